What follows belongs to an exercise in optimizing a design on an open flow for small area, a short achievable clock period and few clock cycles; a production flow would make more cautious choices. In this exercise RTL edits were held to simulation tests only and were not proved equivalent to the original. Order is by start time. A run may have started before the one above it ended, and the first run may already hold edits. Some runs may be left out. An edit can pass the tests and still lose a function that they never use. Power figures rest on the tool's default switching activity, not on a simulated workload.

## flow/design.v

```verilog
package dec_cfg_pkg;
    localparam int IN_W = 4;
    localparam int IN_H = 4;
    localparam int UP_W = 2 * IN_W;
    localparam int UP_H = 2 * IN_H;
    localparam int IN_CH   = 2;
    localparam int SKIP_CH = 2;
    localparam int CAT_CH  = IN_CH + SKIP_CH;
    localparam int OUT_CH  = 2;
    localparam int KSIZE = 3;
    localparam int KTAPS = KSIZE * KSIZE;
    localparam int IN_WORDS   = IN_W * IN_H * IN_CH;
    localparam int SKIP_WORDS = UP_W * UP_H * SKIP_CH;
    localparam int OUT_WORDS  = UP_W * UP_H * OUT_CH;
    localparam int BIAS_BASE  = CAT_CH * KTAPS * OUT_CH;
    localparam int WGT_WORDS  = BIAS_BASE + OUT_CH;
    localparam int IN_AW  = $clog2(IN_WORDS);
    localparam int MAP_AW = $clog2(SKIP_WORDS);
    localparam int WGT_AW = $clog2(WGT_WORDS);
    localparam int POS_W  = $clog2(UP_W);
    localparam int CH_W   = $clog2(CAT_CH);
    localparam int K_W    = $clog2(KSIZE);
    localparam int OC_W   = $clog2(OUT_CH);
    typedef logic signed [15:0] feat_t;
    typedef logic signed [7:0]  wgt_t;
    typedef logic signed [31:0] acc_t;
endpackage
package dec_bus_pkg;
    localparam int ADR_W = 9;
    localparam int DAT_W = 16;
    typedef struct packed {
        logic             cyc;
        logic             stb;
        logic             we;
        logic [ADR_W-1:0] adr;
        logic [DAT_W-1:0] dat_w;
    } wb_req_t;
    typedef struct packed {
        logic             ack;
        logic [DAT_W-1:0] dat_r;
    } wb_rsp_t;
    localparam logic [ADR_W-1:0] ADR_CTRL   = 9'h000;
    localparam logic [ADR_W-1:0] ADR_STATUS = 9'h001;
    localparam int CTRL_START = 0;
    localparam int STAT_BUSY  = 0;
    localparam int STAT_DONE  = 1;
    localparam logic [ADR_W-1:0] IN_BASE   = 9'h040;
    localparam logic [ADR_W-1:0] SKIP_BASE = 9'h080;
    localparam logic [ADR_W-1:0] WGT_BASE  = 9'h100;
    localparam logic [ADR_W-1:0] OUT_BASE  = 9'h180;
endpackage
`timescale 1ns/1ps
module mac_tree (
    input  logic [15:0] f0,
    input  logic [7:0]  w0,
    input  logic [15:0] f1,
    input  logic [7:0]  w1,
    input  logic [15:0] f2,
    input  logic [7:0]  w2,
    input  logic [15:0] f3,
    input  logic [7:0]  w3,
    input  logic [15:0] f4,
    input  logic [7:0]  w4,
    input  logic [15:0] f5,
    input  logic [7:0]  w5,
    input  logic [15:0] f6,
    input  logic [7:0]  w6,
    input  logic [15:0] f7,
    input  logic [7:0]  w7,
    input  logic [15:0] f8,
    input  logic [7:0]  w8,
    input  logic [15:0] x0,
    input  logic [9:0]  e0,
    input  logic [15:0] x1,
    input  logic [9:0]  e1,
    input  logic [15:0] x2,
    input  logic [9:0]  e2,
    input  logic [15:0] x3,
    input  logic [9:0]  e3,
    input  logic [7:0]  b,
    output logic [28:0] s,
    output logic [28:0] c
);
    wire p0 = (f0[0] & w0[0]);
    wire p1 = (f1[0] & w1[0]);
    wire p2 = (f2[0] & w2[0]);
    wire p3 = (f3[0] & w3[0]);
    wire p4 = (f4[0] & w4[0]);
    wire p5 = (f5[0] & w5[0]);
    wire p6 = (f6[0] & w6[0]);
    wire p7 = (f7[0] & w7[0]);
    wire p8 = (f8[0] & w8[0]);
    wire p9 = (x0[0] & e0[0]);
    wire p10 = (x1[0] & e1[0]);
    wire p11 = (x2[0] & e2[0]);
    wire p12 = (x3[0] & e3[0]);
    wire p13 = b[0];
    wire p14 = (f0[1] & w0[0]);
    wire p15 = (f0[0] & w0[1]);
    wire p16 = (f1[1] & w1[0]);
    wire p17 = (f1[0] & w1[1]);
    wire p18 = (f2[1] & w2[0]);
    wire p19 = (f2[0] & w2[1]);
    wire p20 = (f3[1] & w3[0]);
    wire p21 = (f3[0] & w3[1]);
    wire p22 = (f4[1] & w4[0]);
    wire p23 = (f4[0] & w4[1]);
    wire p24 = (f5[1] & w5[0]);
    wire p25 = (f5[0] & w5[1]);
    wire p26 = (f6[1] & w6[0]);
    wire p27 = (f6[0] & w6[1]);
    wire p28 = (f7[1] & w7[0]);
    wire p29 = (f7[0] & w7[1]);
    wire p30 = (f8[1] & w8[0]);
    wire p31 = (f8[0] & w8[1]);
    wire p32 = (x0[1] & e0[0]);
    wire p33 = (x0[0] & e0[1]);
    wire p34 = (x1[1] & e1[0]);
    wire p35 = (x1[0] & e1[1]);
    wire p36 = (x2[1] & e2[0]);
    wire p37 = (x2[0] & e2[1]);
    wire p38 = (x3[1] & e3[0]);
    wire p39 = (x3[0] & e3[1]);
    wire p40 = b[1];
    wire p41 = (f0[2] & w0[0]);
    wire p42 = (f0[1] & w0[1]);
    wire p43 = (f0[0] & w0[2]);
    wire p44 = (f1[2] & w1[0]);
    wire p45 = (f1[1] & w1[1]);
    wire p46 = (f1[0] & w1[2]);
    wire p47 = (f2[2] & w2[0]);
    wire p48 = (f2[1] & w2[1]);
    wire p49 = (f2[0] & w2[2]);
    wire p50 = (f3[2] & w3[0]);
    wire p51 = (f3[1] & w3[1]);
    wire p52 = (f3[0] & w3[2]);
    wire p53 = (f4[2] & w4[0]);
    wire p54 = (f4[1] & w4[1]);
    wire p55 = (f4[0] & w4[2]);
    wire p56 = (f5[2] & w5[0]);
    wire p57 = (f5[1] & w5[1]);
    wire p58 = (f5[0] & w5[2]);
    wire p59 = (f6[2] & w6[0]);
    wire p60 = (f6[1] & w6[1]);
    wire p61 = (f6[0] & w6[2]);
    wire p62 = (f7[2] & w7[0]);
    wire p63 = (f7[1] & w7[1]);
    wire p64 = (f7[0] & w7[2]);
    wire p65 = (f8[2] & w8[0]);
    wire p66 = (f8[1] & w8[1]);
    wire p67 = (f8[0] & w8[2]);
    wire p68 = (x0[2] & e0[0]);
    wire p69 = (x0[1] & e0[1]);
    wire p70 = (x0[0] & e0[2]);
    wire p71 = (x1[2] & e1[0]);
    wire p72 = (x1[1] & e1[1]);
    wire p73 = (x1[0] & e1[2]);
    wire p74 = (x2[2] & e2[0]);
    wire p75 = (x2[1] & e2[1]);
    wire p76 = (x2[0] & e2[2]);
    wire p77 = (x3[2] & e3[0]);
    wire p78 = (x3[1] & e3[1]);
    wire p79 = (x3[0] & e3[2]);
    wire p80 = b[2];
    wire p81 = (f0[3] & w0[0]);
    wire p82 = (f0[2] & w0[1]);
    wire p83 = (f0[1] & w0[2]);
    wire p84 = (f0[0] & w0[3]);
    wire p85 = (f1[3] & w1[0]);
    wire p86 = (f1[2] & w1[1]);
    wire p87 = (f1[1] & w1[2]);
    wire p88 = (f1[0] & w1[3]);
    wire p89 = (f2[3] & w2[0]);
    wire p90 = (f2[2] & w2[1]);
    wire p91 = (f2[1] & w2[2]);
    wire p92 = (f2[0] & w2[3]);
    wire p93 = (f3[3] & w3[0]);
    wire p94 = (f3[2] & w3[1]);
    wire p95 = (f3[1] & w3[2]);
    wire p96 = (f3[0] & w3[3]);
    wire p97 = (f4[3] & w4[0]);
    wire p98 = (f4[2] & w4[1]);
    wire p99 = (f4[1] & w4[2]);
    wire p100 = (f4[0] & w4[3]);
    wire p101 = (f5[3] & w5[0]);
    wire p102 = (f5[2] & w5[1]);
    wire p103 = (f5[1] & w5[2]);
    wire p104 = (f5[0] & w5[3]);
    wire p105 = (f6[3] & w6[0]);
    wire p106 = (f6[2] & w6[1]);
    wire p107 = (f6[1] & w6[2]);
    wire p108 = (f6[0] & w6[3]);
    wire p109 = (f7[3] & w7[0]);
    wire p110 = (f7[2] & w7[1]);
    wire p111 = (f7[1] & w7[2]);
    wire p112 = (f7[0] & w7[3]);
    wire p113 = (f8[3] & w8[0]);
    wire p114 = (f8[2] & w8[1]);
    wire p115 = (f8[1] & w8[2]);
    wire p116 = (f8[0] & w8[3]);
    wire p117 = (x0[3] & e0[0]);
    wire p118 = (x0[2] & e0[1]);
    wire p119 = (x0[1] & e0[2]);
    wire p120 = (x0[0] & e0[3]);
    wire p121 = (x1[3] & e1[0]);
    wire p122 = (x1[2] & e1[1]);
    wire p123 = (x1[1] & e1[2]);
    wire p124 = (x1[0] & e1[3]);
    wire p125 = (x2[3] & e2[0]);
    wire p126 = (x2[2] & e2[1]);
    wire p127 = (x2[1] & e2[2]);
    wire p128 = (x2[0] & e2[3]);
    wire p129 = (x3[3] & e3[0]);
    wire p130 = (x3[2] & e3[1]);
    wire p131 = (x3[1] & e3[2]);
    wire p132 = (x3[0] & e3[3]);
    wire p133 = b[3];
    wire p134 = (f0[4] & w0[0]);
    wire p135 = (f0[3] & w0[1]);
    wire p136 = (f0[2] & w0[2]);
    wire p137 = (f0[1] & w0[3]);
    wire p138 = (f0[0] & w0[4]);
    wire p139 = (f1[4] & w1[0]);
    wire p140 = (f1[3] & w1[1]);
    wire p141 = (f1[2] & w1[2]);
    wire p142 = (f1[1] & w1[3]);
    wire p143 = (f1[0] & w1[4]);
    wire p144 = (f2[4] & w2[0]);
    wire p145 = (f2[3] & w2[1]);
    wire p146 = (f2[2] & w2[2]);
    wire p147 = (f2[1] & w2[3]);
    wire p148 = (f2[0] & w2[4]);
    wire p149 = (f3[4] & w3[0]);
    wire p150 = (f3[3] & w3[1]);
    wire p151 = (f3[2] & w3[2]);
    wire p152 = (f3[1] & w3[3]);
    wire p153 = (f3[0] & w3[4]);
    wire p154 = (f4[4] & w4[0]);
    wire p155 = (f4[3] & w4[1]);
    wire p156 = (f4[2] & w4[2]);
    wire p157 = (f4[1] & w4[3]);
    wire p158 = (f4[0] & w4[4]);
    wire p159 = (f5[4] & w5[0]);
    wire p160 = (f5[3] & w5[1]);
    wire p161 = (f5[2] & w5[2]);
    wire p162 = (f5[1] & w5[3]);
    wire p163 = (f5[0] & w5[4]);
    wire p164 = (f6[4] & w6[0]);
    wire p165 = (f6[3] & w6[1]);
    wire p166 = (f6[2] & w6[2]);
    wire p167 = (f6[1] & w6[3]);
    wire p168 = (f6[0] & w6[4]);
    wire p169 = (f7[4] & w7[0]);
    wire p170 = (f7[3] & w7[1]);
    wire p171 = (f7[2] & w7[2]);
    wire p172 = (f7[1] & w7[3]);
    wire p173 = (f7[0] & w7[4]);
    wire p174 = (f8[4] & w8[0]);
    wire p175 = (f8[3] & w8[1]);
    wire p176 = (f8[2] & w8[2]);
    wire p177 = (f8[1] & w8[3]);
    wire p178 = (f8[0] & w8[4]);
    wire p179 = (x0[4] & e0[0]);
    wire p180 = (x0[3] & e0[1]);
    wire p181 = (x0[2] & e0[2]);
    wire p182 = (x0[1] & e0[3]);
    wire p183 = (x0[0] & e0[4]);
    wire p184 = (x1[4] & e1[0]);
    wire p185 = (x1[3] & e1[1]);
    wire p186 = (x1[2] & e1[2]);
    wire p187 = (x1[1] & e1[3]);
    wire p188 = (x1[0] & e1[4]);
    wire p189 = (x2[4] & e2[0]);
    wire p190 = (x2[3] & e2[1]);
    wire p191 = (x2[2] & e2[2]);
    wire p192 = (x2[1] & e2[3]);
    wire p193 = (x2[0] & e2[4]);
    wire p194 = (x3[4] & e3[0]);
    wire p195 = (x3[3] & e3[1]);
    wire p196 = (x3[2] & e3[2]);
    wire p197 = (x3[1] & e3[3]);
    wire p198 = (x3[0] & e3[4]);
    wire p199 = b[4];
    wire p200 = (f0[5] & w0[0]);
    wire p201 = (f0[4] & w0[1]);
    wire p202 = (f0[3] & w0[2]);
    wire p203 = (f0[2] & w0[3]);
    wire p204 = (f0[1] & w0[4]);
    wire p205 = (f0[0] & w0[5]);
    wire p206 = (f1[5] & w1[0]);
    wire p207 = (f1[4] & w1[1]);
    wire p208 = (f1[3] & w1[2]);
    wire p209 = (f1[2] & w1[3]);
    wire p210 = (f1[1] & w1[4]);
    wire p211 = (f1[0] & w1[5]);
    wire p212 = (f2[5] & w2[0]);
    wire p213 = (f2[4] & w2[1]);
    wire p214 = (f2[3] & w2[2]);
    wire p215 = (f2[2] & w2[3]);
    wire p216 = (f2[1] & w2[4]);
    wire p217 = (f2[0] & w2[5]);
    wire p218 = (f3[5] & w3[0]);
    wire p219 = (f3[4] & w3[1]);
    wire p220 = (f3[3] & w3[2]);
    wire p221 = (f3[2] & w3[3]);
    wire p222 = (f3[1] & w3[4]);
    wire p223 = (f3[0] & w3[5]);
    wire p224 = (f4[5] & w4[0]);
    wire p225 = (f4[4] & w4[1]);
    wire p226 = (f4[3] & w4[2]);
    wire p227 = (f4[2] & w4[3]);
    wire p228 = (f4[1] & w4[4]);
    wire p229 = (f4[0] & w4[5]);
    wire p230 = (f5[5] & w5[0]);
    wire p231 = (f5[4] & w5[1]);
    wire p232 = (f5[3] & w5[2]);
    wire p233 = (f5[2] & w5[3]);
    wire p234 = (f5[1] & w5[4]);
    wire p235 = (f5[0] & w5[5]);
    wire p236 = (f6[5] & w6[0]);
    wire p237 = (f6[4] & w6[1]);
    wire p238 = (f6[3] & w6[2]);
    wire p239 = (f6[2] & w6[3]);
    wire p240 = (f6[1] & w6[4]);
    wire p241 = (f6[0] & w6[5]);
    wire p242 = (f7[5] & w7[0]);
    wire p243 = (f7[4] & w7[1]);
    wire p244 = (f7[3] & w7[2]);
    wire p245 = (f7[2] & w7[3]);
    wire p246 = (f7[1] & w7[4]);
    wire p247 = (f7[0] & w7[5]);
    wire p248 = (f8[5] & w8[0]);
    wire p249 = (f8[4] & w8[1]);
    wire p250 = (f8[3] & w8[2]);
    wire p251 = (f8[2] & w8[3]);
    wire p252 = (f8[1] & w8[4]);
    wire p253 = (f8[0] & w8[5]);
    wire p254 = (x0[5] & e0[0]);
    wire p255 = (x0[4] & e0[1]);
    wire p256 = (x0[3] & e0[2]);
    wire p257 = (x0[2] & e0[3]);
    wire p258 = (x0[1] & e0[4]);
    wire p259 = (x0[0] & e0[5]);
    wire p260 = (x1[5] & e1[0]);
    wire p261 = (x1[4] & e1[1]);
    wire p262 = (x1[3] & e1[2]);
    wire p263 = (x1[2] & e1[3]);
    wire p264 = (x1[1] & e1[4]);
    wire p265 = (x1[0] & e1[5]);
    wire p266 = (x2[5] & e2[0]);
    wire p267 = (x2[4] & e2[1]);
    wire p268 = (x2[3] & e2[2]);
    wire p269 = (x2[2] & e2[3]);
    wire p270 = (x2[1] & e2[4]);
    wire p271 = (x2[0] & e2[5]);
    wire p272 = (x3[5] & e3[0]);
    wire p273 = (x3[4] & e3[1]);
    wire p274 = (x3[3] & e3[2]);
    wire p275 = (x3[2] & e3[3]);
    wire p276 = (x3[1] & e3[4]);
    wire p277 = (x3[0] & e3[5]);
    wire p278 = b[5];
    wire p279 = (f0[6] & w0[0]);
    wire p280 = (f0[5] & w0[1]);
    wire p281 = (f0[4] & w0[2]);
    wire p282 = (f0[3] & w0[3]);
    wire p283 = (f0[2] & w0[4]);
    wire p284 = (f0[1] & w0[5]);
    wire p285 = (f0[0] & w0[6]);
    wire p286 = (f1[6] & w1[0]);
    wire p287 = (f1[5] & w1[1]);
    wire p288 = (f1[4] & w1[2]);
    wire p289 = (f1[3] & w1[3]);
    wire p290 = (f1[2] & w1[4]);
    wire p291 = (f1[1] & w1[5]);
    wire p292 = (f1[0] & w1[6]);
    wire p293 = (f2[6] & w2[0]);
    wire p294 = (f2[5] & w2[1]);
    wire p295 = (f2[4] & w2[2]);
    wire p296 = (f2[3] & w2[3]);
    wire p297 = (f2[2] & w2[4]);
    wire p298 = (f2[1] & w2[5]);
    wire p299 = (f2[0] & w2[6]);
    wire p300 = (f3[6] & w3[0]);
    wire p301 = (f3[5] & w3[1]);
    wire p302 = (f3[4] & w3[2]);
    wire p303 = (f3[3] & w3[3]);
    wire p304 = (f3[2] & w3[4]);
    wire p305 = (f3[1] & w3[5]);
    wire p306 = (f3[0] & w3[6]);
    wire p307 = (f4[6] & w4[0]);
    wire p308 = (f4[5] & w4[1]);
    wire p309 = (f4[4] & w4[2]);
    wire p310 = (f4[3] & w4[3]);
    wire p311 = (f4[2] & w4[4]);
    wire p312 = (f4[1] & w4[5]);
    wire p313 = (f4[0] & w4[6]);
    wire p314 = (f5[6] & w5[0]);
    wire p315 = (f5[5] & w5[1]);
    wire p316 = (f5[4] & w5[2]);
    wire p317 = (f5[3] & w5[3]);
    wire p318 = (f5[2] & w5[4]);
    wire p319 = (f5[1] & w5[5]);
    wire p320 = (f5[0] & w5[6]);
    wire p321 = (f6[6] & w6[0]);
    wire p322 = (f6[5] & w6[1]);
    wire p323 = (f6[4] & w6[2]);
    wire p324 = (f6[3] & w6[3]);
    wire p325 = (f6[2] & w6[4]);
    wire p326 = (f6[1] & w6[5]);
    wire p327 = (f6[0] & w6[6]);
    wire p328 = (f7[6] & w7[0]);
    wire p329 = (f7[5] & w7[1]);
    wire p330 = (f7[4] & w7[2]);
    wire p331 = (f7[3] & w7[3]);
    wire p332 = (f7[2] & w7[4]);
    wire p333 = (f7[1] & w7[5]);
    wire p334 = (f7[0] & w7[6]);
    wire p335 = (f8[6] & w8[0]);
    wire p336 = (f8[5] & w8[1]);
    wire p337 = (f8[4] & w8[2]);
    wire p338 = (f8[3] & w8[3]);
    wire p339 = (f8[2] & w8[4]);
    wire p340 = (f8[1] & w8[5]);
    wire p341 = (f8[0] & w8[6]);
    wire p342 = (x0[6] & e0[0]);
    wire p343 = (x0[5] & e0[1]);
    wire p344 = (x0[4] & e0[2]);
    wire p345 = (x0[3] & e0[3]);
    wire p346 = (x0[2] & e0[4]);
    wire p347 = (x0[1] & e0[5]);
    wire p348 = (x0[0] & e0[6]);
    wire p349 = (x1[6] & e1[0]);
    wire p350 = (x1[5] & e1[1]);
    wire p351 = (x1[4] & e1[2]);
    wire p352 = (x1[3] & e1[3]);
    wire p353 = (x1[2] & e1[4]);
    wire p354 = (x1[1] & e1[5]);
    wire p355 = (x1[0] & e1[6]);
    wire p356 = (x2[6] & e2[0]);
    wire p357 = (x2[5] & e2[1]);
    wire p358 = (x2[4] & e2[2]);
    wire p359 = (x2[3] & e2[3]);
    wire p360 = (x2[2] & e2[4]);
    wire p361 = (x2[1] & e2[5]);
    wire p362 = (x2[0] & e2[6]);
    wire p363 = (x3[6] & e3[0]);
    wire p364 = (x3[5] & e3[1]);
    wire p365 = (x3[4] & e3[2]);
    wire p366 = (x3[3] & e3[3]);
    wire p367 = (x3[2] & e3[4]);
    wire p368 = (x3[1] & e3[5]);
    wire p369 = (x3[0] & e3[6]);
    wire p370 = b[6];
    wire p371 = (f0[7] & w0[0]);
    wire p372 = (f0[6] & w0[1]);
    wire p373 = (f0[5] & w0[2]);
    wire p374 = (f0[4] & w0[3]);
    wire p375 = (f0[3] & w0[4]);
    wire p376 = (f0[2] & w0[5]);
    wire p377 = (f0[1] & w0[6]);
    wire p378 = ~(f0[0] & w0[7]);
    wire p379 = (f1[7] & w1[0]);
    wire p380 = (f1[6] & w1[1]);
    wire p381 = (f1[5] & w1[2]);
    wire p382 = (f1[4] & w1[3]);
    wire p383 = (f1[3] & w1[4]);
    wire p384 = (f1[2] & w1[5]);
    wire p385 = (f1[1] & w1[6]);
    wire p386 = ~(f1[0] & w1[7]);
    wire p387 = (f2[7] & w2[0]);
    wire p388 = (f2[6] & w2[1]);
    wire p389 = (f2[5] & w2[2]);
    wire p390 = (f2[4] & w2[3]);
    wire p391 = (f2[3] & w2[4]);
    wire p392 = (f2[2] & w2[5]);
    wire p393 = (f2[1] & w2[6]);
    wire p394 = ~(f2[0] & w2[7]);
    wire p395 = (f3[7] & w3[0]);
    wire p396 = (f3[6] & w3[1]);
    wire p397 = (f3[5] & w3[2]);
    wire p398 = (f3[4] & w3[3]);
    wire p399 = (f3[3] & w3[4]);
    wire p400 = (f3[2] & w3[5]);
    wire p401 = (f3[1] & w3[6]);
    wire p402 = ~(f3[0] & w3[7]);
    wire p403 = (f4[7] & w4[0]);
    wire p404 = (f4[6] & w4[1]);
    wire p405 = (f4[5] & w4[2]);
    wire p406 = (f4[4] & w4[3]);
    wire p407 = (f4[3] & w4[4]);
    wire p408 = (f4[2] & w4[5]);
    wire p409 = (f4[1] & w4[6]);
    wire p410 = ~(f4[0] & w4[7]);
    wire p411 = (f5[7] & w5[0]);
    wire p412 = (f5[6] & w5[1]);
    wire p413 = (f5[5] & w5[2]);
    wire p414 = (f5[4] & w5[3]);
    wire p415 = (f5[3] & w5[4]);
    wire p416 = (f5[2] & w5[5]);
    wire p417 = (f5[1] & w5[6]);
    wire p418 = ~(f5[0] & w5[7]);
    wire p419 = (f6[7] & w6[0]);
    wire p420 = (f6[6] & w6[1]);
    wire p421 = (f6[5] & w6[2]);
    wire p422 = (f6[4] & w6[3]);
    wire p423 = (f6[3] & w6[4]);
    wire p424 = (f6[2] & w6[5]);
    wire p425 = (f6[1] & w6[6]);
    wire p426 = ~(f6[0] & w6[7]);
    wire p427 = (f7[7] & w7[0]);
    wire p428 = (f7[6] & w7[1]);
    wire p429 = (f7[5] & w7[2]);
    wire p430 = (f7[4] & w7[3]);
    wire p431 = (f7[3] & w7[4]);
    wire p432 = (f7[2] & w7[5]);
    wire p433 = (f7[1] & w7[6]);
    wire p434 = ~(f7[0] & w7[7]);
    wire p435 = (f8[7] & w8[0]);
    wire p436 = (f8[6] & w8[1]);
    wire p437 = (f8[5] & w8[2]);
    wire p438 = (f8[4] & w8[3]);
    wire p439 = (f8[3] & w8[4]);
    wire p440 = (f8[2] & w8[5]);
    wire p441 = (f8[1] & w8[6]);
    wire p442 = ~(f8[0] & w8[7]);
    wire p443 = (x0[7] & e0[0]);
    wire p444 = (x0[6] & e0[1]);
    wire p445 = (x0[5] & e0[2]);
    wire p446 = (x0[4] & e0[3]);
    wire p447 = (x0[3] & e0[4]);
    wire p448 = (x0[2] & e0[5]);
    wire p449 = (x0[1] & e0[6]);
    wire p450 = (x0[0] & e0[7]);
    wire p451 = (x1[7] & e1[0]);
    wire p452 = (x1[6] & e1[1]);
    wire p453 = (x1[5] & e1[2]);
    wire p454 = (x1[4] & e1[3]);
    wire p455 = (x1[3] & e1[4]);
    wire p456 = (x1[2] & e1[5]);
    wire p457 = (x1[1] & e1[6]);
    wire p458 = (x1[0] & e1[7]);
    wire p459 = (x2[7] & e2[0]);
    wire p460 = (x2[6] & e2[1]);
    wire p461 = (x2[5] & e2[2]);
    wire p462 = (x2[4] & e2[3]);
    wire p463 = (x2[3] & e2[4]);
    wire p464 = (x2[2] & e2[5]);
    wire p465 = (x2[1] & e2[6]);
    wire p466 = (x2[0] & e2[7]);
    wire p467 = (x3[7] & e3[0]);
    wire p468 = (x3[6] & e3[1]);
    wire p469 = (x3[5] & e3[2]);
    wire p470 = (x3[4] & e3[3]);
    wire p471 = (x3[3] & e3[4]);
    wire p472 = (x3[2] & e3[5]);
    wire p473 = (x3[1] & e3[6]);
    wire p474 = (x3[0] & e3[7]);
    wire p475 = ~b[7];
    wire p476 = (f0[8] & w0[0]);
    wire p477 = (f0[7] & w0[1]);
    wire p478 = (f0[6] & w0[2]);
    wire p479 = (f0[5] & w0[3]);
    wire p480 = (f0[4] & w0[4]);
    wire p481 = (f0[3] & w0[5]);
    wire p482 = (f0[2] & w0[6]);
    wire p483 = ~(f0[1] & w0[7]);
    wire p484 = (f1[8] & w1[0]);
    wire p485 = (f1[7] & w1[1]);
    wire p486 = (f1[6] & w1[2]);
    wire p487 = (f1[5] & w1[3]);
    wire p488 = (f1[4] & w1[4]);
    wire p489 = (f1[3] & w1[5]);
    wire p490 = (f1[2] & w1[6]);
    wire p491 = ~(f1[1] & w1[7]);
    wire p492 = (f2[8] & w2[0]);
    wire p493 = (f2[7] & w2[1]);
    wire p494 = (f2[6] & w2[2]);
    wire p495 = (f2[5] & w2[3]);
    wire p496 = (f2[4] & w2[4]);
    wire p497 = (f2[3] & w2[5]);
    wire p498 = (f2[2] & w2[6]);
    wire p499 = ~(f2[1] & w2[7]);
    wire p500 = (f3[8] & w3[0]);
    wire p501 = (f3[7] & w3[1]);
    wire p502 = (f3[6] & w3[2]);
    wire p503 = (f3[5] & w3[3]);
    wire p504 = (f3[4] & w3[4]);
    wire p505 = (f3[3] & w3[5]);
    wire p506 = (f3[2] & w3[6]);
    wire p507 = ~(f3[1] & w3[7]);
    wire p508 = (f4[8] & w4[0]);
    wire p509 = (f4[7] & w4[1]);
    wire p510 = (f4[6] & w4[2]);
    wire p511 = (f4[5] & w4[3]);
    wire p512 = (f4[4] & w4[4]);
    wire p513 = (f4[3] & w4[5]);
    wire p514 = (f4[2] & w4[6]);
    wire p515 = ~(f4[1] & w4[7]);
    wire p516 = (f5[8] & w5[0]);
    wire p517 = (f5[7] & w5[1]);
    wire p518 = (f5[6] & w5[2]);
    wire p519 = (f5[5] & w5[3]);
    wire p520 = (f5[4] & w5[4]);
    wire p521 = (f5[3] & w5[5]);
    wire p522 = (f5[2] & w5[6]);
    wire p523 = ~(f5[1] & w5[7]);
    wire p524 = (f6[8] & w6[0]);
    wire p525 = (f6[7] & w6[1]);
    wire p526 = (f6[6] & w6[2]);
    wire p527 = (f6[5] & w6[3]);
    wire p528 = (f6[4] & w6[4]);
    wire p529 = (f6[3] & w6[5]);
    wire p530 = (f6[2] & w6[6]);
    wire p531 = ~(f6[1] & w6[7]);
    wire p532 = (f7[8] & w7[0]);
    wire p533 = (f7[7] & w7[1]);
    wire p534 = (f7[6] & w7[2]);
    wire p535 = (f7[5] & w7[3]);
    wire p536 = (f7[4] & w7[4]);
    wire p537 = (f7[3] & w7[5]);
    wire p538 = (f7[2] & w7[6]);
    wire p539 = ~(f7[1] & w7[7]);
    wire p540 = (f8[8] & w8[0]);
    wire p541 = (f8[7] & w8[1]);
    wire p542 = (f8[6] & w8[2]);
    wire p543 = (f8[5] & w8[3]);
    wire p544 = (f8[4] & w8[4]);
    wire p545 = (f8[3] & w8[5]);
    wire p546 = (f8[2] & w8[6]);
    wire p547 = ~(f8[1] & w8[7]);
    wire p548 = (x0[8] & e0[0]);
    wire p549 = (x0[7] & e0[1]);
    wire p550 = (x0[6] & e0[2]);
    wire p551 = (x0[5] & e0[3]);
    wire p552 = (x0[4] & e0[4]);
    wire p553 = (x0[3] & e0[5]);
    wire p554 = (x0[2] & e0[6]);
    wire p555 = (x0[1] & e0[7]);
    wire p556 = (x0[0] & e0[8]);
    wire p557 = (x1[8] & e1[0]);
    wire p558 = (x1[7] & e1[1]);
    wire p559 = (x1[6] & e1[2]);
    wire p560 = (x1[5] & e1[3]);
    wire p561 = (x1[4] & e1[4]);
    wire p562 = (x1[3] & e1[5]);
    wire p563 = (x1[2] & e1[6]);
    wire p564 = (x1[1] & e1[7]);
    wire p565 = (x1[0] & e1[8]);
    wire p566 = (x2[8] & e2[0]);
    wire p567 = (x2[7] & e2[1]);
    wire p568 = (x2[6] & e2[2]);
    wire p569 = (x2[5] & e2[3]);
    wire p570 = (x2[4] & e2[4]);
    wire p571 = (x2[3] & e2[5]);
    wire p572 = (x2[2] & e2[6]);
    wire p573 = (x2[1] & e2[7]);
    wire p574 = (x2[0] & e2[8]);
    wire p575 = (x3[8] & e3[0]);
    wire p576 = (x3[7] & e3[1]);
    wire p577 = (x3[6] & e3[2]);
    wire p578 = (x3[5] & e3[3]);
    wire p579 = (x3[4] & e3[4]);
    wire p580 = (x3[3] & e3[5]);
    wire p581 = (x3[2] & e3[6]);
    wire p582 = (x3[1] & e3[7]);
    wire p583 = (x3[0] & e3[8]);
    wire p584 = (f0[9] & w0[0]);
    wire p585 = (f0[8] & w0[1]);
    wire p586 = (f0[7] & w0[2]);
    wire p587 = (f0[6] & w0[3]);
    wire p588 = (f0[5] & w0[4]);
    wire p589 = (f0[4] & w0[5]);
    wire p590 = (f0[3] & w0[6]);
    wire p591 = ~(f0[2] & w0[7]);
    wire p592 = (f1[9] & w1[0]);
    wire p593 = (f1[8] & w1[1]);
    wire p594 = (f1[7] & w1[2]);
    wire p595 = (f1[6] & w1[3]);
    wire p596 = (f1[5] & w1[4]);
    wire p597 = (f1[4] & w1[5]);
    wire p598 = (f1[3] & w1[6]);
    wire p599 = ~(f1[2] & w1[7]);
    wire p600 = (f2[9] & w2[0]);
    wire p601 = (f2[8] & w2[1]);
    wire p602 = (f2[7] & w2[2]);
    wire p603 = (f2[6] & w2[3]);
    wire p604 = (f2[5] & w2[4]);
    wire p605 = (f2[4] & w2[5]);
    wire p606 = (f2[3] & w2[6]);
    wire p607 = ~(f2[2] & w2[7]);
    wire p608 = (f3[9] & w3[0]);
    wire p609 = (f3[8] & w3[1]);
    wire p610 = (f3[7] & w3[2]);
    wire p611 = (f3[6] & w3[3]);
    wire p612 = (f3[5] & w3[4]);
    wire p613 = (f3[4] & w3[5]);
    wire p614 = (f3[3] & w3[6]);
    wire p615 = ~(f3[2] & w3[7]);
    wire p616 = (f4[9] & w4[0]);
    wire p617 = (f4[8] & w4[1]);
    wire p618 = (f4[7] & w4[2]);
    wire p619 = (f4[6] & w4[3]);
    wire p620 = (f4[5] & w4[4]);
    wire p621 = (f4[4] & w4[5]);
    wire p622 = (f4[3] & w4[6]);
    wire p623 = ~(f4[2] & w4[7]);
    wire p624 = (f5[9] & w5[0]);
    wire p625 = (f5[8] & w5[1]);
    wire p626 = (f5[7] & w5[2]);
    wire p627 = (f5[6] & w5[3]);
    wire p628 = (f5[5] & w5[4]);
    wire p629 = (f5[4] & w5[5]);
    wire p630 = (f5[3] & w5[6]);
    wire p631 = ~(f5[2] & w5[7]);
    wire p632 = (f6[9] & w6[0]);
    wire p633 = (f6[8] & w6[1]);
    wire p634 = (f6[7] & w6[2]);
    wire p635 = (f6[6] & w6[3]);
    wire p636 = (f6[5] & w6[4]);
    wire p637 = (f6[4] & w6[5]);
    wire p638 = (f6[3] & w6[6]);
    wire p639 = ~(f6[2] & w6[7]);
    wire p640 = (f7[9] & w7[0]);
    wire p641 = (f7[8] & w7[1]);
    wire p642 = (f7[7] & w7[2]);
    wire p643 = (f7[6] & w7[3]);
    wire p644 = (f7[5] & w7[4]);
    wire p645 = (f7[4] & w7[5]);
    wire p646 = (f7[3] & w7[6]);
    wire p647 = ~(f7[2] & w7[7]);
    wire p648 = (f8[9] & w8[0]);
    wire p649 = (f8[8] & w8[1]);
    wire p650 = (f8[7] & w8[2]);
    wire p651 = (f8[6] & w8[3]);
    wire p652 = (f8[5] & w8[4]);
    wire p653 = (f8[4] & w8[5]);
    wire p654 = (f8[3] & w8[6]);
    wire p655 = ~(f8[2] & w8[7]);
    wire p656 = (x0[9] & e0[0]);
    wire p657 = (x0[8] & e0[1]);
    wire p658 = (x0[7] & e0[2]);
    wire p659 = (x0[6] & e0[3]);
    wire p660 = (x0[5] & e0[4]);
    wire p661 = (x0[4] & e0[5]);
    wire p662 = (x0[3] & e0[6]);
    wire p663 = (x0[2] & e0[7]);
    wire p664 = (x0[1] & e0[8]);
    wire p665 = ~(x0[0] & e0[9]);
    wire p666 = (x1[9] & e1[0]);
    wire p667 = (x1[8] & e1[1]);
    wire p668 = (x1[7] & e1[2]);
    wire p669 = (x1[6] & e1[3]);
    wire p670 = (x1[5] & e1[4]);
    wire p671 = (x1[4] & e1[5]);
    wire p672 = (x1[3] & e1[6]);
    wire p673 = (x1[2] & e1[7]);
    wire p674 = (x1[1] & e1[8]);
    wire p675 = ~(x1[0] & e1[9]);
    wire p676 = (x2[9] & e2[0]);
    wire p677 = (x2[8] & e2[1]);
    wire p678 = (x2[7] & e2[2]);
    wire p679 = (x2[6] & e2[3]);
    wire p680 = (x2[5] & e2[4]);
    wire p681 = (x2[4] & e2[5]);
    wire p682 = (x2[3] & e2[6]);
    wire p683 = (x2[2] & e2[7]);
    wire p684 = (x2[1] & e2[8]);
    wire p685 = ~(x2[0] & e2[9]);
    wire p686 = (x3[9] & e3[0]);
    wire p687 = (x3[8] & e3[1]);
    wire p688 = (x3[7] & e3[2]);
    wire p689 = (x3[6] & e3[3]);
    wire p690 = (x3[5] & e3[4]);
    wire p691 = (x3[4] & e3[5]);
    wire p692 = (x3[3] & e3[6]);
    wire p693 = (x3[2] & e3[7]);
    wire p694 = (x3[1] & e3[8]);
    wire p695 = ~(x3[0] & e3[9]);
    wire p696 = (f0[10] & w0[0]);
    wire p697 = (f0[9] & w0[1]);
    wire p698 = (f0[8] & w0[2]);
    wire p699 = (f0[7] & w0[3]);
    wire p700 = (f0[6] & w0[4]);
    wire p701 = (f0[5] & w0[5]);
    wire p702 = (f0[4] & w0[6]);
    wire p703 = ~(f0[3] & w0[7]);
    wire p704 = (f1[10] & w1[0]);
    wire p705 = (f1[9] & w1[1]);
    wire p706 = (f1[8] & w1[2]);
    wire p707 = (f1[7] & w1[3]);
    wire p708 = (f1[6] & w1[4]);
    wire p709 = (f1[5] & w1[5]);
    wire p710 = (f1[4] & w1[6]);
    wire p711 = ~(f1[3] & w1[7]);
    wire p712 = (f2[10] & w2[0]);
    wire p713 = (f2[9] & w2[1]);
    wire p714 = (f2[8] & w2[2]);
    wire p715 = (f2[7] & w2[3]);
    wire p716 = (f2[6] & w2[4]);
    wire p717 = (f2[5] & w2[5]);
    wire p718 = (f2[4] & w2[6]);
    wire p719 = ~(f2[3] & w2[7]);
    wire p720 = (f3[10] & w3[0]);
    wire p721 = (f3[9] & w3[1]);
    wire p722 = (f3[8] & w3[2]);
    wire p723 = (f3[7] & w3[3]);
    wire p724 = (f3[6] & w3[4]);
    wire p725 = (f3[5] & w3[5]);
    wire p726 = (f3[4] & w3[6]);
    wire p727 = ~(f3[3] & w3[7]);
    wire p728 = (f4[10] & w4[0]);
    wire p729 = (f4[9] & w4[1]);
    wire p730 = (f4[8] & w4[2]);
    wire p731 = (f4[7] & w4[3]);
    wire p732 = (f4[6] & w4[4]);
    wire p733 = (f4[5] & w4[5]);
    wire p734 = (f4[4] & w4[6]);
    wire p735 = ~(f4[3] & w4[7]);
    wire p736 = (f5[10] & w5[0]);
    wire p737 = (f5[9] & w5[1]);
    wire p738 = (f5[8] & w5[2]);
    wire p739 = (f5[7] & w5[3]);
    wire p740 = (f5[6] & w5[4]);
    wire p741 = (f5[5] & w5[5]);
    wire p742 = (f5[4] & w5[6]);
    wire p743 = ~(f5[3] & w5[7]);
    wire p744 = (f6[10] & w6[0]);
    wire p745 = (f6[9] & w6[1]);
    wire p746 = (f6[8] & w6[2]);
    wire p747 = (f6[7] & w6[3]);
    wire p748 = (f6[6] & w6[4]);
    wire p749 = (f6[5] & w6[5]);
    wire p750 = (f6[4] & w6[6]);
    wire p751 = ~(f6[3] & w6[7]);
    wire p752 = (f7[10] & w7[0]);
    wire p753 = (f7[9] & w7[1]);
    wire p754 = (f7[8] & w7[2]);
    wire p755 = (f7[7] & w7[3]);
    wire p756 = (f7[6] & w7[4]);
    wire p757 = (f7[5] & w7[5]);
    wire p758 = (f7[4] & w7[6]);
    wire p759 = ~(f7[3] & w7[7]);
    wire p760 = (f8[10] & w8[0]);
    wire p761 = (f8[9] & w8[1]);
    wire p762 = (f8[8] & w8[2]);
    wire p763 = (f8[7] & w8[3]);
    wire p764 = (f8[6] & w8[4]);
    wire p765 = (f8[5] & w8[5]);
    wire p766 = (f8[4] & w8[6]);
    wire p767 = ~(f8[3] & w8[7]);
    wire p768 = (x0[10] & e0[0]);
    wire p769 = (x0[9] & e0[1]);
    wire p770 = (x0[8] & e0[2]);
    wire p771 = (x0[7] & e0[3]);
    wire p772 = (x0[6] & e0[4]);
    wire p773 = (x0[5] & e0[5]);
    wire p774 = (x0[4] & e0[6]);
    wire p775 = (x0[3] & e0[7]);
    wire p776 = (x0[2] & e0[8]);
    wire p777 = ~(x0[1] & e0[9]);
    wire p778 = (x1[10] & e1[0]);
    wire p779 = (x1[9] & e1[1]);
    wire p780 = (x1[8] & e1[2]);
    wire p781 = (x1[7] & e1[3]);
    wire p782 = (x1[6] & e1[4]);
    wire p783 = (x1[5] & e1[5]);
    wire p784 = (x1[4] & e1[6]);
    wire p785 = (x1[3] & e1[7]);
    wire p786 = (x1[2] & e1[8]);
    wire p787 = ~(x1[1] & e1[9]);
    wire p788 = (x2[10] & e2[0]);
    wire p789 = (x2[9] & e2[1]);
    wire p790 = (x2[8] & e2[2]);
    wire p791 = (x2[7] & e2[3]);
    wire p792 = (x2[6] & e2[4]);
    wire p793 = (x2[5] & e2[5]);
    wire p794 = (x2[4] & e2[6]);
    wire p795 = (x2[3] & e2[7]);
    wire p796 = (x2[2] & e2[8]);
    wire p797 = ~(x2[1] & e2[9]);
    wire p798 = (x3[10] & e3[0]);
    wire p799 = (x3[9] & e3[1]);
    wire p800 = (x3[8] & e3[2]);
    wire p801 = (x3[7] & e3[3]);
    wire p802 = (x3[6] & e3[4]);
    wire p803 = (x3[5] & e3[5]);
    wire p804 = (x3[4] & e3[6]);
    wire p805 = (x3[3] & e3[7]);
    wire p806 = (x3[2] & e3[8]);
    wire p807 = ~(x3[1] & e3[9]);
    wire p808 = 1'b1;
    wire p809 = (f0[11] & w0[0]);
    wire p810 = (f0[10] & w0[1]);
    wire p811 = (f0[9] & w0[2]);
    wire p812 = (f0[8] & w0[3]);
    wire p813 = (f0[7] & w0[4]);
    wire p814 = (f0[6] & w0[5]);
    wire p815 = (f0[5] & w0[6]);
    wire p816 = ~(f0[4] & w0[7]);
    wire p817 = (f1[11] & w1[0]);
    wire p818 = (f1[10] & w1[1]);
    wire p819 = (f1[9] & w1[2]);
    wire p820 = (f1[8] & w1[3]);
    wire p821 = (f1[7] & w1[4]);
    wire p822 = (f1[6] & w1[5]);
    wire p823 = (f1[5] & w1[6]);
    wire p824 = ~(f1[4] & w1[7]);
    wire p825 = (f2[11] & w2[0]);
    wire p826 = (f2[10] & w2[1]);
    wire p827 = (f2[9] & w2[2]);
    wire p828 = (f2[8] & w2[3]);
    wire p829 = (f2[7] & w2[4]);
    wire p830 = (f2[6] & w2[5]);
    wire p831 = (f2[5] & w2[6]);
    wire p832 = ~(f2[4] & w2[7]);
    wire p833 = (f3[11] & w3[0]);
    wire p834 = (f3[10] & w3[1]);
    wire p835 = (f3[9] & w3[2]);
    wire p836 = (f3[8] & w3[3]);
    wire p837 = (f3[7] & w3[4]);
    wire p838 = (f3[6] & w3[5]);
    wire p839 = (f3[5] & w3[6]);
    wire p840 = ~(f3[4] & w3[7]);
    wire p841 = (f4[11] & w4[0]);
    wire p842 = (f4[10] & w4[1]);
    wire p843 = (f4[9] & w4[2]);
    wire p844 = (f4[8] & w4[3]);
    wire p845 = (f4[7] & w4[4]);
    wire p846 = (f4[6] & w4[5]);
    wire p847 = (f4[5] & w4[6]);
    wire p848 = ~(f4[4] & w4[7]);
    wire p849 = (f5[11] & w5[0]);
    wire p850 = (f5[10] & w5[1]);
    wire p851 = (f5[9] & w5[2]);
    wire p852 = (f5[8] & w5[3]);
    wire p853 = (f5[7] & w5[4]);
    wire p854 = (f5[6] & w5[5]);
    wire p855 = (f5[5] & w5[6]);
    wire p856 = ~(f5[4] & w5[7]);
    wire p857 = (f6[11] & w6[0]);
    wire p858 = (f6[10] & w6[1]);
    wire p859 = (f6[9] & w6[2]);
    wire p860 = (f6[8] & w6[3]);
    wire p861 = (f6[7] & w6[4]);
    wire p862 = (f6[6] & w6[5]);
    wire p863 = (f6[5] & w6[6]);
    wire p864 = ~(f6[4] & w6[7]);
    wire p865 = (f7[11] & w7[0]);
    wire p866 = (f7[10] & w7[1]);
    wire p867 = (f7[9] & w7[2]);
    wire p868 = (f7[8] & w7[3]);
    wire p869 = (f7[7] & w7[4]);
    wire p870 = (f7[6] & w7[5]);
    wire p871 = (f7[5] & w7[6]);
    wire p872 = ~(f7[4] & w7[7]);
    wire p873 = (f8[11] & w8[0]);
    wire p874 = (f8[10] & w8[1]);
    wire p875 = (f8[9] & w8[2]);
    wire p876 = (f8[8] & w8[3]);
    wire p877 = (f8[7] & w8[4]);
    wire p878 = (f8[6] & w8[5]);
    wire p879 = (f8[5] & w8[6]);
    wire p880 = ~(f8[4] & w8[7]);
    wire p881 = (x0[11] & e0[0]);
    wire p882 = (x0[10] & e0[1]);
    wire p883 = (x0[9] & e0[2]);
    wire p884 = (x0[8] & e0[3]);
    wire p885 = (x0[7] & e0[4]);
    wire p886 = (x0[6] & e0[5]);
    wire p887 = (x0[5] & e0[6]);
    wire p888 = (x0[4] & e0[7]);
    wire p889 = (x0[3] & e0[8]);
    wire p890 = ~(x0[2] & e0[9]);
    wire p891 = (x1[11] & e1[0]);
    wire p892 = (x1[10] & e1[1]);
    wire p893 = (x1[9] & e1[2]);
    wire p894 = (x1[8] & e1[3]);
    wire p895 = (x1[7] & e1[4]);
    wire p896 = (x1[6] & e1[5]);
    wire p897 = (x1[5] & e1[6]);
    wire p898 = (x1[4] & e1[7]);
    wire p899 = (x1[3] & e1[8]);
    wire p900 = ~(x1[2] & e1[9]);
    wire p901 = (x2[11] & e2[0]);
    wire p902 = (x2[10] & e2[1]);
    wire p903 = (x2[9] & e2[2]);
    wire p904 = (x2[8] & e2[3]);
    wire p905 = (x2[7] & e2[4]);
    wire p906 = (x2[6] & e2[5]);
    wire p907 = (x2[5] & e2[6]);
    wire p908 = (x2[4] & e2[7]);
    wire p909 = (x2[3] & e2[8]);
    wire p910 = ~(x2[2] & e2[9]);
    wire p911 = (x3[11] & e3[0]);
    wire p912 = (x3[10] & e3[1]);
    wire p913 = (x3[9] & e3[2]);
    wire p914 = (x3[8] & e3[3]);
    wire p915 = (x3[7] & e3[4]);
    wire p916 = (x3[6] & e3[5]);
    wire p917 = (x3[5] & e3[6]);
    wire p918 = (x3[4] & e3[7]);
    wire p919 = (x3[3] & e3[8]);
    wire p920 = ~(x3[2] & e3[9]);
    wire p921 = 1'b1;
    wire p922 = (f0[12] & w0[0]);
    wire p923 = (f0[11] & w0[1]);
    wire p924 = (f0[10] & w0[2]);
    wire p925 = (f0[9] & w0[3]);
    wire p926 = (f0[8] & w0[4]);
    wire p927 = (f0[7] & w0[5]);
    wire p928 = (f0[6] & w0[6]);
    wire p929 = ~(f0[5] & w0[7]);
    wire p930 = (f1[12] & w1[0]);
    wire p931 = (f1[11] & w1[1]);
    wire p932 = (f1[10] & w1[2]);
    wire p933 = (f1[9] & w1[3]);
    wire p934 = (f1[8] & w1[4]);
    wire p935 = (f1[7] & w1[5]);
    wire p936 = (f1[6] & w1[6]);
    wire p937 = ~(f1[5] & w1[7]);
    wire p938 = (f2[12] & w2[0]);
    wire p939 = (f2[11] & w2[1]);
    wire p940 = (f2[10] & w2[2]);
    wire p941 = (f2[9] & w2[3]);
    wire p942 = (f2[8] & w2[4]);
    wire p943 = (f2[7] & w2[5]);
    wire p944 = (f2[6] & w2[6]);
    wire p945 = ~(f2[5] & w2[7]);
    wire p946 = (f3[12] & w3[0]);
    wire p947 = (f3[11] & w3[1]);
    wire p948 = (f3[10] & w3[2]);
    wire p949 = (f3[9] & w3[3]);
    wire p950 = (f3[8] & w3[4]);
    wire p951 = (f3[7] & w3[5]);
    wire p952 = (f3[6] & w3[6]);
    wire p953 = ~(f3[5] & w3[7]);
    wire p954 = (f4[12] & w4[0]);
    wire p955 = (f4[11] & w4[1]);
    wire p956 = (f4[10] & w4[2]);
    wire p957 = (f4[9] & w4[3]);
    wire p958 = (f4[8] & w4[4]);
    wire p959 = (f4[7] & w4[5]);
    wire p960 = (f4[6] & w4[6]);
    wire p961 = ~(f4[5] & w4[7]);
    wire p962 = (f5[12] & w5[0]);
    wire p963 = (f5[11] & w5[1]);
    wire p964 = (f5[10] & w5[2]);
    wire p965 = (f5[9] & w5[3]);
    wire p966 = (f5[8] & w5[4]);
    wire p967 = (f5[7] & w5[5]);
    wire p968 = (f5[6] & w5[6]);
    wire p969 = ~(f5[5] & w5[7]);
    wire p970 = (f6[12] & w6[0]);
    wire p971 = (f6[11] & w6[1]);
    wire p972 = (f6[10] & w6[2]);
    wire p973 = (f6[9] & w6[3]);
    wire p974 = (f6[8] & w6[4]);
    wire p975 = (f6[7] & w6[5]);
    wire p976 = (f6[6] & w6[6]);
    wire p977 = ~(f6[5] & w6[7]);
    wire p978 = (f7[12] & w7[0]);
    wire p979 = (f7[11] & w7[1]);
    wire p980 = (f7[10] & w7[2]);
    wire p981 = (f7[9] & w7[3]);
    wire p982 = (f7[8] & w7[4]);
    wire p983 = (f7[7] & w7[5]);
    wire p984 = (f7[6] & w7[6]);
    wire p985 = ~(f7[5] & w7[7]);
    wire p986 = (f8[12] & w8[0]);
    wire p987 = (f8[11] & w8[1]);
    wire p988 = (f8[10] & w8[2]);
    wire p989 = (f8[9] & w8[3]);
    wire p990 = (f8[8] & w8[4]);
    wire p991 = (f8[7] & w8[5]);
    wire p992 = (f8[6] & w8[6]);
    wire p993 = ~(f8[5] & w8[7]);
    wire p994 = (x0[12] & e0[0]);
    wire p995 = (x0[11] & e0[1]);
    wire p996 = (x0[10] & e0[2]);
    wire p997 = (x0[9] & e0[3]);
    wire p998 = (x0[8] & e0[4]);
    wire p999 = (x0[7] & e0[5]);
    wire p1000 = (x0[6] & e0[6]);
    wire p1001 = (x0[5] & e0[7]);
    wire p1002 = (x0[4] & e0[8]);
    wire p1003 = ~(x0[3] & e0[9]);
    wire p1004 = (x1[12] & e1[0]);
    wire p1005 = (x1[11] & e1[1]);
    wire p1006 = (x1[10] & e1[2]);
    wire p1007 = (x1[9] & e1[3]);
    wire p1008 = (x1[8] & e1[4]);
    wire p1009 = (x1[7] & e1[5]);
    wire p1010 = (x1[6] & e1[6]);
    wire p1011 = (x1[5] & e1[7]);
    wire p1012 = (x1[4] & e1[8]);
    wire p1013 = ~(x1[3] & e1[9]);
    wire p1014 = (x2[12] & e2[0]);
    wire p1015 = (x2[11] & e2[1]);
    wire p1016 = (x2[10] & e2[2]);
    wire p1017 = (x2[9] & e2[3]);
    wire p1018 = (x2[8] & e2[4]);
    wire p1019 = (x2[7] & e2[5]);
    wire p1020 = (x2[6] & e2[6]);
    wire p1021 = (x2[5] & e2[7]);
    wire p1022 = (x2[4] & e2[8]);
    wire p1023 = ~(x2[3] & e2[9]);
    wire p1024 = (x3[12] & e3[0]);
    wire p1025 = (x3[11] & e3[1]);
    wire p1026 = (x3[10] & e3[2]);
    wire p1027 = (x3[9] & e3[3]);
    wire p1028 = (x3[8] & e3[4]);
    wire p1029 = (x3[7] & e3[5]);
    wire p1030 = (x3[6] & e3[6]);
    wire p1031 = (x3[5] & e3[7]);
    wire p1032 = (x3[4] & e3[8]);
    wire p1033 = ~(x3[3] & e3[9]);
    wire p1034 = (f0[13] & w0[0]);
    wire p1035 = (f0[12] & w0[1]);
    wire p1036 = (f0[11] & w0[2]);
    wire p1037 = (f0[10] & w0[3]);
    wire p1038 = (f0[9] & w0[4]);
    wire p1039 = (f0[8] & w0[5]);
    wire p1040 = (f0[7] & w0[6]);
    wire p1041 = ~(f0[6] & w0[7]);
    wire p1042 = (f1[13] & w1[0]);
    wire p1043 = (f1[12] & w1[1]);
    wire p1044 = (f1[11] & w1[2]);
    wire p1045 = (f1[10] & w1[3]);
    wire p1046 = (f1[9] & w1[4]);
    wire p1047 = (f1[8] & w1[5]);
    wire p1048 = (f1[7] & w1[6]);
    wire p1049 = ~(f1[6] & w1[7]);
    wire p1050 = (f2[13] & w2[0]);
    wire p1051 = (f2[12] & w2[1]);
    wire p1052 = (f2[11] & w2[2]);
    wire p1053 = (f2[10] & w2[3]);
    wire p1054 = (f2[9] & w2[4]);
    wire p1055 = (f2[8] & w2[5]);
    wire p1056 = (f2[7] & w2[6]);
    wire p1057 = ~(f2[6] & w2[7]);
    wire p1058 = (f3[13] & w3[0]);
    wire p1059 = (f3[12] & w3[1]);
    wire p1060 = (f3[11] & w3[2]);
    wire p1061 = (f3[10] & w3[3]);
    wire p1062 = (f3[9] & w3[4]);
    wire p1063 = (f3[8] & w3[5]);
    wire p1064 = (f3[7] & w3[6]);
    wire p1065 = ~(f3[6] & w3[7]);
    wire p1066 = (f4[13] & w4[0]);
    wire p1067 = (f4[12] & w4[1]);
    wire p1068 = (f4[11] & w4[2]);
    wire p1069 = (f4[10] & w4[3]);
    wire p1070 = (f4[9] & w4[4]);
    wire p1071 = (f4[8] & w4[5]);
    wire p1072 = (f4[7] & w4[6]);
    wire p1073 = ~(f4[6] & w4[7]);
    wire p1074 = (f5[13] & w5[0]);
    wire p1075 = (f5[12] & w5[1]);
    wire p1076 = (f5[11] & w5[2]);
    wire p1077 = (f5[10] & w5[3]);
    wire p1078 = (f5[9] & w5[4]);
    wire p1079 = (f5[8] & w5[5]);
    wire p1080 = (f5[7] & w5[6]);
    wire p1081 = ~(f5[6] & w5[7]);
    wire p1082 = (f6[13] & w6[0]);
    wire p1083 = (f6[12] & w6[1]);
    wire p1084 = (f6[11] & w6[2]);
    wire p1085 = (f6[10] & w6[3]);
    wire p1086 = (f6[9] & w6[4]);
    wire p1087 = (f6[8] & w6[5]);
    wire p1088 = (f6[7] & w6[6]);
    wire p1089 = ~(f6[6] & w6[7]);
    wire p1090 = (f7[13] & w7[0]);
    wire p1091 = (f7[12] & w7[1]);
    wire p1092 = (f7[11] & w7[2]);
    wire p1093 = (f7[10] & w7[3]);
    wire p1094 = (f7[9] & w7[4]);
    wire p1095 = (f7[8] & w7[5]);
    wire p1096 = (f7[7] & w7[6]);
    wire p1097 = ~(f7[6] & w7[7]);
    wire p1098 = (f8[13] & w8[0]);
    wire p1099 = (f8[12] & w8[1]);
    wire p1100 = (f8[11] & w8[2]);
    wire p1101 = (f8[10] & w8[3]);
    wire p1102 = (f8[9] & w8[4]);
    wire p1103 = (f8[8] & w8[5]);
    wire p1104 = (f8[7] & w8[6]);
    wire p1105 = ~(f8[6] & w8[7]);
    wire p1106 = (x0[13] & e0[0]);
    wire p1107 = (x0[12] & e0[1]);
    wire p1108 = (x0[11] & e0[2]);
    wire p1109 = (x0[10] & e0[3]);
    wire p1110 = (x0[9] & e0[4]);
    wire p1111 = (x0[8] & e0[5]);
    wire p1112 = (x0[7] & e0[6]);
    wire p1113 = (x0[6] & e0[7]);
    wire p1114 = (x0[5] & e0[8]);
    wire p1115 = ~(x0[4] & e0[9]);
    wire p1116 = (x1[13] & e1[0]);
    wire p1117 = (x1[12] & e1[1]);
    wire p1118 = (x1[11] & e1[2]);
    wire p1119 = (x1[10] & e1[3]);
    wire p1120 = (x1[9] & e1[4]);
    wire p1121 = (x1[8] & e1[5]);
    wire p1122 = (x1[7] & e1[6]);
    wire p1123 = (x1[6] & e1[7]);
    wire p1124 = (x1[5] & e1[8]);
    wire p1125 = ~(x1[4] & e1[9]);
    wire p1126 = (x2[13] & e2[0]);
    wire p1127 = (x2[12] & e2[1]);
    wire p1128 = (x2[11] & e2[2]);
    wire p1129 = (x2[10] & e2[3]);
    wire p1130 = (x2[9] & e2[4]);
    wire p1131 = (x2[8] & e2[5]);
    wire p1132 = (x2[7] & e2[6]);
    wire p1133 = (x2[6] & e2[7]);
    wire p1134 = (x2[5] & e2[8]);
    wire p1135 = ~(x2[4] & e2[9]);
    wire p1136 = (x3[13] & e3[0]);
    wire p1137 = (x3[12] & e3[1]);
    wire p1138 = (x3[11] & e3[2]);
    wire p1139 = (x3[10] & e3[3]);
    wire p1140 = (x3[9] & e3[4]);
    wire p1141 = (x3[8] & e3[5]);
    wire p1142 = (x3[7] & e3[6]);
    wire p1143 = (x3[6] & e3[7]);
    wire p1144 = (x3[5] & e3[8]);
    wire p1145 = ~(x3[4] & e3[9]);
    wire p1146 = (f0[14] & w0[0]);
    wire p1147 = (f0[13] & w0[1]);
    wire p1148 = (f0[12] & w0[2]);
    wire p1149 = (f0[11] & w0[3]);
    wire p1150 = (f0[10] & w0[4]);
    wire p1151 = (f0[9] & w0[5]);
    wire p1152 = (f0[8] & w0[6]);
    wire p1153 = ~(f0[7] & w0[7]);
    wire p1154 = (f1[14] & w1[0]);
    wire p1155 = (f1[13] & w1[1]);
    wire p1156 = (f1[12] & w1[2]);
    wire p1157 = (f1[11] & w1[3]);
    wire p1158 = (f1[10] & w1[4]);
    wire p1159 = (f1[9] & w1[5]);
    wire p1160 = (f1[8] & w1[6]);
    wire p1161 = ~(f1[7] & w1[7]);
    wire p1162 = (f2[14] & w2[0]);
    wire p1163 = (f2[13] & w2[1]);
    wire p1164 = (f2[12] & w2[2]);
    wire p1165 = (f2[11] & w2[3]);
    wire p1166 = (f2[10] & w2[4]);
    wire p1167 = (f2[9] & w2[5]);
    wire p1168 = (f2[8] & w2[6]);
    wire p1169 = ~(f2[7] & w2[7]);
    wire p1170 = (f3[14] & w3[0]);
    wire p1171 = (f3[13] & w3[1]);
    wire p1172 = (f3[12] & w3[2]);
    wire p1173 = (f3[11] & w3[3]);
    wire p1174 = (f3[10] & w3[4]);
    wire p1175 = (f3[9] & w3[5]);
    wire p1176 = (f3[8] & w3[6]);
    wire p1177 = ~(f3[7] & w3[7]);
    wire p1178 = (f4[14] & w4[0]);
    wire p1179 = (f4[13] & w4[1]);
    wire p1180 = (f4[12] & w4[2]);
    wire p1181 = (f4[11] & w4[3]);
    wire p1182 = (f4[10] & w4[4]);
    wire p1183 = (f4[9] & w4[5]);
    wire p1184 = (f4[8] & w4[6]);
    wire p1185 = ~(f4[7] & w4[7]);
    wire p1186 = (f5[14] & w5[0]);
    wire p1187 = (f5[13] & w5[1]);
    wire p1188 = (f5[12] & w5[2]);
    wire p1189 = (f5[11] & w5[3]);
    wire p1190 = (f5[10] & w5[4]);
    wire p1191 = (f5[9] & w5[5]);
    wire p1192 = (f5[8] & w5[6]);
    wire p1193 = ~(f5[7] & w5[7]);
    wire p1194 = (f6[14] & w6[0]);
    wire p1195 = (f6[13] & w6[1]);
    wire p1196 = (f6[12] & w6[2]);
    wire p1197 = (f6[11] & w6[3]);
    wire p1198 = (f6[10] & w6[4]);
    wire p1199 = (f6[9] & w6[5]);
    wire p1200 = (f6[8] & w6[6]);
    wire p1201 = ~(f6[7] & w6[7]);
    wire p1202 = (f7[14] & w7[0]);
    wire p1203 = (f7[13] & w7[1]);
    wire p1204 = (f7[12] & w7[2]);
    wire p1205 = (f7[11] & w7[3]);
    wire p1206 = (f7[10] & w7[4]);
    wire p1207 = (f7[9] & w7[5]);
    wire p1208 = (f7[8] & w7[6]);
    wire p1209 = ~(f7[7] & w7[7]);
    wire p1210 = (f8[14] & w8[0]);
    wire p1211 = (f8[13] & w8[1]);
    wire p1212 = (f8[12] & w8[2]);
    wire p1213 = (f8[11] & w8[3]);
    wire p1214 = (f8[10] & w8[4]);
    wire p1215 = (f8[9] & w8[5]);
    wire p1216 = (f8[8] & w8[6]);
    wire p1217 = ~(f8[7] & w8[7]);
    wire p1218 = (x0[14] & e0[0]);
    wire p1219 = (x0[13] & e0[1]);
    wire p1220 = (x0[12] & e0[2]);
    wire p1221 = (x0[11] & e0[3]);
    wire p1222 = (x0[10] & e0[4]);
    wire p1223 = (x0[9] & e0[5]);
    wire p1224 = (x0[8] & e0[6]);
    wire p1225 = (x0[7] & e0[7]);
    wire p1226 = (x0[6] & e0[8]);
    wire p1227 = ~(x0[5] & e0[9]);
    wire p1228 = (x1[14] & e1[0]);
    wire p1229 = (x1[13] & e1[1]);
    wire p1230 = (x1[12] & e1[2]);
    wire p1231 = (x1[11] & e1[3]);
    wire p1232 = (x1[10] & e1[4]);
    wire p1233 = (x1[9] & e1[5]);
    wire p1234 = (x1[8] & e1[6]);
    wire p1235 = (x1[7] & e1[7]);
    wire p1236 = (x1[6] & e1[8]);
    wire p1237 = ~(x1[5] & e1[9]);
    wire p1238 = (x2[14] & e2[0]);
    wire p1239 = (x2[13] & e2[1]);
    wire p1240 = (x2[12] & e2[2]);
    wire p1241 = (x2[11] & e2[3]);
    wire p1242 = (x2[10] & e2[4]);
    wire p1243 = (x2[9] & e2[5]);
    wire p1244 = (x2[8] & e2[6]);
    wire p1245 = (x2[7] & e2[7]);
    wire p1246 = (x2[6] & e2[8]);
    wire p1247 = ~(x2[5] & e2[9]);
    wire p1248 = (x3[14] & e3[0]);
    wire p1249 = (x3[13] & e3[1]);
    wire p1250 = (x3[12] & e3[2]);
    wire p1251 = (x3[11] & e3[3]);
    wire p1252 = (x3[10] & e3[4]);
    wire p1253 = (x3[9] & e3[5]);
    wire p1254 = (x3[8] & e3[6]);
    wire p1255 = (x3[7] & e3[7]);
    wire p1256 = (x3[6] & e3[8]);
    wire p1257 = ~(x3[5] & e3[9]);
    wire p1258 = ~(f0[15] & w0[0]);
    wire p1259 = (f0[14] & w0[1]);
    wire p1260 = (f0[13] & w0[2]);
    wire p1261 = (f0[12] & w0[3]);
    wire p1262 = (f0[11] & w0[4]);
    wire p1263 = (f0[10] & w0[5]);
    wire p1264 = (f0[9] & w0[6]);
    wire p1265 = ~(f0[8] & w0[7]);
    wire p1266 = ~(f1[15] & w1[0]);
    wire p1267 = (f1[14] & w1[1]);
    wire p1268 = (f1[13] & w1[2]);
    wire p1269 = (f1[12] & w1[3]);
    wire p1270 = (f1[11] & w1[4]);
    wire p1271 = (f1[10] & w1[5]);
    wire p1272 = (f1[9] & w1[6]);
    wire p1273 = ~(f1[8] & w1[7]);
    wire p1274 = ~(f2[15] & w2[0]);
    wire p1275 = (f2[14] & w2[1]);
    wire p1276 = (f2[13] & w2[2]);
    wire p1277 = (f2[12] & w2[3]);
    wire p1278 = (f2[11] & w2[4]);
    wire p1279 = (f2[10] & w2[5]);
    wire p1280 = (f2[9] & w2[6]);
    wire p1281 = ~(f2[8] & w2[7]);
    wire p1282 = ~(f3[15] & w3[0]);
    wire p1283 = (f3[14] & w3[1]);
    wire p1284 = (f3[13] & w3[2]);
    wire p1285 = (f3[12] & w3[3]);
    wire p1286 = (f3[11] & w3[4]);
    wire p1287 = (f3[10] & w3[5]);
    wire p1288 = (f3[9] & w3[6]);
    wire p1289 = ~(f3[8] & w3[7]);
    wire p1290 = ~(f4[15] & w4[0]);
    wire p1291 = (f4[14] & w4[1]);
    wire p1292 = (f4[13] & w4[2]);
    wire p1293 = (f4[12] & w4[3]);
    wire p1294 = (f4[11] & w4[4]);
    wire p1295 = (f4[10] & w4[5]);
    wire p1296 = (f4[9] & w4[6]);
    wire p1297 = ~(f4[8] & w4[7]);
    wire p1298 = ~(f5[15] & w5[0]);
    wire p1299 = (f5[14] & w5[1]);
    wire p1300 = (f5[13] & w5[2]);
    wire p1301 = (f5[12] & w5[3]);
    wire p1302 = (f5[11] & w5[4]);
    wire p1303 = (f5[10] & w5[5]);
    wire p1304 = (f5[9] & w5[6]);
    wire p1305 = ~(f5[8] & w5[7]);
    wire p1306 = ~(f6[15] & w6[0]);
    wire p1307 = (f6[14] & w6[1]);
    wire p1308 = (f6[13] & w6[2]);
    wire p1309 = (f6[12] & w6[3]);
    wire p1310 = (f6[11] & w6[4]);
    wire p1311 = (f6[10] & w6[5]);
    wire p1312 = (f6[9] & w6[6]);
    wire p1313 = ~(f6[8] & w6[7]);
    wire p1314 = ~(f7[15] & w7[0]);
    wire p1315 = (f7[14] & w7[1]);
    wire p1316 = (f7[13] & w7[2]);
    wire p1317 = (f7[12] & w7[3]);
    wire p1318 = (f7[11] & w7[4]);
    wire p1319 = (f7[10] & w7[5]);
    wire p1320 = (f7[9] & w7[6]);
    wire p1321 = ~(f7[8] & w7[7]);
    wire p1322 = ~(f8[15] & w8[0]);
    wire p1323 = (f8[14] & w8[1]);
    wire p1324 = (f8[13] & w8[2]);
    wire p1325 = (f8[12] & w8[3]);
    wire p1326 = (f8[11] & w8[4]);
    wire p1327 = (f8[10] & w8[5]);
    wire p1328 = (f8[9] & w8[6]);
    wire p1329 = ~(f8[8] & w8[7]);
    wire p1330 = ~(x0[15] & e0[0]);
    wire p1331 = (x0[14] & e0[1]);
    wire p1332 = (x0[13] & e0[2]);
    wire p1333 = (x0[12] & e0[3]);
    wire p1334 = (x0[11] & e0[4]);
    wire p1335 = (x0[10] & e0[5]);
    wire p1336 = (x0[9] & e0[6]);
    wire p1337 = (x0[8] & e0[7]);
    wire p1338 = (x0[7] & e0[8]);
    wire p1339 = ~(x0[6] & e0[9]);
    wire p1340 = ~(x1[15] & e1[0]);
    wire p1341 = (x1[14] & e1[1]);
    wire p1342 = (x1[13] & e1[2]);
    wire p1343 = (x1[12] & e1[3]);
    wire p1344 = (x1[11] & e1[4]);
    wire p1345 = (x1[10] & e1[5]);
    wire p1346 = (x1[9] & e1[6]);
    wire p1347 = (x1[8] & e1[7]);
    wire p1348 = (x1[7] & e1[8]);
    wire p1349 = ~(x1[6] & e1[9]);
    wire p1350 = ~(x2[15] & e2[0]);
    wire p1351 = (x2[14] & e2[1]);
    wire p1352 = (x2[13] & e2[2]);
    wire p1353 = (x2[12] & e2[3]);
    wire p1354 = (x2[11] & e2[4]);
    wire p1355 = (x2[10] & e2[5]);
    wire p1356 = (x2[9] & e2[6]);
    wire p1357 = (x2[8] & e2[7]);
    wire p1358 = (x2[7] & e2[8]);
    wire p1359 = ~(x2[6] & e2[9]);
    wire p1360 = ~(x3[15] & e3[0]);
    wire p1361 = (x3[14] & e3[1]);
    wire p1362 = (x3[13] & e3[2]);
    wire p1363 = (x3[12] & e3[3]);
    wire p1364 = (x3[11] & e3[4]);
    wire p1365 = (x3[10] & e3[5]);
    wire p1366 = (x3[9] & e3[6]);
    wire p1367 = (x3[8] & e3[7]);
    wire p1368 = (x3[7] & e3[8]);
    wire p1369 = ~(x3[6] & e3[9]);
    wire p1370 = 1'b1;
    wire p1371 = ~(f0[15] & w0[1]);
    wire p1372 = (f0[14] & w0[2]);
    wire p1373 = (f0[13] & w0[3]);
    wire p1374 = (f0[12] & w0[4]);
    wire p1375 = (f0[11] & w0[5]);
    wire p1376 = (f0[10] & w0[6]);
    wire p1377 = ~(f0[9] & w0[7]);
    wire p1378 = ~(f1[15] & w1[1]);
    wire p1379 = (f1[14] & w1[2]);
    wire p1380 = (f1[13] & w1[3]);
    wire p1381 = (f1[12] & w1[4]);
    wire p1382 = (f1[11] & w1[5]);
    wire p1383 = (f1[10] & w1[6]);
    wire p1384 = ~(f1[9] & w1[7]);
    wire p1385 = ~(f2[15] & w2[1]);
    wire p1386 = (f2[14] & w2[2]);
    wire p1387 = (f2[13] & w2[3]);
    wire p1388 = (f2[12] & w2[4]);
    wire p1389 = (f2[11] & w2[5]);
    wire p1390 = (f2[10] & w2[6]);
    wire p1391 = ~(f2[9] & w2[7]);
    wire p1392 = ~(f3[15] & w3[1]);
    wire p1393 = (f3[14] & w3[2]);
    wire p1394 = (f3[13] & w3[3]);
    wire p1395 = (f3[12] & w3[4]);
    wire p1396 = (f3[11] & w3[5]);
    wire p1397 = (f3[10] & w3[6]);
    wire p1398 = ~(f3[9] & w3[7]);
    wire p1399 = ~(f4[15] & w4[1]);
    wire p1400 = (f4[14] & w4[2]);
    wire p1401 = (f4[13] & w4[3]);
    wire p1402 = (f4[12] & w4[4]);
    wire p1403 = (f4[11] & w4[5]);
    wire p1404 = (f4[10] & w4[6]);
    wire p1405 = ~(f4[9] & w4[7]);
    wire p1406 = ~(f5[15] & w5[1]);
    wire p1407 = (f5[14] & w5[2]);
    wire p1408 = (f5[13] & w5[3]);
    wire p1409 = (f5[12] & w5[4]);
    wire p1410 = (f5[11] & w5[5]);
    wire p1411 = (f5[10] & w5[6]);
    wire p1412 = ~(f5[9] & w5[7]);
    wire p1413 = ~(f6[15] & w6[1]);
    wire p1414 = (f6[14] & w6[2]);
    wire p1415 = (f6[13] & w6[3]);
    wire p1416 = (f6[12] & w6[4]);
    wire p1417 = (f6[11] & w6[5]);
    wire p1418 = (f6[10] & w6[6]);
    wire p1419 = ~(f6[9] & w6[7]);
    wire p1420 = ~(f7[15] & w7[1]);
    wire p1421 = (f7[14] & w7[2]);
    wire p1422 = (f7[13] & w7[3]);
    wire p1423 = (f7[12] & w7[4]);
    wire p1424 = (f7[11] & w7[5]);
    wire p1425 = (f7[10] & w7[6]);
    wire p1426 = ~(f7[9] & w7[7]);
    wire p1427 = ~(f8[15] & w8[1]);
    wire p1428 = (f8[14] & w8[2]);
    wire p1429 = (f8[13] & w8[3]);
    wire p1430 = (f8[12] & w8[4]);
    wire p1431 = (f8[11] & w8[5]);
    wire p1432 = (f8[10] & w8[6]);
    wire p1433 = ~(f8[9] & w8[7]);
    wire p1434 = ~(x0[15] & e0[1]);
    wire p1435 = (x0[14] & e0[2]);
    wire p1436 = (x0[13] & e0[3]);
    wire p1437 = (x0[12] & e0[4]);
    wire p1438 = (x0[11] & e0[5]);
    wire p1439 = (x0[10] & e0[6]);
    wire p1440 = (x0[9] & e0[7]);
    wire p1441 = (x0[8] & e0[8]);
    wire p1442 = ~(x0[7] & e0[9]);
    wire p1443 = ~(x1[15] & e1[1]);
    wire p1444 = (x1[14] & e1[2]);
    wire p1445 = (x1[13] & e1[3]);
    wire p1446 = (x1[12] & e1[4]);
    wire p1447 = (x1[11] & e1[5]);
    wire p1448 = (x1[10] & e1[6]);
    wire p1449 = (x1[9] & e1[7]);
    wire p1450 = (x1[8] & e1[8]);
    wire p1451 = ~(x1[7] & e1[9]);
    wire p1452 = ~(x2[15] & e2[1]);
    wire p1453 = (x2[14] & e2[2]);
    wire p1454 = (x2[13] & e2[3]);
    wire p1455 = (x2[12] & e2[4]);
    wire p1456 = (x2[11] & e2[5]);
    wire p1457 = (x2[10] & e2[6]);
    wire p1458 = (x2[9] & e2[7]);
    wire p1459 = (x2[8] & e2[8]);
    wire p1460 = ~(x2[7] & e2[9]);
    wire p1461 = ~(x3[15] & e3[1]);
    wire p1462 = (x3[14] & e3[2]);
    wire p1463 = (x3[13] & e3[3]);
    wire p1464 = (x3[12] & e3[4]);
    wire p1465 = (x3[11] & e3[5]);
    wire p1466 = (x3[10] & e3[6]);
    wire p1467 = (x3[9] & e3[7]);
    wire p1468 = (x3[8] & e3[8]);
    wire p1469 = ~(x3[7] & e3[9]);
    wire p1470 = ~(f0[15] & w0[2]);
    wire p1471 = (f0[14] & w0[3]);
    wire p1472 = (f0[13] & w0[4]);
    wire p1473 = (f0[12] & w0[5]);
    wire p1474 = (f0[11] & w0[6]);
    wire p1475 = ~(f0[10] & w0[7]);
    wire p1476 = ~(f1[15] & w1[2]);
    wire p1477 = (f1[14] & w1[3]);
    wire p1478 = (f1[13] & w1[4]);
    wire p1479 = (f1[12] & w1[5]);
    wire p1480 = (f1[11] & w1[6]);
    wire p1481 = ~(f1[10] & w1[7]);
    wire p1482 = ~(f2[15] & w2[2]);
    wire p1483 = (f2[14] & w2[3]);
    wire p1484 = (f2[13] & w2[4]);
    wire p1485 = (f2[12] & w2[5]);
    wire p1486 = (f2[11] & w2[6]);
    wire p1487 = ~(f2[10] & w2[7]);
    wire p1488 = ~(f3[15] & w3[2]);
    wire p1489 = (f3[14] & w3[3]);
    wire p1490 = (f3[13] & w3[4]);
    wire p1491 = (f3[12] & w3[5]);
    wire p1492 = (f3[11] & w3[6]);
    wire p1493 = ~(f3[10] & w3[7]);
    wire p1494 = ~(f4[15] & w4[2]);
    wire p1495 = (f4[14] & w4[3]);
    wire p1496 = (f4[13] & w4[4]);
    wire p1497 = (f4[12] & w4[5]);
    wire p1498 = (f4[11] & w4[6]);
    wire p1499 = ~(f4[10] & w4[7]);
    wire p1500 = ~(f5[15] & w5[2]);
    wire p1501 = (f5[14] & w5[3]);
    wire p1502 = (f5[13] & w5[4]);
    wire p1503 = (f5[12] & w5[5]);
    wire p1504 = (f5[11] & w5[6]);
    wire p1505 = ~(f5[10] & w5[7]);
    wire p1506 = ~(f6[15] & w6[2]);
    wire p1507 = (f6[14] & w6[3]);
    wire p1508 = (f6[13] & w6[4]);
    wire p1509 = (f6[12] & w6[5]);
    wire p1510 = (f6[11] & w6[6]);
    wire p1511 = ~(f6[10] & w6[7]);
    wire p1512 = ~(f7[15] & w7[2]);
    wire p1513 = (f7[14] & w7[3]);
    wire p1514 = (f7[13] & w7[4]);
    wire p1515 = (f7[12] & w7[5]);
    wire p1516 = (f7[11] & w7[6]);
    wire p1517 = ~(f7[10] & w7[7]);
    wire p1518 = ~(f8[15] & w8[2]);
    wire p1519 = (f8[14] & w8[3]);
    wire p1520 = (f8[13] & w8[4]);
    wire p1521 = (f8[12] & w8[5]);
    wire p1522 = (f8[11] & w8[6]);
    wire p1523 = ~(f8[10] & w8[7]);
    wire p1524 = ~(x0[15] & e0[2]);
    wire p1525 = (x0[14] & e0[3]);
    wire p1526 = (x0[13] & e0[4]);
    wire p1527 = (x0[12] & e0[5]);
    wire p1528 = (x0[11] & e0[6]);
    wire p1529 = (x0[10] & e0[7]);
    wire p1530 = (x0[9] & e0[8]);
    wire p1531 = ~(x0[8] & e0[9]);
    wire p1532 = ~(x1[15] & e1[2]);
    wire p1533 = (x1[14] & e1[3]);
    wire p1534 = (x1[13] & e1[4]);
    wire p1535 = (x1[12] & e1[5]);
    wire p1536 = (x1[11] & e1[6]);
    wire p1537 = (x1[10] & e1[7]);
    wire p1538 = (x1[9] & e1[8]);
    wire p1539 = ~(x1[8] & e1[9]);
    wire p1540 = ~(x2[15] & e2[2]);
    wire p1541 = (x2[14] & e2[3]);
    wire p1542 = (x2[13] & e2[4]);
    wire p1543 = (x2[12] & e2[5]);
    wire p1544 = (x2[11] & e2[6]);
    wire p1545 = (x2[10] & e2[7]);
    wire p1546 = (x2[9] & e2[8]);
    wire p1547 = ~(x2[8] & e2[9]);
    wire p1548 = ~(x3[15] & e3[2]);
    wire p1549 = (x3[14] & e3[3]);
    wire p1550 = (x3[13] & e3[4]);
    wire p1551 = (x3[12] & e3[5]);
    wire p1552 = (x3[11] & e3[6]);
    wire p1553 = (x3[10] & e3[7]);
    wire p1554 = (x3[9] & e3[8]);
    wire p1555 = ~(x3[8] & e3[9]);
    wire p1556 = 1'b1;
    wire p1557 = ~(f0[15] & w0[3]);
    wire p1558 = (f0[14] & w0[4]);
    wire p1559 = (f0[13] & w0[5]);
    wire p1560 = (f0[12] & w0[6]);
    wire p1561 = ~(f0[11] & w0[7]);
    wire p1562 = ~(f1[15] & w1[3]);
    wire p1563 = (f1[14] & w1[4]);
    wire p1564 = (f1[13] & w1[5]);
    wire p1565 = (f1[12] & w1[6]);
    wire p1566 = ~(f1[11] & w1[7]);
    wire p1567 = ~(f2[15] & w2[3]);
    wire p1568 = (f2[14] & w2[4]);
    wire p1569 = (f2[13] & w2[5]);
    wire p1570 = (f2[12] & w2[6]);
    wire p1571 = ~(f2[11] & w2[7]);
    wire p1572 = ~(f3[15] & w3[3]);
    wire p1573 = (f3[14] & w3[4]);
    wire p1574 = (f3[13] & w3[5]);
    wire p1575 = (f3[12] & w3[6]);
    wire p1576 = ~(f3[11] & w3[7]);
    wire p1577 = ~(f4[15] & w4[3]);
    wire p1578 = (f4[14] & w4[4]);
    wire p1579 = (f4[13] & w4[5]);
    wire p1580 = (f4[12] & w4[6]);
    wire p1581 = ~(f4[11] & w4[7]);
    wire p1582 = ~(f5[15] & w5[3]);
    wire p1583 = (f5[14] & w5[4]);
    wire p1584 = (f5[13] & w5[5]);
    wire p1585 = (f5[12] & w5[6]);
    wire p1586 = ~(f5[11] & w5[7]);
    wire p1587 = ~(f6[15] & w6[3]);
    wire p1588 = (f6[14] & w6[4]);
    wire p1589 = (f6[13] & w6[5]);
    wire p1590 = (f6[12] & w6[6]);
    wire p1591 = ~(f6[11] & w6[7]);
    wire p1592 = ~(f7[15] & w7[3]);
    wire p1593 = (f7[14] & w7[4]);
    wire p1594 = (f7[13] & w7[5]);
    wire p1595 = (f7[12] & w7[6]);
    wire p1596 = ~(f7[11] & w7[7]);
    wire p1597 = ~(f8[15] & w8[3]);
    wire p1598 = (f8[14] & w8[4]);
    wire p1599 = (f8[13] & w8[5]);
    wire p1600 = (f8[12] & w8[6]);
    wire p1601 = ~(f8[11] & w8[7]);
    wire p1602 = ~(x0[15] & e0[3]);
    wire p1603 = (x0[14] & e0[4]);
    wire p1604 = (x0[13] & e0[5]);
    wire p1605 = (x0[12] & e0[6]);
    wire p1606 = (x0[11] & e0[7]);
    wire p1607 = (x0[10] & e0[8]);
    wire p1608 = ~(x0[9] & e0[9]);
    wire p1609 = ~(x1[15] & e1[3]);
    wire p1610 = (x1[14] & e1[4]);
    wire p1611 = (x1[13] & e1[5]);
    wire p1612 = (x1[12] & e1[6]);
    wire p1613 = (x1[11] & e1[7]);
    wire p1614 = (x1[10] & e1[8]);
    wire p1615 = ~(x1[9] & e1[9]);
    wire p1616 = ~(x2[15] & e2[3]);
    wire p1617 = (x2[14] & e2[4]);
    wire p1618 = (x2[13] & e2[5]);
    wire p1619 = (x2[12] & e2[6]);
    wire p1620 = (x2[11] & e2[7]);
    wire p1621 = (x2[10] & e2[8]);
    wire p1622 = ~(x2[9] & e2[9]);
    wire p1623 = ~(x3[15] & e3[3]);
    wire p1624 = (x3[14] & e3[4]);
    wire p1625 = (x3[13] & e3[5]);
    wire p1626 = (x3[12] & e3[6]);
    wire p1627 = (x3[11] & e3[7]);
    wire p1628 = (x3[10] & e3[8]);
    wire p1629 = ~(x3[9] & e3[9]);
    wire p1630 = 1'b1;
    wire p1631 = ~(f0[15] & w0[4]);
    wire p1632 = (f0[14] & w0[5]);
    wire p1633 = (f0[13] & w0[6]);
    wire p1634 = ~(f0[12] & w0[7]);
    wire p1635 = ~(f1[15] & w1[4]);
    wire p1636 = (f1[14] & w1[5]);
    wire p1637 = (f1[13] & w1[6]);
    wire p1638 = ~(f1[12] & w1[7]);
    wire p1639 = ~(f2[15] & w2[4]);
    wire p1640 = (f2[14] & w2[5]);
    wire p1641 = (f2[13] & w2[6]);
    wire p1642 = ~(f2[12] & w2[7]);
    wire p1643 = ~(f3[15] & w3[4]);
    wire p1644 = (f3[14] & w3[5]);
    wire p1645 = (f3[13] & w3[6]);
    wire p1646 = ~(f3[12] & w3[7]);
    wire p1647 = ~(f4[15] & w4[4]);
    wire p1648 = (f4[14] & w4[5]);
    wire p1649 = (f4[13] & w4[6]);
    wire p1650 = ~(f4[12] & w4[7]);
    wire p1651 = ~(f5[15] & w5[4]);
    wire p1652 = (f5[14] & w5[5]);
    wire p1653 = (f5[13] & w5[6]);
    wire p1654 = ~(f5[12] & w5[7]);
    wire p1655 = ~(f6[15] & w6[4]);
    wire p1656 = (f6[14] & w6[5]);
    wire p1657 = (f6[13] & w6[6]);
    wire p1658 = ~(f6[12] & w6[7]);
    wire p1659 = ~(f7[15] & w7[4]);
    wire p1660 = (f7[14] & w7[5]);
    wire p1661 = (f7[13] & w7[6]);
    wire p1662 = ~(f7[12] & w7[7]);
    wire p1663 = ~(f8[15] & w8[4]);
    wire p1664 = (f8[14] & w8[5]);
    wire p1665 = (f8[13] & w8[6]);
    wire p1666 = ~(f8[12] & w8[7]);
    wire p1667 = ~(x0[15] & e0[4]);
    wire p1668 = (x0[14] & e0[5]);
    wire p1669 = (x0[13] & e0[6]);
    wire p1670 = (x0[12] & e0[7]);
    wire p1671 = (x0[11] & e0[8]);
    wire p1672 = ~(x0[10] & e0[9]);
    wire p1673 = ~(x1[15] & e1[4]);
    wire p1674 = (x1[14] & e1[5]);
    wire p1675 = (x1[13] & e1[6]);
    wire p1676 = (x1[12] & e1[7]);
    wire p1677 = (x1[11] & e1[8]);
    wire p1678 = ~(x1[10] & e1[9]);
    wire p1679 = ~(x2[15] & e2[4]);
    wire p1680 = (x2[14] & e2[5]);
    wire p1681 = (x2[13] & e2[6]);
    wire p1682 = (x2[12] & e2[7]);
    wire p1683 = (x2[11] & e2[8]);
    wire p1684 = ~(x2[10] & e2[9]);
    wire p1685 = ~(x3[15] & e3[4]);
    wire p1686 = (x3[14] & e3[5]);
    wire p1687 = (x3[13] & e3[6]);
    wire p1688 = (x3[12] & e3[7]);
    wire p1689 = (x3[11] & e3[8]);
    wire p1690 = ~(x3[10] & e3[9]);
    wire p1691 = ~(f0[15] & w0[5]);
    wire p1692 = (f0[14] & w0[6]);
    wire p1693 = ~(f0[13] & w0[7]);
    wire p1694 = ~(f1[15] & w1[5]);
    wire p1695 = (f1[14] & w1[6]);
    wire p1696 = ~(f1[13] & w1[7]);
    wire p1697 = ~(f2[15] & w2[5]);
    wire p1698 = (f2[14] & w2[6]);
    wire p1699 = ~(f2[13] & w2[7]);
    wire p1700 = ~(f3[15] & w3[5]);
    wire p1701 = (f3[14] & w3[6]);
    wire p1702 = ~(f3[13] & w3[7]);
    wire p1703 = ~(f4[15] & w4[5]);
    wire p1704 = (f4[14] & w4[6]);
    wire p1705 = ~(f4[13] & w4[7]);
    wire p1706 = ~(f5[15] & w5[5]);
    wire p1707 = (f5[14] & w5[6]);
    wire p1708 = ~(f5[13] & w5[7]);
    wire p1709 = ~(f6[15] & w6[5]);
    wire p1710 = (f6[14] & w6[6]);
    wire p1711 = ~(f6[13] & w6[7]);
    wire p1712 = ~(f7[15] & w7[5]);
    wire p1713 = (f7[14] & w7[6]);
    wire p1714 = ~(f7[13] & w7[7]);
    wire p1715 = ~(f8[15] & w8[5]);
    wire p1716 = (f8[14] & w8[6]);
    wire p1717 = ~(f8[13] & w8[7]);
    wire p1718 = ~(x0[15] & e0[5]);
    wire p1719 = (x0[14] & e0[6]);
    wire p1720 = (x0[13] & e0[7]);
    wire p1721 = (x0[12] & e0[8]);
    wire p1722 = ~(x0[11] & e0[9]);
    wire p1723 = ~(x1[15] & e1[5]);
    wire p1724 = (x1[14] & e1[6]);
    wire p1725 = (x1[13] & e1[7]);
    wire p1726 = (x1[12] & e1[8]);
    wire p1727 = ~(x1[11] & e1[9]);
    wire p1728 = ~(x2[15] & e2[5]);
    wire p1729 = (x2[14] & e2[6]);
    wire p1730 = (x2[13] & e2[7]);
    wire p1731 = (x2[12] & e2[8]);
    wire p1732 = ~(x2[11] & e2[9]);
    wire p1733 = ~(x3[15] & e3[5]);
    wire p1734 = (x3[14] & e3[6]);
    wire p1735 = (x3[13] & e3[7]);
    wire p1736 = (x3[12] & e3[8]);
    wire p1737 = ~(x3[11] & e3[9]);
    wire p1738 = ~(f0[15] & w0[6]);
    wire p1739 = ~(f0[14] & w0[7]);
    wire p1740 = ~(f1[15] & w1[6]);
    wire p1741 = ~(f1[14] & w1[7]);
    wire p1742 = ~(f2[15] & w2[6]);
    wire p1743 = ~(f2[14] & w2[7]);
    wire p1744 = ~(f3[15] & w3[6]);
    wire p1745 = ~(f3[14] & w3[7]);
    wire p1746 = ~(f4[15] & w4[6]);
    wire p1747 = ~(f4[14] & w4[7]);
    wire p1748 = ~(f5[15] & w5[6]);
    wire p1749 = ~(f5[14] & w5[7]);
    wire p1750 = ~(f6[15] & w6[6]);
    wire p1751 = ~(f6[14] & w6[7]);
    wire p1752 = ~(f7[15] & w7[6]);
    wire p1753 = ~(f7[14] & w7[7]);
    wire p1754 = ~(f8[15] & w8[6]);
    wire p1755 = ~(f8[14] & w8[7]);
    wire p1756 = ~(x0[15] & e0[6]);
    wire p1757 = (x0[14] & e0[7]);
    wire p1758 = (x0[13] & e0[8]);
    wire p1759 = ~(x0[12] & e0[9]);
    wire p1760 = ~(x1[15] & e1[6]);
    wire p1761 = (x1[14] & e1[7]);
    wire p1762 = (x1[13] & e1[8]);
    wire p1763 = ~(x1[12] & e1[9]);
    wire p1764 = ~(x2[15] & e2[6]);
    wire p1765 = (x2[14] & e2[7]);
    wire p1766 = (x2[13] & e2[8]);
    wire p1767 = ~(x2[12] & e2[9]);
    wire p1768 = ~(x3[15] & e3[6]);
    wire p1769 = (x3[14] & e3[7]);
    wire p1770 = (x3[13] & e3[8]);
    wire p1771 = ~(x3[12] & e3[9]);
    wire p1772 = (f0[15] & w0[7]);
    wire p1773 = (f1[15] & w1[7]);
    wire p1774 = (f2[15] & w2[7]);
    wire p1775 = (f3[15] & w3[7]);
    wire p1776 = (f4[15] & w4[7]);
    wire p1777 = (f5[15] & w5[7]);
    wire p1778 = (f6[15] & w6[7]);
    wire p1779 = (f7[15] & w7[7]);
    wire p1780 = (f8[15] & w8[7]);
    wire p1781 = ~(x0[15] & e0[7]);
    wire p1782 = (x0[14] & e0[8]);
    wire p1783 = ~(x0[13] & e0[9]);
    wire p1784 = ~(x1[15] & e1[7]);
    wire p1785 = (x1[14] & e1[8]);
    wire p1786 = ~(x1[13] & e1[9]);
    wire p1787 = ~(x2[15] & e2[7]);
    wire p1788 = (x2[14] & e2[8]);
    wire p1789 = ~(x2[13] & e2[9]);
    wire p1790 = ~(x3[15] & e3[7]);
    wire p1791 = (x3[14] & e3[8]);
    wire p1792 = ~(x3[13] & e3[9]);
    wire p1793 = ~(x0[15] & e0[8]);
    wire p1794 = ~(x0[14] & e0[9]);
    wire p1795 = ~(x1[15] & e1[8]);
    wire p1796 = ~(x1[14] & e1[9]);
    wire p1797 = ~(x2[15] & e2[8]);
    wire p1798 = ~(x2[14] & e2[9]);
    wire p1799 = ~(x3[15] & e3[8]);
    wire p1800 = ~(x3[14] & e3[9]);
    wire p1801 = 1'b1;
    wire p1802 = (x0[15] & e0[9]);
    wire p1803 = (x1[15] & e1[9]);
    wire p1804 = (x2[15] & e2[9]);
    wire p1805 = (x3[15] & e3[9]);
    wire p1806 = 1'b1;
    wire p1807 = 1'b1;
    wire p1808 = 1'b1;
    wire s1809 = p371 ^ p372 ^ p373;
    wire c1809 = (p371 & p372) | (p371 & p373) | (p372 & p373);
    wire s1810 = p374 ^ p375 ^ p376;
    wire c1810 = (p374 & p375) | (p374 & p376) | (p375 & p376);
    wire s1811 = p377 ^ p378 ^ p379;
    wire c1811 = (p377 & p378) | (p377 & p379) | (p378 & p379);
    wire s1812 = p380 ^ p381 ^ p382;
    wire c1812 = (p380 & p381) | (p380 & p382) | (p381 & p382);
    wire s1813 = p383 ^ p384 ^ p385;
    wire c1813 = (p383 & p384) | (p383 & p385) | (p384 & p385);
    wire s1814 = p386 ^ p387;
    wire c1814 = p386 & p387;
    wire s1815 = p476 ^ p477 ^ p478;
    wire c1815 = (p476 & p477) | (p476 & p478) | (p477 & p478);
    wire s1816 = p479 ^ p480 ^ p481;
    wire c1816 = (p479 & p480) | (p479 & p481) | (p480 & p481);
    wire s1817 = p482 ^ p483 ^ p484;
    wire c1817 = (p482 & p483) | (p482 & p484) | (p483 & p484);
    wire s1818 = p485 ^ p486 ^ p487;
    wire c1818 = (p485 & p486) | (p485 & p487) | (p486 & p487);
    wire s1819 = p488 ^ p489 ^ p490;
    wire c1819 = (p488 & p489) | (p488 & p490) | (p489 & p490);
    wire s1820 = p491 ^ p492 ^ p493;
    wire c1820 = (p491 & p492) | (p491 & p493) | (p492 & p493);
    wire s1821 = p494 ^ p495 ^ p496;
    wire c1821 = (p494 & p495) | (p494 & p496) | (p495 & p496);
    wire s1822 = p497 ^ p498 ^ p499;
    wire c1822 = (p497 & p498) | (p497 & p499) | (p498 & p499);
    wire s1823 = p500 ^ p501 ^ p502;
    wire c1823 = (p500 & p501) | (p500 & p502) | (p501 & p502);
    wire s1824 = p503 ^ p504 ^ p505;
    wire c1824 = (p503 & p504) | (p503 & p505) | (p504 & p505);
    wire s1825 = p584 ^ p585 ^ p586;
    wire c1825 = (p584 & p585) | (p584 & p586) | (p585 & p586);
    wire s1826 = p587 ^ p588 ^ p589;
    wire c1826 = (p587 & p588) | (p587 & p589) | (p588 & p589);
    wire s1827 = p590 ^ p591 ^ p592;
    wire c1827 = (p590 & p591) | (p590 & p592) | (p591 & p592);
    wire s1828 = p593 ^ p594 ^ p595;
    wire c1828 = (p593 & p594) | (p593 & p595) | (p594 & p595);
    wire s1829 = p596 ^ p597 ^ p598;
    wire c1829 = (p596 & p597) | (p596 & p598) | (p597 & p598);
    wire s1830 = p599 ^ p600 ^ p601;
    wire c1830 = (p599 & p600) | (p599 & p601) | (p600 & p601);
    wire s1831 = p602 ^ p603 ^ p604;
    wire c1831 = (p602 & p603) | (p602 & p604) | (p603 & p604);
    wire s1832 = p605 ^ p606 ^ p607;
    wire c1832 = (p605 & p606) | (p605 & p607) | (p606 & p607);
    wire s1833 = p608 ^ p609 ^ p610;
    wire c1833 = (p608 & p609) | (p608 & p610) | (p609 & p610);
    wire s1834 = p611 ^ p612 ^ p613;
    wire c1834 = (p611 & p612) | (p611 & p613) | (p612 & p613);
    wire s1835 = p614 ^ p615 ^ p616;
    wire c1835 = (p614 & p615) | (p614 & p616) | (p615 & p616);
    wire s1836 = p617 ^ p618 ^ p619;
    wire c1836 = (p617 & p618) | (p617 & p619) | (p618 & p619);
    wire s1837 = p620 ^ p621 ^ p622;
    wire c1837 = (p620 & p621) | (p620 & p622) | (p621 & p622);
    wire s1838 = p623 ^ p624 ^ p625;
    wire c1838 = (p623 & p624) | (p623 & p625) | (p624 & p625);
    wire s1839 = p696 ^ p697 ^ p698;
    wire c1839 = (p696 & p697) | (p696 & p698) | (p697 & p698);
    wire s1840 = p699 ^ p700 ^ p701;
    wire c1840 = (p699 & p700) | (p699 & p701) | (p700 & p701);
    wire s1841 = p702 ^ p703 ^ p704;
    wire c1841 = (p702 & p703) | (p702 & p704) | (p703 & p704);
    wire s1842 = p705 ^ p706 ^ p707;
    wire c1842 = (p705 & p706) | (p705 & p707) | (p706 & p707);
    wire s1843 = p708 ^ p709 ^ p710;
    wire c1843 = (p708 & p709) | (p708 & p710) | (p709 & p710);
    wire s1844 = p711 ^ p712 ^ p713;
    wire c1844 = (p711 & p712) | (p711 & p713) | (p712 & p713);
    wire s1845 = p714 ^ p715 ^ p716;
    wire c1845 = (p714 & p715) | (p714 & p716) | (p715 & p716);
    wire s1846 = p717 ^ p718 ^ p719;
    wire c1846 = (p717 & p718) | (p717 & p719) | (p718 & p719);
    wire s1847 = p720 ^ p721 ^ p722;
    wire c1847 = (p720 & p721) | (p720 & p722) | (p721 & p722);
    wire s1848 = p723 ^ p724 ^ p725;
    wire c1848 = (p723 & p724) | (p723 & p725) | (p724 & p725);
    wire s1849 = p726 ^ p727 ^ p728;
    wire c1849 = (p726 & p727) | (p726 & p728) | (p727 & p728);
    wire s1850 = p729 ^ p730 ^ p731;
    wire c1850 = (p729 & p730) | (p729 & p731) | (p730 & p731);
    wire s1851 = p732 ^ p733 ^ p734;
    wire c1851 = (p732 & p733) | (p732 & p734) | (p733 & p734);
    wire s1852 = p735 ^ p736 ^ p737;
    wire c1852 = (p735 & p736) | (p735 & p737) | (p736 & p737);
    wire s1853 = p738 ^ p739 ^ p740;
    wire c1853 = (p738 & p739) | (p738 & p740) | (p739 & p740);
    wire s1854 = p741 ^ p742 ^ p743;
    wire c1854 = (p741 & p742) | (p741 & p743) | (p742 & p743);
    wire s1855 = p744 ^ p745;
    wire c1855 = p744 & p745;
    wire s1856 = p809 ^ p810 ^ p811;
    wire c1856 = (p809 & p810) | (p809 & p811) | (p810 & p811);
    wire s1857 = p812 ^ p813 ^ p814;
    wire c1857 = (p812 & p813) | (p812 & p814) | (p813 & p814);
    wire s1858 = p815 ^ p816 ^ p817;
    wire c1858 = (p815 & p816) | (p815 & p817) | (p816 & p817);
    wire s1859 = p818 ^ p819 ^ p820;
    wire c1859 = (p818 & p819) | (p818 & p820) | (p819 & p820);
    wire s1860 = p821 ^ p822 ^ p823;
    wire c1860 = (p821 & p822) | (p821 & p823) | (p822 & p823);
    wire s1861 = p824 ^ p825 ^ p826;
    wire c1861 = (p824 & p825) | (p824 & p826) | (p825 & p826);
    wire s1862 = p827 ^ p828 ^ p829;
    wire c1862 = (p827 & p828) | (p827 & p829) | (p828 & p829);
    wire s1863 = p830 ^ p831 ^ p832;
    wire c1863 = (p830 & p831) | (p830 & p832) | (p831 & p832);
    wire s1864 = p833 ^ p834 ^ p835;
    wire c1864 = (p833 & p834) | (p833 & p835) | (p834 & p835);
    wire s1865 = p836 ^ p837 ^ p838;
    wire c1865 = (p836 & p837) | (p836 & p838) | (p837 & p838);
    wire s1866 = p839 ^ p840 ^ p841;
    wire c1866 = (p839 & p840) | (p839 & p841) | (p840 & p841);
    wire s1867 = p842 ^ p843 ^ p844;
    wire c1867 = (p842 & p843) | (p842 & p844) | (p843 & p844);
    wire s1868 = p845 ^ p846 ^ p847;
    wire c1868 = (p845 & p846) | (p845 & p847) | (p846 & p847);
    wire s1869 = p848 ^ p849 ^ p850;
    wire c1869 = (p848 & p849) | (p848 & p850) | (p849 & p850);
    wire s1870 = p851 ^ p852 ^ p853;
    wire c1870 = (p851 & p852) | (p851 & p853) | (p852 & p853);
    wire s1871 = p854 ^ p855 ^ p856;
    wire c1871 = (p854 & p855) | (p854 & p856) | (p855 & p856);
    wire s1872 = p857 ^ p858 ^ p859;
    wire c1872 = (p857 & p858) | (p857 & p859) | (p858 & p859);
    wire s1873 = p860 ^ p861 ^ p862;
    wire c1873 = (p860 & p861) | (p860 & p862) | (p861 & p862);
    wire s1874 = p922 ^ p923 ^ p924;
    wire c1874 = (p922 & p923) | (p922 & p924) | (p923 & p924);
    wire s1875 = p925 ^ p926 ^ p927;
    wire c1875 = (p925 & p926) | (p925 & p927) | (p926 & p927);
    wire s1876 = p928 ^ p929 ^ p930;
    wire c1876 = (p928 & p929) | (p928 & p930) | (p929 & p930);
    wire s1877 = p931 ^ p932 ^ p933;
    wire c1877 = (p931 & p932) | (p931 & p933) | (p932 & p933);
    wire s1878 = p934 ^ p935 ^ p936;
    wire c1878 = (p934 & p935) | (p934 & p936) | (p935 & p936);
    wire s1879 = p937 ^ p938 ^ p939;
    wire c1879 = (p937 & p938) | (p937 & p939) | (p938 & p939);
    wire s1880 = p940 ^ p941 ^ p942;
    wire c1880 = (p940 & p941) | (p940 & p942) | (p941 & p942);
    wire s1881 = p943 ^ p944 ^ p945;
    wire c1881 = (p943 & p944) | (p943 & p945) | (p944 & p945);
    wire s1882 = p946 ^ p947 ^ p948;
    wire c1882 = (p946 & p947) | (p946 & p948) | (p947 & p948);
    wire s1883 = p949 ^ p950 ^ p951;
    wire c1883 = (p949 & p950) | (p949 & p951) | (p950 & p951);
    wire s1884 = p952 ^ p953 ^ p954;
    wire c1884 = (p952 & p953) | (p952 & p954) | (p953 & p954);
    wire s1885 = p955 ^ p956 ^ p957;
    wire c1885 = (p955 & p956) | (p955 & p957) | (p956 & p957);
    wire s1886 = p958 ^ p959 ^ p960;
    wire c1886 = (p958 & p959) | (p958 & p960) | (p959 & p960);
    wire s1887 = p961 ^ p962 ^ p963;
    wire c1887 = (p961 & p962) | (p961 & p963) | (p962 & p963);
    wire s1888 = p964 ^ p965 ^ p966;
    wire c1888 = (p964 & p965) | (p964 & p966) | (p965 & p966);
    wire s1889 = p967 ^ p968 ^ p969;
    wire c1889 = (p967 & p968) | (p967 & p969) | (p968 & p969);
    wire s1890 = p970 ^ p971 ^ p972;
    wire c1890 = (p970 & p971) | (p970 & p972) | (p971 & p972);
    wire s1891 = p973 ^ p974 ^ p975;
    wire c1891 = (p973 & p974) | (p973 & p975) | (p974 & p975);
    wire s1892 = p1034 ^ p1035 ^ p1036;
    wire c1892 = (p1034 & p1035) | (p1034 & p1036) | (p1035 & p1036);
    wire s1893 = p1037 ^ p1038 ^ p1039;
    wire c1893 = (p1037 & p1038) | (p1037 & p1039) | (p1038 & p1039);
    wire s1894 = p1040 ^ p1041 ^ p1042;
    wire c1894 = (p1040 & p1041) | (p1040 & p1042) | (p1041 & p1042);
    wire s1895 = p1043 ^ p1044 ^ p1045;
    wire c1895 = (p1043 & p1044) | (p1043 & p1045) | (p1044 & p1045);
    wire s1896 = p1046 ^ p1047 ^ p1048;
    wire c1896 = (p1046 & p1047) | (p1046 & p1048) | (p1047 & p1048);
    wire s1897 = p1049 ^ p1050 ^ p1051;
    wire c1897 = (p1049 & p1050) | (p1049 & p1051) | (p1050 & p1051);
    wire s1898 = p1052 ^ p1053 ^ p1054;
    wire c1898 = (p1052 & p1053) | (p1052 & p1054) | (p1053 & p1054);
    wire s1899 = p1055 ^ p1056 ^ p1057;
    wire c1899 = (p1055 & p1056) | (p1055 & p1057) | (p1056 & p1057);
    wire s1900 = p1058 ^ p1059 ^ p1060;
    wire c1900 = (p1058 & p1059) | (p1058 & p1060) | (p1059 & p1060);
    wire s1901 = p1061 ^ p1062 ^ p1063;
    wire c1901 = (p1061 & p1062) | (p1061 & p1063) | (p1062 & p1063);
    wire s1902 = p1064 ^ p1065 ^ p1066;
    wire c1902 = (p1064 & p1065) | (p1064 & p1066) | (p1065 & p1066);
    wire s1903 = p1067 ^ p1068 ^ p1069;
    wire c1903 = (p1067 & p1068) | (p1067 & p1069) | (p1068 & p1069);
    wire s1904 = p1070 ^ p1071 ^ p1072;
    wire c1904 = (p1070 & p1071) | (p1070 & p1072) | (p1071 & p1072);
    wire s1905 = p1073 ^ p1074 ^ p1075;
    wire c1905 = (p1073 & p1074) | (p1073 & p1075) | (p1074 & p1075);
    wire s1906 = p1076 ^ p1077 ^ p1078;
    wire c1906 = (p1076 & p1077) | (p1076 & p1078) | (p1077 & p1078);
    wire s1907 = p1079 ^ p1080 ^ p1081;
    wire c1907 = (p1079 & p1080) | (p1079 & p1081) | (p1080 & p1081);
    wire s1908 = p1082 ^ p1083 ^ p1084;
    wire c1908 = (p1082 & p1083) | (p1082 & p1084) | (p1083 & p1084);
    wire s1909 = p1085 ^ p1086 ^ p1087;
    wire c1909 = (p1085 & p1086) | (p1085 & p1087) | (p1086 & p1087);
    wire s1910 = p1146 ^ p1147 ^ p1148;
    wire c1910 = (p1146 & p1147) | (p1146 & p1148) | (p1147 & p1148);
    wire s1911 = p1149 ^ p1150 ^ p1151;
    wire c1911 = (p1149 & p1150) | (p1149 & p1151) | (p1150 & p1151);
    wire s1912 = p1152 ^ p1153 ^ p1154;
    wire c1912 = (p1152 & p1153) | (p1152 & p1154) | (p1153 & p1154);
    wire s1913 = p1155 ^ p1156 ^ p1157;
    wire c1913 = (p1155 & p1156) | (p1155 & p1157) | (p1156 & p1157);
    wire s1914 = p1158 ^ p1159 ^ p1160;
    wire c1914 = (p1158 & p1159) | (p1158 & p1160) | (p1159 & p1160);
    wire s1915 = p1161 ^ p1162 ^ p1163;
    wire c1915 = (p1161 & p1162) | (p1161 & p1163) | (p1162 & p1163);
    wire s1916 = p1164 ^ p1165 ^ p1166;
    wire c1916 = (p1164 & p1165) | (p1164 & p1166) | (p1165 & p1166);
    wire s1917 = p1167 ^ p1168 ^ p1169;
    wire c1917 = (p1167 & p1168) | (p1167 & p1169) | (p1168 & p1169);
    wire s1918 = p1170 ^ p1171 ^ p1172;
    wire c1918 = (p1170 & p1171) | (p1170 & p1172) | (p1171 & p1172);
    wire s1919 = p1173 ^ p1174 ^ p1175;
    wire c1919 = (p1173 & p1174) | (p1173 & p1175) | (p1174 & p1175);
    wire s1920 = p1176 ^ p1177 ^ p1178;
    wire c1920 = (p1176 & p1177) | (p1176 & p1178) | (p1177 & p1178);
    wire s1921 = p1179 ^ p1180 ^ p1181;
    wire c1921 = (p1179 & p1180) | (p1179 & p1181) | (p1180 & p1181);
    wire s1922 = p1182 ^ p1183 ^ p1184;
    wire c1922 = (p1182 & p1183) | (p1182 & p1184) | (p1183 & p1184);
    wire s1923 = p1185 ^ p1186 ^ p1187;
    wire c1923 = (p1185 & p1186) | (p1185 & p1187) | (p1186 & p1187);
    wire s1924 = p1188 ^ p1189 ^ p1190;
    wire c1924 = (p1188 & p1189) | (p1188 & p1190) | (p1189 & p1190);
    wire s1925 = p1191 ^ p1192 ^ p1193;
    wire c1925 = (p1191 & p1192) | (p1191 & p1193) | (p1192 & p1193);
    wire s1926 = p1194 ^ p1195 ^ p1196;
    wire c1926 = (p1194 & p1195) | (p1194 & p1196) | (p1195 & p1196);
    wire s1927 = p1197 ^ p1198 ^ p1199;
    wire c1927 = (p1197 & p1198) | (p1197 & p1199) | (p1198 & p1199);
    wire s1928 = p1258 ^ p1259 ^ p1260;
    wire c1928 = (p1258 & p1259) | (p1258 & p1260) | (p1259 & p1260);
    wire s1929 = p1261 ^ p1262 ^ p1263;
    wire c1929 = (p1261 & p1262) | (p1261 & p1263) | (p1262 & p1263);
    wire s1930 = p1264 ^ p1265 ^ p1266;
    wire c1930 = (p1264 & p1265) | (p1264 & p1266) | (p1265 & p1266);
    wire s1931 = p1267 ^ p1268 ^ p1269;
    wire c1931 = (p1267 & p1268) | (p1267 & p1269) | (p1268 & p1269);
    wire s1932 = p1270 ^ p1271 ^ p1272;
    wire c1932 = (p1270 & p1271) | (p1270 & p1272) | (p1271 & p1272);
    wire s1933 = p1273 ^ p1274 ^ p1275;
    wire c1933 = (p1273 & p1274) | (p1273 & p1275) | (p1274 & p1275);
    wire s1934 = p1276 ^ p1277 ^ p1278;
    wire c1934 = (p1276 & p1277) | (p1276 & p1278) | (p1277 & p1278);
    wire s1935 = p1279 ^ p1280 ^ p1281;
    wire c1935 = (p1279 & p1280) | (p1279 & p1281) | (p1280 & p1281);
    wire s1936 = p1282 ^ p1283 ^ p1284;
    wire c1936 = (p1282 & p1283) | (p1282 & p1284) | (p1283 & p1284);
    wire s1937 = p1285 ^ p1286 ^ p1287;
    wire c1937 = (p1285 & p1286) | (p1285 & p1287) | (p1286 & p1287);
    wire s1938 = p1288 ^ p1289 ^ p1290;
    wire c1938 = (p1288 & p1289) | (p1288 & p1290) | (p1289 & p1290);
    wire s1939 = p1291 ^ p1292 ^ p1293;
    wire c1939 = (p1291 & p1292) | (p1291 & p1293) | (p1292 & p1293);
    wire s1940 = p1294 ^ p1295 ^ p1296;
    wire c1940 = (p1294 & p1295) | (p1294 & p1296) | (p1295 & p1296);
    wire s1941 = p1297 ^ p1298 ^ p1299;
    wire c1941 = (p1297 & p1298) | (p1297 & p1299) | (p1298 & p1299);
    wire s1942 = p1300 ^ p1301 ^ p1302;
    wire c1942 = (p1300 & p1301) | (p1300 & p1302) | (p1301 & p1302);
    wire s1943 = p1303 ^ p1304 ^ p1305;
    wire c1943 = (p1303 & p1304) | (p1303 & p1305) | (p1304 & p1305);
    wire s1944 = p1306 ^ p1307 ^ p1308;
    wire c1944 = (p1306 & p1307) | (p1306 & p1308) | (p1307 & p1308);
    wire s1945 = p1309 ^ p1310 ^ p1311;
    wire c1945 = (p1309 & p1310) | (p1309 & p1311) | (p1310 & p1311);
    wire s1946 = p1312 ^ p1313;
    wire c1946 = p1312 & p1313;
    wire s1947 = p1371 ^ p1372 ^ p1373;
    wire c1947 = (p1371 & p1372) | (p1371 & p1373) | (p1372 & p1373);
    wire s1948 = p1374 ^ p1375 ^ p1376;
    wire c1948 = (p1374 & p1375) | (p1374 & p1376) | (p1375 & p1376);
    wire s1949 = p1377 ^ p1378 ^ p1379;
    wire c1949 = (p1377 & p1378) | (p1377 & p1379) | (p1378 & p1379);
    wire s1950 = p1380 ^ p1381 ^ p1382;
    wire c1950 = (p1380 & p1381) | (p1380 & p1382) | (p1381 & p1382);
    wire s1951 = p1383 ^ p1384 ^ p1385;
    wire c1951 = (p1383 & p1384) | (p1383 & p1385) | (p1384 & p1385);
    wire s1952 = p1386 ^ p1387 ^ p1388;
    wire c1952 = (p1386 & p1387) | (p1386 & p1388) | (p1387 & p1388);
    wire s1953 = p1389 ^ p1390 ^ p1391;
    wire c1953 = (p1389 & p1390) | (p1389 & p1391) | (p1390 & p1391);
    wire s1954 = p1392 ^ p1393 ^ p1394;
    wire c1954 = (p1392 & p1393) | (p1392 & p1394) | (p1393 & p1394);
    wire s1955 = p1395 ^ p1396 ^ p1397;
    wire c1955 = (p1395 & p1396) | (p1395 & p1397) | (p1396 & p1397);
    wire s1956 = p1398 ^ p1399 ^ p1400;
    wire c1956 = (p1398 & p1399) | (p1398 & p1400) | (p1399 & p1400);
    wire s1957 = p1401 ^ p1402 ^ p1403;
    wire c1957 = (p1401 & p1402) | (p1401 & p1403) | (p1402 & p1403);
    wire s1958 = p1404 ^ p1405 ^ p1406;
    wire c1958 = (p1404 & p1405) | (p1404 & p1406) | (p1405 & p1406);
    wire s1959 = p1470 ^ p1471 ^ p1472;
    wire c1959 = (p1470 & p1471) | (p1470 & p1472) | (p1471 & p1472);
    wire s1960 = p1473 ^ p1474 ^ p1475;
    wire c1960 = (p1473 & p1474) | (p1473 & p1475) | (p1474 & p1475);
    wire s1961 = p1476 ^ p1477;
    wire c1961 = p1476 & p1477;
    wire s1962 = p134 ^ p135 ^ p136;
    wire c1962 = (p134 & p135) | (p134 & p136) | (p135 & p136);
    wire s1963 = p137 ^ p138;
    wire c1963 = p137 & p138;
    wire s1964 = p200 ^ p201 ^ p202;
    wire c1964 = (p200 & p201) | (p200 & p202) | (p201 & p202);
    wire s1965 = p203 ^ p204 ^ p205;
    wire c1965 = (p203 & p204) | (p203 & p205) | (p204 & p205);
    wire s1966 = p206 ^ p207 ^ p208;
    wire c1966 = (p206 & p207) | (p206 & p208) | (p207 & p208);
    wire s1967 = p209 ^ p210 ^ p211;
    wire c1967 = (p209 & p210) | (p209 & p211) | (p210 & p211);
    wire s1968 = p212 ^ p213 ^ p214;
    wire c1968 = (p212 & p213) | (p212 & p214) | (p213 & p214);
    wire s1969 = p215 ^ p216 ^ p217;
    wire c1969 = (p215 & p216) | (p215 & p217) | (p216 & p217);
    wire s1970 = p218 ^ p219 ^ p220;
    wire c1970 = (p218 & p219) | (p218 & p220) | (p219 & p220);
    wire s1971 = p221 ^ p222 ^ p223;
    wire c1971 = (p221 & p222) | (p221 & p223) | (p222 & p223);
    wire s1972 = p224 ^ p225 ^ p226;
    wire c1972 = (p224 & p225) | (p224 & p226) | (p225 & p226);
    wire s1973 = p279 ^ p280 ^ p281;
    wire c1973 = (p279 & p280) | (p279 & p281) | (p280 & p281);
    wire s1974 = p282 ^ p283 ^ p284;
    wire c1974 = (p282 & p283) | (p282 & p284) | (p283 & p284);
    wire s1975 = p285 ^ p286 ^ p287;
    wire c1975 = (p285 & p286) | (p285 & p287) | (p286 & p287);
    wire s1976 = p288 ^ p289 ^ p290;
    wire c1976 = (p288 & p289) | (p288 & p290) | (p289 & p290);
    wire s1977 = p291 ^ p292 ^ p293;
    wire c1977 = (p291 & p292) | (p291 & p293) | (p292 & p293);
    wire s1978 = p294 ^ p295 ^ p296;
    wire c1978 = (p294 & p295) | (p294 & p296) | (p295 & p296);
    wire s1979 = p297 ^ p298 ^ p299;
    wire c1979 = (p297 & p298) | (p297 & p299) | (p298 & p299);
    wire s1980 = p300 ^ p301 ^ p302;
    wire c1980 = (p300 & p301) | (p300 & p302) | (p301 & p302);
    wire s1981 = p303 ^ p304 ^ p305;
    wire c1981 = (p303 & p304) | (p303 & p305) | (p304 & p305);
    wire s1982 = p306 ^ p307 ^ p308;
    wire c1982 = (p306 & p307) | (p306 & p308) | (p307 & p308);
    wire s1983 = p309 ^ p310 ^ p311;
    wire c1983 = (p309 & p310) | (p309 & p311) | (p310 & p311);
    wire s1984 = p312 ^ p313 ^ p314;
    wire c1984 = (p312 & p313) | (p312 & p314) | (p313 & p314);
    wire s1985 = p315 ^ p316 ^ p317;
    wire c1985 = (p315 & p316) | (p315 & p317) | (p316 & p317);
    wire s1986 = p318 ^ p319 ^ p320;
    wire c1986 = (p318 & p319) | (p318 & p320) | (p319 & p320);
    wire s1987 = p321 ^ p322 ^ p323;
    wire c1987 = (p321 & p322) | (p321 & p323) | (p322 & p323);
    wire s1988 = p324 ^ p325 ^ p326;
    wire c1988 = (p324 & p325) | (p324 & p326) | (p325 & p326);
    wire s1989 = p327 ^ p328 ^ p329;
    wire c1989 = (p327 & p328) | (p327 & p329) | (p328 & p329);
    wire s1990 = p330 ^ p331 ^ p332;
    wire c1990 = (p330 & p331) | (p330 & p332) | (p331 & p332);
    wire s1991 = p333 ^ p334 ^ p335;
    wire c1991 = (p333 & p334) | (p333 & p335) | (p334 & p335);
    wire s1992 = s1809 ^ s1810 ^ s1811;
    wire c1992 = (s1809 & s1810) | (s1809 & s1811) | (s1810 & s1811);
    wire s1993 = s1812 ^ s1813 ^ s1814;
    wire c1993 = (s1812 & s1813) | (s1812 & s1814) | (s1813 & s1814);
    wire s1994 = p388 ^ p389 ^ p390;
    wire c1994 = (p388 & p389) | (p388 & p390) | (p389 & p390);
    wire s1995 = p391 ^ p392 ^ p393;
    wire c1995 = (p391 & p392) | (p391 & p393) | (p392 & p393);
    wire s1996 = p394 ^ p395 ^ p396;
    wire c1996 = (p394 & p395) | (p394 & p396) | (p395 & p396);
    wire s1997 = p397 ^ p398 ^ p399;
    wire c1997 = (p397 & p398) | (p397 & p399) | (p398 & p399);
    wire s1998 = p400 ^ p401 ^ p402;
    wire c1998 = (p400 & p401) | (p400 & p402) | (p401 & p402);
    wire s1999 = p403 ^ p404 ^ p405;
    wire c1999 = (p403 & p404) | (p403 & p405) | (p404 & p405);
    wire s2000 = p406 ^ p407 ^ p408;
    wire c2000 = (p406 & p407) | (p406 & p408) | (p407 & p408);
    wire s2001 = p409 ^ p410 ^ p411;
    wire c2001 = (p409 & p410) | (p409 & p411) | (p410 & p411);
    wire s2002 = p412 ^ p413 ^ p414;
    wire c2002 = (p412 & p413) | (p412 & p414) | (p413 & p414);
    wire s2003 = p415 ^ p416 ^ p417;
    wire c2003 = (p415 & p416) | (p415 & p417) | (p416 & p417);
    wire s2004 = p418 ^ p419 ^ p420;
    wire c2004 = (p418 & p419) | (p418 & p420) | (p419 & p420);
    wire s2005 = p421 ^ p422 ^ p423;
    wire c2005 = (p421 & p422) | (p421 & p423) | (p422 & p423);
    wire s2006 = p424 ^ p425 ^ p426;
    wire c2006 = (p424 & p425) | (p424 & p426) | (p425 & p426);
    wire s2007 = p427 ^ p428 ^ p429;
    wire c2007 = (p427 & p428) | (p427 & p429) | (p428 & p429);
    wire s2008 = p430 ^ p431 ^ p432;
    wire c2008 = (p430 & p431) | (p430 & p432) | (p431 & p432);
    wire s2009 = p433 ^ p434 ^ p435;
    wire c2009 = (p433 & p434) | (p433 & p435) | (p434 & p435);
    wire s2010 = p436 ^ p437 ^ p438;
    wire c2010 = (p436 & p437) | (p436 & p438) | (p437 & p438);
    wire s2011 = p439 ^ p440 ^ p441;
    wire c2011 = (p439 & p440) | (p439 & p441) | (p440 & p441);
    wire s2012 = p442 ^ p443 ^ p444;
    wire c2012 = (p442 & p443) | (p442 & p444) | (p443 & p444);
    wire s2013 = p445 ^ p446 ^ p447;
    wire c2013 = (p445 & p446) | (p445 & p447) | (p446 & p447);
    wire s2014 = p448 ^ p449 ^ p450;
    wire c2014 = (p448 & p449) | (p448 & p450) | (p449 & p450);
    wire s2015 = p451 ^ p452 ^ p453;
    wire c2015 = (p451 & p452) | (p451 & p453) | (p452 & p453);
    wire s2016 = p454 ^ p455 ^ p456;
    wire c2016 = (p454 & p455) | (p454 & p456) | (p455 & p456);
    wire s2017 = c1809 ^ c1810 ^ c1811;
    wire c2017 = (c1809 & c1810) | (c1809 & c1811) | (c1810 & c1811);
    wire s2018 = c1812 ^ c1813 ^ c1814;
    wire c2018 = (c1812 & c1813) | (c1812 & c1814) | (c1813 & c1814);
    wire s2019 = s1815 ^ s1816 ^ s1817;
    wire c2019 = (s1815 & s1816) | (s1815 & s1817) | (s1816 & s1817);
    wire s2020 = s1818 ^ s1819 ^ s1820;
    wire c2020 = (s1818 & s1819) | (s1818 & s1820) | (s1819 & s1820);
    wire s2021 = s1821 ^ s1822 ^ s1823;
    wire c2021 = (s1821 & s1822) | (s1821 & s1823) | (s1822 & s1823);
    wire s2022 = s1824 ^ p506 ^ p507;
    wire c2022 = (s1824 & p506) | (s1824 & p507) | (p506 & p507);
    wire s2023 = p508 ^ p509 ^ p510;
    wire c2023 = (p508 & p509) | (p508 & p510) | (p509 & p510);
    wire s2024 = p511 ^ p512 ^ p513;
    wire c2024 = (p511 & p512) | (p511 & p513) | (p512 & p513);
    wire s2025 = p514 ^ p515 ^ p516;
    wire c2025 = (p514 & p515) | (p514 & p516) | (p515 & p516);
    wire s2026 = p517 ^ p518 ^ p519;
    wire c2026 = (p517 & p518) | (p517 & p519) | (p518 & p519);
    wire s2027 = p520 ^ p521 ^ p522;
    wire c2027 = (p520 & p521) | (p520 & p522) | (p521 & p522);
    wire s2028 = p523 ^ p524 ^ p525;
    wire c2028 = (p523 & p524) | (p523 & p525) | (p524 & p525);
    wire s2029 = p526 ^ p527 ^ p528;
    wire c2029 = (p526 & p527) | (p526 & p528) | (p527 & p528);
    wire s2030 = p529 ^ p530 ^ p531;
    wire c2030 = (p529 & p530) | (p529 & p531) | (p530 & p531);
    wire s2031 = p532 ^ p533 ^ p534;
    wire c2031 = (p532 & p533) | (p532 & p534) | (p533 & p534);
    wire s2032 = p535 ^ p536 ^ p537;
    wire c2032 = (p535 & p536) | (p535 & p537) | (p536 & p537);
    wire s2033 = p538 ^ p539 ^ p540;
    wire c2033 = (p538 & p539) | (p538 & p540) | (p539 & p540);
    wire s2034 = p541 ^ p542 ^ p543;
    wire c2034 = (p541 & p542) | (p541 & p543) | (p542 & p543);
    wire s2035 = p544 ^ p545 ^ p546;
    wire c2035 = (p544 & p545) | (p544 & p546) | (p545 & p546);
    wire s2036 = p547 ^ p548 ^ p549;
    wire c2036 = (p547 & p548) | (p547 & p549) | (p548 & p549);
    wire s2037 = p550 ^ p551 ^ p552;
    wire c2037 = (p550 & p551) | (p550 & p552) | (p551 & p552);
    wire s2038 = p553 ^ p554 ^ p555;
    wire c2038 = (p553 & p554) | (p553 & p555) | (p554 & p555);
    wire s2039 = p556 ^ p557 ^ p558;
    wire c2039 = (p556 & p557) | (p556 & p558) | (p557 & p558);
    wire s2040 = p559 ^ p560 ^ p561;
    wire c2040 = (p559 & p560) | (p559 & p561) | (p560 & p561);
    wire s2041 = p562 ^ p563 ^ p564;
    wire c2041 = (p562 & p563) | (p562 & p564) | (p563 & p564);
    wire s2042 = p565 ^ p566 ^ p567;
    wire c2042 = (p565 & p566) | (p565 & p567) | (p566 & p567);
    wire s2043 = p568 ^ p569 ^ p570;
    wire c2043 = (p568 & p569) | (p568 & p570) | (p569 & p570);
    wire s2044 = p571 ^ p572 ^ p573;
    wire c2044 = (p571 & p572) | (p571 & p573) | (p572 & p573);
    wire s2045 = c1815 ^ c1816 ^ c1817;
    wire c2045 = (c1815 & c1816) | (c1815 & c1817) | (c1816 & c1817);
    wire s2046 = c1818 ^ c1819 ^ c1820;
    wire c2046 = (c1818 & c1819) | (c1818 & c1820) | (c1819 & c1820);
    wire s2047 = c1821 ^ c1822 ^ c1823;
    wire c2047 = (c1821 & c1822) | (c1821 & c1823) | (c1822 & c1823);
    wire s2048 = c1824 ^ s1825 ^ s1826;
    wire c2048 = (c1824 & s1825) | (c1824 & s1826) | (s1825 & s1826);
    wire s2049 = s1827 ^ s1828 ^ s1829;
    wire c2049 = (s1827 & s1828) | (s1827 & s1829) | (s1828 & s1829);
    wire s2050 = s1830 ^ s1831 ^ s1832;
    wire c2050 = (s1830 & s1831) | (s1830 & s1832) | (s1831 & s1832);
    wire s2051 = s1833 ^ s1834 ^ s1835;
    wire c2051 = (s1833 & s1834) | (s1833 & s1835) | (s1834 & s1835);
    wire s2052 = s1836 ^ s1837 ^ s1838;
    wire c2052 = (s1836 & s1837) | (s1836 & s1838) | (s1837 & s1838);
    wire s2053 = p626 ^ p627 ^ p628;
    wire c2053 = (p626 & p627) | (p626 & p628) | (p627 & p628);
    wire s2054 = p629 ^ p630 ^ p631;
    wire c2054 = (p629 & p630) | (p629 & p631) | (p630 & p631);
    wire s2055 = p632 ^ p633 ^ p634;
    wire c2055 = (p632 & p633) | (p632 & p634) | (p633 & p634);
    wire s2056 = p635 ^ p636 ^ p637;
    wire c2056 = (p635 & p636) | (p635 & p637) | (p636 & p637);
    wire s2057 = p638 ^ p639 ^ p640;
    wire c2057 = (p638 & p639) | (p638 & p640) | (p639 & p640);
    wire s2058 = p641 ^ p642 ^ p643;
    wire c2058 = (p641 & p642) | (p641 & p643) | (p642 & p643);
    wire s2059 = p644 ^ p645 ^ p646;
    wire c2059 = (p644 & p645) | (p644 & p646) | (p645 & p646);
    wire s2060 = p647 ^ p648 ^ p649;
    wire c2060 = (p647 & p648) | (p647 & p649) | (p648 & p649);
    wire s2061 = p650 ^ p651 ^ p652;
    wire c2061 = (p650 & p651) | (p650 & p652) | (p651 & p652);
    wire s2062 = p653 ^ p654 ^ p655;
    wire c2062 = (p653 & p654) | (p653 & p655) | (p654 & p655);
    wire s2063 = p656 ^ p657 ^ p658;
    wire c2063 = (p656 & p657) | (p656 & p658) | (p657 & p658);
    wire s2064 = p659 ^ p660 ^ p661;
    wire c2064 = (p659 & p660) | (p659 & p661) | (p660 & p661);
    wire s2065 = p662 ^ p663 ^ p664;
    wire c2065 = (p662 & p663) | (p662 & p664) | (p663 & p664);
    wire s2066 = p665 ^ p666 ^ p667;
    wire c2066 = (p665 & p666) | (p665 & p667) | (p666 & p667);
    wire s2067 = p668 ^ p669 ^ p670;
    wire c2067 = (p668 & p669) | (p668 & p670) | (p669 & p670);
    wire s2068 = p671 ^ p672 ^ p673;
    wire c2068 = (p671 & p672) | (p671 & p673) | (p672 & p673);
    wire s2069 = p674 ^ p675 ^ p676;
    wire c2069 = (p674 & p675) | (p674 & p676) | (p675 & p676);
    wire s2070 = p677 ^ p678 ^ p679;
    wire c2070 = (p677 & p678) | (p677 & p679) | (p678 & p679);
    wire s2071 = p680 ^ p681 ^ p682;
    wire c2071 = (p680 & p681) | (p680 & p682) | (p681 & p682);
    wire s2072 = p683 ^ p684 ^ p685;
    wire c2072 = (p683 & p684) | (p683 & p685) | (p684 & p685);
    wire s2073 = p686 ^ p687 ^ p688;
    wire c2073 = (p686 & p687) | (p686 & p688) | (p687 & p688);
    wire s2074 = p689 ^ p690;
    wire c2074 = p689 & p690;
    wire s2075 = c1825 ^ c1826 ^ c1827;
    wire c2075 = (c1825 & c1826) | (c1825 & c1827) | (c1826 & c1827);
    wire s2076 = c1828 ^ c1829 ^ c1830;
    wire c2076 = (c1828 & c1829) | (c1828 & c1830) | (c1829 & c1830);
    wire s2077 = c1831 ^ c1832 ^ c1833;
    wire c2077 = (c1831 & c1832) | (c1831 & c1833) | (c1832 & c1833);
    wire s2078 = c1834 ^ c1835 ^ c1836;
    wire c2078 = (c1834 & c1835) | (c1834 & c1836) | (c1835 & c1836);
    wire s2079 = c1837 ^ c1838 ^ s1839;
    wire c2079 = (c1837 & c1838) | (c1837 & s1839) | (c1838 & s1839);
    wire s2080 = s1840 ^ s1841 ^ s1842;
    wire c2080 = (s1840 & s1841) | (s1840 & s1842) | (s1841 & s1842);
    wire s2081 = s1843 ^ s1844 ^ s1845;
    wire c2081 = (s1843 & s1844) | (s1843 & s1845) | (s1844 & s1845);
    wire s2082 = s1846 ^ s1847 ^ s1848;
    wire c2082 = (s1846 & s1847) | (s1846 & s1848) | (s1847 & s1848);
    wire s2083 = s1849 ^ s1850 ^ s1851;
    wire c2083 = (s1849 & s1850) | (s1849 & s1851) | (s1850 & s1851);
    wire s2084 = s1852 ^ s1853 ^ s1854;
    wire c2084 = (s1852 & s1853) | (s1852 & s1854) | (s1853 & s1854);
    wire s2085 = s1855 ^ p746 ^ p747;
    wire c2085 = (s1855 & p746) | (s1855 & p747) | (p746 & p747);
    wire s2086 = p748 ^ p749 ^ p750;
    wire c2086 = (p748 & p749) | (p748 & p750) | (p749 & p750);
    wire s2087 = p751 ^ p752 ^ p753;
    wire c2087 = (p751 & p752) | (p751 & p753) | (p752 & p753);
    wire s2088 = p754 ^ p755 ^ p756;
    wire c2088 = (p754 & p755) | (p754 & p756) | (p755 & p756);
    wire s2089 = p757 ^ p758 ^ p759;
    wire c2089 = (p757 & p758) | (p757 & p759) | (p758 & p759);
    wire s2090 = p760 ^ p761 ^ p762;
    wire c2090 = (p760 & p761) | (p760 & p762) | (p761 & p762);
    wire s2091 = p763 ^ p764 ^ p765;
    wire c2091 = (p763 & p764) | (p763 & p765) | (p764 & p765);
    wire s2092 = p766 ^ p767 ^ p768;
    wire c2092 = (p766 & p767) | (p766 & p768) | (p767 & p768);
    wire s2093 = p769 ^ p770 ^ p771;
    wire c2093 = (p769 & p770) | (p769 & p771) | (p770 & p771);
    wire s2094 = p772 ^ p773 ^ p774;
    wire c2094 = (p772 & p773) | (p772 & p774) | (p773 & p774);
    wire s2095 = p775 ^ p776 ^ p777;
    wire c2095 = (p775 & p776) | (p775 & p777) | (p776 & p777);
    wire s2096 = p778 ^ p779 ^ p780;
    wire c2096 = (p778 & p779) | (p778 & p780) | (p779 & p780);
    wire s2097 = p781 ^ p782 ^ p783;
    wire c2097 = (p781 & p782) | (p781 & p783) | (p782 & p783);
    wire s2098 = p784 ^ p785 ^ p786;
    wire c2098 = (p784 & p785) | (p784 & p786) | (p785 & p786);
    wire s2099 = p787 ^ p788 ^ p789;
    wire c2099 = (p787 & p788) | (p787 & p789) | (p788 & p789);
    wire s2100 = p790 ^ p791 ^ p792;
    wire c2100 = (p790 & p791) | (p790 & p792) | (p791 & p792);
    wire s2101 = p793 ^ p794 ^ p795;
    wire c2101 = (p793 & p794) | (p793 & p795) | (p794 & p795);
    wire s2102 = p796 ^ p797 ^ p798;
    wire c2102 = (p796 & p797) | (p796 & p798) | (p797 & p798);
    wire s2103 = p799 ^ p800 ^ p801;
    wire c2103 = (p799 & p800) | (p799 & p801) | (p800 & p801);
    wire s2104 = p802 ^ p803 ^ p804;
    wire c2104 = (p802 & p803) | (p802 & p804) | (p803 & p804);
    wire s2105 = p805 ^ p806;
    wire c2105 = p805 & p806;
    wire s2106 = c1839 ^ c1840 ^ c1841;
    wire c2106 = (c1839 & c1840) | (c1839 & c1841) | (c1840 & c1841);
    wire s2107 = c1842 ^ c1843 ^ c1844;
    wire c2107 = (c1842 & c1843) | (c1842 & c1844) | (c1843 & c1844);
    wire s2108 = c1845 ^ c1846 ^ c1847;
    wire c2108 = (c1845 & c1846) | (c1845 & c1847) | (c1846 & c1847);
    wire s2109 = c1848 ^ c1849 ^ c1850;
    wire c2109 = (c1848 & c1849) | (c1848 & c1850) | (c1849 & c1850);
    wire s2110 = c1851 ^ c1852 ^ c1853;
    wire c2110 = (c1851 & c1852) | (c1851 & c1853) | (c1852 & c1853);
    wire s2111 = c1854 ^ c1855 ^ s1856;
    wire c2111 = (c1854 & c1855) | (c1854 & s1856) | (c1855 & s1856);
    wire s2112 = s1857 ^ s1858 ^ s1859;
    wire c2112 = (s1857 & s1858) | (s1857 & s1859) | (s1858 & s1859);
    wire s2113 = s1860 ^ s1861 ^ s1862;
    wire c2113 = (s1860 & s1861) | (s1860 & s1862) | (s1861 & s1862);
    wire s2114 = s1863 ^ s1864 ^ s1865;
    wire c2114 = (s1863 & s1864) | (s1863 & s1865) | (s1864 & s1865);
    wire s2115 = s1866 ^ s1867 ^ s1868;
    wire c2115 = (s1866 & s1867) | (s1866 & s1868) | (s1867 & s1868);
    wire s2116 = s1869 ^ s1870 ^ s1871;
    wire c2116 = (s1869 & s1870) | (s1869 & s1871) | (s1870 & s1871);
    wire s2117 = s1872 ^ s1873 ^ p863;
    wire c2117 = (s1872 & s1873) | (s1872 & p863) | (s1873 & p863);
    wire s2118 = p864 ^ p865 ^ p866;
    wire c2118 = (p864 & p865) | (p864 & p866) | (p865 & p866);
    wire s2119 = p867 ^ p868 ^ p869;
    wire c2119 = (p867 & p868) | (p867 & p869) | (p868 & p869);
    wire s2120 = p870 ^ p871 ^ p872;
    wire c2120 = (p870 & p871) | (p870 & p872) | (p871 & p872);
    wire s2121 = p873 ^ p874 ^ p875;
    wire c2121 = (p873 & p874) | (p873 & p875) | (p874 & p875);
    wire s2122 = p876 ^ p877 ^ p878;
    wire c2122 = (p876 & p877) | (p876 & p878) | (p877 & p878);
    wire s2123 = p879 ^ p880 ^ p881;
    wire c2123 = (p879 & p880) | (p879 & p881) | (p880 & p881);
    wire s2124 = p882 ^ p883 ^ p884;
    wire c2124 = (p882 & p883) | (p882 & p884) | (p883 & p884);
    wire s2125 = p885 ^ p886 ^ p887;
    wire c2125 = (p885 & p886) | (p885 & p887) | (p886 & p887);
    wire s2126 = p888 ^ p889 ^ p890;
    wire c2126 = (p888 & p889) | (p888 & p890) | (p889 & p890);
    wire s2127 = p891 ^ p892 ^ p893;
    wire c2127 = (p891 & p892) | (p891 & p893) | (p892 & p893);
    wire s2128 = p894 ^ p895 ^ p896;
    wire c2128 = (p894 & p895) | (p894 & p896) | (p895 & p896);
    wire s2129 = p897 ^ p898 ^ p899;
    wire c2129 = (p897 & p898) | (p897 & p899) | (p898 & p899);
    wire s2130 = p900 ^ p901 ^ p902;
    wire c2130 = (p900 & p901) | (p900 & p902) | (p901 & p902);
    wire s2131 = p903 ^ p904 ^ p905;
    wire c2131 = (p903 & p904) | (p903 & p905) | (p904 & p905);
    wire s2132 = p906 ^ p907 ^ p908;
    wire c2132 = (p906 & p907) | (p906 & p908) | (p907 & p908);
    wire s2133 = p909 ^ p910 ^ p911;
    wire c2133 = (p909 & p910) | (p909 & p911) | (p910 & p911);
    wire s2134 = p912 ^ p913 ^ p914;
    wire c2134 = (p912 & p913) | (p912 & p914) | (p913 & p914);
    wire s2135 = p915 ^ p916 ^ p917;
    wire c2135 = (p915 & p916) | (p915 & p917) | (p916 & p917);
    wire s2136 = p918 ^ p919 ^ p920;
    wire c2136 = (p918 & p919) | (p918 & p920) | (p919 & p920);
    wire s2137 = c1856 ^ c1857 ^ c1858;
    wire c2137 = (c1856 & c1857) | (c1856 & c1858) | (c1857 & c1858);
    wire s2138 = c1859 ^ c1860 ^ c1861;
    wire c2138 = (c1859 & c1860) | (c1859 & c1861) | (c1860 & c1861);
    wire s2139 = c1862 ^ c1863 ^ c1864;
    wire c2139 = (c1862 & c1863) | (c1862 & c1864) | (c1863 & c1864);
    wire s2140 = c1865 ^ c1866 ^ c1867;
    wire c2140 = (c1865 & c1866) | (c1865 & c1867) | (c1866 & c1867);
    wire s2141 = c1868 ^ c1869 ^ c1870;
    wire c2141 = (c1868 & c1869) | (c1868 & c1870) | (c1869 & c1870);
    wire s2142 = c1871 ^ c1872 ^ c1873;
    wire c2142 = (c1871 & c1872) | (c1871 & c1873) | (c1872 & c1873);
    wire s2143 = s1874 ^ s1875 ^ s1876;
    wire c2143 = (s1874 & s1875) | (s1874 & s1876) | (s1875 & s1876);
    wire s2144 = s1877 ^ s1878 ^ s1879;
    wire c2144 = (s1877 & s1878) | (s1877 & s1879) | (s1878 & s1879);
    wire s2145 = s1880 ^ s1881 ^ s1882;
    wire c2145 = (s1880 & s1881) | (s1880 & s1882) | (s1881 & s1882);
    wire s2146 = s1883 ^ s1884 ^ s1885;
    wire c2146 = (s1883 & s1884) | (s1883 & s1885) | (s1884 & s1885);
    wire s2147 = s1886 ^ s1887 ^ s1888;
    wire c2147 = (s1886 & s1887) | (s1886 & s1888) | (s1887 & s1888);
    wire s2148 = s1889 ^ s1890 ^ s1891;
    wire c2148 = (s1889 & s1890) | (s1889 & s1891) | (s1890 & s1891);
    wire s2149 = p976 ^ p977 ^ p978;
    wire c2149 = (p976 & p977) | (p976 & p978) | (p977 & p978);
    wire s2150 = p979 ^ p980 ^ p981;
    wire c2150 = (p979 & p980) | (p979 & p981) | (p980 & p981);
    wire s2151 = p982 ^ p983 ^ p984;
    wire c2151 = (p982 & p983) | (p982 & p984) | (p983 & p984);
    wire s2152 = p985 ^ p986 ^ p987;
    wire c2152 = (p985 & p986) | (p985 & p987) | (p986 & p987);
    wire s2153 = p988 ^ p989 ^ p990;
    wire c2153 = (p988 & p989) | (p988 & p990) | (p989 & p990);
    wire s2154 = p991 ^ p992 ^ p993;
    wire c2154 = (p991 & p992) | (p991 & p993) | (p992 & p993);
    wire s2155 = p994 ^ p995 ^ p996;
    wire c2155 = (p994 & p995) | (p994 & p996) | (p995 & p996);
    wire s2156 = p997 ^ p998 ^ p999;
    wire c2156 = (p997 & p998) | (p997 & p999) | (p998 & p999);
    wire s2157 = p1000 ^ p1001 ^ p1002;
    wire c2157 = (p1000 & p1001) | (p1000 & p1002) | (p1001 & p1002);
    wire s2158 = p1003 ^ p1004 ^ p1005;
    wire c2158 = (p1003 & p1004) | (p1003 & p1005) | (p1004 & p1005);
    wire s2159 = p1006 ^ p1007 ^ p1008;
    wire c2159 = (p1006 & p1007) | (p1006 & p1008) | (p1007 & p1008);
    wire s2160 = p1009 ^ p1010 ^ p1011;
    wire c2160 = (p1009 & p1010) | (p1009 & p1011) | (p1010 & p1011);
    wire s2161 = p1012 ^ p1013 ^ p1014;
    wire c2161 = (p1012 & p1013) | (p1012 & p1014) | (p1013 & p1014);
    wire s2162 = p1015 ^ p1016 ^ p1017;
    wire c2162 = (p1015 & p1016) | (p1015 & p1017) | (p1016 & p1017);
    wire s2163 = p1018 ^ p1019 ^ p1020;
    wire c2163 = (p1018 & p1019) | (p1018 & p1020) | (p1019 & p1020);
    wire s2164 = p1021 ^ p1022 ^ p1023;
    wire c2164 = (p1021 & p1022) | (p1021 & p1023) | (p1022 & p1023);
    wire s2165 = p1024 ^ p1025 ^ p1026;
    wire c2165 = (p1024 & p1025) | (p1024 & p1026) | (p1025 & p1026);
    wire s2166 = p1027 ^ p1028 ^ p1029;
    wire c2166 = (p1027 & p1028) | (p1027 & p1029) | (p1028 & p1029);
    wire s2167 = p1030 ^ p1031 ^ p1032;
    wire c2167 = (p1030 & p1031) | (p1030 & p1032) | (p1031 & p1032);
    wire s2168 = c1874 ^ c1875 ^ c1876;
    wire c2168 = (c1874 & c1875) | (c1874 & c1876) | (c1875 & c1876);
    wire s2169 = c1877 ^ c1878 ^ c1879;
    wire c2169 = (c1877 & c1878) | (c1877 & c1879) | (c1878 & c1879);
    wire s2170 = c1880 ^ c1881 ^ c1882;
    wire c2170 = (c1880 & c1881) | (c1880 & c1882) | (c1881 & c1882);
    wire s2171 = c1883 ^ c1884 ^ c1885;
    wire c2171 = (c1883 & c1884) | (c1883 & c1885) | (c1884 & c1885);
    wire s2172 = c1886 ^ c1887 ^ c1888;
    wire c2172 = (c1886 & c1887) | (c1886 & c1888) | (c1887 & c1888);
    wire s2173 = c1889 ^ c1890 ^ c1891;
    wire c2173 = (c1889 & c1890) | (c1889 & c1891) | (c1890 & c1891);
    wire s2174 = s1892 ^ s1893 ^ s1894;
    wire c2174 = (s1892 & s1893) | (s1892 & s1894) | (s1893 & s1894);
    wire s2175 = s1895 ^ s1896 ^ s1897;
    wire c2175 = (s1895 & s1896) | (s1895 & s1897) | (s1896 & s1897);
    wire s2176 = s1898 ^ s1899 ^ s1900;
    wire c2176 = (s1898 & s1899) | (s1898 & s1900) | (s1899 & s1900);
    wire s2177 = s1901 ^ s1902 ^ s1903;
    wire c2177 = (s1901 & s1902) | (s1901 & s1903) | (s1902 & s1903);
    wire s2178 = s1904 ^ s1905 ^ s1906;
    wire c2178 = (s1904 & s1905) | (s1904 & s1906) | (s1905 & s1906);
    wire s2179 = s1907 ^ s1908 ^ s1909;
    wire c2179 = (s1907 & s1908) | (s1907 & s1909) | (s1908 & s1909);
    wire s2180 = p1088 ^ p1089 ^ p1090;
    wire c2180 = (p1088 & p1089) | (p1088 & p1090) | (p1089 & p1090);
    wire s2181 = p1091 ^ p1092 ^ p1093;
    wire c2181 = (p1091 & p1092) | (p1091 & p1093) | (p1092 & p1093);
    wire s2182 = p1094 ^ p1095 ^ p1096;
    wire c2182 = (p1094 & p1095) | (p1094 & p1096) | (p1095 & p1096);
    wire s2183 = p1097 ^ p1098 ^ p1099;
    wire c2183 = (p1097 & p1098) | (p1097 & p1099) | (p1098 & p1099);
    wire s2184 = p1100 ^ p1101 ^ p1102;
    wire c2184 = (p1100 & p1101) | (p1100 & p1102) | (p1101 & p1102);
    wire s2185 = p1103 ^ p1104 ^ p1105;
    wire c2185 = (p1103 & p1104) | (p1103 & p1105) | (p1104 & p1105);
    wire s2186 = p1106 ^ p1107 ^ p1108;
    wire c2186 = (p1106 & p1107) | (p1106 & p1108) | (p1107 & p1108);
    wire s2187 = p1109 ^ p1110 ^ p1111;
    wire c2187 = (p1109 & p1110) | (p1109 & p1111) | (p1110 & p1111);
    wire s2188 = p1112 ^ p1113 ^ p1114;
    wire c2188 = (p1112 & p1113) | (p1112 & p1114) | (p1113 & p1114);
    wire s2189 = p1115 ^ p1116 ^ p1117;
    wire c2189 = (p1115 & p1116) | (p1115 & p1117) | (p1116 & p1117);
    wire s2190 = p1118 ^ p1119 ^ p1120;
    wire c2190 = (p1118 & p1119) | (p1118 & p1120) | (p1119 & p1120);
    wire s2191 = p1121 ^ p1122 ^ p1123;
    wire c2191 = (p1121 & p1122) | (p1121 & p1123) | (p1122 & p1123);
    wire s2192 = p1124 ^ p1125 ^ p1126;
    wire c2192 = (p1124 & p1125) | (p1124 & p1126) | (p1125 & p1126);
    wire s2193 = p1127 ^ p1128 ^ p1129;
    wire c2193 = (p1127 & p1128) | (p1127 & p1129) | (p1128 & p1129);
    wire s2194 = p1130 ^ p1131 ^ p1132;
    wire c2194 = (p1130 & p1131) | (p1130 & p1132) | (p1131 & p1132);
    wire s2195 = p1133 ^ p1134 ^ p1135;
    wire c2195 = (p1133 & p1134) | (p1133 & p1135) | (p1134 & p1135);
    wire s2196 = p1136 ^ p1137 ^ p1138;
    wire c2196 = (p1136 & p1137) | (p1136 & p1138) | (p1137 & p1138);
    wire s2197 = p1139 ^ p1140 ^ p1141;
    wire c2197 = (p1139 & p1140) | (p1139 & p1141) | (p1140 & p1141);
    wire s2198 = p1142 ^ p1143 ^ p1144;
    wire c2198 = (p1142 & p1143) | (p1142 & p1144) | (p1143 & p1144);
    wire s2199 = c1892 ^ c1893 ^ c1894;
    wire c2199 = (c1892 & c1893) | (c1892 & c1894) | (c1893 & c1894);
    wire s2200 = c1895 ^ c1896 ^ c1897;
    wire c2200 = (c1895 & c1896) | (c1895 & c1897) | (c1896 & c1897);
    wire s2201 = c1898 ^ c1899 ^ c1900;
    wire c2201 = (c1898 & c1899) | (c1898 & c1900) | (c1899 & c1900);
    wire s2202 = c1901 ^ c1902 ^ c1903;
    wire c2202 = (c1901 & c1902) | (c1901 & c1903) | (c1902 & c1903);
    wire s2203 = c1904 ^ c1905 ^ c1906;
    wire c2203 = (c1904 & c1905) | (c1904 & c1906) | (c1905 & c1906);
    wire s2204 = c1907 ^ c1908 ^ c1909;
    wire c2204 = (c1907 & c1908) | (c1907 & c1909) | (c1908 & c1909);
    wire s2205 = s1910 ^ s1911 ^ s1912;
    wire c2205 = (s1910 & s1911) | (s1910 & s1912) | (s1911 & s1912);
    wire s2206 = s1913 ^ s1914 ^ s1915;
    wire c2206 = (s1913 & s1914) | (s1913 & s1915) | (s1914 & s1915);
    wire s2207 = s1916 ^ s1917 ^ s1918;
    wire c2207 = (s1916 & s1917) | (s1916 & s1918) | (s1917 & s1918);
    wire s2208 = s1919 ^ s1920 ^ s1921;
    wire c2208 = (s1919 & s1920) | (s1919 & s1921) | (s1920 & s1921);
    wire s2209 = s1922 ^ s1923 ^ s1924;
    wire c2209 = (s1922 & s1923) | (s1922 & s1924) | (s1923 & s1924);
    wire s2210 = s1925 ^ s1926 ^ s1927;
    wire c2210 = (s1925 & s1926) | (s1925 & s1927) | (s1926 & s1927);
    wire s2211 = p1200 ^ p1201 ^ p1202;
    wire c2211 = (p1200 & p1201) | (p1200 & p1202) | (p1201 & p1202);
    wire s2212 = p1203 ^ p1204 ^ p1205;
    wire c2212 = (p1203 & p1204) | (p1203 & p1205) | (p1204 & p1205);
    wire s2213 = p1206 ^ p1207 ^ p1208;
    wire c2213 = (p1206 & p1207) | (p1206 & p1208) | (p1207 & p1208);
    wire s2214 = p1209 ^ p1210 ^ p1211;
    wire c2214 = (p1209 & p1210) | (p1209 & p1211) | (p1210 & p1211);
    wire s2215 = p1212 ^ p1213 ^ p1214;
    wire c2215 = (p1212 & p1213) | (p1212 & p1214) | (p1213 & p1214);
    wire s2216 = p1215 ^ p1216 ^ p1217;
    wire c2216 = (p1215 & p1216) | (p1215 & p1217) | (p1216 & p1217);
    wire s2217 = p1218 ^ p1219 ^ p1220;
    wire c2217 = (p1218 & p1219) | (p1218 & p1220) | (p1219 & p1220);
    wire s2218 = p1221 ^ p1222 ^ p1223;
    wire c2218 = (p1221 & p1222) | (p1221 & p1223) | (p1222 & p1223);
    wire s2219 = p1224 ^ p1225 ^ p1226;
    wire c2219 = (p1224 & p1225) | (p1224 & p1226) | (p1225 & p1226);
    wire s2220 = p1227 ^ p1228 ^ p1229;
    wire c2220 = (p1227 & p1228) | (p1227 & p1229) | (p1228 & p1229);
    wire s2221 = p1230 ^ p1231 ^ p1232;
    wire c2221 = (p1230 & p1231) | (p1230 & p1232) | (p1231 & p1232);
    wire s2222 = p1233 ^ p1234 ^ p1235;
    wire c2222 = (p1233 & p1234) | (p1233 & p1235) | (p1234 & p1235);
    wire s2223 = p1236 ^ p1237 ^ p1238;
    wire c2223 = (p1236 & p1237) | (p1236 & p1238) | (p1237 & p1238);
    wire s2224 = p1239 ^ p1240 ^ p1241;
    wire c2224 = (p1239 & p1240) | (p1239 & p1241) | (p1240 & p1241);
    wire s2225 = p1242 ^ p1243 ^ p1244;
    wire c2225 = (p1242 & p1243) | (p1242 & p1244) | (p1243 & p1244);
    wire s2226 = p1245 ^ p1246 ^ p1247;
    wire c2226 = (p1245 & p1246) | (p1245 & p1247) | (p1246 & p1247);
    wire s2227 = p1248 ^ p1249 ^ p1250;
    wire c2227 = (p1248 & p1249) | (p1248 & p1250) | (p1249 & p1250);
    wire s2228 = p1251 ^ p1252 ^ p1253;
    wire c2228 = (p1251 & p1252) | (p1251 & p1253) | (p1252 & p1253);
    wire s2229 = p1254 ^ p1255 ^ p1256;
    wire c2229 = (p1254 & p1255) | (p1254 & p1256) | (p1255 & p1256);
    wire s2230 = c1910 ^ c1911 ^ c1912;
    wire c2230 = (c1910 & c1911) | (c1910 & c1912) | (c1911 & c1912);
    wire s2231 = c1913 ^ c1914 ^ c1915;
    wire c2231 = (c1913 & c1914) | (c1913 & c1915) | (c1914 & c1915);
    wire s2232 = c1916 ^ c1917 ^ c1918;
    wire c2232 = (c1916 & c1917) | (c1916 & c1918) | (c1917 & c1918);
    wire s2233 = c1919 ^ c1920 ^ c1921;
    wire c2233 = (c1919 & c1920) | (c1919 & c1921) | (c1920 & c1921);
    wire s2234 = c1922 ^ c1923 ^ c1924;
    wire c2234 = (c1922 & c1923) | (c1922 & c1924) | (c1923 & c1924);
    wire s2235 = c1925 ^ c1926 ^ c1927;
    wire c2235 = (c1925 & c1926) | (c1925 & c1927) | (c1926 & c1927);
    wire s2236 = s1928 ^ s1929 ^ s1930;
    wire c2236 = (s1928 & s1929) | (s1928 & s1930) | (s1929 & s1930);
    wire s2237 = s1931 ^ s1932 ^ s1933;
    wire c2237 = (s1931 & s1932) | (s1931 & s1933) | (s1932 & s1933);
    wire s2238 = s1934 ^ s1935 ^ s1936;
    wire c2238 = (s1934 & s1935) | (s1934 & s1936) | (s1935 & s1936);
    wire s2239 = s1937 ^ s1938 ^ s1939;
    wire c2239 = (s1937 & s1938) | (s1937 & s1939) | (s1938 & s1939);
    wire s2240 = s1940 ^ s1941 ^ s1942;
    wire c2240 = (s1940 & s1941) | (s1940 & s1942) | (s1941 & s1942);
    wire s2241 = s1943 ^ s1944 ^ s1945;
    wire c2241 = (s1943 & s1944) | (s1943 & s1945) | (s1944 & s1945);
    wire s2242 = s1946 ^ p1314 ^ p1315;
    wire c2242 = (s1946 & p1314) | (s1946 & p1315) | (p1314 & p1315);
    wire s2243 = p1316 ^ p1317 ^ p1318;
    wire c2243 = (p1316 & p1317) | (p1316 & p1318) | (p1317 & p1318);
    wire s2244 = p1319 ^ p1320 ^ p1321;
    wire c2244 = (p1319 & p1320) | (p1319 & p1321) | (p1320 & p1321);
    wire s2245 = p1322 ^ p1323 ^ p1324;
    wire c2245 = (p1322 & p1323) | (p1322 & p1324) | (p1323 & p1324);
    wire s2246 = p1325 ^ p1326 ^ p1327;
    wire c2246 = (p1325 & p1326) | (p1325 & p1327) | (p1326 & p1327);
    wire s2247 = p1328 ^ p1329 ^ p1330;
    wire c2247 = (p1328 & p1329) | (p1328 & p1330) | (p1329 & p1330);
    wire s2248 = p1331 ^ p1332 ^ p1333;
    wire c2248 = (p1331 & p1332) | (p1331 & p1333) | (p1332 & p1333);
    wire s2249 = p1334 ^ p1335 ^ p1336;
    wire c2249 = (p1334 & p1335) | (p1334 & p1336) | (p1335 & p1336);
    wire s2250 = p1337 ^ p1338 ^ p1339;
    wire c2250 = (p1337 & p1338) | (p1337 & p1339) | (p1338 & p1339);
    wire s2251 = p1340 ^ p1341 ^ p1342;
    wire c2251 = (p1340 & p1341) | (p1340 & p1342) | (p1341 & p1342);
    wire s2252 = p1343 ^ p1344 ^ p1345;
    wire c2252 = (p1343 & p1344) | (p1343 & p1345) | (p1344 & p1345);
    wire s2253 = p1346 ^ p1347 ^ p1348;
    wire c2253 = (p1346 & p1347) | (p1346 & p1348) | (p1347 & p1348);
    wire s2254 = p1349 ^ p1350 ^ p1351;
    wire c2254 = (p1349 & p1350) | (p1349 & p1351) | (p1350 & p1351);
    wire s2255 = p1352 ^ p1353 ^ p1354;
    wire c2255 = (p1352 & p1353) | (p1352 & p1354) | (p1353 & p1354);
    wire s2256 = p1355 ^ p1356 ^ p1357;
    wire c2256 = (p1355 & p1356) | (p1355 & p1357) | (p1356 & p1357);
    wire s2257 = p1358 ^ p1359 ^ p1360;
    wire c2257 = (p1358 & p1359) | (p1358 & p1360) | (p1359 & p1360);
    wire s2258 = p1361 ^ p1362 ^ p1363;
    wire c2258 = (p1361 & p1362) | (p1361 & p1363) | (p1362 & p1363);
    wire s2259 = p1364 ^ p1365 ^ p1366;
    wire c2259 = (p1364 & p1365) | (p1364 & p1366) | (p1365 & p1366);
    wire s2260 = p1367 ^ p1368 ^ p1369;
    wire c2260 = (p1367 & p1368) | (p1367 & p1369) | (p1368 & p1369);
    wire s2261 = c1928 ^ c1929 ^ c1930;
    wire c2261 = (c1928 & c1929) | (c1928 & c1930) | (c1929 & c1930);
    wire s2262 = c1931 ^ c1932 ^ c1933;
    wire c2262 = (c1931 & c1932) | (c1931 & c1933) | (c1932 & c1933);
    wire s2263 = c1934 ^ c1935 ^ c1936;
    wire c2263 = (c1934 & c1935) | (c1934 & c1936) | (c1935 & c1936);
    wire s2264 = c1937 ^ c1938 ^ c1939;
    wire c2264 = (c1937 & c1938) | (c1937 & c1939) | (c1938 & c1939);
    wire s2265 = c1940 ^ c1941 ^ c1942;
    wire c2265 = (c1940 & c1941) | (c1940 & c1942) | (c1941 & c1942);
    wire s2266 = c1943 ^ c1944 ^ c1945;
    wire c2266 = (c1943 & c1944) | (c1943 & c1945) | (c1944 & c1945);
    wire s2267 = c1946 ^ s1947 ^ s1948;
    wire c2267 = (c1946 & s1947) | (c1946 & s1948) | (s1947 & s1948);
    wire s2268 = s1949 ^ s1950 ^ s1951;
    wire c2268 = (s1949 & s1950) | (s1949 & s1951) | (s1950 & s1951);
    wire s2269 = s1952 ^ s1953 ^ s1954;
    wire c2269 = (s1952 & s1953) | (s1952 & s1954) | (s1953 & s1954);
    wire s2270 = s1955 ^ s1956 ^ s1957;
    wire c2270 = (s1955 & s1956) | (s1955 & s1957) | (s1956 & s1957);
    wire s2271 = s1958 ^ p1407 ^ p1408;
    wire c2271 = (s1958 & p1407) | (s1958 & p1408) | (p1407 & p1408);
    wire s2272 = p1409 ^ p1410 ^ p1411;
    wire c2272 = (p1409 & p1410) | (p1409 & p1411) | (p1410 & p1411);
    wire s2273 = p1412 ^ p1413 ^ p1414;
    wire c2273 = (p1412 & p1413) | (p1412 & p1414) | (p1413 & p1414);
    wire s2274 = p1415 ^ p1416 ^ p1417;
    wire c2274 = (p1415 & p1416) | (p1415 & p1417) | (p1416 & p1417);
    wire s2275 = p1418 ^ p1419 ^ p1420;
    wire c2275 = (p1418 & p1419) | (p1418 & p1420) | (p1419 & p1420);
    wire s2276 = p1421 ^ p1422 ^ p1423;
    wire c2276 = (p1421 & p1422) | (p1421 & p1423) | (p1422 & p1423);
    wire s2277 = p1424 ^ p1425 ^ p1426;
    wire c2277 = (p1424 & p1425) | (p1424 & p1426) | (p1425 & p1426);
    wire s2278 = p1427 ^ p1428 ^ p1429;
    wire c2278 = (p1427 & p1428) | (p1427 & p1429) | (p1428 & p1429);
    wire s2279 = p1430 ^ p1431 ^ p1432;
    wire c2279 = (p1430 & p1431) | (p1430 & p1432) | (p1431 & p1432);
    wire s2280 = p1433 ^ p1434 ^ p1435;
    wire c2280 = (p1433 & p1434) | (p1433 & p1435) | (p1434 & p1435);
    wire s2281 = p1436 ^ p1437 ^ p1438;
    wire c2281 = (p1436 & p1437) | (p1436 & p1438) | (p1437 & p1438);
    wire s2282 = p1439 ^ p1440 ^ p1441;
    wire c2282 = (p1439 & p1440) | (p1439 & p1441) | (p1440 & p1441);
    wire s2283 = p1442 ^ p1443 ^ p1444;
    wire c2283 = (p1442 & p1443) | (p1442 & p1444) | (p1443 & p1444);
    wire s2284 = p1445 ^ p1446 ^ p1447;
    wire c2284 = (p1445 & p1446) | (p1445 & p1447) | (p1446 & p1447);
    wire s2285 = p1448 ^ p1449 ^ p1450;
    wire c2285 = (p1448 & p1449) | (p1448 & p1450) | (p1449 & p1450);
    wire s2286 = p1451 ^ p1452 ^ p1453;
    wire c2286 = (p1451 & p1452) | (p1451 & p1453) | (p1452 & p1453);
    wire s2287 = p1454 ^ p1455 ^ p1456;
    wire c2287 = (p1454 & p1455) | (p1454 & p1456) | (p1455 & p1456);
    wire s2288 = p1457 ^ p1458 ^ p1459;
    wire c2288 = (p1457 & p1458) | (p1457 & p1459) | (p1458 & p1459);
    wire s2289 = p1460 ^ p1461 ^ p1462;
    wire c2289 = (p1460 & p1461) | (p1460 & p1462) | (p1461 & p1462);
    wire s2290 = p1463 ^ p1464 ^ p1465;
    wire c2290 = (p1463 & p1464) | (p1463 & p1465) | (p1464 & p1465);
    wire s2291 = p1466 ^ p1467 ^ p1468;
    wire c2291 = (p1466 & p1467) | (p1466 & p1468) | (p1467 & p1468);
    wire s2292 = c1947 ^ c1948 ^ c1949;
    wire c2292 = (c1947 & c1948) | (c1947 & c1949) | (c1948 & c1949);
    wire s2293 = c1950 ^ c1951 ^ c1952;
    wire c2293 = (c1950 & c1951) | (c1950 & c1952) | (c1951 & c1952);
    wire s2294 = c1953 ^ c1954 ^ c1955;
    wire c2294 = (c1953 & c1954) | (c1953 & c1955) | (c1954 & c1955);
    wire s2295 = c1956 ^ c1957 ^ c1958;
    wire c2295 = (c1956 & c1957) | (c1956 & c1958) | (c1957 & c1958);
    wire s2296 = s1959 ^ s1960 ^ s1961;
    wire c2296 = (s1959 & s1960) | (s1959 & s1961) | (s1960 & s1961);
    wire s2297 = p1478 ^ p1479 ^ p1480;
    wire c2297 = (p1478 & p1479) | (p1478 & p1480) | (p1479 & p1480);
    wire s2298 = p1481 ^ p1482 ^ p1483;
    wire c2298 = (p1481 & p1482) | (p1481 & p1483) | (p1482 & p1483);
    wire s2299 = p1484 ^ p1485 ^ p1486;
    wire c2299 = (p1484 & p1485) | (p1484 & p1486) | (p1485 & p1486);
    wire s2300 = p1487 ^ p1488 ^ p1489;
    wire c2300 = (p1487 & p1488) | (p1487 & p1489) | (p1488 & p1489);
    wire s2301 = p1490 ^ p1491 ^ p1492;
    wire c2301 = (p1490 & p1491) | (p1490 & p1492) | (p1491 & p1492);
    wire s2302 = p1493 ^ p1494 ^ p1495;
    wire c2302 = (p1493 & p1494) | (p1493 & p1495) | (p1494 & p1495);
    wire s2303 = p1496 ^ p1497 ^ p1498;
    wire c2303 = (p1496 & p1497) | (p1496 & p1498) | (p1497 & p1498);
    wire s2304 = p1499 ^ p1500 ^ p1501;
    wire c2304 = (p1499 & p1500) | (p1499 & p1501) | (p1500 & p1501);
    wire s2305 = p1502 ^ p1503 ^ p1504;
    wire c2305 = (p1502 & p1503) | (p1502 & p1504) | (p1503 & p1504);
    wire s2306 = p1505 ^ p1506 ^ p1507;
    wire c2306 = (p1505 & p1506) | (p1505 & p1507) | (p1506 & p1507);
    wire s2307 = p1508 ^ p1509 ^ p1510;
    wire c2307 = (p1508 & p1509) | (p1508 & p1510) | (p1509 & p1510);
    wire s2308 = p1511 ^ p1512 ^ p1513;
    wire c2308 = (p1511 & p1512) | (p1511 & p1513) | (p1512 & p1513);
    wire s2309 = p1514 ^ p1515 ^ p1516;
    wire c2309 = (p1514 & p1515) | (p1514 & p1516) | (p1515 & p1516);
    wire s2310 = p1517 ^ p1518 ^ p1519;
    wire c2310 = (p1517 & p1518) | (p1517 & p1519) | (p1518 & p1519);
    wire s2311 = p1520 ^ p1521 ^ p1522;
    wire c2311 = (p1520 & p1521) | (p1520 & p1522) | (p1521 & p1522);
    wire s2312 = p1523 ^ p1524 ^ p1525;
    wire c2312 = (p1523 & p1524) | (p1523 & p1525) | (p1524 & p1525);
    wire s2313 = p1526 ^ p1527 ^ p1528;
    wire c2313 = (p1526 & p1527) | (p1526 & p1528) | (p1527 & p1528);
    wire s2314 = p1529 ^ p1530 ^ p1531;
    wire c2314 = (p1529 & p1530) | (p1529 & p1531) | (p1530 & p1531);
    wire s2315 = p1532 ^ p1533 ^ p1534;
    wire c2315 = (p1532 & p1533) | (p1532 & p1534) | (p1533 & p1534);
    wire s2316 = p1535 ^ p1536 ^ p1537;
    wire c2316 = (p1535 & p1536) | (p1535 & p1537) | (p1536 & p1537);
    wire s2317 = p1538 ^ p1539 ^ p1540;
    wire c2317 = (p1538 & p1539) | (p1538 & p1540) | (p1539 & p1540);
    wire s2318 = p1541 ^ p1542 ^ p1543;
    wire c2318 = (p1541 & p1542) | (p1541 & p1543) | (p1542 & p1543);
    wire s2319 = p1544 ^ p1545 ^ p1546;
    wire c2319 = (p1544 & p1545) | (p1544 & p1546) | (p1545 & p1546);
    wire s2320 = p1547 ^ p1548 ^ p1549;
    wire c2320 = (p1547 & p1548) | (p1547 & p1549) | (p1548 & p1549);
    wire s2321 = p1550 ^ p1551 ^ p1552;
    wire c2321 = (p1550 & p1551) | (p1550 & p1552) | (p1551 & p1552);
    wire s2322 = p1553 ^ p1554 ^ p1555;
    wire c2322 = (p1553 & p1554) | (p1553 & p1555) | (p1554 & p1555);
    wire s2323 = c1959 ^ c1960 ^ c1961;
    wire c2323 = (c1959 & c1960) | (c1959 & c1961) | (c1960 & c1961);
    wire s2324 = p1557 ^ p1558 ^ p1559;
    wire c2324 = (p1557 & p1558) | (p1557 & p1559) | (p1558 & p1559);
    wire s2325 = p1560 ^ p1561 ^ p1562;
    wire c2325 = (p1560 & p1561) | (p1560 & p1562) | (p1561 & p1562);
    wire s2326 = p1563 ^ p1564 ^ p1565;
    wire c2326 = (p1563 & p1564) | (p1563 & p1565) | (p1564 & p1565);
    wire s2327 = p1566 ^ p1567 ^ p1568;
    wire c2327 = (p1566 & p1567) | (p1566 & p1568) | (p1567 & p1568);
    wire s2328 = p1569 ^ p1570 ^ p1571;
    wire c2328 = (p1569 & p1570) | (p1569 & p1571) | (p1570 & p1571);
    wire s2329 = p1572 ^ p1573 ^ p1574;
    wire c2329 = (p1572 & p1573) | (p1572 & p1574) | (p1573 & p1574);
    wire s2330 = p1575 ^ p1576 ^ p1577;
    wire c2330 = (p1575 & p1576) | (p1575 & p1577) | (p1576 & p1577);
    wire s2331 = p1578 ^ p1579 ^ p1580;
    wire c2331 = (p1578 & p1579) | (p1578 & p1580) | (p1579 & p1580);
    wire s2332 = p1581 ^ p1582 ^ p1583;
    wire c2332 = (p1581 & p1582) | (p1581 & p1583) | (p1582 & p1583);
    wire s2333 = p1584 ^ p1585 ^ p1586;
    wire c2333 = (p1584 & p1585) | (p1584 & p1586) | (p1585 & p1586);
    wire s2334 = p1587 ^ p1588 ^ p1589;
    wire c2334 = (p1587 & p1588) | (p1587 & p1589) | (p1588 & p1589);
    wire s2335 = p1590 ^ p1591 ^ p1592;
    wire c2335 = (p1590 & p1591) | (p1590 & p1592) | (p1591 & p1592);
    wire s2336 = p1593 ^ p1594 ^ p1595;
    wire c2336 = (p1593 & p1594) | (p1593 & p1595) | (p1594 & p1595);
    wire s2337 = p1596 ^ p1597 ^ p1598;
    wire c2337 = (p1596 & p1597) | (p1596 & p1598) | (p1597 & p1598);
    wire s2338 = p1599 ^ p1600 ^ p1601;
    wire c2338 = (p1599 & p1600) | (p1599 & p1601) | (p1600 & p1601);
    wire s2339 = p1602 ^ p1603 ^ p1604;
    wire c2339 = (p1602 & p1603) | (p1602 & p1604) | (p1603 & p1604);
    wire s2340 = p1605 ^ p1606 ^ p1607;
    wire c2340 = (p1605 & p1606) | (p1605 & p1607) | (p1606 & p1607);
    wire s2341 = p1608 ^ p1609 ^ p1610;
    wire c2341 = (p1608 & p1609) | (p1608 & p1610) | (p1609 & p1610);
    wire s2342 = p1611 ^ p1612 ^ p1613;
    wire c2342 = (p1611 & p1612) | (p1611 & p1613) | (p1612 & p1613);
    wire s2343 = p1614 ^ p1615 ^ p1616;
    wire c2343 = (p1614 & p1615) | (p1614 & p1616) | (p1615 & p1616);
    wire s2344 = p1617 ^ p1618 ^ p1619;
    wire c2344 = (p1617 & p1618) | (p1617 & p1619) | (p1618 & p1619);
    wire s2345 = p1620 ^ p1621;
    wire c2345 = p1620 & p1621;
    wire s2346 = p1631 ^ p1632 ^ p1633;
    wire c2346 = (p1631 & p1632) | (p1631 & p1633) | (p1632 & p1633);
    wire s2347 = p1634 ^ p1635 ^ p1636;
    wire c2347 = (p1634 & p1635) | (p1634 & p1636) | (p1635 & p1636);
    wire s2348 = p1637 ^ p1638 ^ p1639;
    wire c2348 = (p1637 & p1638) | (p1637 & p1639) | (p1638 & p1639);
    wire s2349 = p1640 ^ p1641 ^ p1642;
    wire c2349 = (p1640 & p1641) | (p1640 & p1642) | (p1641 & p1642);
    wire s2350 = p1643 ^ p1644 ^ p1645;
    wire c2350 = (p1643 & p1644) | (p1643 & p1645) | (p1644 & p1645);
    wire s2351 = p1646 ^ p1647 ^ p1648;
    wire c2351 = (p1646 & p1647) | (p1646 & p1648) | (p1647 & p1648);
    wire s2352 = p1649 ^ p1650 ^ p1651;
    wire c2352 = (p1649 & p1650) | (p1649 & p1651) | (p1650 & p1651);
    wire s2353 = p1652 ^ p1653 ^ p1654;
    wire c2353 = (p1652 & p1653) | (p1652 & p1654) | (p1653 & p1654);
    wire s2354 = p1655 ^ p1656 ^ p1657;
    wire c2354 = (p1655 & p1656) | (p1655 & p1657) | (p1656 & p1657);
    wire s2355 = p1658 ^ p1659 ^ p1660;
    wire c2355 = (p1658 & p1659) | (p1658 & p1660) | (p1659 & p1660);
    wire s2356 = p81 ^ p82 ^ p83;
    wire c2356 = (p81 & p82) | (p81 & p83) | (p82 & p83);
    wire s2357 = p84 ^ p85 ^ p86;
    wire c2357 = (p84 & p85) | (p84 & p86) | (p85 & p86);
    wire s2358 = p87 ^ p88 ^ p89;
    wire c2358 = (p87 & p88) | (p87 & p89) | (p88 & p89);
    wire s2359 = p90 ^ p91 ^ p92;
    wire c2359 = (p90 & p91) | (p90 & p92) | (p91 & p92);
    wire s2360 = p93 ^ p94 ^ p95;
    wire c2360 = (p93 & p94) | (p93 & p95) | (p94 & p95);
    wire s2361 = p96 ^ p97;
    wire c2361 = p96 & p97;
    wire s2362 = s1962 ^ s1963 ^ p139;
    wire c2362 = (s1962 & s1963) | (s1962 & p139) | (s1963 & p139);
    wire s2363 = p140 ^ p141 ^ p142;
    wire c2363 = (p140 & p141) | (p140 & p142) | (p141 & p142);
    wire s2364 = p143 ^ p144 ^ p145;
    wire c2364 = (p143 & p144) | (p143 & p145) | (p144 & p145);
    wire s2365 = p146 ^ p147 ^ p148;
    wire c2365 = (p146 & p147) | (p146 & p148) | (p147 & p148);
    wire s2366 = p149 ^ p150 ^ p151;
    wire c2366 = (p149 & p150) | (p149 & p151) | (p150 & p151);
    wire s2367 = p152 ^ p153 ^ p154;
    wire c2367 = (p152 & p153) | (p152 & p154) | (p153 & p154);
    wire s2368 = p155 ^ p156 ^ p157;
    wire c2368 = (p155 & p156) | (p155 & p157) | (p156 & p157);
    wire s2369 = p158 ^ p159 ^ p160;
    wire c2369 = (p158 & p159) | (p158 & p160) | (p159 & p160);
    wire s2370 = p161 ^ p162 ^ p163;
    wire c2370 = (p161 & p162) | (p161 & p163) | (p162 & p163);
    wire s2371 = p164 ^ p165 ^ p166;
    wire c2371 = (p164 & p165) | (p164 & p166) | (p165 & p166);
    wire s2372 = p167 ^ p168 ^ p169;
    wire c2372 = (p167 & p168) | (p167 & p169) | (p168 & p169);
    wire s2373 = p170 ^ p171 ^ p172;
    wire c2373 = (p170 & p171) | (p170 & p172) | (p171 & p172);
    wire s2374 = p173 ^ p174 ^ p175;
    wire c2374 = (p173 & p174) | (p173 & p175) | (p174 & p175);
    wire s2375 = p176 ^ p177;
    wire c2375 = p176 & p177;
    wire s2376 = c1962 ^ c1963 ^ s1964;
    wire c2376 = (c1962 & c1963) | (c1962 & s1964) | (c1963 & s1964);
    wire s2377 = s1965 ^ s1966 ^ s1967;
    wire c2377 = (s1965 & s1966) | (s1965 & s1967) | (s1966 & s1967);
    wire s2378 = s1968 ^ s1969 ^ s1970;
    wire c2378 = (s1968 & s1969) | (s1968 & s1970) | (s1969 & s1970);
    wire s2379 = s1971 ^ s1972 ^ p227;
    wire c2379 = (s1971 & s1972) | (s1971 & p227) | (s1972 & p227);
    wire s2380 = p228 ^ p229 ^ p230;
    wire c2380 = (p228 & p229) | (p228 & p230) | (p229 & p230);
    wire s2381 = p231 ^ p232 ^ p233;
    wire c2381 = (p231 & p232) | (p231 & p233) | (p232 & p233);
    wire s2382 = p234 ^ p235 ^ p236;
    wire c2382 = (p234 & p235) | (p234 & p236) | (p235 & p236);
    wire s2383 = p237 ^ p238 ^ p239;
    wire c2383 = (p237 & p238) | (p237 & p239) | (p238 & p239);
    wire s2384 = p240 ^ p241 ^ p242;
    wire c2384 = (p240 & p241) | (p240 & p242) | (p241 & p242);
    wire s2385 = p243 ^ p244 ^ p245;
    wire c2385 = (p243 & p244) | (p243 & p245) | (p244 & p245);
    wire s2386 = p246 ^ p247 ^ p248;
    wire c2386 = (p246 & p247) | (p246 & p248) | (p247 & p248);
    wire s2387 = p249 ^ p250 ^ p251;
    wire c2387 = (p249 & p250) | (p249 & p251) | (p250 & p251);
    wire s2388 = p252 ^ p253 ^ p254;
    wire c2388 = (p252 & p253) | (p252 & p254) | (p253 & p254);
    wire s2389 = p255 ^ p256 ^ p257;
    wire c2389 = (p255 & p256) | (p255 & p257) | (p256 & p257);
    wire s2390 = p258 ^ p259 ^ p260;
    wire c2390 = (p258 & p259) | (p258 & p260) | (p259 & p260);
    wire s2391 = p261 ^ p262 ^ p263;
    wire c2391 = (p261 & p262) | (p261 & p263) | (p262 & p263);
    wire s2392 = p264 ^ p265 ^ p266;
    wire c2392 = (p264 & p265) | (p264 & p266) | (p265 & p266);
    wire s2393 = p267 ^ p268;
    wire c2393 = p267 & p268;
    wire s2394 = c1964 ^ c1965 ^ c1966;
    wire c2394 = (c1964 & c1965) | (c1964 & c1966) | (c1965 & c1966);
    wire s2395 = c1967 ^ c1968 ^ c1969;
    wire c2395 = (c1967 & c1968) | (c1967 & c1969) | (c1968 & c1969);
    wire s2396 = c1970 ^ c1971 ^ c1972;
    wire c2396 = (c1970 & c1971) | (c1970 & c1972) | (c1971 & c1972);
    wire s2397 = s1973 ^ s1974 ^ s1975;
    wire c2397 = (s1973 & s1974) | (s1973 & s1975) | (s1974 & s1975);
    wire s2398 = s1976 ^ s1977 ^ s1978;
    wire c2398 = (s1976 & s1977) | (s1976 & s1978) | (s1977 & s1978);
    wire s2399 = s1979 ^ s1980 ^ s1981;
    wire c2399 = (s1979 & s1980) | (s1979 & s1981) | (s1980 & s1981);
    wire s2400 = s1982 ^ s1983 ^ s1984;
    wire c2400 = (s1982 & s1983) | (s1982 & s1984) | (s1983 & s1984);
    wire s2401 = s1985 ^ s1986 ^ s1987;
    wire c2401 = (s1985 & s1986) | (s1985 & s1987) | (s1986 & s1987);
    wire s2402 = s1988 ^ s1989 ^ s1990;
    wire c2402 = (s1988 & s1989) | (s1988 & s1990) | (s1989 & s1990);
    wire s2403 = s1991 ^ p336 ^ p337;
    wire c2403 = (s1991 & p336) | (s1991 & p337) | (p336 & p337);
    wire s2404 = p338 ^ p339 ^ p340;
    wire c2404 = (p338 & p339) | (p338 & p340) | (p339 & p340);
    wire s2405 = p341 ^ p342 ^ p343;
    wire c2405 = (p341 & p342) | (p341 & p343) | (p342 & p343);
    wire s2406 = p344 ^ p345 ^ p346;
    wire c2406 = (p344 & p345) | (p344 & p346) | (p345 & p346);
    wire s2407 = p347 ^ p348 ^ p349;
    wire c2407 = (p347 & p348) | (p347 & p349) | (p348 & p349);
    wire s2408 = p350 ^ p351 ^ p352;
    wire c2408 = (p350 & p351) | (p350 & p352) | (p351 & p352);
    wire s2409 = p353 ^ p354 ^ p355;
    wire c2409 = (p353 & p354) | (p353 & p355) | (p354 & p355);
    wire s2410 = p356 ^ p357 ^ p358;
    wire c2410 = (p356 & p357) | (p356 & p358) | (p357 & p358);
    wire s2411 = p359 ^ p360 ^ p361;
    wire c2411 = (p359 & p360) | (p359 & p361) | (p360 & p361);
    wire s2412 = p362 ^ p363 ^ p364;
    wire c2412 = (p362 & p363) | (p362 & p364) | (p363 & p364);
    wire s2413 = p365 ^ p366;
    wire c2413 = p365 & p366;
    wire s2414 = c1973 ^ c1974 ^ c1975;
    wire c2414 = (c1973 & c1974) | (c1973 & c1975) | (c1974 & c1975);
    wire s2415 = c1976 ^ c1977 ^ c1978;
    wire c2415 = (c1976 & c1977) | (c1976 & c1978) | (c1977 & c1978);
    wire s2416 = c1979 ^ c1980 ^ c1981;
    wire c2416 = (c1979 & c1980) | (c1979 & c1981) | (c1980 & c1981);
    wire s2417 = c1982 ^ c1983 ^ c1984;
    wire c2417 = (c1982 & c1983) | (c1982 & c1984) | (c1983 & c1984);
    wire s2418 = c1985 ^ c1986 ^ c1987;
    wire c2418 = (c1985 & c1986) | (c1985 & c1987) | (c1986 & c1987);
    wire s2419 = c1988 ^ c1989 ^ c1990;
    wire c2419 = (c1988 & c1989) | (c1988 & c1990) | (c1989 & c1990);
    wire s2420 = c1991 ^ s1992 ^ s1993;
    wire c2420 = (c1991 & s1992) | (c1991 & s1993) | (s1992 & s1993);
    wire s2421 = s1994 ^ s1995 ^ s1996;
    wire c2421 = (s1994 & s1995) | (s1994 & s1996) | (s1995 & s1996);
    wire s2422 = s1997 ^ s1998 ^ s1999;
    wire c2422 = (s1997 & s1998) | (s1997 & s1999) | (s1998 & s1999);
    wire s2423 = s2000 ^ s2001 ^ s2002;
    wire c2423 = (s2000 & s2001) | (s2000 & s2002) | (s2001 & s2002);
    wire s2424 = s2003 ^ s2004 ^ s2005;
    wire c2424 = (s2003 & s2004) | (s2003 & s2005) | (s2004 & s2005);
    wire s2425 = s2006 ^ s2007 ^ s2008;
    wire c2425 = (s2006 & s2007) | (s2006 & s2008) | (s2007 & s2008);
    wire s2426 = s2009 ^ s2010 ^ s2011;
    wire c2426 = (s2009 & s2010) | (s2009 & s2011) | (s2010 & s2011);
    wire s2427 = s2012 ^ s2013 ^ s2014;
    wire c2427 = (s2012 & s2013) | (s2012 & s2014) | (s2013 & s2014);
    wire s2428 = s2015 ^ s2016 ^ p457;
    wire c2428 = (s2015 & s2016) | (s2015 & p457) | (s2016 & p457);
    wire s2429 = p458 ^ p459 ^ p460;
    wire c2429 = (p458 & p459) | (p458 & p460) | (p459 & p460);
    wire s2430 = p461 ^ p462 ^ p463;
    wire c2430 = (p461 & p462) | (p461 & p463) | (p462 & p463);
    wire s2431 = p464 ^ p465 ^ p466;
    wire c2431 = (p464 & p465) | (p464 & p466) | (p465 & p466);
    wire s2432 = p467 ^ p468 ^ p469;
    wire c2432 = (p467 & p468) | (p467 & p469) | (p468 & p469);
    wire s2433 = p470 ^ p471 ^ p472;
    wire c2433 = (p470 & p471) | (p470 & p472) | (p471 & p472);
    wire s2434 = p473 ^ p474;
    wire c2434 = p473 & p474;
    wire s2435 = c1992 ^ c1993 ^ c1994;
    wire c2435 = (c1992 & c1993) | (c1992 & c1994) | (c1993 & c1994);
    wire s2436 = c1995 ^ c1996 ^ c1997;
    wire c2436 = (c1995 & c1996) | (c1995 & c1997) | (c1996 & c1997);
    wire s2437 = c1998 ^ c1999 ^ c2000;
    wire c2437 = (c1998 & c1999) | (c1998 & c2000) | (c1999 & c2000);
    wire s2438 = c2001 ^ c2002 ^ c2003;
    wire c2438 = (c2001 & c2002) | (c2001 & c2003) | (c2002 & c2003);
    wire s2439 = c2004 ^ c2005 ^ c2006;
    wire c2439 = (c2004 & c2005) | (c2004 & c2006) | (c2005 & c2006);
    wire s2440 = c2007 ^ c2008 ^ c2009;
    wire c2440 = (c2007 & c2008) | (c2007 & c2009) | (c2008 & c2009);
    wire s2441 = c2010 ^ c2011 ^ c2012;
    wire c2441 = (c2010 & c2011) | (c2010 & c2012) | (c2011 & c2012);
    wire s2442 = c2013 ^ c2014 ^ c2015;
    wire c2442 = (c2013 & c2014) | (c2013 & c2015) | (c2014 & c2015);
    wire s2443 = c2016 ^ s2017 ^ s2018;
    wire c2443 = (c2016 & s2017) | (c2016 & s2018) | (s2017 & s2018);
    wire s2444 = s2019 ^ s2020 ^ s2021;
    wire c2444 = (s2019 & s2020) | (s2019 & s2021) | (s2020 & s2021);
    wire s2445 = s2022 ^ s2023 ^ s2024;
    wire c2445 = (s2022 & s2023) | (s2022 & s2024) | (s2023 & s2024);
    wire s2446 = s2025 ^ s2026 ^ s2027;
    wire c2446 = (s2025 & s2026) | (s2025 & s2027) | (s2026 & s2027);
    wire s2447 = s2028 ^ s2029 ^ s2030;
    wire c2447 = (s2028 & s2029) | (s2028 & s2030) | (s2029 & s2030);
    wire s2448 = s2031 ^ s2032 ^ s2033;
    wire c2448 = (s2031 & s2032) | (s2031 & s2033) | (s2032 & s2033);
    wire s2449 = s2034 ^ s2035 ^ s2036;
    wire c2449 = (s2034 & s2035) | (s2034 & s2036) | (s2035 & s2036);
    wire s2450 = s2037 ^ s2038 ^ s2039;
    wire c2450 = (s2037 & s2038) | (s2037 & s2039) | (s2038 & s2039);
    wire s2451 = s2040 ^ s2041 ^ s2042;
    wire c2451 = (s2040 & s2041) | (s2040 & s2042) | (s2041 & s2042);
    wire s2452 = s2043 ^ s2044 ^ p574;
    wire c2452 = (s2043 & s2044) | (s2043 & p574) | (s2044 & p574);
    wire s2453 = p575 ^ p576 ^ p577;
    wire c2453 = (p575 & p576) | (p575 & p577) | (p576 & p577);
    wire s2454 = p578 ^ p579 ^ p580;
    wire c2454 = (p578 & p579) | (p578 & p580) | (p579 & p580);
    wire s2455 = p581 ^ p582 ^ p583;
    wire c2455 = (p581 & p582) | (p581 & p583) | (p582 & p583);
    wire s2456 = c2017 ^ c2018 ^ c2019;
    wire c2456 = (c2017 & c2018) | (c2017 & c2019) | (c2018 & c2019);
    wire s2457 = c2020 ^ c2021 ^ c2022;
    wire c2457 = (c2020 & c2021) | (c2020 & c2022) | (c2021 & c2022);
    wire s2458 = c2023 ^ c2024 ^ c2025;
    wire c2458 = (c2023 & c2024) | (c2023 & c2025) | (c2024 & c2025);
    wire s2459 = c2026 ^ c2027 ^ c2028;
    wire c2459 = (c2026 & c2027) | (c2026 & c2028) | (c2027 & c2028);
    wire s2460 = c2029 ^ c2030 ^ c2031;
    wire c2460 = (c2029 & c2030) | (c2029 & c2031) | (c2030 & c2031);
    wire s2461 = c2032 ^ c2033 ^ c2034;
    wire c2461 = (c2032 & c2033) | (c2032 & c2034) | (c2033 & c2034);
    wire s2462 = c2035 ^ c2036 ^ c2037;
    wire c2462 = (c2035 & c2036) | (c2035 & c2037) | (c2036 & c2037);
    wire s2463 = c2038 ^ c2039 ^ c2040;
    wire c2463 = (c2038 & c2039) | (c2038 & c2040) | (c2039 & c2040);
    wire s2464 = c2041 ^ c2042 ^ c2043;
    wire c2464 = (c2041 & c2042) | (c2041 & c2043) | (c2042 & c2043);
    wire s2465 = c2044 ^ s2045 ^ s2046;
    wire c2465 = (c2044 & s2045) | (c2044 & s2046) | (s2045 & s2046);
    wire s2466 = s2047 ^ s2048 ^ s2049;
    wire c2466 = (s2047 & s2048) | (s2047 & s2049) | (s2048 & s2049);
    wire s2467 = s2050 ^ s2051 ^ s2052;
    wire c2467 = (s2050 & s2051) | (s2050 & s2052) | (s2051 & s2052);
    wire s2468 = s2053 ^ s2054 ^ s2055;
    wire c2468 = (s2053 & s2054) | (s2053 & s2055) | (s2054 & s2055);
    wire s2469 = s2056 ^ s2057 ^ s2058;
    wire c2469 = (s2056 & s2057) | (s2056 & s2058) | (s2057 & s2058);
    wire s2470 = s2059 ^ s2060 ^ s2061;
    wire c2470 = (s2059 & s2060) | (s2059 & s2061) | (s2060 & s2061);
    wire s2471 = s2062 ^ s2063 ^ s2064;
    wire c2471 = (s2062 & s2063) | (s2062 & s2064) | (s2063 & s2064);
    wire s2472 = s2065 ^ s2066 ^ s2067;
    wire c2472 = (s2065 & s2066) | (s2065 & s2067) | (s2066 & s2067);
    wire s2473 = s2068 ^ s2069 ^ s2070;
    wire c2473 = (s2068 & s2069) | (s2068 & s2070) | (s2069 & s2070);
    wire s2474 = s2071 ^ s2072 ^ s2073;
    wire c2474 = (s2071 & s2072) | (s2071 & s2073) | (s2072 & s2073);
    wire s2475 = s2074 ^ p691 ^ p692;
    wire c2475 = (s2074 & p691) | (s2074 & p692) | (p691 & p692);
    wire s2476 = p693 ^ p694 ^ p695;
    wire c2476 = (p693 & p694) | (p693 & p695) | (p694 & p695);
    wire s2477 = c2045 ^ c2046 ^ c2047;
    wire c2477 = (c2045 & c2046) | (c2045 & c2047) | (c2046 & c2047);
    wire s2478 = c2048 ^ c2049 ^ c2050;
    wire c2478 = (c2048 & c2049) | (c2048 & c2050) | (c2049 & c2050);
    wire s2479 = c2051 ^ c2052 ^ c2053;
    wire c2479 = (c2051 & c2052) | (c2051 & c2053) | (c2052 & c2053);
    wire s2480 = c2054 ^ c2055 ^ c2056;
    wire c2480 = (c2054 & c2055) | (c2054 & c2056) | (c2055 & c2056);
    wire s2481 = c2057 ^ c2058 ^ c2059;
    wire c2481 = (c2057 & c2058) | (c2057 & c2059) | (c2058 & c2059);
    wire s2482 = c2060 ^ c2061 ^ c2062;
    wire c2482 = (c2060 & c2061) | (c2060 & c2062) | (c2061 & c2062);
    wire s2483 = c2063 ^ c2064 ^ c2065;
    wire c2483 = (c2063 & c2064) | (c2063 & c2065) | (c2064 & c2065);
    wire s2484 = c2066 ^ c2067 ^ c2068;
    wire c2484 = (c2066 & c2067) | (c2066 & c2068) | (c2067 & c2068);
    wire s2485 = c2069 ^ c2070 ^ c2071;
    wire c2485 = (c2069 & c2070) | (c2069 & c2071) | (c2070 & c2071);
    wire s2486 = c2072 ^ c2073 ^ c2074;
    wire c2486 = (c2072 & c2073) | (c2072 & c2074) | (c2073 & c2074);
    wire s2487 = s2075 ^ s2076 ^ s2077;
    wire c2487 = (s2075 & s2076) | (s2075 & s2077) | (s2076 & s2077);
    wire s2488 = s2078 ^ s2079 ^ s2080;
    wire c2488 = (s2078 & s2079) | (s2078 & s2080) | (s2079 & s2080);
    wire s2489 = s2081 ^ s2082 ^ s2083;
    wire c2489 = (s2081 & s2082) | (s2081 & s2083) | (s2082 & s2083);
    wire s2490 = s2084 ^ s2085 ^ s2086;
    wire c2490 = (s2084 & s2085) | (s2084 & s2086) | (s2085 & s2086);
    wire s2491 = s2087 ^ s2088 ^ s2089;
    wire c2491 = (s2087 & s2088) | (s2087 & s2089) | (s2088 & s2089);
    wire s2492 = s2090 ^ s2091 ^ s2092;
    wire c2492 = (s2090 & s2091) | (s2090 & s2092) | (s2091 & s2092);
    wire s2493 = s2093 ^ s2094 ^ s2095;
    wire c2493 = (s2093 & s2094) | (s2093 & s2095) | (s2094 & s2095);
    wire s2494 = s2096 ^ s2097 ^ s2098;
    wire c2494 = (s2096 & s2097) | (s2096 & s2098) | (s2097 & s2098);
    wire s2495 = s2099 ^ s2100 ^ s2101;
    wire c2495 = (s2099 & s2100) | (s2099 & s2101) | (s2100 & s2101);
    wire s2496 = s2102 ^ s2103 ^ s2104;
    wire c2496 = (s2102 & s2103) | (s2102 & s2104) | (s2103 & s2104);
    wire s2497 = s2105 ^ p807 ^ p808;
    wire c2497 = (s2105 & p807) | (s2105 & p808) | (p807 & p808);
    wire s2498 = c2075 ^ c2076 ^ c2077;
    wire c2498 = (c2075 & c2076) | (c2075 & c2077) | (c2076 & c2077);
    wire s2499 = c2078 ^ c2079 ^ c2080;
    wire c2499 = (c2078 & c2079) | (c2078 & c2080) | (c2079 & c2080);
    wire s2500 = c2081 ^ c2082 ^ c2083;
    wire c2500 = (c2081 & c2082) | (c2081 & c2083) | (c2082 & c2083);
    wire s2501 = c2084 ^ c2085 ^ c2086;
    wire c2501 = (c2084 & c2085) | (c2084 & c2086) | (c2085 & c2086);
    wire s2502 = c2087 ^ c2088 ^ c2089;
    wire c2502 = (c2087 & c2088) | (c2087 & c2089) | (c2088 & c2089);
    wire s2503 = c2090 ^ c2091 ^ c2092;
    wire c2503 = (c2090 & c2091) | (c2090 & c2092) | (c2091 & c2092);
    wire s2504 = c2093 ^ c2094 ^ c2095;
    wire c2504 = (c2093 & c2094) | (c2093 & c2095) | (c2094 & c2095);
    wire s2505 = c2096 ^ c2097 ^ c2098;
    wire c2505 = (c2096 & c2097) | (c2096 & c2098) | (c2097 & c2098);
    wire s2506 = c2099 ^ c2100 ^ c2101;
    wire c2506 = (c2099 & c2100) | (c2099 & c2101) | (c2100 & c2101);
    wire s2507 = c2102 ^ c2103 ^ c2104;
    wire c2507 = (c2102 & c2103) | (c2102 & c2104) | (c2103 & c2104);
    wire s2508 = c2105 ^ s2106 ^ s2107;
    wire c2508 = (c2105 & s2106) | (c2105 & s2107) | (s2106 & s2107);
    wire s2509 = s2108 ^ s2109 ^ s2110;
    wire c2509 = (s2108 & s2109) | (s2108 & s2110) | (s2109 & s2110);
    wire s2510 = s2111 ^ s2112 ^ s2113;
    wire c2510 = (s2111 & s2112) | (s2111 & s2113) | (s2112 & s2113);
    wire s2511 = s2114 ^ s2115 ^ s2116;
    wire c2511 = (s2114 & s2115) | (s2114 & s2116) | (s2115 & s2116);
    wire s2512 = s2117 ^ s2118 ^ s2119;
    wire c2512 = (s2117 & s2118) | (s2117 & s2119) | (s2118 & s2119);
    wire s2513 = s2120 ^ s2121 ^ s2122;
    wire c2513 = (s2120 & s2121) | (s2120 & s2122) | (s2121 & s2122);
    wire s2514 = s2123 ^ s2124 ^ s2125;
    wire c2514 = (s2123 & s2124) | (s2123 & s2125) | (s2124 & s2125);
    wire s2515 = s2126 ^ s2127 ^ s2128;
    wire c2515 = (s2126 & s2127) | (s2126 & s2128) | (s2127 & s2128);
    wire s2516 = s2129 ^ s2130 ^ s2131;
    wire c2516 = (s2129 & s2130) | (s2129 & s2131) | (s2130 & s2131);
    wire s2517 = s2132 ^ s2133 ^ s2134;
    wire c2517 = (s2132 & s2133) | (s2132 & s2134) | (s2133 & s2134);
    wire s2518 = s2135 ^ s2136 ^ p921;
    wire c2518 = (s2135 & s2136) | (s2135 & p921) | (s2136 & p921);
    wire s2519 = c2106 ^ c2107 ^ c2108;
    wire c2519 = (c2106 & c2107) | (c2106 & c2108) | (c2107 & c2108);
    wire s2520 = c2109 ^ c2110 ^ c2111;
    wire c2520 = (c2109 & c2110) | (c2109 & c2111) | (c2110 & c2111);
    wire s2521 = c2112 ^ c2113 ^ c2114;
    wire c2521 = (c2112 & c2113) | (c2112 & c2114) | (c2113 & c2114);
    wire s2522 = c2115 ^ c2116 ^ c2117;
    wire c2522 = (c2115 & c2116) | (c2115 & c2117) | (c2116 & c2117);
    wire s2523 = c2118 ^ c2119 ^ c2120;
    wire c2523 = (c2118 & c2119) | (c2118 & c2120) | (c2119 & c2120);
    wire s2524 = c2121 ^ c2122 ^ c2123;
    wire c2524 = (c2121 & c2122) | (c2121 & c2123) | (c2122 & c2123);
    wire s2525 = c2124 ^ c2125 ^ c2126;
    wire c2525 = (c2124 & c2125) | (c2124 & c2126) | (c2125 & c2126);
    wire s2526 = c2127 ^ c2128 ^ c2129;
    wire c2526 = (c2127 & c2128) | (c2127 & c2129) | (c2128 & c2129);
    wire s2527 = c2130 ^ c2131 ^ c2132;
    wire c2527 = (c2130 & c2131) | (c2130 & c2132) | (c2131 & c2132);
    wire s2528 = c2133 ^ c2134 ^ c2135;
    wire c2528 = (c2133 & c2134) | (c2133 & c2135) | (c2134 & c2135);
    wire s2529 = c2136 ^ s2137 ^ s2138;
    wire c2529 = (c2136 & s2137) | (c2136 & s2138) | (s2137 & s2138);
    wire s2530 = s2139 ^ s2140 ^ s2141;
    wire c2530 = (s2139 & s2140) | (s2139 & s2141) | (s2140 & s2141);
    wire s2531 = s2142 ^ s2143 ^ s2144;
    wire c2531 = (s2142 & s2143) | (s2142 & s2144) | (s2143 & s2144);
    wire s2532 = s2145 ^ s2146 ^ s2147;
    wire c2532 = (s2145 & s2146) | (s2145 & s2147) | (s2146 & s2147);
    wire s2533 = s2148 ^ s2149 ^ s2150;
    wire c2533 = (s2148 & s2149) | (s2148 & s2150) | (s2149 & s2150);
    wire s2534 = s2151 ^ s2152 ^ s2153;
    wire c2534 = (s2151 & s2152) | (s2151 & s2153) | (s2152 & s2153);
    wire s2535 = s2154 ^ s2155 ^ s2156;
    wire c2535 = (s2154 & s2155) | (s2154 & s2156) | (s2155 & s2156);
    wire s2536 = s2157 ^ s2158 ^ s2159;
    wire c2536 = (s2157 & s2158) | (s2157 & s2159) | (s2158 & s2159);
    wire s2537 = s2160 ^ s2161 ^ s2162;
    wire c2537 = (s2160 & s2161) | (s2160 & s2162) | (s2161 & s2162);
    wire s2538 = s2163 ^ s2164 ^ s2165;
    wire c2538 = (s2163 & s2164) | (s2163 & s2165) | (s2164 & s2165);
    wire s2539 = s2166 ^ s2167 ^ p1033;
    wire c2539 = (s2166 & s2167) | (s2166 & p1033) | (s2167 & p1033);
    wire s2540 = c2137 ^ c2138 ^ c2139;
    wire c2540 = (c2137 & c2138) | (c2137 & c2139) | (c2138 & c2139);
    wire s2541 = c2140 ^ c2141 ^ c2142;
    wire c2541 = (c2140 & c2141) | (c2140 & c2142) | (c2141 & c2142);
    wire s2542 = c2143 ^ c2144 ^ c2145;
    wire c2542 = (c2143 & c2144) | (c2143 & c2145) | (c2144 & c2145);
    wire s2543 = c2146 ^ c2147 ^ c2148;
    wire c2543 = (c2146 & c2147) | (c2146 & c2148) | (c2147 & c2148);
    wire s2544 = c2149 ^ c2150 ^ c2151;
    wire c2544 = (c2149 & c2150) | (c2149 & c2151) | (c2150 & c2151);
    wire s2545 = c2152 ^ c2153 ^ c2154;
    wire c2545 = (c2152 & c2153) | (c2152 & c2154) | (c2153 & c2154);
    wire s2546 = c2155 ^ c2156 ^ c2157;
    wire c2546 = (c2155 & c2156) | (c2155 & c2157) | (c2156 & c2157);
    wire s2547 = c2158 ^ c2159 ^ c2160;
    wire c2547 = (c2158 & c2159) | (c2158 & c2160) | (c2159 & c2160);
    wire s2548 = c2161 ^ c2162 ^ c2163;
    wire c2548 = (c2161 & c2162) | (c2161 & c2163) | (c2162 & c2163);
    wire s2549 = c2164 ^ c2165 ^ c2166;
    wire c2549 = (c2164 & c2165) | (c2164 & c2166) | (c2165 & c2166);
    wire s2550 = c2167 ^ s2168 ^ s2169;
    wire c2550 = (c2167 & s2168) | (c2167 & s2169) | (s2168 & s2169);
    wire s2551 = s2170 ^ s2171 ^ s2172;
    wire c2551 = (s2170 & s2171) | (s2170 & s2172) | (s2171 & s2172);
    wire s2552 = s2173 ^ s2174 ^ s2175;
    wire c2552 = (s2173 & s2174) | (s2173 & s2175) | (s2174 & s2175);
    wire s2553 = s2176 ^ s2177 ^ s2178;
    wire c2553 = (s2176 & s2177) | (s2176 & s2178) | (s2177 & s2178);
    wire s2554 = s2179 ^ s2180 ^ s2181;
    wire c2554 = (s2179 & s2180) | (s2179 & s2181) | (s2180 & s2181);
    wire s2555 = s2182 ^ s2183 ^ s2184;
    wire c2555 = (s2182 & s2183) | (s2182 & s2184) | (s2183 & s2184);
    wire s2556 = s2185 ^ s2186 ^ s2187;
    wire c2556 = (s2185 & s2186) | (s2185 & s2187) | (s2186 & s2187);
    wire s2557 = s2188 ^ s2189 ^ s2190;
    wire c2557 = (s2188 & s2189) | (s2188 & s2190) | (s2189 & s2190);
    wire s2558 = s2191 ^ s2192 ^ s2193;
    wire c2558 = (s2191 & s2192) | (s2191 & s2193) | (s2192 & s2193);
    wire s2559 = s2194 ^ s2195 ^ s2196;
    wire c2559 = (s2194 & s2195) | (s2194 & s2196) | (s2195 & s2196);
    wire s2560 = s2197 ^ s2198 ^ p1145;
    wire c2560 = (s2197 & s2198) | (s2197 & p1145) | (s2198 & p1145);
    wire s2561 = c2168 ^ c2169 ^ c2170;
    wire c2561 = (c2168 & c2169) | (c2168 & c2170) | (c2169 & c2170);
    wire s2562 = c2171 ^ c2172 ^ c2173;
    wire c2562 = (c2171 & c2172) | (c2171 & c2173) | (c2172 & c2173);
    wire s2563 = c2174 ^ c2175 ^ c2176;
    wire c2563 = (c2174 & c2175) | (c2174 & c2176) | (c2175 & c2176);
    wire s2564 = c2177 ^ c2178 ^ c2179;
    wire c2564 = (c2177 & c2178) | (c2177 & c2179) | (c2178 & c2179);
    wire s2565 = c2180 ^ c2181 ^ c2182;
    wire c2565 = (c2180 & c2181) | (c2180 & c2182) | (c2181 & c2182);
    wire s2566 = c2183 ^ c2184 ^ c2185;
    wire c2566 = (c2183 & c2184) | (c2183 & c2185) | (c2184 & c2185);
    wire s2567 = c2186 ^ c2187 ^ c2188;
    wire c2567 = (c2186 & c2187) | (c2186 & c2188) | (c2187 & c2188);
    wire s2568 = c2189 ^ c2190 ^ c2191;
    wire c2568 = (c2189 & c2190) | (c2189 & c2191) | (c2190 & c2191);
    wire s2569 = c2192 ^ c2193 ^ c2194;
    wire c2569 = (c2192 & c2193) | (c2192 & c2194) | (c2193 & c2194);
    wire s2570 = c2195 ^ c2196 ^ c2197;
    wire c2570 = (c2195 & c2196) | (c2195 & c2197) | (c2196 & c2197);
    wire s2571 = c2198 ^ s2199 ^ s2200;
    wire c2571 = (c2198 & s2199) | (c2198 & s2200) | (s2199 & s2200);
    wire s2572 = s2201 ^ s2202 ^ s2203;
    wire c2572 = (s2201 & s2202) | (s2201 & s2203) | (s2202 & s2203);
    wire s2573 = s2204 ^ s2205 ^ s2206;
    wire c2573 = (s2204 & s2205) | (s2204 & s2206) | (s2205 & s2206);
    wire s2574 = s2207 ^ s2208 ^ s2209;
    wire c2574 = (s2207 & s2208) | (s2207 & s2209) | (s2208 & s2209);
    wire s2575 = s2210 ^ s2211 ^ s2212;
    wire c2575 = (s2210 & s2211) | (s2210 & s2212) | (s2211 & s2212);
    wire s2576 = s2213 ^ s2214 ^ s2215;
    wire c2576 = (s2213 & s2214) | (s2213 & s2215) | (s2214 & s2215);
    wire s2577 = s2216 ^ s2217 ^ s2218;
    wire c2577 = (s2216 & s2217) | (s2216 & s2218) | (s2217 & s2218);
    wire s2578 = s2219 ^ s2220 ^ s2221;
    wire c2578 = (s2219 & s2220) | (s2219 & s2221) | (s2220 & s2221);
    wire s2579 = s2222 ^ s2223 ^ s2224;
    wire c2579 = (s2222 & s2223) | (s2222 & s2224) | (s2223 & s2224);
    wire s2580 = s2225 ^ s2226 ^ s2227;
    wire c2580 = (s2225 & s2226) | (s2225 & s2227) | (s2226 & s2227);
    wire s2581 = s2228 ^ s2229 ^ p1257;
    wire c2581 = (s2228 & s2229) | (s2228 & p1257) | (s2229 & p1257);
    wire s2582 = c2199 ^ c2200 ^ c2201;
    wire c2582 = (c2199 & c2200) | (c2199 & c2201) | (c2200 & c2201);
    wire s2583 = c2202 ^ c2203 ^ c2204;
    wire c2583 = (c2202 & c2203) | (c2202 & c2204) | (c2203 & c2204);
    wire s2584 = c2205 ^ c2206 ^ c2207;
    wire c2584 = (c2205 & c2206) | (c2205 & c2207) | (c2206 & c2207);
    wire s2585 = c2208 ^ c2209 ^ c2210;
    wire c2585 = (c2208 & c2209) | (c2208 & c2210) | (c2209 & c2210);
    wire s2586 = c2211 ^ c2212 ^ c2213;
    wire c2586 = (c2211 & c2212) | (c2211 & c2213) | (c2212 & c2213);
    wire s2587 = c2214 ^ c2215 ^ c2216;
    wire c2587 = (c2214 & c2215) | (c2214 & c2216) | (c2215 & c2216);
    wire s2588 = c2217 ^ c2218 ^ c2219;
    wire c2588 = (c2217 & c2218) | (c2217 & c2219) | (c2218 & c2219);
    wire s2589 = c2220 ^ c2221 ^ c2222;
    wire c2589 = (c2220 & c2221) | (c2220 & c2222) | (c2221 & c2222);
    wire s2590 = c2223 ^ c2224 ^ c2225;
    wire c2590 = (c2223 & c2224) | (c2223 & c2225) | (c2224 & c2225);
    wire s2591 = c2226 ^ c2227 ^ c2228;
    wire c2591 = (c2226 & c2227) | (c2226 & c2228) | (c2227 & c2228);
    wire s2592 = c2229 ^ s2230 ^ s2231;
    wire c2592 = (c2229 & s2230) | (c2229 & s2231) | (s2230 & s2231);
    wire s2593 = s2232 ^ s2233 ^ s2234;
    wire c2593 = (s2232 & s2233) | (s2232 & s2234) | (s2233 & s2234);
    wire s2594 = s2235 ^ s2236 ^ s2237;
    wire c2594 = (s2235 & s2236) | (s2235 & s2237) | (s2236 & s2237);
    wire s2595 = s2238 ^ s2239 ^ s2240;
    wire c2595 = (s2238 & s2239) | (s2238 & s2240) | (s2239 & s2240);
    wire s2596 = s2241 ^ s2242 ^ s2243;
    wire c2596 = (s2241 & s2242) | (s2241 & s2243) | (s2242 & s2243);
    wire s2597 = s2244 ^ s2245 ^ s2246;
    wire c2597 = (s2244 & s2245) | (s2244 & s2246) | (s2245 & s2246);
    wire s2598 = s2247 ^ s2248 ^ s2249;
    wire c2598 = (s2247 & s2248) | (s2247 & s2249) | (s2248 & s2249);
    wire s2599 = s2250 ^ s2251 ^ s2252;
    wire c2599 = (s2250 & s2251) | (s2250 & s2252) | (s2251 & s2252);
    wire s2600 = s2253 ^ s2254 ^ s2255;
    wire c2600 = (s2253 & s2254) | (s2253 & s2255) | (s2254 & s2255);
    wire s2601 = s2256 ^ s2257 ^ s2258;
    wire c2601 = (s2256 & s2257) | (s2256 & s2258) | (s2257 & s2258);
    wire s2602 = s2259 ^ s2260 ^ p1370;
    wire c2602 = (s2259 & s2260) | (s2259 & p1370) | (s2260 & p1370);
    wire s2603 = c2230 ^ c2231 ^ c2232;
    wire c2603 = (c2230 & c2231) | (c2230 & c2232) | (c2231 & c2232);
    wire s2604 = c2233 ^ c2234 ^ c2235;
    wire c2604 = (c2233 & c2234) | (c2233 & c2235) | (c2234 & c2235);
    wire s2605 = c2236 ^ c2237 ^ c2238;
    wire c2605 = (c2236 & c2237) | (c2236 & c2238) | (c2237 & c2238);
    wire s2606 = c2239 ^ c2240 ^ c2241;
    wire c2606 = (c2239 & c2240) | (c2239 & c2241) | (c2240 & c2241);
    wire s2607 = c2242 ^ c2243 ^ c2244;
    wire c2607 = (c2242 & c2243) | (c2242 & c2244) | (c2243 & c2244);
    wire s2608 = c2245 ^ c2246 ^ c2247;
    wire c2608 = (c2245 & c2246) | (c2245 & c2247) | (c2246 & c2247);
    wire s2609 = c2248 ^ c2249 ^ c2250;
    wire c2609 = (c2248 & c2249) | (c2248 & c2250) | (c2249 & c2250);
    wire s2610 = c2251 ^ c2252 ^ c2253;
    wire c2610 = (c2251 & c2252) | (c2251 & c2253) | (c2252 & c2253);
    wire s2611 = c2254 ^ c2255 ^ c2256;
    wire c2611 = (c2254 & c2255) | (c2254 & c2256) | (c2255 & c2256);
    wire s2612 = c2257 ^ c2258 ^ c2259;
    wire c2612 = (c2257 & c2258) | (c2257 & c2259) | (c2258 & c2259);
    wire s2613 = c2260 ^ s2261 ^ s2262;
    wire c2613 = (c2260 & s2261) | (c2260 & s2262) | (s2261 & s2262);
    wire s2614 = s2263 ^ s2264 ^ s2265;
    wire c2614 = (s2263 & s2264) | (s2263 & s2265) | (s2264 & s2265);
    wire s2615 = s2266 ^ s2267 ^ s2268;
    wire c2615 = (s2266 & s2267) | (s2266 & s2268) | (s2267 & s2268);
    wire s2616 = s2269 ^ s2270 ^ s2271;
    wire c2616 = (s2269 & s2270) | (s2269 & s2271) | (s2270 & s2271);
    wire s2617 = s2272 ^ s2273 ^ s2274;
    wire c2617 = (s2272 & s2273) | (s2272 & s2274) | (s2273 & s2274);
    wire s2618 = s2275 ^ s2276 ^ s2277;
    wire c2618 = (s2275 & s2276) | (s2275 & s2277) | (s2276 & s2277);
    wire s2619 = s2278 ^ s2279 ^ s2280;
    wire c2619 = (s2278 & s2279) | (s2278 & s2280) | (s2279 & s2280);
    wire s2620 = s2281 ^ s2282 ^ s2283;
    wire c2620 = (s2281 & s2282) | (s2281 & s2283) | (s2282 & s2283);
    wire s2621 = s2284 ^ s2285 ^ s2286;
    wire c2621 = (s2284 & s2285) | (s2284 & s2286) | (s2285 & s2286);
    wire s2622 = s2287 ^ s2288 ^ s2289;
    wire c2622 = (s2287 & s2288) | (s2287 & s2289) | (s2288 & s2289);
    wire s2623 = s2290 ^ s2291 ^ p1469;
    wire c2623 = (s2290 & s2291) | (s2290 & p1469) | (s2291 & p1469);
    wire s2624 = c2261 ^ c2262 ^ c2263;
    wire c2624 = (c2261 & c2262) | (c2261 & c2263) | (c2262 & c2263);
    wire s2625 = c2264 ^ c2265 ^ c2266;
    wire c2625 = (c2264 & c2265) | (c2264 & c2266) | (c2265 & c2266);
    wire s2626 = c2267 ^ c2268 ^ c2269;
    wire c2626 = (c2267 & c2268) | (c2267 & c2269) | (c2268 & c2269);
    wire s2627 = c2270 ^ c2271 ^ c2272;
    wire c2627 = (c2270 & c2271) | (c2270 & c2272) | (c2271 & c2272);
    wire s2628 = c2273 ^ c2274 ^ c2275;
    wire c2628 = (c2273 & c2274) | (c2273 & c2275) | (c2274 & c2275);
    wire s2629 = c2276 ^ c2277 ^ c2278;
    wire c2629 = (c2276 & c2277) | (c2276 & c2278) | (c2277 & c2278);
    wire s2630 = c2279 ^ c2280 ^ c2281;
    wire c2630 = (c2279 & c2280) | (c2279 & c2281) | (c2280 & c2281);
    wire s2631 = c2282 ^ c2283 ^ c2284;
    wire c2631 = (c2282 & c2283) | (c2282 & c2284) | (c2283 & c2284);
    wire s2632 = c2285 ^ c2286 ^ c2287;
    wire c2632 = (c2285 & c2286) | (c2285 & c2287) | (c2286 & c2287);
    wire s2633 = c2288 ^ c2289 ^ c2290;
    wire c2633 = (c2288 & c2289) | (c2288 & c2290) | (c2289 & c2290);
    wire s2634 = c2291 ^ s2292 ^ s2293;
    wire c2634 = (c2291 & s2292) | (c2291 & s2293) | (s2292 & s2293);
    wire s2635 = s2294 ^ s2295 ^ s2296;
    wire c2635 = (s2294 & s2295) | (s2294 & s2296) | (s2295 & s2296);
    wire s2636 = s2297 ^ s2298 ^ s2299;
    wire c2636 = (s2297 & s2298) | (s2297 & s2299) | (s2298 & s2299);
    wire s2637 = s2300 ^ s2301 ^ s2302;
    wire c2637 = (s2300 & s2301) | (s2300 & s2302) | (s2301 & s2302);
    wire s2638 = s2303 ^ s2304 ^ s2305;
    wire c2638 = (s2303 & s2304) | (s2303 & s2305) | (s2304 & s2305);
    wire s2639 = s2306 ^ s2307 ^ s2308;
    wire c2639 = (s2306 & s2307) | (s2306 & s2308) | (s2307 & s2308);
    wire s2640 = s2309 ^ s2310 ^ s2311;
    wire c2640 = (s2309 & s2310) | (s2309 & s2311) | (s2310 & s2311);
    wire s2641 = s2312 ^ s2313 ^ s2314;
    wire c2641 = (s2312 & s2313) | (s2312 & s2314) | (s2313 & s2314);
    wire s2642 = s2315 ^ s2316 ^ s2317;
    wire c2642 = (s2315 & s2316) | (s2315 & s2317) | (s2316 & s2317);
    wire s2643 = s2318 ^ s2319 ^ s2320;
    wire c2643 = (s2318 & s2319) | (s2318 & s2320) | (s2319 & s2320);
    wire s2644 = s2321 ^ s2322 ^ p1556;
    wire c2644 = (s2321 & s2322) | (s2321 & p1556) | (s2322 & p1556);
    wire s2645 = c2292 ^ c2293 ^ c2294;
    wire c2645 = (c2292 & c2293) | (c2292 & c2294) | (c2293 & c2294);
    wire s2646 = c2295 ^ c2296 ^ c2297;
    wire c2646 = (c2295 & c2296) | (c2295 & c2297) | (c2296 & c2297);
    wire s2647 = c2298 ^ c2299 ^ c2300;
    wire c2647 = (c2298 & c2299) | (c2298 & c2300) | (c2299 & c2300);
    wire s2648 = c2301 ^ c2302 ^ c2303;
    wire c2648 = (c2301 & c2302) | (c2301 & c2303) | (c2302 & c2303);
    wire s2649 = c2304 ^ c2305 ^ c2306;
    wire c2649 = (c2304 & c2305) | (c2304 & c2306) | (c2305 & c2306);
    wire s2650 = c2307 ^ c2308 ^ c2309;
    wire c2650 = (c2307 & c2308) | (c2307 & c2309) | (c2308 & c2309);
    wire s2651 = c2310 ^ c2311 ^ c2312;
    wire c2651 = (c2310 & c2311) | (c2310 & c2312) | (c2311 & c2312);
    wire s2652 = c2313 ^ c2314 ^ c2315;
    wire c2652 = (c2313 & c2314) | (c2313 & c2315) | (c2314 & c2315);
    wire s2653 = c2316 ^ c2317 ^ c2318;
    wire c2653 = (c2316 & c2317) | (c2316 & c2318) | (c2317 & c2318);
    wire s2654 = c2319 ^ c2320 ^ c2321;
    wire c2654 = (c2319 & c2320) | (c2319 & c2321) | (c2320 & c2321);
    wire s2655 = c2322 ^ s2323 ^ s2324;
    wire c2655 = (c2322 & s2323) | (c2322 & s2324) | (s2323 & s2324);
    wire s2656 = s2325 ^ s2326 ^ s2327;
    wire c2656 = (s2325 & s2326) | (s2325 & s2327) | (s2326 & s2327);
    wire s2657 = s2328 ^ s2329 ^ s2330;
    wire c2657 = (s2328 & s2329) | (s2328 & s2330) | (s2329 & s2330);
    wire s2658 = s2331 ^ s2332 ^ s2333;
    wire c2658 = (s2331 & s2332) | (s2331 & s2333) | (s2332 & s2333);
    wire s2659 = s2334 ^ s2335 ^ s2336;
    wire c2659 = (s2334 & s2335) | (s2334 & s2336) | (s2335 & s2336);
    wire s2660 = s2337 ^ s2338 ^ s2339;
    wire c2660 = (s2337 & s2338) | (s2337 & s2339) | (s2338 & s2339);
    wire s2661 = s2340 ^ s2341 ^ s2342;
    wire c2661 = (s2340 & s2341) | (s2340 & s2342) | (s2341 & s2342);
    wire s2662 = s2343 ^ s2344 ^ s2345;
    wire c2662 = (s2343 & s2344) | (s2343 & s2345) | (s2344 & s2345);
    wire s2663 = p1622 ^ p1623 ^ p1624;
    wire c2663 = (p1622 & p1623) | (p1622 & p1624) | (p1623 & p1624);
    wire s2664 = p1625 ^ p1626 ^ p1627;
    wire c2664 = (p1625 & p1626) | (p1625 & p1627) | (p1626 & p1627);
    wire s2665 = p1628 ^ p1629 ^ p1630;
    wire c2665 = (p1628 & p1629) | (p1628 & p1630) | (p1629 & p1630);
    wire s2666 = c2323 ^ c2324 ^ c2325;
    wire c2666 = (c2323 & c2324) | (c2323 & c2325) | (c2324 & c2325);
    wire s2667 = c2326 ^ c2327 ^ c2328;
    wire c2667 = (c2326 & c2327) | (c2326 & c2328) | (c2327 & c2328);
    wire s2668 = c2329 ^ c2330 ^ c2331;
    wire c2668 = (c2329 & c2330) | (c2329 & c2331) | (c2330 & c2331);
    wire s2669 = c2332 ^ c2333 ^ c2334;
    wire c2669 = (c2332 & c2333) | (c2332 & c2334) | (c2333 & c2334);
    wire s2670 = c2335 ^ c2336 ^ c2337;
    wire c2670 = (c2335 & c2336) | (c2335 & c2337) | (c2336 & c2337);
    wire s2671 = c2338 ^ c2339 ^ c2340;
    wire c2671 = (c2338 & c2339) | (c2338 & c2340) | (c2339 & c2340);
    wire s2672 = c2341 ^ c2342 ^ c2343;
    wire c2672 = (c2341 & c2342) | (c2341 & c2343) | (c2342 & c2343);
    wire s2673 = c2344 ^ c2345 ^ s2346;
    wire c2673 = (c2344 & c2345) | (c2344 & s2346) | (c2345 & s2346);
    wire s2674 = s2347 ^ s2348 ^ s2349;
    wire c2674 = (s2347 & s2348) | (s2347 & s2349) | (s2348 & s2349);
    wire s2675 = s2350 ^ s2351 ^ s2352;
    wire c2675 = (s2350 & s2351) | (s2350 & s2352) | (s2351 & s2352);
    wire s2676 = s2353 ^ s2354 ^ s2355;
    wire c2676 = (s2353 & s2354) | (s2353 & s2355) | (s2354 & s2355);
    wire s2677 = p1661 ^ p1662 ^ p1663;
    wire c2677 = (p1661 & p1662) | (p1661 & p1663) | (p1662 & p1663);
    wire s2678 = p1664 ^ p1665 ^ p1666;
    wire c2678 = (p1664 & p1665) | (p1664 & p1666) | (p1665 & p1666);
    wire s2679 = p1667 ^ p1668 ^ p1669;
    wire c2679 = (p1667 & p1668) | (p1667 & p1669) | (p1668 & p1669);
    wire s2680 = p1670 ^ p1671 ^ p1672;
    wire c2680 = (p1670 & p1671) | (p1670 & p1672) | (p1671 & p1672);
    wire s2681 = p1673 ^ p1674 ^ p1675;
    wire c2681 = (p1673 & p1674) | (p1673 & p1675) | (p1674 & p1675);
    wire s2682 = p1676 ^ p1677 ^ p1678;
    wire c2682 = (p1676 & p1677) | (p1676 & p1678) | (p1677 & p1678);
    wire s2683 = p1679 ^ p1680 ^ p1681;
    wire c2683 = (p1679 & p1680) | (p1679 & p1681) | (p1680 & p1681);
    wire s2684 = p1682 ^ p1683 ^ p1684;
    wire c2684 = (p1682 & p1683) | (p1682 & p1684) | (p1683 & p1684);
    wire s2685 = p1685 ^ p1686 ^ p1687;
    wire c2685 = (p1685 & p1686) | (p1685 & p1687) | (p1686 & p1687);
    wire s2686 = p1688 ^ p1689 ^ p1690;
    wire c2686 = (p1688 & p1689) | (p1688 & p1690) | (p1689 & p1690);
    wire s2687 = c2346 ^ c2347 ^ c2348;
    wire c2687 = (c2346 & c2347) | (c2346 & c2348) | (c2347 & c2348);
    wire s2688 = c2349 ^ c2350 ^ c2351;
    wire c2688 = (c2349 & c2350) | (c2349 & c2351) | (c2350 & c2351);
    wire s2689 = c2352 ^ c2353 ^ c2354;
    wire c2689 = (c2352 & c2353) | (c2352 & c2354) | (c2353 & c2354);
    wire s2690 = c2355 ^ p1691 ^ p1692;
    wire c2690 = (c2355 & p1691) | (c2355 & p1692) | (p1691 & p1692);
    wire s2691 = p1693 ^ p1694 ^ p1695;
    wire c2691 = (p1693 & p1694) | (p1693 & p1695) | (p1694 & p1695);
    wire s2692 = p1696 ^ p1697 ^ p1698;
    wire c2692 = (p1696 & p1697) | (p1696 & p1698) | (p1697 & p1698);
    wire s2693 = p1699 ^ p1700 ^ p1701;
    wire c2693 = (p1699 & p1700) | (p1699 & p1701) | (p1700 & p1701);
    wire s2694 = p1702 ^ p1703 ^ p1704;
    wire c2694 = (p1702 & p1703) | (p1702 & p1704) | (p1703 & p1704);
    wire s2695 = p1705 ^ p1706 ^ p1707;
    wire c2695 = (p1705 & p1706) | (p1705 & p1707) | (p1706 & p1707);
    wire s2696 = p1708 ^ p1709 ^ p1710;
    wire c2696 = (p1708 & p1709) | (p1708 & p1710) | (p1709 & p1710);
    wire s2697 = p1711 ^ p1712 ^ p1713;
    wire c2697 = (p1711 & p1712) | (p1711 & p1713) | (p1712 & p1713);
    wire s2698 = p1714 ^ p1715 ^ p1716;
    wire c2698 = (p1714 & p1715) | (p1714 & p1716) | (p1715 & p1716);
    wire s2699 = p1717 ^ p1718 ^ p1719;
    wire c2699 = (p1717 & p1718) | (p1717 & p1719) | (p1718 & p1719);
    wire s2700 = p1720 ^ p1721 ^ p1722;
    wire c2700 = (p1720 & p1721) | (p1720 & p1722) | (p1721 & p1722);
    wire s2701 = p1723 ^ p1724 ^ p1725;
    wire c2701 = (p1723 & p1724) | (p1723 & p1725) | (p1724 & p1725);
    wire s2702 = p1726 ^ p1727 ^ p1728;
    wire c2702 = (p1726 & p1727) | (p1726 & p1728) | (p1727 & p1728);
    wire s2703 = p1729 ^ p1730 ^ p1731;
    wire c2703 = (p1729 & p1730) | (p1729 & p1731) | (p1730 & p1731);
    wire s2704 = p1732 ^ p1733 ^ p1734;
    wire c2704 = (p1732 & p1733) | (p1732 & p1734) | (p1733 & p1734);
    wire s2705 = p1738 ^ p1739 ^ p1740;
    wire c2705 = (p1738 & p1739) | (p1738 & p1740) | (p1739 & p1740);
    wire s2706 = p1741 ^ p1742 ^ p1743;
    wire c2706 = (p1741 & p1742) | (p1741 & p1743) | (p1742 & p1743);
    wire s2707 = p1744 ^ p1745 ^ p1746;
    wire c2707 = (p1744 & p1745) | (p1744 & p1746) | (p1745 & p1746);
    wire s2708 = p1747 ^ p1748 ^ p1749;
    wire c2708 = (p1747 & p1748) | (p1747 & p1749) | (p1748 & p1749);
    wire s2709 = p1750 ^ p1751 ^ p1752;
    wire c2709 = (p1750 & p1751) | (p1750 & p1752) | (p1751 & p1752);
    wire s2710 = p41 ^ p42 ^ p43;
    wire c2710 = (p41 & p42) | (p41 & p43) | (p42 & p43);
    wire s2711 = p44 ^ p45 ^ p46;
    wire c2711 = (p44 & p45) | (p44 & p46) | (p45 & p46);
    wire s2712 = p47 ^ p48 ^ p49;
    wire c2712 = (p47 & p48) | (p47 & p49) | (p48 & p49);
    wire s2713 = p50 ^ p51 ^ p52;
    wire c2713 = (p50 & p51) | (p50 & p52) | (p51 & p52);
    wire s2714 = p53 ^ p54 ^ p55;
    wire c2714 = (p53 & p54) | (p53 & p55) | (p54 & p55);
    wire s2715 = p56 ^ p57 ^ p58;
    wire c2715 = (p56 & p57) | (p56 & p58) | (p57 & p58);
    wire s2716 = s2356 ^ s2357 ^ s2358;
    wire c2716 = (s2356 & s2357) | (s2356 & s2358) | (s2357 & s2358);
    wire s2717 = s2359 ^ s2360 ^ s2361;
    wire c2717 = (s2359 & s2360) | (s2359 & s2361) | (s2360 & s2361);
    wire s2718 = p98 ^ p99 ^ p100;
    wire c2718 = (p98 & p99) | (p98 & p100) | (p99 & p100);
    wire s2719 = p101 ^ p102 ^ p103;
    wire c2719 = (p101 & p102) | (p101 & p103) | (p102 & p103);
    wire s2720 = p104 ^ p105 ^ p106;
    wire c2720 = (p104 & p105) | (p104 & p106) | (p105 & p106);
    wire s2721 = p107 ^ p108 ^ p109;
    wire c2721 = (p107 & p108) | (p107 & p109) | (p108 & p109);
    wire s2722 = p110 ^ p111 ^ p112;
    wire c2722 = (p110 & p111) | (p110 & p112) | (p111 & p112);
    wire s2723 = p113 ^ p114 ^ p115;
    wire c2723 = (p113 & p114) | (p113 & p115) | (p114 & p115);
    wire s2724 = p116 ^ p117 ^ p118;
    wire c2724 = (p116 & p117) | (p116 & p118) | (p117 & p118);
    wire s2725 = p119 ^ p120 ^ p121;
    wire c2725 = (p119 & p120) | (p119 & p121) | (p120 & p121);
    wire s2726 = c2356 ^ c2357 ^ c2358;
    wire c2726 = (c2356 & c2357) | (c2356 & c2358) | (c2357 & c2358);
    wire s2727 = c2359 ^ c2360 ^ c2361;
    wire c2727 = (c2359 & c2360) | (c2359 & c2361) | (c2360 & c2361);
    wire s2728 = s2362 ^ s2363 ^ s2364;
    wire c2728 = (s2362 & s2363) | (s2362 & s2364) | (s2363 & s2364);
    wire s2729 = s2365 ^ s2366 ^ s2367;
    wire c2729 = (s2365 & s2366) | (s2365 & s2367) | (s2366 & s2367);
    wire s2730 = s2368 ^ s2369 ^ s2370;
    wire c2730 = (s2368 & s2369) | (s2368 & s2370) | (s2369 & s2370);
    wire s2731 = s2371 ^ s2372 ^ s2373;
    wire c2731 = (s2371 & s2372) | (s2371 & s2373) | (s2372 & s2373);
    wire s2732 = s2374 ^ s2375 ^ p178;
    wire c2732 = (s2374 & s2375) | (s2374 & p178) | (s2375 & p178);
    wire s2733 = p179 ^ p180 ^ p181;
    wire c2733 = (p179 & p180) | (p179 & p181) | (p180 & p181);
    wire s2734 = p182 ^ p183 ^ p184;
    wire c2734 = (p182 & p183) | (p182 & p184) | (p183 & p184);
    wire s2735 = p185 ^ p186 ^ p187;
    wire c2735 = (p185 & p186) | (p185 & p187) | (p186 & p187);
    wire s2736 = p188 ^ p189 ^ p190;
    wire c2736 = (p188 & p189) | (p188 & p190) | (p189 & p190);
    wire s2737 = p191 ^ p192 ^ p193;
    wire c2737 = (p191 & p192) | (p191 & p193) | (p192 & p193);
    wire s2738 = c2362 ^ c2363 ^ c2364;
    wire c2738 = (c2362 & c2363) | (c2362 & c2364) | (c2363 & c2364);
    wire s2739 = c2365 ^ c2366 ^ c2367;
    wire c2739 = (c2365 & c2366) | (c2365 & c2367) | (c2366 & c2367);
    wire s2740 = c2368 ^ c2369 ^ c2370;
    wire c2740 = (c2368 & c2369) | (c2368 & c2370) | (c2369 & c2370);
    wire s2741 = c2371 ^ c2372 ^ c2373;
    wire c2741 = (c2371 & c2372) | (c2371 & c2373) | (c2372 & c2373);
    wire s2742 = c2374 ^ c2375 ^ s2376;
    wire c2742 = (c2374 & c2375) | (c2374 & s2376) | (c2375 & s2376);
    wire s2743 = s2377 ^ s2378 ^ s2379;
    wire c2743 = (s2377 & s2378) | (s2377 & s2379) | (s2378 & s2379);
    wire s2744 = s2380 ^ s2381 ^ s2382;
    wire c2744 = (s2380 & s2381) | (s2380 & s2382) | (s2381 & s2382);
    wire s2745 = s2383 ^ s2384 ^ s2385;
    wire c2745 = (s2383 & s2384) | (s2383 & s2385) | (s2384 & s2385);
    wire s2746 = s2386 ^ s2387 ^ s2388;
    wire c2746 = (s2386 & s2387) | (s2386 & s2388) | (s2387 & s2388);
    wire s2747 = s2389 ^ s2390 ^ s2391;
    wire c2747 = (s2389 & s2390) | (s2389 & s2391) | (s2390 & s2391);
    wire s2748 = s2392 ^ s2393 ^ p269;
    wire c2748 = (s2392 & s2393) | (s2392 & p269) | (s2393 & p269);
    wire s2749 = p270 ^ p271 ^ p272;
    wire c2749 = (p270 & p271) | (p270 & p272) | (p271 & p272);
    wire s2750 = p273 ^ p274 ^ p275;
    wire c2750 = (p273 & p274) | (p273 & p275) | (p274 & p275);
    wire s2751 = c2376 ^ c2377 ^ c2378;
    wire c2751 = (c2376 & c2377) | (c2376 & c2378) | (c2377 & c2378);
    wire s2752 = c2379 ^ c2380 ^ c2381;
    wire c2752 = (c2379 & c2380) | (c2379 & c2381) | (c2380 & c2381);
    wire s2753 = c2382 ^ c2383 ^ c2384;
    wire c2753 = (c2382 & c2383) | (c2382 & c2384) | (c2383 & c2384);
    wire s2754 = c2385 ^ c2386 ^ c2387;
    wire c2754 = (c2385 & c2386) | (c2385 & c2387) | (c2386 & c2387);
    wire s2755 = c2388 ^ c2389 ^ c2390;
    wire c2755 = (c2388 & c2389) | (c2388 & c2390) | (c2389 & c2390);
    wire s2756 = c2391 ^ c2392 ^ c2393;
    wire c2756 = (c2391 & c2392) | (c2391 & c2393) | (c2392 & c2393);
    wire s2757 = s2394 ^ s2395 ^ s2396;
    wire c2757 = (s2394 & s2395) | (s2394 & s2396) | (s2395 & s2396);
    wire s2758 = s2397 ^ s2398 ^ s2399;
    wire c2758 = (s2397 & s2398) | (s2397 & s2399) | (s2398 & s2399);
    wire s2759 = s2400 ^ s2401 ^ s2402;
    wire c2759 = (s2400 & s2401) | (s2400 & s2402) | (s2401 & s2402);
    wire s2760 = s2403 ^ s2404 ^ s2405;
    wire c2760 = (s2403 & s2404) | (s2403 & s2405) | (s2404 & s2405);
    wire s2761 = s2406 ^ s2407 ^ s2408;
    wire c2761 = (s2406 & s2407) | (s2406 & s2408) | (s2407 & s2408);
    wire s2762 = s2409 ^ s2410 ^ s2411;
    wire c2762 = (s2409 & s2410) | (s2409 & s2411) | (s2410 & s2411);
    wire s2763 = s2412 ^ s2413 ^ p367;
    wire c2763 = (s2412 & s2413) | (s2412 & p367) | (s2413 & p367);
    wire s2764 = p368 ^ p369;
    wire c2764 = p368 & p369;
    wire s2765 = c2394 ^ c2395 ^ c2396;
    wire c2765 = (c2394 & c2395) | (c2394 & c2396) | (c2395 & c2396);
    wire s2766 = c2397 ^ c2398 ^ c2399;
    wire c2766 = (c2397 & c2398) | (c2397 & c2399) | (c2398 & c2399);
    wire s2767 = c2400 ^ c2401 ^ c2402;
    wire c2767 = (c2400 & c2401) | (c2400 & c2402) | (c2401 & c2402);
    wire s2768 = c2403 ^ c2404 ^ c2405;
    wire c2768 = (c2403 & c2404) | (c2403 & c2405) | (c2404 & c2405);
    wire s2769 = c2406 ^ c2407 ^ c2408;
    wire c2769 = (c2406 & c2407) | (c2406 & c2408) | (c2407 & c2408);
    wire s2770 = c2409 ^ c2410 ^ c2411;
    wire c2770 = (c2409 & c2410) | (c2409 & c2411) | (c2410 & c2411);
    wire s2771 = c2412 ^ c2413 ^ s2414;
    wire c2771 = (c2412 & c2413) | (c2412 & s2414) | (c2413 & s2414);
    wire s2772 = s2415 ^ s2416 ^ s2417;
    wire c2772 = (s2415 & s2416) | (s2415 & s2417) | (s2416 & s2417);
    wire s2773 = s2418 ^ s2419 ^ s2420;
    wire c2773 = (s2418 & s2419) | (s2418 & s2420) | (s2419 & s2420);
    wire s2774 = s2421 ^ s2422 ^ s2423;
    wire c2774 = (s2421 & s2422) | (s2421 & s2423) | (s2422 & s2423);
    wire s2775 = s2424 ^ s2425 ^ s2426;
    wire c2775 = (s2424 & s2425) | (s2424 & s2426) | (s2425 & s2426);
    wire s2776 = s2427 ^ s2428 ^ s2429;
    wire c2776 = (s2427 & s2428) | (s2427 & s2429) | (s2428 & s2429);
    wire s2777 = s2430 ^ s2431 ^ s2432;
    wire c2777 = (s2430 & s2431) | (s2430 & s2432) | (s2431 & s2432);
    wire s2778 = s2433 ^ s2434 ^ p475;
    wire c2778 = (s2433 & s2434) | (s2433 & p475) | (s2434 & p475);
    wire s2779 = c2414 ^ c2415 ^ c2416;
    wire c2779 = (c2414 & c2415) | (c2414 & c2416) | (c2415 & c2416);
    wire s2780 = c2417 ^ c2418 ^ c2419;
    wire c2780 = (c2417 & c2418) | (c2417 & c2419) | (c2418 & c2419);
    wire s2781 = c2420 ^ c2421 ^ c2422;
    wire c2781 = (c2420 & c2421) | (c2420 & c2422) | (c2421 & c2422);
    wire s2782 = c2423 ^ c2424 ^ c2425;
    wire c2782 = (c2423 & c2424) | (c2423 & c2425) | (c2424 & c2425);
    wire s2783 = c2426 ^ c2427 ^ c2428;
    wire c2783 = (c2426 & c2427) | (c2426 & c2428) | (c2427 & c2428);
    wire s2784 = c2429 ^ c2430 ^ c2431;
    wire c2784 = (c2429 & c2430) | (c2429 & c2431) | (c2430 & c2431);
    wire s2785 = c2432 ^ c2433 ^ c2434;
    wire c2785 = (c2432 & c2433) | (c2432 & c2434) | (c2433 & c2434);
    wire s2786 = s2435 ^ s2436 ^ s2437;
    wire c2786 = (s2435 & s2436) | (s2435 & s2437) | (s2436 & s2437);
    wire s2787 = s2438 ^ s2439 ^ s2440;
    wire c2787 = (s2438 & s2439) | (s2438 & s2440) | (s2439 & s2440);
    wire s2788 = s2441 ^ s2442 ^ s2443;
    wire c2788 = (s2441 & s2442) | (s2441 & s2443) | (s2442 & s2443);
    wire s2789 = s2444 ^ s2445 ^ s2446;
    wire c2789 = (s2444 & s2445) | (s2444 & s2446) | (s2445 & s2446);
    wire s2790 = s2447 ^ s2448 ^ s2449;
    wire c2790 = (s2447 & s2448) | (s2447 & s2449) | (s2448 & s2449);
    wire s2791 = s2450 ^ s2451 ^ s2452;
    wire c2791 = (s2450 & s2451) | (s2450 & s2452) | (s2451 & s2452);
    wire s2792 = s2453 ^ s2454 ^ s2455;
    wire c2792 = (s2453 & s2454) | (s2453 & s2455) | (s2454 & s2455);
    wire s2793 = c2435 ^ c2436 ^ c2437;
    wire c2793 = (c2435 & c2436) | (c2435 & c2437) | (c2436 & c2437);
    wire s2794 = c2438 ^ c2439 ^ c2440;
    wire c2794 = (c2438 & c2439) | (c2438 & c2440) | (c2439 & c2440);
    wire s2795 = c2441 ^ c2442 ^ c2443;
    wire c2795 = (c2441 & c2442) | (c2441 & c2443) | (c2442 & c2443);
    wire s2796 = c2444 ^ c2445 ^ c2446;
    wire c2796 = (c2444 & c2445) | (c2444 & c2446) | (c2445 & c2446);
    wire s2797 = c2447 ^ c2448 ^ c2449;
    wire c2797 = (c2447 & c2448) | (c2447 & c2449) | (c2448 & c2449);
    wire s2798 = c2450 ^ c2451 ^ c2452;
    wire c2798 = (c2450 & c2451) | (c2450 & c2452) | (c2451 & c2452);
    wire s2799 = c2453 ^ c2454 ^ c2455;
    wire c2799 = (c2453 & c2454) | (c2453 & c2455) | (c2454 & c2455);
    wire s2800 = s2456 ^ s2457 ^ s2458;
    wire c2800 = (s2456 & s2457) | (s2456 & s2458) | (s2457 & s2458);
    wire s2801 = s2459 ^ s2460 ^ s2461;
    wire c2801 = (s2459 & s2460) | (s2459 & s2461) | (s2460 & s2461);
    wire s2802 = s2462 ^ s2463 ^ s2464;
    wire c2802 = (s2462 & s2463) | (s2462 & s2464) | (s2463 & s2464);
    wire s2803 = s2465 ^ s2466 ^ s2467;
    wire c2803 = (s2465 & s2466) | (s2465 & s2467) | (s2466 & s2467);
    wire s2804 = s2468 ^ s2469 ^ s2470;
    wire c2804 = (s2468 & s2469) | (s2468 & s2470) | (s2469 & s2470);
    wire s2805 = s2471 ^ s2472 ^ s2473;
    wire c2805 = (s2471 & s2472) | (s2471 & s2473) | (s2472 & s2473);
    wire s2806 = s2474 ^ s2475 ^ s2476;
    wire c2806 = (s2474 & s2475) | (s2474 & s2476) | (s2475 & s2476);
    wire s2807 = c2456 ^ c2457 ^ c2458;
    wire c2807 = (c2456 & c2457) | (c2456 & c2458) | (c2457 & c2458);
    wire s2808 = c2459 ^ c2460 ^ c2461;
    wire c2808 = (c2459 & c2460) | (c2459 & c2461) | (c2460 & c2461);
    wire s2809 = c2462 ^ c2463 ^ c2464;
    wire c2809 = (c2462 & c2463) | (c2462 & c2464) | (c2463 & c2464);
    wire s2810 = c2465 ^ c2466 ^ c2467;
    wire c2810 = (c2465 & c2466) | (c2465 & c2467) | (c2466 & c2467);
    wire s2811 = c2468 ^ c2469 ^ c2470;
    wire c2811 = (c2468 & c2469) | (c2468 & c2470) | (c2469 & c2470);
    wire s2812 = c2471 ^ c2472 ^ c2473;
    wire c2812 = (c2471 & c2472) | (c2471 & c2473) | (c2472 & c2473);
    wire s2813 = c2474 ^ c2475 ^ c2476;
    wire c2813 = (c2474 & c2475) | (c2474 & c2476) | (c2475 & c2476);
    wire s2814 = s2477 ^ s2478 ^ s2479;
    wire c2814 = (s2477 & s2478) | (s2477 & s2479) | (s2478 & s2479);
    wire s2815 = s2480 ^ s2481 ^ s2482;
    wire c2815 = (s2480 & s2481) | (s2480 & s2482) | (s2481 & s2482);
    wire s2816 = s2483 ^ s2484 ^ s2485;
    wire c2816 = (s2483 & s2484) | (s2483 & s2485) | (s2484 & s2485);
    wire s2817 = s2486 ^ s2487 ^ s2488;
    wire c2817 = (s2486 & s2487) | (s2486 & s2488) | (s2487 & s2488);
    wire s2818 = s2489 ^ s2490 ^ s2491;
    wire c2818 = (s2489 & s2490) | (s2489 & s2491) | (s2490 & s2491);
    wire s2819 = s2492 ^ s2493 ^ s2494;
    wire c2819 = (s2492 & s2493) | (s2492 & s2494) | (s2493 & s2494);
    wire s2820 = s2495 ^ s2496 ^ s2497;
    wire c2820 = (s2495 & s2496) | (s2495 & s2497) | (s2496 & s2497);
    wire s2821 = c2477 ^ c2478 ^ c2479;
    wire c2821 = (c2477 & c2478) | (c2477 & c2479) | (c2478 & c2479);
    wire s2822 = c2480 ^ c2481 ^ c2482;
    wire c2822 = (c2480 & c2481) | (c2480 & c2482) | (c2481 & c2482);
    wire s2823 = c2483 ^ c2484 ^ c2485;
    wire c2823 = (c2483 & c2484) | (c2483 & c2485) | (c2484 & c2485);
    wire s2824 = c2486 ^ c2487 ^ c2488;
    wire c2824 = (c2486 & c2487) | (c2486 & c2488) | (c2487 & c2488);
    wire s2825 = c2489 ^ c2490 ^ c2491;
    wire c2825 = (c2489 & c2490) | (c2489 & c2491) | (c2490 & c2491);
    wire s2826 = c2492 ^ c2493 ^ c2494;
    wire c2826 = (c2492 & c2493) | (c2492 & c2494) | (c2493 & c2494);
    wire s2827 = c2495 ^ c2496 ^ c2497;
    wire c2827 = (c2495 & c2496) | (c2495 & c2497) | (c2496 & c2497);
    wire s2828 = s2498 ^ s2499 ^ s2500;
    wire c2828 = (s2498 & s2499) | (s2498 & s2500) | (s2499 & s2500);
    wire s2829 = s2501 ^ s2502 ^ s2503;
    wire c2829 = (s2501 & s2502) | (s2501 & s2503) | (s2502 & s2503);
    wire s2830 = s2504 ^ s2505 ^ s2506;
    wire c2830 = (s2504 & s2505) | (s2504 & s2506) | (s2505 & s2506);
    wire s2831 = s2507 ^ s2508 ^ s2509;
    wire c2831 = (s2507 & s2508) | (s2507 & s2509) | (s2508 & s2509);
    wire s2832 = s2510 ^ s2511 ^ s2512;
    wire c2832 = (s2510 & s2511) | (s2510 & s2512) | (s2511 & s2512);
    wire s2833 = s2513 ^ s2514 ^ s2515;
    wire c2833 = (s2513 & s2514) | (s2513 & s2515) | (s2514 & s2515);
    wire s2834 = s2516 ^ s2517 ^ s2518;
    wire c2834 = (s2516 & s2517) | (s2516 & s2518) | (s2517 & s2518);
    wire s2835 = c2498 ^ c2499 ^ c2500;
    wire c2835 = (c2498 & c2499) | (c2498 & c2500) | (c2499 & c2500);
    wire s2836 = c2501 ^ c2502 ^ c2503;
    wire c2836 = (c2501 & c2502) | (c2501 & c2503) | (c2502 & c2503);
    wire s2837 = c2504 ^ c2505 ^ c2506;
    wire c2837 = (c2504 & c2505) | (c2504 & c2506) | (c2505 & c2506);
    wire s2838 = c2507 ^ c2508 ^ c2509;
    wire c2838 = (c2507 & c2508) | (c2507 & c2509) | (c2508 & c2509);
    wire s2839 = c2510 ^ c2511 ^ c2512;
    wire c2839 = (c2510 & c2511) | (c2510 & c2512) | (c2511 & c2512);
    wire s2840 = c2513 ^ c2514 ^ c2515;
    wire c2840 = (c2513 & c2514) | (c2513 & c2515) | (c2514 & c2515);
    wire s2841 = c2516 ^ c2517 ^ c2518;
    wire c2841 = (c2516 & c2517) | (c2516 & c2518) | (c2517 & c2518);
    wire s2842 = s2519 ^ s2520 ^ s2521;
    wire c2842 = (s2519 & s2520) | (s2519 & s2521) | (s2520 & s2521);
    wire s2843 = s2522 ^ s2523 ^ s2524;
    wire c2843 = (s2522 & s2523) | (s2522 & s2524) | (s2523 & s2524);
    wire s2844 = s2525 ^ s2526 ^ s2527;
    wire c2844 = (s2525 & s2526) | (s2525 & s2527) | (s2526 & s2527);
    wire s2845 = s2528 ^ s2529 ^ s2530;
    wire c2845 = (s2528 & s2529) | (s2528 & s2530) | (s2529 & s2530);
    wire s2846 = s2531 ^ s2532 ^ s2533;
    wire c2846 = (s2531 & s2532) | (s2531 & s2533) | (s2532 & s2533);
    wire s2847 = s2534 ^ s2535 ^ s2536;
    wire c2847 = (s2534 & s2535) | (s2534 & s2536) | (s2535 & s2536);
    wire s2848 = s2537 ^ s2538 ^ s2539;
    wire c2848 = (s2537 & s2538) | (s2537 & s2539) | (s2538 & s2539);
    wire s2849 = c2519 ^ c2520 ^ c2521;
    wire c2849 = (c2519 & c2520) | (c2519 & c2521) | (c2520 & c2521);
    wire s2850 = c2522 ^ c2523 ^ c2524;
    wire c2850 = (c2522 & c2523) | (c2522 & c2524) | (c2523 & c2524);
    wire s2851 = c2525 ^ c2526 ^ c2527;
    wire c2851 = (c2525 & c2526) | (c2525 & c2527) | (c2526 & c2527);
    wire s2852 = c2528 ^ c2529 ^ c2530;
    wire c2852 = (c2528 & c2529) | (c2528 & c2530) | (c2529 & c2530);
    wire s2853 = c2531 ^ c2532 ^ c2533;
    wire c2853 = (c2531 & c2532) | (c2531 & c2533) | (c2532 & c2533);
    wire s2854 = c2534 ^ c2535 ^ c2536;
    wire c2854 = (c2534 & c2535) | (c2534 & c2536) | (c2535 & c2536);
    wire s2855 = c2537 ^ c2538 ^ c2539;
    wire c2855 = (c2537 & c2538) | (c2537 & c2539) | (c2538 & c2539);
    wire s2856 = s2540 ^ s2541 ^ s2542;
    wire c2856 = (s2540 & s2541) | (s2540 & s2542) | (s2541 & s2542);
    wire s2857 = s2543 ^ s2544 ^ s2545;
    wire c2857 = (s2543 & s2544) | (s2543 & s2545) | (s2544 & s2545);
    wire s2858 = s2546 ^ s2547 ^ s2548;
    wire c2858 = (s2546 & s2547) | (s2546 & s2548) | (s2547 & s2548);
    wire s2859 = s2549 ^ s2550 ^ s2551;
    wire c2859 = (s2549 & s2550) | (s2549 & s2551) | (s2550 & s2551);
    wire s2860 = s2552 ^ s2553 ^ s2554;
    wire c2860 = (s2552 & s2553) | (s2552 & s2554) | (s2553 & s2554);
    wire s2861 = s2555 ^ s2556 ^ s2557;
    wire c2861 = (s2555 & s2556) | (s2555 & s2557) | (s2556 & s2557);
    wire s2862 = s2558 ^ s2559 ^ s2560;
    wire c2862 = (s2558 & s2559) | (s2558 & s2560) | (s2559 & s2560);
    wire s2863 = c2540 ^ c2541 ^ c2542;
    wire c2863 = (c2540 & c2541) | (c2540 & c2542) | (c2541 & c2542);
    wire s2864 = c2543 ^ c2544 ^ c2545;
    wire c2864 = (c2543 & c2544) | (c2543 & c2545) | (c2544 & c2545);
    wire s2865 = c2546 ^ c2547 ^ c2548;
    wire c2865 = (c2546 & c2547) | (c2546 & c2548) | (c2547 & c2548);
    wire s2866 = c2549 ^ c2550 ^ c2551;
    wire c2866 = (c2549 & c2550) | (c2549 & c2551) | (c2550 & c2551);
    wire s2867 = c2552 ^ c2553 ^ c2554;
    wire c2867 = (c2552 & c2553) | (c2552 & c2554) | (c2553 & c2554);
    wire s2868 = c2555 ^ c2556 ^ c2557;
    wire c2868 = (c2555 & c2556) | (c2555 & c2557) | (c2556 & c2557);
    wire s2869 = c2558 ^ c2559 ^ c2560;
    wire c2869 = (c2558 & c2559) | (c2558 & c2560) | (c2559 & c2560);
    wire s2870 = s2561 ^ s2562 ^ s2563;
    wire c2870 = (s2561 & s2562) | (s2561 & s2563) | (s2562 & s2563);
    wire s2871 = s2564 ^ s2565 ^ s2566;
    wire c2871 = (s2564 & s2565) | (s2564 & s2566) | (s2565 & s2566);
    wire s2872 = s2567 ^ s2568 ^ s2569;
    wire c2872 = (s2567 & s2568) | (s2567 & s2569) | (s2568 & s2569);
    wire s2873 = s2570 ^ s2571 ^ s2572;
    wire c2873 = (s2570 & s2571) | (s2570 & s2572) | (s2571 & s2572);
    wire s2874 = s2573 ^ s2574 ^ s2575;
    wire c2874 = (s2573 & s2574) | (s2573 & s2575) | (s2574 & s2575);
    wire s2875 = s2576 ^ s2577 ^ s2578;
    wire c2875 = (s2576 & s2577) | (s2576 & s2578) | (s2577 & s2578);
    wire s2876 = s2579 ^ s2580 ^ s2581;
    wire c2876 = (s2579 & s2580) | (s2579 & s2581) | (s2580 & s2581);
    wire s2877 = c2561 ^ c2562 ^ c2563;
    wire c2877 = (c2561 & c2562) | (c2561 & c2563) | (c2562 & c2563);
    wire s2878 = c2564 ^ c2565 ^ c2566;
    wire c2878 = (c2564 & c2565) | (c2564 & c2566) | (c2565 & c2566);
    wire s2879 = c2567 ^ c2568 ^ c2569;
    wire c2879 = (c2567 & c2568) | (c2567 & c2569) | (c2568 & c2569);
    wire s2880 = c2570 ^ c2571 ^ c2572;
    wire c2880 = (c2570 & c2571) | (c2570 & c2572) | (c2571 & c2572);
    wire s2881 = c2573 ^ c2574 ^ c2575;
    wire c2881 = (c2573 & c2574) | (c2573 & c2575) | (c2574 & c2575);
    wire s2882 = c2576 ^ c2577 ^ c2578;
    wire c2882 = (c2576 & c2577) | (c2576 & c2578) | (c2577 & c2578);
    wire s2883 = c2579 ^ c2580 ^ c2581;
    wire c2883 = (c2579 & c2580) | (c2579 & c2581) | (c2580 & c2581);
    wire s2884 = s2582 ^ s2583 ^ s2584;
    wire c2884 = (s2582 & s2583) | (s2582 & s2584) | (s2583 & s2584);
    wire s2885 = s2585 ^ s2586 ^ s2587;
    wire c2885 = (s2585 & s2586) | (s2585 & s2587) | (s2586 & s2587);
    wire s2886 = s2588 ^ s2589 ^ s2590;
    wire c2886 = (s2588 & s2589) | (s2588 & s2590) | (s2589 & s2590);
    wire s2887 = s2591 ^ s2592 ^ s2593;
    wire c2887 = (s2591 & s2592) | (s2591 & s2593) | (s2592 & s2593);
    wire s2888 = s2594 ^ s2595 ^ s2596;
    wire c2888 = (s2594 & s2595) | (s2594 & s2596) | (s2595 & s2596);
    wire s2889 = s2597 ^ s2598 ^ s2599;
    wire c2889 = (s2597 & s2598) | (s2597 & s2599) | (s2598 & s2599);
    wire s2890 = s2600 ^ s2601 ^ s2602;
    wire c2890 = (s2600 & s2601) | (s2600 & s2602) | (s2601 & s2602);
    wire s2891 = c2582 ^ c2583 ^ c2584;
    wire c2891 = (c2582 & c2583) | (c2582 & c2584) | (c2583 & c2584);
    wire s2892 = c2585 ^ c2586 ^ c2587;
    wire c2892 = (c2585 & c2586) | (c2585 & c2587) | (c2586 & c2587);
    wire s2893 = c2588 ^ c2589 ^ c2590;
    wire c2893 = (c2588 & c2589) | (c2588 & c2590) | (c2589 & c2590);
    wire s2894 = c2591 ^ c2592 ^ c2593;
    wire c2894 = (c2591 & c2592) | (c2591 & c2593) | (c2592 & c2593);
    wire s2895 = c2594 ^ c2595 ^ c2596;
    wire c2895 = (c2594 & c2595) | (c2594 & c2596) | (c2595 & c2596);
    wire s2896 = c2597 ^ c2598 ^ c2599;
    wire c2896 = (c2597 & c2598) | (c2597 & c2599) | (c2598 & c2599);
    wire s2897 = c2600 ^ c2601 ^ c2602;
    wire c2897 = (c2600 & c2601) | (c2600 & c2602) | (c2601 & c2602);
    wire s2898 = s2603 ^ s2604 ^ s2605;
    wire c2898 = (s2603 & s2604) | (s2603 & s2605) | (s2604 & s2605);
    wire s2899 = s2606 ^ s2607 ^ s2608;
    wire c2899 = (s2606 & s2607) | (s2606 & s2608) | (s2607 & s2608);
    wire s2900 = s2609 ^ s2610 ^ s2611;
    wire c2900 = (s2609 & s2610) | (s2609 & s2611) | (s2610 & s2611);
    wire s2901 = s2612 ^ s2613 ^ s2614;
    wire c2901 = (s2612 & s2613) | (s2612 & s2614) | (s2613 & s2614);
    wire s2902 = s2615 ^ s2616 ^ s2617;
    wire c2902 = (s2615 & s2616) | (s2615 & s2617) | (s2616 & s2617);
    wire s2903 = s2618 ^ s2619 ^ s2620;
    wire c2903 = (s2618 & s2619) | (s2618 & s2620) | (s2619 & s2620);
    wire s2904 = s2621 ^ s2622 ^ s2623;
    wire c2904 = (s2621 & s2622) | (s2621 & s2623) | (s2622 & s2623);
    wire s2905 = c2603 ^ c2604 ^ c2605;
    wire c2905 = (c2603 & c2604) | (c2603 & c2605) | (c2604 & c2605);
    wire s2906 = c2606 ^ c2607 ^ c2608;
    wire c2906 = (c2606 & c2607) | (c2606 & c2608) | (c2607 & c2608);
    wire s2907 = c2609 ^ c2610 ^ c2611;
    wire c2907 = (c2609 & c2610) | (c2609 & c2611) | (c2610 & c2611);
    wire s2908 = c2612 ^ c2613 ^ c2614;
    wire c2908 = (c2612 & c2613) | (c2612 & c2614) | (c2613 & c2614);
    wire s2909 = c2615 ^ c2616 ^ c2617;
    wire c2909 = (c2615 & c2616) | (c2615 & c2617) | (c2616 & c2617);
    wire s2910 = c2618 ^ c2619 ^ c2620;
    wire c2910 = (c2618 & c2619) | (c2618 & c2620) | (c2619 & c2620);
    wire s2911 = c2621 ^ c2622 ^ c2623;
    wire c2911 = (c2621 & c2622) | (c2621 & c2623) | (c2622 & c2623);
    wire s2912 = s2624 ^ s2625 ^ s2626;
    wire c2912 = (s2624 & s2625) | (s2624 & s2626) | (s2625 & s2626);
    wire s2913 = s2627 ^ s2628 ^ s2629;
    wire c2913 = (s2627 & s2628) | (s2627 & s2629) | (s2628 & s2629);
    wire s2914 = s2630 ^ s2631 ^ s2632;
    wire c2914 = (s2630 & s2631) | (s2630 & s2632) | (s2631 & s2632);
    wire s2915 = s2633 ^ s2634 ^ s2635;
    wire c2915 = (s2633 & s2634) | (s2633 & s2635) | (s2634 & s2635);
    wire s2916 = s2636 ^ s2637 ^ s2638;
    wire c2916 = (s2636 & s2637) | (s2636 & s2638) | (s2637 & s2638);
    wire s2917 = s2639 ^ s2640 ^ s2641;
    wire c2917 = (s2639 & s2640) | (s2639 & s2641) | (s2640 & s2641);
    wire s2918 = s2642 ^ s2643 ^ s2644;
    wire c2918 = (s2642 & s2643) | (s2642 & s2644) | (s2643 & s2644);
    wire s2919 = c2624 ^ c2625 ^ c2626;
    wire c2919 = (c2624 & c2625) | (c2624 & c2626) | (c2625 & c2626);
    wire s2920 = c2627 ^ c2628 ^ c2629;
    wire c2920 = (c2627 & c2628) | (c2627 & c2629) | (c2628 & c2629);
    wire s2921 = c2630 ^ c2631 ^ c2632;
    wire c2921 = (c2630 & c2631) | (c2630 & c2632) | (c2631 & c2632);
    wire s2922 = c2633 ^ c2634 ^ c2635;
    wire c2922 = (c2633 & c2634) | (c2633 & c2635) | (c2634 & c2635);
    wire s2923 = c2636 ^ c2637 ^ c2638;
    wire c2923 = (c2636 & c2637) | (c2636 & c2638) | (c2637 & c2638);
    wire s2924 = c2639 ^ c2640 ^ c2641;
    wire c2924 = (c2639 & c2640) | (c2639 & c2641) | (c2640 & c2641);
    wire s2925 = c2642 ^ c2643 ^ c2644;
    wire c2925 = (c2642 & c2643) | (c2642 & c2644) | (c2643 & c2644);
    wire s2926 = s2645 ^ s2646 ^ s2647;
    wire c2926 = (s2645 & s2646) | (s2645 & s2647) | (s2646 & s2647);
    wire s2927 = s2648 ^ s2649 ^ s2650;
    wire c2927 = (s2648 & s2649) | (s2648 & s2650) | (s2649 & s2650);
    wire s2928 = s2651 ^ s2652 ^ s2653;
    wire c2928 = (s2651 & s2652) | (s2651 & s2653) | (s2652 & s2653);
    wire s2929 = s2654 ^ s2655 ^ s2656;
    wire c2929 = (s2654 & s2655) | (s2654 & s2656) | (s2655 & s2656);
    wire s2930 = s2657 ^ s2658 ^ s2659;
    wire c2930 = (s2657 & s2658) | (s2657 & s2659) | (s2658 & s2659);
    wire s2931 = s2660 ^ s2661 ^ s2662;
    wire c2931 = (s2660 & s2661) | (s2660 & s2662) | (s2661 & s2662);
    wire s2932 = s2663 ^ s2664 ^ s2665;
    wire c2932 = (s2663 & s2664) | (s2663 & s2665) | (s2664 & s2665);
    wire s2933 = c2645 ^ c2646 ^ c2647;
    wire c2933 = (c2645 & c2646) | (c2645 & c2647) | (c2646 & c2647);
    wire s2934 = c2648 ^ c2649 ^ c2650;
    wire c2934 = (c2648 & c2649) | (c2648 & c2650) | (c2649 & c2650);
    wire s2935 = c2651 ^ c2652 ^ c2653;
    wire c2935 = (c2651 & c2652) | (c2651 & c2653) | (c2652 & c2653);
    wire s2936 = c2654 ^ c2655 ^ c2656;
    wire c2936 = (c2654 & c2655) | (c2654 & c2656) | (c2655 & c2656);
    wire s2937 = c2657 ^ c2658 ^ c2659;
    wire c2937 = (c2657 & c2658) | (c2657 & c2659) | (c2658 & c2659);
    wire s2938 = c2660 ^ c2661 ^ c2662;
    wire c2938 = (c2660 & c2661) | (c2660 & c2662) | (c2661 & c2662);
    wire s2939 = c2663 ^ c2664 ^ c2665;
    wire c2939 = (c2663 & c2664) | (c2663 & c2665) | (c2664 & c2665);
    wire s2940 = s2666 ^ s2667 ^ s2668;
    wire c2940 = (s2666 & s2667) | (s2666 & s2668) | (s2667 & s2668);
    wire s2941 = s2669 ^ s2670 ^ s2671;
    wire c2941 = (s2669 & s2670) | (s2669 & s2671) | (s2670 & s2671);
    wire s2942 = s2672 ^ s2673 ^ s2674;
    wire c2942 = (s2672 & s2673) | (s2672 & s2674) | (s2673 & s2674);
    wire s2943 = s2675 ^ s2676 ^ s2677;
    wire c2943 = (s2675 & s2676) | (s2675 & s2677) | (s2676 & s2677);
    wire s2944 = s2678 ^ s2679 ^ s2680;
    wire c2944 = (s2678 & s2679) | (s2678 & s2680) | (s2679 & s2680);
    wire s2945 = s2681 ^ s2682 ^ s2683;
    wire c2945 = (s2681 & s2682) | (s2681 & s2683) | (s2682 & s2683);
    wire s2946 = s2684 ^ s2685 ^ s2686;
    wire c2946 = (s2684 & s2685) | (s2684 & s2686) | (s2685 & s2686);
    wire s2947 = c2666 ^ c2667 ^ c2668;
    wire c2947 = (c2666 & c2667) | (c2666 & c2668) | (c2667 & c2668);
    wire s2948 = c2669 ^ c2670 ^ c2671;
    wire c2948 = (c2669 & c2670) | (c2669 & c2671) | (c2670 & c2671);
    wire s2949 = c2672 ^ c2673 ^ c2674;
    wire c2949 = (c2672 & c2673) | (c2672 & c2674) | (c2673 & c2674);
    wire s2950 = c2675 ^ c2676 ^ c2677;
    wire c2950 = (c2675 & c2676) | (c2675 & c2677) | (c2676 & c2677);
    wire s2951 = c2678 ^ c2679 ^ c2680;
    wire c2951 = (c2678 & c2679) | (c2678 & c2680) | (c2679 & c2680);
    wire s2952 = c2681 ^ c2682 ^ c2683;
    wire c2952 = (c2681 & c2682) | (c2681 & c2683) | (c2682 & c2683);
    wire s2953 = c2684 ^ c2685 ^ c2686;
    wire c2953 = (c2684 & c2685) | (c2684 & c2686) | (c2685 & c2686);
    wire s2954 = s2687 ^ s2688 ^ s2689;
    wire c2954 = (s2687 & s2688) | (s2687 & s2689) | (s2688 & s2689);
    wire s2955 = s2690 ^ s2691 ^ s2692;
    wire c2955 = (s2690 & s2691) | (s2690 & s2692) | (s2691 & s2692);
    wire s2956 = s2693 ^ s2694 ^ s2695;
    wire c2956 = (s2693 & s2694) | (s2693 & s2695) | (s2694 & s2695);
    wire s2957 = s2696 ^ s2697 ^ s2698;
    wire c2957 = (s2696 & s2697) | (s2696 & s2698) | (s2697 & s2698);
    wire s2958 = s2699 ^ s2700 ^ s2701;
    wire c2958 = (s2699 & s2700) | (s2699 & s2701) | (s2700 & s2701);
    wire s2959 = s2702 ^ s2703 ^ s2704;
    wire c2959 = (s2702 & s2703) | (s2702 & s2704) | (s2703 & s2704);
    wire s2960 = p1735 ^ p1736 ^ p1737;
    wire c2960 = (p1735 & p1736) | (p1735 & p1737) | (p1736 & p1737);
    wire s2961 = c2687 ^ c2688 ^ c2689;
    wire c2961 = (c2687 & c2688) | (c2687 & c2689) | (c2688 & c2689);
    wire s2962 = c2690 ^ c2691 ^ c2692;
    wire c2962 = (c2690 & c2691) | (c2690 & c2692) | (c2691 & c2692);
    wire s2963 = c2693 ^ c2694 ^ c2695;
    wire c2963 = (c2693 & c2694) | (c2693 & c2695) | (c2694 & c2695);
    wire s2964 = c2696 ^ c2697 ^ c2698;
    wire c2964 = (c2696 & c2697) | (c2696 & c2698) | (c2697 & c2698);
    wire s2965 = c2699 ^ c2700 ^ c2701;
    wire c2965 = (c2699 & c2700) | (c2699 & c2701) | (c2700 & c2701);
    wire s2966 = c2702 ^ c2703 ^ c2704;
    wire c2966 = (c2702 & c2703) | (c2702 & c2704) | (c2703 & c2704);
    wire s2967 = s2705 ^ s2706 ^ s2707;
    wire c2967 = (s2705 & s2706) | (s2705 & s2707) | (s2706 & s2707);
    wire s2968 = s2708 ^ s2709 ^ p1753;
    wire c2968 = (s2708 & s2709) | (s2708 & p1753) | (s2709 & p1753);
    wire s2969 = p1754 ^ p1755 ^ p1756;
    wire c2969 = (p1754 & p1755) | (p1754 & p1756) | (p1755 & p1756);
    wire s2970 = p1757 ^ p1758 ^ p1759;
    wire c2970 = (p1757 & p1758) | (p1757 & p1759) | (p1758 & p1759);
    wire s2971 = p1760 ^ p1761 ^ p1762;
    wire c2971 = (p1760 & p1761) | (p1760 & p1762) | (p1761 & p1762);
    wire s2972 = p1763 ^ p1764 ^ p1765;
    wire c2972 = (p1763 & p1764) | (p1763 & p1765) | (p1764 & p1765);
    wire s2973 = p1766 ^ p1767 ^ p1768;
    wire c2973 = (p1766 & p1767) | (p1766 & p1768) | (p1767 & p1768);
    wire s2974 = p1769 ^ p1770 ^ p1771;
    wire c2974 = (p1769 & p1770) | (p1769 & p1771) | (p1770 & p1771);
    wire s2975 = c2705 ^ c2706 ^ c2707;
    wire c2975 = (c2705 & c2706) | (c2705 & c2707) | (c2706 & c2707);
    wire s2976 = c2708 ^ c2709 ^ p1772;
    wire c2976 = (c2708 & c2709) | (c2708 & p1772) | (c2709 & p1772);
    wire s2977 = p1773 ^ p1774 ^ p1775;
    wire c2977 = (p1773 & p1774) | (p1773 & p1775) | (p1774 & p1775);
    wire s2978 = p1776 ^ p1777 ^ p1778;
    wire c2978 = (p1776 & p1777) | (p1776 & p1778) | (p1777 & p1778);
    wire s2979 = p1779 ^ p1780 ^ p1781;
    wire c2979 = (p1779 & p1780) | (p1779 & p1781) | (p1780 & p1781);
    wire s2980 = p1782 ^ p1783 ^ p1784;
    wire c2980 = (p1782 & p1783) | (p1782 & p1784) | (p1783 & p1784);
    wire s2981 = p14 ^ p15 ^ p16;
    wire c2981 = (p14 & p15) | (p14 & p16) | (p15 & p16);
    wire s2982 = p17 ^ p18 ^ p19;
    wire c2982 = (p17 & p18) | (p17 & p19) | (p18 & p19);
    wire s2983 = p20 ^ p21 ^ p22;
    wire c2983 = (p20 & p21) | (p20 & p22) | (p21 & p22);
    wire s2984 = p23 ^ p24 ^ p25;
    wire c2984 = (p23 & p24) | (p23 & p25) | (p24 & p25);
    wire s2985 = s2710 ^ s2711 ^ s2712;
    wire c2985 = (s2710 & s2711) | (s2710 & s2712) | (s2711 & s2712);
    wire s2986 = s2713 ^ s2714 ^ s2715;
    wire c2986 = (s2713 & s2714) | (s2713 & s2715) | (s2714 & s2715);
    wire s2987 = p59 ^ p60 ^ p61;
    wire c2987 = (p59 & p60) | (p59 & p61) | (p60 & p61);
    wire s2988 = p62 ^ p63 ^ p64;
    wire c2988 = (p62 & p63) | (p62 & p64) | (p63 & p64);
    wire s2989 = p65 ^ p66 ^ p67;
    wire c2989 = (p65 & p66) | (p65 & p67) | (p66 & p67);
    wire s2990 = p68 ^ p69 ^ p70;
    wire c2990 = (p68 & p69) | (p68 & p70) | (p69 & p70);
    wire s2991 = p71 ^ p72;
    wire c2991 = p71 & p72;
    wire s2992 = c2710 ^ c2711 ^ c2712;
    wire c2992 = (c2710 & c2711) | (c2710 & c2712) | (c2711 & c2712);
    wire s2993 = c2713 ^ c2714 ^ c2715;
    wire c2993 = (c2713 & c2714) | (c2713 & c2715) | (c2714 & c2715);
    wire s2994 = s2716 ^ s2717 ^ s2718;
    wire c2994 = (s2716 & s2717) | (s2716 & s2718) | (s2717 & s2718);
    wire s2995 = s2719 ^ s2720 ^ s2721;
    wire c2995 = (s2719 & s2720) | (s2719 & s2721) | (s2720 & s2721);
    wire s2996 = s2722 ^ s2723 ^ s2724;
    wire c2996 = (s2722 & s2723) | (s2722 & s2724) | (s2723 & s2724);
    wire s2997 = s2725 ^ p122 ^ p123;
    wire c2997 = (s2725 & p122) | (s2725 & p123) | (p122 & p123);
    wire s2998 = p124 ^ p125 ^ p126;
    wire c2998 = (p124 & p125) | (p124 & p126) | (p125 & p126);
    wire s2999 = p127 ^ p128 ^ p129;
    wire c2999 = (p127 & p128) | (p127 & p129) | (p128 & p129);
    wire s3000 = c2716 ^ c2717 ^ c2718;
    wire c3000 = (c2716 & c2717) | (c2716 & c2718) | (c2717 & c2718);
    wire s3001 = c2719 ^ c2720 ^ c2721;
    wire c3001 = (c2719 & c2720) | (c2719 & c2721) | (c2720 & c2721);
    wire s3002 = c2722 ^ c2723 ^ c2724;
    wire c3002 = (c2722 & c2723) | (c2722 & c2724) | (c2723 & c2724);
    wire s3003 = c2725 ^ s2726 ^ s2727;
    wire c3003 = (c2725 & s2726) | (c2725 & s2727) | (s2726 & s2727);
    wire s3004 = s2728 ^ s2729 ^ s2730;
    wire c3004 = (s2728 & s2729) | (s2728 & s2730) | (s2729 & s2730);
    wire s3005 = s2731 ^ s2732 ^ s2733;
    wire c3005 = (s2731 & s2732) | (s2731 & s2733) | (s2732 & s2733);
    wire s3006 = s2734 ^ s2735 ^ s2736;
    wire c3006 = (s2734 & s2735) | (s2734 & s2736) | (s2735 & s2736);
    wire s3007 = s2737 ^ p194 ^ p195;
    wire c3007 = (s2737 & p194) | (s2737 & p195) | (p194 & p195);
    wire s3008 = p196 ^ p197;
    wire c3008 = p196 & p197;
    wire s3009 = c2726 ^ c2727 ^ c2728;
    wire c3009 = (c2726 & c2727) | (c2726 & c2728) | (c2727 & c2728);
    wire s3010 = c2729 ^ c2730 ^ c2731;
    wire c3010 = (c2729 & c2730) | (c2729 & c2731) | (c2730 & c2731);
    wire s3011 = c2732 ^ c2733 ^ c2734;
    wire c3011 = (c2732 & c2733) | (c2732 & c2734) | (c2733 & c2734);
    wire s3012 = c2735 ^ c2736 ^ c2737;
    wire c3012 = (c2735 & c2736) | (c2735 & c2737) | (c2736 & c2737);
    wire s3013 = s2738 ^ s2739 ^ s2740;
    wire c3013 = (s2738 & s2739) | (s2738 & s2740) | (s2739 & s2740);
    wire s3014 = s2741 ^ s2742 ^ s2743;
    wire c3014 = (s2741 & s2742) | (s2741 & s2743) | (s2742 & s2743);
    wire s3015 = s2744 ^ s2745 ^ s2746;
    wire c3015 = (s2744 & s2745) | (s2744 & s2746) | (s2745 & s2746);
    wire s3016 = s2747 ^ s2748 ^ s2749;
    wire c3016 = (s2747 & s2748) | (s2747 & s2749) | (s2748 & s2749);
    wire s3017 = s2750 ^ p276 ^ p277;
    wire c3017 = (s2750 & p276) | (s2750 & p277) | (p276 & p277);
    wire s3018 = c2738 ^ c2739 ^ c2740;
    wire c3018 = (c2738 & c2739) | (c2738 & c2740) | (c2739 & c2740);
    wire s3019 = c2741 ^ c2742 ^ c2743;
    wire c3019 = (c2741 & c2742) | (c2741 & c2743) | (c2742 & c2743);
    wire s3020 = c2744 ^ c2745 ^ c2746;
    wire c3020 = (c2744 & c2745) | (c2744 & c2746) | (c2745 & c2746);
    wire s3021 = c2747 ^ c2748 ^ c2749;
    wire c3021 = (c2747 & c2748) | (c2747 & c2749) | (c2748 & c2749);
    wire s3022 = c2750 ^ s2751 ^ s2752;
    wire c3022 = (c2750 & s2751) | (c2750 & s2752) | (s2751 & s2752);
    wire s3023 = s2753 ^ s2754 ^ s2755;
    wire c3023 = (s2753 & s2754) | (s2753 & s2755) | (s2754 & s2755);
    wire s3024 = s2756 ^ s2757 ^ s2758;
    wire c3024 = (s2756 & s2757) | (s2756 & s2758) | (s2757 & s2758);
    wire s3025 = s2759 ^ s2760 ^ s2761;
    wire c3025 = (s2759 & s2760) | (s2759 & s2761) | (s2760 & s2761);
    wire s3026 = s2762 ^ s2763 ^ s2764;
    wire c3026 = (s2762 & s2763) | (s2762 & s2764) | (s2763 & s2764);
    wire s3027 = c2751 ^ c2752 ^ c2753;
    wire c3027 = (c2751 & c2752) | (c2751 & c2753) | (c2752 & c2753);
    wire s3028 = c2754 ^ c2755 ^ c2756;
    wire c3028 = (c2754 & c2755) | (c2754 & c2756) | (c2755 & c2756);
    wire s3029 = c2757 ^ c2758 ^ c2759;
    wire c3029 = (c2757 & c2758) | (c2757 & c2759) | (c2758 & c2759);
    wire s3030 = c2760 ^ c2761 ^ c2762;
    wire c3030 = (c2760 & c2761) | (c2760 & c2762) | (c2761 & c2762);
    wire s3031 = c2763 ^ c2764 ^ s2765;
    wire c3031 = (c2763 & c2764) | (c2763 & s2765) | (c2764 & s2765);
    wire s3032 = s2766 ^ s2767 ^ s2768;
    wire c3032 = (s2766 & s2767) | (s2766 & s2768) | (s2767 & s2768);
    wire s3033 = s2769 ^ s2770 ^ s2771;
    wire c3033 = (s2769 & s2770) | (s2769 & s2771) | (s2770 & s2771);
    wire s3034 = s2772 ^ s2773 ^ s2774;
    wire c3034 = (s2772 & s2773) | (s2772 & s2774) | (s2773 & s2774);
    wire s3035 = s2775 ^ s2776 ^ s2777;
    wire c3035 = (s2775 & s2776) | (s2775 & s2777) | (s2776 & s2777);
    wire s3036 = c2765 ^ c2766 ^ c2767;
    wire c3036 = (c2765 & c2766) | (c2765 & c2767) | (c2766 & c2767);
    wire s3037 = c2768 ^ c2769 ^ c2770;
    wire c3037 = (c2768 & c2769) | (c2768 & c2770) | (c2769 & c2770);
    wire s3038 = c2771 ^ c2772 ^ c2773;
    wire c3038 = (c2771 & c2772) | (c2771 & c2773) | (c2772 & c2773);
    wire s3039 = c2774 ^ c2775 ^ c2776;
    wire c3039 = (c2774 & c2775) | (c2774 & c2776) | (c2775 & c2776);
    wire s3040 = c2777 ^ c2778 ^ s2779;
    wire c3040 = (c2777 & c2778) | (c2777 & s2779) | (c2778 & s2779);
    wire s3041 = s2780 ^ s2781 ^ s2782;
    wire c3041 = (s2780 & s2781) | (s2780 & s2782) | (s2781 & s2782);
    wire s3042 = s2783 ^ s2784 ^ s2785;
    wire c3042 = (s2783 & s2784) | (s2783 & s2785) | (s2784 & s2785);
    wire s3043 = s2786 ^ s2787 ^ s2788;
    wire c3043 = (s2786 & s2787) | (s2786 & s2788) | (s2787 & s2788);
    wire s3044 = s2789 ^ s2790 ^ s2791;
    wire c3044 = (s2789 & s2790) | (s2789 & s2791) | (s2790 & s2791);
    wire s3045 = c2779 ^ c2780 ^ c2781;
    wire c3045 = (c2779 & c2780) | (c2779 & c2781) | (c2780 & c2781);
    wire s3046 = c2782 ^ c2783 ^ c2784;
    wire c3046 = (c2782 & c2783) | (c2782 & c2784) | (c2783 & c2784);
    wire s3047 = c2785 ^ c2786 ^ c2787;
    wire c3047 = (c2785 & c2786) | (c2785 & c2787) | (c2786 & c2787);
    wire s3048 = c2788 ^ c2789 ^ c2790;
    wire c3048 = (c2788 & c2789) | (c2788 & c2790) | (c2789 & c2790);
    wire s3049 = c2791 ^ c2792 ^ s2793;
    wire c3049 = (c2791 & c2792) | (c2791 & s2793) | (c2792 & s2793);
    wire s3050 = s2794 ^ s2795 ^ s2796;
    wire c3050 = (s2794 & s2795) | (s2794 & s2796) | (s2795 & s2796);
    wire s3051 = s2797 ^ s2798 ^ s2799;
    wire c3051 = (s2797 & s2798) | (s2797 & s2799) | (s2798 & s2799);
    wire s3052 = s2800 ^ s2801 ^ s2802;
    wire c3052 = (s2800 & s2801) | (s2800 & s2802) | (s2801 & s2802);
    wire s3053 = s2803 ^ s2804 ^ s2805;
    wire c3053 = (s2803 & s2804) | (s2803 & s2805) | (s2804 & s2805);
    wire s3054 = c2793 ^ c2794 ^ c2795;
    wire c3054 = (c2793 & c2794) | (c2793 & c2795) | (c2794 & c2795);
    wire s3055 = c2796 ^ c2797 ^ c2798;
    wire c3055 = (c2796 & c2797) | (c2796 & c2798) | (c2797 & c2798);
    wire s3056 = c2799 ^ c2800 ^ c2801;
    wire c3056 = (c2799 & c2800) | (c2799 & c2801) | (c2800 & c2801);
    wire s3057 = c2802 ^ c2803 ^ c2804;
    wire c3057 = (c2802 & c2803) | (c2802 & c2804) | (c2803 & c2804);
    wire s3058 = c2805 ^ c2806 ^ s2807;
    wire c3058 = (c2805 & c2806) | (c2805 & s2807) | (c2806 & s2807);
    wire s3059 = s2808 ^ s2809 ^ s2810;
    wire c3059 = (s2808 & s2809) | (s2808 & s2810) | (s2809 & s2810);
    wire s3060 = s2811 ^ s2812 ^ s2813;
    wire c3060 = (s2811 & s2812) | (s2811 & s2813) | (s2812 & s2813);
    wire s3061 = s2814 ^ s2815 ^ s2816;
    wire c3061 = (s2814 & s2815) | (s2814 & s2816) | (s2815 & s2816);
    wire s3062 = s2817 ^ s2818 ^ s2819;
    wire c3062 = (s2817 & s2818) | (s2817 & s2819) | (s2818 & s2819);
    wire s3063 = c2807 ^ c2808 ^ c2809;
    wire c3063 = (c2807 & c2808) | (c2807 & c2809) | (c2808 & c2809);
    wire s3064 = c2810 ^ c2811 ^ c2812;
    wire c3064 = (c2810 & c2811) | (c2810 & c2812) | (c2811 & c2812);
    wire s3065 = c2813 ^ c2814 ^ c2815;
    wire c3065 = (c2813 & c2814) | (c2813 & c2815) | (c2814 & c2815);
    wire s3066 = c2816 ^ c2817 ^ c2818;
    wire c3066 = (c2816 & c2817) | (c2816 & c2818) | (c2817 & c2818);
    wire s3067 = c2819 ^ c2820 ^ s2821;
    wire c3067 = (c2819 & c2820) | (c2819 & s2821) | (c2820 & s2821);
    wire s3068 = s2822 ^ s2823 ^ s2824;
    wire c3068 = (s2822 & s2823) | (s2822 & s2824) | (s2823 & s2824);
    wire s3069 = s2825 ^ s2826 ^ s2827;
    wire c3069 = (s2825 & s2826) | (s2825 & s2827) | (s2826 & s2827);
    wire s3070 = s2828 ^ s2829 ^ s2830;
    wire c3070 = (s2828 & s2829) | (s2828 & s2830) | (s2829 & s2830);
    wire s3071 = s2831 ^ s2832 ^ s2833;
    wire c3071 = (s2831 & s2832) | (s2831 & s2833) | (s2832 & s2833);
    wire s3072 = c2821 ^ c2822 ^ c2823;
    wire c3072 = (c2821 & c2822) | (c2821 & c2823) | (c2822 & c2823);
    wire s3073 = c2824 ^ c2825 ^ c2826;
    wire c3073 = (c2824 & c2825) | (c2824 & c2826) | (c2825 & c2826);
    wire s3074 = c2827 ^ c2828 ^ c2829;
    wire c3074 = (c2827 & c2828) | (c2827 & c2829) | (c2828 & c2829);
    wire s3075 = c2830 ^ c2831 ^ c2832;
    wire c3075 = (c2830 & c2831) | (c2830 & c2832) | (c2831 & c2832);
    wire s3076 = c2833 ^ c2834 ^ s2835;
    wire c3076 = (c2833 & c2834) | (c2833 & s2835) | (c2834 & s2835);
    wire s3077 = s2836 ^ s2837 ^ s2838;
    wire c3077 = (s2836 & s2837) | (s2836 & s2838) | (s2837 & s2838);
    wire s3078 = s2839 ^ s2840 ^ s2841;
    wire c3078 = (s2839 & s2840) | (s2839 & s2841) | (s2840 & s2841);
    wire s3079 = s2842 ^ s2843 ^ s2844;
    wire c3079 = (s2842 & s2843) | (s2842 & s2844) | (s2843 & s2844);
    wire s3080 = s2845 ^ s2846 ^ s2847;
    wire c3080 = (s2845 & s2846) | (s2845 & s2847) | (s2846 & s2847);
    wire s3081 = c2835 ^ c2836 ^ c2837;
    wire c3081 = (c2835 & c2836) | (c2835 & c2837) | (c2836 & c2837);
    wire s3082 = c2838 ^ c2839 ^ c2840;
    wire c3082 = (c2838 & c2839) | (c2838 & c2840) | (c2839 & c2840);
    wire s3083 = c2841 ^ c2842 ^ c2843;
    wire c3083 = (c2841 & c2842) | (c2841 & c2843) | (c2842 & c2843);
    wire s3084 = c2844 ^ c2845 ^ c2846;
    wire c3084 = (c2844 & c2845) | (c2844 & c2846) | (c2845 & c2846);
    wire s3085 = c2847 ^ c2848 ^ s2849;
    wire c3085 = (c2847 & c2848) | (c2847 & s2849) | (c2848 & s2849);
    wire s3086 = s2850 ^ s2851 ^ s2852;
    wire c3086 = (s2850 & s2851) | (s2850 & s2852) | (s2851 & s2852);
    wire s3087 = s2853 ^ s2854 ^ s2855;
    wire c3087 = (s2853 & s2854) | (s2853 & s2855) | (s2854 & s2855);
    wire s3088 = s2856 ^ s2857 ^ s2858;
    wire c3088 = (s2856 & s2857) | (s2856 & s2858) | (s2857 & s2858);
    wire s3089 = s2859 ^ s2860 ^ s2861;
    wire c3089 = (s2859 & s2860) | (s2859 & s2861) | (s2860 & s2861);
    wire s3090 = c2849 ^ c2850 ^ c2851;
    wire c3090 = (c2849 & c2850) | (c2849 & c2851) | (c2850 & c2851);
    wire s3091 = c2852 ^ c2853 ^ c2854;
    wire c3091 = (c2852 & c2853) | (c2852 & c2854) | (c2853 & c2854);
    wire s3092 = c2855 ^ c2856 ^ c2857;
    wire c3092 = (c2855 & c2856) | (c2855 & c2857) | (c2856 & c2857);
    wire s3093 = c2858 ^ c2859 ^ c2860;
    wire c3093 = (c2858 & c2859) | (c2858 & c2860) | (c2859 & c2860);
    wire s3094 = c2861 ^ c2862 ^ s2863;
    wire c3094 = (c2861 & c2862) | (c2861 & s2863) | (c2862 & s2863);
    wire s3095 = s2864 ^ s2865 ^ s2866;
    wire c3095 = (s2864 & s2865) | (s2864 & s2866) | (s2865 & s2866);
    wire s3096 = s2867 ^ s2868 ^ s2869;
    wire c3096 = (s2867 & s2868) | (s2867 & s2869) | (s2868 & s2869);
    wire s3097 = s2870 ^ s2871 ^ s2872;
    wire c3097 = (s2870 & s2871) | (s2870 & s2872) | (s2871 & s2872);
    wire s3098 = s2873 ^ s2874 ^ s2875;
    wire c3098 = (s2873 & s2874) | (s2873 & s2875) | (s2874 & s2875);
    wire s3099 = c2863 ^ c2864 ^ c2865;
    wire c3099 = (c2863 & c2864) | (c2863 & c2865) | (c2864 & c2865);
    wire s3100 = c2866 ^ c2867 ^ c2868;
    wire c3100 = (c2866 & c2867) | (c2866 & c2868) | (c2867 & c2868);
    wire s3101 = c2869 ^ c2870 ^ c2871;
    wire c3101 = (c2869 & c2870) | (c2869 & c2871) | (c2870 & c2871);
    wire s3102 = c2872 ^ c2873 ^ c2874;
    wire c3102 = (c2872 & c2873) | (c2872 & c2874) | (c2873 & c2874);
    wire s3103 = c2875 ^ c2876 ^ s2877;
    wire c3103 = (c2875 & c2876) | (c2875 & s2877) | (c2876 & s2877);
    wire s3104 = s2878 ^ s2879 ^ s2880;
    wire c3104 = (s2878 & s2879) | (s2878 & s2880) | (s2879 & s2880);
    wire s3105 = s2881 ^ s2882 ^ s2883;
    wire c3105 = (s2881 & s2882) | (s2881 & s2883) | (s2882 & s2883);
    wire s3106 = s2884 ^ s2885 ^ s2886;
    wire c3106 = (s2884 & s2885) | (s2884 & s2886) | (s2885 & s2886);
    wire s3107 = s2887 ^ s2888 ^ s2889;
    wire c3107 = (s2887 & s2888) | (s2887 & s2889) | (s2888 & s2889);
    wire s3108 = c2877 ^ c2878 ^ c2879;
    wire c3108 = (c2877 & c2878) | (c2877 & c2879) | (c2878 & c2879);
    wire s3109 = c2880 ^ c2881 ^ c2882;
    wire c3109 = (c2880 & c2881) | (c2880 & c2882) | (c2881 & c2882);
    wire s3110 = c2883 ^ c2884 ^ c2885;
    wire c3110 = (c2883 & c2884) | (c2883 & c2885) | (c2884 & c2885);
    wire s3111 = c2886 ^ c2887 ^ c2888;
    wire c3111 = (c2886 & c2887) | (c2886 & c2888) | (c2887 & c2888);
    wire s3112 = c2889 ^ c2890 ^ s2891;
    wire c3112 = (c2889 & c2890) | (c2889 & s2891) | (c2890 & s2891);
    wire s3113 = s2892 ^ s2893 ^ s2894;
    wire c3113 = (s2892 & s2893) | (s2892 & s2894) | (s2893 & s2894);
    wire s3114 = s2895 ^ s2896 ^ s2897;
    wire c3114 = (s2895 & s2896) | (s2895 & s2897) | (s2896 & s2897);
    wire s3115 = s2898 ^ s2899 ^ s2900;
    wire c3115 = (s2898 & s2899) | (s2898 & s2900) | (s2899 & s2900);
    wire s3116 = s2901 ^ s2902 ^ s2903;
    wire c3116 = (s2901 & s2902) | (s2901 & s2903) | (s2902 & s2903);
    wire s3117 = c2891 ^ c2892 ^ c2893;
    wire c3117 = (c2891 & c2892) | (c2891 & c2893) | (c2892 & c2893);
    wire s3118 = c2894 ^ c2895 ^ c2896;
    wire c3118 = (c2894 & c2895) | (c2894 & c2896) | (c2895 & c2896);
    wire s3119 = c2897 ^ c2898 ^ c2899;
    wire c3119 = (c2897 & c2898) | (c2897 & c2899) | (c2898 & c2899);
    wire s3120 = c2900 ^ c2901 ^ c2902;
    wire c3120 = (c2900 & c2901) | (c2900 & c2902) | (c2901 & c2902);
    wire s3121 = c2903 ^ c2904 ^ s2905;
    wire c3121 = (c2903 & c2904) | (c2903 & s2905) | (c2904 & s2905);
    wire s3122 = s2906 ^ s2907 ^ s2908;
    wire c3122 = (s2906 & s2907) | (s2906 & s2908) | (s2907 & s2908);
    wire s3123 = s2909 ^ s2910 ^ s2911;
    wire c3123 = (s2909 & s2910) | (s2909 & s2911) | (s2910 & s2911);
    wire s3124 = s2912 ^ s2913 ^ s2914;
    wire c3124 = (s2912 & s2913) | (s2912 & s2914) | (s2913 & s2914);
    wire s3125 = s2915 ^ s2916 ^ s2917;
    wire c3125 = (s2915 & s2916) | (s2915 & s2917) | (s2916 & s2917);
    wire s3126 = c2905 ^ c2906 ^ c2907;
    wire c3126 = (c2905 & c2906) | (c2905 & c2907) | (c2906 & c2907);
    wire s3127 = c2908 ^ c2909 ^ c2910;
    wire c3127 = (c2908 & c2909) | (c2908 & c2910) | (c2909 & c2910);
    wire s3128 = c2911 ^ c2912 ^ c2913;
    wire c3128 = (c2911 & c2912) | (c2911 & c2913) | (c2912 & c2913);
    wire s3129 = c2914 ^ c2915 ^ c2916;
    wire c3129 = (c2914 & c2915) | (c2914 & c2916) | (c2915 & c2916);
    wire s3130 = c2917 ^ c2918 ^ s2919;
    wire c3130 = (c2917 & c2918) | (c2917 & s2919) | (c2918 & s2919);
    wire s3131 = s2920 ^ s2921 ^ s2922;
    wire c3131 = (s2920 & s2921) | (s2920 & s2922) | (s2921 & s2922);
    wire s3132 = s2923 ^ s2924 ^ s2925;
    wire c3132 = (s2923 & s2924) | (s2923 & s2925) | (s2924 & s2925);
    wire s3133 = s2926 ^ s2927 ^ s2928;
    wire c3133 = (s2926 & s2927) | (s2926 & s2928) | (s2927 & s2928);
    wire s3134 = s2929 ^ s2930 ^ s2931;
    wire c3134 = (s2929 & s2930) | (s2929 & s2931) | (s2930 & s2931);
    wire s3135 = c2919 ^ c2920 ^ c2921;
    wire c3135 = (c2919 & c2920) | (c2919 & c2921) | (c2920 & c2921);
    wire s3136 = c2922 ^ c2923 ^ c2924;
    wire c3136 = (c2922 & c2923) | (c2922 & c2924) | (c2923 & c2924);
    wire s3137 = c2925 ^ c2926 ^ c2927;
    wire c3137 = (c2925 & c2926) | (c2925 & c2927) | (c2926 & c2927);
    wire s3138 = c2928 ^ c2929 ^ c2930;
    wire c3138 = (c2928 & c2929) | (c2928 & c2930) | (c2929 & c2930);
    wire s3139 = c2931 ^ c2932 ^ s2933;
    wire c3139 = (c2931 & c2932) | (c2931 & s2933) | (c2932 & s2933);
    wire s3140 = s2934 ^ s2935 ^ s2936;
    wire c3140 = (s2934 & s2935) | (s2934 & s2936) | (s2935 & s2936);
    wire s3141 = s2937 ^ s2938 ^ s2939;
    wire c3141 = (s2937 & s2938) | (s2937 & s2939) | (s2938 & s2939);
    wire s3142 = s2940 ^ s2941 ^ s2942;
    wire c3142 = (s2940 & s2941) | (s2940 & s2942) | (s2941 & s2942);
    wire s3143 = s2943 ^ s2944 ^ s2945;
    wire c3143 = (s2943 & s2944) | (s2943 & s2945) | (s2944 & s2945);
    wire s3144 = c2933 ^ c2934 ^ c2935;
    wire c3144 = (c2933 & c2934) | (c2933 & c2935) | (c2934 & c2935);
    wire s3145 = c2936 ^ c2937 ^ c2938;
    wire c3145 = (c2936 & c2937) | (c2936 & c2938) | (c2937 & c2938);
    wire s3146 = c2939 ^ c2940 ^ c2941;
    wire c3146 = (c2939 & c2940) | (c2939 & c2941) | (c2940 & c2941);
    wire s3147 = c2942 ^ c2943 ^ c2944;
    wire c3147 = (c2942 & c2943) | (c2942 & c2944) | (c2943 & c2944);
    wire s3148 = c2945 ^ c2946 ^ s2947;
    wire c3148 = (c2945 & c2946) | (c2945 & s2947) | (c2946 & s2947);
    wire s3149 = s2948 ^ s2949 ^ s2950;
    wire c3149 = (s2948 & s2949) | (s2948 & s2950) | (s2949 & s2950);
    wire s3150 = s2951 ^ s2952 ^ s2953;
    wire c3150 = (s2951 & s2952) | (s2951 & s2953) | (s2952 & s2953);
    wire s3151 = s2954 ^ s2955 ^ s2956;
    wire c3151 = (s2954 & s2955) | (s2954 & s2956) | (s2955 & s2956);
    wire s3152 = s2957 ^ s2958 ^ s2959;
    wire c3152 = (s2957 & s2958) | (s2957 & s2959) | (s2958 & s2959);
    wire s3153 = c2947 ^ c2948 ^ c2949;
    wire c3153 = (c2947 & c2948) | (c2947 & c2949) | (c2948 & c2949);
    wire s3154 = c2950 ^ c2951 ^ c2952;
    wire c3154 = (c2950 & c2951) | (c2950 & c2952) | (c2951 & c2952);
    wire s3155 = c2953 ^ c2954 ^ c2955;
    wire c3155 = (c2953 & c2954) | (c2953 & c2955) | (c2954 & c2955);
    wire s3156 = c2956 ^ c2957 ^ c2958;
    wire c3156 = (c2956 & c2957) | (c2956 & c2958) | (c2957 & c2958);
    wire s3157 = c2959 ^ c2960 ^ s2961;
    wire c3157 = (c2959 & c2960) | (c2959 & s2961) | (c2960 & s2961);
    wire s3158 = s2962 ^ s2963 ^ s2964;
    wire c3158 = (s2962 & s2963) | (s2962 & s2964) | (s2963 & s2964);
    wire s3159 = s2965 ^ s2966 ^ s2967;
    wire c3159 = (s2965 & s2966) | (s2965 & s2967) | (s2966 & s2967);
    wire s3160 = s2968 ^ s2969 ^ s2970;
    wire c3160 = (s2968 & s2969) | (s2968 & s2970) | (s2969 & s2970);
    wire s3161 = s2971 ^ s2972 ^ s2973;
    wire c3161 = (s2971 & s2972) | (s2971 & s2973) | (s2972 & s2973);
    wire s3162 = c2961 ^ c2962 ^ c2963;
    wire c3162 = (c2961 & c2962) | (c2961 & c2963) | (c2962 & c2963);
    wire s3163 = c2964 ^ c2965 ^ c2966;
    wire c3163 = (c2964 & c2965) | (c2964 & c2966) | (c2965 & c2966);
    wire s3164 = c2967 ^ c2968 ^ c2969;
    wire c3164 = (c2967 & c2968) | (c2967 & c2969) | (c2968 & c2969);
    wire s3165 = c2970 ^ c2971 ^ c2972;
    wire c3165 = (c2970 & c2971) | (c2970 & c2972) | (c2971 & c2972);
    wire s3166 = c2973 ^ c2974 ^ s2975;
    wire c3166 = (c2973 & c2974) | (c2973 & s2975) | (c2974 & s2975);
    wire s3167 = s2976 ^ s2977 ^ s2978;
    wire c3167 = (s2976 & s2977) | (s2976 & s2978) | (s2977 & s2978);
    wire s3168 = s2979 ^ s2980 ^ p1785;
    wire c3168 = (s2979 & s2980) | (s2979 & p1785) | (s2980 & p1785);
    wire s3169 = p1786 ^ p1787 ^ p1788;
    wire c3169 = (p1786 & p1787) | (p1786 & p1788) | (p1787 & p1788);
    wire s3170 = p1789 ^ p1790 ^ p1791;
    wire c3170 = (p1789 & p1790) | (p1789 & p1791) | (p1790 & p1791);
    wire s3171 = c2975 ^ c2976 ^ c2977;
    wire c3171 = (c2975 & c2976) | (c2975 & c2977) | (c2976 & c2977);
    wire s3172 = c2978 ^ c2979 ^ c2980;
    wire c3172 = (c2978 & c2979) | (c2978 & c2980) | (c2979 & c2980);
    wire s3173 = p1793 ^ p1794;
    wire c3173 = p1793 & p1794;
    wire s3174 = p0 ^ p1;
    wire c3174 = p0 & p1;
    wire s3175 = s2981 ^ s2982 ^ s2983;
    wire c3175 = (s2981 & s2982) | (s2981 & s2983) | (s2982 & s2983);
    wire s3176 = s2984 ^ p26 ^ p27;
    wire c3176 = (s2984 & p26) | (s2984 & p27) | (p26 & p27);
    wire s3177 = p28 ^ p29 ^ p30;
    wire c3177 = (p28 & p29) | (p28 & p30) | (p29 & p30);
    wire s3178 = p31 ^ p32;
    wire c3178 = p31 & p32;
    wire s3179 = c2981 ^ c2982 ^ c2983;
    wire c3179 = (c2981 & c2982) | (c2981 & c2983) | (c2982 & c2983);
    wire s3180 = c2984 ^ s2985 ^ s2986;
    wire c3180 = (c2984 & s2985) | (c2984 & s2986) | (s2985 & s2986);
    wire s3181 = s2987 ^ s2988 ^ s2989;
    wire c3181 = (s2987 & s2988) | (s2987 & s2989) | (s2988 & s2989);
    wire s3182 = s2990 ^ s2991 ^ p73;
    wire c3182 = (s2990 & s2991) | (s2990 & p73) | (s2991 & p73);
    wire s3183 = p74 ^ p75 ^ p76;
    wire c3183 = (p74 & p75) | (p74 & p76) | (p75 & p76);
    wire s3184 = c2985 ^ c2986 ^ c2987;
    wire c3184 = (c2985 & c2986) | (c2985 & c2987) | (c2986 & c2987);
    wire s3185 = c2988 ^ c2989 ^ c2990;
    wire c3185 = (c2988 & c2989) | (c2988 & c2990) | (c2989 & c2990);
    wire s3186 = c2991 ^ s2992 ^ s2993;
    wire c3186 = (c2991 & s2992) | (c2991 & s2993) | (s2992 & s2993);
    wire s3187 = s2994 ^ s2995 ^ s2996;
    wire c3187 = (s2994 & s2995) | (s2994 & s2996) | (s2995 & s2996);
    wire s3188 = s2997 ^ s2998 ^ s2999;
    wire c3188 = (s2997 & s2998) | (s2997 & s2999) | (s2998 & s2999);
    wire s3189 = p130 ^ p131;
    wire c3189 = p130 & p131;
    wire s3190 = c2992 ^ c2993 ^ c2994;
    wire c3190 = (c2992 & c2993) | (c2992 & c2994) | (c2993 & c2994);
    wire s3191 = c2995 ^ c2996 ^ c2997;
    wire c3191 = (c2995 & c2996) | (c2995 & c2997) | (c2996 & c2997);
    wire s3192 = c2998 ^ c2999 ^ s3000;
    wire c3192 = (c2998 & c2999) | (c2998 & s3000) | (c2999 & s3000);
    wire s3193 = s3001 ^ s3002 ^ s3003;
    wire c3193 = (s3001 & s3002) | (s3001 & s3003) | (s3002 & s3003);
    wire s3194 = s3004 ^ s3005 ^ s3006;
    wire c3194 = (s3004 & s3005) | (s3004 & s3006) | (s3005 & s3006);
    wire s3195 = s3007 ^ s3008 ^ p198;
    wire c3195 = (s3007 & s3008) | (s3007 & p198) | (s3008 & p198);
    wire s3196 = c3000 ^ c3001 ^ c3002;
    wire c3196 = (c3000 & c3001) | (c3000 & c3002) | (c3001 & c3002);
    wire s3197 = c3003 ^ c3004 ^ c3005;
    wire c3197 = (c3003 & c3004) | (c3003 & c3005) | (c3004 & c3005);
    wire s3198 = c3006 ^ c3007 ^ c3008;
    wire c3198 = (c3006 & c3007) | (c3006 & c3008) | (c3007 & c3008);
    wire s3199 = s3009 ^ s3010 ^ s3011;
    wire c3199 = (s3009 & s3010) | (s3009 & s3011) | (s3010 & s3011);
    wire s3200 = s3012 ^ s3013 ^ s3014;
    wire c3200 = (s3012 & s3013) | (s3012 & s3014) | (s3013 & s3014);
    wire s3201 = s3015 ^ s3016 ^ s3017;
    wire c3201 = (s3015 & s3016) | (s3015 & s3017) | (s3016 & s3017);
    wire s3202 = c3009 ^ c3010 ^ c3011;
    wire c3202 = (c3009 & c3010) | (c3009 & c3011) | (c3010 & c3011);
    wire s3203 = c3012 ^ c3013 ^ c3014;
    wire c3203 = (c3012 & c3013) | (c3012 & c3014) | (c3013 & c3014);
    wire s3204 = c3015 ^ c3016 ^ c3017;
    wire c3204 = (c3015 & c3016) | (c3015 & c3017) | (c3016 & c3017);
    wire s3205 = s3018 ^ s3019 ^ s3020;
    wire c3205 = (s3018 & s3019) | (s3018 & s3020) | (s3019 & s3020);
    wire s3206 = s3021 ^ s3022 ^ s3023;
    wire c3206 = (s3021 & s3022) | (s3021 & s3023) | (s3022 & s3023);
    wire s3207 = s3024 ^ s3025 ^ s3026;
    wire c3207 = (s3024 & s3025) | (s3024 & s3026) | (s3025 & s3026);
    wire s3208 = c3018 ^ c3019 ^ c3020;
    wire c3208 = (c3018 & c3019) | (c3018 & c3020) | (c3019 & c3020);
    wire s3209 = c3021 ^ c3022 ^ c3023;
    wire c3209 = (c3021 & c3022) | (c3021 & c3023) | (c3022 & c3023);
    wire s3210 = c3024 ^ c3025 ^ c3026;
    wire c3210 = (c3024 & c3025) | (c3024 & c3026) | (c3025 & c3026);
    wire s3211 = s3027 ^ s3028 ^ s3029;
    wire c3211 = (s3027 & s3028) | (s3027 & s3029) | (s3028 & s3029);
    wire s3212 = s3030 ^ s3031 ^ s3032;
    wire c3212 = (s3030 & s3031) | (s3030 & s3032) | (s3031 & s3032);
    wire s3213 = s3033 ^ s3034 ^ s3035;
    wire c3213 = (s3033 & s3034) | (s3033 & s3035) | (s3034 & s3035);
    wire s3214 = c3027 ^ c3028 ^ c3029;
    wire c3214 = (c3027 & c3028) | (c3027 & c3029) | (c3028 & c3029);
    wire s3215 = c3030 ^ c3031 ^ c3032;
    wire c3215 = (c3030 & c3031) | (c3030 & c3032) | (c3031 & c3032);
    wire s3216 = c3033 ^ c3034 ^ c3035;
    wire c3216 = (c3033 & c3034) | (c3033 & c3035) | (c3034 & c3035);
    wire s3217 = s3036 ^ s3037 ^ s3038;
    wire c3217 = (s3036 & s3037) | (s3036 & s3038) | (s3037 & s3038);
    wire s3218 = s3039 ^ s3040 ^ s3041;
    wire c3218 = (s3039 & s3040) | (s3039 & s3041) | (s3040 & s3041);
    wire s3219 = s3042 ^ s3043 ^ s3044;
    wire c3219 = (s3042 & s3043) | (s3042 & s3044) | (s3043 & s3044);
    wire s3220 = c3036 ^ c3037 ^ c3038;
    wire c3220 = (c3036 & c3037) | (c3036 & c3038) | (c3037 & c3038);
    wire s3221 = c3039 ^ c3040 ^ c3041;
    wire c3221 = (c3039 & c3040) | (c3039 & c3041) | (c3040 & c3041);
    wire s3222 = c3042 ^ c3043 ^ c3044;
    wire c3222 = (c3042 & c3043) | (c3042 & c3044) | (c3043 & c3044);
    wire s3223 = s3045 ^ s3046 ^ s3047;
    wire c3223 = (s3045 & s3046) | (s3045 & s3047) | (s3046 & s3047);
    wire s3224 = s3048 ^ s3049 ^ s3050;
    wire c3224 = (s3048 & s3049) | (s3048 & s3050) | (s3049 & s3050);
    wire s3225 = s3051 ^ s3052 ^ s3053;
    wire c3225 = (s3051 & s3052) | (s3051 & s3053) | (s3052 & s3053);
    wire s3226 = c3045 ^ c3046 ^ c3047;
    wire c3226 = (c3045 & c3046) | (c3045 & c3047) | (c3046 & c3047);
    wire s3227 = c3048 ^ c3049 ^ c3050;
    wire c3227 = (c3048 & c3049) | (c3048 & c3050) | (c3049 & c3050);
    wire s3228 = c3051 ^ c3052 ^ c3053;
    wire c3228 = (c3051 & c3052) | (c3051 & c3053) | (c3052 & c3053);
    wire s3229 = s3054 ^ s3055 ^ s3056;
    wire c3229 = (s3054 & s3055) | (s3054 & s3056) | (s3055 & s3056);
    wire s3230 = s3057 ^ s3058 ^ s3059;
    wire c3230 = (s3057 & s3058) | (s3057 & s3059) | (s3058 & s3059);
    wire s3231 = s3060 ^ s3061 ^ s3062;
    wire c3231 = (s3060 & s3061) | (s3060 & s3062) | (s3061 & s3062);
    wire s3232 = c3054 ^ c3055 ^ c3056;
    wire c3232 = (c3054 & c3055) | (c3054 & c3056) | (c3055 & c3056);
    wire s3233 = c3057 ^ c3058 ^ c3059;
    wire c3233 = (c3057 & c3058) | (c3057 & c3059) | (c3058 & c3059);
    wire s3234 = c3060 ^ c3061 ^ c3062;
    wire c3234 = (c3060 & c3061) | (c3060 & c3062) | (c3061 & c3062);
    wire s3235 = s3063 ^ s3064 ^ s3065;
    wire c3235 = (s3063 & s3064) | (s3063 & s3065) | (s3064 & s3065);
    wire s3236 = s3066 ^ s3067 ^ s3068;
    wire c3236 = (s3066 & s3067) | (s3066 & s3068) | (s3067 & s3068);
    wire s3237 = s3069 ^ s3070 ^ s3071;
    wire c3237 = (s3069 & s3070) | (s3069 & s3071) | (s3070 & s3071);
    wire s3238 = c3063 ^ c3064 ^ c3065;
    wire c3238 = (c3063 & c3064) | (c3063 & c3065) | (c3064 & c3065);
    wire s3239 = c3066 ^ c3067 ^ c3068;
    wire c3239 = (c3066 & c3067) | (c3066 & c3068) | (c3067 & c3068);
    wire s3240 = c3069 ^ c3070 ^ c3071;
    wire c3240 = (c3069 & c3070) | (c3069 & c3071) | (c3070 & c3071);
    wire s3241 = s3072 ^ s3073 ^ s3074;
    wire c3241 = (s3072 & s3073) | (s3072 & s3074) | (s3073 & s3074);
    wire s3242 = s3075 ^ s3076 ^ s3077;
    wire c3242 = (s3075 & s3076) | (s3075 & s3077) | (s3076 & s3077);
    wire s3243 = s3078 ^ s3079 ^ s3080;
    wire c3243 = (s3078 & s3079) | (s3078 & s3080) | (s3079 & s3080);
    wire s3244 = c3072 ^ c3073 ^ c3074;
    wire c3244 = (c3072 & c3073) | (c3072 & c3074) | (c3073 & c3074);
    wire s3245 = c3075 ^ c3076 ^ c3077;
    wire c3245 = (c3075 & c3076) | (c3075 & c3077) | (c3076 & c3077);
    wire s3246 = c3078 ^ c3079 ^ c3080;
    wire c3246 = (c3078 & c3079) | (c3078 & c3080) | (c3079 & c3080);
    wire s3247 = s3081 ^ s3082 ^ s3083;
    wire c3247 = (s3081 & s3082) | (s3081 & s3083) | (s3082 & s3083);
    wire s3248 = s3084 ^ s3085 ^ s3086;
    wire c3248 = (s3084 & s3085) | (s3084 & s3086) | (s3085 & s3086);
    wire s3249 = s3087 ^ s3088 ^ s3089;
    wire c3249 = (s3087 & s3088) | (s3087 & s3089) | (s3088 & s3089);
    wire s3250 = c3081 ^ c3082 ^ c3083;
    wire c3250 = (c3081 & c3082) | (c3081 & c3083) | (c3082 & c3083);
    wire s3251 = c3084 ^ c3085 ^ c3086;
    wire c3251 = (c3084 & c3085) | (c3084 & c3086) | (c3085 & c3086);
    wire s3252 = c3087 ^ c3088 ^ c3089;
    wire c3252 = (c3087 & c3088) | (c3087 & c3089) | (c3088 & c3089);
    wire s3253 = s3090 ^ s3091 ^ s3092;
    wire c3253 = (s3090 & s3091) | (s3090 & s3092) | (s3091 & s3092);
    wire s3254 = s3093 ^ s3094 ^ s3095;
    wire c3254 = (s3093 & s3094) | (s3093 & s3095) | (s3094 & s3095);
    wire s3255 = s3096 ^ s3097 ^ s3098;
    wire c3255 = (s3096 & s3097) | (s3096 & s3098) | (s3097 & s3098);
    wire s3256 = c3090 ^ c3091 ^ c3092;
    wire c3256 = (c3090 & c3091) | (c3090 & c3092) | (c3091 & c3092);
    wire s3257 = c3093 ^ c3094 ^ c3095;
    wire c3257 = (c3093 & c3094) | (c3093 & c3095) | (c3094 & c3095);
    wire s3258 = c3096 ^ c3097 ^ c3098;
    wire c3258 = (c3096 & c3097) | (c3096 & c3098) | (c3097 & c3098);
    wire s3259 = s3099 ^ s3100 ^ s3101;
    wire c3259 = (s3099 & s3100) | (s3099 & s3101) | (s3100 & s3101);
    wire s3260 = s3102 ^ s3103 ^ s3104;
    wire c3260 = (s3102 & s3103) | (s3102 & s3104) | (s3103 & s3104);
    wire s3261 = s3105 ^ s3106 ^ s3107;
    wire c3261 = (s3105 & s3106) | (s3105 & s3107) | (s3106 & s3107);
    wire s3262 = c3099 ^ c3100 ^ c3101;
    wire c3262 = (c3099 & c3100) | (c3099 & c3101) | (c3100 & c3101);
    wire s3263 = c3102 ^ c3103 ^ c3104;
    wire c3263 = (c3102 & c3103) | (c3102 & c3104) | (c3103 & c3104);
    wire s3264 = c3105 ^ c3106 ^ c3107;
    wire c3264 = (c3105 & c3106) | (c3105 & c3107) | (c3106 & c3107);
    wire s3265 = s3108 ^ s3109 ^ s3110;
    wire c3265 = (s3108 & s3109) | (s3108 & s3110) | (s3109 & s3110);
    wire s3266 = s3111 ^ s3112 ^ s3113;
    wire c3266 = (s3111 & s3112) | (s3111 & s3113) | (s3112 & s3113);
    wire s3267 = s3114 ^ s3115 ^ s3116;
    wire c3267 = (s3114 & s3115) | (s3114 & s3116) | (s3115 & s3116);
    wire s3268 = c3108 ^ c3109 ^ c3110;
    wire c3268 = (c3108 & c3109) | (c3108 & c3110) | (c3109 & c3110);
    wire s3269 = c3111 ^ c3112 ^ c3113;
    wire c3269 = (c3111 & c3112) | (c3111 & c3113) | (c3112 & c3113);
    wire s3270 = c3114 ^ c3115 ^ c3116;
    wire c3270 = (c3114 & c3115) | (c3114 & c3116) | (c3115 & c3116);
    wire s3271 = s3117 ^ s3118 ^ s3119;
    wire c3271 = (s3117 & s3118) | (s3117 & s3119) | (s3118 & s3119);
    wire s3272 = s3120 ^ s3121 ^ s3122;
    wire c3272 = (s3120 & s3121) | (s3120 & s3122) | (s3121 & s3122);
    wire s3273 = s3123 ^ s3124 ^ s3125;
    wire c3273 = (s3123 & s3124) | (s3123 & s3125) | (s3124 & s3125);
    wire s3274 = c3117 ^ c3118 ^ c3119;
    wire c3274 = (c3117 & c3118) | (c3117 & c3119) | (c3118 & c3119);
    wire s3275 = c3120 ^ c3121 ^ c3122;
    wire c3275 = (c3120 & c3121) | (c3120 & c3122) | (c3121 & c3122);
    wire s3276 = c3123 ^ c3124 ^ c3125;
    wire c3276 = (c3123 & c3124) | (c3123 & c3125) | (c3124 & c3125);
    wire s3277 = s3126 ^ s3127 ^ s3128;
    wire c3277 = (s3126 & s3127) | (s3126 & s3128) | (s3127 & s3128);
    wire s3278 = s3129 ^ s3130 ^ s3131;
    wire c3278 = (s3129 & s3130) | (s3129 & s3131) | (s3130 & s3131);
    wire s3279 = s3132 ^ s3133 ^ s3134;
    wire c3279 = (s3132 & s3133) | (s3132 & s3134) | (s3133 & s3134);
    wire s3280 = c3126 ^ c3127 ^ c3128;
    wire c3280 = (c3126 & c3127) | (c3126 & c3128) | (c3127 & c3128);
    wire s3281 = c3129 ^ c3130 ^ c3131;
    wire c3281 = (c3129 & c3130) | (c3129 & c3131) | (c3130 & c3131);
    wire s3282 = c3132 ^ c3133 ^ c3134;
    wire c3282 = (c3132 & c3133) | (c3132 & c3134) | (c3133 & c3134);
    wire s3283 = s3135 ^ s3136 ^ s3137;
    wire c3283 = (s3135 & s3136) | (s3135 & s3137) | (s3136 & s3137);
    wire s3284 = s3138 ^ s3139 ^ s3140;
    wire c3284 = (s3138 & s3139) | (s3138 & s3140) | (s3139 & s3140);
    wire s3285 = s3141 ^ s3142 ^ s3143;
    wire c3285 = (s3141 & s3142) | (s3141 & s3143) | (s3142 & s3143);
    wire s3286 = c3135 ^ c3136 ^ c3137;
    wire c3286 = (c3135 & c3136) | (c3135 & c3137) | (c3136 & c3137);
    wire s3287 = c3138 ^ c3139 ^ c3140;
    wire c3287 = (c3138 & c3139) | (c3138 & c3140) | (c3139 & c3140);
    wire s3288 = c3141 ^ c3142 ^ c3143;
    wire c3288 = (c3141 & c3142) | (c3141 & c3143) | (c3142 & c3143);
    wire s3289 = s3144 ^ s3145 ^ s3146;
    wire c3289 = (s3144 & s3145) | (s3144 & s3146) | (s3145 & s3146);
    wire s3290 = s3147 ^ s3148 ^ s3149;
    wire c3290 = (s3147 & s3148) | (s3147 & s3149) | (s3148 & s3149);
    wire s3291 = s3150 ^ s3151 ^ s3152;
    wire c3291 = (s3150 & s3151) | (s3150 & s3152) | (s3151 & s3152);
    wire s3292 = c3144 ^ c3145 ^ c3146;
    wire c3292 = (c3144 & c3145) | (c3144 & c3146) | (c3145 & c3146);
    wire s3293 = c3147 ^ c3148 ^ c3149;
    wire c3293 = (c3147 & c3148) | (c3147 & c3149) | (c3148 & c3149);
    wire s3294 = c3150 ^ c3151 ^ c3152;
    wire c3294 = (c3150 & c3151) | (c3150 & c3152) | (c3151 & c3152);
    wire s3295 = s3153 ^ s3154 ^ s3155;
    wire c3295 = (s3153 & s3154) | (s3153 & s3155) | (s3154 & s3155);
    wire s3296 = s3156 ^ s3157 ^ s3158;
    wire c3296 = (s3156 & s3157) | (s3156 & s3158) | (s3157 & s3158);
    wire s3297 = s3159 ^ s3160 ^ s3161;
    wire c3297 = (s3159 & s3160) | (s3159 & s3161) | (s3160 & s3161);
    wire s3298 = c3153 ^ c3154 ^ c3155;
    wire c3298 = (c3153 & c3154) | (c3153 & c3155) | (c3154 & c3155);
    wire s3299 = c3156 ^ c3157 ^ c3158;
    wire c3299 = (c3156 & c3157) | (c3156 & c3158) | (c3157 & c3158);
    wire s3300 = c3159 ^ c3160 ^ c3161;
    wire c3300 = (c3159 & c3160) | (c3159 & c3161) | (c3160 & c3161);
    wire s3301 = s3162 ^ s3163 ^ s3164;
    wire c3301 = (s3162 & s3163) | (s3162 & s3164) | (s3163 & s3164);
    wire s3302 = s3165 ^ s3166 ^ s3167;
    wire c3302 = (s3165 & s3166) | (s3165 & s3167) | (s3166 & s3167);
    wire s3303 = s3168 ^ s3169 ^ s3170;
    wire c3303 = (s3168 & s3169) | (s3168 & s3170) | (s3169 & s3170);
    wire s3304 = c3162 ^ c3163 ^ c3164;
    wire c3304 = (c3162 & c3163) | (c3162 & c3164) | (c3163 & c3164);
    wire s3305 = c3165 ^ c3166 ^ c3167;
    wire c3305 = (c3165 & c3166) | (c3165 & c3167) | (c3166 & c3167);
    wire s3306 = c3168 ^ c3169 ^ c3170;
    wire c3306 = (c3168 & c3169) | (c3168 & c3170) | (c3169 & c3170);
    wire s3307 = s3171 ^ s3172 ^ s3173;
    wire c3307 = (s3171 & s3172) | (s3171 & s3173) | (s3172 & s3173);
    wire s3308 = p1795 ^ p1796 ^ p1797;
    wire c3308 = (p1795 & p1796) | (p1795 & p1797) | (p1796 & p1797);
    wire s3309 = p1798 ^ p1799 ^ p1800;
    wire c3309 = (p1798 & p1799) | (p1798 & p1800) | (p1799 & p1800);
    wire s3310 = c3171 ^ c3172;
    wire c3310 = c3171 & c3172;
    wire s3311 = s3174 ^ p2 ^ p3;
    wire c3311 = (s3174 & p2) | (s3174 & p3) | (p2 & p3);
    wire s3312 = p4 ^ p5 ^ p6;
    wire c3312 = (p4 & p5) | (p4 & p6) | (p5 & p6);
    wire s3313 = c3174 ^ s3175 ^ s3176;
    wire c3313 = (c3174 & s3175) | (c3174 & s3176) | (s3175 & s3176);
    wire s3314 = s3177 ^ s3178 ^ p33;
    wire c3314 = (s3177 & s3178) | (s3177 & p33) | (s3178 & p33);
    wire s3315 = p34 ^ p35 ^ p36;
    wire c3315 = (p34 & p35) | (p34 & p36) | (p35 & p36);
    wire s3316 = c3175 ^ c3176 ^ c3177;
    wire c3316 = (c3175 & c3176) | (c3175 & c3177) | (c3176 & c3177);
    wire s3317 = c3178 ^ s3179 ^ s3180;
    wire c3317 = (c3178 & s3179) | (c3178 & s3180) | (s3179 & s3180);
    wire s3318 = s3181 ^ s3182 ^ s3183;
    wire c3318 = (s3181 & s3182) | (s3181 & s3183) | (s3182 & s3183);
    wire s3319 = p77 ^ p78;
    wire c3319 = p77 & p78;
    wire s3320 = c3179 ^ c3180 ^ c3181;
    wire c3320 = (c3179 & c3180) | (c3179 & c3181) | (c3180 & c3181);
    wire s3321 = c3182 ^ c3183 ^ s3184;
    wire c3321 = (c3182 & c3183) | (c3182 & s3184) | (c3183 & s3184);
    wire s3322 = s3185 ^ s3186 ^ s3187;
    wire c3322 = (s3185 & s3186) | (s3185 & s3187) | (s3186 & s3187);
    wire s3323 = s3188 ^ s3189 ^ p132;
    wire c3323 = (s3188 & s3189) | (s3188 & p132) | (s3189 & p132);
    wire s3324 = c3184 ^ c3185 ^ c3186;
    wire c3324 = (c3184 & c3185) | (c3184 & c3186) | (c3185 & c3186);
    wire s3325 = c3187 ^ c3188 ^ c3189;
    wire c3325 = (c3187 & c3188) | (c3187 & c3189) | (c3188 & c3189);
    wire s3326 = s3190 ^ s3191 ^ s3192;
    wire c3326 = (s3190 & s3191) | (s3190 & s3192) | (s3191 & s3192);
    wire s3327 = s3193 ^ s3194 ^ s3195;
    wire c3327 = (s3193 & s3194) | (s3193 & s3195) | (s3194 & s3195);
    wire s3328 = c3190 ^ c3191 ^ c3192;
    wire c3328 = (c3190 & c3191) | (c3190 & c3192) | (c3191 & c3192);
    wire s3329 = c3193 ^ c3194 ^ c3195;
    wire c3329 = (c3193 & c3194) | (c3193 & c3195) | (c3194 & c3195);
    wire s3330 = s3196 ^ s3197 ^ s3198;
    wire c3330 = (s3196 & s3197) | (s3196 & s3198) | (s3197 & s3198);
    wire s3331 = s3199 ^ s3200 ^ s3201;
    wire c3331 = (s3199 & s3200) | (s3199 & s3201) | (s3200 & s3201);
    wire s3332 = c3196 ^ c3197 ^ c3198;
    wire c3332 = (c3196 & c3197) | (c3196 & c3198) | (c3197 & c3198);
    wire s3333 = c3199 ^ c3200 ^ c3201;
    wire c3333 = (c3199 & c3200) | (c3199 & c3201) | (c3200 & c3201);
    wire s3334 = s3202 ^ s3203 ^ s3204;
    wire c3334 = (s3202 & s3203) | (s3202 & s3204) | (s3203 & s3204);
    wire s3335 = s3205 ^ s3206 ^ s3207;
    wire c3335 = (s3205 & s3206) | (s3205 & s3207) | (s3206 & s3207);
    wire s3336 = c3202 ^ c3203 ^ c3204;
    wire c3336 = (c3202 & c3203) | (c3202 & c3204) | (c3203 & c3204);
    wire s3337 = c3205 ^ c3206 ^ c3207;
    wire c3337 = (c3205 & c3206) | (c3205 & c3207) | (c3206 & c3207);
    wire s3338 = s3208 ^ s3209 ^ s3210;
    wire c3338 = (s3208 & s3209) | (s3208 & s3210) | (s3209 & s3210);
    wire s3339 = s3211 ^ s3212 ^ s3213;
    wire c3339 = (s3211 & s3212) | (s3211 & s3213) | (s3212 & s3213);
    wire s3340 = c3208 ^ c3209 ^ c3210;
    wire c3340 = (c3208 & c3209) | (c3208 & c3210) | (c3209 & c3210);
    wire s3341 = c3211 ^ c3212 ^ c3213;
    wire c3341 = (c3211 & c3212) | (c3211 & c3213) | (c3212 & c3213);
    wire s3342 = s3214 ^ s3215 ^ s3216;
    wire c3342 = (s3214 & s3215) | (s3214 & s3216) | (s3215 & s3216);
    wire s3343 = s3217 ^ s3218 ^ s3219;
    wire c3343 = (s3217 & s3218) | (s3217 & s3219) | (s3218 & s3219);
    wire s3344 = c3214 ^ c3215 ^ c3216;
    wire c3344 = (c3214 & c3215) | (c3214 & c3216) | (c3215 & c3216);
    wire s3345 = c3217 ^ c3218 ^ c3219;
    wire c3345 = (c3217 & c3218) | (c3217 & c3219) | (c3218 & c3219);
    wire s3346 = s3220 ^ s3221 ^ s3222;
    wire c3346 = (s3220 & s3221) | (s3220 & s3222) | (s3221 & s3222);
    wire s3347 = s3223 ^ s3224 ^ s3225;
    wire c3347 = (s3223 & s3224) | (s3223 & s3225) | (s3224 & s3225);
    wire s3348 = c3220 ^ c3221 ^ c3222;
    wire c3348 = (c3220 & c3221) | (c3220 & c3222) | (c3221 & c3222);
    wire s3349 = c3223 ^ c3224 ^ c3225;
    wire c3349 = (c3223 & c3224) | (c3223 & c3225) | (c3224 & c3225);
    wire s3350 = s3226 ^ s3227 ^ s3228;
    wire c3350 = (s3226 & s3227) | (s3226 & s3228) | (s3227 & s3228);
    wire s3351 = s3229 ^ s3230 ^ s3231;
    wire c3351 = (s3229 & s3230) | (s3229 & s3231) | (s3230 & s3231);
    wire s3352 = c3226 ^ c3227 ^ c3228;
    wire c3352 = (c3226 & c3227) | (c3226 & c3228) | (c3227 & c3228);
    wire s3353 = c3229 ^ c3230 ^ c3231;
    wire c3353 = (c3229 & c3230) | (c3229 & c3231) | (c3230 & c3231);
    wire s3354 = s3232 ^ s3233 ^ s3234;
    wire c3354 = (s3232 & s3233) | (s3232 & s3234) | (s3233 & s3234);
    wire s3355 = s3235 ^ s3236 ^ s3237;
    wire c3355 = (s3235 & s3236) | (s3235 & s3237) | (s3236 & s3237);
    wire s3356 = c3232 ^ c3233 ^ c3234;
    wire c3356 = (c3232 & c3233) | (c3232 & c3234) | (c3233 & c3234);
    wire s3357 = c3235 ^ c3236 ^ c3237;
    wire c3357 = (c3235 & c3236) | (c3235 & c3237) | (c3236 & c3237);
    wire s3358 = s3238 ^ s3239 ^ s3240;
    wire c3358 = (s3238 & s3239) | (s3238 & s3240) | (s3239 & s3240);
    wire s3359 = s3241 ^ s3242 ^ s3243;
    wire c3359 = (s3241 & s3242) | (s3241 & s3243) | (s3242 & s3243);
    wire s3360 = c3238 ^ c3239 ^ c3240;
    wire c3360 = (c3238 & c3239) | (c3238 & c3240) | (c3239 & c3240);
    wire s3361 = c3241 ^ c3242 ^ c3243;
    wire c3361 = (c3241 & c3242) | (c3241 & c3243) | (c3242 & c3243);
    wire s3362 = s3244 ^ s3245 ^ s3246;
    wire c3362 = (s3244 & s3245) | (s3244 & s3246) | (s3245 & s3246);
    wire s3363 = s3247 ^ s3248 ^ s3249;
    wire c3363 = (s3247 & s3248) | (s3247 & s3249) | (s3248 & s3249);
    wire s3364 = c3244 ^ c3245 ^ c3246;
    wire c3364 = (c3244 & c3245) | (c3244 & c3246) | (c3245 & c3246);
    wire s3365 = c3247 ^ c3248 ^ c3249;
    wire c3365 = (c3247 & c3248) | (c3247 & c3249) | (c3248 & c3249);
    wire s3366 = s3250 ^ s3251 ^ s3252;
    wire c3366 = (s3250 & s3251) | (s3250 & s3252) | (s3251 & s3252);
    wire s3367 = s3253 ^ s3254 ^ s3255;
    wire c3367 = (s3253 & s3254) | (s3253 & s3255) | (s3254 & s3255);
    wire s3368 = c3250 ^ c3251 ^ c3252;
    wire c3368 = (c3250 & c3251) | (c3250 & c3252) | (c3251 & c3252);
    wire s3369 = c3253 ^ c3254 ^ c3255;
    wire c3369 = (c3253 & c3254) | (c3253 & c3255) | (c3254 & c3255);
    wire s3370 = s3256 ^ s3257 ^ s3258;
    wire c3370 = (s3256 & s3257) | (s3256 & s3258) | (s3257 & s3258);
    wire s3371 = s3259 ^ s3260 ^ s3261;
    wire c3371 = (s3259 & s3260) | (s3259 & s3261) | (s3260 & s3261);
    wire s3372 = c3256 ^ c3257 ^ c3258;
    wire c3372 = (c3256 & c3257) | (c3256 & c3258) | (c3257 & c3258);
    wire s3373 = c3259 ^ c3260 ^ c3261;
    wire c3373 = (c3259 & c3260) | (c3259 & c3261) | (c3260 & c3261);
    wire s3374 = s3262 ^ s3263 ^ s3264;
    wire c3374 = (s3262 & s3263) | (s3262 & s3264) | (s3263 & s3264);
    wire s3375 = s3265 ^ s3266 ^ s3267;
    wire c3375 = (s3265 & s3266) | (s3265 & s3267) | (s3266 & s3267);
    wire s3376 = c3262 ^ c3263 ^ c3264;
    wire c3376 = (c3262 & c3263) | (c3262 & c3264) | (c3263 & c3264);
    wire s3377 = c3265 ^ c3266 ^ c3267;
    wire c3377 = (c3265 & c3266) | (c3265 & c3267) | (c3266 & c3267);
    wire s3378 = s3268 ^ s3269 ^ s3270;
    wire c3378 = (s3268 & s3269) | (s3268 & s3270) | (s3269 & s3270);
    wire s3379 = s3271 ^ s3272 ^ s3273;
    wire c3379 = (s3271 & s3272) | (s3271 & s3273) | (s3272 & s3273);
    wire s3380 = c3268 ^ c3269 ^ c3270;
    wire c3380 = (c3268 & c3269) | (c3268 & c3270) | (c3269 & c3270);
    wire s3381 = c3271 ^ c3272 ^ c3273;
    wire c3381 = (c3271 & c3272) | (c3271 & c3273) | (c3272 & c3273);
    wire s3382 = s3274 ^ s3275 ^ s3276;
    wire c3382 = (s3274 & s3275) | (s3274 & s3276) | (s3275 & s3276);
    wire s3383 = s3277 ^ s3278 ^ s3279;
    wire c3383 = (s3277 & s3278) | (s3277 & s3279) | (s3278 & s3279);
    wire s3384 = c3274 ^ c3275 ^ c3276;
    wire c3384 = (c3274 & c3275) | (c3274 & c3276) | (c3275 & c3276);
    wire s3385 = c3277 ^ c3278 ^ c3279;
    wire c3385 = (c3277 & c3278) | (c3277 & c3279) | (c3278 & c3279);
    wire s3386 = s3280 ^ s3281 ^ s3282;
    wire c3386 = (s3280 & s3281) | (s3280 & s3282) | (s3281 & s3282);
    wire s3387 = s3283 ^ s3284 ^ s3285;
    wire c3387 = (s3283 & s3284) | (s3283 & s3285) | (s3284 & s3285);
    wire s3388 = c3280 ^ c3281 ^ c3282;
    wire c3388 = (c3280 & c3281) | (c3280 & c3282) | (c3281 & c3282);
    wire s3389 = c3283 ^ c3284 ^ c3285;
    wire c3389 = (c3283 & c3284) | (c3283 & c3285) | (c3284 & c3285);
    wire s3390 = s3286 ^ s3287 ^ s3288;
    wire c3390 = (s3286 & s3287) | (s3286 & s3288) | (s3287 & s3288);
    wire s3391 = s3289 ^ s3290 ^ s3291;
    wire c3391 = (s3289 & s3290) | (s3289 & s3291) | (s3290 & s3291);
    wire s3392 = c3286 ^ c3287 ^ c3288;
    wire c3392 = (c3286 & c3287) | (c3286 & c3288) | (c3287 & c3288);
    wire s3393 = c3289 ^ c3290 ^ c3291;
    wire c3393 = (c3289 & c3290) | (c3289 & c3291) | (c3290 & c3291);
    wire s3394 = s3292 ^ s3293 ^ s3294;
    wire c3394 = (s3292 & s3293) | (s3292 & s3294) | (s3293 & s3294);
    wire s3395 = s3295 ^ s3296 ^ s3297;
    wire c3395 = (s3295 & s3296) | (s3295 & s3297) | (s3296 & s3297);
    wire s3396 = c3292 ^ c3293 ^ c3294;
    wire c3396 = (c3292 & c3293) | (c3292 & c3294) | (c3293 & c3294);
    wire s3397 = c3295 ^ c3296 ^ c3297;
    wire c3397 = (c3295 & c3296) | (c3295 & c3297) | (c3296 & c3297);
    wire s3398 = s3298 ^ s3299 ^ s3300;
    wire c3398 = (s3298 & s3299) | (s3298 & s3300) | (s3299 & s3300);
    wire s3399 = s3301 ^ s3302 ^ s3303;
    wire c3399 = (s3301 & s3302) | (s3301 & s3303) | (s3302 & s3303);
    wire s3400 = c3298 ^ c3299 ^ c3300;
    wire c3400 = (c3298 & c3299) | (c3298 & c3300) | (c3299 & c3300);
    wire s3401 = c3301 ^ c3302 ^ c3303;
    wire c3401 = (c3301 & c3302) | (c3301 & c3303) | (c3302 & c3303);
    wire s3402 = s3304 ^ s3305 ^ s3306;
    wire c3402 = (s3304 & s3305) | (s3304 & s3306) | (s3305 & s3306);
    wire s3403 = s3307 ^ s3308 ^ s3309;
    wire c3403 = (s3307 & s3308) | (s3307 & s3309) | (s3308 & s3309);
    wire s3404 = c3304 ^ c3305 ^ c3306;
    wire c3404 = (c3304 & c3305) | (c3304 & c3306) | (c3305 & c3306);
    wire s3405 = c3307 ^ c3308 ^ c3309;
    wire c3405 = (c3307 & c3308) | (c3307 & c3309) | (c3308 & c3309);
    wire s3406 = s3310 ^ c3173 ^ p1802;
    wire c3406 = (s3310 & c3173) | (s3310 & p1802) | (c3173 & p1802);
    wire s3407 = p1803 ^ p1804 ^ p1805;
    wire c3407 = (p1803 & p1804) | (p1803 & p1805) | (p1804 & p1805);
    wire s3408 = s3311 ^ s3312 ^ p7;
    wire c3408 = (s3311 & s3312) | (s3311 & p7) | (s3312 & p7);
    wire s3409 = p8 ^ p9;
    wire c3409 = p8 & p9;
    wire s3410 = c3311 ^ c3312 ^ s3313;
    wire c3410 = (c3311 & c3312) | (c3311 & s3313) | (c3312 & s3313);
    wire s3411 = s3314 ^ s3315 ^ p37;
    wire c3411 = (s3314 & s3315) | (s3314 & p37) | (s3315 & p37);
    wire s3412 = p38 ^ p39;
    wire c3412 = p38 & p39;
    wire s3413 = c3313 ^ c3314 ^ c3315;
    wire c3413 = (c3313 & c3314) | (c3313 & c3315) | (c3314 & c3315);
    wire s3414 = s3316 ^ s3317 ^ s3318;
    wire c3414 = (s3316 & s3317) | (s3316 & s3318) | (s3317 & s3318);
    wire s3415 = s3319 ^ p79 ^ p80;
    wire c3415 = (s3319 & p79) | (s3319 & p80) | (p79 & p80);
    wire s3416 = c3316 ^ c3317 ^ c3318;
    wire c3416 = (c3316 & c3317) | (c3316 & c3318) | (c3317 & c3318);
    wire s3417 = c3319 ^ s3320 ^ s3321;
    wire c3417 = (c3319 & s3320) | (c3319 & s3321) | (s3320 & s3321);
    wire s3418 = s3322 ^ s3323 ^ p133;
    wire c3418 = (s3322 & s3323) | (s3322 & p133) | (s3323 & p133);
    wire s3419 = c3320 ^ c3321 ^ c3322;
    wire c3419 = (c3320 & c3321) | (c3320 & c3322) | (c3321 & c3322);
    wire s3420 = c3323 ^ s3324 ^ s3325;
    wire c3420 = (c3323 & s3324) | (c3323 & s3325) | (s3324 & s3325);
    wire s3421 = s3326 ^ s3327 ^ p199;
    wire c3421 = (s3326 & s3327) | (s3326 & p199) | (s3327 & p199);
    wire s3422 = c3324 ^ c3325 ^ c3326;
    wire c3422 = (c3324 & c3325) | (c3324 & c3326) | (c3325 & c3326);
    wire s3423 = c3327 ^ s3328 ^ s3329;
    wire c3423 = (c3327 & s3328) | (c3327 & s3329) | (s3328 & s3329);
    wire s3424 = s3330 ^ s3331 ^ p278;
    wire c3424 = (s3330 & s3331) | (s3330 & p278) | (s3331 & p278);
    wire s3425 = c3328 ^ c3329 ^ c3330;
    wire c3425 = (c3328 & c3329) | (c3328 & c3330) | (c3329 & c3330);
    wire s3426 = c3331 ^ s3332 ^ s3333;
    wire c3426 = (c3331 & s3332) | (c3331 & s3333) | (s3332 & s3333);
    wire s3427 = s3334 ^ s3335 ^ p370;
    wire c3427 = (s3334 & s3335) | (s3334 & p370) | (s3335 & p370);
    wire s3428 = c3332 ^ c3333 ^ c3334;
    wire c3428 = (c3332 & c3333) | (c3332 & c3334) | (c3333 & c3334);
    wire s3429 = c3335 ^ s3336 ^ s3337;
    wire c3429 = (c3335 & s3336) | (c3335 & s3337) | (s3336 & s3337);
    wire s3430 = s3338 ^ s3339 ^ s2778;
    wire c3430 = (s3338 & s3339) | (s3338 & s2778) | (s3339 & s2778);
    wire s3431 = c3336 ^ c3337 ^ c3338;
    wire c3431 = (c3336 & c3337) | (c3336 & c3338) | (c3337 & c3338);
    wire s3432 = c3339 ^ s3340 ^ s3341;
    wire c3432 = (c3339 & s3340) | (c3339 & s3341) | (s3340 & s3341);
    wire s3433 = s3342 ^ s3343 ^ s2792;
    wire c3433 = (s3342 & s3343) | (s3342 & s2792) | (s3343 & s2792);
    wire s3434 = c3340 ^ c3341 ^ c3342;
    wire c3434 = (c3340 & c3341) | (c3340 & c3342) | (c3341 & c3342);
    wire s3435 = c3343 ^ s3344 ^ s3345;
    wire c3435 = (c3343 & s3344) | (c3343 & s3345) | (s3344 & s3345);
    wire s3436 = s3346 ^ s3347 ^ s2806;
    wire c3436 = (s3346 & s3347) | (s3346 & s2806) | (s3347 & s2806);
    wire s3437 = c3344 ^ c3345 ^ c3346;
    wire c3437 = (c3344 & c3345) | (c3344 & c3346) | (c3345 & c3346);
    wire s3438 = c3347 ^ s3348 ^ s3349;
    wire c3438 = (c3347 & s3348) | (c3347 & s3349) | (s3348 & s3349);
    wire s3439 = s3350 ^ s3351 ^ s2820;
    wire c3439 = (s3350 & s3351) | (s3350 & s2820) | (s3351 & s2820);
    wire s3440 = c3348 ^ c3349 ^ c3350;
    wire c3440 = (c3348 & c3349) | (c3348 & c3350) | (c3349 & c3350);
    wire s3441 = c3351 ^ s3352 ^ s3353;
    wire c3441 = (c3351 & s3352) | (c3351 & s3353) | (s3352 & s3353);
    wire s3442 = s3354 ^ s3355 ^ s2834;
    wire c3442 = (s3354 & s3355) | (s3354 & s2834) | (s3355 & s2834);
    wire s3443 = c3352 ^ c3353 ^ c3354;
    wire c3443 = (c3352 & c3353) | (c3352 & c3354) | (c3353 & c3354);
    wire s3444 = c3355 ^ s3356 ^ s3357;
    wire c3444 = (c3355 & s3356) | (c3355 & s3357) | (s3356 & s3357);
    wire s3445 = s3358 ^ s3359 ^ s2848;
    wire c3445 = (s3358 & s3359) | (s3358 & s2848) | (s3359 & s2848);
    wire s3446 = c3356 ^ c3357 ^ c3358;
    wire c3446 = (c3356 & c3357) | (c3356 & c3358) | (c3357 & c3358);
    wire s3447 = c3359 ^ s3360 ^ s3361;
    wire c3447 = (c3359 & s3360) | (c3359 & s3361) | (s3360 & s3361);
    wire s3448 = s3362 ^ s3363 ^ s2862;
    wire c3448 = (s3362 & s3363) | (s3362 & s2862) | (s3363 & s2862);
    wire s3449 = c3360 ^ c3361 ^ c3362;
    wire c3449 = (c3360 & c3361) | (c3360 & c3362) | (c3361 & c3362);
    wire s3450 = c3363 ^ s3364 ^ s3365;
    wire c3450 = (c3363 & s3364) | (c3363 & s3365) | (s3364 & s3365);
    wire s3451 = s3366 ^ s3367 ^ s2876;
    wire c3451 = (s3366 & s3367) | (s3366 & s2876) | (s3367 & s2876);
    wire s3452 = c3364 ^ c3365 ^ c3366;
    wire c3452 = (c3364 & c3365) | (c3364 & c3366) | (c3365 & c3366);
    wire s3453 = c3367 ^ s3368 ^ s3369;
    wire c3453 = (c3367 & s3368) | (c3367 & s3369) | (s3368 & s3369);
    wire s3454 = s3370 ^ s3371 ^ s2890;
    wire c3454 = (s3370 & s3371) | (s3370 & s2890) | (s3371 & s2890);
    wire s3455 = c3368 ^ c3369 ^ c3370;
    wire c3455 = (c3368 & c3369) | (c3368 & c3370) | (c3369 & c3370);
    wire s3456 = c3371 ^ s3372 ^ s3373;
    wire c3456 = (c3371 & s3372) | (c3371 & s3373) | (s3372 & s3373);
    wire s3457 = s3374 ^ s3375 ^ s2904;
    wire c3457 = (s3374 & s3375) | (s3374 & s2904) | (s3375 & s2904);
    wire s3458 = c3372 ^ c3373 ^ c3374;
    wire c3458 = (c3372 & c3373) | (c3372 & c3374) | (c3373 & c3374);
    wire s3459 = c3375 ^ s3376 ^ s3377;
    wire c3459 = (c3375 & s3376) | (c3375 & s3377) | (s3376 & s3377);
    wire s3460 = s3378 ^ s3379 ^ s2918;
    wire c3460 = (s3378 & s3379) | (s3378 & s2918) | (s3379 & s2918);
    wire s3461 = c3376 ^ c3377 ^ c3378;
    wire c3461 = (c3376 & c3377) | (c3376 & c3378) | (c3377 & c3378);
    wire s3462 = c3379 ^ s3380 ^ s3381;
    wire c3462 = (c3379 & s3380) | (c3379 & s3381) | (s3380 & s3381);
    wire s3463 = s3382 ^ s3383 ^ s2932;
    wire c3463 = (s3382 & s3383) | (s3382 & s2932) | (s3383 & s2932);
    wire s3464 = c3380 ^ c3381 ^ c3382;
    wire c3464 = (c3380 & c3381) | (c3380 & c3382) | (c3381 & c3382);
    wire s3465 = c3383 ^ s3384 ^ s3385;
    wire c3465 = (c3383 & s3384) | (c3383 & s3385) | (s3384 & s3385);
    wire s3466 = s3386 ^ s3387 ^ s2946;
    wire c3466 = (s3386 & s3387) | (s3386 & s2946) | (s3387 & s2946);
    wire s3467 = c3384 ^ c3385 ^ c3386;
    wire c3467 = (c3384 & c3385) | (c3384 & c3386) | (c3385 & c3386);
    wire s3468 = c3387 ^ s3388 ^ s3389;
    wire c3468 = (c3387 & s3388) | (c3387 & s3389) | (s3388 & s3389);
    wire s3469 = s3390 ^ s3391 ^ s2960;
    wire c3469 = (s3390 & s3391) | (s3390 & s2960) | (s3391 & s2960);
    wire s3470 = c3388 ^ c3389 ^ c3390;
    wire c3470 = (c3388 & c3389) | (c3388 & c3390) | (c3389 & c3390);
    wire s3471 = c3391 ^ s3392 ^ s3393;
    wire c3471 = (c3391 & s3392) | (c3391 & s3393) | (s3392 & s3393);
    wire s3472 = s3394 ^ s3395 ^ s2974;
    wire c3472 = (s3394 & s3395) | (s3394 & s2974) | (s3395 & s2974);
    wire s3473 = c3392 ^ c3393 ^ c3394;
    wire c3473 = (c3392 & c3393) | (c3392 & c3394) | (c3393 & c3394);
    wire s3474 = c3395 ^ s3396 ^ s3397;
    wire c3474 = (c3395 & s3396) | (c3395 & s3397) | (s3396 & s3397);
    wire s3475 = s3398 ^ s3399 ^ p1792;
    wire c3475 = (s3398 & s3399) | (s3398 & p1792) | (s3399 & p1792);
    wire s3476 = c3396 ^ c3397 ^ c3398;
    wire c3476 = (c3396 & c3397) | (c3396 & c3398) | (c3397 & c3398);
    wire s3477 = c3399 ^ s3400 ^ s3401;
    wire c3477 = (c3399 & s3400) | (c3399 & s3401) | (s3400 & s3401);
    wire s3478 = s3402 ^ s3403 ^ p1801;
    wire c3478 = (s3402 & s3403) | (s3402 & p1801) | (s3403 & p1801);
    wire s3479 = c3400 ^ c3401 ^ c3402;
    wire c3479 = (c3400 & c3401) | (c3400 & c3402) | (c3401 & c3402);
    wire s3480 = c3403 ^ s3404 ^ s3405;
    wire c3480 = (c3403 & s3404) | (c3403 & s3405) | (s3404 & s3405);
    wire s3481 = s3406 ^ s3407 ^ p1806;
    wire c3481 = (s3406 & s3407) | (s3406 & p1806) | (s3407 & p1806);
    wire s3482 = c3404 ^ c3405 ^ c3406;
    wire c3482 = (c3404 & c3405) | (c3404 & c3406) | (c3405 & c3406);
    wire s3483 = c3407 ^ c3310;
    wire c3483 = c3407 & c3310;
    wire s3484 = s3408 ^ s3409 ^ p10;
    wire c3484 = (s3408 & s3409) | (s3408 & p10) | (s3409 & p10);
    wire s3485 = c3408 ^ c3409 ^ s3410;
    wire c3485 = (c3408 & c3409) | (c3408 & s3410) | (c3409 & s3410);
    wire s3486 = s3411 ^ s3412;
    wire c3486 = s3411 & s3412;
    wire s3487 = c3410 ^ c3411 ^ c3412;
    wire c3487 = (c3410 & c3411) | (c3410 & c3412) | (c3411 & c3412);
    wire s3488 = s3413 ^ s3414 ^ s3415;
    wire c3488 = (s3413 & s3414) | (s3413 & s3415) | (s3414 & s3415);
    wire s3489 = c3413 ^ c3414 ^ c3415;
    wire c3489 = (c3413 & c3414) | (c3413 & c3415) | (c3414 & c3415);
    wire s3490 = s3416 ^ s3417 ^ s3418;
    wire c3490 = (s3416 & s3417) | (s3416 & s3418) | (s3417 & s3418);
    wire s3491 = c3416 ^ c3417 ^ c3418;
    wire c3491 = (c3416 & c3417) | (c3416 & c3418) | (c3417 & c3418);
    wire s3492 = s3419 ^ s3420 ^ s3421;
    wire c3492 = (s3419 & s3420) | (s3419 & s3421) | (s3420 & s3421);
    wire s3493 = c3419 ^ c3420 ^ c3421;
    wire c3493 = (c3419 & c3420) | (c3419 & c3421) | (c3420 & c3421);
    wire s3494 = s3422 ^ s3423 ^ s3424;
    wire c3494 = (s3422 & s3423) | (s3422 & s3424) | (s3423 & s3424);
    wire s3495 = c3422 ^ c3423 ^ c3424;
    wire c3495 = (c3422 & c3423) | (c3422 & c3424) | (c3423 & c3424);
    wire s3496 = s3425 ^ s3426 ^ s3427;
    wire c3496 = (s3425 & s3426) | (s3425 & s3427) | (s3426 & s3427);
    wire s3497 = c3425 ^ c3426 ^ c3427;
    wire c3497 = (c3425 & c3426) | (c3425 & c3427) | (c3426 & c3427);
    wire s3498 = s3428 ^ s3429 ^ s3430;
    wire c3498 = (s3428 & s3429) | (s3428 & s3430) | (s3429 & s3430);
    wire s3499 = c3428 ^ c3429 ^ c3430;
    wire c3499 = (c3428 & c3429) | (c3428 & c3430) | (c3429 & c3430);
    wire s3500 = s3431 ^ s3432 ^ s3433;
    wire c3500 = (s3431 & s3432) | (s3431 & s3433) | (s3432 & s3433);
    wire s3501 = c3431 ^ c3432 ^ c3433;
    wire c3501 = (c3431 & c3432) | (c3431 & c3433) | (c3432 & c3433);
    wire s3502 = s3434 ^ s3435 ^ s3436;
    wire c3502 = (s3434 & s3435) | (s3434 & s3436) | (s3435 & s3436);
    wire s3503 = c3434 ^ c3435 ^ c3436;
    wire c3503 = (c3434 & c3435) | (c3434 & c3436) | (c3435 & c3436);
    wire s3504 = s3437 ^ s3438 ^ s3439;
    wire c3504 = (s3437 & s3438) | (s3437 & s3439) | (s3438 & s3439);
    wire s3505 = c3437 ^ c3438 ^ c3439;
    wire c3505 = (c3437 & c3438) | (c3437 & c3439) | (c3438 & c3439);
    wire s3506 = s3440 ^ s3441 ^ s3442;
    wire c3506 = (s3440 & s3441) | (s3440 & s3442) | (s3441 & s3442);
    wire s3507 = c3440 ^ c3441 ^ c3442;
    wire c3507 = (c3440 & c3441) | (c3440 & c3442) | (c3441 & c3442);
    wire s3508 = s3443 ^ s3444 ^ s3445;
    wire c3508 = (s3443 & s3444) | (s3443 & s3445) | (s3444 & s3445);
    wire s3509 = c3443 ^ c3444 ^ c3445;
    wire c3509 = (c3443 & c3444) | (c3443 & c3445) | (c3444 & c3445);
    wire s3510 = s3446 ^ s3447 ^ s3448;
    wire c3510 = (s3446 & s3447) | (s3446 & s3448) | (s3447 & s3448);
    wire s3511 = c3446 ^ c3447 ^ c3448;
    wire c3511 = (c3446 & c3447) | (c3446 & c3448) | (c3447 & c3448);
    wire s3512 = s3449 ^ s3450 ^ s3451;
    wire c3512 = (s3449 & s3450) | (s3449 & s3451) | (s3450 & s3451);
    wire s3513 = c3449 ^ c3450 ^ c3451;
    wire c3513 = (c3449 & c3450) | (c3449 & c3451) | (c3450 & c3451);
    wire s3514 = s3452 ^ s3453 ^ s3454;
    wire c3514 = (s3452 & s3453) | (s3452 & s3454) | (s3453 & s3454);
    wire s3515 = c3452 ^ c3453 ^ c3454;
    wire c3515 = (c3452 & c3453) | (c3452 & c3454) | (c3453 & c3454);
    wire s3516 = s3455 ^ s3456 ^ s3457;
    wire c3516 = (s3455 & s3456) | (s3455 & s3457) | (s3456 & s3457);
    wire s3517 = c3455 ^ c3456 ^ c3457;
    wire c3517 = (c3455 & c3456) | (c3455 & c3457) | (c3456 & c3457);
    wire s3518 = s3458 ^ s3459 ^ s3460;
    wire c3518 = (s3458 & s3459) | (s3458 & s3460) | (s3459 & s3460);
    wire s3519 = c3458 ^ c3459 ^ c3460;
    wire c3519 = (c3458 & c3459) | (c3458 & c3460) | (c3459 & c3460);
    wire s3520 = s3461 ^ s3462 ^ s3463;
    wire c3520 = (s3461 & s3462) | (s3461 & s3463) | (s3462 & s3463);
    wire s3521 = c3461 ^ c3462 ^ c3463;
    wire c3521 = (c3461 & c3462) | (c3461 & c3463) | (c3462 & c3463);
    wire s3522 = s3464 ^ s3465 ^ s3466;
    wire c3522 = (s3464 & s3465) | (s3464 & s3466) | (s3465 & s3466);
    wire s3523 = c3464 ^ c3465 ^ c3466;
    wire c3523 = (c3464 & c3465) | (c3464 & c3466) | (c3465 & c3466);
    wire s3524 = s3467 ^ s3468 ^ s3469;
    wire c3524 = (s3467 & s3468) | (s3467 & s3469) | (s3468 & s3469);
    wire s3525 = c3467 ^ c3468 ^ c3469;
    wire c3525 = (c3467 & c3468) | (c3467 & c3469) | (c3468 & c3469);
    wire s3526 = s3470 ^ s3471 ^ s3472;
    wire c3526 = (s3470 & s3471) | (s3470 & s3472) | (s3471 & s3472);
    wire s3527 = c3470 ^ c3471 ^ c3472;
    wire c3527 = (c3470 & c3471) | (c3470 & c3472) | (c3471 & c3472);
    wire s3528 = s3473 ^ s3474 ^ s3475;
    wire c3528 = (s3473 & s3474) | (s3473 & s3475) | (s3474 & s3475);
    wire s3529 = c3473 ^ c3474 ^ c3475;
    wire c3529 = (c3473 & c3474) | (c3473 & c3475) | (c3474 & c3475);
    wire s3530 = s3476 ^ s3477 ^ s3478;
    wire c3530 = (s3476 & s3477) | (s3476 & s3478) | (s3477 & s3478);
    wire s3531 = c3476 ^ c3477 ^ c3478;
    wire c3531 = (c3476 & c3477) | (c3476 & c3478) | (c3477 & c3478);
    wire s3532 = s3479 ^ s3480 ^ s3481;
    wire c3532 = (s3479 & s3480) | (s3479 & s3481) | (s3480 & s3481);
    wire s3533 = c3479 ^ c3480 ^ c3481;
    wire c3533 = (c3479 & c3480) | (c3479 & c3481) | (c3480 & c3481);
    wire s3534 = s3482 ^ s3483 ^ p1807;
    wire c3534 = (s3482 & s3483) | (s3482 & p1807) | (s3483 & p1807);
    wire s3535 = s3484 ^ p11;
    wire c3535 = s3484 & p11;
    wire s3536 = c3484 ^ s3485 ^ s3486;
    wire c3536 = (c3484 & s3485) | (c3484 & s3486) | (s3485 & s3486);
    wire s3537 = c3485 ^ c3486 ^ s3487;
    wire c3537 = (c3485 & c3486) | (c3485 & s3487) | (c3486 & s3487);
    wire s3538 = c3487 ^ c3488 ^ s3489;
    wire c3538 = (c3487 & c3488) | (c3487 & s3489) | (c3488 & s3489);
    wire s3539 = c3489 ^ c3490 ^ s3491;
    wire c3539 = (c3489 & c3490) | (c3489 & s3491) | (c3490 & s3491);
    wire s3540 = c3491 ^ c3492 ^ s3493;
    wire c3540 = (c3491 & c3492) | (c3491 & s3493) | (c3492 & s3493);
    wire s3541 = c3493 ^ c3494 ^ s3495;
    wire c3541 = (c3493 & c3494) | (c3493 & s3495) | (c3494 & s3495);
    wire s3542 = c3495 ^ c3496 ^ s3497;
    wire c3542 = (c3495 & c3496) | (c3495 & s3497) | (c3496 & s3497);
    wire s3543 = c3497 ^ c3498 ^ s3499;
    wire c3543 = (c3497 & c3498) | (c3497 & s3499) | (c3498 & s3499);
    wire s3544 = c3499 ^ c3500 ^ s3501;
    wire c3544 = (c3499 & c3500) | (c3499 & s3501) | (c3500 & s3501);
    wire s3545 = c3501 ^ c3502 ^ s3503;
    wire c3545 = (c3501 & c3502) | (c3501 & s3503) | (c3502 & s3503);
    wire s3546 = c3503 ^ c3504 ^ s3505;
    wire c3546 = (c3503 & c3504) | (c3503 & s3505) | (c3504 & s3505);
    wire s3547 = c3505 ^ c3506 ^ s3507;
    wire c3547 = (c3505 & c3506) | (c3505 & s3507) | (c3506 & s3507);
    wire s3548 = c3507 ^ c3508 ^ s3509;
    wire c3548 = (c3507 & c3508) | (c3507 & s3509) | (c3508 & s3509);
    wire s3549 = c3509 ^ c3510 ^ s3511;
    wire c3549 = (c3509 & c3510) | (c3509 & s3511) | (c3510 & s3511);
    wire s3550 = c3511 ^ c3512 ^ s3513;
    wire c3550 = (c3511 & c3512) | (c3511 & s3513) | (c3512 & s3513);
    wire s3551 = c3513 ^ c3514 ^ s3515;
    wire c3551 = (c3513 & c3514) | (c3513 & s3515) | (c3514 & s3515);
    wire s3552 = c3515 ^ c3516 ^ s3517;
    wire c3552 = (c3515 & c3516) | (c3515 & s3517) | (c3516 & s3517);
    wire s3553 = c3517 ^ c3518 ^ s3519;
    wire c3553 = (c3517 & c3518) | (c3517 & s3519) | (c3518 & s3519);
    wire s3554 = c3519 ^ c3520 ^ s3521;
    wire c3554 = (c3519 & c3520) | (c3519 & s3521) | (c3520 & s3521);
    wire s3555 = c3521 ^ c3522 ^ s3523;
    wire c3555 = (c3521 & c3522) | (c3521 & s3523) | (c3522 & s3523);
    wire s3556 = c3523 ^ c3524 ^ s3525;
    wire c3556 = (c3523 & c3524) | (c3523 & s3525) | (c3524 & s3525);
    wire s3557 = c3525 ^ c3526 ^ s3527;
    wire c3557 = (c3525 & c3526) | (c3525 & s3527) | (c3526 & s3527);
    wire s3558 = c3527 ^ c3528 ^ s3529;
    wire c3558 = (c3527 & c3528) | (c3527 & s3529) | (c3528 & s3529);
    wire s3559 = c3529 ^ c3530 ^ s3531;
    wire c3559 = (c3529 & c3530) | (c3529 & s3531) | (c3530 & s3531);
    wire s3560 = c3531 ^ c3532 ^ s3533;
    wire c3560 = (c3531 & c3532) | (c3531 & s3533) | (c3532 & s3533);
    wire s3561 = c3533 ^ c3534 ^ c3482;
    wire c3561 = (c3533 & c3534) | (c3533 & c3482) | (c3534 & c3482);
    wire s3562 = s3535 ^ p12;
    wire c3562 = s3535 & p12;
    wire s3563 = c3535 ^ s3536 ^ p40;
    wire c3563 = (c3535 & s3536) | (c3535 & p40) | (s3536 & p40);
    wire s3564 = c3536 ^ s3537 ^ s3488;
    wire c3564 = (c3536 & s3537) | (c3536 & s3488) | (s3537 & s3488);
    wire s3565 = c3537 ^ s3538 ^ s3490;
    wire c3565 = (c3537 & s3538) | (c3537 & s3490) | (s3538 & s3490);
    wire s3566 = c3538 ^ s3539 ^ s3492;
    wire c3566 = (c3538 & s3539) | (c3538 & s3492) | (s3539 & s3492);
    wire s3567 = c3539 ^ s3540 ^ s3494;
    wire c3567 = (c3539 & s3540) | (c3539 & s3494) | (s3540 & s3494);
    wire s3568 = c3540 ^ s3541 ^ s3496;
    wire c3568 = (c3540 & s3541) | (c3540 & s3496) | (s3541 & s3496);
    wire s3569 = c3541 ^ s3542 ^ s3498;
    wire c3569 = (c3541 & s3542) | (c3541 & s3498) | (s3542 & s3498);
    wire s3570 = c3542 ^ s3543 ^ s3500;
    wire c3570 = (c3542 & s3543) | (c3542 & s3500) | (s3543 & s3500);
    wire s3571 = c3543 ^ s3544 ^ s3502;
    wire c3571 = (c3543 & s3544) | (c3543 & s3502) | (s3544 & s3502);
    wire s3572 = c3544 ^ s3545 ^ s3504;
    wire c3572 = (c3544 & s3545) | (c3544 & s3504) | (s3545 & s3504);
    wire s3573 = c3545 ^ s3546 ^ s3506;
    wire c3573 = (c3545 & s3546) | (c3545 & s3506) | (s3546 & s3506);
    wire s3574 = c3546 ^ s3547 ^ s3508;
    wire c3574 = (c3546 & s3547) | (c3546 & s3508) | (s3547 & s3508);
    wire s3575 = c3547 ^ s3548 ^ s3510;
    wire c3575 = (c3547 & s3548) | (c3547 & s3510) | (s3548 & s3510);
    wire s3576 = c3548 ^ s3549 ^ s3512;
    wire c3576 = (c3548 & s3549) | (c3548 & s3512) | (s3549 & s3512);
    wire s3577 = c3549 ^ s3550 ^ s3514;
    wire c3577 = (c3549 & s3550) | (c3549 & s3514) | (s3550 & s3514);
    wire s3578 = c3550 ^ s3551 ^ s3516;
    wire c3578 = (c3550 & s3551) | (c3550 & s3516) | (s3551 & s3516);
    wire s3579 = c3551 ^ s3552 ^ s3518;
    wire c3579 = (c3551 & s3552) | (c3551 & s3518) | (s3552 & s3518);
    wire s3580 = c3552 ^ s3553 ^ s3520;
    wire c3580 = (c3552 & s3553) | (c3552 & s3520) | (s3553 & s3520);
    wire s3581 = c3553 ^ s3554 ^ s3522;
    wire c3581 = (c3553 & s3554) | (c3553 & s3522) | (s3554 & s3522);
    wire s3582 = c3554 ^ s3555 ^ s3524;
    wire c3582 = (c3554 & s3555) | (c3554 & s3524) | (s3555 & s3524);
    wire s3583 = c3555 ^ s3556 ^ s3526;
    wire c3583 = (c3555 & s3556) | (c3555 & s3526) | (s3556 & s3526);
    wire s3584 = c3556 ^ s3557 ^ s3528;
    wire c3584 = (c3556 & s3557) | (c3556 & s3528) | (s3557 & s3528);
    wire s3585 = c3557 ^ s3558 ^ s3530;
    wire c3585 = (c3557 & s3558) | (c3557 & s3530) | (s3558 & s3530);
    wire s3586 = c3558 ^ s3559 ^ s3532;
    wire c3586 = (c3558 & s3559) | (c3558 & s3532) | (s3559 & s3532);
    wire s3587 = c3559 ^ s3560 ^ s3534;
    wire c3587 = (c3559 & s3560) | (c3559 & s3534) | (s3560 & s3534);
    wire s3588 = c3560 ^ s3561 ^ c3483;
    wire c3588 = (c3560 & s3561) | (c3560 & c3483) | (s3561 & c3483);
    assign s[0] = s3562;
    assign c[0] = p13;
    assign s[1] = c3562;
    assign c[1] = s3563;
    assign s[2] = c3563;
    assign c[2] = s3564;
    assign s[3] = c3564;
    assign c[3] = s3565;
    assign s[4] = c3565;
    assign c[4] = s3566;
    assign s[5] = c3566;
    assign c[5] = s3567;
    assign s[6] = c3567;
    assign c[6] = s3568;
    assign s[7] = c3568;
    assign c[7] = s3569;
    assign s[8] = c3569;
    assign c[8] = s3570;
    assign s[9] = c3570;
    assign c[9] = s3571;
    assign s[10] = c3571;
    assign c[10] = s3572;
    assign s[11] = c3572;
    assign c[11] = s3573;
    assign s[12] = c3573;
    assign c[12] = s3574;
    assign s[13] = c3574;
    assign c[13] = s3575;
    assign s[14] = c3575;
    assign c[14] = s3576;
    assign s[15] = c3576;
    assign c[15] = s3577;
    assign s[16] = c3577;
    assign c[16] = s3578;
    assign s[17] = c3578;
    assign c[17] = s3579;
    assign s[18] = c3579;
    assign c[18] = s3580;
    assign s[19] = c3580;
    assign c[19] = s3581;
    assign s[20] = c3581;
    assign c[20] = s3582;
    assign s[21] = c3582;
    assign c[21] = s3583;
    assign s[22] = c3583;
    assign c[22] = s3584;
    assign s[23] = c3584;
    assign c[23] = s3585;
    assign s[24] = c3585;
    assign c[24] = s3586;
    assign s[25] = c3586;
    assign c[25] = s3587;
    assign s[26] = c3587;
    assign c[26] = s3588;
    assign s[27] = c3588;
    assign c[27] = c3561;
    assign s[28] = p1808;
    assign c[28] = 1'b0;
endmodule
`timescale 1ns/1ps
module unet_dec_top (
    input  logic        clk,
    input  logic        rst,
    input  logic        wb_cyc,
    input  logic        wb_stb,
    input  logic        wb_we,
    input  logic [8:0]  wb_adr,
    input  logic [15:0] wb_dat_w,
    output logic        wb_ack,
    output logic [15:0] wb_dat_r
);
    localparam logic [8:0] ADR_STATUS = 9'h001;
    localparam logic [8:0] OUT_BASE   = 9'h180;
    localparam int OUT_INJ = 21;
    logic [6:0] t;
    always_ff @(posedge clk or posedge rst) begin
        if (rst) t <= '0;
        else     t <= t + 7'd1;
    end
    logic [15:0] xr [32];
    logic [15:0] sr [128];
    logic [15:0] orr[128];
    logic [7:0]  w  [74];
    logic        wq_v;        
    logic        wq_x;        
    logic [6:0]  wq_a;        
    logic [15:0] wq_d;
    logic [6:0]  wq_ent;      
    logic        wq_go;       
    assign wq_ent = t + 7'd1 - wq_a;
    assign wq_go  = wq_v && (wq_ent[2:0] == 3'd0);
    logic req, wr_req, rd_req;
    logic is_x, is_s, is_w, is_xs, is_ctrl;
    logic wr_ok, wr_ack, rd_hit;
    logic busy, done;
    assign req     = wb_cyc && wb_stb;
    assign wr_req  = req && wb_we;
    assign rd_req  = req && !wb_we;
    assign is_x    = wb_adr[8:5] == 4'b0010;
    assign is_s    = wb_adr[8:7] == 2'b01;
    assign is_w    = wb_adr[8:7] == 2'b10 && wb_adr[6:0] < 7'd74;
    assign is_xs   = is_x || is_s;
    assign is_ctrl = wb_adr == 9'h000;
    assign wr_ok   = !is_xs || !wq_v || wq_go;
    assign wr_ack  = wr_req && wr_ok;
    always_ff @(posedge clk or posedge rst) begin
        if (rst) begin
            wq_v <= 1'b0;
        end else if (wr_req && is_xs && wr_ok) begin
            wq_v <= 1'b1;
        end else if (wq_go) begin
            wq_v <= 1'b0;
        end
    end
    always_ff @(posedge clk) begin
        if (wr_req && is_xs && wr_ok) begin
            wq_x <= is_x;
            wq_a <= is_x ? {2'b00, wb_adr[4:0]} : wb_adr[6:0];
            wq_d <= wb_dat_w;
        end
    end
    always_ff @(posedge clk) begin
        if (wr_req && is_w) begin
            w[wb_adr[6:0]] <= wb_dat_w[7:0];
        end
    end
    always_ff @(posedge clk) begin
        for (int i = 0; i < 32; i++) begin
            if (i % 8 == 0 && wq_go && wq_x && wq_ent[4:3] == 2'(i / 8)) begin
                xr[i] <= wq_d;
            end else begin
                xr[i] <= xr[(i + 31) % 32];
            end
        end
        for (int i = 0; i < 128; i++) begin
            if (i % 8 == 0 && wq_go && !wq_x && wq_ent[6:3] == 4'(i / 8)) begin
                sr[i] <= wq_d;
            end else begin
                sr[i] <= sr[(i + 127) % 128];
            end
        end
    end
    logic       pend;         
    logic       run;
    logic [7:0] k;            
    logic       start;
    logic       launch;
    logic       v1, ch1_r, oc1_r, last1_r;
    assign start  = wr_req && is_ctrl && wb_dat_w[0] && !busy;
    assign launch = pend && !wq_v && t[0];    
    always_ff @(posedge clk or posedge rst) begin
        if (rst) begin
            busy    <= 1'b0;
            done    <= 1'b0;
            pend    <= 1'b0;
            run     <= 1'b0;
            k       <= '0;
            v1      <= 1'b0;
            last1_r <= 1'b0;
        end else begin
            if (start) begin
                busy <= 1'b1;
                done <= 1'b0;
                pend <= 1'b1;
            end
            if (launch) begin
                pend <= 1'b0;
                run  <= 1'b1;
                k    <= '0;
            end else if (run) begin
                k <= k + 8'd1;
                if (k == 8'd255) run <= 1'b0;
            end
            v1      <= run;
            last1_r <= run && k == 8'd255;
            if (v1 && last1_r) begin
                busy <= 1'b0;
                done <= 1'b1;
            end
        end
    end
    logic [6:0] un;           
    logic [2:0] rn, cn;
    logic       chn, ocn;
    logic [7:0] knext;
    assign knext = run ? k + 8'd1 : 8'd0;
    assign ocn   = knext[7];
    assign un    = t - 7'd17;
    assign rn    = un[6:4];
    assign cn    = un[3:1];
    assign chn   = un[0];
    logic signed [7:0]  ws [9];      
    logic signed [9:0]  we [4];      
    logic signed [7:0]  bias_r;
    logic [15:0]        xb [4];      
    always_ff @(posedge clk) begin
        logic signed [7:0] wx [3][3];
        logic signed [9:0] cs [3][2];
        logic signed [9:0] es;
        logic [4:0] e0;
        int r0, c0;
        for (int kh = 0; kh < 3; kh++) begin
            for (int kw = 0; kw < 3; kw++) begin
                logic ok;
                ok = !(kh == 0 && rn == 3'd0) && !(kh == 2 && rn == 3'd7) &&
                     !(kw == 0 && cn == 3'd0) && !(kw == 2 && cn == 3'd7);
                ws[kh * 3 + kw] <= ok ? w[((2 + 32'(chn)) * 9 + kh * 3 + kw) * 2 + 32'(ocn)] : 8'sd0;
                wx[kh][kw] = w[(32'(chn) * 9 + kh * 3 + kw) * 2 + 32'(ocn)];
            end
        end
        for (int kh = 0; kh < 3; kh++) begin
            cs[kh][0] = 10'(wx[kh][0]) + (cn[0] ? 10'(wx[kh][1]) : 10'sd0);
            cs[kh][1] = 10'(wx[kh][2]) + (cn[0] ? 10'sd0 : 10'(wx[kh][1]));
        end
        for (int dr = 0; dr < 2; dr++) begin
            for (int dc = 0; dc < 2; dc++) begin
                logic ok;
                if (dr == 0) es = cs[0][dc] + (rn[0] ? cs[1][dc] : 10'sd0);
                else         es = cs[2][dc] + (rn[0] ? 10'sd0 : cs[1][dc]);
                ok = !(dr == 0 && rn == 3'd0) && !(dr == 1 && rn == 3'd7) &&
                     !(dc == 0 && cn == 3'd0) && !(dc == 1 && cn == 3'd7);
                we[dr * 2 + dc] <= ok ? es : 10'sd0;
            end
        end
        bias_r <= chn ? 8'sd0 : w[72 + 32'(ocn)];
        r0 = (int'(rn) - 1) >>> 1;
        c0 = (int'(cn) - 1) >>> 1;
        e0 = 5'(16 * int'(rn) + 2 * int'(cn) + 18 - 8 * r0 - 2 * c0);
        for (int dr = 0; dr < 2; dr++) begin
            for (int dc = 0; dc < 2; dc++) begin
                xb[dr * 2 + dc] <= xr[5'(e0 - 5'(8 * dr + 2 * dc) - 5'd1)];
            end
        end
    end
    logic [28:0] ms, mc;
    logic [28:0] ps_s, ps_c, hold;
    logic [28:0] tot;
    mac_tree u_tree (
        .f0(sr[36]), .w0(ws[0]), .f1(sr[34]), .w1(ws[1]), .f2(sr[32]), .w2(ws[2]),
        .f3(sr[20]), .w3(ws[3]), .f4(sr[18]), .w4(ws[4]), .f5(sr[16]), .w5(ws[5]),
        .f6(sr[4]),  .w6(ws[6]), .f7(sr[2]),  .w7(ws[7]), .f8(sr[0]),  .w8(ws[8]),
        .x0(xb[0]), .e0(we[0]), .x1(xb[1]), .e1(we[1]),
        .x2(xb[2]), .e2(we[2]), .x3(xb[3]), .e3(we[3]),
        .b(bias_r), .s(ms), .c(mc)
    );
    always_ff @(posedge clk) begin
        ps_s  <= ms;
        ps_c  <= mc;
        ch1_r <= t[0];
        oc1_r <= k[7];
    end
    assign tot = ps_s + ps_c + (ch1_r ? hold : 29'd0);
    always_ff @(posedge clk) begin
        if (!ch1_r) hold <= tot;
    end
    logic        inj;
    logic [15:0] res;
    assign inj = v1 && ch1_r;
    assign res = tot[28] ? 16'd0 : tot[15:0];
    always_ff @(posedge clk) begin
        for (int i = 0; i < 128; i++) begin
            if (inj && ((i == OUT_INJ && !oc1_r) || (i == OUT_INJ - 1 && oc1_r))) begin
                orr[i] <= res;
            end else begin
                orr[i] <= orr[(i + 127) % 128];
            end
        end
    end
    logic [8:0]  pa;          
    logic        pv;          
    logic        chain;       
    logic [15:0] pd;
    logic        pst;         
    logic [8:0]  ga;          
    logic [8:0]  fa;          
    logic [15:0] fd;
    logic        follow;
    always_comb begin
        if (pst)                 ga = done ? OUT_BASE : ADR_STATUS;
        else if (pa[8:7] == 2'b11) ga = pa + 9'd1;
        else                     ga = pa;
    end
    assign follow = chain || pst;
    assign fa     = follow ? ga : pa;
    always_comb begin
        logic [6:0] q;
        q  = {fa[5:0], fa[6]};
        fd = (fa[8:7] == 2'b11) ? orr[t - q] : 16'd0;
    end
    assign rd_hit = rd_req && (pv || pst) && wb_adr == pa;
    always_ff @(posedge clk or posedge rst) begin
        if (rst) begin
            pa    <= ADR_STATUS;
            pst   <= 1'b1;
            pv    <= 1'b0;
            chain <= 1'b0;
        end else if (wr_ack) begin
            pa    <= ADR_STATUS;
            pst   <= 1'b1;
            chain <= 1'b0;
        end else if (rd_hit) begin
            pa    <= ga;
            pst   <= ga == ADR_STATUS;
            pv    <= follow;
            chain <= follow;
        end else if (rd_req) begin
            pa    <= wb_adr;
            pst   <= wb_adr == ADR_STATUS;
            pv    <= !follow && wb_adr == pa;
            chain <= 1'b0;
        end else begin
            pv    <= pv || !follow;
            chain <= 1'b0;
        end
    end
    always_ff @(posedge clk) begin
        if (rd_hit == follow) begin
            pd <= fd;
        end
    end
    assign wb_ack   = wr_ack || rd_hit;
    assign wb_dat_r = pst ? {14'd0, done, busy} : pd;
endmodule
`timescale 1ns/1ps
module unet_dec (
    input  logic        clk,
    input  logic        rst,
    input  logic        wb_cyc,
    input  logic        wb_stb,
    input  logic        wb_we,
    input  logic [8:0]  wb_adr,
    input  logic [15:0] wb_dat_w,
    output logic        wb_ack,
    output logic [15:0] wb_dat_r
);
    unet_dec_top u_top (.*);
endmodule
```

## flow/config.mk

```make
export PLATFORM = sky130hd
export DESIGN_NAME = unet_dec
export DESIGN_NICKNAME = unet_dec
export VERILOG_FILES = /design/flow/design.v
export SDC_FILE = /design/flow/constraint.sdc
export NUM_CORES = 4
export LEC_CHECK = 0
export CAP_MARGIN = 20
export CORE_MARGIN = 2
export CORE_UTILIZATION = 40
export SLEW_MARGIN = 20
```

## flow/constraint.sdc

```tcl
create_clock -name core_clock -period 8.0 [get_ports {clk}]
set_input_delay 1.6000 -clock core_clock [delete_from_list [all_inputs] [get_ports {clk}]]
set_output_delay 1.6000 -clock core_clock [all_outputs]
set_load 0.01 [all_outputs]
```

## flow/run.sh

```bash
#!/bin/bash
# synth_recipe.tcl (not shown) runs the flow's synth.tcl, then flattens the netlist and writes it again
# the make line also repeats each setting of config.mk as NAME=value (left out here)
make -C /OpenROAD-flow-scripts/flow DESIGN_CONFIG=/design/flow/config.mk WORK_HOME=/design/flow/orfs CLKGATE_MAP_FILE= SYNTH_SCRIPT=/design/flow/synth_recipe.tcl finish
```

==> results of run 1 <==
## synth_stat cells, types with 126 or more instances
| cell type | instances |
|---|---|
| nand2_1 | 1485 |
| nand3_1 | 198 |
| fa_1 | 1819 |
| dfxtp_1 | 4850 |
| inv_1 | 1796 |
| buf_2 | 194 |
| clkbuf_1 | 437 |
| o21ai_0 | 143 |
| a22o_1 | 126 |
| a21oi_1 | 313 |
| mux2_2 | 336 |
| mux4_2 | 166 |
| nor2_1 | 320 |
| a22oi_1 | 603 |
| ha_1 | 136 |
| edfxtp_1 | 661 |
| a221oi_1 | 241 |
| and2_1 | 913 |
## routing by layer
metal	vias to the layer above	GRT usage, %
met5	-	0
met2	8387	39.68
li1	53649	-
met1	66171	35.12
met3	2126	8.325
met4	32	11.89
## path summary, 6_finish.rpt
kind	cells after the start	start	endpoint	slack (ns)
setup / recovery	20	u_top.pa[0]$_DFFE_PP1P_	u_top.pd[0]$_SDFFCE_PP0N_	0.86
hold / removal	0	u_top.sr[1][4]$_DFF_P_	u_top.sr[2][4]$_DFF_P_	0.21
setup reg to reg	20	u_top.pa[0]$_DFFE_PP1P_	u_top.pd[0]$_SDFFCE_PP0N_	0.86
hold reg to reg	0	u_top.sr[1][4]$_DFF_P_	u_top.sr[2][4]$_DFF_P_	0.21
max in group asynchronous	3	rst	u_top.t[0]$_DFF_PP0_	6.71
min in group asynchronous	3	rst	u_top.k[3]$_DFFE_PP0P_	0.90
## area by class of cell
type                    count  share of cell area (%)
clock buffers             771                   6.673
repair buffers            494                   1.757
clock inverters           225                   1.386
diodes                     36                 0.03812
well taps                6890                   3.648
inverters                1798                   2.856
multi-input cells        8035                   33.79
flip-flops and latches   5545                   49.85
## per-stage QoR
step / utilization, % / instances / setup WS (ns) / hold slack, ns
2_1_floorplan: - / 16078 / 1.538 / 0.3096
3_3_place_gp: 42.25 / 22756 / 0.7044 / 0.3096
3_5_place_dp: 42.27 / 22761 / 1.061 / 0.3121
4_1_cts: 45.98 / 23757 / 1.002 / 0.2105
5_1_grt: 45.99 / 23762 / 0.7735 / 0.2186
6_report: 46.00 / 23794 / 0.8604 / 0.2132
## critical path, cell delays in order (launching register included)
cell and delay (ns):
dfstp_2 0.64, ha_1 0.21, nand2_1 0.09, nor2_1 0.21, and3_1 0.31, nand2_1 0.10, xor2_1 0.14, nor2_1 0.06
ha_1 0.23, fa_1 0.87, nor3b_1 0.40, nand2_1 0.13, mux2i_4 0.88, and3_2 0.98, buf_4 0.32, a22o_1 0.18
a211oi_1 0.08, a21oi_1 0.16, nor4_1 0.08, a211oi_1 0.58, buf_4 0.26
## registers in the layout (all words and copies together) (netlist names), 8 cells and up
register and cells:
u_top.orr 2048, u_top.sr 2048, u_top.w 592, u_top.xr 512, u_top.ws 72, u_top.xb 64, u_top.we 40, u_top.hold 29
u_top.ps_c 28, u_top.ps_s 28, u_top.pd 16, u_top.wq_d 16, u_top.pa 9, u_top.bias_r 8, u_top.k 8
## where the power goes
part	switching (mW)	internal (mW)	leakage (nW)
registers	0.333	28.5	45.6
logic	4.42	1.90	37.7
clock network	11.4	15.3	9.24
total	16.2	45.7	92.5
## logic make-up after synthesis
family	count (synthesis)	synth area share, %
DFF	5545	57.04
and+or+nand+nor	3395	8.062
buffers and inverters	2498	4.705
adders and majority gates	1955	18.46
AOI/OAI and AO/OA	1943	6.960
muxes	606	4.157
xor gates and xnor gates	136	0.6192
==> run notes, run 1 <==
commonest non-fill, non-tap cell in the layout dfxtp_1; cts hold-fix bufs 0; metal2 WL 301.6 mm; GP Congestion 0.9853; Hold Path Class reg -> reg; GRT Resource Usage Total 26.47%; fin area 0.2363 mm^2; Tcrit/Tclk final 89.24%; slew margin rel. 15.84%; vias in the first global route 130934; vias 130365; max_cap viols 0; proportion of layout cells with a drive suffix above 1 11.96%; placed inst area 0.2171 mm^2; Leak Pwr 92.48 nW; Final HPWL DP 500.2 mm; Tightest Pin Transition 1.262 ns; CTS buffer count 553; Sequential Area 0.1178 mm^2; Final Hold Viols 0; area leader, netlist dfxtp_1; Mapped Area 0.2065 mm^2; # setup viols final 0; post-cts resize count 0; root buf cell clkbuf_16; RSZ-0062 raised after global routing false; #FFs+latches synth 5545; drt via density 5.479; CP Launch Type flip-flop; Initial Util 40.20%; initial antenna violation count 65; kind of critical path reg -> reg; Setup Skew 0.1463 ns; most frequent cells in the layout dfxtp_1, fa_1, inv_1; core box area 0.5137 mm^2; largest net degree at the start of global routing 87; die width 722.5 um; postcts setup bufs 0; Port-buffer cells 46; setup TNS 0 ns; Multi-input gate area 0.07985 mm^2; sequential cell area fraction in the yosys report 57.04%; max-slew violation count 0; met3 wire length 84.14 mm; post-synth top area share 47.02%; CTS tree done; Top FF cell, synth dfxtp_1; Max Used Layer met5; Final min period 7.140 ns; number of remaining DRC errors 0; # rows 263; status no timing/DRC/antenna violations; Routed WL 702.8 mm; Worst EP required 8.97 ns; nets 18412; Async S/R FF share, synth 0.6132%; CTS max path bufs 4; total power 61.92 mW; routed length on met1 278.2 mm; first-pass GRT wire length 983.8 mm; critical path fanouts, max 19; Post-synth EDFFs 661; post-synth net total 18063; worst vdd ir 0.2703 mV; full die area 0.5221 mm^2; clk sinks 5545; die height 722.5 um; critical path capture point type flip-flop; syn avg cell area 12.84 um^2; num ports 47; filler instances 45812; Clk pin slew, worst setup/hold paths 0.07 ns; Max Fclk 140.1 MHz; Wirelength per Cell 29.54 um; ANT nets after route 0; Cells after Synth 16078; critical path arrival 8.11 ns; gr ovfl total 0; Syn-to-layout area delta 14.42%; H-Tree Depth 6; top cells by area in the synthesized netlist dfxtp_1, fa_1, edfxtp_1; Iter 0 DRT Violations 17189; Worst-Skew Late Latency 1.12 ns; first-pass detailed-route iteration total 12; Ys Warns 17; Synth cell types 104; Power Density 262.0 mW/mm^2
Testbench counts, summed over its fixed seeds: cycles 14,984.
--- run 2: outline of the changes from run 1 ---
flow/design.v: 5789 -> 3755 lines; modules unchanged: 1
  mac_m1: new, 2777 lines, shown in part
  mac_neg: new, 19 lines, not shown
  mac_m2: new, 598 lines, not shown
  unet_dec_top: edited, 263 -> 294 lines, not shown
  removed: mac_tree
==> module mac_m1 as of run 2, first 26 of 2777 lines <==
module mac_m1 (
    input  logic [15:0] f0,
    input  logic [11:0] w0,
    input  logic [15:0] f1,
    input  logic [11:0] w1,
    input  logic [15:0] f2,
    input  logic [11:0] w2,
    input  logic [15:0] f3,
    input  logic [11:0] w3,
    input  logic [15:0] f4,
    input  logic [11:0] w4,
    input  logic [15:0] f5,
    input  logic [11:0] w5,
    input  logic [15:0] f6,
    input  logic [11:0] w6,
    input  logic [15:0] f7,
    input  logic [11:0] w7,
    input  logic [15:0] f8,
    input  logic [11:0] w8,
    input  logic [15:0] x0,
    input  logic [14:0] e0,
    input  logic [15:0] x1,
    input  logic [14:0] e1,
    input  logic [15:0] x2,
    input  logic [14:0] e2,
    input  logic [15:0] x3,
==> run 2 against run 1 <==
Total power increased by 32%. Final area increased by 23%. Global-route usage increased by 4.7 points. Routed wire length increased by 49%. Clock skew decreased by 0.065 ns. Area after synthesis increased by 25%. Non-clock buffer count increased by 232. Synthesized cell count increased by 35%. Critical path type is now reg -> out. Largest power group unchanged. Highest routed layer unchanged.
==> run notes, run 2 <==
status no timing/DRC/antenna violations; gr ovfl total 0; Net Sw Frac 31.74%; Logic pwr share 23.6%; drt via density 5.853; slew margin rel. 9.425%; full die area 0.6514 mm^2; Final Core Density 45.29%; GRT Resource Usage Total 31.16%; first-pass GRT wire length 1420 mm; initial antenna violation count 100; Iter 0 DRT Violations 28418; Clk pin slew, worst setup/hold paths 0.06 ns; max_cap viols 0; Wirelength per Cell 34.13 um; Ys Warns 21; Final HPWL DP 773.2 mm; Synth cell types 101; sw power 25.98 mW; Power Density 281.5 mW/mm^2; critical path arrival 5.53 ns; total power 81.84 mW; nets 23964; H-Tree Depth 6; kind of critical path reg -> out; post-cts resize count 0; num ports 47; Final min period 7.128 ns; worst vdd ir 0.6985 mV; CP most frequent cell ha_1; Tcrit/Tclk final 89.10%; CTS tree done; # setup viols final 0; cts hold-fix bufs 0; Top FF cell, synth dfxtp_1; Post-synth top cells dfxtp_1, inv_1, a22oi_1; Post-synth EDFFs 690; Cells after Synth 21753; Routed WL 1048 mm; setup TNS 0 ns; post-synth top area share 41.57%; # rows 294; first-pass detailed-route iteration total 12; number of remaining DRC errors 0; CTS buffer count 606; Async S/R FF share, synth 0.5428%; Clock power frac 36.3%; WHS 0.2648 ns; post-synth net total 24200; Port-buffer cells 46; CP peak stage delay 0.79 ns; Hold Path Class reg -> reg; max-slew violation count 0; sequential group share of total power 40.1%; Final Hold Viols 0; Setup Skew 0.08170 ns; core box area 0.6419 mm^2; sequential cell area fraction in the yosys report 49.92%; CP Launch Type flip-flop; critical path fanouts, max 31; Initial Util 40.19%; critical path capture point type primary output; ANT nets after route 0; postcts setup bufs 0; Syn-to-layout area delta 12.68%; area leader, netlist dfxtp_1; Leak Pwr 113.2 nW; most frequent cells in the layout dfxtp_1, inv_1, a22oi_1; Worst EP required 6.40 ns; filler instances 58311; die width 807.1 um; #FFs+latches synth 6080; proportion of layout cells with a drive suffix above 1 10.84%; CP max stage cell dfrtp_4; vias in the first global route 174210; CTS max path bufs 4; clk sinks 6080; RSZ-0062 raised after global routing false; root buf cell clkbuf_16; Worst-Skew Late Latency 1.13 ns; syn avg cell area 11.86 um^2; most frequent cell after synthesis dfxtp_1; commonest non-fill, non-tap cell in the layout dfxtp_1; vias 179819; die height 807.1 um; largest net degree at the start of global routing 92; Max Fclk 140.3 MHz; GP Congestion 1.079; CP Cell Sequence buf_4 > ha_1 > xor2_1 > ha_1 > xnor2_1 > nand4_1 > nand2_1 > nor2_1 > o21ai_0 > clkdlybuf4s50_1; top cells by area in the synthesized netlist dfxtp_1, fa_1, edfxtp_1; Tightest Pin Transition 1.349 ns; Mapped Area 0.2580 mm^2; Cell Int Power 55.87 mW
-- run 2: cell count changes in the layout (fill, tap and decap cells not counted), sizes merged, moves of 235 or more --
cell   change
a22oi   +1625
xnor2   +1332
fa       +235
and2     -828
inv      +475
dfxtp    +507
xor2     +761
nand2    -675
-- run 2: cell families after synthesis --
| logic type | after synthesis | share of synthesized area [%] |
|---|---|---|
| adders and majority gates | 2417 | 17.70 |
| AOI/OAI and AO/OA | 4048 | 11.48 |
| and+or+nand+nor | 2413 | 4.525 |
| buffers and inverters | 3848 | 5.691 |
| DFF | 6080 | 49.92 |
| muxes | 715 | 3.053 |
| xor gates and xnor gates | 2232 | 7.636 |
-- run 2: routing by layer --
metal / track usage, % / part of all wire [%] / vias up
met5: 0.3288 / 0.066 / -
met4: 21.53 / 8.7 / 50
met3: 12.32 / 14 / 3450
met2: 43.43 / 40 / 13749
met1: 39.45 / 37 / 89654
li1: - / - / 72916
-- run 2: cell type report --
type	count	area, um^2	area share (%)
clock buffer	824	17330	5.960
clock inverter	282	3780	1.300
inverter	2278	8552	2.942
tap	8584	10740	3.695
sequential	6080	128900	44.33
antenna	122	305.3	0.1050
timing repair buffer	726	5665	1.949
multi-input combinational	11825	115500	39.72
-- run 2: worst paths after layout --
path | startpoint | to | cells after the start | slack, ns
max in group asynchronous | rst | u_top.t[0]$_DFF_PP0_ | 3 | 6.66
worst min-delay path | u_top.sr[125][4]$_DFF_P_ | u_top.sr[126][4]$_DFF_P_ | 0 | 0.26
worst min register to register | u_top.sr[125][4]$_DFF_P_ | u_top.sr[126][4]$_DFF_P_ | 0 | 0.26
worst max register to register | u_top.t[0]$_DFF_PP0_ | u_top.xb[1][5]$_DFF_P_ | 17 | 0.95
min in group asynchronous | rst | u_top.k[1]$_DFFE_PP0P_ | 3 | 0.90
worst max-delay path | u_top.t[0]$_DFF_PP0_ | wb_ack | 10 | 0.87
-- run 2: through the flow --
stage                     std cells  setup slack (ns)  area [um^2]
after floorplan               21753            0.1355       258000
after global placement        29492             1.338       269200
after detailed placement      29493             1.385       269300
after CTS                     30599            0.8745       290400
after global routing          30633            0.7193       290500
final                         30721            0.8723       290700
-- run 2: worst max-delay path, delay by kind of cell (launching register included) --
family	cells	cell delay, ns
buf+inv	2	1.26
flops	1	0.79
compound gates	1	0.77
fa+ha+maj	2	0.61
simple gates	3	0.57
xor+xnor	2	0.38
-- run 2: power by group through the flow --
stage,Clock (mW),Combinational [mW],Sequential [mW]
after global placement,0,18.4,33.4
after CTS,30.0,18.8,32.8
after floorplan,0,11.9,33.2
after detailed placement,0,18.8,33.4
after global routing,31.3,20.6,32.8
final,29.7,19.3,32.8
Testbench counts for the RTL of run 2, summed over its fixed seeds: cycles 11,912.
==> run 3, diff against run 2 <==
--- a/flow/design.v
+++ b/flow/design.v
@@ -3467,17 +3467,29 @@
     logic [15:0] xr [32];
     logic [15:0] sr [128];
     logic [15:0] orr[128];
-    logic [7:0]  w  [74];
+    logic [7:0]  wp0[36];
+    logic [7:0]  wp1[36];
+    logic [7:0]  bias[2];
     logic        wq_v;        
-    logic        wq_x;        
+    logic [1:0]  wq_m;        
     logic [6:0]  wq_a;        
     logic [15:0] wq_d;
     logic [6:0]  wq_ent;      
+    logic [5:0]  wq_j;        
     logic        wq_go;       
+    logic        wq_al;       
     assign wq_ent = t + 7'd1 - wq_a;
-    assign wq_go  = wq_v && (wq_ent[2:0] == 3'd0);
+    assign wq_go  = wq_v && wq_al;
+    always_comb begin
+        int ic, k, oc, tr;
+        ic = int'(wq_a) / 18;
+        k  = (int'(wq_a) % 18) / 2;
+        oc = int'(wq_a) % 2;
+        tr = (ic % 2 == 0) ? oc : 1 - oc;
+        wq_j = 6'(18 * tr + 9 * (ic / 2) + k);
+    end
     logic req, wr_req, rd_req;
-    logic is_x, is_s, is_w, is_xs, is_ctrl;
+    logic is_x, is_s, is_wk, is_b, is_q, is_ctrl;
     logic wr_ok, wr_ack, rd_hit;
     logic busy, done;
     assign req     = wb_cyc && wb_stb;
@@ -3485,42 +3497,57 @@
     assign rd_req  = req && !wb_we;
     assign is_x    = wb_adr[8:5] == 4'b0010;
     assign is_s    = wb_adr[8:7] == 2'b01;
-    assign is_w    = wb_adr[8:7] == 2'b10 && wb_adr[6:0] < 7'd74;
-    assign is_xs   = is_x || is_s;
+    assign is_wk   = wb_adr[8:7] == 2'b10 && wb_adr[6:0] < 7'd72;
+    assign is_b    = wb_adr[8:1] == 8'ha4;     
+    assign is_q    = is_x || is_s || is_wk;
     assign is_ctrl = wb_adr == 9'h000;
-    assign wr_ok   = !is_xs || !wq_v || wq_go;
+    assign wr_ok   = !wq_v || wq_go;
     assign wr_ack  = wr_req && wr_ok;
     always_ff @(posedge clk or posedge rst) begin
         if (rst) begin
             wq_v <= 1'b0;
-        end else if (wr_req && is_xs && wr_ok) begin
+        end else if (wr_req && is_q && wr_ok) begin
             wq_v <= 1'b1;
         end else if (wq_go) begin
             wq_v <= 1'b0;
         end
     end
     always_ff @(posedge clk) begin
-        if (wr_req && is_xs && wr_ok) begin
-            wq_x <= is_x;
-            wq_a <= is_x ? {2'b00, wb_adr[4:0]} : wb_adr[6:0];
+        logic [6:0] na;
+        logic       nm;
+        if (wr_req && is_q && wr_ok) begin
+            na = is_x ? {2'b00, wb_adr[4:0]} : wb_adr[6:0];
+            nm = is_wk;
+            wq_m <= is_x ? 2'd0 : is_s ? 2'd1 : 2'd2;
+            wq_a <= na;
             wq_d <= wb_dat_w;
+        end else begin
+            na = wq_a;
+            nm = wq_m[1];
+        end
+        wq_al <= nm ? !(t[0] ^ na[0]) : ((t + 7'd2 - na) & 7'd7) == 7'd0;
+    end
+    always_ff @(posedge clk) begin
+        if (wr_req && is_b) begin
+            bias[wb_adr[0]] <= wb_dat_w[7:0];
         end
     end
     always_ff @(posedge clk) begin
-        if (wr_req && is_w) begin
-            w[wb_adr[6:0]] <= wb_dat_w[7:0];
+        for (int j = 0; j < 36; j++) begin
+            wp0[j] <= (wq_go && wq_m == 2'd2 && wq_j == 6'(j)) ? wq_d[7:0] : wp1[j];
+            wp1[j] <= wp0[j];
         end
     end
     always_ff @(posedge clk) begin
         for (int i = 0; i < 32; i++) begin
-            if (i % 8 == 0 && wq_go && wq_x && wq_ent[4:3] == 2'(i / 8)) begin
+            if (i % 8 == 0 && wq_go && wq_m == 2'd0 && wq_ent[4:3] == 2'(i / 8)) begin
                 xr[i] <= wq_d;
             end else begin
                 xr[i] <= xr[(i + 31) % 32];
             end
         end
         for (int i = 0; i < 128; i++) begin
-            if (i % 8 == 0 && wq_go && !wq_x && wq_ent[6:3] == 4'(i / 8)) begin
+            if (i % 8 == 0 && wq_go && wq_m == 2'd1 && wq_ent[6:3] == 4'(i / 8)) begin
                 sr[i] <= wq_d;
             end else begin
                 sr[i] <= sr[(i + 127) % 128];
@@ -3577,6 +3604,26 @@
     logic [14:0]        we [2][4];   
     logic signed [7:0]  bias_r [2];
     logic [15:0]        xb [4];      
+    logic [3:0] xi [4];
+    always_ff @(posedge clk) begin
+        logic [6:0] uf;
+        logic [2:0] rf, cf;
+        logic [4:0] e0;
+        int r0, c0;
+        uf = t - 7'd16;               
+        rf = uf[6:4];
+        cf = uf[3:1];
+        r0 = (int'(rf) - 1) >>> 1;
+        c0 = (int'(cf) - 1) >>> 1;
+        e0 = 5'(16 * int'(rf) + 2 * int'(cf) + 18 - 8 * r0 - 2 * c0);
+        for (int dr = 0; dr < 2; dr++) begin
+            for (int dc = 0; dc < 2; dc++) begin
+                logic [4:0] e;
+                e = e0 - 5'(8 * dr + 2 * dc) - 5'd1;
+                xi[dr * 2 + dc] <= e[4:1];
+            end
+        end
+    end
     function automatic logic [14:0] booth(input logic [9:0] v, input int nd);
         logic [10:0] ext;
         booth = '0;
@@ -3596,17 +3643,16 @@
         logic [7:0]        wsel;
         logic signed [9:0] cs [3][2];
         logic signed [9:0] es;
-        logic [4:0] e0;
-        int r0, c0;
-        for (int oc = 0; oc < 2; oc++) begin
+        for (int tr = 0; tr < 2; tr++) begin
             for (int kh = 0; kh < 3; kh++) begin
                 for (int kw = 0; kw < 3; kw++) begin
                     logic ok;
                     ok = !(kh == 0 && rn == 3'd0) && !(kh == 2 && rn == 3'd7) &&
                          !(kw == 0 && cn == 3'd0) && !(kw == 2 && cn == 3'd7);
-                    wsel = ok ? w[((2 + 32'(chn)) * 9 + kh * 3 + kw) * 2 + oc] : 8'd0;
-                    ws[oc][kh * 3 + kw] <= 12'(booth({{2{wsel[7]}}, wsel}, 4));
-                    wx[kh][kw] = w[(32'(chn) * 9 + kh * 3 + kw) * 2 + oc];
+                    wsel = tr == 0 ? wp1[18 * tr + 9 + kh * 3 + kw] : wp0[18 * tr + 9 + kh * 3 + kw];
+                    wsel = ok ? wsel : 8'd0;
+                    ws[tr][kh * 3 + kw] <= 12'(booth({{2{wsel[7]}}, wsel}, 4));
+                    wx[kh][kw] = tr == 0 ? wp1[18 * tr + kh * 3 + kw] : wp0[18 * tr + kh * 3 + kw];
                 end
             end
             for (int kh = 0; kh < 3; kh++) begin
@@ -3620,56 +3666,51 @@
                     else         es = cs[2][dc] + (rn[0] ? 10'sd0 : cs[1][dc]);
                     ok = !(dr == 0 && rn == 3'd0) && !(dr == 1 && rn == 3'd7) &&
                          !(dc == 0 && cn == 3'd0) && !(dc == 1 && cn == 3'd7);
-                    we[oc][dr * 2 + dc] <= booth(ok ? es : 10'sd0, 5);
+                    we[tr][dr * 2 + dc] <= booth(ok ? es : 10'sd0, 5);
                 end
             end
-            bias_r[oc] <= chn ? 8'sd0 : w[72 + oc];
+            bias_r[tr] <= chn ? 8'sd0 : bias[tr];
         end
-        r0 = (int'(rn) - 1) >>> 1;
-        c0 = (int'(cn) - 1) >>> 1;
-        e0 = 5'(16 * int'(rn) + 2 * int'(cn) + 18 - 8 * r0 - 2 * c0);
-        for (int dr = 0; dr < 2; dr++) begin
-            for (int dc = 0; dc < 2; dc++) begin
-                xb[dr * 2 + dc] <= xr[5'(e0 - 5'(8 * dr + 2 * dc) - 5'd1)];
-            end
+        for (int i = 0; i < 4; i++) begin
+            xb[i] <= xr[{xi[i], 1'b1}];
         end
     end
     logic [15:0] res [2];
     always_ff @(posedge clk) begin
         ch1_r <= t[0];
     end
-    for (genvar oc = 0; oc < 2; oc++) begin : g_oc
+    logic [28:0] hold [2];
+    logic [28:0] tot [2];
+    for (genvar tr = 0; tr < 2; tr++) begin : g_tr
         logic [152:0] mid, mid_r;
         logic [12:0]  neg, neg_r;
         logic [28:0]  ms, mc;
-        logic [28:0]  hold;
-        logic [28:0]  tot;
         mac_m1 u_m1 (
-            .f0(sr[36]), .w0(ws[oc][0]), .f1(sr[34]), .w1(ws[oc][1]), .f2(sr[32]), .w2(ws[oc][2]),
-            .f3(sr[20]), .w3(ws[oc][3]), .f4(sr[18]), .w4(ws[oc][4]), .f5(sr[16]), .w5(ws[oc][5]),
-            .f6(sr[4]),  .w6(ws[oc][6]), .f7(sr[2]),  .w7(ws[oc][7]), .f8(sr[0]),  .w8(ws[oc][8]),
-            .x0(xb[0]), .e0(we[oc][0]), .x1(xb[1]), .e1(we[oc][1]),
-            .x2(xb[2]), .e2(we[oc][2]), .x3(xb[3]), .e3(we[oc][3]),
+            .f0(sr[36]), .w0(ws[tr][0]), .f1(sr[34]), .w1(ws[tr][1]), .f2(sr[32]), .w2(ws[tr][2]),
+            .f3(sr[20]), .w3(ws[tr][3]), .f4(sr[18]), .w4(ws[tr][4]), .f5(sr[16]), .w5(ws[tr][5]),
+            .f6(sr[4]),  .w6(ws[tr][6]), .f7(sr[2]),  .w7(ws[tr][7]), .f8(sr[0]),  .w8(ws[tr][8]),
+            .x0(xb[0]), .e0(we[tr][0]), .x1(xb[1]), .e1(we[tr][1]),
+            .x2(xb[2]), .e2(we[tr][2]), .x3(xb[3]), .e3(we[tr][3]),
             .mid(mid)
         );
         mac_neg u_neg (
-            .w0(ws[oc][0]), .w1(ws[oc][1]), .w2(ws[oc][2]), .w3(ws[oc][3]), .w4(ws[oc][4]),
-            .w5(ws[oc][5]), .w6(ws[oc][6]), .w7(ws[oc][7]), .w8(ws[oc][8]),
-            .e0(we[oc][0]), .e1(we[oc][1]), .e2(we[oc][2]), .e3(we[oc][3]),
-            .b(bias_r[oc]), .neg(neg)
+            .w0(ws[tr][0]), .w1(ws[tr][1]), .w2(ws[tr][2]), .w3(ws[tr][3]), .w4(ws[tr][4]),
+            .w5(ws[tr][5]), .w6(ws[tr][6]), .w7(ws[tr][7]), .w8(ws[tr][8]),
+            .e0(we[tr][0]), .e1(we[tr][1]), .e2(we[tr][2]), .e3(we[tr][3]),
+            .b(bias_r[tr]), .neg(neg)
         );
         always_ff @(posedge clk) begin
             mid_r <= mid;
             neg_r <= neg;
         end
         mac_m2 u_m2 (
-            .mid(mid_r), .neg(neg_r), .acc(ch1_r ? hold : 29'd0), .s(ms), .c(mc)
+            .mid(mid_r), .neg(neg_r), .acc(ch1_r ? hold[1 - tr] : 29'd0), .s(ms), .c(mc)
         );
-        assign tot = ms + mc;
+        assign tot[tr] = ms + mc;
         always_ff @(posedge clk) begin
-            if (!ch1_r) hold <= tot;
+            if (!ch1_r) hold[tr] <= tot[tr];
         end
-        assign res[oc] = tot[28] ? 16'd0 : tot[15:0];
+        assign res[1 - tr] = tot[tr][28] ? 16'd0 : tot[tr][15:0];
     end
     logic inj;
     assign inj = v1 && ch1_r;
@@ -3689,46 +3730,66 @@
     logic        chain;       
     logic [15:0] pd;
     logic        pst;         
+    logic        pout;        
+    logic [6:0]  ep, eg;
     logic [8:0]  ga;          
-    logic [8:0]  fa;          
-    logic [15:0] fd;
+    logic        gout;        
     logic        follow;
+    logic [6:0]  fi;
+    logic [15:0] fd;
     always_comb begin
-        if (pst)                 ga = done ? OUT_BASE : ADR_STATUS;
-        else if (pa[8:7] == 2'b11) ga = pa + 9'd1;
-        else                     ga = pa;
+        if (pst)       ga = done ? OUT_BASE : ADR_STATUS;
+        else if (pout) ga = pa + 9'd1;
+        else           ga = pa;
     end
+    assign gout   = pst ? done : (pout && pa[6:0] != 7'h7f);
     assign follow = chain || pst;
-    assign fa     = follow ? ga : pa;
-    always_comb begin
-        logic [6:0] q;
-        q  = {fa[5:0], fa[6]};
-        fd = (fa[8:7] == 2'b11) ? orr[t - q] : 16'd0;
-    end
+    assign fi     = follow ? eg : ep;
+    assign fd     = (follow ? gout : pout) ? orr[fi] : 16'd0;
     assign rd_hit = rd_req && (pv || pst) && wb_adr == pa;
+    function automatic logic [6:0] next_guess_ent(input logic [8:0] x, input logic [6:0] e,
+                                                 input logic [6:0] tn);
+        if (x[5:0] != 6'h3f) next_guess_ent = e - 7'd1;    
+        else                 next_guess_ent = tn - 7'd1;   
+    endfunction
     always_ff @(posedge clk or posedge rst) begin
         if (rst) begin
             pa    <= ADR_STATUS;
             pst   <= 1'b1;
+            pout  <= 1'b0;
             pv    <= 1'b0;
             chain <= 1'b0;
+            ep    <= '0;
+            eg    <= 7'd1;
         end else if (wr_ack) begin
             pa    <= ADR_STATUS;
             pst   <= 1'b1;
+            pout  <= 1'b0;
             chain <= 1'b0;
+            eg    <= t + 7'd1;
         end else if (rd_hit) begin
             pa    <= ga;
-            pst   <= ga == ADR_STATUS;
+            pst   <= pst && !done;
+            pout  <= gout;
             pv    <= follow;
             chain <= follow;
+            ep    <= eg + 7'd1;
+            eg    <= (pst && !done) ? t + 7'd1 : next_guess_ent(ga, eg, t + 7'd1);
         end else if (rd_req) begin
+            logic [6:0] q;
+            q      = {wb_adr[5:0], wb_adr[6]};
             pa    <= wb_adr;
             pst   <= wb_adr == ADR_STATUS;
+            pout  <= wb_adr[8:7] == 2'b11;
             pv    <= !follow && wb_adr == pa;
             chain <= 1'b0;
+            ep    <= t + 7'd1 - q;
+            eg    <= (wb_adr == ADR_STATUS) ? t + 7'd1 : next_guess_ent(wb_adr, t - q, t + 7'd1);
         end else begin
             pv    <= pv || !follow;
             chain <= 1'b0;
+            ep    <= ep + 7'd1;
+            eg    <= eg + 7'd1;
         end
     end
     always_ff @(posedge clk) begin
--- a/flow/config.mk
+++ b/flow/config.mk
@@ -7,5 +7,6 @@
 export LEC_CHECK = 0
 export CAP_MARGIN = 20
 export CORE_MARGIN = 2
-export CORE_UTILIZATION = 40
+export CORE_UTILIZATION = 50
+export SETUP_SLACK_MARGIN = 3.3
 export SLEW_MARGIN = 20
==> run 3 against run 2 <==
Still clean on timing, DRC and antenna. Setup slack improved by 1.4 ns. Non-clock buffer count increased by 567. Synthesized cell count decreased by 2.8%. Clock power about the same. Global-route usage increased by 12 points. Critical endpoint is now u_top.wp0[9][2]$_DFF_P_.
==> run notes, run 3 <==
post-synth top area share 47.43%; Tcrit/Tclk final 71.86%; critical path fanouts, max 8; commonest non-fill, non-tap cell in the layout dfxtp_1; max_cap viols 0; Buf+Inv Stages, Crit Path 5; Final HPWL DP 806.5 mm; GP Congestion 1.087; syn avg cell area 11.87 um^2; Syn-to-layout area delta 17.51%; initial antenna violation count 150; GRT Resource Usage Total 42.83%; clk sinks 6104; sequential cell area fraction in the yosys report 49.25%; Max Fclk 174.0 MHz; H-Tree Depth 6; setup TNS 0 ns; Worst EP required 8.97 ns; core box area 0.5007 mm^2; #FFs+latches synth 6104; reg2reg path depth 22; Synth cell types 90; Final Hold Viols 0; status no timing/DRC/antenna violations; CTS buffer count 597; area leader, netlist dfxtp_1; CTS max path bufs 4; nets 24046; post-synth net total 23627; drt via density 6.284; vias 181355; CP max stage cell fa_2; Wirelength per Cell 38.87 um; Iter 0 DRT Violations 30454; num ports 47; largest net degree at the start of global routing 59; worst vdd ir 1.256 mV; RSZ-0062 raised after global routing true; Routed WL 1122 mm; reg-to-reg setup timing slack 2.25 ns; RR Startpoint u_top.wq_a[3]$_DFFE_PP_; Leak Pwr 115.4 nW; Cells after Synth 21143; max-slew violation count 0; Post-synth top cells dfxtp_1, a22oi_1, inv_1; Mapped Area 0.2509 mm^2; ANT nets after route 0; # setup viols final 0; critical path depth 22; critical path arrival 6.72 ns; CP peak stage delay 0.57 ns; Power Density 304.2 mW/mm^2; Async S/R FF share, synth 0.7864%; Tightest Pin Transition 1.348 ns; first-pass detailed-route iteration total 7; root buf cell clkbuf_16; CTS tree done; top cells by area in the synthesized netlist dfxtp_1, fa_1, a22oi_1; die height 712.3 um; total power 89.69 mW; CP Launch Type flip-flop; cts hold-fix bufs 0; slew margin rel. 9.799%; proportion of layout cells with a drive suffix above 1 18.74%; full die area 0.5074 mm^2; die width 712.3 um; number of remaining DRC errors 0; Worst-Skew Late Latency 1.18 ns; CP Cell Sequence nor3_4 > inv_2 > ha_4 > and2b_2 > o21ai_1 > a22o_1 > o31a_1 > nor2_4 > a21boi_4 > mux2i_2 > ha_1 > and2_4 > ha_4 > ha_4 > fa_2 > nand3b_1 > buf_6 > buf_12 > buf_6 > nor3_4 > buf_6 > mux2_4; Final min period 5.748 ns; Ys Warns 31; Clk pin slew, worst setup/hold paths 0.06 ns; critical path capture point type flip-flop; Post-synth EDFFs 112; vias in the first global route 174112; crit path capture u_top.wp0[9][2]$_DFF_P_; delay-heaviest family, CP adder cells; most frequent cell after synthesis dfxtp_1; filler instances 40839; kind of critical path reg -> reg; Port-buffer cells 46; Worst Setup SP u_top.wq_a[3]$_DFFE_PP_; Top FF cell, synth dfxtp_1; Initial Util 50.11%; Setup Skew 0.1279 ns; most frequent cells in the layout dfxtp_1, a22oi_1, inv_1; # rows 260; Reg2Reg Capture Point u_top.wp0[9][2]$_DFF_P_; gr ovfl total 0; first-pass GRT wire length 1485 mm; Hold Path Class reg -> reg
## run 3: power breakdown
part	total [mW]	internal, mW	switching (mW)
registers	32.9	31.8	1.10
logic	26.8	10.2	16.5
clock network	30.0	17.1	12.9
## run 3: worst min path at each step
stage	slack (ns)	startpoint	end	depth (start not counted)
floorplan	0.31	u_top.sr[99][0]$_DFF_P_	u_top.sr[100][0]$_DFF_P_	0
global placement	0.31	u_top.xr[18][2]$_DFF_P_	u_top.xr[19][2]$_DFF_P_	0
detailed placement	0.31	u_top.sr[22][14]$_DFF_P_	u_top.sr[23][14]$_DFF_P_	0
CTS	0.28	u_top.wp0[17][0]$_DFF_P_	u_top.wp1[17][0]$_DFF_P_	0
global route	0.28	u_top.orr[42][1]$_DFF_P_	u_top.orr[43][1]$_DFF_P_	0
finish	0.26	u_top.orr[126][10]$_DFF_P_	u_top.orr[127][10]$_DFF_P_	0
## run 3: worst reg2reg max path: cells and delay by family, from the launching register on
| family | cells | cell delay, ns |
|---|---|---|
| DFF | 1 | 0.46 |
| AOI/OAI and AO/OA | 4 | 0.88 |
| buffers and inverters | 5 | 0.78 |
| adders and majority gates | 5 | 1.46 |
| muxes | 2 | 0.57 |
| and+or+nand+nor | 6 | 1.46 |
## run 3: cell families (layout without fill, tap and decap cells)
kind of cell	Yosys count	in the layout	share of synthesized area [%]
AOI/OAI and AO/OA	3930	3930	11.77
xor gates and xnor gates	2258	2258	7.883
and+or+nand+nor	2102	2102	4.220
other	0	122	0
muxes	642	642	2.993
adders and majority gates	2454	2454	18.39
buffers and inverters	3653	4567	5.490
DFF	6104	6104	49.25
## run 3: stage by stage
stage / hold slack (ns) / area [um^2] / setup WS (ns) / utilization (%) / std cells
5_1_grt: 0.2810 / 294600 / 2.196 / 58.84 / 28761
6_report: 0.2583 / 294800 / 2.252 / 58.88 / 28860
3_3_place_gp: 0.3095 / 262100 / 0.8975 / 52.35 / 27107
2_1_floorplan: 0.3096 / 252100 / 2.607 / - / 21143
3_5_place_dp: 0.3121 / 262200 / 0.9826 / 52.36 / 27107
4_1_cts: 0.2822 / 290200 / 2.311 / 57.96 / 28536
## run 3: per-layer routing
metal  GRT usage [%]  part of all wire (%)
met1           56.40                    38
met2           57.77                    39
met3           18.67                    15
met4           25.61                   7.5
met5          0.4054                 0.064
## run 3: layout make-up
type / instances / area, um^2 / area share, %
sequential: 6104 / 124200 / 42.14
multi-input combinational: 11386 / 119800 / 40.64
clock buffer: 853 / 17360 / 5.889
timing repair buffer: 1293 / 12560 / 4.262
tap: 6681 / 8359 / 2.835
inverter: 2180 / 8227 / 2.790
clock inverter: 241 / 3960 / 1.343
antenna: 122 / 305.3 / 0.1036
## run 3: repair_timing
action / 4_1_cts / 5_1_grt
resized for setup: 983 / 645
setup buffers: 328 / 200
cloned: 7 / 2
pin swaps: 330 / 360
setup endpoints to repair: 1002 / 627
Testbench counts for the RTL of run 3, summed over its fixed seeds: cycles 11,912.
==> run 4, diff against run 3 <==
--- a/flow/design.v
+++ b/flow/design.v
@@ -2828,28 +2828,18 @@
     assign mid[152] = a2594;
 endmodule
 module mac_neg (
-    input  logic [11:0] w0,
-    input  logic [11:0] w1,
-    input  logic [11:0] w2,
-    input  logic [11:0] w3,
-    input  logic [11:0] w4,
-    input  logic [11:0] w5,
-    input  logic [11:0] w6,
-    input  logic [11:0] w7,
-    input  logic [11:0] w8,
     input  logic [14:0] e0,
     input  logic [14:0] e1,
     input  logic [14:0] e2,
     input  logic [14:0] e3,
-    input  logic [7:0]  b,
+    input  logic [11:0] nsb,
     output logic [12:0] neg
 );
-    assign neg = 13'({{5{b[7]}}, b} + (13'(w0[2]) << 0) + (13'(w0[5]) << 2) + (13'(w0[8]) << 4) + (13'(w0[11]) << 6) + (13'(w1[2]) << 0) + (13'(w1[5]) << 2) + (13'(w1[8]) << 4) + (13'(w1[11]) << 6) + (13'(w2[2]) << 0) + (13'(w2[5]) << 2) + (13'(w2[8]) << 4) + (13'(w2[11]) << 6) + (13'(w3[2]) << 0) + (13'(w3[5]) << 2) + (13'(w3[8]) << 4) + (13'(w3[11]) << 6) + (13'(w4[2]) << 0) + (13'(w4[5]) << 2) + (13'(w4[8]) << 4) + (13'(w4[11]) << 6) + (13'(w5[2]) << 0) + (13'(w5[5]) << 2) + (13'(w5[8]) << 4) + (13'(w5[11]) << 6) + (13'(w6[2]) << 0) + (13'(w6[5]) << 2) + (13'(w6[8]) << 4) + (13'(w6[11]) << 6) + (13'(w7[2]) << 0) + (13'(w7[5]) << 2) + (13'(w7[8]) << 4) + (13'(w7[11]) << 6) + (13'(w8[2]) << 0) + (13'(w8[5]) << 2) + (13'(w8[8]) << 4) + (13'(w8[11]) << 6) + (13'(e0[2]) << 0) + (13'(e0[5]) << 2) + (13'(e0[8]) << 4) + (13'(e0[11]) << 6) + (13'(e0[14]) << 8) + (13'(e1[2]) << 0) + (13'(e1[5]) << 2) + (13'(e1[8]) << 4) + (13'(e1[11]) << 6) + (13'(e1[14]) << 8) + (13'(e2[2]) << 0) + (13'(e2[5]) << 2) + (13'(e2[8]) << 4) + (13'(e2[11]) << 6) + (13'(e2[14]) << 8) + (13'(e3[2]) << 0) + (13'(e3[5]) << 2) + (13'(e3[8]) << 4) + (13'(e3[11]) << 6) + (13'(e3[14]) << 8));
+    assign neg = 13'({nsb[11], nsb} + (13'(e0[2]) << 0) + (13'(e0[5]) << 2) + (13'(e0[8]) << 4) + (13'(e0[11]) << 6) + (13'(e0[14]) << 8) + (13'(e1[2]) << 0) + (13'(e1[5]) << 2) + (13'(e1[8]) << 4) + (13'(e1[11]) << 6) + (13'(e1[14]) << 8) + (13'(e2[2]) << 0) + (13'(e2[5]) << 2) + (13'(e2[8]) << 4) + (13'(e2[11]) << 6) + (13'(e2[14]) << 8) + (13'(e3[2]) << 0) + (13'(e3[5]) << 2) + (13'(e3[8]) << 4) + (13'(e3[11]) << 6) + (13'(e3[14]) << 8));
 endmodule
 module mac_m2 (
     input  logic [152:0] mid,
     input  logic [12:0] neg,
-    input  logic [28:0] acc,
     output logic [28:0] s,
     output logic [28:0] c
 );
@@ -3006,443 +2996,358 @@
     wire b151 = mid[150];
     wire b152 = mid[151];
     wire b153 = mid[152];
-    wire b154 = acc[0];
-    wire b155 = acc[1];
-    wire b156 = acc[2];
-    wire b157 = acc[3];
-    wire b158 = acc[4];
-    wire b159 = acc[5];
-    wire b160 = acc[6];
-    wire b161 = acc[7];
-    wire b162 = acc[8];
-    wire b163 = acc[9];
-    wire b164 = acc[10];
-    wire b165 = acc[11];
-    wire b166 = acc[12];
-    wire b167 = acc[13];
-    wire b168 = acc[14];
-    wire b169 = acc[15];
-    wire b170 = acc[16];
-    wire b171 = acc[17];
-    wire b172 = acc[18];
-    wire b173 = acc[19];
-    wire b174 = acc[20];
-    wire b175 = acc[21];
-    wire b176 = acc[22];
-    wire b177 = acc[23];
-    wire b178 = acc[24];
-    wire b179 = acc[25];
-    wire b180 = acc[26];
-    wire b181 = acc[27];
-    wire b182 = acc[28];
-    wire b183 = neg[0];
-    wire b184 = neg[1];
-    wire b185 = neg[2];
-    wire b186 = neg[3];
-    wire b187 = neg[4];
-    wire b188 = neg[5];
-    wire b189 = neg[6];
-    wire b190 = neg[7];
-    wire b191 = neg[8];
-    wire b192 = neg[9];
-    wire b193 = neg[10];
-    wire b194 = neg[11];
-    wire b195 = ~neg[12];
-    wire b196 = 1'b1;
-    wire b197 = 1'b1;
-    wire b198 = 1'b1;
-    wire b199 = 1'b1;
-    wire b200 = 1'b1;
-    wire b201 = 1'b1;
-    wire b202 = 1'b1;
-    wire b203 = 1'b1;
-    wire b204 = 1'b1;
-    wire b205 = 1'b1;
-    wire b206 = 1'b1;
-    wire b207 = 1'b1;
-    wire b208 = 1'b1;
-    wire b209 = b1 ^ b2 ^ b3;
-    wire b210 = (b1 & b2) | (b1 & b3) | (b2 & b3);
-    wire b211 = b7 ^ b8 ^ b9;
-    wire b212 = (b7 & b8) | (b7 & b9) | (b8 & b9);
-    wire b213 = b10 ^ b11;
-    wire b214 = b10 & b11;
-    wire b215 = b13 ^ b14 ^ b15;
-    wire b216 = (b13 & b14) | (b13 & b15) | (b14 & b15);
-    wire b217 = b16 ^ b17 ^ b18;
-    wire b218 = (b16 & b17) | (b16 & b18) | (b17 & b18);
-    wire b219 = b19 ^ b20 ^ b21;
-    wire b220 = (b19 & b20) | (b19 & b21) | (b20 & b21);
-    wire b221 = b22 ^ b23 ^ b24;
-    wire b222 = (b22 & b23) | (b22 & b24) | (b23 & b24);
-    wire b223 = b25 ^ b26 ^ b27;
-    wire b224 = (b25 & b26) | (b25 & b27) | (b26 & b27);
-    wire b225 = b28 ^ b29 ^ b30;
-    wire b226 = (b28 & b29) | (b28 & b30) | (b29 & b30);
-    wire b227 = b31 ^ b32 ^ b33;
-    wire b228 = (b31 & b32) | (b31 & b33) | (b32 & b33);
-    wire b229 = b34 ^ b35 ^ b36;
-    wire b230 = (b34 & b35) | (b34 & b36) | (b35 & b36);
-    wire b231 = b37 ^ b38 ^ b39;
-    wire b232 = (b37 & b38) | (b37 & b39) | (b38 & b39);
-    wire b233 = b40 ^ b41 ^ b42;
-    wire b234 = (b40 & b41) | (b40 & b42) | (b41 & b42);
-    wire b235 = b43 ^ b44 ^ b45;
-    wire b236 = (b43 & b44) | (b43 & b45) | (b44 & b45);
-    wire b237 = b46 ^ b47 ^ b48;
-    wire b238 = (b46 & b47) | (b46 & b48) | (b47 & b48);
-    wire b239 = b49 ^ b50 ^ b51;
-    wire b240 = (b49 & b50) | (b49 & b51) | (b50 & b51);
-    wire b241 = b52 ^ b53 ^ b54;
-    wire b242 = (b52 & b53) | (b52 & b54) | (b53 & b54);
-    wire b243 = b55 ^ b56 ^ b57;
-    wire b244 = (b55 & b56) | (b55 & b57) | (b56 & b57);
-    wire b245 = b58 ^ b59 ^ b60;
-    wire b246 = (b58 & b59) | (b58 & b60) | (b59 & b60);
-    wire b247 = b61 ^ b62 ^ b63;
-    wire b248 = (b61 & b62) | (b61 & b63) | (b62 & b63);
-    wire b249 = b64 ^ b65 ^ b66;
-    wire b250 = (b64 & b65) | (b64 & b66) | (b65 & b66);
-    wire b251 = b67 ^ b68 ^ b69;
-    wire b252 = (b67 & b68) | (b67 & b69) | (b68 & b69);
-    wire b253 = b70 ^ b71 ^ b72;
-    wire b254 = (b70 & b71) | (b70 & b72) | (b71 & b72);
-    wire b255 = b73 ^ b74 ^ b75;
-    wire b256 = (b73 & b74) | (b73 & b75) | (b74 & b75);
-    wire b257 = b76 ^ b77 ^ b78;
-    wire b258 = (b76 & b77) | (b76 & b78) | (b77 & b78);
-    wire b259 = b166 ^ b195;
-    wire b260 = b166 & b195;
-    wire b261 = b79 ^ b80 ^ b81;
-    wire b262 = (b79 & b80) | (b79 & b81) | (b80 & b81);
-    wire b263 = b82 ^ b83 ^ b84;
-    wire b264 = (b82 & b83) | (b82 & b84) | (b83 & b84);
-    wire b265 = b167 ^ b197;
-    wire b266 = b167 & b197;
-    wire b267 = b85 ^ b86 ^ b87;
-    wire b268 = (b85 & b86) | (b85 & b87) | (b86 & b87);
-    wire b269 = b88 ^ b89 ^ b90;
-    wire b270 = (b88 & b89) | (b88 & b90) | (b89 & b90);
-    wire b271 = b168 ^ b198;
-    wire b272 = b168 & b198;
-    wire b273 = b91 ^ b92 ^ b93;
-    wire b274 = (b91 & b92) | (b91 & b93) | (b92 & b93);
-    wire b275 = b94 ^ b95 ^ b96;
-    wire b276 = (b94 & b95) | (b94 & b96) | (b95 & b96);
-    wire b277 = b169 ^ b199;
-    wire b278 = b169 & b199;
-    wire b279 = b97 ^ b98 ^ b99;
-    wire b280 = (b97 & b98) | (b97 & b99) | (b98 & b99);
-    wire b281 = b100 ^ b101 ^ b102;
-    wire b282 = (b100 & b101) | (b100 & b102) | (b101 & b102);
-    wire b283 = b103 ^ b104 ^ b105;
-    wire b284 = (b103 & b104) | (b103 & b105) | (b104 & b105);
-    wire b285 = b106 ^ b107 ^ b108;
-    wire b286 = (b106 & b107) | (b106 & b108) | (b107 & b108);
-    wire b287 = b109 ^ b110 ^ b111;
-    wire b288 = (b109 & b110) | (b109 & b111) | (b110 & b111);
-    wire b289 = b112 ^ b113 ^ b114;
-    wire b290 = (b112 & b113) | (b112 & b114) | (b113 & b114);
-    wire b291 = b115 ^ b116 ^ b117;
-    wire b292 = (b115 & b116) | (b115 & b117) | (b116 & b117);
-    wire b293 = b118 ^ b119 ^ b120;
-    wire b294 = (b118 & b119) | (b118 & b120) | (b119 & b120);
-    wire b295 = b121 ^ b122 ^ b123;
-    wire b296 = (b121 & b122) | (b121 & b123) | (b122 & b123);
-    wire b297 = b124 ^ b125;
-    wire b298 = b124 & b125;
-    wire b299 = b127 ^ b128 ^ b129;
-    wire b300 = (b127 & b128) | (b127 & b129) | (b128 & b129);
-    wire b301 = b130 ^ b131 ^ b132;
-    wire b302 = (b130 & b131) | (b130 & b132) | (b131 & b132);
-    wire b303 = b133 ^ b134 ^ b135;
-    wire b304 = (b133 & b134) | (b133 & b135) | (b134 & b135);
-    wire b305 = b136 ^ b137;
-    wire b306 = b136 & b137;
-    wire b307 = b139 ^ b140 ^ b141;
-    wire b308 = (b139 & b140) | (b139 & b141) | (b140 & b141);
-    wire b309 = b142 ^ b143 ^ b144;
-    wire b310 = (b142 & b143) | (b142 & b144) | (b143 & b144);
-    wire b311 = b145 ^ b146 ^ b147;
-    wire b312 = (b145 & b146) | (b145 & b147) | (b146 & b147);
-    wire b313 = b148 ^ b149 ^ b150;
-    wire b314 = (b148 & b149) | (b148 & b150) | (b149 & b150);
-    wire b315 = b151 ^ b152;
-    wire b316 = b151 & b152;
-    wire b317 = b209 ^ b4 ^ b5;
-    wire b318 = (b209 & b4) | (b209 & b5) | (b4 & b5);
-    wire b319 = b210 ^ b211 ^ b213;
-    wire b320 = (b210 & b211) | (b210 & b213) | (b211 & b213);
-    wire b321 = b12 ^ b155;
-    wire b322 = b12 & b155;
-    wire b323 = b212 ^ b214 ^ b215;
-    wire b324 = (b212 & b214) | (b212 & b215) | (b214 & b215);
-    wire b325 = b217 ^ b156 ^ b185;
-    wire b326 = (b217 & b156) | (b217 & b185) | (b156 & b185);
-    wire b327 = b216 ^ b218 ^ b219;
-    wire b328 = (b216 & b218) | (b216 & b219) | (b218 & b219);
-    wire b329 = b221 ^ b157 ^ b186;
-    wire b330 = (b221 & b157) | (b221 & b186) | (b157 & b186);
-    wire b331 = b220 ^ b222 ^ b223;
-    wire b332 = (b220 & b222) | (b220 & b223) | (b222 & b223);
-    wire b333 = b225 ^ b158 ^ b187;
-    wire b334 = (b225 & b158) | (b225 & b187) | (b158 & b187);
-    wire b335 = b224 ^ b226 ^ b227;
-    wire b336 = (b224 & b226) | (b224 & b227) | (b226 & b227);
-    wire b337 = b229 ^ b159 ^ b188;
-    wire b338 = (b229 & b159) | (b229 & b188) | (b159 & b188);
-    wire b339 = b228 ^ b230 ^ b231;
-    wire b340 = (b228 & b230) | (b228 & b231) | (b230 & b231);
-    wire b341 = b233 ^ b160 ^ b189;
-    wire b342 = (b233 & b160) | (b233 & b189) | (b160 & b189);
-    wire b343 = b232 ^ b234 ^ b235;
-    wire b344 = (b232 & b234) | (b232 & b235) | (b234 & b235);
-    wire b345 = b237 ^ b161 ^ b190;
-    wire b346 = (b237 & b161) | (b237 & b190) | (b161 & b190);
-    wire b347 = b236 ^ b238 ^ b239;
-    wire b348 = (b236 & b238) | (b236 & b239) | (b238 & b239);
-    wire b349 = b241 ^ b162 ^ b191;
-    wire b350 = (b241 & b162) | (b241 & b191) | (b162 & b191);
-    wire b351 = b240 ^ b242 ^ b243;
-    wire b352 = (b240 & b242) | (b240 & b243) | (b242 & b243);
-    wire b353 = b245 ^ b163 ^ b192;
-    wire b354 = (b245 & b163) | (b245 & b192) | (b163 & b192);
-    wire b355 = b244 ^ b246 ^ b247;
-    wire b356 = (b244 & b246) | (b244 & b247) | (b246 & b247);
-    wire b357 = b249 ^ b164 ^ b193;
-    wire b358 = (b249 & b164) | (b249 & b193) | (b164 & b193);
-    wire b359 = b248 ^ b250 ^ b251;
-    wire b360 = (b248 & b250) | (b248 & b251) | (b250 & b251);
-    wire b361 = b253 ^ b165 ^ b194;
-    wire b362 = (b253 & b165) | (b253 & b194) | (b165 & b194);
-    wire b363 = b252 ^ b254 ^ b255;
-    wire b364 = (b252 & b254) | (b252 & b255) | (b254 & b255);
-    wire b365 = b257 ^ b259 ^ b196;
-    wire b366 = (b257 & b259) | (b257 & b196) | (b259 & b196);
-    wire b367 = b256 ^ b258 ^ b260;
-    wire b368 = (b256 & b258) | (b256 & b260) | (b258 & b260);
-    wire b369 = b261 ^ b263 ^ b265;
-    wire b370 = (b261 & b263) | (b261 & b265) | (b263 & b265);
-    wire b371 = b262 ^ b264 ^ b266;
-    wire b372 = (b262 & b264) | (b262 & b266) | (b264 & b266);
-    wire b373 = b267 ^ b269 ^ b271;
-    wire b374 = (b267 & b269) | (b267 & b271) | (b269 & b271);
-    wire b375 = b268 ^ b270 ^ b272;
-    wire b376 = (b268 & b270) | (b268 & b272) | (b270 & b272);
-    wire b377 = b273 ^ b275 ^ b277;
-    wire b378 = (b273 & b275) | (b273 & b277) | (b275 & b277);
-    wire b379 = b274 ^ b276 ^ b278;
-    wire b380 = (b274 & b276) | (b274 & b278) | (b276 & b278);
-    wire b381 = b279 ^ b281 ^ b170;
-    wire b382 = (b279 & b281) | (b279 & b170) | (b281 & b170);
-    wire b383 = b280 ^ b282 ^ b283;
-    wire b384 = (b280 & b282) | (b280 & b283) | (b282 & b283);
-    wire b385 = b285 ^ b171 ^ b200;
-    wire b386 = (b285 & b171) | (b285 & b200) | (b171 & b200);
-    wire b387 = b284 ^ b286 ^ b287;
-    wire b388 = (b284 & b286) | (b284 & b287) | (b286 & b287);
-    wire b389 = b289 ^ b172 ^ b201;
-    wire b390 = (b289 & b172) | (b289 & b201) | (b172 & b201);
-    wire b391 = b288 ^ b290 ^ b291;
-    wire b392 = (b288 & b290) | (b288 & b291) | (b290 & b291);
-    wire b393 = b293 ^ b173 ^ b202;
-    wire b394 = (b293 & b173) | (b293 & b202) | (b173 & b202);
-    wire b395 = b292 ^ b294 ^ b295;
-    wire b396 = (b292 & b294) | (b292 & b295) | (b294 & b295);
-    wire b397 = b297 ^ b126 ^ b174;
-    wire b398 = (b297 & b126) | (b297 & b174) | (b126 & b174);
-    wire b399 = b296 ^ b298 ^ b299;
-    wire b400 = (b296 & b298) | (b296 & b299) | (b298 & b299);
-    wire b401 = b301 ^ b175 ^ b203;
-    wire b402 = (b301 & b175) | (b301 & b203) | (b175 & b203);
-    wire b403 = b300 ^ b302 ^ b303;
-    wire b404 = (b300 & b302) | (b300 & b303) | (b302 & b303);
-    wire b405 = b305 ^ b138 ^ b176;
-    wire b406 = (b305 & b138) | (b305 & b176) | (b138 & b176);
-    wire b407 = b304 ^ b306 ^ b307;
-    wire b408 = (b304 & b306) | (b304 & b307) | (b306 & b307);
-    wire b409 = b309 ^ b177 ^ b204;
-    wire b410 = (b309 & b177) | (b309 & b204) | (b177 & b204);
-    wire b411 = b308 ^ b310 ^ b311;
-    wire b412 = (b308 & b310) | (b308 & b311) | (b310 & b311);
-    wire b413 = b313 ^ b178 ^ b205;
-    wire b414 = (b313 & b178) | (b313 & b205) | (b178 & b205);
-    wire b415 = b312 ^ b314 ^ b315;
-    wire b416 = (b312 & b314) | (b312 & b315) | (b314 & b315);
-    wire b417 = b153 ^ b179 ^ b206;
-    wire b418 = (b153 & b179) | (b153 & b206) | (b179 & b206);
-    wire b419 = b316 ^ b180;
-    wire b420 = b316 & b180;
-    wire b421 = b317 ^ b6;
-    wire b422 = b317 & b6;
-    wire b423 = b318 ^ b319 ^ b321;
-    wire b424 = (b318 & b319) | (b318 & b321) | (b319 & b321);
-    wire b425 = b320 ^ b322 ^ b323;
-    wire b426 = (b320 & b322) | (b320 & b323) | (b322 & b323);
-    wire b427 = b324 ^ b326 ^ b327;
-    wire b428 = (b324 & b326) | (b324 & b327) | (b326 & b327);
-    wire b429 = b328 ^ b330 ^ b331;
-    wire b430 = (b328 & b330) | (b328 & b331) | (b330 & b331);
-    wire b431 = b332 ^ b334 ^ b335;
-    wire b432 = (b332 & b334) | (b332 & b335) | (b334 & b335);
-    wire b433 = b336 ^ b338 ^ b339;
-    wire b434 = (b336 & b338) | (b336 & b339) | (b338 & b339);
-    wire b435 = b340 ^ b342 ^ b343;
-    wire b436 = (b340 & b342) | (b340 & b343) | (b342 & b343);
-    wire b437 = b344 ^ b346 ^ b347;
-    wire b438 = (b344 & b346) | (b344 & b347) | (b346 & b347);
-    wire b439 = b348 ^ b350 ^ b351;
-    wire b440 = (b348 & b350) | (b348 & b351) | (b350 & b351);
-    wire b441 = b352 ^ b354 ^ b355;
-    wire b442 = (b352 & b354) | (b352 & b355) | (b354 & b355);
-    wire b443 = b356 ^ b358 ^ b359;
-    wire b444 = (b356 & b358) | (b356 & b359) | (b358 & b359);
-    wire b445 = b360 ^ b362 ^ b363;
-    wire b446 = (b360 & b362) | (b360 & b363) | (b362 & b363);
-    wire b447 = b364 ^ b366 ^ b367;
-    wire b448 = (b364 & b366) | (b364 & b367) | (b366 & b367);
-    wire b449 = b368 ^ b370 ^ b371;
-    wire b450 = (b368 & b370) | (b368 & b371) | (b370 & b371);
-    wire b451 = b372 ^ b374 ^ b375;
-    wire b452 = (b372 & b374) | (b372 & b375) | (b374 & b375);
-    wire b453 = b376 ^ b378 ^ b379;
-    wire b454 = (b376 & b378) | (b376 & b379) | (b378 & b379);
-    wire b455 = b380 ^ b382 ^ b383;
-    wire b456 = (b380 & b382) | (b380 & b383) | (b382 & b383);
-    wire b457 = b384 ^ b386 ^ b387;
-    wire b458 = (b384 & b386) | (b384 & b387) | (b386 & b387);
-    wire b459 = b388 ^ b390 ^ b391;
-    wire b460 = (b388 & b390) | (b388 & b391) | (b390 & b391);
-    wire b461 = b392 ^ b394 ^ b395;
-    wire b462 = (b392 & b394) | (b392 & b395) | (b394 & b395);
-    wire b463 = b396 ^ b398 ^ b399;
-    wire b464 = (b396 & b398) | (b396 & b399) | (b398 & b399);
-    wire b465 = b400 ^ b402 ^ b403;
-    wire b466 = (b400 & b402) | (b400 & b403) | (b402 & b403);
-    wire b467 = b404 ^ b406 ^ b407;
-    wire b468 = (b404 & b406) | (b404 & b407) | (b406 & b407);
-    wire b469 = b408 ^ b410 ^ b411;
-    wire b470 = (b408 & b410) | (b408 & b411) | (b410 & b411);
-    wire b471 = b412 ^ b414 ^ b415;
-    wire b472 = (b412 & b414) | (b412 & b415) | (b414 & b415);
-    wire b473 = b416 ^ b418 ^ b419;
-    wire b474 = (b416 & b418) | (b416 & b419) | (b418 & b419);
-    wire b475 = b421 ^ b154;
-    wire b476 = b421 & b154;
-    wire b477 = b422 ^ b423 ^ b184;
-    wire b478 = (b422 & b423) | (b422 & b184) | (b423 & b184);
-    wire b479 = b424 ^ b425 ^ b325;
-    wire b480 = (b424 & b425) | (b424 & b325) | (b425 & b325);
-    wire b481 = b426 ^ b427 ^ b329;
-    wire b482 = (b426 & b427) | (b426 & b329) | (b427 & b329);
-    wire b483 = b428 ^ b429 ^ b333;
-    wire b484 = (b428 & b429) | (b428 & b333) | (b429 & b333);
-    wire b485 = b430 ^ b431 ^ b337;
-    wire b486 = (b430 & b431) | (b430 & b337) | (b431 & b337);
-    wire b487 = b432 ^ b433 ^ b341;
-    wire b488 = (b432 & b433) | (b432 & b341) | (b433 & b341);
-    wire b489 = b434 ^ b435 ^ b345;
-    wire b490 = (b434 & b435) | (b434 & b345) | (b435 & b345);
-    wire b491 = b436 ^ b437 ^ b349;
-    wire b492 = (b436 & b437) | (b436 & b349) | (b437 & b349);
-    wire b493 = b438 ^ b439 ^ b353;
-    wire b494 = (b438 & b439) | (b438 & b353) | (b439 & b353);
-    wire b495 = b440 ^ b441 ^ b357;
-    wire b496 = (b440 & b441) | (b440 & b357) | (b441 & b357);
-    wire b497 = b442 ^ b443 ^ b361;
-    wire b498 = (b442 & b443) | (b442 & b361) | (b443 & b361);
-    wire b499 = b444 ^ b445 ^ b365;
-    wire b500 = (b444 & b445) | (b444 & b365) | (b445 & b365);
-    wire b501 = b446 ^ b447 ^ b369;
-    wire b502 = (b446 & b447) | (b446 & b369) | (b447 & b369);
-    wire b503 = b448 ^ b449 ^ b373;
-    wire b504 = (b448 & b449) | (b448 & b373) | (b449 & b373);
-    wire b505 = b450 ^ b451 ^ b377;
-    wire b506 = (b450 & b451) | (b450 & b377) | (b451 & b377);
-    wire b507 = b452 ^ b453 ^ b381;
-    wire b508 = (b452 & b453) | (b452 & b381) | (b453 & b381);
-    wire b509 = b454 ^ b455 ^ b385;
-    wire b510 = (b454 & b455) | (b454 & b385) | (b455 & b385);
-    wire b511 = b456 ^ b457 ^ b389;
-    wire b512 = (b456 & b457) | (b456 & b389) | (b457 & b389);
-    wire b513 = b458 ^ b459 ^ b393;
-    wire b514 = (b458 & b459) | (b458 & b393) | (b459 & b393);
-    wire b515 = b460 ^ b461 ^ b397;
-    wire b516 = (b460 & b461) | (b460 & b397) | (b461 & b397);
-    wire b517 = b462 ^ b463 ^ b401;
-    wire b518 = (b462 & b463) | (b462 & b401) | (b463 & b401);
-    wire b519 = b464 ^ b465 ^ b405;
-    wire b520 = (b464 & b465) | (b464 & b405) | (b465 & b405);
-    wire b521 = b466 ^ b467 ^ b409;
-    wire b522 = (b466 & b467) | (b466 & b409) | (b467 & b409);
-    wire b523 = b468 ^ b469 ^ b413;
-    wire b524 = (b468 & b469) | (b468 & b413) | (b469 & b413);
-    wire b525 = b470 ^ b471 ^ b417;
-    wire b526 = (b470 & b471) | (b470 & b417) | (b471 & b417);
-    wire b527 = b472 ^ b473 ^ b207;
-    wire b528 = (b472 & b473) | (b472 & b207) | (b473 & b207);
-    wire b529 = b474 ^ b420 ^ b181;
-    wire b530 = (b474 & b420) | (b474 & b181) | (b420 & b181);
-    wire b531 = b182 ^ b208;
-    wire b532 = b182 & b208;
-    assign s[0] = b475;
-    assign c[0] = b183;
-    assign s[1] = b476;
-    assign c[1] = b477;
-    assign s[2] = b478;
-    assign c[2] = b479;
-    assign s[3] = b480;
-    assign c[3] = b481;
-    assign s[4] = b482;
-    assign c[4] = b483;
-    assign s[5] = b484;
-    assign c[5] = b485;
-    assign s[6] = b486;
-    assign c[6] = b487;
-    assign s[7] = b488;
-    assign c[7] = b489;
-    assign s[8] = b490;
-    assign c[8] = b491;
-    assign s[9] = b492;
-    assign c[9] = b493;
-    assign s[10] = b494;
-    assign c[10] = b495;
-    assign s[11] = b496;
-    assign c[11] = b497;
-    assign s[12] = b498;
-    assign c[12] = b499;
-    assign s[13] = b500;
-    assign c[13] = b501;
-    assign s[14] = b502;
-    assign c[14] = b503;
-    assign s[15] = b504;
-    assign c[15] = b505;
-    assign s[16] = b506;
-    assign c[16] = b507;
-    assign s[17] = b508;
-    assign c[17] = b509;
-    assign s[18] = b510;
-    assign c[18] = b511;
-    assign s[19] = b512;
-    assign c[19] = b513;
-    assign s[20] = b514;
-    assign c[20] = b515;
-    assign s[21] = b516;
-    assign c[21] = b517;
-    assign s[22] = b518;
-    assign c[22] = b519;
-    assign s[23] = b520;
-    assign c[23] = b521;
-    assign s[24] = b522;
-    assign c[24] = b523;
-    assign s[25] = b524;
-    assign c[25] = b525;
-    assign s[26] = b526;
-    assign c[26] = b527;
-    assign s[27] = b528;
-    assign c[27] = b529;
-    assign s[28] = b530;
-    assign c[28] = b531;
+    wire b154 = neg[0];
+    wire b155 = neg[1];
+    wire b156 = neg[2];
+    wire b157 = neg[3];
+    wire b158 = neg[4];
+    wire b159 = neg[5];
+    wire b160 = neg[6];
+    wire b161 = neg[7];
+    wire b162 = neg[8];
+    wire b163 = neg[9];
+    wire b164 = neg[10];
+    wire b165 = neg[11];
+    wire b166 = ~neg[12];
+    wire b167 = 1'b1;
+    wire b168 = 1'b1;
+    wire b169 = 1'b1;
+    wire b170 = 1'b1;
+    wire b171 = 1'b1;
+    wire b172 = 1'b1;
+    wire b173 = 1'b1;
+    wire b174 = 1'b1;
+    wire b175 = 1'b1;
+    wire b176 = 1'b1;
+    wire b177 = 1'b1;
+    wire b178 = 1'b1;
+    wire b179 = 1'b1;
+    wire b180 = b1 ^ b2;
+    wire b181 = b1 & b2;
+    wire b182 = b7 ^ b8 ^ b9;
+    wire b183 = (b7 & b8) | (b7 & b9) | (b8 & b9);
+    wire b184 = b13 ^ b14 ^ b15;
+    wire b185 = (b13 & b14) | (b13 & b15) | (b14 & b15);
+    wire b186 = b19 ^ b20 ^ b21;
+    wire b187 = (b19 & b20) | (b19 & b21) | (b20 & b21);
+    wire b188 = b25 ^ b26 ^ b27;
+    wire b189 = (b25 & b26) | (b25 & b27) | (b26 & b27);
+    wire b190 = b31 ^ b32 ^ b33;
+    wire b191 = (b31 & b32) | (b31 & b33) | (b32 & b33);
+    wire b192 = b37 ^ b38 ^ b39;
+    wire b193 = (b37 & b38) | (b37 & b39) | (b38 & b39);
+    wire b194 = b43 ^ b44 ^ b45;
+    wire b195 = (b43 & b44) | (b43 & b45) | (b44 & b45);
+    wire b196 = b49 ^ b50 ^ b51;
+    wire b197 = (b49 & b50) | (b49 & b51) | (b50 & b51);
+    wire b198 = b55 ^ b56 ^ b57;
+    wire b199 = (b55 & b56) | (b55 & b57) | (b56 & b57);
+    wire b200 = b61 ^ b62 ^ b63;
+    wire b201 = (b61 & b62) | (b61 & b63) | (b62 & b63);
+    wire b202 = b67 ^ b68 ^ b69;
+    wire b203 = (b67 & b68) | (b67 & b69) | (b68 & b69);
+    wire b204 = b73 ^ b74 ^ b75;
+    wire b205 = (b73 & b74) | (b73 & b75) | (b74 & b75);
+    wire b206 = b76 ^ b77;
+    wire b207 = b76 & b77;
+    wire b208 = b79 ^ b80 ^ b81;
+    wire b209 = (b79 & b80) | (b79 & b81) | (b80 & b81);
+    wire b210 = b82 ^ b83;
+    wire b211 = b82 & b83;
+    wire b212 = b85 ^ b86 ^ b87;
+    wire b213 = (b85 & b86) | (b85 & b87) | (b86 & b87);
+    wire b214 = b88 ^ b89;
+    wire b215 = b88 & b89;
+    wire b216 = b91 ^ b92 ^ b93;
+    wire b217 = (b91 & b92) | (b91 & b93) | (b92 & b93);
+    wire b218 = b94 ^ b95;
+    wire b219 = b94 & b95;
+    wire b220 = b97 ^ b98 ^ b99;
+    wire b221 = (b97 & b98) | (b97 & b99) | (b98 & b99);
+    wire b222 = b103 ^ b104 ^ b105;
+    wire b223 = (b103 & b104) | (b103 & b105) | (b104 & b105);
+    wire b224 = b109 ^ b110 ^ b111;
+    wire b225 = (b109 & b110) | (b109 & b111) | (b110 & b111);
+    wire b226 = b115 ^ b116 ^ b117;
+    wire b227 = (b115 & b116) | (b115 & b117) | (b116 & b117);
+    wire b228 = b121 ^ b122;
+    wire b229 = b121 & b122;
+    wire b230 = b127 ^ b128 ^ b129;
+    wire b231 = (b127 & b128) | (b127 & b129) | (b128 & b129);
+    wire b232 = b133 ^ b134;
+    wire b233 = b133 & b134;
+    wire b234 = b139 ^ b140 ^ b141;
+    wire b235 = (b139 & b140) | (b139 & b141) | (b140 & b141);
+    wire b236 = b145 ^ b146 ^ b147;
+    wire b237 = (b145 & b146) | (b145 & b147) | (b146 & b147);
+    wire b238 = b180 ^ b3 ^ b4;
+    wire b239 = (b180 & b3) | (b180 & b4) | (b3 & b4);
+    wire b240 = b181 ^ b182 ^ b10;
+    wire b241 = (b181 & b182) | (b181 & b10) | (b182 & b10);
+    wire b242 = b11 ^ b12;
+    wire b243 = b11 & b12;
+    wire b244 = b183 ^ b184 ^ b16;
+    wire b245 = (b183 & b184) | (b183 & b16) | (b184 & b16);
+    wire b246 = b17 ^ b18 ^ b156;
+    wire b247 = (b17 & b18) | (b17 & b156) | (b18 & b156);
+    wire b248 = b185 ^ b186 ^ b22;
+    wire b249 = (b185 & b186) | (b185 & b22) | (b186 & b22);
+    wire b250 = b23 ^ b24 ^ b157;
+    wire b251 = (b23 & b24) | (b23 & b157) | (b24 & b157);
+    wire b252 = b187 ^ b188 ^ b28;
+    wire b253 = (b187 & b188) | (b187 & b28) | (b188 & b28);
+    wire b254 = b29 ^ b30 ^ b158;
+    wire b255 = (b29 & b30) | (b29 & b158) | (b30 & b158);
+    wire b256 = b189 ^ b190 ^ b34;
+    wire b257 = (b189 & b190) | (b189 & b34) | (b190 & b34);
+    wire b258 = b35 ^ b36 ^ b159;
+    wire b259 = (b35 & b36) | (b35 & b159) | (b36 & b159);
+    wire b260 = b191 ^ b192 ^ b40;
+    wire b261 = (b191 & b192) | (b191 & b40) | (b192 & b40);
+    wire b262 = b41 ^ b42 ^ b160;
+    wire b263 = (b41 & b42) | (b41 & b160) | (b42 & b160);
+    wire b264 = b193 ^ b194 ^ b46;
+    wire b265 = (b193 & b194) | (b193 & b46) | (b194 & b46);
+    wire b266 = b47 ^ b48 ^ b161;
+    wire b267 = (b47 & b48) | (b47 & b161) | (b48 & b161);
+    wire b268 = b195 ^ b196 ^ b52;
+    wire b269 = (b195 & b196) | (b195 & b52) | (b196 & b52);
+    wire b270 = b53 ^ b54 ^ b162;
+    wire b271 = (b53 & b54) | (b53 & b162) | (b54 & b162);
+    wire b272 = b197 ^ b198 ^ b58;
+    wire b273 = (b197 & b198) | (b197 & b58) | (b198 & b58);
+    wire b274 = b59 ^ b60 ^ b163;
+    wire b275 = (b59 & b60) | (b59 & b163) | (b60 & b163);
+    wire b276 = b199 ^ b200 ^ b64;
+    wire b277 = (b199 & b200) | (b199 & b64) | (b200 & b64);
+    wire b278 = b65 ^ b66 ^ b164;
+    wire b279 = (b65 & b66) | (b65 & b164) | (b66 & b164);
+    wire b280 = b201 ^ b202 ^ b70;
+    wire b281 = (b201 & b202) | (b201 & b70) | (b202 & b70);
+    wire b282 = b71 ^ b72 ^ b165;
+    wire b283 = (b71 & b72) | (b71 & b165) | (b72 & b165);
+    wire b284 = b203 ^ b204 ^ b206;
+    wire b285 = (b203 & b204) | (b203 & b206) | (b204 & b206);
+    wire b286 = b78 ^ b166 ^ b167;
+    wire b287 = (b78 & b166) | (b78 & b167) | (b166 & b167);
+    wire b288 = b205 ^ b207 ^ b208;
+    wire b289 = (b205 & b207) | (b205 & b208) | (b207 & b208);
+    wire b290 = b210 ^ b84 ^ b168;
+    wire b291 = (b210 & b84) | (b210 & b168) | (b84 & b168);
+    wire b292 = b209 ^ b211 ^ b212;
+    wire b293 = (b209 & b211) | (b209 & b212) | (b211 & b212);
+    wire b294 = b214 ^ b90 ^ b169;
+    wire b295 = (b214 & b90) | (b214 & b169) | (b90 & b169);
+    wire b296 = b213 ^ b215 ^ b216;
+    wire b297 = (b213 & b215) | (b213 & b216) | (b215 & b216);
+    wire b298 = b218 ^ b96 ^ b170;
+    wire b299 = (b218 & b96) | (b218 & b170) | (b96 & b170);
+    wire b300 = b217 ^ b219 ^ b220;
+    wire b301 = (b217 & b219) | (b217 & b220) | (b219 & b220);
+    wire b302 = b100 ^ b101 ^ b102;
+    wire b303 = (b100 & b101) | (b100 & b102) | (b101 & b102);
+    wire b304 = b221 ^ b222 ^ b106;
+    wire b305 = (b221 & b222) | (b221 & b106) | (b222 & b106);
+    wire b306 = b107 ^ b108 ^ b171;
+    wire b307 = (b107 & b108) | (b107 & b171) | (b108 & b171);
+    wire b308 = b223 ^ b224 ^ b112;
+    wire b309 = (b223 & b224) | (b223 & b112) | (b224 & b112);
+    wire b310 = b113 ^ b114 ^ b172;
+    wire b311 = (b113 & b114) | (b113 & b172) | (b114 & b172);
+    wire b312 = b225 ^ b226 ^ b118;
+    wire b313 = (b225 & b226) | (b225 & b118) | (b226 & b118);
+    wire b314 = b119 ^ b120 ^ b173;
+    wire b315 = (b119 & b120) | (b119 & b173) | (b120 & b173);
+    wire b316 = b227 ^ b228 ^ b123;
+    wire b317 = (b227 & b228) | (b227 & b123) | (b228 & b123);
+    wire b318 = b124 ^ b125 ^ b126;
+    wire b319 = (b124 & b125) | (b124 & b126) | (b125 & b126);
+    wire b320 = b229 ^ b230 ^ b130;
+    wire b321 = (b229 & b230) | (b229 & b130) | (b230 & b130);
+    wire b322 = b131 ^ b132 ^ b174;
+    wire b323 = (b131 & b132) | (b131 & b174) | (b132 & b174);
+    wire b324 = b231 ^ b232 ^ b135;
+    wire b325 = (b231 & b232) | (b231 & b135) | (b232 & b135);
+    wire b326 = b136 ^ b137 ^ b138;
+    wire b327 = (b136 & b137) | (b136 & b138) | (b137 & b138);
+    wire b328 = b233 ^ b234 ^ b142;
+    wire b329 = (b233 & b234) | (b233 & b142) | (b234 & b142);
+    wire b330 = b143 ^ b144 ^ b175;
+    wire b331 = (b143 & b144) | (b143 & b175) | (b144 & b175);
+    wire b332 = b235 ^ b236 ^ b148;
+    wire b333 = (b235 & b236) | (b235 & b148) | (b236 & b148);
+    wire b334 = b149 ^ b150 ^ b176;
+    wire b335 = (b149 & b150) | (b149 & b176) | (b150 & b176);
+    wire b336 = b237 ^ b151 ^ b152;
+    wire b337 = (b237 & b151) | (b237 & b152) | (b151 & b152);
+    wire b338 = b153 ^ b177;
+    wire b339 = b153 & b177;
+    wire b340 = b238 ^ b5;
+    wire b341 = b238 & b5;
+    wire b342 = b239 ^ b240 ^ b242;
+    wire b343 = (b239 & b240) | (b239 & b242) | (b240 & b242);
+    wire b344 = b241 ^ b243 ^ b244;
+    wire b345 = (b241 & b243) | (b241 & b244) | (b243 & b244);
+    wire b346 = b245 ^ b247 ^ b248;
+    wire b347 = (b245 & b247) | (b245 & b248) | (b247 & b248);
+    wire b348 = b249 ^ b251 ^ b252;
+    wire b349 = (b249 & b251) | (b249 & b252) | (b251 & b252);
+    wire b350 = b253 ^ b255 ^ b256;
+    wire b351 = (b253 & b255) | (b253 & b256) | (b255 & b256);
+    wire b352 = b257 ^ b259 ^ b260;
+    wire b353 = (b257 & b259) | (b257 & b260) | (b259 & b260);
+    wire b354 = b261 ^ b263 ^ b264;
+    wire b355 = (b261 & b263) | (b261 & b264) | (b263 & b264);
+    wire b356 = b265 ^ b267 ^ b268;
+    wire b357 = (b265 & b267) | (b265 & b268) | (b267 & b268);
+    wire b358 = b269 ^ b271 ^ b272;
+    wire b359 = (b269 & b271) | (b269 & b272) | (b271 & b272);
+    wire b360 = b273 ^ b275 ^ b276;
+    wire b361 = (b273 & b275) | (b273 & b276) | (b275 & b276);
+    wire b362 = b277 ^ b279 ^ b280;
+    wire b363 = (b277 & b279) | (b277 & b280) | (b279 & b280);
+    wire b364 = b281 ^ b283 ^ b284;
+    wire b365 = (b281 & b283) | (b281 & b284) | (b283 & b284);
+    wire b366 = b285 ^ b287 ^ b288;
+    wire b367 = (b285 & b287) | (b285 & b288) | (b287 & b288);
+    wire b368 = b289 ^ b291 ^ b292;
+    wire b369 = (b289 & b291) | (b289 & b292) | (b291 & b292);
+    wire b370 = b293 ^ b295 ^ b296;
+    wire b371 = (b293 & b295) | (b293 & b296) | (b295 & b296);
+    wire b372 = b297 ^ b299 ^ b300;
+    wire b373 = (b297 & b299) | (b297 & b300) | (b299 & b300);
+    wire b374 = b301 ^ b303 ^ b304;
+    wire b375 = (b301 & b303) | (b301 & b304) | (b303 & b304);
+    wire b376 = b305 ^ b307 ^ b308;
+    wire b377 = (b305 & b307) | (b305 & b308) | (b307 & b308);
+    wire b378 = b309 ^ b311 ^ b312;
+    wire b379 = (b309 & b311) | (b309 & b312) | (b311 & b312);
+    wire b380 = b313 ^ b315 ^ b316;
+    wire b381 = (b313 & b315) | (b313 & b316) | (b315 & b316);
+    wire b382 = b317 ^ b319 ^ b320;
+    wire b383 = (b317 & b319) | (b317 & b320) | (b319 & b320);
+    wire b384 = b321 ^ b323 ^ b324;
+    wire b385 = (b321 & b323) | (b321 & b324) | (b323 & b324);
+    wire b386 = b325 ^ b327 ^ b328;
+    wire b387 = (b325 & b327) | (b325 & b328) | (b327 & b328);
+    wire b388 = b329 ^ b331 ^ b332;
+    wire b389 = (b329 & b331) | (b329 & b332) | (b331 & b332);
+    wire b390 = b333 ^ b335 ^ b336;
+    wire b391 = (b333 & b335) | (b333 & b336) | (b335 & b336);
+    wire b392 = b337 ^ b339;
+    wire b393 = b337 & b339;
+    wire b394 = b340 ^ b6;
+    wire b395 = b340 & b6;
+    wire b396 = b341 ^ b342 ^ b155;
+    wire b397 = (b341 & b342) | (b341 & b155) | (b342 & b155);
+    wire b398 = b343 ^ b344 ^ b246;
+    wire b399 = (b343 & b344) | (b343 & b246) | (b344 & b246);
+    wire b400 = b345 ^ b346 ^ b250;
+    wire b401 = (b345 & b346) | (b345 & b250) | (b346 & b250);
+    wire b402 = b347 ^ b348 ^ b254;
+    wire b403 = (b347 & b348) | (b347 & b254) | (b348 & b254);
+    wire b404 = b349 ^ b350 ^ b258;
+    wire b405 = (b349 & b350) | (b349 & b258) | (b350 & b258);
+    wire b406 = b351 ^ b352 ^ b262;
+    wire b407 = (b351 & b352) | (b351 & b262) | (b352 & b262);
+    wire b408 = b353 ^ b354 ^ b266;
+    wire b409 = (b353 & b354) | (b353 & b266) | (b354 & b266);
+    wire b410 = b355 ^ b356 ^ b270;
+    wire b411 = (b355 & b356) | (b355 & b270) | (b356 & b270);
+    wire b412 = b357 ^ b358 ^ b274;
+    wire b413 = (b357 & b358) | (b357 & b274) | (b358 & b274);
+    wire b414 = b359 ^ b360 ^ b278;
+    wire b415 = (b359 & b360) | (b359 & b278) | (b360 & b278);
+    wire b416 = b361 ^ b362 ^ b282;
+    wire b417 = (b361 & b362) | (b361 & b282) | (b362 & b282);
+    wire b418 = b363 ^ b364 ^ b286;
+    wire b419 = (b363 & b364) | (b363 & b286) | (b364 & b286);
+    wire b420 = b365 ^ b366 ^ b290;
+    wire b421 = (b365 & b366) | (b365 & b290) | (b366 & b290);
+    wire b422 = b367 ^ b368 ^ b294;
+    wire b423 = (b367 & b368) | (b367 & b294) | (b368 & b294);
+    wire b424 = b369 ^ b370 ^ b298;
+    wire b425 = (b369 & b370) | (b369 & b298) | (b370 & b298);
+    wire b426 = b371 ^ b372 ^ b302;
+    wire b427 = (b371 & b372) | (b371 & b302) | (b372 & b302);
+    wire b428 = b373 ^ b374 ^ b306;
+    wire b429 = (b373 & b374) | (b373 & b306) | (b374 & b306);
+    wire b430 = b375 ^ b376 ^ b310;
+    wire b431 = (b375 & b376) | (b375 & b310) | (b376 & b310);
+    wire b432 = b377 ^ b378 ^ b314;
+    wire b433 = (b377 & b378) | (b377 & b314) | (b378 & b314);
+    wire b434 = b379 ^ b380 ^ b318;
+    wire b435 = (b379 & b380) | (b379 & b318) | (b380 & b318);
+    wire b436 = b381 ^ b382 ^ b322;
+    wire b437 = (b381 & b382) | (b381 & b322) | (b382 & b322);
+    wire b438 = b383 ^ b384 ^ b326;
+    wire b439 = (b383 & b384) | (b383 & b326) | (b384 & b326);
+    wire b440 = b385 ^ b386 ^ b330;
+    wire b441 = (b385 & b386) | (b385 & b330) | (b386 & b330);
+    wire b442 = b387 ^ b388 ^ b334;
+    wire b443 = (b387 & b388) | (b387 & b334) | (b388 & b334);
+    wire b444 = b389 ^ b390 ^ b338;
+    wire b445 = (b389 & b390) | (b389 & b338) | (b390 & b338);
+    wire b446 = b391 ^ b392 ^ b178;
+    wire b447 = (b391 & b392) | (b391 & b178) | (b392 & b178);
+    assign s[0] = b394;
+    assign c[0] = b154;
+    assign s[1] = b395;
+    assign c[1] = b396;
+    assign s[2] = b397;
+    assign c[2] = b398;
+    assign s[3] = b399;
+    assign c[3] = b400;
+    assign s[4] = b401;
+    assign c[4] = b402;
+    assign s[5] = b403;
+    assign c[5] = b404;
+    assign s[6] = b405;
+    assign c[6] = b406;
+    assign s[7] = b407;
+    assign c[7] = b408;
+    assign s[8] = b409;
+    assign c[8] = b410;
+    assign s[9] = b411;
+    assign c[9] = b412;
+    assign s[10] = b413;
+    assign c[10] = b414;
+    assign s[11] = b415;
+    assign c[11] = b416;
+    assign s[12] = b417;
+    assign c[12] = b418;
+    assign s[13] = b419;
+    assign c[13] = b420;
+    assign s[14] = b421;
+    assign c[14] = b422;
+    assign s[15] = b423;
+    assign c[15] = b424;
+    assign s[16] = b425;
+    assign c[16] = b426;
+    assign s[17] = b427;
+    assign c[17] = b428;
+    assign s[18] = b429;
+    assign c[18] = b430;
+    assign s[19] = b431;
+    assign c[19] = b432;
+    assign s[20] = b433;
+    assign c[20] = b434;
+    assign s[21] = b435;
+    assign c[21] = b436;
+    assign s[22] = b437;
+    assign c[22] = b438;
+    assign s[23] = b439;
+    assign c[23] = b440;
+    assign s[24] = b441;
+    assign c[24] = b442;
+    assign s[25] = b443;
+    assign c[25] = b444;
+    assign s[26] = b445;
+    assign c[26] = b446;
+    assign s[27] = b447;
+    assign c[27] = b393;
+    assign s[28] = b179;
+    assign c[28] = 1'b0;
 endmodule
 `timescale 1ns/1ps
 module unet_dec_top (
@@ -3458,7 +3363,7 @@
 );
     localparam logic [8:0] ADR_STATUS = 9'h001;
     localparam logic [8:0] OUT_BASE   = 9'h180;
-    localparam int OUT_INJ = 21;
+    localparam int OUT_INJ = 23;
     logic [6:0] t;
     always_ff @(posedge clk or posedge rst) begin
         if (rst) t <= '0;
@@ -3475,19 +3380,17 @@
     logic [6:0]  wq_a;        
     logic [15:0] wq_d;
     logic [6:0]  wq_ent;      
-    logic [5:0]  wq_j;        
     logic        wq_go;       
     logic        wq_al;       
-    assign wq_ent = t + 7'd1 - wq_a;
+    logic        wok;         
     assign wq_go  = wq_v && wq_al;
-    always_comb begin
-        int ic, k, oc, tr;
-        ic = int'(wq_a) / 18;
-        k  = (int'(wq_a) % 18) / 2;
-        oc = int'(wq_a) % 2;
-        tr = (ic % 2 == 0) ? oc : 1 - oc;
-        wq_j = 6'(18 * tr + 9 * (ic / 2) + k);
-    end
+    function automatic logic [6:0] wadr(input int j, input int m);
+        int tr, ks, k;
+        tr = j / 18;
+        ks = (j % 18) / 9;
+        k  = j % 9;
+        wadr = 7'(((2 * ks + m) * 9 + k) * 2 + (m == 0 ? tr : 1 - tr));
+    endfunction
     logic req, wr_req, rd_req;
     logic is_x, is_s, is_wk, is_b, is_q, is_ctrl;
     logic wr_ok, wr_ack, rd_hit;
@@ -3501,7 +3404,7 @@
     assign is_b    = wb_adr[8:1] == 8'ha4;     
     assign is_q    = is_x || is_s || is_wk;
     assign is_ctrl = wb_adr == 9'h000;
-    assign wr_ok   = !wq_v || wq_go;
+    assign wr_ok   = wok;
     assign wr_ack  = wr_req && wr_ok;
     always_ff @(posedge clk or posedge rst) begin
         if (rst) begin
@@ -3512,6 +3415,18 @@
             wq_v <= 1'b0;
         end
     end
+    always_ff @(posedge clk or posedge rst) begin
+        logic [6:0] na;
+        logic       nm, nv;
+        if (rst) begin
+            wok <= 1'b1;
+        end else begin
+            nv = (wr_req && is_q && wr_ok) || (wq_v && !wq_go);
+            na = (wr_req && is_q && wr_ok) ? (is_x ? {2'b00, wb_adr[4:0]} : wb_adr[6:0]) : wq_a;
+            nm = (wr_req && is_q && wr_ok) ? is_wk : wq_m[1];
+            wok <= !nv || (nm ? !(t[0] ^ na[0]) : ((t + 7'd2 - na) & 7'd7) == 7'd0);
+        end
+    end
     always_ff @(posedge clk) begin
         logic [6:0] na;
         logic       nm;
@@ -3525,7 +3440,8 @@
             na = wq_a;
             nm = wq_m[1];
         end
-        wq_al <= nm ? !(t[0] ^ na[0]) : ((t + 7'd2 - na) & 7'd7) == 7'd0;
+        wq_ent <= t + 7'd2 - na;
+        wq_al  <= nm ? !(t[0] ^ na[0]) : ((t + 7'd2 - na) & 7'd7) == 7'd0;
     end
     always_ff @(posedge clk) begin
         if (wr_req && is_b) begin
@@ -3534,7 +3450,8 @@
     end
     always_ff @(posedge clk) begin
         for (int j = 0; j < 36; j++) begin
-            wp0[j] <= (wq_go && wq_m == 2'd2 && wq_j == 6'(j)) ? wq_d[7:0] : wp1[j];
+            wp0[j] <= (wq_go && wq_m == 2'd2 && (wq_a == wadr(j, 0) || wq_a == wadr(j, 1))) ?
+                      wq_d[7:0] : wp1[j];
             wp1[j] <= wp0[j];
         end
     end
@@ -3560,6 +3477,8 @@
     logic       start;
     logic       launch;
     logic       v1, ch1_r, last1_r;
+    logic       v2, ch2_r, last2_r;
+    logic       inj_r, last3_r;
     assign start  = wr_req && is_ctrl && wb_dat_w[0] && !busy;
     assign launch = pend && !wq_v && t[0];    
     always_ff @(posedge clk or posedge rst) begin
@@ -3571,6 +3490,10 @@
             k       <= '0;
             v1      <= 1'b0;
             last1_r <= 1'b0;
+            v2      <= 1'b0;
+            last2_r <= 1'b0;
+            inj_r   <= 1'b0;
+            last3_r <= 1'b0;
         end else begin
             if (start) begin
                 busy <= 1'b1;
@@ -3587,7 +3510,11 @@
             end
             v1      <= run;
             last1_r <= run && k == 7'd127;
-            if (v1 && last1_r) begin
+            v2      <= v1;
+            last2_r <= v1 && last1_r;
+            inj_r   <= v2 && ch2_r;
+            last3_r <= v2 && last2_r;
+            if (last3_r) begin
                 busy <= 1'b0;
                 done <= 1'b1;
             end
@@ -3602,7 +3529,7 @@
     assign chn = un[0];
     logic [11:0]        ws [2][9];   
     logic [14:0]        we [2][4];   
-    logic signed [7:0]  bias_r [2];
+    logic [11:0]        nsb [2];     
     logic [15:0]        xb [4];      
     logic [3:0] xi [4];
     always_ff @(posedge clk) begin
@@ -3639,11 +3566,14 @@
         end
     endfunction
     always_ff @(posedge clk) begin
-        logic signed [7:0] wx [3][3];
-        logic [7:0]        wsel;
-        logic signed [9:0] cs [3][2];
-        logic signed [9:0] es;
+        logic signed [7:0]  wx [3][3];
+        logic [7:0]         wsel;
+        logic signed [9:0]  es;
+        logic signed [11:0] ns;
+        logic               gr, gc;
+        int                 a, b;
         for (int tr = 0; tr < 2; tr++) begin
+            ns = chn ? 12'sd0 : {{4{bias[tr][7]}}, bias[tr]};
             for (int kh = 0; kh < 3; kh++) begin
                 for (int kw = 0; kw < 3; kw++) begin
                     logic ok;
@@ -3652,39 +3582,43 @@
                     wsel = tr == 0 ? wp1[18 * tr + 9 + kh * 3 + kw] : wp0[18 * tr + 9 + kh * 3 + kw];
                     wsel = ok ? wsel : 8'd0;
                     ws[tr][kh * 3 + kw] <= 12'(booth({{2{wsel[7]}}, wsel}, 4));
+                    ns = ns + 12'({wsel[7], 1'b0, wsel[5], 1'b0, wsel[3], 1'b0, wsel[1]});
                     wx[kh][kw] = tr == 0 ? wp1[18 * tr + kh * 3 + kw] : wp0[18 * tr + kh * 3 + kw];
                 end
             end
-            for (int kh = 0; kh < 3; kh++) begin
-                cs[kh][0] = 10'(wx[kh][0]) + (cn[0] ? 10'(wx[kh][1]) : 10'sd0);
-                cs[kh][1] = 10'(wx[kh][2]) + (cn[0] ? 10'sd0 : 10'(wx[kh][1]));
-            end
+            nsb[tr] <= ns;
             for (int dr = 0; dr < 2; dr++) begin
                 for (int dc = 0; dc < 2; dc++) begin
                     logic ok;
-                    if (dr == 0) es = cs[0][dc] + (rn[0] ? cs[1][dc] : 10'sd0);
-                    else         es = cs[2][dc] + (rn[0] ? 10'sd0 : cs[1][dc]);
+                    a  = 2 * dr;
+                    b  = 2 * dc;
+                    gr = (dr == 0) ? rn[0] : !rn[0];
+                    gc = (dc == 0) ? cn[0] : !cn[0];
+                    es = 10'(wx[a][b]) + (gr ? 10'(wx[1][b]) : 10'sd0) +
+                         (gc ? 10'(wx[a][1]) : 10'sd0) + ((gr && gc) ? 10'(wx[1][1]) : 10'sd0);
                     ok = !(dr == 0 && rn == 3'd0) && !(dr == 1 && rn == 3'd7) &&
                          !(dc == 0 && cn == 3'd0) && !(dc == 1 && cn == 3'd7);
                     we[tr][dr * 2 + dc] <= booth(ok ? es : 10'sd0, 5);
                 end
             end
-            bias_r[tr] <= chn ? 8'sd0 : bias[tr];
         end
         for (int i = 0; i < 4; i++) begin
             xb[i] <= xr[{xi[i], 1'b1}];
         end
     end
     logic [15:0] res [2];
+    logic [15:0] rv [2];
+    logic        rn_ [2];
     always_ff @(posedge clk) begin
         ch1_r <= t[0];
+        ch2_r <= ch1_r;
     end
     logic [28:0] hold [2];
     logic [28:0] tot [2];
     for (genvar tr = 0; tr < 2; tr++) begin : g_tr
         logic [152:0] mid, mid_r;
         logic [12:0]  neg, neg_r;
-        logic [28:0]  ms, mc;
+        logic [28:0]  ms, mc, ms_r, mc_r;
         mac_m1 u_m1 (
             .f0(sr[36]), .w0(ws[tr][0]), .f1(sr[34]), .w1(ws[tr][1]), .f2(sr[32]), .w2(ws[tr][2]),
             .f3(sr[20]), .w3(ws[tr][3]), .f4(sr[18]), .w4(ws[tr][4]), .f5(sr[16]), .w5(ws[tr][5]),
@@ -3694,26 +3628,32 @@
             .mid(mid)
         );
         mac_neg u_neg (
-            .w0(ws[tr][0]), .w1(ws[tr][1]), .w2(ws[tr][2]), .w3(ws[tr][3]), .w4(ws[tr][4]),
-            .w5(ws[tr][5]), .w6(ws[tr][6]), .w7(ws[tr][7]), .w8(ws[tr][8]),
             .e0(we[tr][0]), .e1(we[tr][1]), .e2(we[tr][2]), .e3(we[tr][3]),
-            .b(bias_r[tr]), .neg(neg)
+            .nsb(nsb[tr]), .neg(neg)
         );
         always_ff @(posedge clk) begin
             mid_r <= mid;
             neg_r <= neg;
         end
         mac_m2 u_m2 (
-            .mid(mid_r), .neg(neg_r), .acc(ch1_r ? hold[1 - tr] : 29'd0), .s(ms), .c(mc)
+            .mid(mid_r), .neg(neg_r), .s(ms), .c(mc)
         );
-        assign tot[tr] = ms + mc;
         always_ff @(posedge clk) begin
-            if (!ch1_r) hold[tr] <= tot[tr];
+            ms_r <= ms;
+            mc_r <= mc;
         end
-        assign res[1 - tr] = tot[tr][28] ? 16'd0 : tot[tr][15:0];
+        assign tot[tr] = ms_r + mc_r + (ch2_r ? hold[1 - tr] : 29'd0);
+        always_ff @(posedge clk) begin
+            if (!ch2_r) hold[tr] <= tot[tr];
+        end
+        always_ff @(posedge clk) begin
+            rv[1 - tr] <= tot[tr][15:0];
+            rn_[1 - tr] <= tot[tr][28];
+        end
+        assign res[1 - tr] = rn_[1 - tr] ? 16'd0 : rv[1 - tr];
     end
     logic inj;
-    assign inj = v1 && ch1_r;
+    assign inj = inj_r;
     always_ff @(posedge clk) begin
         for (int i = 0; i < 128; i++) begin
             if (inj && i == OUT_INJ) begin
@@ -3730,6 +3670,8 @@
     logic        chain;       
     logic [15:0] pd;
     logic        pst;         
+    logic        pok;         
+    logic        need;        
     logic        pout;        
     logic [6:0]  ep, eg;
     logic [8:0]  ga;          
@@ -3746,7 +3688,7 @@
     assign follow = chain || pst;
     assign fi     = follow ? eg : ep;
     assign fd     = (follow ? gout : pout) ? orr[fi] : 16'd0;
-    assign rd_hit = rd_req && (pv || pst) && wb_adr == pa;
+    assign rd_hit = rd_req && pok && wb_adr == pa;
     function automatic logic [6:0] next_guess_ent(input logic [8:0] x, input logic [6:0] e,
                                                  input logic [6:0] tn);
         if (x[5:0] != 6'h3f) next_guess_ent = e - 7'd1;    
@@ -3756,37 +3698,49 @@
         if (rst) begin
             pa    <= ADR_STATUS;
             pst   <= 1'b1;
+            pok   <= 1'b1;
             pout  <= 1'b0;
             pv    <= 1'b0;
+            need  <= 1'b0;
             chain <= 1'b0;
             ep    <= '0;
             eg    <= 7'd1;
         end else if (wr_ack) begin
             pa    <= ADR_STATUS;
             pst   <= 1'b1;
+            pok   <= 1'b1;
+            need  <= 1'b0;
             pout  <= 1'b0;
             chain <= 1'b0;
             eg    <= t + 7'd1;
         end else if (rd_hit) begin
             pa    <= ga;
             pst   <= pst && !done;
+            pok   <= (pst && !done) || follow;
             pout  <= gout;
             pv    <= follow;
             chain <= follow;
             ep    <= eg + 7'd1;
             eg    <= (pst && !done) ? t + 7'd1 : next_guess_ent(ga, eg, t + 7'd1);
-        end else if (rd_req) begin
-            logic [6:0] q;
-            q      = {wb_adr[5:0], wb_adr[6]};
+            need  <= 1'b0;
+        end else if (rd_req && wb_adr != pa) begin
             pa    <= wb_adr;
             pst   <= wb_adr == ADR_STATUS;
+            pok   <= wb_adr == ADR_STATUS;
             pout  <= wb_adr[8:7] == 2'b11;
-            pv    <= !follow && wb_adr == pa;
+            pv    <= 1'b0;
             chain <= 1'b0;
+            eg    <= t + 7'd1;         
+            need  <= 1'b1;
+        end else if (need) begin
+            logic [6:0] q;
+            q      = {pa[5:0], pa[6]};
             ep    <= t + 7'd1 - q;
-            eg    <= (wb_adr == ADR_STATUS) ? t + 7'd1 : next_guess_ent(wb_adr, t - q, t + 7'd1);
+            eg    <= pst ? t + 7'd1 : next_guess_ent(pa, t - q, t + 7'd1);
+            need  <= 1'b0;
         end else begin
             pv    <= pv || !follow;
+            pok   <= pst || pv || !follow;
             chain <= 1'b0;
             ep    <= ep + 7'd1;
             eg    <= eg + 7'd1;
--- a/flow/config.mk
+++ b/flow/config.mk
@@ -7,6 +7,8 @@
 export LEC_CHECK = 0
 export CAP_MARGIN = 20
 export CORE_MARGIN = 2
-export CORE_UTILIZATION = 50
-export SETUP_SLACK_MARGIN = 3.3
+export CORE_UTILIZATION = 60
+export CTS_CLUSTER_DIAMETER = 80
+export CTS_CLUSTER_SIZE = 24
+export SETUP_SLACK_MARGIN = 3.8
 export SLEW_MARGIN = 20
==> run 4 against run 3 <==
Routed wire length up 1.8%. Total power fell by 28%. Area after synthesis rose by 1.2%. Via count increased by 2.8%. Die area is 16% lower.
==> run notes, run 4 <==
status no timing/DRC/antenna violations; syn avg cell area 11.98 um^2; fin area 0.2873 mm^2; top cells by area in the synthesized netlist dfxtp_1, fa_1, a22oi_1; delay-heaviest family, CP adder cells; worst vdd ir 0.4168 mV; placed inst area 0.2626 mm^2; Post-synth top cells dfxtp_1, a22oi_1, inv_1; WHS Path Cells 0; Place WS 1.172 ns; Final min period 5.974 ns; die width 654.3 um; Tcrit/Tclk final 74.67%; setup TNS 0 ns; GRT Resource Usage Total 51.95%; Initial Util 60.31%; Final HPWL DP 801.9 mm; # setup viols final 0; # rows 238; sequential cell area fraction in the yosys report 50.00%; drt via density 6.814; Leak Pwr 112.5 nW; CTS tree done; Final Hold Viols 0; full die area 0.4282 mm^2; Power Density 225.3 mW/mm^2; Post-synth EDFFs 108; Clk pin slew, worst setup/hold paths 0.09 ns; root buf cell clkbuf_16; nets 23933; Port-buffer cells 46; Worst Setup SP u_top.t[2]$_DFF_PP0_; first-pass detailed-route iteration total 14; reg2reg path depth 33; area leader, netlist dfxtp_1; max-slew violation count 0; clk sinks 6270; most frequent cell after synthesis dfxtp_1; H-Tree Depth 5; proportion of layout cells with a drive suffix above 1 20.08%; Final Core Density 68.28%; commonest non-fill, non-tap cell in the layout dfxtp_1; gr ovfl total 0; Buf+Inv Stages, Crit Path 17; Hold Path Class reg -> reg; Worst EP required 8.89 ns; WHS 0.2497 ns; CTS max path bufs 4; Routed WL 1142 mm; critical path fanouts, max 5; worst setup margin 2.026 ns; CP Launch Type flip-flop; Max Fclk 167.4 MHz; Tightest Pin Transition 1.295 ns; cts hold-fix bufs 0; vias in the first global route 177772; CP peak stage delay 0.52 ns; filler instances 30945; worst hold endpoint u_top.sr[126][15]$_DFF_P_; reg-to-reg setup timing slack 2.03 ns; core box area 0.4208 mm^2; Setup Skew 0.1164 ns; Worst-Skew Late Latency 1.08 ns; GP Congestion 1.140; kind of critical path reg -> reg; Iter 0 DRT Violations 34390; num ports 47; critical path capture point type flip-flop; slew margin rel. 13.04%; CP most frequent cell buf_4; Async S/R FF share, synth 0.8772%; Cells after Synth 21185; Reg2Reg Capture Point u_top.nsb[1][5]$_DFF_P_; RSZ-0062 raised after global routing true; ANT nets after route 0; hold_sp u_top.sr[125][15]$_DFF_P_; number of remaining DRC errors 0; max_cap viols 0; vias 186386; CTS buffer count 317; largest net degree at the start of global routing 72; post-synth top area share 48.18%; Mapped Area 0.2538 mm^2; Syn-to-layout area delta 13.21%; CP max stage cell fa_1; Synth cell types 93; Ys Warns 33; initial antenna violation count 202; RR Startpoint u_top.t[2]$_DFF_PP0_; #FFs+latches synth 6270; critical path arrival 6.87 ns; Wirelength per Cell 41.75 um; Top FF cell, synth dfxtp_1; most frequent cells in the layout dfxtp_1, a22oi_1, inv_1; first-pass GRT wire length 1505 mm; die height 654.3 um; post-synth net total 23690
## run 4: cell types whose count changed after synthesis, moves of 50 or more
cell | before | now
mux2_2 | 532 | 610
nor2_1 | 459 | 403
nor4_1 | 142 | 91
nor2b_1 | 122 | 55
dfxtp_1 | 5944 | 6107
a22oi_1 | 2268 | 2318
mux2_4 | 80 | 0
xnor2_1 | 900 | 827
## run 4: kinds of logic after synthesis
group	Yosys count	share of synthesized area, %
muxes	630	2.787
DFF	6270	50.00
xor gates and xnor gates	2223	7.672
buffers and inverters	3628	5.435
and+or+nand+nor	2027	4.105
adders and majority gates	2475	18.38
AOI/OAI and AO/OA	3932	11.62
## run 4: repair_timing
| item | 4_1_cts | 5_1_grt |
|---|---|---|
| setup buffers | 474 | 165 |
| setup endpoints to repair | 428 | 350 |
| resized for setup | 1870 | 663 |
| pin swaps | 643 | 466 |
| cloned | 23 | 9 |
## run 4: routing by layer
layer / vias up / GRT usage [%] / wire length, um
met1: 92045 / 63.12 / 395300
met2: 17761 / 66.59 / 426600
met4: 156 / 35.17 / 103600
met5: - / 8.115 / 3786
li1: 71316 / - / -
met3: 5108 / 31.98 / 212700
## run 4: layout make-up
class                           count  area [um^2]  share of cell area (%)
Antenna cell                      168        420.4                  0.1463
Clock buffer                      376         8330                   2.900
Clock inverter                     60         1155                  0.4020
Inverter                         2151         8179                   2.847
Multi-Input combinational cell  11288       119500                   41.59
Sequential cell                  6270       128000                   44.54
Tap cell                         5640         7057                   2.456
Timing Repair Buffer             1399        14690                   5.114
Timing Repair inverter              1        8.758                0.003049
## run 4: power by group
part | internal, mW | switching, mW
clock | 7.71 | 10.6
combinational | 4.68 | 8.15
sequential | 32.6 | 1.01
total | 45.0 | 19.8
## run 4: through the flow
stage	power (mW)	std cells
floorplan	40.45	21185
global placement	45.19	26075
detailed placement	45.31	26077
CTS	63.32	27010
global route	66.21	27261
finish	64.72	27353
## run 4: worst max-delay path by stage
stage	slack [ns]	end	depth (start not counted)
after floorplan	2.47	u_top.nsb[1][11]$_DFF_P_	29
after global placement	1.21	u_top.nsb[1][11]$_DFF_P_	28
after detailed placement	1.17	u_top.nsb[0][11]$_DFF_P_	30
after CTS	2.05	u_top.nsb[1][11]$_DFF_P_	30
after global routing	1.87	u_top.nsb[1][10]$_DFF_P_	31
final	2.03	u_top.nsb[1][5]$_DFF_P_	33
## run 4: worst register-to-register path, delay by kind of cell (launching register included)
family,cells,cell delay [ns]
compound gates,2,0.26
simple gates,5,0.44
flops,1,0.41
fa+ha+maj,7,2.62
xor+xnor,2,0.19
buf+inv,17,1.94
Testbench counts for the RTL of run 4, summed over its fixed seeds: cycles 11,928.
==> run 5: too many edits to list; what changed since run 4 <==
flow/design.v: 3770 -> 3921 lines; modules unchanged: 2
  mac_m1: edited, 2777 -> 2700 lines, not shown
  mac_m2: edited, 512 -> 731 lines, shown in part
  unet_dec_top: edited, 404 -> 413 lines, not shown
==> module mac_m2 as of run 5, first 33 of 731 lines <==
module mac_m2 (
    input  logic [223:0] mid,
    input  logic [12:0] neg,
    output logic [28:0] s,
    output logic [28:0] c
);
    wire b1 = mid[0];
    wire b2 = mid[1];
    wire b3 = mid[2];
    wire b4 = mid[3];
    wire b5 = mid[4];
    wire b6 = mid[5];
    wire b7 = mid[6];
    wire b8 = mid[7];
    wire b9 = mid[8];
    wire b10 = mid[9];
    wire b11 = mid[10];
    wire b12 = mid[11];
    wire b13 = mid[12];
    wire b14 = mid[13];
    wire b15 = mid[14];
    wire b16 = mid[15];
    wire b17 = mid[16];
    wire b18 = mid[17];
    wire b19 = mid[18];
    wire b20 = mid[19];
    wire b21 = mid[20];
    wire b22 = mid[21];
    wire b23 = mid[22];
    wire b24 = mid[23];
    wire b25 = mid[24];
    wire b26 = mid[25];
    wire b27 = mid[26];
==> run 5 against run 4 <==
The layout now fails its checks (capacitance limit). Area after synthesis up 0.79%. Register-to-register slack gained 1.3 ns. Cell count decreased by 1.3%. Sequential share of layout area increased by 2.2 points. Clock power up 2%. Maximum frequency up 27%. Critical endpoint is now u_top.nsb[0][11]$_DFF_P_. Largest cell class unchanged. Non-clock buffer count decreased by 449. First-iteration DRC count grew 2.9%. Clock-buffer cell count is 15 higher.
==> run notes, run 5 <==
drt via density 6.803; Hold Path Class reg -> reg; num ports 47; vias in the first global route 172980; syn avg cell area 12.10 um^2; Cells after Synth 21146; Worst Setup SP u_top.r_top$_DFF_P_; GP Congestion 1.148; CTS max path bufs 4; top cells by area in the synthesized netlist dfxtp_1, fa_1, a22oi_1; setup TNS 0 ns; worst setup margin 3.279 ns; placed cells 26057; Final min period 4.721 ns; Place WS 1.788 ns; clk sinks 6418; CP peak stage delay 0.59 ns; status complete, but fails checks; hold_sp u_top.xr[20][1]$_DFF_P_; CTS tree done; Post-synth EDFFs 108; number of remaining DRC errors 0; Buf+Inv Stages, Crit Path 4; max-slew violation count 0; ANT nets after route 0; cts hold-fix bufs 0; CP max stage cell fa_2; # setup viols final 0; Final HPWL DP 774.9 mm; Routed WL 1079 mm; most frequent cell after synthesis dfxtp_1; slew margin rel. 0.2752%; # rows 239; max_cap viols 1; Max Fclk 211.8 MHz; routed length on met1 393.9 mm; Clk pin slew, worst setup/hold paths 0.10 ns; reg-to-reg setup timing slack 3.28 ns; metal2 WL 401.1 mm; reg2reg path depth 21; post-synth net total 23646; largest net degree at the start of global routing 56; Post-synth top cells dfxtp_1, a22oi_1, fa_1; die height 656.9 um; Max Used Layer met5; CTS buffer count 330; sequential cell area fraction in the yosys report 50.77%; #FFs+latches synth 6418; Iter 0 DRT Violations 35395; Tcrit/Tclk final 59.01%; Synth cell types 86; Port-buffer cells 46; Setup Skew 0.1122 ns; post-synth top area share 48.96%; root buf cell clkbuf_16; Wirelength per Cell 39.94 um; gr ovfl total 0; commonest non-fill, non-tap cell in the layout dfxtp_1; CP Launch Type flip-flop; die width 656.9 um; critical path fanouts, max 6; area leader, netlist dfxtp_1; RR Startpoint u_top.r_top$_DFF_P_; Tightest Pin Transition 1.493 ns; kind of critical path reg -> reg; vias 183731; Async S/R FF share, synth 0.8570%; crit path capture u_top.nsb[0][11]$_DFF_P_; nets 23475; CP Cell Sequence nor2_4 > buf_12 > nand2_4 > fa_1 > inv_1 > ha_1 > inv_2 > fa_1 > fa_1 > fa_2 > inv_2 > ha_4 > a21o_1 > a21oi_2 > o21ai_1 > a21oi_2 > o21bai_1 > a21oi_2 > o21bai_1 > a21oi_1 > xnor2_1; filler instances 32530; Power Density 237.6 mW/mm^2; initial antenna violation count 177; Initial Util 60.32%; Leak Pwr 112.2 nW; Top FF cell, synth dfxtp_1; Final Hold Viols 0; first-pass detailed-route iteration total 14; non-filler cells, final 27008; full die area 0.4315 mm^2; most frequent cells in the layout dfxtp_1, a22oi_1, fa_1; GRT Resource Usage Total 48.44%; worst vdd ir 0.2559 mV; critical path arrival 5.66 ns; core box area 0.4240 mm^2; Worst EP required 8.94 ns; H-Tree Depth 5; Syn-to-layout area delta 9.214%; RSZ-0062 raised after global routing true; Blocking Checks capacitance limit; critical path capture point type flip-flop; first-pass GRT wire length 1432 mm; delay-heaviest family, CP adder cells; proportion of layout cells with a drive suffix above 1 13.22%; Worst-Skew Late Latency 1.05 ns; met3 wire length 207.2 mm; critical path depth 21; Reg2Reg Capture Point u_top.nsb[0][11]$_DFF_P_; Ys Warns 33; Mapped Area 0.2558 mm^2
[run 5: stage by stage]
stage / util [%] / cell area (um^2) / total power [mW] / hold slack (ns)
after floorplan: - / 256100 / 41.36 / 0.3096
after global placement: 62.34 / 264300 / 46.96 / 0.3095
after detailed placement: 62.35 / 264400 / 47.13 / 0.3121
after CTS: 65.17 / 276300 / 65.37 / 0.2957
after global routing: 65.80 / 279000 / 67.92 / 0.2969
final: 65.88 / 279300 / 66.38 / 0.3032
[run 5: how the worst min path moves through the flow]
| stage | end | slack (ns) | depth (start not counted) |
|---|---|---|---|
| after CTS | u_top.xr[21][7]$_DFF_P_ | 0.30 | 0 |
| final | u_top.xr[21][1]$_DFF_P_ | 0.30 | 0 |
| after detailed placement | u_top.sr[114][8]$_DFF_P_ | 0.31 | 0 |
| after global placement | u_top.sr[27][3]$_DFF_P_ | 0.31 | 0 |
| after floorplan | u_top.g_tr[0].mc_r[0]$_DFF_P_ | 0.31 | 0 |
| after global routing | u_top.sr[54][6]$_DFF_P_ | 0.30 | 0 |
[run 5: report_power, final]
| part | total (mW) | internal, mW | leakage [nW] | switching [mW] |
|---|---|---|---|---|
| Combinational | 13.2 | 4.52 | 55.1 | 8.70 |
| Sequential | 34.4 | 33.4 | 52.4 | 1.05 |
| Clock | 18.7 | 8.04 | 4.70 | 10.7 |
[run 5: cell families after synthesis]
kind of cell	after synthesis	share of synthesized area, %
DFF	6418	50.77
AOI/OAI and AO/OA	3894	11.46
buffers and inverters	3465	5.154
adders and majority gates	2470	18.22
xor gates and xnor gates	2206	7.554
and+or+nand+nor	2064	4.094
muxes	629	2.761
[run 5: per-layer routing]
metal	vias to the layer above	track usage, %
met2	17657	61.91
met3	4445	31.55
met1	90971	61.31
li1	70516	-
met4	142	23.88
met5	-	9.242
[run 5: layout make-up]
| cell class | instances | area [um^2] | area share (%) |
|---|---|---|---|
| flip-flops and latches | 6418 | 130600 | 46.77 |
| multi-input cells | 11268 | 115300 | 41.28 |
| clock buffers | 391 | 8665 | 3.102 |
| repair buffers | 950 | 8412 | 3.011 |
| inverters | 2007 | 7561 | 2.707 |
| well taps | 5663 | 7086 | 2.537 |
| clock inverters | 63 | 1042 | 0.3731 |
| diodes | 248 | 620.6 | 0.2222 |
[run 5: repair_timing]
| action | in CTS | in global routing |
|---|---|---|
| setup buffers | 122 | 110 |
| resized for setup | 507 | 356 |
| cloned | 8 | 5 |
| pin swaps | 53 | 115 |
| endpoints found under the setup margin | 364 | 154 |
Testbench counts for the RTL of run 5, summed over its fixed seeds: cycles 11,928.
==> run 6, diff against run 5 <==
--- a/flow/design.v
+++ b/flow/design.v
@@ -2755,10 +2755,11 @@
     input  logic [14:0] e1,
     input  logic [14:0] e2,
     input  logic [14:0] e3,
+    input  logic [11:0] nsa,
     input  logic [11:0] nsb,
     output logic [12:0] neg
 );
-    assign neg = 13'({nsb[11], nsb} + (13'(e0[2]) << 0) + (13'(e0[5]) << 2) + (13'(e0[8]) << 4) + (13'(e0[11]) << 6) + (13'(e0[14]) << 8) + (13'(e1[2]) << 0) + (13'(e1[5]) << 2) + (13'(e1[8]) << 4) + (13'(e1[11]) << 6) + (13'(e1[14]) << 8) + (13'(e2[2]) << 0) + (13'(e2[5]) << 2) + (13'(e2[8]) << 4) + (13'(e2[11]) << 6) + (13'(e2[14]) << 8) + (13'(e3[2]) << 0) + (13'(e3[5]) << 2) + (13'(e3[8]) << 4) + (13'(e3[11]) << 6) + (13'(e3[14]) << 8));
+    assign neg = 13'({nsa[11], nsa} + {nsb[11], nsb} + (13'(e0[2]) << 0) + (13'(e0[5]) << 2) + (13'(e0[8]) << 4) + (13'(e0[11]) << 6) + (13'(e0[14]) << 8) + (13'(e1[2]) << 0) + (13'(e1[5]) << 2) + (13'(e1[8]) << 4) + (13'(e1[11]) << 6) + (13'(e1[14]) << 8) + (13'(e2[2]) << 0) + (13'(e2[5]) << 2) + (13'(e2[8]) << 4) + (13'(e2[11]) << 6) + (13'(e2[14]) << 8) + (13'(e3[2]) << 0) + (13'(e3[5]) << 2) + (13'(e3[8]) << 4) + (13'(e3[11]) << 6) + (13'(e3[14]) << 8));
 endmodule
 module mac_m2 (
     input  logic [223:0] mid,
@@ -3637,9 +3638,9 @@
             inj_r   <= 1'b0;
             last3_r <= 1'b0;
         end else begin
+            busy <= busy_n;
+            done <= done_n;
             if (start) begin
-                busy <= 1'b1;
-                done <= 1'b0;
                 pend <= 1'b1;
             end
             if (launch) begin
@@ -3656,12 +3657,11 @@
             last2_r <= v1 && last1_r;
             inj_r   <= v2 && ch2_r;
             last3_r <= v2 && last2_r;
-            if (last3_r) begin
-                busy <= 1'b0;
-                done <= 1'b1;
-            end
         end
     end
+    logic busy_n, done_n;
+    assign busy_n = last3_r ? 1'b0 : (start ? 1'b1 : busy);
+    assign done_n = last3_r ? 1'b1 : (start ? 1'b0 : done);
     logic [6:0] un;           
     logic [2:0] rn, cn;
     logic       chn;
@@ -3680,7 +3680,7 @@
     assign chn = un[0];
     logic [11:0]        ws [2][9];   
     logic [14:0]        we [2][4];   
-    logic [11:0]        nsb [2];     
+    logic [11:0]        nsb [2][2];  
     logic [15:0]        xb [4];      
     logic [3:0] xi [4];
     always_ff @(posedge clk) begin
@@ -3720,11 +3720,12 @@
         logic signed [7:0]  wx [3][3];
         logic [7:0]         wsel;
         logic signed [9:0]  es;
-        logic signed [11:0] ns;
+        logic signed [11:0] ns [2];
         logic               gr, gc;
         int                 a, b;
         for (int tr = 0; tr < 2; tr++) begin
-            ns = chn ? 12'sd0 : {{4{bias[tr][7]}}, bias[tr]};
+            ns[0] = chn ? 12'sd0 : {{4{bias[tr][7]}}, bias[tr]};
+            ns[1] = 12'sd0;
             for (int kh = 0; kh < 3; kh++) begin
                 for (int kw = 0; kw < 3; kw++) begin
                     logic ok;
@@ -3733,11 +3734,13 @@
                     wsel = tr == 0 ? wp1[18 * tr + 9 + kh * 3 + kw] : wp0[18 * tr + 9 + kh * 3 + kw];
                     wsel = ok ? wsel : 8'd0;
                     ws[tr][kh * 3 + kw] <= 12'(booth({{2{wsel[7]}}, wsel}, 4));
-                    ns = ns + 12'({wsel[7], 1'b0, wsel[5], 1'b0, wsel[3], 1'b0, wsel[1]});
+                    ns[(kh * 3 + kw) / 5] = ns[(kh * 3 + kw) / 5] +
+                                            12'({wsel[7], 1'b0, wsel[5], 1'b0, wsel[3], 1'b0, wsel[1]});
                     wx[kh][kw] = tr == 0 ? wp1[18 * tr + kh * 3 + kw] : wp0[18 * tr + kh * 3 + kw];
                 end
             end
-            nsb[tr] <= ns;
+            nsb[tr][0] <= ns[0];
+            nsb[tr][1] <= ns[1];
             for (int dr = 0; dr < 2; dr++) begin
                 for (int dc = 0; dc < 2; dc++) begin
                     logic ok;
@@ -3780,7 +3783,7 @@
         );
         mac_neg u_neg (
             .e0(we[tr][0]), .e1(we[tr][1]), .e2(we[tr][2]), .e3(we[tr][3]),
-            .nsb(nsb[tr]), .neg(neg)
+            .nsa(nsb[tr][0]), .nsb(nsb[tr][1]), .neg(neg)
         );
         always_ff @(posedge clk) begin
             mid_r <= mid;
@@ -3897,13 +3900,22 @@
             eg    <= eg + 7'd1;
         end
     end
+    logic pst_n;
+    always_comb begin
+        if (wr_ack)                       pst_n = 1'b1;
+        else if (rd_hit)                  pst_n = pst && !done;
+        else if (rd_req && wb_adr != pa)  pst_n = wb_adr == ADR_STATUS;
+        else                              pst_n = pst;
+    end
     always_ff @(posedge clk) begin
-        if (rd_hit == follow) begin
+        if (pst_n) begin
+            pd <= {14'd0, done_n, busy_n};
+        end else if (rd_hit == follow) begin
             pd <= fd;
         end
     end
     assign wb_ack   = wr_ack || rd_hit;
-    assign wb_dat_r = pst ? {14'd0, done, busy} : pd;
+    assign wb_dat_r = pd;
 endmodule
 `timescale 1ns/1ps
 module unet_dec (
--- a/flow/config.mk
+++ b/flow/config.mk
@@ -7,8 +7,8 @@
 export LEC_CHECK = 0
 export CAP_MARGIN = 20
 export CORE_MARGIN = 2
-export CORE_UTILIZATION = 60
+export CORE_UTILIZATION = 55
 export CTS_CLUSTER_DIAMETER = 80
 export CTS_CLUSTER_SIZE = 24
-export SETUP_SLACK_MARGIN = 3.8
+export SETUP_SLACK_MARGIN = 3.6
 export SLEW_MARGIN = 20
==> run 6 against run 5 <==
Highest routed layer unchanged. Sequential power is 8.7% higher. Total power is 6.4% higher. Largest power group unchanged. Clock power is 2% higher. Now clean on timing, DRC and antenna. Setup slack better by 0.059 ns. Via count is 0.83% lower. Synthesized cell count is 2.2% higher.
==> run notes, run 6 <==
filler instances 37896; Max Fclk 214.5 MHz; post-synth top area share 48.77%; Syn-to-layout area delta 8.563%; worst hold endpoint u_top.xr[9][7]$_DFF_P_; most frequent cell after synthesis dfxtp_1; core box area 0.4673 mm^2; first-pass GRT wire length 1483 mm; syn avg cell area 11.94 um^2; largest net degree at the start of global routing 61; Iter 0 DRT Violations 33528; vias 182204; CP max stage cell nor4_4; most frequent cells in the layout dfxtp_1, inv_1, a22oi_1; Post-synth top cells dfxtp_1, inv_1, a22oi_1; # setup viols final 0; hold_sp u_top.xr[8][7]$_DFF_P_; CP most frequent cell buf_6; RR Startpoint u_top.pa[5]$_DFFE_PP0P_; Initial Util 55.22%; Leak Pwr 111.8 nW; Reg2Reg Capture Point u_top.ep[4]$_DFFE_PP0P_; # rows 251; post-synth net total 24109; gr ovfl total 0; full die area 0.4747 mm^2; die height 689.0 um; CTS tree done; vias in the first global route 171464; Setup Skew 0.1160 ns; Synth cell types 91; reg-to-reg setup timing slack 3.46 ns; H-Tree Depth 5; Final Hold Viols 0; Worst-Skew Late Latency 1.09 ns; Mapped Area 0.2581 mm^2; CP peak stage delay 0.34 ns; Final HPWL DP 817.6 mm; area leader, netlist dfxtp_1; Worst EP required 8.91 ns; num ports 47; WHS Path Cells 0; number of remaining DRC errors 0; drt via density 6.543; max-slew violation count 0; proportion of layout cells with a drive suffix above 1 11.75%; CTS max path bufs 4; top cells by area in the synthesized netlist dfxtp_1, fa_1, a22oi_1; Tightest Pin Transition 1.397 ns; commonest non-fill, non-tap cell in the layout dfxtp_1; Wirelength per Cell 40.29 um; setup TNS 0 ns; root buf cell clkbuf_16; non-filler cells, final 27847; nets 23783; GRT Resource Usage Total 46.20%; ANT nets after route 0; Cells after Synth 21619; slew margin rel. 6.538%; max_cap viols 0; Routed WL 1122 mm; Tcrit/Tclk final 58.27%; clk sinks 6436; #FFs+latches synth 6436; Clk pin slew, worst setup/hold paths 0.10 ns; Final min period 4.662 ns; GP Congestion 1.087; CTS buffer count 334; Power Density 252.2 mW/mm^2; placed cells 27052; Ys Warns 35; critical path arrival 5.57 ns; reg2reg path depth 31; critical path capture point type flip-flop; cts hold-fix bufs 0; critical path fanouts, max 5; Top FF cell, synth dfxtp_1; status no timing/DRC/antenna violations; sequential cell area fraction in the yosys report 50.40%; WHS 0.2554 ns; Port-buffer cells 46; initial antenna violation count 193; Final Core Density 59.95%; Async S/R FF share, synth 0.8546%; first-pass detailed-route iteration total 9; worst vdd ir 0.3281 mV; RSZ-0062 raised after global routing true; Hold Path Class reg -> reg; kind of critical path in -> reg; Post-synth EDFFs 94; die width 689.0 um; CP Launch Type input port
-- run 6: critical path: cells and delay by family --
kind | cells | cell delay [ns]
compound gates | 2 | 0.21
xor+xnor | 1 | 0.17
buf+inv | 26 | 2.92
simple gates | 3 | 0.60
-- run 6: layer usage --
| layer | part of all wire (%) | routed length [um] | global-route usage [%] | vias up |
|---|---|---|---|---|
| met2 | 37 | 414100 | 58.48 | 15790 |
| met3 | 19 | 208200 | 28.42 | 3336 |
| met4 | 5.5 | 62130 | 20.16 | 134 |
| li1 | - | - | - | 71387 |
| met1 | 39 | 434700 | 61.34 | 91557 |
| met5 | 0.26 | 2908 | 5.041 | - |
-- run 6: cells by family after synthesis --
| family | count (synthesis) | synth area share (%) |
|---|---|---|
| and+or+nand+nor | 2074 | 4.177 |
| xor gates and xnor gates | 2212 | 7.507 |
| muxes | 622 | 2.705 |
| AOI/OAI and AO/OA | 3984 | 11.56 |
| DFF | 6436 | 50.40 |
| adders and majority gates | 2460 | 18.02 |
| buffers and inverters | 3831 | 5.635 |
-- run 6: how the worst max path moves through the flow --
stage / slack [ns] / start / to
3_3_place_gp: 1.44 / wb_adr[1] / wb_ack
3_5_place_dp: 1.42 / wb_adr[1] / wb_ack
5_1_grt: 3.27 / wb_adr[2] / u_top.ep[0]$_DFFE_PP0P_
6_report: 3.34 / wb_adr[2] / u_top.ep[4]$_DFFE_PP0P_
2_1_floorplan: 3.63 / wb_adr[3] / u_top.wok$_DFF_PP1_
4_1_cts: 3.42 / wb_adr[1] / wb_ack
-- run 6: area by class of cell --
| cell class | instances | area, um^2 | share of cell area, % |
|---|---|---|---|
| tap | 6198 | 7755 | 2.768 |
| multi-input combinational | 11353 | 115500 | 41.24 |
| clock inverter | 89 | 1465 | 0.5230 |
| sequential | 6436 | 130600 | 46.61 |
| clock buffer | 361 | 8541 | 3.049 |
| antenna | 242 | 605.6 | 0.2162 |
| timing repair buffer | 814 | 6834 | 2.439 |
| inverter | 2354 | 8850 | 3.159 |
-- run 6: power by group --
group	internal, mW	switching (mW)	total [mW]
logic	4.81	9.39	14.2
registers	35.1	2.25	37.4
clock network	8.10	11.0	19.1
-- run 6: through the flow --
step / cell area, um^2 / total power, mW / worst slack [ns]
floorplan: 258100 / 44.31 / 3.634
global placement: 267000 / 50.88 / 1.437
detailed placement: 267000 / 51.09 / 1.423
CTS: 278200 / 69.79 / 3.420
global route: 279900 / 72.58 / 3.266
finish: 280200 / 70.66 / 3.338
-- run 6: what timing repair did --
| action | CTS | global route |
|---|---|---|
| gates resized for setup | 302 | 302 |
| cloned | 3 | 5 |
| setup buffers | 59 | 35 |
| pin swaps | 20 | 43 |
| setup endpoints to repair | 292 | 137 |
Testbench counts for the RTL of run 6, summed over its fixed seeds: cycles 11,928.
==> run 7, diff against run 6 <==
--- a/flow/design.v
+++ b/flow/design.v
@@ -3526,6 +3526,7 @@
     logic        wq_go;       
     logic        wq_al;       
     logic        wok;         
+    logic        wokn_o;      
     assign wq_go  = wq_v && wq_al;
     function automatic logic [6:0] wadr(input int j, input int m);
         int tr, ks, k;
@@ -3563,11 +3564,13 @@
         logic       nm, nv;
         if (rst) begin
             wok <= 1'b1;
+            wokn_o <= !(1'b1);
         end else begin
             nv = (wr_req && is_q && wr_ok) || (wq_v && !wq_go);
             na = (wr_req && is_q && wr_ok) ? (is_x ? {2'b00, wb_adr[4:0]} : wb_adr[6:0]) : wq_a;
             nm = (wr_req && is_q && wr_ok) ? is_wk : wq_m[1];
             wok <= !nv || (nm ? !(t[0] ^ na[0]) : ((t + 7'd2 - na) & 7'd7) == 7'd0);
+            wokn_o <= !(!nv || (nm ? !(t[0] ^ na[0]) : ((t + 7'd2 - na) & 7'd7) == 7'd0));
         end
     end
     always_ff @(posedge clk) begin
@@ -3825,6 +3828,8 @@
     logic [15:0] pd;
     logic        pst;         
     logic        pok;         
+    logic [8:0]  pan_o;       
+    logic        pokn_o;      
     logic        need;        
     logic        pout;        
     logic [6:0]  ep, eg;
@@ -3839,9 +3844,8 @@
         else           ga = pa;
     end
     assign gout   = pst ? done : (pout && pa[6:0] != 7'h7f);
-    assign follow = chain || pst;
-    assign fi     = follow ? eg : ep;
-    assign fd     = (follow ? gout : pout) ? orr[fi] : 16'd0;
+    logic        fo;          
+    assign fd     = fo ? orr[fi] : 16'd0;
     assign rd_hit = rd_req && pok && wb_adr == pa;
     function automatic logic [6:0] next_guess_ent(input logic [8:0] x, input logic [6:0] e,
                                                  input logic [6:0] tn);
@@ -3851,8 +3855,10 @@
     always_ff @(posedge clk or posedge rst) begin
         if (rst) begin
             pa    <= ADR_STATUS;
+            pan_o <= ~(ADR_STATUS);
             pst   <= 1'b1;
             pok   <= 1'b1;
+            pokn_o <= !(1'b1);
             pout  <= 1'b0;
             pv    <= 1'b0;
             need  <= 1'b0;
@@ -3861,16 +3867,20 @@
             eg    <= 7'd1;
         end else if (wr_ack) begin
             pa    <= ADR_STATUS;
+            pan_o <= ~(ADR_STATUS);
             pst   <= 1'b1;
             pok   <= 1'b1;
+            pokn_o <= !(1'b1);
             need  <= 1'b0;
             pout  <= 1'b0;
             chain <= 1'b0;
             eg    <= t + 7'd1;
         end else if (rd_hit) begin
             pa    <= ga;
+            pan_o <= ~(ga);
             pst   <= pst && !done;
             pok   <= (pst && !done) || follow;
+            pokn_o <= !((pst && !done) || follow);
             pout  <= gout;
             pv    <= follow;
             chain <= follow;
@@ -3879,8 +3889,10 @@
             need  <= 1'b0;
         end else if (rd_req && wb_adr != pa) begin
             pa    <= wb_adr;
+            pan_o <= ~(wb_adr);
             pst   <= wb_adr == ADR_STATUS;
             pok   <= wb_adr == ADR_STATUS;
+            pokn_o <= !(wb_adr == ADR_STATUS);
             pout  <= wb_adr[8:7] == 2'b11;
             pv    <= 1'b0;
             chain <= 1'b0;
@@ -3895,11 +3907,48 @@
         end else begin
             pv    <= pv || !follow;
             pok   <= pst || pv || !follow;
+            pokn_o <= !(pst || pv || !follow);
             chain <= 1'b0;
             ep    <= ep + 7'd1;
             eg    <= eg + 7'd1;
         end
     end
+    always_ff @(posedge clk or posedge rst) begin
+        if (rst) begin
+            follow <= 1'b1;
+            fi     <= 7'd1;
+            fo     <= 1'b0;
+        end else if (wr_ack) begin
+            follow <= 1'b1;
+            fi     <= t + 7'd1;
+            fo     <= done_n;
+        end else if (rd_hit) begin
+            if (pst && !done) begin
+                fi <= t + 7'd1;
+                fo <= done_n;
+            end else if (follow) begin
+                fi <= next_guess_ent(ga, eg, t + 7'd1);
+                fo <= gout && ga[6:0] != 7'h7f;
+            end else begin
+                fi <= eg + 7'd1;
+                fo <= gout;
+            end
+        end else if (rd_req && wb_adr != pa) begin
+            follow <= wb_adr == ADR_STATUS;
+            fi     <= t + 7'd1;
+            fo     <= (wb_adr == ADR_STATUS) && done_n;
+        end else if (need) begin
+            logic [6:0] q;
+            q       = {pa[5:0], pa[6]};
+            follow <= pst;
+            fi     <= pst ? t + 7'd1 : t + 7'd1 - q;
+            fo     <= pst ? done_n : pout;
+        end else begin
+            follow <= pst;
+            fi     <= pst ? eg + 7'd1 : ep + 7'd1;
+            fo     <= pst ? done_n : pout;
+        end
+    end
     logic pst_n;
     always_comb begin
         if (wr_ack)                       pst_n = 1'b1;
@@ -3914,7 +3963,7 @@
             pd <= fd;
         end
     end
-    assign wb_ack   = wr_ack || rd_hit;
+    assign wb_ack   = (wr_req && !wokn_o) || (rd_req && !pokn_o && wb_adr == ~pan_o);
     assign wb_dat_r = pd;
 endmodule
 `timescale 1ns/1ps
--- a/flow/config.mk
+++ b/flow/config.mk
@@ -5,7 +5,7 @@
 export SDC_FILE = /design/flow/constraint.sdc
 export NUM_CORES = 4
 export LEC_CHECK = 0
-export CAP_MARGIN = 20
+export CAP_MARGIN = 30
 export CORE_MARGIN = 2
 export CORE_UTILIZATION = 55
 export CTS_CLUSTER_DIAMETER = 80
==> run 7 against run 6 <==
Still clean. Non-clock buffer count shrank 38. Synthesized cell count grew 2.0%. Via count grew 0.74%. Critical path type is now reg -> reg. Highest routed layer unchanged.
==> run notes, run 7 <==
Async S/R FF share, synth 1.146%; WHS Path Cells 0; Final HPWL DP 854.9 mm; Tcrit/Tclk final 56.41%; CTS buffer count 341; first-pass detailed-route iteration total 12; Worst Setup SP u_top.ws[10][9]$_DFF_P_; initial antenna violation count 168; CTS tree done; Worst-Skew Late Latency 1.11 ns; Iter 0 DRT Violations 33231; Cells after Synth 22059; die width 692 um; Buf+Inv Stages, Crit Path 3; reg2reg path depth 10; Routed WL 1147 mm; core box area 0.4714 mm^2; full die area 0.4789 mm^2; Initial Util 55.23%; status no timing/DRC/antenna violations; CP max stage cell fa_1; Ys Warns 35; Synth cell types 104; proportion of layout cells with a drive suffix above 1 11.08%; delay-heaviest family, CP adder cells; post-synth top area share 48.34%; most frequent cell after synthesis dfxtp_1; worst hold endpoint u_top.xr[15][4]$_DFF_P_; top cells by area in the synthesized netlist dfxtp_1, fa_1, a22oi_1; drt via density 6.519; Power Density 256.6 mW/mm^2; Worst EP required 8.89 ns; most frequent cells in the layout dfxtp_1, a22oi_1, inv_1; post-synth net total 24550; vias in the first global route 174596; Sequential Area 0.1311 mm^2; Syn-to-layout area delta 8.002%; gr ovfl total 0; first-pass GRT wire length 1516 mm; Top FF cell, synth dfxtp_1; syn avg cell area 11.80 um^2; Multi-input gate area 0.1160 mm^2; fin area 0.2812 mm^2; num ports 47; Final min period 4.513 ns; critical path capture point type flip-flop; filler instances 38520; ANT nets after route 0; hold_sp u_top.xr[14][4]$_DFF_P_; Tightest Pin Transition 1.232 ns; H-Tree Depth 5; CTS max path bufs 4; Clk pin slew, worst setup/hold paths 0.10 ns; critical path fanouts, max 17; Post-synth EDFFs 94; Max Fclk 221.6 MHz; RR Startpoint u_top.ws[10][9]$_DFF_P_; max-slew violation count 0; largest net degree at the start of global routing 60; critical path arrival 5.40 ns; Place WS 2.433 ns; commonest non-fill, non-tap cell in the layout dfxtp_1; Reg2Reg Capture Point u_top.g_tr[1].mid_r[169]$_DFF_P_; #FFs+latches synth 6455; Hold Path Class reg -> reg; die height 692 um; Post-synth top cells dfxtp_1, a22oi_1, inv_1; setup TNS 0 ns; worst setup margin 3.487 ns; Wirelength per Cell 40.74 um; RSZ-0062 raised after global routing true; GRT Resource Usage Total 46.62%; max_cap viols 0; CP Cell Sequence a22oi_1 > xor2_1 > fa_1 > inv_1 > fa_1 > inv_1 > fa_1 > fa_1 > inv_1 > fa_1; Port-buffer cells 46; Setup Skew 0.1371 ns; vias 183551; Final Hold Viols 0; CP most frequent cell fa_1; number of remaining DRC errors 0; kind of critical path reg -> reg; GP Congestion 1.127; # setup viols final 0; Mapped Area 0.2603 mm^2; CP peak stage delay 0.73 ns; reg-to-reg setup timing slack 3.49 ns; placed inst area 0.2691 mm^2; CP Launch Type flip-flop; Leak Pwr 112.1 nW; WHS 0.2282 ns; area leader, netlist dfxtp_1; sequential cell area fraction in the yosys report 50.15%; clk sinks 6455; root buf cell clkbuf_16; nets 24149; worst vdd ir 0.3102 mV; # rows 252; slew margin rel. 17.68%
## run 7: cell count changes in the layout (fill, tap and decap cells not counted), sizes merged, moves of 39 or more
cell and delta:
a22oi +326, a221oi -228, a22o -210, nor2 +168, diode -103, o22ai +85, nor4 -84, nand2 +82
nand4 -62, a21oi +49, o21ai +44, xor2 +40, buf -39
## run 7: through the flow
| step | utilization [%] | cells | total power [mW] |
|---|---|---|---|
| floorplan | - | 22059 | 45.00 |
| global placement | 56.93 | 27448 | 51.96 |
| detailed placement | 57.09 | 27499 | 52.14 |
| CTS | 59.40 | 27988 | 71.16 |
| global route | 59.59 | 28048 | 73.93 |
| finish | 59.65 | 28155 | 72.14 |
## run 7: logic make-up (layout without fill, tap and decap cells)
family | after synthesis | in the layout | synth area share, %
flops | 6455 | 6455 | 50.15
compound gates | 4167 | 4167 | 11.71
buf+inv | 3879 | 3612 | 5.706
fa+ha+maj | 2461 | 2461 | 17.86
simple gates | 2228 | 2229 | 4.313
xor+xnor | 2220 | 2220 | 7.469
mux | 649 | 649 | 2.795
other cells | 0 | 139 | 0
## run 7: routing by layer
layer / track usage [%] / vias to the layer above / part of all wire [%] / routed length [um]
li1: - / 72380 / - / -
met1: 60.70 / 92010 / 38 / 435300
met2: 61.06 / 15420 / 38 / 435800
met3: 24.25 / 3637 / 16 / 189000
met4: 27.15 / 104 / 7.5 / 85560
met5: 1.230 / - / 0.12 / 1407
## run 7: layout make-up
class | instances | area share, %
clock inverter | 90 | 0.5696
multi-input combinational | 11726 | 41.27
tap | 6223 | 2.769
inverter | 2358 | 3.148
clock buffer | 388 | 3.142
antenna | 139 | 0.1237
timing repair buffer | 776 | 2.358
sequential | 6455 | 46.62
## run 7: worst max-delay path by stage
stage / slack (ns) / to / depth (start not counted)
finish: 3.49 / u_top.g_tr[1].mid_r[169]$_DFF_P_ / 10
CTS: 3.36 / wb_ack / 8
global route: 3.43 / wb_ack / 8
floorplan: 3.32 / u_top.wokn_o$_DFF_PP0_ / 16
global placement: 2.37 / u_top.wokn_o$_DFF_PP0_ / 17
detailed placement: 2.43 / u_top.wokn_o$_DFF_PP0_ / 17
## run 7: what timing repair did
| action | in CTS | in global routing |
|---|---|---|
| gates resized for setup | 190 | 214 |
| setup buffers | 10 | 17 |
| hold buffers | 0 | 0 |
| pin swaps | 2 | 21 |
| setup endpoints to repair | 223 | 148 |
| gates cloned | 1 | 1 |
## run 7: power by group
group	total [mW]	internal, mW	switching, mW
Clock	19.6	8.42	11.2
Combinational	15.0	4.98	9.99
Sequential	37.6	35.3	2.31
Total	72.1	48.7	23.5
Testbench counts for the RTL of run 7, summed over its fixed seeds: cycles 11,928.
==> run 8, diff against run 7 <==
--- a/flow/config.mk
+++ b/flow/config.mk
@@ -10,5 +10,5 @@
 export CORE_UTILIZATION = 55
 export CTS_CLUSTER_DIAMETER = 80
 export CTS_CLUSTER_SIZE = 24
-export SETUP_SLACK_MARGIN = 3.6
+export SETUP_SLACK_MARGIN = 3.9
 export SLEW_MARGIN = 20
==> run 8 against run 7 <==
Largest cell class unchanged. Highest routed layer unchanged. Register-to-register slack better by 0.27 ns. Worst hold slack better by 0.021 ns. Synthesized cell count stayed put. Routed wire length is 2.7% lower. Setup slack better by 0.13 ns. First-iteration DRC count is 0.69% lower. Combinational power hardly changed. Via count is 0.31% lower. Clock skew is 0.0077 ns lower. Total power is 0.31% lower. Area after synthesis stayed put. Die area stayed put.
==> run notes, run 8 <==
# rows 252; largest family of logic cells by synthesized area adder cells; drt via density 6.461; Worst EP required 6.40 ns; Power Density 252.3 mW/mm^2; total power 71.92 mW; Post-synth top cells dfxtp_1, a22oi_1, inv_1; Multi-input gate area 0.1172 mm^2; first-pass detailed-route iteration total 13; post-synth top area share 48.34%; largest net degree at the start of global routing 59; GP Congestion 1.077; Top FF cell, synth dfxtp_1; die height 692 um; Wirelength per Cell 39.42 um; Final Hold Viols 0; Tcrit/Tclk final 54.79%; status no timing/DRC/antenna violations; proportion of layout cells with a drive suffix above 1 13.31%; Ys Warns 35; nets 24324; simple-gate share of the synthesized area 4.313%; syn avg cell area 11.80 um^2; max_cap viols 0; Hold Path Class reg -> reg; Max Fclk 228.1 MHz; setup TNS 0 ns; Async S/R FF share, synth 1.146%; filler instances 38506; top cells by area in the synthesized netlist dfxtp_1, fa_1, a22oi_1; Worst-Skew Late Latency 1.10 ns; Routed WL 1117 mm; first-pass GRT wire length 1480 mm; Final min period 4.384 ns; Place WS 2.317 ns; H-Tree Depth 5; critical path arrival 2.78 ns; RSZ-0062 raised after global routing true; Final HPWL DP 819.8 mm; vias in the first global route 173613; vias 182984; Iter 0 DRT Violations 33002; Syn-to-layout area delta 9.493%; die width 692 um; GRT Resource Usage Total 45.23%; Mapped Area 0.2603 mm^2; Compound-Gate Fraction of Synth Area 11.71%; most frequent cell after synthesis dfxtp_1; commonest non-fill, non-tap cell in the layout dfxtp_1; Sequential Area 0.1314 mm^2; worst vdd ir 0.2802 mV; ANT nets after route 0; placed inst area 0.2692 mm^2; placed cells 27493; core box area 0.4714 mm^2; root buf cell clkbuf_16; post-synthesis xor/xnor area fraction 7.469%; area leader, netlist dfxtp_1; Cells after Synth 22059; most frequent cells in the layout dfxtp_1, a22oi_1, inv_1; CTS tree done; full die area 0.4789 mm^2; clk sinks 6455; cts hold-fix bufs 0; Synth cell types 104; Port-buffer cells 46; worst setup margin 3.616 ns; mux cell area share after synthesis 2.795%; kind of critical path in -> out; slew margin rel. 15.10%; Leak Pwr 113.4 nW; gr ovfl total 0; num ports 47; CP Launch Type input port; post-synth net total 24550; Tightest Pin Transition 1.264 ns; Setup Skew 0.1294 ns; Initial Util 55.23%; critical path fanouts, max 8; max-slew violation count 0; #FFs+latches synth 6455; CTS buffer count 339; sequential cell area fraction in the yosys report 50.15%; critical path capture point type primary output; initial antenna violation count 147; reg-to-reg setup timing slack 3.76 ns; Post-synth EDFFs 94; # setup viols final 0; Clk pin slew, worst setup/hold paths 0.09 ns; CTS max path bufs 4; number of remaining DRC errors 0; post-synthesis adder-cell area fraction 17.86%; non-filler cells, final 28322; fin area 0.2851 mm^2
==> run 8: where the power goes <==
group / total, mW / switching [mW] / internal [mW]
sequential: 37.5 / 2.26 / 35.3
clock: 19.4 / 11.2 / 8.19
combinational: 15.0 / 9.98 / 5.04
total: 71.9 / 23.4 / 48.5
==> run 8: metal layers <==
layer  part of all wire (%)  track usage (%)
met5                   0.25            3.600
met1                     38            59.44
met3                     18            26.73
met4                    6.2            20.95
met2                     37            58.42
==> run 8: worst paths after layout <==
| kind | to | depth (start not counted) | startpoint |
|---|---|---|---|
| worst max-delay path | wb_ack | 6 | wb_adr[5] |
| worst min register to register | u_top.wp1[15][7]$_DFF_P_ | 0 | u_top.wp0[15][7]$_DFF_P_ |
| worst min-delay path | u_top.wp1[15][7]$_DFF_P_ | 0 | u_top.wp0[15][7]$_DFF_P_ |
| worst max register to register | u_top.we[2][13]$_DFF_P_ | 19 | u_top.un[1]$_DFF_P_ |
| max in group asynchronous | u_top.fi[0]$_DFF_PP1_ | 4 | rst |
| min in group asynchronous | u_top.pa[6]$_DFFE_PP0P_ | 3 | rst |
==> run 8: final cells by class <==
type / instances / area share, %
multi-input combinational: 11725 / 41.10
tap: 6223 / 2.731
inverter: 2358 / 3.109
clock buffer: 372 / 3.044
clock inverter: 99 / 0.5535
timing repair buffer: 954 / 3.252
antenna: 136 / 0.1194
sequential: 6455 / 46.09
==> run 8: cells by family after synthesis <==
group	Yosys count
simple gates	2228
fa+ha+maj	2461
mux	649
buf+inv	3879
flops	6455
compound gates	4167
xor+xnor	2220
==> run 8: per-stage QoR <==
step | hold WS [ns] | utilization [%]
3_3_place_gp | 0.3095 | 56.92
2_1_floorplan | 0.3096 | -
3_5_place_dp | 0.3120 | 57.11
6_report | 0.2493 | 60.47
5_1_grt | 0.2867 | 60.42
4_1_cts | 0.2649 | 59.71
==> run 8: worst max-delay path, stage by stage <==
cell and delay (ns):
dlygate4sd2_1 0.47, xnor2_1 0.17, nor4_2 0.25, a21oi_1 0.07, nor2_1 0.10, buf_2 0.13
==> run 8: timing repair <==
| item | CTS | global route |
|---|---|---|
| pin swaps | 98 | 163 |
| setup endpoints to repair | 407 | 197 |
| gates resized for setup | 582 | 464 |
| endpoints found under the hold margin | 0 | 0 |
| setup buffers | 70 | 142 |
| cloned | 1 | 4 |
==> run 9, diff against run 8 <==
--- a/flow/design.v
+++ b/flow/design.v
@@ -3836,7 +3836,6 @@
     logic [8:0]  ga;          
     logic        gout;        
     logic        follow;
-    logic [6:0]  fi;
     logic [15:0] fd;
     always_comb begin
         if (pst)       ga = done ? OUT_BASE : ADR_STATUS;
@@ -3844,8 +3843,12 @@
         else           ga = pa;
     end
     assign gout   = pst ? done : (pout && pa[6:0] != 7'h7f);
-    logic        fo;          
-    assign fd     = fo ? orr[fi] : 16'd0;
+    always_comb begin
+        fd = 16'd0;
+        for (int i = 0; i < 128; i++) begin
+            if (fh[i / 16] && fl[i % 16]) fd = fd | orr[i];
+        end
+    end
     assign rd_hit = rd_req && pok && wb_adr == pa;
     function automatic logic [6:0] next_guess_ent(input logic [8:0] x, input logic [6:0] e,
                                                  input logic [6:0] tn);
@@ -3913,40 +3916,54 @@
             eg    <= eg + 7'd1;
         end
     end
-    always_ff @(posedge clk or posedge rst) begin
-        if (rst) begin
-            follow <= 1'b1;
-            fi     <= 7'd1;
-            fo     <= 1'b0;
-        end else if (wr_ack) begin
-            follow <= 1'b1;
-            fi     <= t + 7'd1;
-            fo     <= done_n;
+    logic       follow_n, fo_n;
+    logic [6:0] fi_n;
+    always_comb begin
+        follow_n = follow;
+        fi_n     = 7'd0;
+        fo_n     = 1'b0;
+        if (wr_ack) begin
+            follow_n = 1'b1;
+            fi_n = t + 7'd1;
+            fo_n = done_n;
         end else if (rd_hit) begin
             if (pst && !done) begin
-                fi <= t + 7'd1;
-                fo <= done_n;
+                fi_n = t + 7'd1;
+                fo_n = done_n;
             end else if (follow) begin
-                fi <= next_guess_ent(ga, eg, t + 7'd1);
-                fo <= gout && ga[6:0] != 7'h7f;
+                fi_n = next_guess_ent(ga, eg, t + 7'd1);
+                fo_n = gout && ga[6:0] != 7'h7f;
             end else begin
-                fi <= eg + 7'd1;
-                fo <= gout;
+                fi_n = eg + 7'd1;
+                fo_n = gout;
             end
         end else if (rd_req && wb_adr != pa) begin
-            follow <= wb_adr == ADR_STATUS;
-            fi     <= t + 7'd1;
-            fo     <= (wb_adr == ADR_STATUS) && done_n;
+            follow_n = wb_adr == ADR_STATUS;
+            fi_n = t + 7'd1;
+            fo_n = (wb_adr == ADR_STATUS) && done_n;
         end else if (need) begin
             logic [6:0] q;
             q       = {pa[5:0], pa[6]};
-            follow <= pst;
-            fi     <= pst ? t + 7'd1 : t + 7'd1 - q;
-            fo     <= pst ? done_n : pout;
+            follow_n = pst;
+            fi_n = pst ? t + 7'd1 : t + 7'd1 - q;
+            fo_n = pst ? done_n : pout;
+        end else begin
+            follow_n = pst;
+            fi_n = pst ? eg + 7'd1 : ep + 7'd1;
+            fo_n = pst ? done_n : pout;
+        end
+    end
+    logic [7:0]  fh;
+    logic [15:0] fl;
+    always_ff @(posedge clk or posedge rst) begin
+        if (rst) begin
+            follow <= 1'b1;
+            fh     <= '0;
+            fl     <= '0;
         end else begin
-            follow <= pst;
-            fi     <= pst ? eg + 7'd1 : ep + 7'd1;
-            fo     <= pst ? done_n : pout;
+            follow <= follow_n;
+            fh     <= fo_n ? (8'd1 << fi_n[6:4]) : 8'd0;
+            fl     <= 16'd1 << fi_n[3:0];
         end
     end
     logic pst_n;
==> run 9 against run 8 <==
Area after synthesis is 1.1% lower. Critical path type is now reg -> reg. Cell count fell by 2.6%. Maximum frequency rose by 0.80%. Total power fell by 7.7%. Final area decreased by 0.79%. Synthesized cell count is 3.2% lower. Critical endpoint is now u_top.g_tr[0].mid_r[79]$_DFF_P_. Still clean on timing, DRC and antenna.
==> run notes, run 9 <==
Post-synth EDFFs 94; ANT nets after route 0; GRT Resource Usage Total 46.94%; kind of critical path reg -> reg; slew margin rel. 16.42%; # setup viols final 0; mux cell area share after synthesis 2.763%; Max Fclk 230.0 MHz; proportion of layout cells with a drive suffix above 1 14.45%; Routed WL 1142 mm; commonest non-fill, non-tap cell in the layout dfxtp_1; Top FF cell, synth dfxtp_1; full die area 0.4738 mm^2; status no timing/DRC/antenna violations; Mapped Area 0.2576 mm^2; Iter 0 DRT Violations 33648; area leader, netlist dfxtp_1; fin area 0.2828 mm^2; RSZ-0062 raised after global routing true; post-synthesis adder-cell area fraction 18.04%; Setup Skew 0.1347 ns; Async S/R FF share, synth 1.391%; worst vdd ir 0.2759 mV; critical path arrival 5.30 ns; Port-buffer cells 46; Cells after Synth 21360; Initial Util 55.19%; GP Congestion 1.103; max-slew violation count 0; filler instances 37636; syn avg cell area 12.06 um^2; Worst-Skew Late Latency 1.11 ns; reg2reg path depth 10; #FFs+latches synth 6471; vias in the first global route 170740; most frequent cell after synthesis dfxtp_1; CTS max path bufs 4; core box area 0.4667 mm^2; Final Hold Viols 0; largest net degree at the start of global routing 54; largest family of logic cells by synthesized area adder cells; critical path capture point type flip-flop; simple-gate share of the synthesized area 3.989%; H-Tree Depth 5; post-synth top area share 48.87%; top cells by area in the synthesized netlist dfxtp_1, fa_1, a22oi_1; # rows 251; Compound-Gate Fraction of Synth Area 11.68%; setup TNS 0 ns; drt via density 6.588; sequential cell area fraction in the yosys report 50.84%; Power Density 234.7 mW/mm^2; post-synth net total 23848; Final min period 4.349 ns; Wirelength per Cell 41.42 um; nets 23636; root buf cell clkbuf_16; Final HPWL DP 831.1 mm; vias 181669; first-pass GRT wire length 1500 mm; CP Launch Type flip-flop; Syn-to-layout area delta 9.806%; Hold Path Class reg -> reg; Leak Pwr 112.4 nW; max_cap viols 0; Ys Warns 35; Tcrit/Tclk final 54.36%; post-synthesis xor/xnor area fraction 7.604%; Post-synth top cells dfxtp_1, a22oi_1, fa_1; Multi-input gate area 0.1160 mm^2; CTS buffer count 340; placed inst area 0.2661 mm^2; num ports 47; gr ovfl total 0; die width 688.3 um; Worst EP required 8.95 ns; critical path fanouts, max 17; CTS tree done; Synth cell types 87; most frequent cells in the layout dfxtp_1, a22oi_1, inv_1; number of remaining DRC errors 0; die height 688.3 um; clk sinks 6471; WHS Path Cells 0; Sequential Area 0.1318 mm^2; initial antenna violation count 174; Clk pin slew, worst setup/hold paths 0.09 ns; Tightest Pin Transition 1.252 ns; first-pass detailed-route iteration total 14
run 9: final cells by class:
type | count | share of cell area, %
diodes | 106 | 0.09379
clock buffers | 379 | 3.111
clock inverters | 88 | 0.5300
inverters | 1947 | 2.605
multi-input cells | 11425 | 41.02
flip-flops and latches | 6471 | 46.60
well taps | 6198 | 2.742
repair buffers | 963 | 3.294
run 9: cell families (layout without fill, tap and decap cells):
| group | count (synthesis) | in the layout |
|---|---|---|
| fa+ha+maj | 2458 | 2458 |
| other cells | 0 | 106 |
| mux | 632 | 632 |
| simple gates | 2082 | 2082 |
| buf+inv | 3464 | 3377 |
| xor+xnor | 2236 | 2236 |
| compound gates | 4017 | 4017 |
| flops | 6471 | 6471 |
run 9: worst paths after layout:
path | end | start | slack [ns]
max reg2reg | u_top.g_tr[0].mid_r[79]$_DFF_P_ | u_top.sr[32][5]$_DFF_P_ | 3.65
min | u_top.sr[9][3]$_DFF_P_ | u_top.sr[8][3]$_DFF_P_ | 0.29
max in group asynchronous | u_top.t[1]$_DFF_PP0_ | rst | 5.87
max | u_top.g_tr[0].mid_r[79]$_DFF_P_ | u_top.sr[32][5]$_DFF_P_ | 3.65
min in group asynchronous | u_top.wq_v$_DFFE_PP0P_ | rst | 0.95
min reg2reg | u_top.sr[9][3]$_DFF_P_ | u_top.sr[8][3]$_DFF_P_ | 0.29
run 9: critical path: stages (launching register included):
cell and delay [ns]:
dfxtp_4 0.54, a22oi_1 0.13, xor2_1 0.18, fa_2 0.51, fa_1 0.62, clkinvlp_4 0.42
fa_2 0.71, inv_2 0.04, fa_2 0.52, inv_2 0.04, fa_2 0.50
run 9: repair_timing:
action                                  in CTS  in global routing
pin swaps                                   92                271
resized for setup                          713                524
hold buffers                                 0                  0
setup buffers                              140                104
gates cloned                                 2                  4
endpoints found under the setup margin     389                181
run 9: layer usage:
metal / GRT usage, % / up-vias / wire length, um
li1: - / 70845 / -
met1: 61.41 / 91187 / 432500
met2: 60.54 / 15851 / 426400
met3: 28.16 / 3638 / 210200
met4: 21.91 / 148 / 69500
met5: 3.827 / - / 3552
run 9: through the flow:
stage / util [%] / instances / hold WS [ns] / power (mW) / worst slack, ns
final: 60.60 / 27577 / 0.2866 / 66.37 / 3.651
after global routing: 60.56 / 27496 / 0.2880 / 68.01 / 3.607
after floorplan: - / 21360 / 0.3096 / 42.05 / 3.765
after detailed placement: 57.01 / 26739 / 0.3120 / 46.86 / 2.630
after global placement: 56.86 / 26693 / 0.3095 / 46.70 / 2.727
after CTS: 59.89 / 27348 / 0.2821 / 65.67 / 3.778
run 9: power by group:
group          internal (mW)  switching [mW]
clock                   8.26            11.2
sequential              35.0            2.09
combinational           3.36            6.52
total                   46.6            19.8
Testbench counts for the RTL of run 9, summed over its fixed seeds: cycles 11,928.
==> run 10, diff against run 9 <==
--- a/flow/design.v
+++ b/flow/design.v
@@ -3550,6 +3550,11 @@
     assign is_ctrl = wb_adr == 9'h000;
     assign wr_ok   = wok;
     assign wr_ack  = wr_req && wr_ok;
+    logic wq_v_d;
+    always_ff @(posedge clk or posedge rst) begin
+        if (rst) wq_v_d <= 1'b0;
+        else     wq_v_d <= wq_v;
+    end
     always_ff @(posedge clk or posedge rst) begin
         if (rst) begin
             wq_v <= 1'b0;
@@ -3626,7 +3631,7 @@
     logic       v2, ch2_r, last2_r;
     logic       inj_r, last3_r;
     assign start  = wr_req && is_ctrl && wb_dat_w[0] && !busy;
-    assign launch = pend && !wq_v && t[0];    
+    assign launch = pend && !wq_v && !wq_v_d && t[0];
     always_ff @(posedge clk or posedge rst) begin
         if (rst) begin
             busy    <= 1'b0;
@@ -3683,6 +3688,7 @@
     assign chn = un[0];
     logic [11:0]        ws [2][9];   
     logic [14:0]        we [2][4];   
+    logic signed [9:0]  esr [2][4];  
     logic [11:0]        nsb [2][2];  
     logic [15:0]        xb [4];      
     logic [3:0] xi [4];
@@ -3739,23 +3745,30 @@
                     ws[tr][kh * 3 + kw] <= 12'(booth({{2{wsel[7]}}, wsel}, 4));
                     ns[(kh * 3 + kw) / 5] = ns[(kh * 3 + kw) / 5] +
                                             12'({wsel[7], 1'b0, wsel[5], 1'b0, wsel[3], 1'b0, wsel[1]});
-                    wx[kh][kw] = tr == 0 ? wp1[18 * tr + kh * 3 + kw] : wp0[18 * tr + kh * 3 + kw];
                 end
             end
             nsb[tr][0] <= ns[0];
             nsb[tr][1] <= ns[1];
+            for (int i = 0; i < 4; i++) begin
+                logic ok;
+                ok = !(i / 2 == 0 && r_top) && !(i / 2 == 1 && r_bot) &&
+                     !(i % 2 == 0 && c_lft) && !(i % 2 == 1 && c_rgt);
+                we[tr][i] <= booth(ok ? esr[tr][i] : 10'sd0, 5);
+            end
+            for (int kh = 0; kh < 3; kh++) begin
+                for (int kw = 0; kw < 3; kw++) begin
+                    wx[kh][kw] = tr == 0 ? wp0[18 * tr + kh * 3 + kw] : wp1[18 * tr + kh * 3 + kw];
+                end
+            end
             for (int dr = 0; dr < 2; dr++) begin
                 for (int dc = 0; dc < 2; dc++) begin
-                    logic ok;
                     a  = 2 * dr;
                     b  = 2 * dc;
-                    gr = (dr == 0) ? rn[0] : !rn[0];
-                    gc = (dc == 0) ? cn[0] : !cn[0];
+                    gr = (dr == 0) ? !t[4] : t[4];
+                    gc = (dc == 0) ? t[1] : !t[1];
                     es = 10'(wx[a][b]) + (gr ? 10'(wx[1][b]) : 10'sd0) +
                          (gc ? 10'(wx[a][1]) : 10'sd0) + ((gr && gc) ? 10'(wx[1][1]) : 10'sd0);
-                    ok = !(dr == 0 && r_top) && !(dr == 1 && r_bot) &&
-                         !(dc == 0 && c_lft) && !(dc == 1 && c_rgt);
-                    we[tr][dr * 2 + dc] <= booth(ok ? es : 10'sd0, 5);
+                    esr[tr][dr * 2 + dc] <= es;
                 end
             end
         end
==> run 10 against run 9 <==
Critical path depth unchanged. Sequential power is essentially flat. Area after synthesis up 0.91%. Cell count rose by 0.42%. Largest power group unchanged. Flip-flop and latch count rose by 79. Register-to-register slack better by 0.02 ns. Non-clock buffer count down 131. Routed wire length is 3.9% lower. Combinational power down 5.5%.
==> run notes, run 10 <==
Final HPWL DP 797.1 mm; Post-synth EDFFs 94; Leak Pwr 112.3 nW; first-pass detailed-route iteration total 12; core box area 0.4707 mm^2; worst vdd ir 0.2580 mV; WHS Path Cells 0; Final Core Density 60.07%; Wirelength per Cell 39.62 um; Clk pin slew, worst setup/hold paths 0.09 ns; sw power 19.49 mW; Place WS 2.283 ns; commonest non-fill, non-tap cell in the layout dfxtp_1; placed cells 26877; Hold Path Class reg -> reg; critical path fanouts, max 25; full die area 0.4781 mm^2; Reg2Reg Capture Point u_top.pd[0]$_DFFE_PP_; Syn-to-layout area delta 8.799%; CP max stage cell and2_0; sequential group share of total power 56.3%; Post-synth top cells dfxtp_1, a22oi_1, fa_1; nets 23659; worst setup margin 3.675 ns; Worst EP required 8.77 ns; total power 66.44 mW; Routed WL 1097 mm; initial antenna violation count 166; CTS max path bufs 4; Async S/R FF share, synth 1.389%; sequential cell area fraction in the yosys report 51.00%; Tcrit/Tclk final 54.07%; Final Hold Viols 0; setup TNS 0 ns; Max Fclk 231.2 MHz; proportion of layout cells with a drive suffix above 1 12.39%; GP Congestion 1.050; reg2reg path depth 10; RSZ-0062 raised after global routing true; clk sinks 6550; CP Cell Sequence buf_4 > buf_4 > and2_0 > buf_4 > a22o_1 > a221oi_1 > nand4_1 > nor4_1 > nand3_1 > mux2_2; largest net degree at the start of global routing 53; critical path arrival 5.09 ns; # rows 252; GRT Resource Usage Total 44.61%; number of remaining DRC errors 0; gr ovfl total 0; num ports 47; Initial Util 55.21%; die width 691.4 um; cts hold-fix bufs 0; most frequent cell after synthesis dfxtp_1; max_cap viols 0; Tightest Pin Transition 1.220 ns; status no timing/DRC/antenna violations; vias in the first global route 169627; post-synth top area share 49.03%; most frequent cells in the layout dfxtp_1, a22oi_1, fa_1; Cell Int Power 46.95 mW; Logic pwr share 14.1%; reg-to-reg setup timing slack 3.67 ns; CP most frequent cell buf_4; #FFs+latches synth 6550; Iter 0 DRT Violations 31070; CP Launch Type flip-flop; # setup viols final 0; die height 691.4 um; placed inst area 0.2679 mm^2; Setup Skew 0.1088 ns; hold_sp u_top.sr[19][14]$_DFF_P_; syn avg cell area 12.07 um^2; RR Startpoint u_top.fh[7]$_DFF_PP0_; top cells by area in the synthesized netlist dfxtp_1, fa_1, a22oi_1; first-pass GRT wire length 1459 mm; critical path capture point type flip-flop; fin area 0.2828 mm^2; Power Density 235.0 mW/mm^2; slew margin rel. 18.34%; WHS 0.2496 ns; post-synth net total 24017; ANT nets after route 0; CTS buffer count 344; Top FF cell, synth dfxtp_1; Mapped Area 0.2599 mm^2; Worst-Skew Late Latency 1.07 ns; Cells after Synth 21525; Synth cell types 99; CTS tree done; Ys Warns 37; Port-buffer cells 46; area leader, netlist dfxtp_1; non-filler cells, final 27692; H-Tree Depth 5; filler instances 38605; Net Sw Frac 29.34%; root buf cell clkbuf_16; CP peak stage delay 0.50 ns; worst hold endpoint u_top.sr[20][14]$_DFF_P_; Clock power frac 29.6%; max-slew violation count 0; vias 178833; Final min period 4.325 ns; kind of critical path reg -> reg; drt via density 6.458
==> run 10: logic make-up (layout without fill, tap and decap cells) <==
group	count (synthesis)	count (layout)	synth area share, %
other cells	0	174	0
xor+xnor	2213	2213	7.469
mux	629	629	2.724
fa+ha+maj	2462	2462	17.90
simple gates	2077	2077	4.102
compound gates	4109	4109	11.75
flops	6550	6550	51.00
buf+inv	3485	3255	5.056
==> run 10: worst max-delay path by stage <==
stage                                   endpoint                  start  depth (start not counted)
after CTS                                 wb_ack              wb_adr[4]                          7
after floorplan           u_top.wokn_o$_DFF_PP0_              wb_adr[5]                         16
after global routing                      wb_ack              wb_adr[7]                          7
final                      u_top.pd[0]$_DFFE_PP_  u_top.fh[7]$_DFF_PP0_                         10
after global placement    u_top.wokn_o$_DFF_PP0_              wb_adr[5]                         17
after detailed placement  u_top.wokn_o$_DFF_PP0_              wb_adr[5]                         17
==> run 10: final cells by class <==
type / count / area, um^2 / share of cell area (%)
Sequential cell: 6550 / 133200 / 47.11
Multi-Input combinational cell: 11490 / 115700 / 40.90
Clock buffer: 376 / 8790 / 3.108
Timing Repair Buffer: 832 / 7910 / 2.797
Tap cell: 6223 / 7786 / 2.754
Inverter: 1949 / 7332 / 2.593
Clock inverter: 98 / 1652 / 0.5841
Antenna cell: 174 / 435.4 / 0.1540
==> run 10: layer usage <==
metal / GRT usage (%) / vias up / wire (um)
li1: - / 71166 / -
met4: 19.24 / 112 / 60400
met5: 1.650 / - / 1829
met1: 59.14 / 89969 / 422700
met2: 57.67 / 14516 / 412400
met3: 26.66 / 3070 / 199900
==> run 10: power by group through the flow <==
stage | clock network (mW) | registers, mW | logic (mW)
after floorplan | 0 | 36.9 | 5.50
after global placement | 0 | 38.1 | 8.76
after detailed placement | 0 | 38.1 | 8.90
after CTS | 19.8 | 37.3 | 8.96
after global routing | 20.9 | 37.5 | 9.92
final | 19.7 | 37.4 | 9.34
==> run 10: repair_timing <==
item	CTS	global route
endpoints found under the setup margin	333	165
gates cloned	7	4
pin swaps	22	116
setup buffers	60	83
gates resized for setup	495	393
==> run 10: worst max-delay path: cells and delay by family (launching register included) <==
kind,cells,cell delay [ns]
multiplexers,1,0.44
flip-flops,1,0.40
buffers and inverters,3,1.11
AO/OA/AOI/OAI,2,0.52
AND/OR/NAND/NOR,4,1.48
Testbench counts for the RTL of run 10, summed over its fixed seeds: cycles 11,928.

[static timing again, ports no longer ideal]
In the flow no input, the clock included, has a driving cell. The finished layouts below were timed again as built, in two steps. Step 1 sets driving cells, clkbuf_16 on the clock port and buf_2 on the other inputs (assumed; they add their load-dependent delay and slew). Step 2 also shifts input and output timing later by t, the mid clock arrival at the registers, as if the neighbouring blocks saw the same clock. a / b / c = ideal / step 1 / step 2; a / b = the first two.
run	t (ns)	slack for setup (ns)	hold slack, ns
run 1	1.175	0.860 / 0.860 / 0.860	0.213 / 0.213 / 0.213
run 2	1.223	0.872 / 0.740 / 0.945	0.265 / 0.265 / 0.265
run 3	1.260	2.252 / 2.252 / 1.902	0.258 / 0.258 / 0.258
run 4	1.142	2.026 / 2.026 / 2.026	0.250 / 0.250 / 0.250
run 5	1.118	3.279 / 3.185 / 3.139	0.303 / 0.303 / 0.303
run 6	1.173	3.338 / 3.182 / 2.146	0.255 / 0.255 / 0.255
run 7	1.183	3.487 / 3.428 / 2.632	0.228 / 0.228 / 0.228
run 8	1.175	3.616 / 3.578 / 2.962	0.249 / 0.249 / 0.249
run 9	1.181	3.651 / 3.651 / 3.383	0.287 / 0.287 / 0.287
run 10	1.145	3.675 / 3.675 / 3.070	0.250 / 0.250 / 0.250
The setup slack of run 6, which loses most, moves by -0.156 ns with the drivers and by -1.192 ns with both steps.
